Context: an optimization exercise on an open-source flow, tuned for small area, a short achievable clock period and few clock cycles per item. The choices shown serve that exercise and are no tape-out recipe. At most, simulation tests tie the RTL to the original design; equivalence was not proved. Order is by start time. A run may have started before the one above it ended, and the first run may already hold edits. The series may have gaps, and a smaller design here may also do less where the tests do not look. No functional check of the RTL was part of runs 9 and 10.

==> design/flow/config.mk <==
export PLATFORM = sky130hd
export DESIGN_NAME = gravity_orientation_classifier_top
export DESIGN_NICKNAME = gravity_orientation_classifier_top
export VERILOG_FILES = /design/flow/design.v
export SDC_FILE = /design/flow/constraint.sdc
export NUM_CORES = 4
export LEC_CHECK = 0
export CAP_MARGIN = 20
export CORE_MARGIN = 2
export CORE_UTILIZATION = 40
export SLEW_MARGIN = 20
==> design/flow/design.v <==
package goc_pkg;
  localparam int unsigned AngleTableLen = 24;
  localparam int unsigned CordicScaleShift = 14;
  localparam int unsigned VecW = 33;
  localparam int unsigned ZW = 26;
  localparam int unsigned AtanW = 22;
  localparam int unsigned DegW = 11;
  localparam logic [15:0] MinIntervalReset = 16'd200;
  localparam logic [3:0] TiltRatioReset = 4'd3;
  localparam int HalfTurnDeg = 180;
  localparam int QuarterTurnDeg = 90;
  localparam int FullTurnDeg = 360;
  localparam int Rot0Hi = 30;
  localparam int Rot0Lo = 330;
  localparam int Rot90Lo = 60;
  localparam int Rot90Hi = 120;
  localparam int Rot180Lo = 150;
  localparam int Rot180Hi = 210;
  localparam int Rot270Lo = 240;
  localparam int Rot270Hi = 300;
  localparam logic signed [ZW-1:0] HalfTurnQ16 = ZW'(HalfTurnDeg * 65536);
  localparam logic [ZW-1:0] RoundHalfQ16 = ZW'(32768);
  localparam logic [AngleTableLen*AtanW-1:0] AtanQ16 = {
    22'd0, 22'd1, 22'd2, 22'd4, 22'd7, 22'd14,
    22'd29, 22'd57, 22'd115, 22'd229, 22'd458, 22'd917,
    22'd1833, 22'd3667, 22'd7334, 22'd14668, 22'd29335, 22'd58666,
    22'd117304, 22'd234379, 22'd466945, 22'd919879, 22'd1740967, 22'd2949120
  };
  typedef enum logic [2:0] {
    ORIENT_ROT0    = 3'd0,
    ORIENT_ROT90   = 3'd1,
    ORIENT_ROT180  = 3'd2,
    ORIENT_ROT270  = 3'd3,
    ORIENT_INVALID = 3'd4
  } orient_e;
  typedef enum logic [1:0] {
    BASE_NONE = 2'd0,
    BASE_POS  = 2'd1,
    BASE_NEG  = 2'd2
  } base_e;
  typedef enum logic {
    REG_MIN_INTERVAL = 1'b0,
    REG_TILT_RATIO   = 1'b1
  } reg_e;
  typedef struct packed {
    logic                  vld;
    logic signed [VecW-1:0] a;
    logic signed [VecW-1:0] b;
    logic signed [ZW-1:0]   z;
  } vec_t;
endpackage
import goc_pkg::*;
module goc_cordic_cell
#(
  parameter int unsigned Step = 0
) (
  input  logic                   clk_i,
  input  logic                   rst_ni,
  input  logic                   vld_i,
  input  logic signed [VecW-1:0] a_i,
  input  logic signed [VecW-1:0] b_i,
  input  logic signed [ZW-1:0]   z_i,
  output logic                   vld_o,
  output logic signed [VecW-1:0] a_o,
  output logic signed [VecW-1:0] b_o,
  output logic signed [ZW-1:0]   z_o
);
  logic                   vld_d, vld_q;
  logic signed [VecW-1:0] a_d, a_q;
  logic signed [VecW-1:0] b_d, b_q;
  logic signed [ZW-1:0]   z_d, z_q;
  logic signed [VecW-1:0] da, db;
  logic signed [ZW-1:0] dz;
  always_comb begin
    da = b_i >>> Step;
    db = a_i >>> Step;
    dz = $signed({{(ZW - AtanW){1'b0}}, AtanQ16[Step*AtanW +: AtanW]});
    vld_d = vld_i;
    if (!b_i[VecW-1]) begin
      a_d = a_i + da;
      b_d = b_i - db;
      z_d = z_i + dz;
    end else begin
      a_d = a_i - da;
      b_d = b_i + db;
      z_d = z_i - dz;
    end
  end
  always_ff @(posedge clk_i or negedge rst_ni) begin
    if (!rst_ni) begin
      vld_q <= 1'b0;
      a_q <= '0;
      b_q <= '0;
      z_q <= '0;
    end else begin
      vld_q <= vld_d;
      a_q <= a_d;
      b_q <= b_d;
      z_q <= z_d;
    end
  end
  assign vld_o = vld_q;
  assign a_o = a_q;
  assign b_o = b_q;
  assign z_o = z_q;
endmodule
import goc_pkg::*;
module goc_tilt
(
  input  logic               clk_i,
  input  logic signed [15:0] x_i,
  input  logic signed [15:0] y_i,
  input  logic signed [15:0] z_i,
  input  logic        [3:0]  ratio_i,
  output logic               flat_o
);
  logic signed [31:0] xx_d, yy_d, zz_d;
  logic [30:0] xx_q, yy_q, zz_q;
  logic [31:0] horiz;
  logic [35:0] scaled;
  logic flat_q;
  always_comb begin
    xx_d = x_i * x_i;
    yy_d = y_i * y_i;
    zz_d = z_i * z_i;
    horiz = {1'b0, xx_q} + {1'b0, yy_q};
    scaled = {4'b0, horiz} * {32'b0, ratio_i};
  end
  always_ff @(posedge clk_i) begin
    xx_q <= xx_d[30:0];
    yy_q <= yy_d[30:0];
    zz_q <= zz_d[30:0];
    flat_q <= scaled < {5'b0, zz_q};
  end
  assign flat_o = flat_q;
endmodule
import goc_pkg::*;
module gravity_orientation_classifier_top
#(
  parameter int unsigned ANGLE_ITERATIONS = 16
) (
  input  logic               clk_i,
  input  logic               rst_ni,
  input  logic               psel,
  input  logic               penable,
  input  logic               pwrite,
  input  logic        [2:0]  paddr,
  input  logic        [31:0] pwdata,
  output logic        [31:0] prdata,
  output logic               pready,
  input  logic               in_valid_i,
  output logic               in_ready_o,
  input  logic signed [15:0] gravity_x_i,
  input  logic signed [15:0] gravity_y_i,
  input  logic signed [15:0] gravity_z_i,
  input  logic        [31:0] time_ms_i,
  input  logic               is_gravity_type_i,
  output logic               out_valid_o,
  input  logic               out_ready_i,
  output logic        [2:0]  orientation_o,
  output logic signed [9:0]  angle_deg_o,
  output logic               is_flat_o
);
  logic [15:0] min_q;
  logic [3:0] ratio_q;
  logic [31:0] last_q;
  logic busy_q, pend_q, out_valid_q;
  logic signed [15:0] x_q, y_q, z_q;
  goc_pkg::base_e base_q;
  goc_pkg::base_e base_d;
  logic zero_q, zero_d;
  logic [ANGLE_ITERATIONS:0] vec_vld;
  logic [ANGLE_ITERATIONS:0][VecW-1:0] vec_a;
  logic [ANGLE_ITERATIONS:0][VecW-1:0] vec_b;
  logic [ANGLE_ITERATIONS:0][ZW-1:0] vec_z;
  goc_pkg::vec_t entry_d;
  goc_pkg::vec_t entry_q;
  logic flat;
  logic in_acc, pass, take, cfg_wr, move;
  logic [31:0] diff;
  logic signed [16:0] a0, b0;
  logic signed [ZW-1:0] z_tot;
  logic [ZW-1:0] mag, rnd;
  logic signed [DegW-1:0] angle, deg_raw, deg;
  goc_pkg::orient_e orient_d;
  goc_pkg::orient_e pend_orient_q;
  goc_pkg::orient_e out_orient_q;
  logic signed [9:0] pend_angle_q, out_angle_q;
  logic pend_flat_q, out_flat_q;
  assign pready = 1'b1;
  assign cfg_wr = psel && penable && pwrite && pready;
  assign prdata = (paddr[2] == REG_TILT_RATIO) ? {28'b0, ratio_q} : {16'b0, min_q};
  assign in_ready_o = !busy_q;
  assign in_acc = in_valid_i && in_ready_o;
  assign diff = time_ms_i - last_q;
  assign pass = diff >= {16'b0, min_q};
  assign take = in_acc && pass && is_gravity_type_i;
  assign move = pend_q && (!out_valid_q || out_ready_i);
  always_comb begin
    a0 = -{gravity_x_i[15], gravity_x_i};
    b0 = {gravity_y_i[15], gravity_y_i};
    base_d = BASE_NONE;
    if (a0[16]) begin
      a0 = -a0;
      b0 = -b0;
      base_d = gravity_y_i[15] ? BASE_NEG : BASE_POS;
    end
    zero_d = (gravity_x_i == 16'sd0) && (gravity_y_i == 16'sd0);
    entry_d.vld = take;
    entry_d.a = $signed({{(VecW - 17 - CordicScaleShift){a0[16]}}, a0,
                         {CordicScaleShift{1'b0}}});
    entry_d.b = $signed({{(VecW - 17 - CordicScaleShift){b0[16]}}, b0,
                         {CordicScaleShift{1'b0}}});
    entry_d.z = '0;
  end
  always_ff @(posedge clk_i or negedge rst_ni) begin
    if (!rst_ni) begin
      min_q <= MinIntervalReset;
      ratio_q <= TiltRatioReset;
      last_q <= '0;
      busy_q <= 1'b0;
      pend_q <= 1'b0;
      out_valid_q <= 1'b0;
      entry_q <= '0;
    end else begin
      if (cfg_wr) begin
        case (paddr[2])
          REG_MIN_INTERVAL: min_q <= pwdata[15:0];
          REG_TILT_RATIO:   ratio_q <= pwdata[3:0];
          default: ;
        endcase
      end
      if (in_acc && pass) begin
        last_q <= time_ms_i;
      end
      entry_q <= entry_d;
      if (take) begin
        busy_q <= 1'b1;
      end else if (move) begin
        busy_q <= 1'b0;
      end
      if (vec_vld[ANGLE_ITERATIONS]) begin
        pend_q <= 1'b1;
      end else if (move) begin
        pend_q <= 1'b0;
      end
      if (move) begin
        out_valid_q <= 1'b1;
      end else if (out_ready_i) begin
        out_valid_q <= 1'b0;
      end
    end
  end
  always_ff @(posedge clk_i) begin
    if (take) begin
      x_q <= gravity_x_i;
      y_q <= gravity_y_i;
      z_q <= gravity_z_i;
      base_q <= base_d;
      zero_q <= zero_d;
    end
  end
  goc_tilt u_tilt (
    .clk_i   (clk_i),
    .x_i     (x_q),
    .y_i     (y_q),
    .z_i     (z_q),
    .ratio_i (ratio_q),
    .flat_o  (flat)
  );
  assign vec_vld[0] = entry_q.vld;
  assign vec_a[0] = entry_q.a;
  assign vec_b[0] = entry_q.b;
  assign vec_z[0] = entry_q.z;
  for (genvar i = 0; i < ANGLE_ITERATIONS; i++) begin : g_cell
    goc_cordic_cell #(
      .Step (i)
    ) u_cell (
      .clk_i  (clk_i),
      .rst_ni (rst_ni),
      .vld_i  (vec_vld[i]),
      .a_i    (vec_a[i]),
      .b_i    (vec_b[i]),
      .z_i    (vec_z[i]),
      .vld_o  (vec_vld[i+1]),
      .a_o    (vec_a[i+1]),
      .b_o    (vec_b[i+1]),
      .z_o    (vec_z[i+1])
    );
  end
  always_comb begin
    z_tot = $signed(vec_z[ANGLE_ITERATIONS]);
    case (base_q)
      BASE_POS: z_tot = $signed(vec_z[ANGLE_ITERATIONS]) + HalfTurnQ16;
      BASE_NEG: z_tot = $signed(vec_z[ANGLE_ITERATIONS]) - HalfTurnQ16;
      default:  z_tot = $signed(vec_z[ANGLE_ITERATIONS]);
    endcase
    mag = z_tot[ZW-1] ? ZW'(-z_tot) : ZW'(z_tot);
    rnd = (mag + RoundHalfQ16) >> 16;
    angle = z_tot[ZW-1] ? -$signed(rnd[DegW-1:0]) : $signed(rnd[DegW-1:0]);
    if (zero_q) begin
      angle = DegW'(HalfTurnDeg);
    end
    deg_raw = DegW'(QuarterTurnDeg) - angle;
    deg = deg_raw;
    if (deg_raw < 0) begin
      deg = deg_raw + DegW'(FullTurnDeg);
    end else if (deg_raw >= DegW'(FullTurnDeg)) begin
      deg = deg_raw - DegW'(FullTurnDeg);
    end
    if (deg <= DegW'(Rot0Hi) || deg >= DegW'(Rot0Lo)) begin
      orient_d = ORIENT_ROT0;
    end else if (deg >= DegW'(Rot90Lo) && deg <= DegW'(Rot90Hi)) begin
      orient_d = ORIENT_ROT90;
    end else if (deg >= DegW'(Rot180Lo) && deg <= DegW'(Rot180Hi)) begin
      orient_d = ORIENT_ROT180;
    end else if (deg >= DegW'(Rot270Lo) && deg <= DegW'(Rot270Hi)) begin
      orient_d = ORIENT_ROT270;
    end else begin
      orient_d = ORIENT_INVALID;
    end
  end
  always_ff @(posedge clk_i) begin
    if (vec_vld[ANGLE_ITERATIONS]) begin
      pend_flat_q <= flat;
      if (flat) begin
        pend_orient_q <= ORIENT_INVALID;
        pend_angle_q <= '1;
      end else begin
        pend_orient_q <= orient_d;
        pend_angle_q <= deg[9:0];
      end
    end
    if (move) begin
      out_orient_q <= pend_orient_q;
      out_angle_q <= pend_angle_q;
      out_flat_q <= pend_flat_q;
    end
  end
  assign out_valid_o = out_valid_q;
  assign orientation_o = out_orient_q;
  assign angle_deg_o = out_angle_q;
  assign is_flat_o = out_flat_q;
endmodule
==> design/flow/constraint.sdc <==
create_clock -name core_clock -period 10.0 [get_ports {clk_i}]
set_input_delay 2.0000 -clock core_clock [delete_from_list [all_inputs] [get_ports {clk_i}]]
set_output_delay 2.0000 -clock core_clock [all_outputs]
set_load 0.01 [all_outputs]
==> design/flow/run.sh <==
#!/bin/bash
# synth_recipe.tcl (not shown) runs the flow's synth.tcl, then flattens the netlist and writes it again
# the make line also repeats each setting of config.mk as NAME=value (left out here)
make -C /OpenROAD-flow-scripts/flow DESIGN_CONFIG=/design/flow/config.mk WORK_HOME=/design/flow/orfs CLKGATE_MAP_FILE= SYNTH_SCRIPT=/design/flow/synth_recipe.tcl finish
==> notes.md, run 1 <==
outcome=timing/DRC/antenna clean; Cell variety after synth=116; Final setup viols=0; Fin. Hold Viols=0; Hold WC Path Type=reg -> reg; clk_skew=77.3 ps; share of cells above drive strength 1=3.90%; critical path fanouts, max=8; Setup Buffers After CTS=0; critical path's slowest cell=or4b_1; crit path to=pend_orient_q[1]$_SDFFCE_PP0P_; Initial Util=40.1%; grt ovf=0; worst slew pin tran=1130 ps; DR vias=97531; initial DRC count=4430; Worst setup EP type=flop; Most used DFF post-synth=dfrtp_1; Crit path arrival time=9310 ps; Remaining DRCs=0; Reg-to-Reg End=pend_orient_q[1]$_SDFFCE_PP0P_; Achievable Freq=114 MHz; clk latency of the worst-skew pair=880 ps; Antenna Nets Post-Route=0; Tmin final=8740 ps; Resize count post-CTS=0; wire per inst=15.6 µm; first-pass GRT wire length=495 mm; Mapped Area=134000 µm²; most used cell, CP=ha_1; Placer Congestion=0.888; CP max stage delay=480 ps; Post-Syn Area per Cell=9.16 µm²; Setup TNS=0 ps; Max Slew Vio Count=0; Initial DRT Pass Iterations=6; Worst slew margin=23.9%; # H-tree levels=4; post-synthesis cell count=14593; GR Util met3=1.65%; WL final=300 mm; RSZ-0062 raised after global routing=no; die height=582 µm; CTS max path bufs=4; clock sinks=1461; vias in the first global route=97306; Reg clk slew, reported paths=60 ps; num ports=172; Root Buffer=clkbuf_16; TritonCTS Buffers=179; top post-synthesis cells by area=dfrtp_1 24%, ha_1 15%, fa_1 12%; worst reg-to-reg path cell count=36; Synth top area share=24.1%; #FFs+latches synth=1461; CTS tree=done; GRT Max-Usage Layer=met2; Worst setup SP type=flop; synthesis-to-finish area growth=9.35%; Core Region=333000 µm²; Worst Setup SP=base_q[0]$_SDFFCE_PP0P_; total die area=339000 µm²; worst r2r src=base_q[0]$_SDFFCE_PP0P_; sequential share of the synthesized area=27.3%; post-DP HPWL=243 mm; Port Buffers=136; Vias/cell=5.07; cell taking the most area after synthesis=dfrtp_1; pin count of the biggest net entering global routing=163; Die W=582 µm; Yosys warning count=18; flop2flop setup slack=1260 ps; Hold-fix buffers, CTS=0; initial antenna violation count=14; M1 GR Usage=21.7%; Max-Cap Viols=0; row count=212; Post-synth EDFFs=79; required time worst endpoint=10560 ps; GR Util All Layers=17.7%; Async SR Flop Fraction=88.4%; crit share post-route=87.4%; crit path kind=reg -> reg; nets=17227; global routing usage on met2=32.7%
==> layout by cell type (no fill, tap or decap), types with 32 or more instances in the layout <==
cell type and count:
nand2_1 827, dfrtp_1 1271, nand2b_1 109, o21bai_1 381, o41ai_1 78, a2111oi_0 36
o21ai_0 466, a21boi_0 103, a31oi_1 108, nor3b_1 32, nor2b_1 164, dfxtp_1 91
a21o_1 163, xor2_1 441, o21a_1 109, o2111ai_1 37, xnor2_1 1304, mux2_2 80
buf_4 62, nand3_1 231, o211ai_1 37, nor3_1 455, clkbuf_16 186, or3_1 108
a21oi_1 1073, and3_1 89, clkdlybuf4s50_1 135, a211oi_1 62, and2_1 238, o31ai_1 38
clkinv_2 32, nor2_1 1319, mux2i_1 36, ha_1 1576, a211o_1 35, edfxtp_1 79
nor4_1 100, fa_1 800, inv_1 1827, or2_2 59
==> sequential cells by signal (all words and copies together) (netlist names), 2 cells and up <==
signal,flops
g_cell.u_cell.vld_q,16
y_q,16
z_q,16
pend_orient_q,3
u_tilt.yy_q,30
ratio_q,4
min_q,16
x_q,16
out_orient_q,3
out_angle_q,10
entry_q,35
g_cell.u_cell.a_q,394
u_tilt.xx_q,30
pend_angle_q,10
g_cell.u_cell.b_q,412
u_tilt.zz_q,30
last_q,32
base_q,2
g_cell.u_cell.z_q,379
==> per-stage QoR <==
stage | setup WS [ps] | cells | util, % | hold slack (ps) | instance area (µm²)
6_report | 1260 | 19250 | 43.9 | 304 | 146000
5_1_grt | 402 | 19248 | 43.9 | 300 | 146000
4_1_cts | 1150 | 19248 | 43.9 | 312 | 146000
3_5_place_dp | 1250 | 18934 | 42.1 | 336 | 140000
3_3_place_gp | 1180 | 18934 | 42.1 | 332 | 140000
2_1_floorplan | 902 | 14610 | - | 331 | 134000
==> critical path, delay by kind of cell (launching register included) <==
family	cells	cell delay, ps
buf+inv	5	660
mux	1	130
xor+xnor	4	720
fa+ha+maj	6	1740
flops	1	350
simple gates	9	1790
compound gates	11	3030
==> logic make-up (layout without fill, tap and decap cells) <==
logic type                 Yosys count  in the layout  synth area share (%)
muxes                              117            117                 0.952
AOI/OAI and AO/OA                 2928           2928                  14.0
other                                2             21               0.00562
buffers and inverters             2099           2350                  5.96
and+or+nand+nor                   3861           3861                  13.6
adders and majority gates         2377           2377                  26.7
xor gates and xnor gates          1748           1748                  11.5
DFF                               1461           1461                  27.3
==> worst min-delay path by stage <==
stage                                           start  cells past startpoint                                end  slack (ps)
CTS                  g_cell[8].u_cell.vld_q$_DFF_PN0_                      0   g_cell[9].u_cell.vld_q$_DFF_PN0_         310
global placement    g_cell[12].u_cell.vld_q$_DFF_PN0_                      0  g_cell[13].u_cell.vld_q$_DFF_PN0_         330
finish               g_cell[8].u_cell.vld_q$_DFF_PN0_                      0   g_cell[9].u_cell.vld_q$_DFF_PN0_         300
global route         g_cell[8].u_cell.vld_q$_DFF_PN0_                      0   g_cell[9].u_cell.vld_q$_DFF_PN0_         300
detailed placement  g_cell[12].u_cell.vld_q$_DFF_PN0_                      0  g_cell[13].u_cell.vld_q$_DFF_PN0_         340
floorplan                       entry_q[92]$_DFF_PN0_                      0   g_cell[0].u_cell.vld_q$_DFF_PN0_         330
==> synth_stat cells, types with 32 or more instances <==
master     instances
inv_1           1827
ha_1            1576
nor2_1          1320
xnor2_1         1304
dfrtp_1         1286
a21oi_1         1073
nand2_1          827
fa_1             800
o21ai_0          466
nor3_1           455
xor2_1           441
o21bai_1         381
and2_1           238
nand3_1          231
clkbuf_1         200
nor2b_1          164
a21o_1           163
nand2b_1         109
o21a_1           109
a31oi_1          108
or3_1            108
a21boi_0         103
nor4_1           101
dfxtp_1           91
and3_1            89
mux2_2            80
edfxtp_1          79
o41ai_1           78
a211oi_1          62
or2_2             59
o31ai_1           38
o2111ai_1         37
o211ai_1          37
a2111oi_0         36
mux2i_1           36
a211o_1           35
nor3b_1           32
==> per-layer routing <==
layer	up-vias	share of wire (%)
met3	458	2.6
li1	49453	-
met4	0	3.0
met2	1151	51
met1	46469	43
met5	-	0
==> cell type report <==
class	instances	area [µm²]
antenna	2	5.00
clock buffer	242	5160
clock inverter	72	863
fill	32379	187000
inverter	1833	6880
multi-input combinational	11050	89300
sequential	1461	36500
tap	4387	5490
timing repair buffer	203	1940
Testbench counts, summed over its fixed seeds: cycles 34,914, items 1,797.
Power of run 1 is not shown: the default activity estimate is doubtful for this run.
==> inputs of run 2 (changes only) <==
==> design/flow/design.v (replaced) <==
package goc_pkg;
  localparam int unsigned AW = 31;   
  localparam int unsigned BW = 31;   
  localparam logic [15:0] MinIntervalReset = 16'd200;
  localparam logic [3:0] TiltRatioReset = 4'd3;
  localparam logic [17*8-1:0] BWidth = {
    8'd17, 8'd18, 8'd19, 8'd20, 8'd21, 8'd22, 8'd23, 8'd24,
    8'd25, 8'd26, 8'd27, 8'd28, 8'd28, 8'd29, 8'd30, 8'd31, 8'd31
  };
  typedef enum logic [2:0] {
    ORIENT_ROT0    = 3'd0,
    ORIENT_ROT90   = 3'd1,
    ORIENT_ROT180  = 3'd2,
    ORIENT_ROT270  = 3'd3,
    ORIENT_INVALID = 3'd4
  } orient_e;
endpackage
import goc_pkg::*;
module goc_cordic_cell
#(
  parameter int unsigned Step = 1,
  parameter int unsigned BWI = 31,
  parameter int unsigned BWO = 30
) (
  input  logic                  clk_i,
  input  logic [AW-1:0]         a_i,
  input  logic signed [BW-1:0]  b_i,
  input  logic [15:0]           sig_i,
  output logic [AW-1:0]         a_o,
  output logic signed [BW-1:0]  b_o,
  output logic [15:0]           sig_o
);
  logic signed [BWI-1:0] b;
  logic signed [AW:0]    a_s, da, a_n;
  logic signed [BWI-1:0] db, b_n;
  logic                  pos;
  logic [AW-1:0]         a_q;
  logic signed [BWO-1:0] b_q;
  logic [Step:0]         sig_q;
  always_comb begin
    b   = b_i[BWI-1:0];
    pos = !b[BWI-1];
    a_s = $signed({1'b0, a_i});
    da  = (AW+1)'(b >>> Step);
    db  = BWI'(a_s >>> Step);
    if (pos) begin
      a_n = a_s + da;
      b_n = b - db;
    end else begin
      a_n = a_s - da;
      b_n = b + db;
    end
  end
  always_ff @(posedge clk_i) begin
    a_q   <= a_n[AW-1:0];
    b_q   <= b_n[BWO-1:0];
    sig_q <= {pos, sig_i[Step-1:0]};
  end
  assign a_o   = a_q;
  assign b_o   = BW'(b_q);
  assign sig_o = 16'(sig_q);
endmodule
import goc_pkg::*;
module goc_tilt
(
  input  logic               clk_i,
  input  logic signed [15:0] x_i,
  input  logic signed [15:0] y_i,
  input  logic signed [15:0] z_i,
  input  logic        [3:0]  ratio_i,
  output logic               flat_o
);
  logic signed [31:0] xx_d, yy_d, zz_d;
  logic [30:0] xx_q, yy_q, zz_q, zz2_q;
  logic [31:0] horiz_q;
  logic [35:0] scaled;
  logic flat_q;
  always_comb begin
    xx_d = x_i * x_i;
    yy_d = y_i * y_i;
    zz_d = z_i * z_i;
    scaled = {4'b0, horiz_q} * {32'b0, ratio_i};
  end
  always_ff @(posedge clk_i) begin
    xx_q <= xx_d[30:0];
    yy_q <= yy_d[30:0];
    zz_q <= zz_d[30:0];
    horiz_q <= {1'b0, xx_q} + {1'b0, yy_q};
    zz2_q <= zz_q;
    flat_q <= scaled < {5'b0, zz2_q};
  end
  assign flat_o = flat_q;
endmodule
import goc_pkg::*;
module gravity_orientation_classifier_top
#(
  parameter int unsigned FifoDepth = 16
) (
  input  logic               clk_i,
  input  logic               rst_ni,
  input  logic               psel,
  input  logic               penable,
  input  logic               pwrite,
  input  logic        [2:0]  paddr,
  input  logic        [31:0] pwdata,
  output logic        [31:0] prdata,
  output logic               pready,
  input  logic               in_valid_i,
  output logic               in_ready_o,
  input  logic signed [15:0] gravity_x_i,
  input  logic signed [15:0] gravity_y_i,
  input  logic signed [15:0] gravity_z_i,
  input  logic        [31:0] time_ms_i,
  input  logic               is_gravity_type_i,
  output logic               out_valid_o,
  input  logic               out_ready_i,
  output logic        [2:0]  orientation_o,
  output logic signed [9:0]  angle_deg_o,
  output logic               is_flat_o
);
  localparam int unsigned NCell = 14;         
  localparam int unsigned CW = 5;                
  localparam logic [22:0] HalfSum = 23'd3272908;    
  localparam logic signed [24:0] RoundK = -25'sd6513049;   
  function automatic logic [22:0] atan_sum0(input logic [3:0] s);
    case (s)
      4'd0: atan_sum0 = 23'd0;
      4'd1: atan_sum0 = 23'd2949120;
      4'd2: atan_sum0 = 23'd1740967;
      4'd3: atan_sum0 = 23'd4690087;
      4'd4: atan_sum0 = 23'd919879;
      4'd5: atan_sum0 = 23'd3868999;
      4'd6: atan_sum0 = 23'd2660846;
      4'd7: atan_sum0 = 23'd5609966;
      4'd8: atan_sum0 = 23'd466945;
      4'd9: atan_sum0 = 23'd3416065;
      4'd10: atan_sum0 = 23'd2207912;
      4'd11: atan_sum0 = 23'd5157032;
      4'd12: atan_sum0 = 23'd1386824;
      4'd13: atan_sum0 = 23'd4335944;
      4'd14: atan_sum0 = 23'd3127791;
      4'd15: atan_sum0 = 23'd6076911;
      default: atan_sum0 = '0;
    endcase
  endfunction
  function automatic logic [18:0] atan_sum1(input logic [3:0] s);
    case (s)
      4'd0: atan_sum1 = 19'd0;
      4'd1: atan_sum1 = 19'd234379;
      4'd2: atan_sum1 = 19'd117304;
      4'd3: atan_sum1 = 19'd351683;
      4'd4: atan_sum1 = 19'd58666;
      4'd5: atan_sum1 = 19'd293045;
      4'd6: atan_sum1 = 19'd175970;
      4'd7: atan_sum1 = 19'd410349;
      4'd8: atan_sum1 = 19'd29335;
      4'd9: atan_sum1 = 19'd263714;
      4'd10: atan_sum1 = 19'd146639;
      4'd11: atan_sum1 = 19'd381018;
      4'd12: atan_sum1 = 19'd88001;
      4'd13: atan_sum1 = 19'd322380;
      4'd14: atan_sum1 = 19'd205305;
      4'd15: atan_sum1 = 19'd439684;
      default: atan_sum1 = '0;
    endcase
  endfunction
  function automatic logic [14:0] atan_sum2(input logic [3:0] s);
    case (s)
      4'd0: atan_sum2 = 15'd0;
      4'd1: atan_sum2 = 15'd14668;
      4'd2: atan_sum2 = 15'd7334;
      4'd3: atan_sum2 = 15'd22002;
      4'd4: atan_sum2 = 15'd3667;
      4'd5: atan_sum2 = 15'd18335;
      4'd6: atan_sum2 = 15'd11001;
      4'd7: atan_sum2 = 15'd25669;
      4'd8: atan_sum2 = 15'd1833;
      4'd9: atan_sum2 = 15'd16501;
      4'd10: atan_sum2 = 15'd9167;
      4'd11: atan_sum2 = 15'd23835;
      4'd12: atan_sum2 = 15'd5500;
      4'd13: atan_sum2 = 15'd20168;
      4'd14: atan_sum2 = 15'd12834;
      4'd15: atan_sum2 = 15'd27502;
      default: atan_sum2 = '0;
    endcase
  endfunction
  function automatic logic [10:0] atan_sum3(input logic [3:0] s);
    case (s)
      4'd0: atan_sum3 = 11'd0;
      4'd1: atan_sum3 = 11'd917;
      4'd2: atan_sum3 = 11'd458;
      4'd3: atan_sum3 = 11'd1375;
      4'd4: atan_sum3 = 11'd229;
      4'd5: atan_sum3 = 11'd1146;
      4'd6: atan_sum3 = 11'd687;
      4'd7: atan_sum3 = 11'd1604;
      4'd8: atan_sum3 = 11'd115;
      4'd9: atan_sum3 = 11'd1032;
      4'd10: atan_sum3 = 11'd573;
      4'd11: atan_sum3 = 11'd1490;
      4'd12: atan_sum3 = 11'd344;
      4'd13: atan_sum3 = 11'd1261;
      4'd14: atan_sum3 = 11'd802;
      4'd15: atan_sum3 = 11'd1719;
      default: atan_sum3 = '0;
    endcase
  endfunction
  logic [15:0] min_q;
  logic [3:0]  ratio_q;
  logic        cfg_wr;
  assign pready = 1'b1;
  assign cfg_wr = psel && penable && pwrite;
  assign prdata = paddr[2] ? {28'b0, ratio_q} : {16'b0, min_q};
  always_ff @(posedge clk_i or negedge rst_ni) begin
    if (!rst_ni) begin
      min_q   <= MinIntervalReset;
      ratio_q <= TiltRatioReset;
    end else if (cfg_wr) begin
      if (paddr[2]) ratio_q <= pwdata[3:0];
      else          min_q   <= pwdata[15:0];
    end
  end
  logic               in_rdy_q, v0_q;
  logic signed [15:0] x0_q, y0_q, z0_q;
  logic        [31:0] t0_q;
  logic               g0_q;
  logic               in_acc;
  assign in_ready_o = in_rdy_q;
  assign in_acc = in_valid_i && in_rdy_q;
  always_ff @(posedge clk_i) begin
    x0_q <= gravity_x_i;
    y0_q <= gravity_y_i;
    z0_q <= gravity_z_i;
    t0_q <= time_ms_i;
    g0_q <= is_gravity_type_i;
  end
  logic [31:0] last_q;
  logic        pass, take, drop;
  logic [16:0] ax, ay;
  logic        xpos, sig0;
  logic [1:0]  base_d;    
  logic        zero_d;
  logic [16:0] a1;
  logic signed [16:0] b1;
  assign pass = (t0_q - last_q) >= {16'b0, min_q};
  assign take = v0_q && pass && g0_q;
  assign drop = v0_q && !take;
  always_comb begin
    ax = x0_q[15] ? 17'(-{x0_q[15], x0_q}) : {1'b0, x0_q};
    ay = y0_q[15] ? 17'(-{y0_q[15], y0_q}) : {1'b0, y0_q};
    xpos = !x0_q[15] && (x0_q != 16'sd0);
    sig0 = xpos ? (y0_q[15] || (y0_q == 16'sd0)) : !y0_q[15];
    base_d = xpos ? (y0_q[15] ? 2'b10 : 2'b01) : 2'b00;
    zero_d = (x0_q == 16'sd0) && (y0_q == 16'sd0);
    a1 = ax + ay;
    b1 = sig0 ? $signed(ay - ax) : $signed(ax - ay);
  end
  logic [AW-1:0]        a_p [NCell+1];
  logic signed [BW-1:0] b_p [NCell+1];
  logic [15:0]          s_p [NCell+1];
  logic [1:0]           base_p [NCell+1];
  logic                 zero_p [NCell+1];
  logic                 flat_p [NCell+1];
  logic [NCell:0]       v_p;
  logic                 flat_t;
  always_ff @(posedge clk_i) begin
    a_p[0]    <= {a1, 14'b0};
    b_p[0]    <= BW'($signed({b1, 14'b0}));
    s_p[0]    <= {15'b0, sig0};
    base_p[0] <= base_d;
    zero_p[0] <= zero_d;
  end
  goc_tilt u_tilt (
    .clk_i   (clk_i),
    .x_i     (x0_q),
    .y_i     (y0_q),
    .z_i     (z0_q),
    .ratio_i (ratio_q),
    .flat_o  (flat_t)
  );
  for (genvar k = 1; k <= NCell; k++) begin : g_cell
    goc_cordic_cell #(
      .Step (k),
      .BWI  (BWidth[k*8 +: 8]),
      .BWO  (BWidth[(k+1)*8 +: 8])
    ) u_cell (
      .clk_i (clk_i),
      .a_i   (a_p[k-1]),
      .b_i   (b_p[k-1]),
      .sig_i (s_p[k-1]),
      .a_o   (a_p[k]),
      .b_o   (b_p[k]),
      .sig_o (s_p[k])
    );
  end
  always_ff @(posedge clk_i) begin
    for (int k = 1; k <= NCell; k++) begin
      base_p[k] <= base_p[k-1];
      zero_p[k] <= zero_p[k-1];
      flat_p[k] <= (k == 3) ? flat_t : flat_p[k-1];
    end
  end
  assign flat_p[0] = 1'b0;
  logic [15:0] sig_all;
  logic [22:0] u_q;
  logic [1:0]  base_e;
  logic        zero_e, flat_e, v_e1, v_e2;
  assign sig_all = {!b_p[NCell][BW-1], s_p[NCell][14:0]};
  always_ff @(posedge clk_i) begin
    u_q <= atan_sum0(sig_all[3:0]) + 23'(atan_sum1(sig_all[7:4]))
         + 23'(atan_sum2(sig_all[11:8])) + 23'(atan_sum3(sig_all[15:12]));
    base_e <= base_p[NCell];
    zero_e <= zero_p[NCell];
    flat_e <= flat_p[NCell];
  end
  logic               c_rnd;
  logic signed [24:0] zr;
  logic signed [8:0]  w;
  logic signed [10:0] d_raw, d;
  logic [2:0]         orient;
  logic [12:0]        word;    
  always_comb begin
    c_rnd = base_e[0] || (!base_e[1] && (u_q >= HalfSum));
    zr = $signed({1'b0, u_q, 1'b0}) + RoundK + 25'(c_rnd);
    w = zr[24:16];
    d_raw = 11'sd90 - 11'(w) - (base_e[0] ? 11'sd180 : 11'sd0) + (base_e[1] ? 11'sd180 : 11'sd0);
    if (zero_e) d_raw = 11'sd270;
    d = d_raw;
    if (d_raw < 0) d = d_raw + 11'sd360;
    else if (d_raw >= 11'sd360) d = d_raw - 11'sd360;
    if (d <= 11'sd30 || d >= 11'sd330) orient = ORIENT_ROT0;
    else if (d >= 11'sd60 && d <= 11'sd120) orient = ORIENT_ROT90;
    else if (d >= 11'sd150 && d <= 11'sd210) orient = ORIENT_ROT180;
    else if (d >= 11'sd240 && d <= 11'sd300) orient = ORIENT_ROT270;
    else orient = ORIENT_INVALID;
    if (flat_e) word = {ORIENT_INVALID, 10'h3FF};
    else        word = {orient, d[9:0]};
  end
  logic [CW-1:0] cred_q, cred_d;
  logic          pop;
  always_comb begin
    cred_d = cred_q + CW'(in_acc) - CW'(drop) - CW'(pop);
  end
  always_ff @(posedge clk_i or negedge rst_ni) begin
    if (!rst_ni) begin
      v0_q     <= 1'b0;
      v_p      <= '0;
      v_e1     <= 1'b0;
      v_e2     <= 1'b0;
      last_q   <= '0;
      cred_q   <= '0;
      in_rdy_q <= 1'b1;
    end else begin
      v0_q     <= in_acc;
      v_p      <= {v_p[NCell-1:0], take};
      v_e1     <= v_p[NCell];
      v_e2     <= v_e1;
      if (v0_q && pass) last_q <= t0_q;
      cred_q   <= cred_d;
      in_rdy_q <= cred_d < CW'(FifoDepth);
    end
  end
  logic [FifoDepth:0]    fv_q;
  logic [12:0]           fd_q [FifoDepth];
  logic                  push;
  assign push = v_e1;    
  assign pop = fv_q[0] && out_ready_i;
  always_ff @(posedge clk_i or negedge rst_ni) begin
    if (!rst_ni) begin
      fv_q <= '0;
    end else begin
      for (int j = 0; j < FifoDepth; j++) begin
        if (pop) fv_q[j] <= push ? fv_q[j] : fv_q[j+1];
        else     fv_q[j] <= fv_q[j] || (push && (j == 0 || fv_q[j-1]));
      end
      fv_q[FifoDepth] <= 1'b0;
    end
  end
  always_ff @(posedge clk_i) begin
    for (int j = 0; j < FifoDepth; j++) begin
      if (push && (pop ? (fv_q[j] && !fv_q[j+1])
                       : (!fv_q[j] && (j == 0 || fv_q[j-1])))) begin
        fd_q[j] <= word;
      end else if (pop && j + 1 < FifoDepth) begin
        fd_q[j] <= fd_q[j+1];
      end
    end
  end
  assign out_valid_o   = fv_q[0];
  assign orientation_o = fd_q[0][12:10];
  assign angle_deg_o   = fd_q[0][9:0];
  assign is_flat_o     = fd_q[0][9];
endmodule
==> run 2 against run 1 <==
  * First-iteration DRC count increased by 3.7%
  * Clock-buffer cell count decreased by 35
  * Sequential share of layout area increased by 0.49 points
  * Die area decreased by 16%
  * Worst hold slack got worse by 54 ps
  * Clock skew about the same
  * Non-clock buffer count decreased by 6
  * Final cell count decreased by 16%
  * Utilization increased by 0.27 points
  * Critical path depth decreased by 12
  * Fmax increased by 10%
==> notes.md, run 2 <==
worst slew pin tran=1010 ps (-116 ps); Worst setup EP type=flop; grt ovf=0 (unchanged); vias in the first global route=80734 (-17%); Post-synth EDFFs=208 (+160%); Remaining DRCs=0 (unchanged); Async SR Flop Fraction=6.32% (-82 points); Worst setup SP type=flop; Placed Area=117000 µm² (-16%); die height=533 µm (-8.4%); WL final=257 mm (-15%); num ports=172 (unchanged); cell taking the most area after synthesis=dfxtp_1; pin count of the biggest net entering global routing=53 (-67%); Worst slew margin=32.6% (+8.7 points); initial DRC count=4593 (+3.7%); Reg clk slew, reported paths=60 ps (about the same); clock sinks=1441 (-1.4%); leading cell type in the layout, fill and taps excluded=inv_1; Root Buffer=clkbuf_16; placed insts=15874 (-16%); sequential share of the synthesized area=28.0% (+0.71 points); min-delay src=base_p[2][0]$_DFF_P_; Setup TNS=0 ps (unchanged); worst r2r src=u_q[11]$_DFF_P_; synthesis-to-finish area growth=9.97%; first-pass GRT wire length=421 mm (-15%); Vias/cell=5.06 (-0.14%); top post-synthesis cells by area=dfxtp_1 20%, fa_1 15%, ha_1 13%; #FFs+latches synth=1441 (-1.4%); share of cells above drive strength 1=4.22% (+0.33 points); Hold WC Path Type=reg -> reg; post-DP HPWL=204 mm (-16%); Max Slew Vio Count=0 (unchanged); Port Buffers=136 (unchanged); top-count cell post-synth=inv_1; Post-synth top cells=1400 x inv_1, 1207 x ha_1, 1142 x dfxtp_1, 972 x nor2_1, 859 x nand2_1; max reg flops=350 (-15%); CTS max path bufs=4 (unchanged); Final setup viols=0 (unchanged); crit share post-route=79.4% (-8.0 points); post-synthesis cell count=12242 (-16%); CTS tree=done; clk_skew=76.9 ps (-0.457 ps); nets=14464 (-16%); Die W=533 µm (-8.4%); Layout Cells excl Fill=16182 (-16%); Fin. Hold Viols=0 (unchanged); Max-Cap Viols=0 (unchanged); clk latency of the worst-skew pair=850 ps (-30 ps); Mapped Area=112000 µm² (-16%); Yosys warning count=78 (+60); RSZ-0062 raised after global routing=no; outcome=timing/DRC/antenna clean; Cell variety after synth=104 (-10%); total die area=284000 µm² (-16%); Top reg by flops=g_cell.u_cell.a_q; Most used DFF post-synth=dfxtp_1; initial antenna violation count=7 (-7); DP Worst Slack=1700 ps (+453 ps); row count=194 (-8.5%); GR Util All Layers=17.9% (+0.21 points); Synth top area share=20.4% (-3.7 points); Worst Setup SP=u_q[11]$_DFF_P_; Setup Buffers After CTS=0 (unchanged); Resize count post-CTS=0 (unchanged); # fillers=27307 (-16%); Initial Util=40.2% (about the same); Post-Syn Area per Cell=9.16 µm² (about the same); Initial DRT Pass Iterations=6 (unchanged); DR vias=81874 (-16%); Crit path arrival time=8660 ps (-650 ps); Antenna Nets Post-Route=0 (unchanged); Hold-fix buffers, CTS=0 (unchanged); most frequent cells in the layout=1400 x inv_1, 1207 x ha_1, 1142 x dfxtp_1; wire per inst=15.9 µm (+1.7%); # H-tree levels=4 (unchanged); Tmin final=7940 ps (-802 ps); Placer Congestion=0.875 (-1.5%); Core Region=279000 µm² (-16%); Achievable Freq=126 MHz (+10%); setup ws final=2060 ps (+802 ps); required time worst endpoint=10720 ps (+160 ps); crit path kind=reg -> reg; fin area=123000 µm² (-16%); critical path fanouts, max=16 (+8); Regs by FF count=g_cell.u_cell.a_q (350), g_cell.u_cell.b_q (286), fd_q (208); TritonCTS Buffers=168 (-6.1%)
[run 2: cell types whose count changed after synthesis, moves of 252 or more]
cell / change
dfrtp_1: -1201
dfxtp_1: +1051
xnor2_1: -468
inv_1: -427
ha_1: -369
nor2_1: -348
a21oi_1: -276
o21bai_1: -252
[run 2: path summary, 6_finish.rpt]
path	to	slack (ps)	cells past startpoint
worst min register to register	base_p[3][0]$_DFF_P_	250	0
worst max-delay path	fd_q[1][11]$_DFFE_PP_	2060	24
min in group asynchronous	cred_q[4]$_DFF_PN0_	1130	1
max in group asynchronous	min_q[1]$_DFFE_PN0P_	7720	2
worst max register to register	fd_q[1][11]$_DFFE_PP_	2060	24
worst min-delay path	base_p[3][0]$_DFF_P_	250	0
[run 2: through the flow]
step           hold slack [ps]  utilization [%]
2_1_floorplan              310                -
3_3_place_gp               310             42.1
3_5_place_dp               312             42.1
4_1_cts                    249             44.2
5_1_grt                    269             44.2
6_report                   250             44.2
[run 2: cells by family (layout without fill, tap and decap cells)]
| family | after synthesis | after routing | synth area share, % |
|---|---|---|---|
| DFF | 1441 | 1441 | 28.0 |
| AOI/OAI and AO/OA | 2432 | 2432 | 13.4 |
| adders and majority gates | 2021 | 2021 | 28.0 |
| other | 2 | 18 | 0.00670 |
| and+or+nand+nor | 3263 | 3263 | 13.8 |
| buffers and inverters | 1716 | 1916 | 5.82 |
| xor gates and xnor gates | 1234 | 1234 | 9.64 |
| muxes | 133 | 133 | 1.32 |
[run 2: layout make-up]
class	count	area, µm²	area share (%)
antenna	1	2.50	0.00203
clock buffer	207	4670	3.79
clock inverter	100	1140	0.929
inverter	1412	5300	4.30
multi-input combinational	9100	74300	60.3
sequential	1441	31400	25.5
tap	3724	4660	3.78
timing repair buffer	197	1820	1.47
[run 2: critical path, cell delays in order (launching register included)]
cell,delay [ps]
dfxtp_1,300
nor4_1,480
o21ai_0,210
a2111oi_0,480
o21a_1,220
nor2b_1,80
a21oi_1,200
nor2b_1,230
nand2b_1,110
xnor2_1,180
fa_1,440
ha_1,300
ha_1,380
o21ai_1,420
o21ai_1,140
or2_1,300
or4_1,480
or4_4,560
o21a_1,220
a211oi_1,380
a221oi_4,120
o31ai_1,390
a32oi_1,240
a211oi_4,650
mux2_2,290
[run 2: routing by layer]
metal,vias up,global-route usage (%),part of all wire [%]
li1,41250,-,-
met1,39064,23.9,46
met2,1217,30.5,48
met3,341,2.15,3.6
met4,2,4.86,2.8
met5,-,0,0.0051
Testbench counts for the RTL of run 2, summed over its fixed seeds: cycles 2,726, items 1,797.
Power of run 2 is not shown: default switching activity piles up to over one toggle a cycle in this logic, so the estimate is an artifact.
==> inputs of run 3 (changes only) <==
--- a/design/flow/design.v
+++ b/design/flow/design.v
@@ -31,7 +31,9 @@
   output logic [15:0]           sig_o
 );
   logic signed [BWI-1:0] b;
-  logic signed [AW:0]    a_s, da, a_n;
+  logic                  neg;
+  logic [BWI-2:0]        bm;      
+  logic [AW-1:0]         a_n;
   logic signed [BWI-1:0] db, b_n;
   logic                  pos;
   logic [AW-1:0]         a_q;
@@ -39,17 +41,12 @@
   logic [Step:0]         sig_q;
   always_comb begin
     b   = b_i[BWI-1:0];
-    pos = !b[BWI-1];
-    a_s = $signed({1'b0, a_i});
-    da  = (AW+1)'(b >>> Step);
-    db  = BWI'(a_s >>> Step);
-    if (pos) begin
-      a_n = a_s + da;
-      b_n = b - db;
-    end else begin
-      a_n = a_s - da;
-      b_n = b + db;
-    end
+    neg = b[BWI-1];
+    pos = !neg;
+    bm  = b[BWI-2:0] ^ {(BWI-1){neg}};
+    db  = BWI'(a_i >> Step);
+    a_n = a_i + AW'(bm >> Step) + AW'(neg);
+    b_n = b + (db ^ {BWI{pos}}) + BWI'(pos);
   end
   always_ff @(posedge clk_i) begin
     a_q   <= a_n[AW-1:0];
@@ -70,24 +67,35 @@
   input  logic        [3:0]  ratio_i,
   output logic               flat_o
 );
-  logic signed [31:0] xx_d, yy_d, zz_d;
-  logic [30:0] xx_q, yy_q, zz_q, zz2_q;
-  logic [31:0] horiz_q;
-  logic [35:0] scaled;
-  logic flat_q;
+  function automatic logic [30:0] square(input logic signed [15:0] v);
+    logic [14:0] m;
+    logic [30:0] s;
+    m = v[14:0] ^ {15{v[15]}};
+    s = v[15] ? {15'b0, m, 1'b1} : 31'b0;
+    for (int i = 0; i < 15; i++) begin
+      s = s + (m[i] ? (((31'(m) >> (i + 1)) << (2 * i + 2)) | (31'd1 << (2 * i))) : 31'b0);
+    end
+    square = s;
+  endfunction
+  logic [30:0] xx_q, yy_q, zz_q;
+  logic signed [36:0] diff;
+  logic        flat_q;
   always_comb begin
-    xx_d = x_i * x_i;
-    yy_d = y_i * y_i;
-    zz_d = z_i * z_i;
-    scaled = {4'b0, horiz_q} * {32'b0, ratio_i};
+    diff = $signed({6'b0, zz_q})
+         - (ratio_i[0] ? $signed({6'b0, xx_q})       : 37'sd0)
+         - (ratio_i[0] ? $signed({6'b0, yy_q})       : 37'sd0)
+         - (ratio_i[1] ? $signed({5'b0, xx_q, 1'b0}) : 37'sd0)
+         - (ratio_i[1] ? $signed({5'b0, yy_q, 1'b0}) : 37'sd0)
+         - (ratio_i[2] ? $signed({4'b0, xx_q, 2'b0}) : 37'sd0)
+         - (ratio_i[2] ? $signed({4'b0, yy_q, 2'b0}) : 37'sd0)
+         - (ratio_i[3] ? $signed({3'b0, xx_q, 3'b0}) : 37'sd0)
+         - (ratio_i[3] ? $signed({3'b0, yy_q, 3'b0}) : 37'sd0);
   end
   always_ff @(posedge clk_i) begin
-    xx_q <= xx_d[30:0];
-    yy_q <= yy_d[30:0];
-    zz_q <= zz_d[30:0];
-    horiz_q <= {1'b0, xx_q} + {1'b0, yy_q};
-    zz2_q <= zz_q;
-    flat_q <= scaled < {5'b0, zz2_q};
+    xx_q   <= square(x_i);
+    yy_q   <= square(y_i);
+    zz_q   <= square(z_i);
+    flat_q <= (diff > 37'sd0);
   end
   assign flat_o = flat_q;
 endmodule
@@ -120,91 +128,17 @@
 );
   localparam int unsigned NCell = 14;         
   localparam int unsigned CW = 5;                
-  localparam logic [22:0] HalfSum = 23'd3272908;    
-  localparam logic signed [24:0] RoundK = -25'sd6513049;   
-  function automatic logic [22:0] atan_sum0(input logic [3:0] s);
-    case (s)
-      4'd0: atan_sum0 = 23'd0;
-      4'd1: atan_sum0 = 23'd2949120;
-      4'd2: atan_sum0 = 23'd1740967;
-      4'd3: atan_sum0 = 23'd4690087;
-      4'd4: atan_sum0 = 23'd919879;
-      4'd5: atan_sum0 = 23'd3868999;
-      4'd6: atan_sum0 = 23'd2660846;
-      4'd7: atan_sum0 = 23'd5609966;
-      4'd8: atan_sum0 = 23'd466945;
-      4'd9: atan_sum0 = 23'd3416065;
-      4'd10: atan_sum0 = 23'd2207912;
-      4'd11: atan_sum0 = 23'd5157032;
-      4'd12: atan_sum0 = 23'd1386824;
-      4'd13: atan_sum0 = 23'd4335944;
-      4'd14: atan_sum0 = 23'd3127791;
-      4'd15: atan_sum0 = 23'd6076911;
-      default: atan_sum0 = '0;
-    endcase
+  function automatic logic signed [23:0] atan_sum0(input logic [3:0] s);
+    atan_sum0 = (s[3] ? (s[2] ? (s[1] ? (s[0] ? 24'sd5640773 : -24'sd257467) : (s[0] ? 24'sd2158839 : -24'sd3739401)) : (s[1] ? (s[0] ? 24'sd3801015 : -24'sd2097225) : (s[0] ? 24'sd319081 : -24'sd5579159))) : (s[2] ? (s[1] ? (s[0] ? 24'sd4706883 : -24'sd1191357) : (s[0] ? 24'sd1224949 : -24'sd4673291)) : (s[1] ? (s[0] ? 24'sd2867125 : -24'sd3031115) : (s[0] ? -24'sd614809 : -24'sd6513049))));
   endfunction
-  function automatic logic [18:0] atan_sum1(input logic [3:0] s);
-    case (s)
-      4'd0: atan_sum1 = 19'd0;
-      4'd1: atan_sum1 = 19'd234379;
-      4'd2: atan_sum1 = 19'd117304;
-      4'd3: atan_sum1 = 19'd351683;
-      4'd4: atan_sum1 = 19'd58666;
-      4'd5: atan_sum1 = 19'd293045;
-      4'd6: atan_sum1 = 19'd175970;
-      4'd7: atan_sum1 = 19'd410349;
-      4'd8: atan_sum1 = 19'd29335;
-      4'd9: atan_sum1 = 19'd263714;
-      4'd10: atan_sum1 = 19'd146639;
-      4'd11: atan_sum1 = 19'd381018;
-      4'd12: atan_sum1 = 19'd88001;
-      4'd13: atan_sum1 = 19'd322380;
-      4'd14: atan_sum1 = 19'd205305;
-      4'd15: atan_sum1 = 19'd439684;
-      default: atan_sum1 = '0;
-    endcase
+  function automatic logic signed [23:0] atan_sum1(input logic [3:0] s);
+    atan_sum1 = (s[3] ? (s[2] ? (s[1] ? (s[0] ? 24'sd879368 : 24'sd410610) : (s[0] ? 24'sd644760 : 24'sd176002)) : (s[1] ? (s[0] ? 24'sd762036 : 24'sd293278) : (s[0] ? 24'sd527428 : 24'sd58670))) : (s[2] ? (s[1] ? (s[0] ? 24'sd820698 : 24'sd351940) : (s[0] ? 24'sd586090 : 24'sd117332)) : (s[1] ? (s[0] ? 24'sd703366 : 24'sd234608) : (s[0] ? 24'sd468758 : 24'sd0))));
   endfunction
-  function automatic logic [14:0] atan_sum2(input logic [3:0] s);
-    case (s)
-      4'd0: atan_sum2 = 15'd0;
-      4'd1: atan_sum2 = 15'd14668;
-      4'd2: atan_sum2 = 15'd7334;
-      4'd3: atan_sum2 = 15'd22002;
-      4'd4: atan_sum2 = 15'd3667;
-      4'd5: atan_sum2 = 15'd18335;
-      4'd6: atan_sum2 = 15'd11001;
-      4'd7: atan_sum2 = 15'd25669;
-      4'd8: atan_sum2 = 15'd1833;
-      4'd9: atan_sum2 = 15'd16501;
-      4'd10: atan_sum2 = 15'd9167;
-      4'd11: atan_sum2 = 15'd23835;
-      4'd12: atan_sum2 = 15'd5500;
-      4'd13: atan_sum2 = 15'd20168;
-      4'd14: atan_sum2 = 15'd12834;
-      4'd15: atan_sum2 = 15'd27502;
-      default: atan_sum2 = '0;
-    endcase
+  function automatic logic signed [23:0] atan_sum2(input logic [3:0] s);
+    atan_sum2 = (s[3] ? (s[2] ? (s[1] ? (s[0] ? 24'sd55004 : 24'sd25668) : (s[0] ? 24'sd40336 : 24'sd11000)) : (s[1] ? (s[0] ? 24'sd47670 : 24'sd18334) : (s[0] ? 24'sd33002 : 24'sd3666))) : (s[2] ? (s[1] ? (s[0] ? 24'sd51338 : 24'sd22002) : (s[0] ? 24'sd36670 : 24'sd7334)) : (s[1] ? (s[0] ? 24'sd44004 : 24'sd14668) : (s[0] ? 24'sd29336 : 24'sd0))));
   endfunction
-  function automatic logic [10:0] atan_sum3(input logic [3:0] s);
-    case (s)
-      4'd0: atan_sum3 = 11'd0;
-      4'd1: atan_sum3 = 11'd917;
-      4'd2: atan_sum3 = 11'd458;
-      4'd3: atan_sum3 = 11'd1375;
-      4'd4: atan_sum3 = 11'd229;
-      4'd5: atan_sum3 = 11'd1146;
-      4'd6: atan_sum3 = 11'd687;
-      4'd7: atan_sum3 = 11'd1604;
-      4'd8: atan_sum3 = 11'd115;
-      4'd9: atan_sum3 = 11'd1032;
-      4'd10: atan_sum3 = 11'd573;
-      4'd11: atan_sum3 = 11'd1490;
-      4'd12: atan_sum3 = 11'd344;
-      4'd13: atan_sum3 = 11'd1261;
-      4'd14: atan_sum3 = 11'd802;
-      4'd15: atan_sum3 = 11'd1719;
-      default: atan_sum3 = '0;
-    endcase
+  function automatic logic signed [23:0] atan_sum3(input logic [3:0] s);
+    atan_sum3 = (s[3] ? (s[2] ? (s[1] ? (s[0] ? 24'sd3438 : 24'sd1604) : (s[0] ? 24'sd2522 : 24'sd688)) : (s[1] ? (s[0] ? 24'sd2980 : 24'sd1146) : (s[0] ? 24'sd2064 : 24'sd230))) : (s[2] ? (s[1] ? (s[0] ? 24'sd3208 : 24'sd1374) : (s[0] ? 24'sd2292 : 24'sd458)) : (s[1] ? (s[0] ? 24'sd2750 : 24'sd916) : (s[0] ? 24'sd1834 : 24'sd0))));
   endfunction
   logic [15:0] min_q;
   logic [3:0]  ratio_q;
@@ -243,7 +177,11 @@
   logic        zero_d;
   logic [16:0] a1;
   logic signed [16:0] b1;
-  assign pass = (t0_q - last_q) >= {16'b0, min_q};
+  logic               t_wrap;
+  logic signed [33:0] t_rem;
+  assign t_wrap = t0_q < last_q;
+  assign t_rem  = $signed({2'b0, t0_q}) - $signed({2'b0, last_q}) - $signed({18'b0, min_q});
+  assign pass   = t_wrap ? (t_rem >= -34'sd4294967296) : !t_rem[33];
   assign take = v0_q && pass && g0_q;
   assign drop = v0_q && !take;
   always_comb begin
@@ -298,32 +236,34 @@
     for (int k = 1; k <= NCell; k++) begin
       base_p[k] <= base_p[k-1];
       zero_p[k] <= zero_p[k-1];
-      flat_p[k] <= (k == 3) ? flat_t : flat_p[k-1];
+      flat_p[k] <= (k == 2) ? flat_t : flat_p[k-1];
     end
   end
   assign flat_p[0] = 1'b0;
-  logic [15:0] sig_all;
-  logic [22:0] u_q;
-  logic [1:0]  base_e;
-  logic        zero_e, flat_e, v_e1, v_e2;
+  logic [15:0]        sig_all;
+  logic signed [23:0] v_sum;
+  logic signed [7:0]  w0_q;    
+  logic               tie_q;   
+  logic [1:0]         base_e;
+  logic               zero_e, flat_e, v_e1;
   assign sig_all = {!b_p[NCell][BW-1], s_p[NCell][14:0]};
+  assign v_sum = atan_sum0(sig_all[3:0]) + atan_sum1(sig_all[7:4])
+               + atan_sum2(sig_all[11:8]) + atan_sum3(sig_all[15:12]);
   always_ff @(posedge clk_i) begin
-    u_q <= atan_sum0(sig_all[3:0]) + 23'(atan_sum1(sig_all[7:4]))
-         + 23'(atan_sum2(sig_all[11:8])) + 23'(atan_sum3(sig_all[15:12]));
+    w0_q   <= v_sum[23:16];
+    tie_q  <= &v_sum[15:0];
     base_e <= base_p[NCell];
     zero_e <= zero_p[NCell];
     flat_e <= flat_p[NCell];
   end
-  logic               c_rnd;
-  logic signed [24:0] zr;
-  logic signed [8:0]  w;
+  logic               zq_pos;
+  logic signed [7:0]  w;
   logic signed [10:0] d_raw, d;
   logic [2:0]         orient;
   logic [12:0]        word;    
   always_comb begin
-    c_rnd = base_e[0] || (!base_e[1] && (u_q >= HalfSum));
-    zr = $signed({1'b0, u_q, 1'b0}) + RoundK + 25'(c_rnd);
-    w = zr[24:16];
+    zq_pos = base_e[0] || (!base_e[1] && !w0_q[7]);
+    w = w0_q + 8'(tie_q && zq_pos);
     d_raw = 11'sd90 - 11'(w) - (base_e[0] ? 11'sd180 : 11'sd0) + (base_e[1] ? 11'sd180 : 11'sd0);
     if (zero_e) d_raw = 11'sd270;
     d = d_raw;
@@ -347,7 +287,6 @@
       v0_q     <= 1'b0;
       v_p      <= '0;
       v_e1     <= 1'b0;
-      v_e2     <= 1'b0;
       last_q   <= '0;
       cred_q   <= '0;
       in_rdy_q <= 1'b1;
@@ -355,7 +294,6 @@
       v0_q     <= in_acc;
       v_p      <= {v_p[NCell-1:0], take};
       v_e1     <= v_p[NCell];
-      v_e2     <= v_e1;
       if (v0_q && pass) last_q <= t0_q;
       cred_q   <= cred_d;
       in_rdy_q <= cred_d < CW'(FifoDepth);
--- a/design/flow/config.mk
+++ b/design/flow/config.mk
@@ -8,4 +8,5 @@
 export CAP_MARGIN = 20
 export CORE_MARGIN = 2
 export CORE_UTILIZATION = 40
+export SETUP_SLACK_MARGIN = 5
 export SLEW_MARGIN = 20
==> run 3 against run 2 <==
  * Largest cell class unchanged
  * Design area is 14% lower
  * Clock skew is 27 ps lower
  * Critical path depth is 8 higher
  * Register-to-register slack better by 1400 ps
  * Still clean on timing, DRC and antenna
  * Global-route usage is 0.11 points lower
  * Via count is 19% lower
==> notes.md, run 3 <==
nets=11349 (-22%); top-count cell post-synth=dfxtp_1; clk_skew=49.5 ps (-27.4 ps); hold path endpoint=base_p[11][1]$_DFF_P_; pin count of the biggest net entering global routing=62 (+17%); worst slew pin tran=1090 ps (+80.5 ps); Reg-to-Reg End=u_tilt.zz_q[27]$_DFF_P_; total die area=229000 µm² (-19%); Worst setup SP type=flop; Setup TNS=0 ps (unchanged); Fin. Hold Viols=0 (unchanged); Root Buffer=clkbuf_16; CTS max path bufs=3 (-1); Post-Syn Area per Cell=9.57 µm² (+4.6%); TritonCTS Buffers=149 (-11%); min-delay src=base_p[10][1]$_DFF_P_; cell taking the most area after synthesis=dfxtp_1; Worst slew margin=26.7% (-5.8 points); Top reg by flops=g_cell.u_cell.a_q; first-pass GRT wire length=339 mm (-20%); Initial Util=40.2% (about the same); Vias/cell=5.12 (+1.2%); Crit path arrival time=7240 ps (-1420 ps); Antenna Nets Post-Route=0 (unchanged); post-synthesis cell count=9423 (-23%); worst r2r src=z0_q[15]$_DFF_P_; worst reg-to-reg path cell count=32 (+33%); Max-Cap Viols=0 (unchanged); # fillers=20872 (-24%); Placer Congestion=0.883 (+0.94%); RSZ-0062 raised after global routing=yes; critical path's slowest cell=fa_1; Reg clk slew, reported paths=60 ps (about the same); Tmin final=6580 ps (-1360 ps); crit path kind=reg -> reg; post-DP HPWL=157 mm (-23%); Max Slew Vio Count=0 (unchanged); Core Region=224000 µm² (-20%); flop2flop setup slack=3420 ps (+1360 ps); outcome=timing/DRC/antenna clean; grt ovf=0 (unchanged); Async SR Flop Fraction=6.82% (+0.50 points); WL final=209 mm (-19%); CTS tree=done; required time worst endpoint=10660 ps (-60 ps); Post-synth EDFFs=208 (unchanged); Initial DRT Pass Iterations=6 (unchanged); Mapped Area=90200 µm² (-20%); num ports=172 (unchanged); Port Buffers=136 (unchanged); clock sinks=1335 (-7.4%); Hold Crit Depth=0 (unchanged); Final setup viols=0 (unchanged); Cell variety after synth=98 (-5.8%); clk latency of the worst-skew pair=820 ps (-30 ps); Yosys warning count=78 (unchanged); WP buf/inv=3 (+3); max reg flops=353 (+0.86%); Top Family by Delay on Critical Path=compound AO/OA/AOI/OAI gates; DR vias=66015 (-19%); crit share post-route=65.8% (-14 points); initial antenna violation count=6 (-1); die height=479 µm (-10%); CP max stage delay=540 ps (-110 ps); initial DRC count=2934 (-36%); vias in the first global route=67355 (-17%); Achievable Freq=152 MHz (+21%); critical path fanouts, max=8 (-8); leading cell type in the layout, fill and taps excluded=dfxtp_1; Most used DFF post-synth=dfxtp_1; #FFs+latches synth=1335 (-7.4%); Synth top area share=23.0% (+2.6 points); synthesis-to-finish area growth=17.4%; Remaining DRCs=0 (unchanged); Post-synth top cells=1036 x dfxtp_1, 992 x ha_1, 818 x xnor2_1, 709 x nand2_1, 674 x inv_1; Hold-fix buffers, CTS=0 (unchanged); most used cell, CP=a21oi_2; # H-tree levels=4 (unchanged); Worst setup EP type=flop; row count=174 (-10%); top post-synthesis cells by area=dfxtp_1 23%, ha_1 14%, fa_1 10%; sequential share of the synthesized area=32.4% (+4.4 points); wire per inst=16.2 µm (+2.2%); Regs by FF count=g_cell.u_cell.a_q (353), g_cell.u_cell.b_q (287), fd_q (208); Die W=479 µm (-10%); GR Util All Layers=17.8% (-0.11 points); Hold WC Path Type=reg -> reg; most frequent cells in the layout=993 x dfxtp_1, 876 x ha_1, 806 x xnor2_1; share of cells above drive strength 1=13.8% (+9.6 points)
==> run 3: cell types whose count changed after synthesis, moves of 150 or more <==
cell     previous run  this run
inv_1            1400       674
fa_1              814       461
nor2_1            972       650
nor3_1            324       172
ha_1             1207       992
nand2_1           859       709
a21oi_1           797       485
==> run 3: logic make-up after synthesis <==
| group | share of synthesized area, % |
|---|---|
| XOR/XNOR | 11.7 |
| adder cells (fa/ha/maj) | 24.0 |
| other | 0.00833 |
| multiplexers | 1.45 |
| buffers and inverters | 4.04 |
| AND/OR/NAND/NOR | 13.3 |
| flip-flops | 32.4 |
| AO/OA/AOI/OAI | 13.1 |
==> run 3: final cells by class <==
class,instances,area (µm²),share of cell area [%]
clock inverter,71,990,0.935
tap,2992,3740,3.54
multi-input combinational,7162,60500,57.1
clock buffer,204,4200,3.97
inverter,675,2550,2.41
timing repair buffer,449,4520,4.27
sequential,1335,29400,27.7
antenna,2,5.00,0.00473
timing repair inverter,1,5.00,0.00473
==> run 3: metal layers <==
layer  part of all wire [%]  GRT usage, %  vias to the layer above  wire [µm]
li1                       -             -                    32870          -
met1                     43          21.8                    31657      90700
met2                     49          31.8                     1093     103000
met5                 0.0053             0                        -         11
met4                    3.5          6.50                        2       7330
met3                    3.6          2.37                      393       7460
==> run 3: worst max-delay path by stage <==
stage	from	endpoint	slack (ps)	cells past startpoint
after floorplan	z0_q[15]$_DFF_P_	u_tilt.zz_q[27]$_DFF_P_	3300	31
final	z0_q[15]$_DFF_P_	u_tilt.zz_q[27]$_DFF_P_	3420	32
after CTS	z0_q[15]$_DFF_P_	u_tilt.zz_q[30]$_DFF_P_	3440	30
after detailed placement	z0_q[15]$_DFF_P_	u_tilt.zz_q[27]$_DFF_P_	2630	31
after global placement	z0_q[15]$_DFF_P_	u_tilt.zz_q[30]$_DFF_P_	2660	32
after global routing	z0_q[15]$_DFF_P_	u_tilt.zz_q[30]$_DFF_P_	3010	32
==> run 3: repair_timing <==
item,in CTS,in global routing
endpoints found under the setup margin,252,239
setup buffers,179,92
cloned,5,9
gates resized for setup,296,377
endpoints found under the hold margin,0,0
pin swaps,172,231
==> run 3: through the flow <==
| stage | util, % | worst slack [ps] | hold WS, ps | area (µm²) | std cells |
|---|---|---|---|---|---|
| finish | 47.2 | 3420 | 321 | 106000 | 12891 |
| global route | 47.2 | 3010 | 325 | 106000 | 12890 |
| CTS | 46.2 | 3440 | 318 | 104000 | 12788 |
| detailed placement | 42.6 | 2630 | 312 | 95600 | 12329 |
| global placement | 42.6 | 2660 | 311 | 95600 | 12329 |
| floorplan | - | 3300 | 309 | 91700 | 9440 |
Testbench counts for the RTL of run 3, summed over its fixed seeds: cycles 2,726, items 1,797.
Power of run 3 is left out for the same reason.
==> inputs of run 4 (changes only) <==
--- a/design/flow/config.mk
+++ b/design/flow/config.mk
@@ -7,6 +7,6 @@
 export LEC_CHECK = 0
 export CAP_MARGIN = 20
 export CORE_MARGIN = 2
-export CORE_UTILIZATION = 40
+export CORE_UTILIZATION = 60
 export SETUP_SLACK_MARGIN = 5
 export SLEW_MARGIN = 20
==> run 4 against run 3 <==
  * Flip-flop and latch count is the same
  * Synthesized cell count is the same
  * Register-to-register slack lost 60 ps
  * Worst setup slack lost 59 ps
  * Non-clock buffer count grew 7
  * Design area shrank 0.98%
  * Final cell count shrank 7.5%
  * Die area shrank 33%
  * Still clean
  * Critical endpoint is now u_tilt.zz_q[30]$_DFF_P_
  * Clock-buffer cell count shrank 17
  * Clock skew shrank 12 ps
  * Critical path depth shrank 1
  * Sequential share of layout area grew 0.27 points
  * Critical path type unchanged
==> notes.md, run 4 <==
Tmin final=6640 ps (+59.3 ps); row count=142 (-18%); Final setup viols=0 (unchanged); Worst setup SP type=flop; post-DP HPWL=159 mm (+1.7%); top-count cell post-synth=dfxtp_1; Max Slew Vio Count=0 (unchanged); Antenna Nets Post-Route=0 (unchanged); Mapped Area=90200 µm² (unchanged); synthesis-to-finish area growth=16.2%; Fin. Hold Viols=0 (unchanged); Cell variety after synth=98 (unchanged); initial antenna violation count=6 (unchanged); cell taking the most area after synthesis=dfxtp_1; Max-Cap Viols=0 (unchanged); hold slack=311 ps (-9.27 ps); critical path's slowest cell=fa_1; # fillers=11515 (-45%); outcome=timing/DRC/antenna clean; first-pass GRT wire length=341 mm (+0.49%); DP Worst Slack=2640 ps (+5.28 ps); nets=11356 (+0.062%); most frequent cells in the layout=992 x dfxtp_1, 878 x ha_1, 799 x xnor2_1; # H-tree levels=4 (unchanged); GR Util All Layers=27.4% (+9.6 points); Regs by FF count=g_cell.u_cell.a_q (353), g_cell.u_cell.b_q (287), fd_q (208); Top Family by Delay on Critical Path=adder cells; Synth top area share=23.0% (unchanged); CTS tree=done; Vias/cell=5.62 (+9.8%); Hold-fix buffers, CTS=0 (unchanged); Post-Syn Area per Cell=9.57 µm² (unchanged); Worst slew margin=10.2% (-17 points); Placer Congestion=0.909 (+2.9%); register cell area after layout=29400 µm² (unchanged); num ports=172 (unchanged); required time worst endpoint=10700 ps (+40 ps); setup ws final=3360 ps (-59.3 ps); die height=392 µm (-18%); Achievable Freq=151 MHz (-0.89%); total die area=153000 µm² (-33%); DR vias=67032 (+1.5%); Hold WC Path Type=reg -> reg; Post-synth EDFFs=208 (unchanged); leading cell type in the layout, fill and taps excluded=dfxtp_1; sequential share of the synthesized area=32.4% (unchanged); post-synthesis cell count=9423 (unchanged); clk latency of the worst-skew pair=810 ps (about the same); Root Buffer=clkbuf_16; critical path fanouts, max=6 (-2); Top reg by flops=g_cell.u_cell.a_q; vias in the first global route=66042 (-1.9%); Post-synth top cells=1036 x dfxtp_1, 992 x ha_1, 818 x xnor2_1, 709 x nand2_1, 674 x inv_1; #FFs+latches synth=1335 (unchanged); pin count of the biggest net entering global routing=74 (+19%); RSZ-0062 raised after global routing=yes; most used cell, CP=a21oi_2; TritonCTS Buffers=144 (-3.4%); clock sinks=1335 (unchanged); Initial DRT Pass Iterations=5 (-1); WL final=217 mm (+3.8%); fin util=70.1% (+23 points); clk_skew=37.2 ps (-12.3 ps); Core Region=150000 µm² (-33%); initial DRC count=3408 (+16%); Worst setup EP type=flop; crit share post-route=66.4% (+0.59 points); Port Buffers=136 (unchanged); crit path kind=reg -> reg; Async SR Flop Fraction=6.82% (unchanged); CP max stage delay=490 ps (-50 ps); multi-input logic area=60800 µm² (+0.45%); Remaining DRCs=0 (unchanged); Die W=392 µm (-18%); Crit path arrival time=7340 ps (+100 ps); Yosys warning count=78 (unchanged); top post-synthesis cells by area=dfxtp_1 23%, ha_1 14%, fa_1 10%; max reg flops=353 (unchanged); WP buf/inv=3 (unchanged); CTS max path bufs=3 (unchanged); Initial Util=60.3% (+20 points); share of cells above drive strength 1=13.9% (+0.059 points); worst slew pin tran=1340 ps (+254 ps); Most used DFF post-synth=dfxtp_1; Reg clk slew, reported paths=60 ps (about the same); Setup TNS=0 ps (unchanged); wire per inst=18.2 µm (+12%); grt ovf=0 (unchanged)
[run 4: cell counts after synthesis]
Identical to the previous run, type by type.
[run 4: worst reg2reg max path: cells and delay by family, from the launching register on]
family	cells	cell delay [ps]
adders and majority gates	6	2410
and+or+nand+nor	7	1040
buffers and inverters	3	250
DFF	1	390
xor gates and xnor gates	1	140
AOI/OAI and AO/OA	14	2340
[run 4: per-layer routing]
metal | global-route usage, % | vias to the layer above | share of wire (%)
met5 | 0 | - | 0.0051
li1 | - | 32937 | -
met4 | 7.85 | 2 | 3.0
met1 | 36.2 | 32391 | 44
met3 | 2.86 | 372 | 3.6
met2 | 47.4 | 1330 | 49
[run 4: cell families after synthesis]
family,share of synthesized area [%]
xor+xnor,11.7
simple gates,13.3
buf+inv,4.04
other cells,0.00833
mux,1.45
flops,32.4
fa+ha+maj,24.0
compound gates,13.1
[run 4: final cells by class]
cell class                      count  area share, %
Timing Repair inverter              1        0.00477
Inverter                          675           2.45
Sequential cell                  1335           28.0
Antenna cell                        5         0.0119
Multi-Input combinational cell   7167           58.0
Tap cell                         2016           2.41
Timing Repair Buffer              456           4.31
Clock buffer                      187           3.80
Clock inverter                     77           1.04
[run 4: path summary, 6_finish.rpt]
check,start,endpoint,cells after the start,slack [ps]
max,z0_q[15]$_DFF_P_,u_tilt.zz_q[30]$_DFF_P_,31,3360
min,base_p[0][1]$_SDFF_PN0_,base_p[1][1]$_DFF_P_,0,310
max reg2reg,z0_q[15]$_DFF_P_,u_tilt.zz_q[30]$_DFF_P_,31,3360
min reg2reg,base_p[0][1]$_SDFF_PN0_,base_p[1][1]$_DFF_P_,0,310
max in group asynchronous,rst_ni,ratio_q[3]$_DFFE_PN0P_,2,7540
min in group asynchronous,rst_ni,v_p[14]$_DFF_PN0_,1,1080
[run 4: what timing repair did]
item / 4_1_cts / 5_1_grt
endpoints found under the setup margin: 227 / 259
gates resized for setup: 315 / 432
pin swaps: 209 / 204
cloned: 8 / 11
setup buffers: 196 / 76
[run 4: per-stage QoR]
stage,area [µm²],cells
final,105000,11919
after global routing,105000,11915
after CTS,103000,11827
after detailed placement,94400,11359
after global placement,94400,11358
after floorplan,91700,9440
Power of run 4 is left out for the same reason.
--- run 5: outline of the changes from run 4 ---
design/flow/design.v: 332 -> 1761 lines; modules unchanged: 1
  goc_tilt: edited, 41 -> 1472 lines, shown in part
  gravity_orientation_classifier_top: edited, 230 -> 228 lines
==> module goc_tilt, changes in run 5, first 35 of 1494 lines <==
@@ -7,35 +7,1466 @@
   input  logic        [3:0]  ratio_i,
   output logic               flat_o
 );
-  function automatic logic [30:0] square(input logic signed [15:0] v);
-    logic [14:0] m;
-    logic [30:0] s;
-    m = v[14:0] ^ {15{v[15]}};
-    s = v[15] ? {15'b0, m, 1'b1} : 31'b0;
-    for (int i = 0; i < 15; i++) begin
-      s = s + (m[i] ? (((31'(m) >> (i + 1)) << (2 * i + 2)) | (31'd1 << (2 * i))) : 31'b0);
-    end
-    square = s;
-  endfunction
-  logic [30:0] xx_q, yy_q, zz_q;
-  logic signed [36:0] diff;
-  logic        flat_q;
-  always_comb begin
-    diff = $signed({6'b0, zz_q})
-         - (ratio_i[0] ? $signed({6'b0, xx_q})       : 37'sd0)
-         - (ratio_i[0] ? $signed({6'b0, yy_q})       : 37'sd0)
-         - (ratio_i[1] ? $signed({5'b0, xx_q, 1'b0}) : 37'sd0)
-         - (ratio_i[1] ? $signed({5'b0, yy_q, 1'b0}) : 37'sd0)
-         - (ratio_i[2] ? $signed({4'b0, xx_q, 2'b0}) : 37'sd0)
-         - (ratio_i[2] ? $signed({4'b0, yy_q, 2'b0}) : 37'sd0)
-         - (ratio_i[3] ? $signed({3'b0, xx_q, 3'b0}) : 37'sd0)
-         - (ratio_i[3] ? $signed({3'b0, yy_q, 3'b0}) : 37'sd0);
+  logic [14:0] mx, my, mz;
+  logic        sx, sy, sz;
+  assign sx = x_i[15];
+  assign sy = y_i[15];
+  assign sz = z_i[15];
+  assign mx = x_i[14:0] ^ {15{sx}};
+  assign my = y_i[14:0] ^ {15{sy}};
+  assign mz = z_i[14:0] ^ {15{sz}};
==> module gravity_orientation_classifier_top as of run 5 <==
module gravity_orientation_classifier_top
#(
  parameter int unsigned FifoDepth = 15
) (
  input  logic               clk_i,
  input  logic               rst_ni,
  input  logic               psel,
  input  logic               penable,
  input  logic               pwrite,
  input  logic        [2:0]  paddr,
  input  logic        [31:0] pwdata,
  output logic        [31:0] prdata,
  output logic               pready,
  input  logic               in_valid_i,
  output logic               in_ready_o,
  input  logic signed [15:0] gravity_x_i,
  input  logic signed [15:0] gravity_y_i,
  input  logic signed [15:0] gravity_z_i,
  input  logic        [31:0] time_ms_i,
  input  logic               is_gravity_type_i,
  output logic               out_valid_o,
  input  logic               out_ready_i,
  output logic        [2:0]  orientation_o,
  output logic signed [9:0]  angle_deg_o,
  output logic               is_flat_o
);
  localparam int unsigned NCell = 14;    
  localparam int unsigned CW = 5;        
  localparam int unsigned FlatStage = 4;
  function automatic logic signed [25:0] atan_sum0(input logic [4:0] s);
    atan_sum0 = (s[4] ? (s[3] ? (s[2] ? (s[1] ? (s[0] ? -26'sd6155706 : -26'sd12053946) : (s[0] ? -26'sd9637640 : -26'sd15535880)) : (s[1] ? (s[0] ? -26'sd7995464 : -26'sd13893704) : (s[0] ? -26'sd11477398 : -26'sd17375638))) : (s[2] ? (s[1] ? (s[0] ? -26'sd7089596 : -26'sd12987836) : (s[0] ? -26'sd10571530 : -26'sd16469770)) : (s[1] ? (s[0] ? -26'sd8929354 : -26'sd14827594) : (s[0] ? -26'sd12411288 : -26'sd18309528)))) : (s[3] ? (s[2] ? (s[1] ? (s[0] ? 26'sd5640774 : -26'sd257466) : (s[0] ? 26'sd2158840 : -26'sd3739400)) : (s[1] ? (s[0] ? 26'sd3801016 : -26'sd2097224) : (s[0] ? 26'sd319082 : -26'sd5579158))) : (s[2] ? (s[1] ? (s[0] ? 26'sd4706884 : -26'sd1191356) : (s[0] ? 26'sd1224950 : -26'sd4673290)) : (s[1] ? (s[0] ? 26'sd2867126 : -26'sd3031114) : (s[0] ? -26'sd614808 : -26'sd6513048)))));
  endfunction
  function automatic logic signed [25:0] atan_sum1(input logic [3:0] s);
    atan_sum1 = (s[3] ? (s[2] ? (s[1] ? (s[0] ? 26'sd879368 : 26'sd410610) : (s[0] ? 26'sd644760 : 26'sd176002)) : (s[1] ? (s[0] ? 26'sd762036 : 26'sd293278) : (s[0] ? 26'sd527428 : 26'sd58670))) : (s[2] ? (s[1] ? (s[0] ? 26'sd820698 : 26'sd351940) : (s[0] ? 26'sd586090 : 26'sd117332)) : (s[1] ? (s[0] ? 26'sd703366 : 26'sd234608) : (s[0] ? 26'sd468758 : 26'sd0))));
  endfunction
  function automatic logic signed [25:0] atan_sum2(input logic [3:0] s);
    atan_sum2 = (s[3] ? (s[2] ? (s[1] ? (s[0] ? 26'sd55004 : 26'sd25668) : (s[0] ? 26'sd40336 : 26'sd11000)) : (s[1] ? (s[0] ? 26'sd47670 : 26'sd18334) : (s[0] ? 26'sd33002 : 26'sd3666))) : (s[2] ? (s[1] ? (s[0] ? 26'sd51338 : 26'sd22002) : (s[0] ? 26'sd36670 : 26'sd7334)) : (s[1] ? (s[0] ? 26'sd44004 : 26'sd14668) : (s[0] ? 26'sd29336 : 26'sd0))));
  endfunction
  function automatic logic signed [25:0] atan_sum3(input logic [3:0] s);
    atan_sum3 = (s[3] ? (s[2] ? (s[1] ? (s[0] ? 26'sd3438 : 26'sd1604) : (s[0] ? 26'sd2522 : 26'sd688)) : (s[1] ? (s[0] ? 26'sd2980 : 26'sd1146) : (s[0] ? 26'sd2064 : 26'sd230))) : (s[2] ? (s[1] ? (s[0] ? 26'sd3208 : 26'sd1374) : (s[0] ? 26'sd2292 : 26'sd458)) : (s[1] ? (s[0] ? 26'sd2750 : 26'sd916) : (s[0] ? 26'sd1834 : 26'sd0))));
  endfunction
  function automatic logic [2:0] orient_of(input logic [9:0] angle);
    logic [8:0] d;
    d = angle[8:0];
    if (angle[9]) orient_of = ORIENT_INVALID;
    else if (d <= 9'd30 || d >= 9'd330) orient_of = ORIENT_ROT0;
    else if (d >= 9'd60 && d <= 9'd120) orient_of = ORIENT_ROT90;
    else if (d >= 9'd150 && d <= 9'd210) orient_of = ORIENT_ROT180;
    else if (d >= 9'd240 && d <= 9'd300) orient_of = ORIENT_ROT270;
    else orient_of = ORIENT_INVALID;
  endfunction
  logic [15:0] min_q;
  logic [3:0]  ratio_q;
  logic        cfg_wr;
  assign pready = 1'b1;
  assign cfg_wr = psel && penable && pwrite;
  assign prdata = paddr[2] ? {28'b0, ratio_q} : {16'b0, min_q};
  always_ff @(posedge clk_i or negedge rst_ni) begin
    if (!rst_ni) begin
      min_q   <= MinIntervalReset;
      ratio_q <= TiltRatioReset;
    end else if (cfg_wr) begin
      if (paddr[2]) ratio_q <= pwdata[3:0];
      else          min_q   <= pwdata[15:0];
    end
  end
  logic               in_rdy_q;
  logic               in_acc, pass, take;
  logic [31:0]        last_q;
  logic               t_wrap;
  logic signed [33:0] t_rem;
  logic [16:0]        ax, ay;
  logic               xpos, sig0;
  logic [16:0]        a1;
  logic signed [16:0] b1;
  assign in_ready_o = in_rdy_q;
  assign in_acc = in_valid_i && in_rdy_q;
  assign t_wrap = time_ms_i < last_q;
  assign t_rem  = $signed({2'b0, time_ms_i}) - $signed({2'b0, last_q})
                - $signed({18'b0, min_q});
  assign pass   = t_wrap ? (t_rem >= -34'sd4294967296) : !t_rem[33];
  assign take   = in_acc && pass && is_gravity_type_i;
  always_comb begin
    ax = gravity_x_i[15] ? 17'(-{gravity_x_i[15], gravity_x_i}) : {1'b0, gravity_x_i};
    ay = gravity_y_i[15] ? 17'(-{gravity_y_i[15], gravity_y_i}) : {1'b0, gravity_y_i};
    xpos = !gravity_x_i[15] && (gravity_x_i != 16'sd0);
    sig0 = xpos ? (gravity_y_i[15] || (gravity_y_i == 16'sd0)) : !gravity_y_i[15];
    a1 = ax + ay;
    b1 = sig0 ? $signed(ay - ax) : $signed(ax - ay);
  end
  logic [AW-1:0]        a_p [NCell+1];
  logic signed [BW-1:0] b_p [NCell+1];
  logic [15:0]          s_p [NCell+1];
  logic                 xpos_p [NCell+1];
  logic                 flat_p [NCell+1];
  logic [NCell:0]       v_p;
  logic                 flat_t;
  logic signed [15:0]   x0_q, y0_q, z0_q;
  always_ff @(posedge clk_i) begin
    a_p[0]    <= {a1, 14'b0};
    b_p[0]    <= BW'($signed({b1, 14'b0}));
    s_p[0]    <= {15'b0, sig0};
    xpos_p[0] <= xpos;
    x0_q      <= gravity_x_i;
    y0_q      <= gravity_y_i;
    z0_q      <= gravity_z_i;
  end
  goc_tilt u_tilt (
    .clk_i   (clk_i),
    .x_i     (x0_q),
    .y_i     (y0_q),
    .z_i     (z0_q),
    .ratio_i (ratio_q),
    .flat_o  (flat_t)
  );
  for (genvar k = 1; k <= NCell; k++) begin : g_cell
    goc_cordic_cell #(
      .Step (k),
      .BWI  (BWidth[k*8 +: 8]),
      .BWO  (BWidth[(k+1)*8 +: 8])
    ) u_cell (
      .clk_i (clk_i),
      .a_i   (a_p[k-1]),
      .b_i   (b_p[k-1]),
      .sig_i (s_p[k-1]),
      .a_o   (a_p[k]),
      .b_o   (b_p[k]),
      .sig_o (s_p[k])
    );
  end
  logic zero_q;    
  always_ff @(posedge clk_i) begin
    for (int k = 1; k <= NCell; k++) begin
      xpos_p[k] <= xpos_p[k-1];
      flat_p[k] <= (k == FlatStage) ? flat_t : flat_p[k-1];
    end
    zero_q <= (a_p[NCell-1][AW-1:14] == '0);
  end
  assign flat_p[0] = 1'b0;
  logic [15:0]        sig_all;
  logic signed [25:0] v_sum;
  logic signed [9:0]  w_q;    
  logic               zero_e, flat_e, v_e1;
  assign sig_all = {!b_p[NCell][BW-1], s_p[NCell][14:0]};
  assign v_sum = atan_sum0({xpos_p[NCell], sig_all[3:0]}) + atan_sum1(sig_all[7:4])
               + atan_sum2(sig_all[11:8]) + atan_sum3(sig_all[15:12]);
  always_ff @(posedge clk_i) begin
    w_q    <= v_sum[25:16];
    zero_e <= zero_q;
    flat_e <= flat_p[NCell];
  end
  logic signed [10:0] d_raw, d;
  logic [9:0]         word;    
  always_comb begin
    d_raw = 11'sd90 - 11'(w_q);
    d = d_raw;
    if (d_raw < 0) d = d_raw + 11'sd360;
    else if (d_raw >= 11'sd360) d = d_raw - 11'sd360;
    if (zero_e) d = 11'sd270;
    if (flat_e) word = 10'h3FF;
    else        word = d[9:0];
  end
  logic [CW-1:0] cred_q, cred_d;
  logic          drop_q, pop, push;
  always_comb begin
    cred_d = cred_q + CW'(in_acc) - CW'(drop_q) - CW'(pop);
  end
  always_ff @(posedge clk_i or negedge rst_ni) begin
    if (!rst_ni) begin
      v_p      <= '0;
      v_e1     <= 1'b0;
      drop_q   <= 1'b0;
      last_q   <= '0;
      cred_q   <= '0;
      in_rdy_q <= 1'b1;
    end else begin
      v_p      <= {v_p[NCell-1:0], take};
      v_e1     <= v_p[NCell];
      drop_q   <= in_acc && !take;
      if (in_acc && pass) last_q <= time_ms_i;
      cred_q   <= cred_d;
      in_rdy_q <= cred_d < CW'(FifoDepth);
    end
  end
  logic [FifoDepth:0] fv_q;
  logic [9:0]         fd_q [FifoDepth];
  logic [2:0]         fo_q;
  logic [9:0]         head_d;
  logic               head_ld;
  assign push = v_e1;
  assign pop = fv_q[0] && out_ready_i;
  always_ff @(posedge clk_i or negedge rst_ni) begin
    if (!rst_ni) begin
      fv_q <= '0;
    end else begin
      for (int j = 0; j < FifoDepth; j++) begin
        if (pop) fv_q[j] <= push ? fv_q[j] : fv_q[j+1];
        else     fv_q[j] <= fv_q[j] || (push && (j == 0 || fv_q[j-1]));
      end
      fv_q[FifoDepth] <= 1'b0;
    end
  end
  always_comb begin
    head_ld = 1'b1;
    head_d = fd_q[0];
    if (push && (pop ? (fv_q[0] && !fv_q[1]) : !fv_q[0])) head_d = word;
    else if (pop) head_d = fd_q[1];
    else head_ld = 1'b0;
  end
  always_ff @(posedge clk_i) begin
    if (head_ld) begin
      fd_q[0] <= head_d;
      fo_q    <= orient_of(head_d);
    end
    for (int j = 1; j < FifoDepth; j++) begin
      if (push && (pop ? (fv_q[j] && !fv_q[j+1])
                       : (!fv_q[j] && fv_q[j-1]))) begin
        fd_q[j] <= word;
      end else if (pop && j + 1 < FifoDepth) begin
        fd_q[j] <= fd_q[j+1];
      end
    end
  end
  assign out_valid_o   = fv_q[0];
  assign orientation_o = fo_q;
  assign angle_deg_o   = fd_q[0];
  assign is_flat_o     = fd_q[0][9];
endmodule
--- a/design/flow/config.mk
+++ b/design/flow/config.mk
@@ -7,6 +7,6 @@
 export LEC_CHECK = 0
 export CAP_MARGIN = 20
 export CORE_MARGIN = 2
-export CORE_UTILIZATION = 60
+export CORE_UTILIZATION = 40
 export SETUP_SLACK_MARGIN = 5
 export SLEW_MARGIN = 20
==> run 5 against run 4 <==
  * Still clean on timing, DRC and antenna
  * Global-route usage decreased by 9.2 points
  * Non-clock buffer count decreased by 247
  * First-iteration DRC count decreased by 17%
  * Area after synthesis decreased by 7.4%
  * Via count decreased by 11%
  * Flip-flop and latch count decreased by 29
  * Register-to-register slack improved by 1800 ps
  * Critical path depth decreased by 9
  * Sequential share of layout area increased by 1.9 points
  * Final cell count decreased by 0.76%
  * Utilization decreased by 25 points
  * Clock skew increased by 1.1 ps
==> notes.md, run 5 <==
most used cell, CP=nand4_1; Async SR Flop Fraction=6.89% (+0.075 points); Achievable Freq=178 MHz (+18%); Core Region=207000 µm² (+39%); grt ovf=0 (unchanged); Hold WC Path Type=reg -> reg; Worst setup EP type=flop; crit share post-route=56.1% (-10 points); Hold Crit Depth=0 (unchanged); Die W=461 µm (+18%); Initial Util=40.3% (-20 points); initial antenna violation count=5 (-1); DR vias=59583 (-11%); CTS tree=done; wire per inst=16.3 µm (-10%); share of cells above drive strength 1=6.99% (-6.9 points); Antenna Nets Post-Route=0 (unchanged); Yosys warning count=74 (-5.1%); row count=167 (+18%); CTS max path bufs=3 (unchanged); top-count cell post-synth=dfxtp_1; critical path cell sequence=buf_8 > ha_4 > nor2b_4 > o31a_1 > o41ai_4 > a21boi_2 > a221oi_2 > xnor2_1 > ha_1 > a21oi_2 > nor2b_1 > o21ai_1 > nand4_1 > nor4_2 > o31ai_1 > a211oi_1 > nand4_1 > nor4_4 > a21oi_4 > buf_12 > clkbuf_16 > mux2_4; RSZ-0062 raised after global routing=yes; Post-Syn Area per Cell=9.50 µm² (-0.78%); Mapped Area=83600 µm² (-7.4%); Most used DFF post-synth=dfxtp_1; nets=10292 (-9.4%); Worst setup SP type=primary input; fin area=94100 µm² (-10%); clk_skew=38.4 ps (+1.13 ps); Placed Area=87900 µm² (-6.9%); Remaining DRCs=0 (unchanged); Layout Cells excl Fill=11829 (-0.76%); # H-tree levels=4 (unchanged); die height=461 µm (+18%); outcome=timing/DRC/antenna clean; Crit path arrival time=6310 ps (-1030 ps); sequential share of the synthesized area=33.7% (+1.2 points); top post-synthesis cells by area=dfxtp_1 25%, ha_1 13%, fa_1 9.7%; num ports=172 (unchanged); Max-Cap Viols=0 (unchanged); Cell variety after synth=108 (+10%); Port Buffers=136 (unchanged); Reg clk slew, reported paths=60 ps (about the same); Initial DRT Pass Iterations=5 (unchanged); critical path's slowest cell=o41ai_4; setup ws final=4390 ps (+1030 ps); Hold-fix buffers, CTS=0 (unchanged); DP Worst Slack=2830 ps (+197 ps); first-pass GRT wire length=314 mm (-7.8%); leading cell type in the layout, fill and taps excluded=dfxtp_1; most frequent cells in the layout=1046 x dfxtp_1, 822 x ha_1, 802 x xnor2_1; GR Util All Layers=18.2% (-9.2 points); clock sinks=1306 (-2.2%); TritonCTS Buffers=154 (+6.9%); Top reg by flops=g_cell.u_cell.a_q; Tmin final=5610 ps (-1030 ps); Fin. Hold Viols=0 (unchanged); total die area=213000 µm² (+39%); Vias/cell=5.04 (-10%); crit path kind=in -> reg; worst reg-to-reg path cell count=22 (-29%); #FFs+latches synth=1306 (-2.2%); Post-synth top cells=1063 x dfxtp_1, 851 x ha_1, 804 x xnor2_1, 793 x inv_1, 691 x nor2_1; post-synthesis cell count=8798 (-6.6%); Placer Congestion=0.865 (-4.7%); worst slew pin tran=1120 ps (-223 ps); max reg flops=353 (unchanged); WL final=193 mm (-11%); pin count of the biggest net entering global routing=65 (-12%); vias in the first global route=61100 (-7.5%); Final setup viols=0 (unchanged); required time worst endpoint=10700 ps (about the same); Root Buffer=clkbuf_16; cell taking the most area after synthesis=dfxtp_1; Worst slew margin=25.2% (+15 points); CP max stage delay=350 ps (-140 ps); Synth top area share=25.5% (+2.5 points); clk latency of the worst-skew pair=810 ps (about the same); Setup TNS=0 ps (unchanged); synthesis-to-finish area growth=12.6%; Post-synth EDFFs=153 (-26%); initial DRC count=2812 (-17%); placed insts=11513 (+1.4%); Max Slew Vio Count=0 (unchanged); critical path fanouts, max=4 (-2); post-DP HPWL=150 mm (-5.8%); Regs by FF count=g_cell.u_cell.a_q (353), g_cell.u_cell.b_q (287), fd_q (150)
## run 5: path summary, 6_finish.rpt
path | from | endpoint | slack, ps
max | time_ms_i[1] | last_q[14]$_DFFE_PN0P_ | 4390
min | flat_p[8]$_DFF_P_ | flat_p[9]$_DFF_P_ | 290
max reg2reg | last_q[1]$_DFFE_PN0P_ | last_q[14]$_DFFE_PN0P_ | 5160
min reg2reg | flat_p[8]$_DFF_P_ | flat_p[9]$_DFF_P_ | 290
max in group asynchronous | rst_ni | v_p[0]$_DFF_PN0_ | 7720
min in group asynchronous | rst_ni | cred_q[2]$_DFF_PN0_ | 1170
## run 5: through the flow
step | hold WS, ps | utilization (%)
floorplan | 310 | -
global placement | 312 | 42.4
detailed placement | 312 | 42.4
CTS | 287 | 45.2
global route | 310 | 45.4
finish | 291 | 45.4
## run 5: timing repair
item,CTS,global route
gates cloned,4,1
setup buffers,14,14
pin swaps,13,25
endpoints found under the setup margin,76,63
resized for setup,131,55
## run 5: cell type report
class / count / area [µm²]
tap: 2788 / 3490
antenna: 2 / 5.00
inverter: 796 / 3000
fill: 19686 / 113000
clock inverter: 70 / 963
clock buffer: 211 / 4340
sequential: 1306 / 28200
multi-input combinational: 6447 / 52100
timing repair buffer: 209 / 2070
## run 5: cells by family after synthesis
group                    after synthesis  synth area share, %
AO/OA/AOI/OAI                       1711                 13.0
XOR/XNOR                            1193                 12.5
adder cells (fa/ha/maj)             1255                 22.4
buffers and inverters               1061                 4.86
flip-flops                          1306                 33.7
multiplexers                          99                 1.32
other                                  2              0.00899
AND/OR/NAND/NOR                     2171                 12.2
## run 5: critical path, delay by kind of cell
kind	cells	cell delay (ps)
AND/OR/NAND/NOR	6	1030
multiplexers	1	290
buffers and inverters	3	440
XOR/XNOR	1	110
adder cells (fa/ha/maj)	2	520
AO/OA/AOI/OAI	9	1900
## run 5: routing by layer
metal | GRT usage (%) | part of all wire, %
met1 | 21.4 | 42
met3 | 2.37 | 3.3
met4 | 9.39 | 5.4
met2 | 32.2 | 49
met5 | 0 | 0
Testbench counts for the RTL of run 5, summed over its fixed seeds: cycles 2,728, items 1,797.
Power of run 5 is left out for the same reason.
==> inputs of run 6 (changes only) <==
--- a/design/flow/design.v
+++ b/design/flow/design.v
@@ -61,9 +61,9 @@
 module goc_tilt
 (
   input  logic               clk_i,
-  input  logic signed [15:0] x_i,
-  input  logic signed [15:0] y_i,
-  input  logic signed [15:0] z_i,
+  input  logic        [15:0] x_i,    
+  input  logic        [15:0] y_i,
+  input  logic        [15:0] z_i,
   input  logic        [3:0]  ratio_i,
   output logic               flat_o
 );
@@ -72,9 +72,9 @@
   assign sx = x_i[15];
   assign sy = y_i[15];
   assign sz = z_i[15];
-  assign mx = x_i[14:0] ^ {15{sx}};
-  assign my = y_i[14:0] ^ {15{sy}};
-  assign mz = z_i[14:0] ^ {15{sz}};
+  assign mx = x_i[14:0];
+  assign my = y_i[14:0];
+  assign mz = z_i[14:0];
   logic mx_pp0_1, mx_pp0_2, mx_pp0_3, mx_pp0_4, mx_pp0_5, mx_pp0_6, mx_pp0_7, mx_pp0_8, mx_pp0_9, mx_pp0_10, mx_pp0_11, mx_pp0_12, mx_pp0_13, mx_pp0_14, mx_pp1_2, mx_pp1_3, mx_pp1_4, mx_pp1_5, mx_pp1_6, mx_pp1_7, mx_pp1_8, mx_pp1_9, mx_pp1_10, mx_pp1_11, mx_pp1_12, mx_pp1_13, mx_pp1_14, mx_pp2_3, mx_pp2_4, mx_pp2_5, mx_pp2_6, mx_pp2_7, mx_pp2_8, mx_pp2_9, mx_pp2_10, mx_pp2_11, mx_pp2_12, mx_pp2_13, mx_pp2_14, mx_pp3_4, mx_pp3_5, mx_pp3_6, mx_pp3_7, mx_pp3_8, mx_pp3_9, mx_pp3_10, mx_pp3_11, mx_pp3_12, mx_pp3_13, mx_pp3_14, mx_pp4_5, mx_pp4_6, mx_pp4_7, mx_pp4_8, mx_pp4_9, mx_pp4_10, mx_pp4_11, mx_pp4_12, mx_pp4_13, mx_pp4_14, mx_pp5_6, mx_pp5_7, mx_pp5_8, mx_pp5_9, mx_pp5_10, mx_pp5_11, mx_pp5_12, mx_pp5_13, mx_pp5_14, mx_pp6_7, mx_pp6_8, mx_pp6_9, mx_pp6_10, mx_pp6_11, mx_pp6_12, mx_pp6_13, mx_pp6_14, mx_pp7_8, mx_pp7_9, mx_pp7_10, mx_pp7_11, mx_pp7_12, mx_pp7_13, mx_pp7_14, mx_pp8_9, mx_pp8_10, mx_pp8_11, mx_pp8_12, mx_pp8_13, mx_pp8_14, mx_pp9_10, mx_pp9_11, mx_pp9_12, mx_pp9_13, mx_pp9_14, mx_pp10_11, mx_pp10_12, mx_pp10_13, mx_pp10_14, mx_pp11_12, mx_pp11_13, mx_pp11_14, mx_pp12_13, mx_pp12_14, mx_pp13_14, mx_sc0, mx_sc1, mx_sc2, mx_sc3, mx_sc4, mx_sc5, mx_sc6, mx_sc7, mx_sc8, mx_sc9, mx_sc10, mx_sc11, mx_sc12, mx_sc13, mx_sc14, my_pp0_1, my_pp0_2, my_pp0_3, my_pp0_4, my_pp0_5, my_pp0_6, my_pp0_7, my_pp0_8, my_pp0_9, my_pp0_10, my_pp0_11, my_pp0_12, my_pp0_13, my_pp0_14, my_pp1_2, my_pp1_3, my_pp1_4, my_pp1_5, my_pp1_6, my_pp1_7, my_pp1_8, my_pp1_9, my_pp1_10, my_pp1_11, my_pp1_12, my_pp1_13, my_pp1_14, my_pp2_3, my_pp2_4, my_pp2_5, my_pp2_6, my_pp2_7, my_pp2_8, my_pp2_9, my_pp2_10, my_pp2_11, my_pp2_12, my_pp2_13, my_pp2_14, my_pp3_4, my_pp3_5, my_pp3_6, my_pp3_7, my_pp3_8, my_pp3_9, my_pp3_10, my_pp3_11, my_pp3_12, my_pp3_13, my_pp3_14, my_pp4_5, my_pp4_6, my_pp4_7, my_pp4_8, my_pp4_9, my_pp4_10, my_pp4_11, my_pp4_12, my_pp4_13, my_pp4_14, my_pp5_6, my_pp5_7, my_pp5_8, my_pp5_9, my_pp5_10, my_pp5_11, my_pp5_12, my_pp5_13, my_pp5_14, my_pp6_7, my_pp6_8, my_pp6_9, my_pp6_10, my_pp6_11, my_pp6_12, my_pp6_13, my_pp6_14, my_pp7_8, my_pp7_9, my_pp7_10, my_pp7_11, my_pp7_12, my_pp7_13, my_pp7_14, my_pp8_9, my_pp8_10, my_pp8_11, my_pp8_12, my_pp8_13, my_pp8_14, my_pp9_10, my_pp9_11, my_pp9_12, my_pp9_13, my_pp9_14, my_pp10_11, my_pp10_12, my_pp10_13, my_pp10_14, my_pp11_12, my_pp11_13, my_pp11_14, my_pp12_13, my_pp12_14, my_pp13_14, my_sc0, my_sc1, my_sc2, my_sc3, my_sc4, my_sc5, my_sc6, my_sc7, my_sc8, my_sc9, my_sc10, my_sc11, my_sc12, my_sc13, my_sc14, h_1, h_2, h_3, h_4, h_5, h_6, h_7, h_8, h_9, h_10, h_11, h_12, h_13, h_14, h_15, h_16, h_17, h_18, h_19, h_20, h_21, h_22, h_23, h_24, h_25, h_26, h_27, h_28, h_29, h_30, h_31, h_32, h_33, h_34, h_35, h_36, h_37, h_38, h_39, h_40, h_41, h_42, h_43, h_44, h_45, h_46, h_47, h_48, h_49, h_50, h_51, h_52, h_53, h_54, h_55, h_56, h_57, h_58, h_59, h_60, h_61, h_62, h_63, h_64, h_65, h_66, h_67, h_68, h_69, h_70, h_71, h_72, h_73, h_74, h_75, h_76, h_77, h_78, h_79, h_80, h_81, h_82, h_83, h_84, h_85, h_86, h_87, h_88, h_89, h_90, h_91, h_92, h_93, h_94, h_95, h_96, h_97, h_98, h_99, h_100, h_101, h_102, h_103, h_104, h_105, h_106, h_107, h_108, h_109, h_110, h_111, h_112, h_113, h_114, h_115, h_116, h_117, h_118, h_119, h_120, h_121, h_122, h_123, h_124, h_125, h_126, h_127, h_128, h_129, h_130, h_131, h_132, h_133, h_134, h_135, h_136, h_137, h_138, h_139, h_140, h_141, h_142, h_143, h_144, h_145, h_146, h_147, h_148, h_149, h_150, h_151, h_152, h_153, h_154, h_155, h_156, h_157, h_158, h_159, h_160, h_161, h_162, h_163, h_164, h_165, h_166, h_167, h_168, h_169, h_170, h_171, h_172, h_173, h_174, h_175, h_176, h_177, h_178, h_179, h_180, h_181, h_182, h_183, h_184, h_185, h_186, h_187, h_188, h_189, h_190, h_191, h_192, h_193, h_194, h_195, h_196, h_197, h_198, h_199, h_200, h_201, h_202, h_203, h_204, h_205, h_206, h_207, h_208, h_209, h_210, h_211, h_212, h_213, h_214, h_215, h_216, h_217, h_218, h_219, h_220, h_221, h_222, h_223, h_224, h_225, h_226, h_227, h_228, h_229, h_230, h_231, h_232, h_233, h_234, h_235, h_236, h_237, h_238, h_239, h_240, h_241, h_242, h_243, h_244, h_245, h_246, h_247, h_248, h_249, h_250, h_251, h_252, h_253, h_254, h_255, h_256, h_257, h_258, h_259, h_260, h_261, h_262, h_263, h_264, h_265, h_266, h_267, h_268, h_269, h_270, h_271, h_272, h_273, h_274, h_275, h_276, h_277, h_278, h_279, h_280, h_281, h_282, h_283, h_284, h_285, h_286, h_287, h_288, h_289, h_290, h_291, h_292, h_293, h_294, h_295, h_296, h_297, h_298, h_299, h_300, h_301, h_302, h_303, h_304, h_305, h_306, h_307, h_308, h_309, h_310, h_311, h_312, h_313, h_314, h_315, h_316, h_317, h_318, h_319, h_320, h_321, h_322, h_323, h_324, h_325, h_326, h_327, h_328, h_329, h_330, h_331, h_332, h_333, h_334, h_335, h_336, h_337, h_338, h_339, h_340, h_341, h_342, h_343, h_344, h_345, h_346, h_347, h_348, h_349, h_350, h_351, h_352, h_353, h_354, h_355, h_356, h_357, h_358, h_359, h_360, h_361, h_362, h_363, h_364, h_365, h_366, h_367, h_368, h_369, h_370, h_371, h_372, h_373, h_374, h_375, h_376, h_377, h_378, h_379, h_380, h_381, h_382, h_383, h_384, h_385, h_386, h_387, h_388, h_389, h_390, h_391, h_392, h_393, h_394, h_395, h_396, h_397, h_398, h_399, h_400, h_401, h_402, h_403, h_404, h_405, h_406, h_407, h_408, h_409, h_410, h_411, h_412, h_413, h_414, h_415, h_416, h_417, h_418, h_419, h_420, h_421, h_422, h_423, h_424, h_425, h_426, h_427, h_428, h_429, h_430, h_431, h_432, h_433, h_434, h_435, h_436, h_437, h_438, h_439, h_440, h_441, h_442, h_443, h_444, h_445, h_446, h_447, h_448, h_449, h_450, h_451, h_452, h_453, h_454, h_455, h_456, h_457, h_458, h_459, h_460, h_461, h_462, h_463, h_464, h_465, h_466, h_467, h_468, h_469, h_470, h_471, h_472, h_473, h_474, h_475, h_476, h_477, h_478, h_479, h_480, h_481, h_482;
   assign mx_pp0_1 = mx[0] & mx[1];
   assign mx_pp0_2 = mx[0] & mx[2];
@@ -1533,7 +1533,7 @@
 import goc_pkg::*;
 module gravity_orientation_classifier_top
 #(
-  parameter int unsigned FifoDepth = 15
+  parameter int unsigned FifoDepth = 17
 ) (
   input  logic               clk_i,
   input  logic               rst_ni,
@@ -1559,7 +1559,7 @@
 );
   localparam int unsigned NCell = 14;    
   localparam int unsigned CW = 5;        
-  localparam int unsigned FlatStage = 4;
+  localparam int unsigned FlatStage = 3;
   function automatic logic signed [25:0] atan_sum0(input logic [4:0] s);
     atan_sum0 = (s[4] ? (s[3] ? (s[2] ? (s[1] ? (s[0] ? -26'sd6155706 : -26'sd12053946) : (s[0] ? -26'sd9637640 : -26'sd15535880)) : (s[1] ? (s[0] ? -26'sd7995464 : -26'sd13893704) : (s[0] ? -26'sd11477398 : -26'sd17375638))) : (s[2] ? (s[1] ? (s[0] ? -26'sd7089596 : -26'sd12987836) : (s[0] ? -26'sd10571530 : -26'sd16469770)) : (s[1] ? (s[0] ? -26'sd8929354 : -26'sd14827594) : (s[0] ? -26'sd12411288 : -26'sd18309528)))) : (s[3] ? (s[2] ? (s[1] ? (s[0] ? 26'sd5640774 : -26'sd257466) : (s[0] ? 26'sd2158840 : -26'sd3739400)) : (s[1] ? (s[0] ? 26'sd3801016 : -26'sd2097224) : (s[0] ? 26'sd319082 : -26'sd5579158))) : (s[2] ? (s[1] ? (s[0] ? 26'sd4706884 : -26'sd1191356) : (s[0] ? 26'sd1224950 : -26'sd4673290)) : (s[1] ? (s[0] ? 26'sd2867126 : -26'sd3031114) : (s[0] ? -26'sd614808 : -26'sd6513048)))));
   endfunction
@@ -1587,7 +1587,9 @@
   logic        cfg_wr;
   assign pready = 1'b1;
   assign cfg_wr = psel && penable && pwrite;
-  assign prdata = paddr[2] ? {28'b0, ratio_q} : {16'b0, min_q};
+  always_ff @(posedge clk_i) begin
+    prdata <= paddr[2] ? {28'b0, ratio_q} : {16'b0, min_q};
+  end
   always_ff @(posedge clk_i or negedge rst_ni) begin
     if (!rst_ni) begin
       min_q   <= MinIntervalReset;
@@ -1597,27 +1599,37 @@
       else          min_q   <= pwdata[15:0];
     end
   end
-  logic               in_rdy_q;
-  logic               in_acc, pass, take;
+  logic        in_rdy_q, in_acc, v0_q;
+  logic [15:0] xs0_q, ys0_q, zs0_q;
+  logic [31:0] t0_q;
+  logic        g0_q;
+  assign in_ready_o = in_rdy_q;
+  assign in_acc = in_valid_i && in_rdy_q;
+  always_ff @(posedge clk_i) begin
+    xs0_q <= {gravity_x_i[15], gravity_x_i[14:0] ^ {15{gravity_x_i[15]}}};
+    ys0_q <= {gravity_y_i[15], gravity_y_i[14:0] ^ {15{gravity_y_i[15]}}};
+    zs0_q <= {gravity_z_i[15], gravity_z_i[14:0] ^ {15{gravity_z_i[15]}}};
+    t0_q  <= time_ms_i;
+    g0_q  <= is_gravity_type_i;
+  end
+  logic               pass, take;
   logic [31:0]        last_q;
   logic               t_wrap;
   logic signed [33:0] t_rem;
   logic [16:0]        ax, ay;
-  logic               xpos, sig0;
+  logic               xpos, yzero, sig0;
   logic [16:0]        a1;
   logic signed [16:0] b1;
-  assign in_ready_o = in_rdy_q;
-  assign in_acc = in_valid_i && in_rdy_q;
-  assign t_wrap = time_ms_i < last_q;
-  assign t_rem  = $signed({2'b0, time_ms_i}) - $signed({2'b0, last_q})
-                - $signed({18'b0, min_q});
+  assign t_wrap = t0_q < last_q;
+  assign t_rem  = $signed({2'b0, t0_q}) - $signed({2'b0, last_q}) - $signed({18'b0, min_q});
   assign pass   = t_wrap ? (t_rem >= -34'sd4294967296) : !t_rem[33];
-  assign take   = in_acc && pass && is_gravity_type_i;
+  assign take   = v0_q && pass && g0_q;
   always_comb begin
-    ax = gravity_x_i[15] ? 17'(-{gravity_x_i[15], gravity_x_i}) : {1'b0, gravity_x_i};
-    ay = gravity_y_i[15] ? 17'(-{gravity_y_i[15], gravity_y_i}) : {1'b0, gravity_y_i};
-    xpos = !gravity_x_i[15] && (gravity_x_i != 16'sd0);
-    sig0 = xpos ? (gravity_y_i[15] || (gravity_y_i == 16'sd0)) : !gravity_y_i[15];
+    ax = 17'(xs0_q[14:0]) + 17'(xs0_q[15]);
+    ay = 17'(ys0_q[14:0]) + 17'(ys0_q[15]);
+    xpos = !xs0_q[15] && (xs0_q[14:0] != 15'd0);
+    yzero = !ys0_q[15] && (ys0_q[14:0] == 15'd0);
+    sig0 = xpos ? (ys0_q[15] || yzero) : !ys0_q[15];
     a1 = ax + ay;
     b1 = sig0 ? $signed(ay - ax) : $signed(ax - ay);
   end
@@ -1628,21 +1640,17 @@
   logic                 flat_p [NCell+1];
   logic [NCell:0]       v_p;
   logic                 flat_t;
-  logic signed [15:0]   x0_q, y0_q, z0_q;
   always_ff @(posedge clk_i) begin
     a_p[0]    <= {a1, 14'b0};
     b_p[0]    <= BW'($signed({b1, 14'b0}));
     s_p[0]    <= {15'b0, sig0};
     xpos_p[0] <= xpos;
-    x0_q      <= gravity_x_i;
-    y0_q      <= gravity_y_i;
-    z0_q      <= gravity_z_i;
   end
   goc_tilt u_tilt (
     .clk_i   (clk_i),
-    .x_i     (x0_q),
-    .y_i     (y0_q),
-    .z_i     (z0_q),
+    .x_i     (xs0_q),
+    .y_i     (ys0_q),
+    .z_i     (zs0_q),
     .ratio_i (ratio_q),
     .flat_o  (flat_t)
   );
@@ -1693,13 +1701,25 @@
     if (flat_e) word = 10'h3FF;
     else        word = d[9:0];
   end
-  logic [CW-1:0] cred_q, cred_d;
+  logic [CW-1:0] cred_q, cred_b, cred_d;
   logic          drop_q, pop, push;
+  logic          rdy_00, rdy_01, rdy_10, rdy_11, rdy_d;
   always_comb begin
-    cred_d = cred_q + CW'(in_acc) - CW'(drop_q) - CW'(pop);
+    cred_b = cred_q - CW'(drop_q);
+    rdy_00 = cred_b < CW'(FifoDepth);
+    rdy_01 = cred_b < CW'(FifoDepth + 1);
+    rdy_10 = cred_b < CW'(FifoDepth - 1);
+    rdy_11 = rdy_00;
+    case ({in_acc && is_gravity_type_i, pop})
+      2'b10:   begin cred_d = cred_b + 1'b1; rdy_d = rdy_10; end
+      2'b01:   begin cred_d = cred_b - 1'b1; rdy_d = rdy_01; end
+      2'b11:   begin cred_d = cred_b;        rdy_d = rdy_11; end
+      default: begin cred_d = cred_b;        rdy_d = rdy_00; end
+    endcase
   end
   always_ff @(posedge clk_i or negedge rst_ni) begin
     if (!rst_ni) begin
+      v0_q     <= 1'b0;
       v_p      <= '0;
       v_e1     <= 1'b0;
       drop_q   <= 1'b0;
@@ -1707,12 +1727,13 @@
       cred_q   <= '0;
       in_rdy_q <= 1'b1;
     end else begin
+      v0_q     <= in_acc;
       v_p      <= {v_p[NCell-1:0], take};
       v_e1     <= v_p[NCell];
-      drop_q   <= in_acc && !take;
-      if (in_acc && pass) last_q <= time_ms_i;
+      drop_q   <= v0_q && g0_q && !pass;
+      if (v0_q && pass) last_q <= t0_q;
       cred_q   <= cred_d;
-      in_rdy_q <= cred_d < CW'(FifoDepth);
+      in_rdy_q <= rdy_d;
     end
   end
   logic [FifoDepth:0] fv_q;
@@ -1733,17 +1754,25 @@
       fv_q[FifoDepth] <= 1'b0;
     end
   end
+  logic [2:0] head_o;
   always_comb begin
     head_ld = 1'b1;
     head_d = fd_q[0];
-    if (push && (pop ? (fv_q[0] && !fv_q[1]) : !fv_q[0])) head_d = word;
-    else if (pop) head_d = fd_q[1];
-    else head_ld = 1'b0;
+    head_o = fo_q;
+    if (push && (pop ? (fv_q[0] && !fv_q[1]) : !fv_q[0])) begin
+      head_d = word;
+      head_o = orient_of(word);
+    end else if (pop) begin
+      head_d = fd_q[1];
+      head_o = orient_of(fd_q[1]);
+    end else begin
+      head_ld = 1'b0;
+    end
   end
   always_ff @(posedge clk_i) begin
     if (head_ld) begin
       fd_q[0] <= head_d;
-      fo_q    <= orient_of(head_d);
+      fo_q    <= head_o;
     end
     for (int j = 1; j < FifoDepth; j++) begin
       if (push && (pop ? (fv_q[j] && !fv_q[j+1])
==> run 6 against run 5 <==
  * Via count increased by 2.2%
  * Clock-buffer cell count decreased by 8
  * Worst hold slack got worse by 9.2 ps
  * Routed wire length increased by 0.23%
  * Global-route usage decreased by 0.72 points
  * Flip-flop and latch count increased by 73
  * Non-clock buffer count decreased by 9
  * First-iteration DRC count increased by 5.5%
  * Worst setup slack improved by 800 ps
  * Utilization decreased by 0.45 points
  * Critical path depth unchanged
  * Critical endpoint is now last_q[0]$_DFFE_PN0N_
  * Largest cell class unchanged
==> notes.md, run 6 <==
CTS tree=done; crit path to=last_q[0]$_DFFE_PN0N_; Max-Cap Viols=0 (unchanged); Top reg by flops=g_cell.u_cell.a_q; CTS max path bufs=3 (unchanged); synthesis-to-finish area growth=11.7%; CP max stage delay=400 ps (+50 ps); initial antenna violation count=6 (+1); multi-input logic area=52700 µm² (+1.3%); die height=469 µm (+1.7%); GR Util All Layers=17.5% (-0.72 points); WL final=193 mm (+0.23%); Achievable Freq=208 MHz (+17%); Layout Cells excl Fill=12098 (+2.3%); num ports=172 (unchanged); critical path cell sequence=inv_2 > ha_4 > o211ai_1 > a21oi_2 > o41ai_4 > nand2_1 > a31oi_4 > o21bai_1 > a21oi_1 > xnor2_1 > ha_1 > a2111oi_0 > nand4b_1 > and4bb_1 > o211ai_1 > nand4b_1 > nor4_4 > o2111ai_2 > o211ai_4 > buf_12 > buf_12 > mux2_2; Worst setup SP type=flop; post-synthesis cell count=9007 (+2.4%); Worst Setup SP=last_q[2]$_DFFE_PN0N_; pin count of the biggest net entering global routing=63 (-3.1%); register cell area after layout=29800 µm² (+6.0%); Mapped Area=86400 µm² (+3.4%); Port Buffers=136 (unchanged); Placed Area=90500 µm² (+3.0%); Regs by FF count=g_cell.u_cell.a_q (353), g_cell.u_cell.b_q (287), fd_q (170); Antenna Nets Post-Route=0 (unchanged); Async SR Flop Fraction=6.74% (-0.15 points); Initial Util=40.3% (-0.053 points); vias in the first global route=61761 (+1.1%); Vias/cell=5.04 (about the same); row count=170 (+1.8%); crit share post-route=48.1% (-8.0 points); sequential share of the synthesized area=34.5% (+0.83 points); grt ovf=0 (unchanged); first-pass GRT wire length=314 mm (about the same); cell taking the most area after synthesis=dfxtp_1; Setup TNS=0 ps (unchanged); leading cell type in the layout, fill and taps excluded=dfxtp_1; wire per inst=16.0 µm (-2.0%); Remaining DRCs=0 (unchanged); worst reg-to-reg path cell count=22 (unchanged); # fillers=20322 (+3.2%); Root Buffer=clkbuf_16; DR vias=60917 (+2.2%); Post-Syn Area per Cell=9.59 µm² (+1.0%); clk_skew=65.2 ps (+26.8 ps); outcome=timing/DRC/antenna clean; Cell variety after synth=109 (+0.93%); Worst setup EP type=flop; Die W=469 µm (+1.7%); #FFs+latches synth=1379 (+5.6%); fin area=96500 µm² (+2.5%); max reg flops=353 (unchanged); placed insts=11739 (+2.0%); TritonCTS Buffers=156 (+1.3%); Max Slew Vio Count=0 (unchanged); worst slew pin tran=1120 ps (-0.360 ps); worst r2r src=last_q[2]$_DFFE_PN0N_; Most used DFF post-synth=dfxtp_1; top post-synthesis cells by area=dfxtp_1 26%, ha_1 12%, fa_1 9.3%; Post-synth EDFFs=173 (+13%); total die area=220000 µm² (+3.4%); clock sinks=1379 (+5.6%); required time worst endpoint=10710 ps (about the same); share of cells above drive strength 1=5.63% (-1.4 points); Yosys warning count=74 (unchanged); Final setup viols=0 (unchanged); Synth top area share=25.8% (+0.32 points); flop2flop setup slack=5190 ps (+30 ps); Reg-to-Reg End=last_q[0]$_DFFE_PN0N_; RSZ-0062 raised after global routing=yes; # H-tree levels=4 (unchanged); Placer Congestion=0.876 (+1.3%); Post-synth top cells=1113 x dfxtp_1, 809 x ha_1, 773 x xnor2_1, 742 x inv_1, 686 x nand2_1; critical path fanouts, max=8 (+4); Crit path arrival time=5520 ps (-790 ps); clk latency of the worst-skew pair=810 ps (about the same); hold slack=282 ps (-9.16 ps); Tmin final=4810 ps (-798 ps); post-DP HPWL=148 mm (-1.3%); Core Region=215000 µm² (+3.5%); Worst slew margin=25.2% (-0.078 points); Fin. Hold Viols=0 (unchanged); nets=10407 (+1.1%); top-count cell post-synth=dfxtp_1; most frequent cells in the layout=1098 x dfxtp_1, 807 x ha_1, 773 x xnor2_1; critical path's slowest cell=o41ai_4; Hold WC Path Type=reg -> reg; Reg clk slew, reported paths=60 ps (about the same); crit path kind=reg -> reg; Initial DRT Pass Iterations=8 (+3); initial DRC count=2968 (+5.5%)
[run 6: cells by family after synthesis]
kind of cell    after synthesis  share of synthesized area, %
simple gates               2274                          13.0
compound gates             1757                          12.8
flops                      1379                          34.5
xor+xnor                   1234                          12.5
fa+ha+maj                  1212                          21.1
buf+inv                    1050                          4.73
mux                          99                          1.40
other cells                   2                       0.00869
[run 6: layout make-up]
class	count	area share (%)
clock inverters	85	1.17
clock buffers	203	4.48
repair buffers	200	2.03
diodes	58	0.150
multi-input cells	6593	54.7
inverters	742	2.89
flip-flops and latches	1379	30.9
well taps	2838	3.68
[run 6: through the flow]
step | worst slack, ps | utilization, %
3_3_place_gp | 4250 | 42.2
3_5_place_dp | 4260 | 42.2
5_1_grt | 4870 | 45.0
4_1_cts | 5000 | 44.7
2_1_floorplan | 5370 | -
6_report | 5190 | 45.0
[run 6: worst max-delay path: cells and delay by family (launching register included)]
| family | cells | cell delay, ps |
|---|---|---|
| mux | 1 | 330 |
| xor+xnor | 1 | 130 |
| compound gates | 10 | 2040 |
| fa+ha+maj | 2 | 410 |
| buf+inv | 3 | 390 |
| simple gates | 5 | 1000 |
| flops | 1 | 380 |
[run 6: worst min path at each step]
stage | slack [ps] | depth (start not counted) | startpoint | end
after detailed placement | 310 | 0 | g_cell[9].u_cell.sig_q[8]$_DFF_P_ | g_cell[10].u_cell.sig_q[8]$_DFF_P_
after floorplan | 310 | 0 | flat_p[14]$_DFF_P_ | flat_e$_DFF_P_
after global routing | 280 | 0 | xpos_p[10]$_DFF_P_ | xpos_p[11]$_DFF_P_
final | 280 | 0 | xpos_p[10]$_DFF_P_ | xpos_p[11]$_DFF_P_
after global placement | 310 | 0 | flat_p[9]$_DFF_P_ | flat_p[10]$_DFF_P_
after CTS | 280 | 0 | g_cell[13].u_cell.sig_q[0]$_DFF_P_ | g_cell[14].u_cell.sig_q[0]$_DFF_P_
[run 6: per-layer routing]
metal  share of wire, %  track usage (%)
met2                 49             30.3
met5                  0                0
met4                4.0             7.06
met1                 44             21.7
met3                3.6             2.39
[run 6: what timing repair did]
action	4_1_cts	5_1_grt
setup endpoints to repair	34	43
setup buffers	1	8
gates resized for setup	12	27
hold buffers	0	0
gates cloned	0	3
pin swaps	2	15
Testbench counts for the RTL of run 6, summed over its fixed seeds: cycles 2,709, items 1,797.
Power of run 6 is left out for the same reason.
==> inputs of run 7 (changes only) <==
==> design/flow/flow/run.sh (new file) <==
#!/bin/bash
set -euo pipefail
export SETUP_SLACK_MARGIN=6.0
bash standard.sh > standard.log 2>&1
==> design/flow/standard.sh (new file) <==
#!/bin/bash
# synth_recipe.tcl (not shown) runs the flow's synth.tcl, then flattens the netlist and writes it again
# the make line also repeats each setting of config.mk as NAME=value (left out here)
make -C /OpenROAD-flow-scripts/flow DESIGN_CONFIG=/design/flow/config.mk WORK_HOME=/design/flow/orfs CLKGATE_MAP_FILE= SYNTH_SCRIPT=/design/flow/synth_recipe.tcl "${@:-finish}"
--- a/design/flow/config.mk
+++ b/design/flow/config.mk
@@ -8,5 +8,4 @@
 export CAP_MARGIN = 20
 export CORE_MARGIN = 2
 export CORE_UTILIZATION = 40
-export SETUP_SLACK_MARGIN = 5
 export SLEW_MARGIN = 20
removed: design/flow/run.sh
==> run 7 against run 6 <==
  * Still clean on timing, DRC and antenna
  * Non-clock buffer count up 108
  * Routed wire length grew 2.2%
  * Synthesized cell count did not move
  * Area after synthesis unchanged
  * Die area unchanged
  * Flip-flop and latch count stayed put
  * Register-to-register slack gained 190 ps
  * Highest routed layer is now met5
==> notes.md, run 7 <==
Mapped Area=86400 µm² (unchanged); share of cells above drive strength 1=8.85% (+3.2 points); Final setup viols=0 (unchanged); #FFs+latches synth=1379 (unchanged); hold path endpoint=g_cell[14].u_cell.sig_q[4]$_DFF_P_; Initial DRT Pass Iterations=5 (-3); CTS tree=done; initial DRC count=3274 (+10%); most frequent cells in the layout=1066 x dfxtp_1, 783 x ha_1, 769 x xnor2_1; XOR/XNOR Fraction of Synth Area=12.5% (unchanged); post-synthesis adder-cell area fraction=21.1% (unchanged); Reg clk slew, reported paths=60 ps (about the same); crit share post-route=46.2% (-1.9 points); sequential share of the synthesized area=34.5% (unchanged); min-delay src=g_cell[13].u_cell.sig_q[4]$_DFF_P_; vias in the first global route=62371 (+0.99%); cell taking the most area after synthesis=dfxtp_1; initial antenna violation count=6 (unchanged); # H-tree levels=4 (unchanged); Max Slew Vio Count=0 (unchanged); Post-synth top cells=1113 x dfxtp_1, 809 x ha_1, 773 x xnor2_1, 742 x inv_1, 686 x nand2_1; # fillers=19948 (-1.8%); Post-Syn Area per Cell=9.59 µm² (unchanged); Most used DFF post-synth=dfxtp_1; row count=170 (unchanged); Simple-Gate Fraction of Synth Area=13.0% (unchanged); critical path fanouts, max=5 (-3); top post-synthesis cells by area=dfxtp_1 26%, ha_1 12%, fa_1 9.3%; leading cell type in the layout, fill and taps excluded=dfxtp_1; placed insts=11744 (+0.043%); crit path kind=reg -> reg; mux share of post-synthesis cell area=1.40% (unchanged); Setup TNS=0 ps (unchanged); max reg flops=353 (unchanged); Cell variety after synth=109 (unchanged); total die area=220000 µm² (unchanged); Layout Cells excl Fill=12191 (+0.77%); Fin. Hold Viols=0 (unchanged); Antenna Nets Post-Route=0 (unchanged); first-pass GRT wire length=319 mm (+1.3%); Hold WC Path Type=reg -> reg; clk latency of the worst-skew pair=830 ps (+20 ps); worst slew pin tran=1090 ps (-31.9 ps); clock sinks=1379 (unchanged); Post-synth EDFFs=173 (unchanged); synthesis-to-finish area growth=14.4%; Worst setup SP type=flop; Synth top area share=25.8% (unchanged); Port Buffers=136 (unchanged); wire per inst=16.2 µm (+1.4%); Hold-fix buffers, CTS=0 (unchanged); Crit path arrival time=5320 ps (-200 ps); Vias/cell=5.06 (+0.52%); Async SR Flop Fraction=6.74% (unchanged); worst reg-to-reg path cell count=22 (unchanged); required time worst endpoint=10700 ps (about the same); num ports=172 (unchanged); Placer Congestion=0.887 (+1.2%); CTS max path bufs=3 (unchanged); Tmin final=4620 ps (-191 ps); RSZ-0062 raised after global routing=yes; largest family of logic cells by synthesized area=adder cells; clk_skew=60.8 ps (-4.37 ps); Remaining DRCs=0 (unchanged); register cell area after layout=29900 µm² (+0.34%); Yosys warning count=74 (unchanged); Core Region=215000 µm² (unchanged); Achievable Freq=217 MHz (+4.1%); Worst setup EP type=flop; outcome=timing/DRC/antenna clean; Initial Util=40.3% (unchanged); pin count of the biggest net entering global routing=64 (+1.6%); multi-input logic area=53700 µm² (+1.7%); TritonCTS Buffers=156 (unchanged); nets=10516 (+1.0%); die height=469 µm (unchanged); Die W=469 µm (unchanged); worst r2r src=last_q[0]$_DFFE_PN0N_; Reg-to-Reg End=last_q[22]$_DFFE_PN0N_; Hold Crit Depth=0 (unchanged); Max-Cap Viols=0 (unchanged); compound-gate portion of the synthesized area=12.8% (unchanged); GR Util All Layers=17.7% (+0.30 points); Root Buffer=clkbuf_16; flop2flop setup slack=5380 ps (+190 ps); post-DP HPWL=149 mm (+0.33%); Worst slew margin=27.1% (+2.0 points); DR vias=61704 (+1.3%); Top reg by flops=g_cell.u_cell.a_q; post-synthesis cell count=9007 (unchanged); grt ovf=0 (unchanged); Regs by FF count=g_cell.u_cell.a_q (353), g_cell.u_cell.b_q (287), fd_q (170); WL final=197 mm (+2.2%); top-count cell post-synth=dfxtp_1
run 7: cell counts after synthesis:
Identical to the previous run, type by type.
run 7: critical path: stages (launching register included):
cell,delay [ps]
dfrtp_1,380
ha_4,150
inv_2,30
fa_2,340
a21o_1,200
a31o_4,250
a211oi_2,260
nand2b_4,180
xnor2_2,70
ha_2,160
a21o_1,140
a21o_1,150
a21o_1,160
a222oi_1,230
and4bb_1,220
o211ai_1,80
nand4b_1,230
nor4_4,180
o2111ai_2,200
o211ai_4,240
buf_6,180
clkbuf_16,170
mux2_4,290
run 7: layout make-up:
type	count	share of cell area [%]
inverter	742	2.84
clock inverter	80	1.15
clock buffer	210	4.46
tap	2838	3.59
multi-input combinational	6594	54.3
timing repair buffer	308	3.29
sequential	1379	30.3
antenna	40	0.101
run 7: what timing repair did:
item                                    CTS  global route
setup buffers                            70            34
endpoints found under the setup margin  145           137
hold endpoints to repair                  0             0
gates resized for setup                 171           160
pin swaps                                41            77
gates cloned                              5             7
run 7: worst max path at each step:
stage | slack, ps | end | from | cells after the start
6_report | 5380 | last_q[22]$_DFFE_PN0N_ | last_q[0]$_DFFE_PN0N_ | 22
5_1_grt | 5140 | last_q[2]$_DFFE_PN0N_ | last_q[2]$_DFFE_PN0N_ | 22
4_1_cts | 5290 | last_q[24]$_DFFE_PN0N_ | last_q[2]$_DFFE_PN0N_ | 22
3_5_place_dp | 4710 | last_q[0]$_DFFE_PN0N_ | last_q[2]$_DFFE_PN0N_ | 21
3_3_place_gp | 4710 | last_q[0]$_DFFE_PN0N_ | last_q[8]$_DFFE_PN0N_ | 21
2_1_floorplan | 5740 | last_q[10]$_DFFE_PN0N_ | t0_q[0]$_DFF_P_ | 22
run 7: kinds of logic after synthesis:
| kind of cell | after synthesis |
|---|---|
| fa+ha+maj | 1212 |
| mux | 99 |
| compound gates | 1757 |
| buf+inv | 1050 |
| simple gates | 2274 |
| flops | 1379 |
| other cells | 2 |
| xor+xnor | 1234 |
run 7: metrics by stage:
stage / hold slack (ps) / util [%] / setup WS, ps / cell area [µm²]
after floorplan: 310 / - / 5740 / 86900
after global placement: 310 / 42.3 / 4710 / 90800
after detailed placement: 312 / 42.3 / 4710 / 90800
after CTS: 296 / 45.5 / 5290 / 97700
after global routing: 312 / 46.1 / 5140 / 98900
final: 299 / 46.1 / 5380 / 98900
run 7: metal layers:
| metal | track usage, % | routed length, µm | vias to the layer above |
|---|---|---|---|
| met3 | 2.37 | 6650 | 405 |
| met4 | 8.60 | 9730 | 2 |
| li1 | - | - | 30754 |
| met2 | 30.7 | 95400 | 1046 |
| met5 | 0 | 13 | - |
| met1 | 21.7 | 85600 | 29497 |
Power of run 7 is left out for the same reason.
==> inputs of run 8 (changes only) <==
==> design/flow/flow/run.sh (replaced) <==
#!/bin/bash
set -euo pipefail
export SETUP_SLACK_MARGIN=6.5
bash standard.sh > standard.log 2>&1
==> run 8 against run 7 <==
  * Still clean
  * Sequential share of layout area fell by 1.1 points
  * Clock skew fell by 7.9 ps
  * Synthesized cell count unchanged
  * Critical endpoint is now last_q[31]$_DFFE_PN0N_
==> notes.md, run 8 <==
outcome=timing/DRC/antenna clean; # fillers=19588 (-1.8%); Achievable Freq=210 MHz (-2.9%); Vias/cell=5.08 (+0.34%); total die area=220000 µm² (unchanged); Port Buffers=136 (unchanged); worst reg-to-reg path cell count=23 (+4.5%); Regs by FF count=g_cell.u_cell.a_q (353), g_cell.u_cell.b_q (287), fd_q (170); Async SR Flop Fraction=6.74% (unchanged); DP Worst Slack=4890 ps (+188 ps); placed insts=11742 (-0.017%); Initial Util=40.3% (unchanged); Max Slew Vio Count=0 (unchanged); post-synthesis cell count=9007 (unchanged); share of cells above drive strength 1=14.2% (+5.4 points); worst r2r src=t0_q[0]$_DFF_P_; top post-synthesis cells by area=dfxtp_1 26%, ha_1 12%, fa_1 9.3%; Cell variety after synth=109 (unchanged); nets=10724 (+2.0%); die height=469 µm (unchanged); post-DP HPWL=149 mm (about the same); Max-Cap Viols=0 (unchanged); Mapped Area=86400 µm² (unchanged); DR vias=62945 (+2.0%); required time worst endpoint=10680 ps (-20 ps); wire per inst=16.7 µm (+3.0%); initial DRC count=3191 (-2.5%); crit path kind=reg -> reg; vias in the first global route=63788 (+2.3%); row count=170 (unchanged); GR Util All Layers=18.4% (+0.63 points); Most used DFF post-synth=dfxtp_1; Antenna Nets Post-Route=0 (unchanged); RSZ-0062 raised after global routing=yes; Hold WC Path Type=reg -> reg; clk latency of the worst-skew pair=800 ps (-30 ps); CTS tree=done; CTS max path bufs=3 (unchanged); Post-synth top cells=1113 x dfxtp_1, 809 x ha_1, 773 x xnor2_1, 742 x inv_1, 686 x nand2_1; DRT met1 WL=87.7 mm (+2.4%); #FFs+latches synth=1379 (unchanged); Remaining DRCs=0 (unchanged); hold path endpoint=g_cell[14].u_cell.sig_q[5]$_DFF_P_; Die W=469 µm (unchanged); top sig layer=met4; CP max stage delay=340 ps (-40 ps); Post-Syn Area per Cell=9.59 µm² (unchanged); Fin. Hold Viols=0 (unchanged); most used cell, CP=a21o_1; Worst slew margin=26.4% (-0.68 points); Worst setup EP type=flop; min-delay src=g_cell[13].u_cell.sig_q[5]$_DFF_P_; critical path fanouts, max=8 (+3); metal3 WL=7.79 mm (+17%); TritonCTS Buffers=157 (+0.64%); # H-tree levels=4 (unchanged); cell taking the most area after synthesis=dfxtp_1; initial antenna violation count=8 (+2); Setup TNS=0 ps (unchanged); crit share post-route=47.6% (+1.4 points); critical path's slowest cell=fa_2; Reg-to-Reg End=last_q[31]$_DFFE_PN0N_; max reg flops=353 (unchanged); sequential share of the synthesized area=34.5% (unchanged); synthesis-to-finish area growth=18.9%; Layout Cells excl Fill=12394 (+1.7%); Tmin final=4760 ps (+139 ps); Yosys warning count=74 (unchanged); most frequent cells in the layout=1055 x dfxtp_1, 761 x ha_1, 750 x xnor2_1; Top reg by flops=g_cell.u_cell.a_q; WL final=207 mm (+4.7%); worst slew pin tran=1100 ps (+10.1 ps); Synth top area share=25.8% (unchanged); Initial DRT Pass Iterations=5 (unchanged); Post-synth EDFFs=173 (unchanged); Worst setup SP type=flop; leading cell type in the layout, fill and taps excluded=dfxtp_1; first-pass GRT wire length=328 mm (+3.0%); clock sinks=1379 (unchanged); Crit path arrival time=5440 ps (+120 ps); Hold Crit Depth=0 (unchanged); Reg clk slew, reported paths=70 ps (about the same); Root Buffer=clkbuf_16; flop2flop setup slack=5240 ps (-140 ps); clk_skew=52.9 ps (-7.88 ps); num ports=172 (unchanged); Final setup viols=0 (unchanged); grt ovf=0 (unchanged); Placer Congestion=0.869 (-2.0%); Core Region=215000 µm² (unchanged); WL met2=103 mm (+7.5%); top-count cell post-synth=dfxtp_1; critical path cell sequence=inv_1 > ha_2 > inv_1 > fa_2 > a21o_1 > a31o_4 > a211oi_4 > nand2b_4 > xnor2_1 > ha_1 > a21o_1 > a21o_1 > a21o_1 > a222oi_1 > and4bb_1 > o211ai_1 > nand4b_1 > nor4_4 > o2111ai_2 > o211ai_4 > buf_6 > clkbuf_16 > mux2_4; pin count of the biggest net entering global routing=58 (-9.4%); setup ws final=5240 ps (-139 ps)
run 8: critical path, delay by kind of cell (launching register included):
family                   cells  cell delay (ps)
AO/OA/AOI/OAI               10             1970
XOR/XNOR                     1               70
adder cells (fa/ha/maj)      3              690
buffers and inverters        4              440
flip-flops                   1              310
multiplexers                 1              300
AND/OR/NAND/NOR              4              820
run 8: logic make-up (layout without fill, tap and decap cells):
kind of cell	after synthesis	after routing	synth area share (%)
buffers and inverters	1050	1542	4.73
xor gates and xnor gates	1234	1234	12.5
adders and majority gates	1212	1212	21.1
and+or+nand+nor	2274	2276	13.0
DFF	1379	1379	34.5
AOI/OAI and AO/OA	1757	1757	12.8
other	2	57	0.00869
muxes	99	99	1.40
run 8: routing by layer:
layer,up-vias,global-route usage (%)
met5,-,0
met4,0,7.41
met3,365,2.75
met2,1130,32.8
met1,30257,22.0
li1,31193,-
run 8: metrics by stage:
stage / utilization [%] / instance area, µm² / hold WS (ps)
6_report: 47.9 / 103000 / 299
5_1_grt: 47.9 / 103000 / 318
4_1_cts: 46.6 / 99900 / 305
3_5_place_dp: 42.4 / 91000 / 312
3_3_place_gp: 42.4 / 91000 / 310
2_1_floorplan: - / 87400 / 309
run 8: area by class of cell:
| type | instances | area (µm²) | share of cell area (%) |
|---|---|---|---|
| inverters | 742 | 2820 | 2.74 |
| multi-input cells | 6595 | 55600 | 54.1 |
| clock buffers | 218 | 4480 | 4.36 |
| clock inverters | 68 | 958 | 0.933 |
| repair buffers | 514 | 5240 | 5.10 |
| flip-flops and latches | 1379 | 30000 | 29.2 |
| well taps | 2838 | 3550 | 3.46 |
| diodes | 40 | 100 | 0.0974 |
run 8: worst max-delay path by stage:
stage	cells after the start	start	endpoint	slack, ps
after floorplan	22	t0_q[0]$_DFF_P_	last_q[10]$_DFFE_PN0N_	5740
after global placement	20	last_q[4]$_DFFE_PN0N_	last_q[1]$_DFFE_PN0N_	4960
after detailed placement	21	last_q[2]$_DFFE_PN0N_	last_q[0]$_DFFE_PN0N_	4890
after CTS	22	last_q[2]$_DFFE_PN0N_	last_q[28]$_DFFE_PN0N_	5170
after global routing	23	last_q[1]$_DFFE_PN0N_	last_q[8]$_DFFE_PN0N_	5020
final	23	t0_q[0]$_DFF_P_	last_q[31]$_DFFE_PN0N_	5240
run 8: what timing repair did:
action | in CTS | in global routing
hold buffers | 0 | 0
endpoints found under the setup margin | 430 | 249
setup buffers | 175 | 127
pin swaps | 134 | 213
gates resized for setup | 490 | 360
cloned | 17 | 7
Power of run 8 is left out for the same reason.
==> inputs of run 9 (changes only) <==
--- a/design/flow/design.v
+++ b/design/flow/design.v
@@ -1520,13 +1520,13 @@
   assign c_250 = (c_183 & c_118) | (c_183 & c_182) | (c_118 & c_182);
   assign c_251 = c_g3_34 ^ c_184;
   assign c_252 = c_g3_34 & c_184;
-  logic [36:0] cmp_s, cmp_c, cmp;
-  assign cmp_s = {1'b1, c_252, c_251, c_249, c_247, c_245, c_243, c_241, c_239, c_237, c_235, c_233, c_231, c_229, c_227, c_225, c_223, c_221, c_219, c_217, c_215, c_213, c_211, c_209, c_207, c_205, c_203, c_201, c_199, c_197, c_195, c_193, c_191, c_189, c_187, c_185, v_q[0]};
-  assign cmp_c = {1'b0, 1'b0, c_250, c_248, c_246, c_244, c_242, c_240, c_238, c_236, c_234, c_232, c_230, c_228, c_226, c_224, c_222, c_220, c_218, c_216, c_214, c_212, c_210, c_208, c_206, c_204, c_202, c_200, c_198, c_196, c_194, c_192, c_190, c_188, c_186, 1'b1, c_g0_0};
-  assign cmp = cmp_s + cmp_c;
+  logic [36:0] cmp_s_q, cmp_c_q, cmp;
   logic flat_q;
+  assign cmp = cmp_s_q + cmp_c_q;
   always_ff @(posedge clk_i) begin
-    flat_q <= !cmp[36];
+    cmp_s_q <= {1'b1, c_252, c_251, c_249, c_247, c_245, c_243, c_241, c_239, c_237, c_235, c_233, c_231, c_229, c_227, c_225, c_223, c_221, c_219, c_217, c_215, c_213, c_211, c_209, c_207, c_205, c_203, c_201, c_199, c_197, c_195, c_193, c_191, c_189, c_187, c_185, v_q[0]};
+    cmp_c_q <= {1'b0, 1'b0, c_250, c_248, c_246, c_244, c_242, c_240, c_238, c_236, c_234, c_232, c_230, c_228, c_226, c_224, c_222, c_220, c_218, c_216, c_214, c_212, c_210, c_208, c_206, c_204, c_202, c_200, c_198, c_196, c_194, c_192, c_190, c_188, c_186, 1'b1, c_g0_0};
+    flat_q  <= !cmp[36];
   end
   assign flat_o = flat_q;
 endmodule
@@ -1559,7 +1559,7 @@
 );
   localparam int unsigned NCell = 14;    
   localparam int unsigned CW = 5;        
-  localparam int unsigned FlatStage = 3;
+  localparam int unsigned FlatStage = 4;
   function automatic logic signed [25:0] atan_sum0(input logic [4:0] s);
     atan_sum0 = (s[4] ? (s[3] ? (s[2] ? (s[1] ? (s[0] ? -26'sd6155706 : -26'sd12053946) : (s[0] ? -26'sd9637640 : -26'sd15535880)) : (s[1] ? (s[0] ? -26'sd7995464 : -26'sd13893704) : (s[0] ? -26'sd11477398 : -26'sd17375638))) : (s[2] ? (s[1] ? (s[0] ? -26'sd7089596 : -26'sd12987836) : (s[0] ? -26'sd10571530 : -26'sd16469770)) : (s[1] ? (s[0] ? -26'sd8929354 : -26'sd14827594) : (s[0] ? -26'sd12411288 : -26'sd18309528)))) : (s[3] ? (s[2] ? (s[1] ? (s[0] ? 26'sd5640774 : -26'sd257466) : (s[0] ? 26'sd2158840 : -26'sd3739400)) : (s[1] ? (s[0] ? 26'sd3801016 : -26'sd2097224) : (s[0] ? 26'sd319082 : -26'sd5579158))) : (s[2] ? (s[1] ? (s[0] ? 26'sd4706884 : -26'sd1191356) : (s[0] ? 26'sd1224950 : -26'sd4673290)) : (s[1] ? (s[0] ? 26'sd2867126 : -26'sd3031114) : (s[0] ? -26'sd614808 : -26'sd6513048)))));
   endfunction
@@ -1569,8 +1569,8 @@
   function automatic logic signed [25:0] atan_sum2(input logic [3:0] s);
     atan_sum2 = (s[3] ? (s[2] ? (s[1] ? (s[0] ? 26'sd55004 : 26'sd25668) : (s[0] ? 26'sd40336 : 26'sd11000)) : (s[1] ? (s[0] ? 26'sd47670 : 26'sd18334) : (s[0] ? 26'sd33002 : 26'sd3666))) : (s[2] ? (s[1] ? (s[0] ? 26'sd51338 : 26'sd22002) : (s[0] ? 26'sd36670 : 26'sd7334)) : (s[1] ? (s[0] ? 26'sd44004 : 26'sd14668) : (s[0] ? 26'sd29336 : 26'sd0))));
   endfunction
-  function automatic logic signed [25:0] atan_sum3(input logic [3:0] s);
-    atan_sum3 = (s[3] ? (s[2] ? (s[1] ? (s[0] ? 26'sd3438 : 26'sd1604) : (s[0] ? 26'sd2522 : 26'sd688)) : (s[1] ? (s[0] ? 26'sd2980 : 26'sd1146) : (s[0] ? 26'sd2064 : 26'sd230))) : (s[2] ? (s[1] ? (s[0] ? 26'sd3208 : 26'sd1374) : (s[0] ? 26'sd2292 : 26'sd458)) : (s[1] ? (s[0] ? 26'sd2750 : 26'sd916) : (s[0] ? 26'sd1834 : 26'sd0))));
+  function automatic logic signed [25:0] atan_sum3(input logic [2:0] s);
+    atan_sum3 = (s[2] ? (s[1] ? (s[0] ? 26'sd3208 : 26'sd1374) : (s[0] ? 26'sd2292 : 26'sd458)) : (s[1] ? (s[0] ? 26'sd2750 : 26'sd916) : (s[0] ? 26'sd1834 : 26'sd0)));
   endfunction
   function automatic logic [2:0] orient_of(input logic [9:0] angle);
     logic [8:0] d;
@@ -1602,6 +1602,7 @@
   logic        in_rdy_q, in_acc, v0_q;
   logic [15:0] xs0_q, ys0_q, zs0_q;
   logic [31:0] t0_q;
+  logic [32:0] tm0_q;    
   logic        g0_q;
   assign in_ready_o = in_rdy_q;
   assign in_acc = in_valid_i && in_rdy_q;
@@ -1610,19 +1611,19 @@
     ys0_q <= {gravity_y_i[15], gravity_y_i[14:0] ^ {15{gravity_y_i[15]}}};
     zs0_q <= {gravity_z_i[15], gravity_z_i[14:0] ^ {15{gravity_z_i[15]}}};
     t0_q  <= time_ms_i;
+    tm0_q <= {1'b0, time_ms_i} - {17'b0, min_q};
     g0_q  <= is_gravity_type_i;
   end
   logic               pass, take;
   logic [31:0]        last_q;
-  logic               t_wrap;
-  logic signed [33:0] t_rem;
+  logic               t_ge, tm_ge;
   logic [16:0]        ax, ay;
   logic               xpos, yzero, sig0;
   logic [16:0]        a1;
   logic signed [16:0] b1;
-  assign t_wrap = t0_q < last_q;
-  assign t_rem  = $signed({2'b0, t0_q}) - $signed({2'b0, last_q}) - $signed({18'b0, min_q});
-  assign pass   = t_wrap ? (t_rem >= -34'sd4294967296) : !t_rem[33];
+  assign t_ge   = t0_q >= last_q;
+  assign tm_ge  = tm0_q[31:0] >= last_q;
+  assign pass   = t_ge ? (!tm0_q[32] && tm_ge) : (!tm0_q[32] || tm_ge);
   assign take   = v0_q && pass && g0_q;
   always_comb begin
     ax = 17'(xs0_q[14:0]) + 17'(xs0_q[15]);
@@ -1646,12 +1647,16 @@
     s_p[0]    <= {15'b0, sig0};
     xpos_p[0] <= xpos;
   end
+  logic [3:0] ratio_c;
+  always_ff @(posedge clk_i) begin
+    ratio_c <= ratio_q;
+  end
   goc_tilt u_tilt (
     .clk_i   (clk_i),
     .x_i     (xs0_q),
     .y_i     (ys0_q),
     .z_i     (zs0_q),
-    .ratio_i (ratio_q),
+    .ratio_i (ratio_c),
     .flat_o  (flat_t)
   );
   for (genvar k = 1; k <= NCell; k++) begin : g_cell
@@ -1678,28 +1683,30 @@
     zero_q <= (a_p[NCell-1][AW-1:14] == '0);
   end
   assign flat_p[0] = 1'b0;
-  logic [15:0]        sig_all;
-  logic signed [25:0] v_sum;
+  logic signed [25:0] p1_q, p2_q, v_sum;
   logic signed [9:0]  w_q;    
   logic               zero_e, flat_e, v_e1;
-  assign sig_all = {!b_p[NCell][BW-1], s_p[NCell][14:0]};
-  assign v_sum = atan_sum0({xpos_p[NCell], sig_all[3:0]}) + atan_sum1(sig_all[7:4])
-               + atan_sum2(sig_all[11:8]) + atan_sum3(sig_all[15:12]);
+  always_ff @(posedge clk_i) begin
+    p1_q <= atan_sum0({xpos_p[NCell-2], s_p[NCell-2][3:0]}) + atan_sum1(s_p[NCell-2][7:4])
+          + atan_sum2(s_p[NCell-2][11:8]);
+    p2_q <= p1_q + atan_sum3({!b_p[NCell-1][BW-1], s_p[NCell-1][13:12]});
+  end
+  assign v_sum = p2_q + (b_p[NCell][BW-1] ? 26'sd0 : 26'sd230);
   always_ff @(posedge clk_i) begin
     w_q    <= v_sum[25:16];
     zero_e <= zero_q;
     flat_e <= flat_p[NCell];
   end
   logic signed [10:0] d_raw, d;
-  logic [9:0]         word;    
+  logic [8:0]         word;    
   always_comb begin
     d_raw = 11'sd90 - 11'(w_q);
     d = d_raw;
     if (d_raw < 0) d = d_raw + 11'sd360;
     else if (d_raw >= 11'sd360) d = d_raw - 11'sd360;
     if (zero_e) d = 11'sd270;
-    if (flat_e) word = 10'h3FF;
-    else        word = d[9:0];
+    if (flat_e) word = 9'h1FF;
+    else        word = d[8:0];
   end
   logic [CW-1:0] cred_q, cred_b, cred_d;
   logic          drop_q, pop, push;
@@ -1737,9 +1744,10 @@
     end
   end
   logic [FifoDepth:0] fv_q;
-  logic [9:0]         fd_q [FifoDepth];
+  logic [8:0]         fd_q [1:FifoDepth-1];
+  logic [9:0]         hd_q;
   logic [2:0]         fo_q;
-  logic [9:0]         head_d;
+  logic [8:0]         head_w;
   logic               head_ld;
   assign push = v_e1;
   assign pop = fv_q[0] && out_ready_i;
@@ -1754,25 +1762,20 @@
       fv_q[FifoDepth] <= 1'b0;
     end
   end
-  logic [2:0] head_o;
+  function automatic logic [9:0] angle_of(input logic [8:0] w);
+    angle_of = (w == 9'h1FF) ? 10'h3FF : {1'b0, w};
+  endfunction
   always_comb begin
     head_ld = 1'b1;
-    head_d = fd_q[0];
-    head_o = fo_q;
-    if (push && (pop ? (fv_q[0] && !fv_q[1]) : !fv_q[0])) begin
-      head_d = word;
-      head_o = orient_of(word);
-    end else if (pop) begin
-      head_d = fd_q[1];
-      head_o = orient_of(fd_q[1]);
-    end else begin
-      head_ld = 1'b0;
-    end
+    head_w = word;
+    if (push && (pop ? (fv_q[0] && !fv_q[1]) : !fv_q[0])) head_w = word;
+    else if (pop) head_w = fd_q[1];
+    else head_ld = 1'b0;
   end
   always_ff @(posedge clk_i) begin
     if (head_ld) begin
-      fd_q[0] <= head_d;
-      fo_q    <= head_o;
+      hd_q <= angle_of(head_w);
+      fo_q <= orient_of(angle_of(head_w));
     end
     for (int j = 1; j < FifoDepth; j++) begin
       if (push && (pop ? (fv_q[j] && !fv_q[j+1])
@@ -1785,6 +1788,6 @@
   end
   assign out_valid_o   = fv_q[0];
   assign orientation_o = fo_q;
-  assign angle_deg_o   = fd_q[0];
-  assign is_flat_o     = fd_q[0][9];
+  assign angle_deg_o   = hd_q;
+  assign is_flat_o     = hd_q[9];
 endmodule
==> run 9 against run 8 <==
  * Largest cell class unchanged
  * Fmax increased by 19%
  * Critical path depth fell by 11
  * Design area up 3.5%
  * Still clean on timing, DRC and antenna
  * Area after synthesis up 3.1%
  * Global-route usage shrank 0.58 points
  * Flip-flop and latch count grew 111
  * Worst hold slack better by 6.2 ps
==> notes.md, run 9 <==
GR Util All Layers=17.8% (-0.58 points); #FFs+latches synth=1490 (+8.0%); post-DP HPWL=150 mm (+0.66%); crit share post-route=40.0% (-7.6 points); Crit path arrival time=4670 ps (-770 ps); Post-synth EDFFs=157 (-9.2%); worst slew pin tran=968 ps (-131 ps); clk latency of the worst-skew pair=820 ps (+20 ps); CTS max path bufs=3 (unchanged); # fillers=20350 (+3.9%); Setup TNS=0 ps (unchanged); Hold-fix buffers, CTS=0 (unchanged); top post-synthesis cells by area=dfxtp_1 28%, ha_1 12%, fa_1 8.9%; required time worst endpoint=10670 ps (about the same); Remaining DRCs=0 (unchanged); total die area=227000 µm² (+3.1%); Fin. Hold Viols=0 (unchanged); CP max stage delay=550 ps (+210 ps); Worst setup SP type=flop; Die W=476 µm (+1.5%); Initial DRT Pass Iterations=7 (+2); Worst slew margin=35.0% (+8.6 points); clk_skew=46.8 ps (-6.12 ps); Initial Util=40.2% (-0.096 points); critical path's slowest cell=fa_1; synthesis-to-finish area growth=19.3%; post-synthesis cell count=9182 (+1.9%); die height=476 µm (+1.5%); RSZ-0062 raised after global routing=yes; Top reg by flops=g_cell.u_cell.a_q; hold slack=305 ps (+6.24 ps); Achievable Freq=250 MHz (+19%); critical path cell sequence=buf_12 > and2_4 > fa_1 > inv_2 > fa_1 > inv_2 > fa_1 > inv_1 > fa_1 > inv_1 > fa_2 > fa_2; Tmin final=4000 ps (-760 ps); WP buf/inv=5 (+1); vias in the first global route=64885 (+1.7%); sequential share of the synthesized area=35.8% (+1.3 points); Final setup viols=0 (unchanged); Yosys warning count=74 (unchanged); Synth top area share=27.9% (+2.1 points); cell taking the most area after synthesis=dfxtp_1; TritonCTS Buffers=167 (+6.4%); critical path fanouts, max=7 (-1); Antenna Nets Post-Route=0 (unchanged); first-pass GRT wire length=330 mm (+0.65%); Regs by FF count=g_cell.u_cell.a_q (353), g_cell.u_cell.b_q (287), fd_q (144); pin count of the biggest net entering global routing=66 (+14%); most used cell, CP=fa_1; CTS tree=done; Cell variety after synth=104 (-4.6%); Vias/cell=5.05 (-0.64%); # H-tree levels=4 (unchanged); share of cells above drive strength 1=14.6% (+0.38 points); fin util=47.9% (about the same); register cell area after layout=32100 µm² (+6.9%); Top Family by Delay on Critical Path=adder cells; outcome=timing/DRC/antenna clean; Most used DFF post-synth=dfxtp_1; Worst setup EP type=flop; Core Region=222000 µm² (+3.4%); WL final=208 mm (+0.55%); Max Slew Vio Count=0 (unchanged); Mapped Area=89100 µm² (+3.1%); top-count cell post-synth=dfxtp_1; Post-Syn Area per Cell=9.71 µm² (+1.2%); max reg flops=353 (unchanged); DR vias=64074 (+1.8%); Placer Congestion=0.863 (-0.76%); num ports=172 (unchanged); Root Buffer=clkbuf_16; Post-synth top cells=1240 x dfxtp_1, 851 x ha_1, 797 x xnor2_1, 735 x inv_1, 662 x nand2_1; row count=173 (+1.8%); grt ovf=0 (unchanged); multi-input logic area=56900 µm² (+2.4%); Async SR Flop Fraction=6.24% (-0.50 points); most frequent cells in the layout=1180 x dfxtp_1, 793 x ha_1, 767 x xnor2_1; crit path kind=reg -> reg; Reg clk slew, reported paths=60 ps (about the same); wire per inst=16.4 µm (-1.9%); Port Buffers=136 (unchanged); initial antenna violation count=8 (unchanged); leading cell type in the layout, fill and taps excluded=dfxtp_1; nets=10951 (+2.1%); clock sinks=1490 (+8.0%); Max-Cap Viols=0 (unchanged); initial DRC count=2958 (-7.3%); Hold WC Path Type=reg -> reg
## run 9: cell count changes after synthesis, moves of 18 or more
| cell | before | now |
|---|---|---|
| xor2_1 | 460 | 483 |
| a21oi_1 | 501 | 483 |
| ha_1 | 809 | 851 |
| clkbuf_1 | 240 | 206 |
| mux2_2 | 34 | 67 |
| mux2_4 | 30 | 0 |
| o21ai_0 | 453 | 424 |
| nand2_1 | 686 | 662 |
| nor3_1 | 130 | 162 |
| dfxtp_1 | 1113 | 1240 |
| xnor2_1 | 773 | 797 |
## run 9: repair_timing
action | CTS | global route
pin swaps | 179 | 258
setup buffers | 156 | 133
cloned | 12 | 13
endpoints found under the setup margin | 497 | 368
resized for setup | 563 | 389
## run 9: layout make-up
| cell class | count | share of cell area [%] |
|---|---|---|
| Multi-Input combinational cell | 6694 | 53.5 |
| Sequential cell | 1490 | 30.1 |
| Timing Repair Buffer | 492 | 4.70 |
| Clock buffer | 226 | 4.43 |
| Tap cell | 2975 | 3.50 |
| Inverter | 737 | 2.65 |
| Clock inverter | 81 | 1.03 |
| Antenna cell | 3 | 0.00706 |
## run 9: layer usage
metal  up-vias  track usage [%]  wire length (µm)
li1      31810                -                 -
met1     30727             21.3             88700
met2      1132             32.2            105000
met3       403             2.67              7200
met4         2             6.08              6960
met5         -                0                13
## run 9: cells by family after synthesis
group	Yosys count	synth area share, %
AOI/OAI and AO/OA	1717	12.3
xor gates and xnor gates	1280	12.6
adders and majority gates	1246	20.8
buffers and inverters	1015	4.40
DFF	1490	35.8
muxes	94	1.16
other	2	0.00843
and+or+nand+nor	2338	13.0
## run 9: worst paths after layout
| path | slack [ps] | startpoint | cells past startpoint | end |
|---|---|---|---|---|
| setup / recovery | 6000 | xs0_q[4]$_DFF_P_ | 12 | u_tilt.hs_q[16]$_DFF_P_ |
| hold / removal | 300 | g_cell[7].u_cell.sig_q[6]$_DFF_P_ | 0 | g_cell[8].u_cell.sig_q[6]$_DFF_P_ |
| setup reg to reg | 6000 | xs0_q[4]$_DFF_P_ | 12 | u_tilt.hs_q[16]$_DFF_P_ |
| hold reg to reg | 300 | g_cell[7].u_cell.sig_q[6]$_DFF_P_ | 0 | g_cell[8].u_cell.sig_q[6]$_DFF_P_ |
| max in group asynchronous | 7600 | rst_ni | 2 | min_q[5]$_DFFE_PN0P_ |
| min in group asynchronous | 1160 | rst_ni | 1 | cred_q[1]$_DFF_PN0_ |
## run 9: metrics by stage
| step | area, µm² | setup slack (ps) | cells |
|---|---|---|---|
| after floorplan | 90000 | 5920 | 9197 |
| after global placement | 93900 | 4710 | 12072 |
| after detailed placement | 93900 | 4700 | 12073 |
| after CTS | 103000 | 5990 | 12548 |
| after global routing | 106000 | 5900 | 12697 |
| final | 106000 | 6000 | 12698 |
Power of run 9 is left out for the same reason.
==> inputs of run 10 (changes only) <==
==> design/flow/flow/run.sh (replaced) <==
#!/bin/bash
set -euo pipefail
export SETUP_SLACK_MARGIN=6.0
bash standard.sh > standard.log 2>&1
==> run 10 against run 9 <==
  * Area after synthesis is the same
  * Final cell count decreased by 1.8%
  * Routed wire length fell by 5.7%
  * Synthesized cell count did not move
  * Worst setup slack got worse by 17 ps
  * Worst hold slack improved by 15 ps
  * Critical path depth unchanged
  * Die area unchanged
  * Fmax decreased by 0.43%
  * Largest cell class unchanged
==> notes.md, run 10 <==
Post-synth EDFFs=157 (unchanged); compound-gate portion of the synthesized area=12.3% (unchanged); initial antenna violation count=2 (-6); Port Buffers=136 (unchanged); critical path's slowest cell=fa_2; Reg clk slew, reported paths=60 ps (about the same); Top Family by Delay on Critical Path=adder cells; clock sinks=1490 (unchanged); critical path fanouts, max=8 (+1); Worst setup EP type=flop; Crit path arrival time=4770 ps (+100 ps); Async SR Flop Fraction=6.24% (unchanged); WL final=196 mm (-5.7%); clk latency of the worst-skew pair=820 ps (about the same); crit path kind=reg -> reg; Vias/cell=5.01 (-0.73%); sequential share of the synthesized area=35.8% (unchanged); top-count cell post-synth=dfxtp_1; Worst setup SP type=flop; cell taking the most area after synthesis=dfxtp_1; CP max stage delay=560 ps (about the same); die height=476 µm (unchanged); nets=10713 (-2.2%); Max Slew Vio Count=0 (unchanged); post-synthesis adder-cell area fraction=20.8% (unchanged); Placer Congestion=0.874 (+1.3%); DP Worst Slack=4170 ps (-534 ps); hold slack=319 ps (+14.5 ps); Regs by FF count=g_cell.u_cell.a_q (353), g_cell.u_cell.b_q (287), fd_q (144); DR vias=62434 (-2.6%); row count=173 (unchanged); RSZ-0062 raised after global routing=yes; initial DRC count=3136 (+6.0%); Initial Util=40.2% (unchanged); post-synthesis cell count=9182 (unchanged); # H-tree levels=4 (unchanged); most frequent cells in the layout=1193 x dfxtp_1, 834 x ha_1, 792 x xnor2_1; Hold WC Path Type=reg -> reg; outcome=timing/DRC/antenna clean; Most used DFF post-synth=dfxtp_1; leading cell type in the layout, fill and taps excluded=dfxtp_1; max reg flops=353 (unchanged); vias in the first global route=63371 (-2.3%); WP buf/inv=5 (unchanged); Post-synth top cells=1240 x dfxtp_1, 851 x ha_1, 797 x xnor2_1, 735 x inv_1, 662 x nand2_1; Root Buffer=clkbuf_16; wire per inst=15.7 µm (-3.9%); synthesis-to-finish area growth=13.6%; most used cell, CP=fa_1; grt ovf=0 (unchanged); clk_skew=46.3 ps (-0.536 ps); fin util=45.6% (-2.3 points); Synth top area share=27.9% (unchanged); Simple-Gate Fraction of Synth Area=13.0% (unchanged); XOR/XNOR Fraction of Synth Area=12.6% (unchanged); total die area=227000 µm² (unchanged); Worst slew margin=32.2% (-2.8 points); largest family of logic cells by synthesized area=adder cells; share of cells above drive strength 1=8.05% (-6.6 points); post-DP HPWL=148 mm (-0.85%); Final setup viols=0 (unchanged); CTS tree=done; Die W=476 µm (unchanged); crit share post-route=40.1% (+0.17 points); CTS max path bufs=3 (unchanged); Max-Cap Viols=0 (unchanged); num ports=172 (unchanged); Cell variety after synth=104 (unchanged); GR Util All Layers=17.1% (-0.69 points); Post-Syn Area per Cell=9.71 µm² (unchanged); mux share of post-synthesis cell area=1.16% (unchanged); worst slew pin tran=1020 ps (+49.1 ps); Initial DRT Pass Iterations=5 (-2); Tmin final=4010 ps (+17.4 ps); #FFs+latches synth=1490 (unchanged); TritonCTS Buffers=169 (+1.2%); required time worst endpoint=10750 ps (+80 ps); Fin. Hold Viols=0 (unchanged); antenna fix cells=0 (-3); critical path cell sequence=buf_12 > and2_4 > fa_1 > inv_2 > fa_1 > inv_2 > fa_1 > inv_2 > fa_1 > inv_2 > fa_1 > fa_2; Remaining DRCs=0 (unchanged); pin count of the biggest net entering global routing=59 (-11%); setup ws final=5990 ps (-17.4 ps); Top reg by flops=g_cell.u_cell.a_q; Core Region=222000 µm² (unchanged); top post-synthesis cells by area=dfxtp_1 28%, ha_1 12%, fa_1 8.9%; first-pass GRT wire length=319 mm (-3.3%); Setup TNS=0 ps (unchanged); Mapped Area=89100 µm² (unchanged); Yosys warning count=74 (unchanged); Antenna Nets Post-Route=0 (unchanged); Achievable Freq=249 MHz (-0.43%)
[run 10: worst paths after layout]
kind / start / endpoint / slack, ps / depth (start not counted)
worst max register to register: xs0_q[5]$_DFF_P_ / u_tilt.hs_q[16]$_DFF_P_ / 5990 / 12
worst min-delay path: g_cell[10].u_cell.sig_q[9]$_DFF_P_ / g_cell[11].u_cell.sig_q[9]$_DFF_P_ / 320 / 0
min in group asynchronous: rst_ni / cred_q[4]$_DFF_PN0_ / 1140 / 1
max in group asynchronous: rst_ni / last_q[7]$_DFFE_PN0P_ / 7620 / 2
worst max-delay path: xs0_q[5]$_DFF_P_ / u_tilt.hs_q[16]$_DFF_P_ / 5990 / 12
worst min register to register: g_cell[10].u_cell.sig_q[9]$_DFF_P_ / g_cell[11].u_cell.sig_q[9]$_DFF_P_ / 320 / 0
[run 10: layout make-up]
class                      count  area (µm²)
clock buffer                 226        4800
sequential                  1490       32000
tap                         2975        3720
multi-input combinational   6692       54200
inverter                     737        2790
clock inverter                90        1090
fill                       20862      121000
timing repair buffer         254        2650
[run 10: metal layers]
metal / routed length, µm / track usage [%]
met5: 0 / 0
met2: 98800 / 31.1
met1: 85200 / 20.8
met3: 6320 / 2.33
met4: 5730 / 5.29
[run 10: cells by family after synthesis]
kind of cell    Yosys count
xor+xnor               1280
buf+inv                1015
fa+ha+maj              1246
flops                  1490
other cells               2
mux                      94
simple gates           2338
compound gates         1717
[run 10: worst register-to-register path, stage by stage, from the launching register on]
cell and delay (ps):
dfxtp_2 330, buf_12 140, and2_4 160, fa_1 520, inv_2 40, fa_1 550
inv_2 40, fa_1 520, inv_2 40, fa_1 510, inv_2 40, fa_1 500
fa_2 560
[run 10: stage by stage]
| step | std cells | area [µm²] |
|---|---|---|
| 6_report | 12464 | 101000 |
| 3_5_place_dp | 12072 | 93600 |
| 4_1_cts | 12414 | 100000 |
| 3_3_place_gp | 12071 | 93600 |
| 2_1_floorplan | 9197 | 89400 |
| 5_1_grt | 12464 | 101000 |
[run 10: repair_timing]
| action | 4_1_cts | 5_1_grt |
|---|---|---|
| resized for setup | 139 | 155 |
| hold buffers | 0 | 0 |
| cloned | 5 | 2 |
| pin swaps | 22 | 66 |
| endpoints found under the setup margin | 162 | 162 |
| setup buffers | 21 | 48 |
Power of run 10 is left out for the same reason.
==> inputs of run 11 (changes only) <==
--- a/design/flow/design.v
+++ b/design/flow/design.v
@@ -1533,7 +1533,7 @@
 import goc_pkg::*;
 module gravity_orientation_classifier_top
 #(
-  parameter int unsigned FifoDepth = 17
+  parameter int unsigned FifoDepth = 16
 ) (
   input  logic               clk_i,
   input  logic               rst_ni,
@@ -1557,7 +1557,7 @@
   output logic signed [9:0]  angle_deg_o,
   output logic               is_flat_o
 );
-  localparam int unsigned NCell = 14;    
+  localparam int unsigned NCell = 13;    
   localparam int unsigned CW = 5;        
   localparam int unsigned FlatStage = 4;
   function automatic logic signed [25:0] atan_sum0(input logic [4:0] s);
@@ -1674,27 +1674,35 @@
       .sig_o (s_p[k])
     );
   end
-  logic zero_q;    
   always_ff @(posedge clk_i) begin
     for (int k = 1; k <= NCell; k++) begin
       xpos_p[k] <= xpos_p[k-1];
       flat_p[k] <= (k == FlatStage) ? flat_t : flat_p[k-1];
     end
-    zero_q <= (a_p[NCell-1][AW-1:14] == '0);
   end
   assign flat_p[0] = 1'b0;
-  logic signed [25:0] p1_q, p2_q, v_sum;
-  logic signed [9:0]  w_q;    
-  logic               zero_e, flat_e, v_e1;
-  always_ff @(posedge clk_i) begin
-    p1_q <= atan_sum0({xpos_p[NCell-2], s_p[NCell-2][3:0]}) + atan_sum1(s_p[NCell-2][7:4])
-          + atan_sum2(s_p[NCell-2][11:8]);
-    p2_q <= p1_q + atan_sum3({!b_p[NCell-1][BW-1], s_p[NCell-1][13:12]});
+  localparam int unsigned BW14 = BWidth[14*8 +: 8];
+  logic signed [25:0]   pa_q, p1_q, v_lo, v_hi;
+  logic signed [9:0]    w_q;    
+  logic                 zero_e, flat_e, v_e1;
+  logic signed [BW14-1:0] b14, db14, b15;
+  logic                 pos14, pos15;
+  always_ff @(posedge clk_i) begin
+    pa_q <= atan_sum0({xpos_p[NCell-2], s_p[NCell-2][3:0]}) + atan_sum1(s_p[NCell-2][7:4]);
+    p1_q <= pa_q + atan_sum2(s_p[NCell-1][11:8]);
+  end
+  always_comb begin
+    b14   = b_p[NCell][BW14-1:0];
+    pos14 = !b14[BW14-1];
+    db14  = BW14'(a_p[NCell] >> 14);
+    b15   = b14 + (db14 ^ {BW14{pos14}}) + BW14'(pos14);
+    pos15 = !b15[BW14-1];
+    v_lo  = p1_q + atan_sum3({pos14, s_p[NCell][13:12]});
+    v_hi  = v_lo + 26'sd230;
   end
-  assign v_sum = p2_q + (b_p[NCell][BW-1] ? 26'sd0 : 26'sd230);
   always_ff @(posedge clk_i) begin
-    w_q    <= v_sum[25:16];
-    zero_e <= zero_q;
+    w_q    <= pos15 ? v_hi[25:16] : v_lo[25:16];
+    zero_e <= (a_p[NCell][AW-1:14] == '0);    
     flat_e <= flat_p[NCell];
   end
   logic signed [10:0] d_raw, d;
==> run 11 against run 10 <==
  * Global-route usage up 0.29 points
  * Flip-flop and latch count down 23
  * Still clean
  * Worst setup slack better by 26 ps
  * Routed wire length up 2.0%
  * Register-to-register slack better by 30 ps
  * Largest cell class unchanged
  * Design area down 0.32%
  * Synthesized cell count up 0.41%
==> notes.md, run 11 <==
outcome=timing/DRC/antenna clean; post-synthesis cell count=9220 (+0.41%); Die W=476 µm (about the same); largest family of logic cells by synthesized area=adder cells; top post-synthesis cells by area=dfxtp_1 28%, ha_1 12%, fa_1 8.6%; Placed Area=93600 µm² (about the same); Synth top area share=27.6% (-0.25 points); critical path fanouts, max=18 (+10); critical path's slowest cell=fa_1; Remaining DRCs=0 (unchanged); Post-synth EDFFs=148 (-5.7%); die height=476 µm (about the same); Yosys warning count=70 (-5.4%); Post-Syn Area per Cell=9.66 µm² (-0.48%); clk_skew=27.3 ps (-18.9 ps); leading cell type in the layout, fill and taps excluded=dfxtp_1; Hold-fix buffers, CTS=0 (unchanged); most used cell, CP=fa_1; Final setup viols=0 (unchanged); pin count of the biggest net entering global routing=59 (unchanged); share of cells above drive strength 1=7.60% (-0.45 points); nets=10739 (+0.24%); flop2flop setup slack=6010 ps (+30 ps); # fillers=20975 (+0.54%); Antenna Nets Post-Route=0 (unchanged); required time worst endpoint=10690 ps (-60 ps); grt ovf=0 (unchanged); Setup TNS=0 ps (unchanged); TritonCTS Buffers=163 (-3.6%); cell taking the most area after synthesis=dfxtp_1; Crit path arrival time=4680 ps (-90 ps); Achievable Freq=251 MHz (+0.64%); DR vias=63090 (+1.1%); Fin. Hold Viols=0 (unchanged); max reg flops=353 (unchanged); synthesis-to-finish area growth=13.3%; min-delay src=g_cell[10].u_cell.sig_q[6]$_DFF_P_; Cell variety after synth=114 (+9.6%); Initial DRT Pass Iterations=6 (+1); Root Buffer=clkbuf_16; hold slack=305 ps (-14.0 ps); initial DRC count=2795 (-11%); Max-Cap Viols=0 (unchanged); initial antenna violation count=3 (+1); Hold Crit Depth=0 (unchanged); CP max stage delay=540 ps (-20 ps); clock sinks=1467 (-1.5%); vias in the first global route=63848 (+0.75%); Reg-to-Reg End=u_tilt.hs_q[14]$_DFF_P_; sequential share of the synthesized area=35.2% (-0.61 points); CTS tree=done; post-DP HPWL=152 mm (+2.4%); wire per inst=16.0 µm (+1.9%); # H-tree levels=4 (unchanged); worst slew pin tran=1050 ps (+30.2 ps); Initial Util=40.1% (about the same); Mapped Area=89100 µm² (about the same); num ports=172 (unchanged); Layout Cells excl Fill=12480 (+0.13%); Tmin final=3990 ps (-25.7 ps); mux share of post-synthesis cell area=1.16% (about the same); Core Region=222000 µm² (unchanged); Placer Congestion=0.855 (-2.2%); first-pass GRT wire length=324 mm (+1.4%); Reg clk slew, reported paths=60 ps (about the same); worst reg-to-reg path cell count=11 (-1); Regs by FF count=g_cell.u_cell.a_q (353), g_cell.u_cell.b_q (286), fd_q (135); Post-synth top cells=1228 x dfxtp_1, 863 x ha_1, 821 x xnor2_1, 726 x inv_1, 640 x nand2_1; RSZ-0062 raised after global routing=yes; Simple-Gate Fraction of Synth Area=13.2% (+0.20 points); Top Family by Delay on Critical Path=adder cells; placed insts=12117 (+0.37%); Async SR Flop Fraction=6.20% (-0.038 points); Most used DFF post-synth=dfxtp_1; crit share post-route=39.9% (-0.26 points); Hold WC Path Type=reg -> reg; Max Slew Vio Count=0 (unchanged); post-synthesis adder-cell area fraction=20.7% (-0.099 points); #FFs+latches synth=1467 (-1.5%); CTS max path bufs=3 (unchanged); Top reg by flops=g_cell.u_cell.a_q; XOR/XNOR Fraction of Synth Area=12.6% (+0.027 points); crit path kind=reg -> reg; WL final=200 mm (+2.0%); Worst setup SP type=flop; most frequent cells in the layout=1177 x dfxtp_1, 848 x ha_1, 818 x xnor2_1; Port Buffers=136 (unchanged); critical path cell sequence=and2_1 > fa_1 > inv_1 > fa_1 > inv_1 > fa_1 > inv_1 > fa_1 > inv_1 > fa_1 > fa_1; worst r2r src=xs0_q[13]$_DFF_P_; top-count cell post-synth=dfxtp_1; hold path endpoint=g_cell[11].u_cell.sig_q[6]$_DFF_P_; WP buf/inv=4 (-1); total die area=226000 µm² (about the same); Worst slew margin=29.6% (-2.5 points); clk latency of the worst-skew pair=810 ps (about the same); compound-gate portion of the synthesized area=12.8% (+0.55 points); Worst setup EP type=flop; fin area=101000 µm² (-0.32%); row count=173 (unchanged); GR Util All Layers=17.4% (+0.29 points); Vias/cell=5.06 (+0.92%)
run 11: worst max-delay path by stage:
stage	slack, ps	to	from	cells past startpoint
CTS	6000	u_tilt.hs_q[12]$_DFF_P_	xs0_q[9]$_DFF_P_	10
global route	5910	w_q[9]$_DFF_P_	g_cell[13].u_cell.sig_q[13]$_DFF_P_	16
finish	6010	u_tilt.hs_q[14]$_DFF_P_	xs0_q[13]$_DFF_P_	11
floorplan	5810	tm0_q[18]$_DFF_P_	time_ms_i[0]	14
detailed placement	4640	tm0_q[18]$_DFF_P_	time_ms_i[0]	15
global placement	4650	tm0_q[22]$_DFF_P_	time_ms_i[0]	15
run 11: layer usage:
metal	track usage, %	wire, µm
met2	31.5	100000
met1	21.2	87000
met3	2.22	6770
met4	5.71	6120
met5	0	0
run 11: what timing repair did:
action / 4_1_cts / 5_1_grt
cloned: 1 / 6
setup endpoints to repair: 147 / 213
gates resized for setup: 117 / 176
setup buffers: 27 / 29
pin swaps: 20 / 50
run 11: cells by family after synthesis:
family          Yosys count
other cells               2
fa+ha+maj              1246
buf+inv                1001
compound gates         1778
mux                      93
simple gates           2352
flops                  1467
xor+xnor               1281
run 11: cell type report:
type / instances / area, µm² / share of cell area [%]
clock buffers: 216 / 4550 / 4.51
well taps: 2975 / 3720 / 3.69
diodes: 1 / 2.50 / 0.00248
multi-input cells: 6768 / 54900 / 54.4
clock inverters: 82 / 1060 / 1.05
repair buffers: 242 / 2480 / 2.46
flip-flops and latches: 1467 / 31400 / 31.2
inverters: 729 / 2760 / 2.74
run 11: through the flow:
stage / setup WS, ps / utilization, %
6_report: 6010 / 45.5
5_1_grt: 5910 / 45.5
4_1_cts: 6000 / 45.0
3_5_place_dp: 4640 / 42.2
3_3_place_gp: 4650 / 42.2
2_1_floorplan: 5810 / -
Testbench counts for the RTL of run 11, summed over its fixed seeds: cycles 2,703, items 1,797.
Power of run 11 is left out for the same reason.
==> inputs of run 12 (changes only) <==
==> design/flow/flow/run.sh (replaced) <==
#!/bin/bash
set -euo pipefail
export SETUP_SLACK_MARGIN=6.2
bash standard.sh > standard.log 2>&1
==> run 12 against run 11 <==
  * Critical path type unchanged
  * Sequential share of layout area is 0.55 points lower
  * Utilization is 0.82 points higher
  * Critical endpoint is now u_tilt.hs_q[12]$_DFF_P_
  * Still clean on timing, DRC and antenna
  * Worst hold slack better by 12 ps
==> notes.md, run 12 <==
Initial Util=40.1% (unchanged); Post-synth EDFFs=148 (unchanged); min-delay src=g_cell[2].u_cell.sig_q[2]$_DFF_P_; crit path kind=reg -> reg; first-pass GRT wire length=330 mm (+2.1%); Max-Cap Viols=0 (unchanged); multi-input logic area=55500 µm² (+1.1%); required time worst endpoint=10670 ps (-20 ps); WP buf/inv=4 (unchanged); initial DRC count=3295 (+18%); Setup TNS=0 ps (unchanged); post-DP HPWL=152 mm (+0.22%); most frequent cells in the layout=1175 x dfxtp_1, 835 x ha_1, 813 x xnor2_1; cell taking the most area after synthesis=dfxtp_1; nets=10849 (+1.0%); grt ovf=0 (unchanged); CP max stage delay=520 ps (-20 ps); critical path fanouts, max=5 (-13); Post-Syn Area per Cell=9.66 µm² (unchanged); die height=476 µm (unchanged); CTS tree=done; Yosys warning count=70 (unchanged); Max Slew Vio Count=0 (unchanged); worst slew pin tran=1020 ps (-30.1 ps); TritonCTS Buffers=161 (-1.2%); Hold Crit Depth=0 (unchanged); clk latency of the worst-skew pair=810 ps (about the same); initial antenna violation count=2 (-1); RSZ-0062 raised after global routing=yes; Remaining DRCs=0 (unchanged); worst reg-to-reg path cell count=11 (unchanged); total die area=226000 µm² (unchanged); Antenna Nets Post-Route=0 (unchanged); Synth top area share=27.6% (unchanged); Tmin final=3940 ps (-52.3 ps); hold path endpoint=g_cell[3].u_cell.sig_q[2]$_DFF_P_; Reg clk slew, reported paths=60 ps (about the same); Most used DFF post-synth=dfxtp_1; Final setup viols=0 (unchanged); post-synthesis cell count=9220 (unchanged); Post-synth top cells=1228 x dfxtp_1, 863 x ha_1, 821 x xnor2_1, 726 x inv_1, 640 x nand2_1; share of cells above drive strength 1=9.94% (+2.3 points); max reg flops=353 (unchanged); worst r2r src=xs0_q[0]$_DFF_P_; Placer Congestion=0.860 (+0.58%); Vias/cell=5.09 (+0.63%); Core Region=222000 µm² (unchanged); Reg-to-Reg End=u_tilt.hs_q[12]$_DFF_P_; most used cell, CP=fa_1; critical path's slowest cell=fa_1; top-count cell post-synth=dfxtp_1; WL final=206 mm (+3.0%); Hold-fix buffers, CTS=0 (unchanged); Worst setup SP type=flop; register cell area after layout=31400 µm² (about the same); num ports=172 (unchanged); crit share post-route=39.4% (-0.52 points); Regs by FF count=g_cell.u_cell.a_q (353), g_cell.u_cell.b_q (286), fd_q (135); top post-synthesis cells by area=dfxtp_1 28%, ha_1 12%, fa_1 8.6%; synthesis-to-finish area growth=15.3%; # H-tree levels=4 (unchanged); CTS max path bufs=3 (unchanged); Die W=476 µm (unchanged); outcome=timing/DRC/antenna clean; pin count of the biggest net entering global routing=60 (+1.7%); DR vias=64037 (+1.5%); GR Util All Layers=17.8% (+0.43 points); wire per inst=16.4 µm (+2.1%); critical path cell sequence=buf_12 > buf_12 > and2_4 > fa_1 > fa_1 > fa_1 > inv_2 > fa_1 > inv_1 > fa_2 > fa_2; clock sinks=1467 (unchanged); Top Family by Delay on Critical Path=adder cells; Worst slew margin=31.7% (+2.1 points); Initial DRT Pass Iterations=6 (unchanged); # fillers=20623 (-1.7%); Mapped Area=89100 µm² (unchanged); Top reg by flops=g_cell.u_cell.a_q; vias in the first global route=64690 (+1.3%); Cell variety after synth=114 (unchanged); Root Buffer=clkbuf_16; Achievable Freq=254 MHz (+1.3%); Worst setup EP type=flop; Crit path arrival time=4600 ps (-80 ps); flop2flop setup slack=6060 ps (+50 ps); sequential share of the synthesized area=35.2% (unchanged); Hold WC Path Type=reg -> reg; leading cell type in the layout, fill and taps excluded=dfxtp_1; clk_skew=26.0 ps (-1.37 ps); Port Buffers=136 (unchanged); Fin. Hold Viols=0 (unchanged); Async SR Flop Fraction=6.20% (unchanged); row count=173 (unchanged); #FFs+latches synth=1467 (unchanged)
[run 12: how the worst max path moves through the flow]
stage                startpoint                       to  cells past startpoint
2_1_floorplan      time_ms_i[0]        tm0_q[18]$_DFF_P_                     14
3_3_place_gp       time_ms_i[0]        tm0_q[28]$_DFF_P_                     15
3_5_place_dp       time_ms_i[0]        tm0_q[28]$_DFF_P_                     15
4_1_cts        xs0_q[0]$_DFF_P_  u_tilt.hs_q[14]$_DFF_P_                     12
5_1_grt        xs0_q[5]$_DFF_P_  u_tilt.hs_q[16]$_DFF_P_                     12
6_report       xs0_q[0]$_DFF_P_  u_tilt.hs_q[12]$_DFF_P_                     11
[run 12: area by class of cell]
cell class | instances | area share [%]
Sequential cell | 1467 | 30.6
Tap cell | 2975 | 3.62
Clock buffer | 223 | 4.56
Clock inverter | 71 | 0.931
Inverter | 729 | 2.71
Timing Repair Buffer | 351 | 3.54
Multi-Input combinational cell | 6771 | 54.0
Antenna cell | 1 | 0.00244
[run 12: cells by family (layout without fill, tap and decap cells)]
family / Yosys count / count (layout) / synth area share (%)
AND/OR/NAND/NOR: 2352 / 2354 / 13.2
AO/OA/AOI/OAI: 1778 / 1780 / 12.8
flip-flops: 1467 / 1467 / 35.2
XOR/XNOR: 1281 / 1281 / 12.6
adder cells (fa/ha/maj): 1246 / 1246 / 20.7
buffers and inverters: 1001 / 1374 / 4.33
multiplexers: 93 / 93 / 1.16
other: 2 / 18 / 0.00843
[run 12: routing by layer]
layer	vias to the layer above	global-route usage (%)	wire length, µm
met4	0	5.44	5730
li1	31780	-	-
met3	349	2.42	7530
met5	-	0	0
met2	1130	31.4	101000
met1	30778	22.5	91300
[run 12: metrics by stage]
step	utilization [%]	setup WS, ps	cell area (µm²)	hold slack, ps	instances
after floorplan	-	5810	89600	310	9235
after global placement	42.2	4600	93700	310	12118
after detailed placement	42.2	4600	93700	312	12119
after CTS	45.5	6050	101000	317	12494
after global routing	46.3	5980	103000	321	12588
final	46.3	6060	103000	318	12588
[run 12: timing repair]
action / CTS / global route
setup buffers: 78 / 78
gates resized for setup: 243 / 234
endpoints found under the hold margin: 0 / 0
endpoints found under the setup margin: 251 / 244
gates cloned: 3 / 14
pin swaps: 73 / 125
Power of run 12 is left out for the same reason.
==> inputs of run 13 (changes only) <==
--- a/design/flow/design.v
+++ b/design/flow/design.v
@@ -75,7 +75,7 @@
   assign mx = x_i[14:0];
   assign my = y_i[14:0];
   assign mz = z_i[14:0];
-  logic mx_pp0_1, mx_pp0_2, mx_pp0_3, mx_pp0_4, mx_pp0_5, mx_pp0_6, mx_pp0_7, mx_pp0_8, mx_pp0_9, mx_pp0_10, mx_pp0_11, mx_pp0_12, mx_pp0_13, mx_pp0_14, mx_pp1_2, mx_pp1_3, mx_pp1_4, mx_pp1_5, mx_pp1_6, mx_pp1_7, mx_pp1_8, mx_pp1_9, mx_pp1_10, mx_pp1_11, mx_pp1_12, mx_pp1_13, mx_pp1_14, mx_pp2_3, mx_pp2_4, mx_pp2_5, mx_pp2_6, mx_pp2_7, mx_pp2_8, mx_pp2_9, mx_pp2_10, mx_pp2_11, mx_pp2_12, mx_pp2_13, mx_pp2_14, mx_pp3_4, mx_pp3_5, mx_pp3_6, mx_pp3_7, mx_pp3_8, mx_pp3_9, mx_pp3_10, mx_pp3_11, mx_pp3_12, mx_pp3_13, mx_pp3_14, mx_pp4_5, mx_pp4_6, mx_pp4_7, mx_pp4_8, mx_pp4_9, mx_pp4_10, mx_pp4_11, mx_pp4_12, mx_pp4_13, mx_pp4_14, mx_pp5_6, mx_pp5_7, mx_pp5_8, mx_pp5_9, mx_pp5_10, mx_pp5_11, mx_pp5_12, mx_pp5_13, mx_pp5_14, mx_pp6_7, mx_pp6_8, mx_pp6_9, mx_pp6_10, mx_pp6_11, mx_pp6_12, mx_pp6_13, mx_pp6_14, mx_pp7_8, mx_pp7_9, mx_pp7_10, mx_pp7_11, mx_pp7_12, mx_pp7_13, mx_pp7_14, mx_pp8_9, mx_pp8_10, mx_pp8_11, mx_pp8_12, mx_pp8_13, mx_pp8_14, mx_pp9_10, mx_pp9_11, mx_pp9_12, mx_pp9_13, mx_pp9_14, mx_pp10_11, mx_pp10_12, mx_pp10_13, mx_pp10_14, mx_pp11_12, mx_pp11_13, mx_pp11_14, mx_pp12_13, mx_pp12_14, mx_pp13_14, mx_sc0, mx_sc1, mx_sc2, mx_sc3, mx_sc4, mx_sc5, mx_sc6, mx_sc7, mx_sc8, mx_sc9, mx_sc10, mx_sc11, mx_sc12, mx_sc13, mx_sc14, my_pp0_1, my_pp0_2, my_pp0_3, my_pp0_4, my_pp0_5, my_pp0_6, my_pp0_7, my_pp0_8, my_pp0_9, my_pp0_10, my_pp0_11, my_pp0_12, my_pp0_13, my_pp0_14, my_pp1_2, my_pp1_3, my_pp1_4, my_pp1_5, my_pp1_6, my_pp1_7, my_pp1_8, my_pp1_9, my_pp1_10, my_pp1_11, my_pp1_12, my_pp1_13, my_pp1_14, my_pp2_3, my_pp2_4, my_pp2_5, my_pp2_6, my_pp2_7, my_pp2_8, my_pp2_9, my_pp2_10, my_pp2_11, my_pp2_12, my_pp2_13, my_pp2_14, my_pp3_4, my_pp3_5, my_pp3_6, my_pp3_7, my_pp3_8, my_pp3_9, my_pp3_10, my_pp3_11, my_pp3_12, my_pp3_13, my_pp3_14, my_pp4_5, my_pp4_6, my_pp4_7, my_pp4_8, my_pp4_9, my_pp4_10, my_pp4_11, my_pp4_12, my_pp4_13, my_pp4_14, my_pp5_6, my_pp5_7, my_pp5_8, my_pp5_9, my_pp5_10, my_pp5_11, my_pp5_12, my_pp5_13, my_pp5_14, my_pp6_7, my_pp6_8, my_pp6_9, my_pp6_10, my_pp6_11, my_pp6_12, my_pp6_13, my_pp6_14, my_pp7_8, my_pp7_9, my_pp7_10, my_pp7_11, my_pp7_12, my_pp7_13, my_pp7_14, my_pp8_9, my_pp8_10, my_pp8_11, my_pp8_12, my_pp8_13, my_pp8_14, my_pp9_10, my_pp9_11, my_pp9_12, my_pp9_13, my_pp9_14, my_pp10_11, my_pp10_12, my_pp10_13, my_pp10_14, my_pp11_12, my_pp11_13, my_pp11_14, my_pp12_13, my_pp12_14, my_pp13_14, my_sc0, my_sc1, my_sc2, my_sc3, my_sc4, my_sc5, my_sc6, my_sc7, my_sc8, my_sc9, my_sc10, my_sc11, my_sc12, my_sc13, my_sc14, h_1, h_2, h_3, h_4, h_5, h_6, h_7, h_8, h_9, h_10, h_11, h_12, h_13, h_14, h_15, h_16, h_17, h_18, h_19, h_20, h_21, h_22, h_23, h_24, h_25, h_26, h_27, h_28, h_29, h_30, h_31, h_32, h_33, h_34, h_35, h_36, h_37, h_38, h_39, h_40, h_41, h_42, h_43, h_44, h_45, h_46, h_47, h_48, h_49, h_50, h_51, h_52, h_53, h_54, h_55, h_56, h_57, h_58, h_59, h_60, h_61, h_62, h_63, h_64, h_65, h_66, h_67, h_68, h_69, h_70, h_71, h_72, h_73, h_74, h_75, h_76, h_77, h_78, h_79, h_80, h_81, h_82, h_83, h_84, h_85, h_86, h_87, h_88, h_89, h_90, h_91, h_92, h_93, h_94, h_95, h_96, h_97, h_98, h_99, h_100, h_101, h_102, h_103, h_104, h_105, h_106, h_107, h_108, h_109, h_110, h_111, h_112, h_113, h_114, h_115, h_116, h_117, h_118, h_119, h_120, h_121, h_122, h_123, h_124, h_125, h_126, h_127, h_128, h_129, h_130, h_131, h_132, h_133, h_134, h_135, h_136, h_137, h_138, h_139, h_140, h_141, h_142, h_143, h_144, h_145, h_146, h_147, h_148, h_149, h_150, h_151, h_152, h_153, h_154, h_155, h_156, h_157, h_158, h_159, h_160, h_161, h_162, h_163, h_164, h_165, h_166, h_167, h_168, h_169, h_170, h_171, h_172, h_173, h_174, h_175, h_176, h_177, h_178, h_179, h_180, h_181, h_182, h_183, h_184, h_185, h_186, h_187, h_188, h_189, h_190, h_191, h_192, h_193, h_194, h_195, h_196, h_197, h_198, h_199, h_200, h_201, h_202, h_203, h_204, h_205, h_206, h_207, h_208, h_209, h_210, h_211, h_212, h_213, h_214, h_215, h_216, h_217, h_218, h_219, h_220, h_221, h_222, h_223, h_224, h_225, h_226, h_227, h_228, h_229, h_230, h_231, h_232, h_233, h_234, h_235, h_236, h_237, h_238, h_239, h_240, h_241, h_242, h_243, h_244, h_245, h_246, h_247, h_248, h_249, h_250, h_251, h_252, h_253, h_254, h_255, h_256, h_257, h_258, h_259, h_260, h_261, h_262, h_263, h_264, h_265, h_266, h_267, h_268, h_269, h_270, h_271, h_272, h_273, h_274, h_275, h_276, h_277, h_278, h_279, h_280, h_281, h_282, h_283, h_284, h_285, h_286, h_287, h_288, h_289, h_290, h_291, h_292, h_293, h_294, h_295, h_296, h_297, h_298, h_299, h_300, h_301, h_302, h_303, h_304, h_305, h_306, h_307, h_308, h_309, h_310, h_311, h_312, h_313, h_314, h_315, h_316, h_317, h_318, h_319, h_320, h_321, h_322, h_323, h_324, h_325, h_326, h_327, h_328, h_329, h_330, h_331, h_332, h_333, h_334, h_335, h_336, h_337, h_338, h_339, h_340, h_341, h_342, h_343, h_344, h_345, h_346, h_347, h_348, h_349, h_350, h_351, h_352, h_353, h_354, h_355, h_356, h_357, h_358, h_359, h_360, h_361, h_362, h_363, h_364, h_365, h_366, h_367, h_368, h_369, h_370, h_371, h_372, h_373, h_374, h_375, h_376, h_377, h_378, h_379, h_380, h_381, h_382, h_383, h_384, h_385, h_386, h_387, h_388, h_389, h_390, h_391, h_392, h_393, h_394, h_395, h_396, h_397, h_398, h_399, h_400, h_401, h_402, h_403, h_404, h_405, h_406, h_407, h_408, h_409, h_410, h_411, h_412, h_413, h_414, h_415, h_416, h_417, h_418, h_419, h_420, h_421, h_422, h_423, h_424, h_425, h_426, h_427, h_428, h_429, h_430, h_431, h_432, h_433, h_434, h_435, h_436, h_437, h_438, h_439, h_440, h_441, h_442, h_443, h_444, h_445, h_446, h_447, h_448, h_449, h_450, h_451, h_452, h_453, h_454, h_455, h_456, h_457, h_458, h_459, h_460, h_461, h_462, h_463, h_464, h_465, h_466, h_467, h_468, h_469, h_470, h_471, h_472, h_473, h_474, h_475, h_476, h_477, h_478, h_479, h_480, h_481, h_482;
+  logic mx_pp0_1, mx_pp0_2, mx_pp0_3, mx_pp0_4, mx_pp0_5, mx_pp0_6, mx_pp0_7, mx_pp0_8, mx_pp0_9, mx_pp0_10, mx_pp0_11, mx_pp0_12, mx_pp0_13, mx_pp0_14, mx_pp1_2, mx_pp1_3, mx_pp1_4, mx_pp1_5, mx_pp1_6, mx_pp1_7, mx_pp1_8, mx_pp1_9, mx_pp1_10, mx_pp1_11, mx_pp1_12, mx_pp1_13, mx_pp1_14, mx_pp2_3, mx_pp2_4, mx_pp2_5, mx_pp2_6, mx_pp2_7, mx_pp2_8, mx_pp2_9, mx_pp2_10, mx_pp2_11, mx_pp2_12, mx_pp2_13, mx_pp2_14, mx_pp3_4, mx_pp3_5, mx_pp3_6, mx_pp3_7, mx_pp3_8, mx_pp3_9, mx_pp3_10, mx_pp3_11, mx_pp3_12, mx_pp3_13, mx_pp3_14, mx_pp4_5, mx_pp4_6, mx_pp4_7, mx_pp4_8, mx_pp4_9, mx_pp4_10, mx_pp4_11, mx_pp4_12, mx_pp4_13, mx_pp4_14, mx_pp5_6, mx_pp5_7, mx_pp5_8, mx_pp5_9, mx_pp5_10, mx_pp5_11, mx_pp5_12, mx_pp5_13, mx_pp5_14, mx_pp6_7, mx_pp6_8, mx_pp6_9, mx_pp6_10, mx_pp6_11, mx_pp6_12, mx_pp6_13, mx_pp6_14, mx_pp7_8, mx_pp7_9, mx_pp7_10, mx_pp7_11, mx_pp7_12, mx_pp7_13, mx_pp7_14, mx_pp8_9, mx_pp8_10, mx_pp8_11, mx_pp8_12, mx_pp8_13, mx_pp8_14, mx_pp9_10, mx_pp9_11, mx_pp9_12, mx_pp9_13, mx_pp9_14, mx_pp10_11, mx_pp10_12, mx_pp10_13, mx_pp10_14, mx_pp11_12, mx_pp11_13, mx_pp11_14, mx_pp12_13, mx_pp12_14, mx_pp13_14, mx_sc0, mx_sc1, mx_sc2, mx_sc3, mx_sc4, mx_sc5, mx_sc6, mx_sc7, mx_sc8, mx_sc9, mx_sc10, mx_sc11, mx_sc12, mx_sc13, mx_sc14, my_pp0_1, my_pp0_2, my_pp0_3, my_pp0_4, my_pp0_5, my_pp0_6, my_pp0_7, my_pp0_8, my_pp0_9, my_pp0_10, my_pp0_11, my_pp0_12, my_pp0_13, my_pp0_14, my_pp1_2, my_pp1_3, my_pp1_4, my_pp1_5, my_pp1_6, my_pp1_7, my_pp1_8, my_pp1_9, my_pp1_10, my_pp1_11, my_pp1_12, my_pp1_13, my_pp1_14, my_pp2_3, my_pp2_4, my_pp2_5, my_pp2_6, my_pp2_7, my_pp2_8, my_pp2_9, my_pp2_10, my_pp2_11, my_pp2_12, my_pp2_13, my_pp2_14, my_pp3_4, my_pp3_5, my_pp3_6, my_pp3_7, my_pp3_8, my_pp3_9, my_pp3_10, my_pp3_11, my_pp3_12, my_pp3_13, my_pp3_14, my_pp4_5, my_pp4_6, my_pp4_7, my_pp4_8, my_pp4_9, my_pp4_10, my_pp4_11, my_pp4_12, my_pp4_13, my_pp4_14, my_pp5_6, my_pp5_7, my_pp5_8, my_pp5_9, my_pp5_10, my_pp5_11, my_pp5_12, my_pp5_13, my_pp5_14, my_pp6_7, my_pp6_8, my_pp6_9, my_pp6_10, my_pp6_11, my_pp6_12, my_pp6_13, my_pp6_14, my_pp7_8, my_pp7_9, my_pp7_10, my_pp7_11, my_pp7_12, my_pp7_13, my_pp7_14, my_pp8_9, my_pp8_10, my_pp8_11, my_pp8_12, my_pp8_13, my_pp8_14, my_pp9_10, my_pp9_11, my_pp9_12, my_pp9_13, my_pp9_14, my_pp10_11, my_pp10_12, my_pp10_13, my_pp10_14, my_pp11_12, my_pp11_13, my_pp11_14, my_pp12_13, my_pp12_14, my_pp13_14, my_sc0, my_sc1, my_sc2, my_sc3, my_sc4, my_sc5, my_sc6, my_sc7, my_sc8, my_sc9, my_sc10, my_sc11, my_sc12, my_sc13, my_sc14, h_1, h_2, h_3, h_4, h_5, h_6, h_7, h_8, h_9, h_10, h_11, h_12, h_13, h_14, h_15, h_16, h_17, h_18, h_19, h_20, h_21, h_22, h_23, h_24, h_25, h_26, h_27, h_28, h_29, h_30, h_31, h_32, h_33, h_34, h_35, h_36, h_37, h_38, h_39, h_40, h_41, h_42, h_43, h_44, h_45, h_46, h_47, h_48, h_49, h_50, h_51, h_52, h_53, h_54, h_55, h_56, h_57, h_58, h_59, h_60, h_61, h_62, h_63, h_64, h_65, h_66, h_67, h_68, h_69, h_70, h_71, h_72, h_73, h_74, h_75, h_76, h_77, h_78, h_79, h_80, h_81, h_82, h_83, h_84, h_85, h_86, h_87, h_88, h_89, h_90, h_91, h_92, h_93, h_94, h_95, h_96, h_97, h_98, h_99, h_100, h_101, h_102, h_103, h_104, h_105, h_106, h_107, h_108, h_109, h_110, h_111, h_112, h_113, h_114, h_115, h_116, h_117, h_118, h_119, h_120, h_121, h_122, h_123, h_124, h_125, h_126, h_127, h_128, h_129, h_130, h_131, h_132, h_133, h_134, h_135, h_136, h_137, h_138, h_139, h_140, h_141, h_142, h_143, h_144, h_145, h_146, h_147, h_148, h_149, h_150, h_151, h_152, h_153, h_154, h_155, h_156, h_157, h_158, h_159, h_160, h_161, h_162, h_163, h_164, h_165, h_166, h_167, h_168, h_169, h_170, h_171, h_172, h_173, h_174, h_175, h_176, h_177, h_178, h_179, h_180, h_181, h_182, h_183, h_184, h_185, h_186, h_187, h_188, h_189, h_190, h_191, h_192, h_193, h_194, h_195, h_196, h_197, h_198, h_199, h_200, h_201, h_202, h_203, h_204, h_205, h_206, h_207, h_208, h_209, h_210, h_211, h_212, h_213, h_214, h_215, h_216, h_217, h_218, h_219, h_220, h_221, h_222, h_223, h_224, h_225, h_226, h_227, h_228, h_229, h_230, h_231, h_232, h_233, h_234, h_235, h_236, h_237, h_238, h_239, h_240, h_241, h_242, h_243, h_244, h_245, h_246, h_247, h_248, h_249, h_250, h_251, h_252, h_253, h_254, h_255, h_256, h_257, h_258, h_259, h_260, h_261, h_262, h_263, h_264, h_265, h_266, h_267, h_268, h_269, h_270, h_271, h_272, h_273, h_274, h_275, h_276, h_277, h_278, h_279, h_280, h_281, h_282, h_283, h_284, h_285, h_286, h_287, h_288, h_289, h_290, h_291, h_292, h_293, h_294, h_295, h_296, h_297, h_298, h_299, h_300, h_301, h_302, h_303, h_304, h_305, h_306, h_307, h_308, h_309, h_310, h_311, h_312, h_313, h_314, h_315, h_316, h_317, h_318, h_319, h_320, h_321, h_322, h_323, h_324, h_325, h_326, h_327, h_328, h_329, h_330, h_331, h_332, h_333, h_334, h_335, h_336, h_337, h_338, h_339, h_340, h_341, h_342, h_343, h_344, h_345, h_346, h_347, h_348, h_349, h_350, h_351, h_352, h_353, h_354, h_355, h_356, h_357, h_358, h_359, h_360, h_361, h_362, h_363, h_364, h_365, h_366, h_367, h_368, h_369, h_370, h_371, h_372, h_373, h_374, h_375, h_376, h_377, h_378, h_379, h_380, h_381, h_382, h_383, h_384, h_385, h_386, h_387, h_388, h_389, h_390, h_391, h_392, h_393, h_394, h_395, h_396, h_397, h_398, h_399, h_400, h_401, h_402, h_403, h_404, h_405, h_406, h_407, h_408, h_409, h_410, h_411, h_412, h_413, h_414, h_415, h_416, h_417, h_418, h_419, h_420, h_421, h_422;
   assign mx_pp0_1 = mx[0] & mx[1];
   assign mx_pp0_2 = mx[0] & mx[2];
   assign mx_pp0_3 = mx[0] & mx[3];
@@ -738,66 +738,6 @@
   assign h_420 = (h_363 & h_266) | (h_363 & h_360) | (h_266 & h_360);
   assign h_421 = h_365 ^ my_pp13_14 ^ my[14];
   assign h_422 = (h_365 & my_pp13_14) | (h_365 & my[14]) | (my_pp13_14 & my[14]);
-  assign h_423 = h_367 ^ my[0];
-  assign h_424 = h_367 & my[0];
-  assign h_425 = mx_sc0 ^ my_sc0 ^ h_368;
-  assign h_426 = (mx_sc0 & my_sc0) | (mx_sc0 & h_368) | (my_sc0 & h_368);
-  assign h_427 = h_369 ^ my[1] ^ my_sc1;
-  assign h_428 = (h_369 & my[1]) | (h_369 & my_sc1) | (my[1] & my_sc1);
-  assign h_429 = h_371 ^ h_268 ^ h_370;
-  assign h_430 = (h_371 & h_268) | (h_371 & h_370) | (h_268 & h_370);
-  assign h_431 = h_373 ^ h_270 ^ h_372;
-  assign h_432 = (h_373 & h_270) | (h_373 & h_372) | (h_270 & h_372);
-  assign h_433 = h_375 ^ h_274 ^ h_374;
-  assign h_434 = (h_375 & h_274) | (h_375 & h_374) | (h_274 & h_374);
-  assign h_435 = h_377 ^ h_278 ^ h_376;
-  assign h_436 = (h_377 & h_278) | (h_377 & h_376) | (h_278 & h_376);
-  assign h_437 = h_379 ^ h_282 ^ h_378;
-  assign h_438 = (h_379 & h_282) | (h_379 & h_378) | (h_282 & h_378);
-  assign h_439 = h_381 ^ h_286 ^ h_380;
-  assign h_440 = (h_381 & h_286) | (h_381 & h_380) | (h_286 & h_380);
-  assign h_441 = h_383 ^ h_290 ^ h_382;
-  assign h_442 = (h_383 & h_290) | (h_383 & h_382) | (h_290 & h_382);
-  assign h_443 = h_385 ^ h_294 ^ h_384;
-  assign h_444 = (h_385 & h_294) | (h_385 & h_384) | (h_294 & h_384);
-  assign h_445 = h_387 ^ h_298 ^ h_386;
-  assign h_446 = (h_387 & h_298) | (h_387 & h_386) | (h_298 & h_386);
-  assign h_447 = h_389 ^ h_302 ^ h_388;
-  assign h_448 = (h_389 & h_302) | (h_389 & h_388) | (h_302 & h_388);
-  assign h_449 = h_391 ^ h_306 ^ h_390;
-  assign h_450 = (h_391 & h_306) | (h_391 & h_390) | (h_306 & h_390);
-  assign h_451 = h_393 ^ h_310 ^ h_392;
-  assign h_452 = (h_393 & h_310) | (h_393 & h_392) | (h_310 & h_392);
-  assign h_453 = h_395 ^ h_314 ^ h_394;
-  assign h_454 = (h_395 & h_314) | (h_395 & h_394) | (h_314 & h_394);
-  assign h_455 = h_397 ^ h_318 ^ h_396;
-  assign h_456 = (h_397 & h_318) | (h_397 & h_396) | (h_318 & h_396);
-  assign h_457 = h_399 ^ h_322 ^ h_398;
-  assign h_458 = (h_399 & h_322) | (h_399 & h_398) | (h_322 & h_398);
-  assign h_459 = h_401 ^ h_326 ^ h_400;
-  assign h_460 = (h_401 & h_326) | (h_401 & h_400) | (h_326 & h_400);
-  assign h_461 = h_403 ^ h_330 ^ h_402;
-  assign h_462 = (h_403 & h_330) | (h_403 & h_402) | (h_330 & h_402);
-  assign h_463 = h_405 ^ h_334 ^ h_404;
-  assign h_464 = (h_405 & h_334) | (h_405 & h_404) | (h_334 & h_404);
-  assign h_465 = h_407 ^ h_338 ^ h_406;
-  assign h_466 = (h_407 & h_338) | (h_407 & h_406) | (h_338 & h_406);
-  assign h_467 = h_409 ^ h_342 ^ h_408;
-  assign h_468 = (h_409 & h_342) | (h_409 & h_408) | (h_342 & h_408);
-  assign h_469 = h_411 ^ h_346 ^ h_410;
-  assign h_470 = (h_411 & h_346) | (h_411 & h_410) | (h_346 & h_410);
-  assign h_471 = h_413 ^ h_350 ^ h_412;
-  assign h_472 = (h_413 & h_350) | (h_413 & h_412) | (h_350 & h_412);
-  assign h_473 = h_415 ^ h_354 ^ h_414;
-  assign h_474 = (h_415 & h_354) | (h_415 & h_414) | (h_354 & h_414);
-  assign h_475 = h_417 ^ h_358 ^ h_416;
-  assign h_476 = (h_417 & h_358) | (h_417 & h_416) | (h_358 & h_416);
-  assign h_477 = h_419 ^ h_362 ^ h_418;
-  assign h_478 = (h_419 & h_362) | (h_419 & h_418) | (h_362 & h_418);
-  assign h_479 = h_421 ^ h_364 ^ h_420;
-  assign h_480 = (h_421 & h_364) | (h_421 & h_420) | (h_364 & h_420);
-  assign h_481 = h_366 ^ h_422;
-  assign h_482 = h_366 & h_422;
   logic mz_pp0_1, mz_pp0_2, mz_pp0_3, mz_pp0_4, mz_pp0_5, mz_pp0_6, mz_pp0_7, mz_pp0_8, mz_pp0_9, mz_pp0_10, mz_pp0_11, mz_pp0_12, mz_pp0_13, mz_pp0_14, mz_pp1_2, mz_pp1_3, mz_pp1_4, mz_pp1_5, mz_pp1_6, mz_pp1_7, mz_pp1_8, mz_pp1_9, mz_pp1_10, mz_pp1_11, mz_pp1_12, mz_pp1_13, mz_pp1_14, mz_pp2_3, mz_pp2_4, mz_pp2_5, mz_pp2_6, mz_pp2_7, mz_pp2_8, mz_pp2_9, mz_pp2_10, mz_pp2_11, mz_pp2_12, mz_pp2_13, mz_pp2_14, mz_pp3_4, mz_pp3_5, mz_pp3_6, mz_pp3_7, mz_pp3_8, mz_pp3_9, mz_pp3_10, mz_pp3_11, mz_pp3_12, mz_pp3_13, mz_pp3_14, mz_pp4_5, mz_pp4_6, mz_pp4_7, mz_pp4_8, mz_pp4_9, mz_pp4_10, mz_pp4_11, mz_pp4_12, mz_pp4_13, mz_pp4_14, mz_pp5_6, mz_pp5_7, mz_pp5_8, mz_pp5_9, mz_pp5_10, mz_pp5_11, mz_pp5_12, mz_pp5_13, mz_pp5_14, mz_pp6_7, mz_pp6_8, mz_pp6_9, mz_pp6_10, mz_pp6_11, mz_pp6_12, mz_pp6_13, mz_pp6_14, mz_pp7_8, mz_pp7_9, mz_pp7_10, mz_pp7_11, mz_pp7_12, mz_pp7_13, mz_pp7_14, mz_pp8_9, mz_pp8_10, mz_pp8_11, mz_pp8_12, mz_pp8_13, mz_pp8_14, mz_pp9_10, mz_pp9_11, mz_pp9_12, mz_pp9_13, mz_pp9_14, mz_pp10_11, mz_pp10_12, mz_pp10_13, mz_pp10_14, mz_pp11_12, mz_pp11_13, mz_pp11_14, mz_pp12_13, mz_pp12_14, mz_pp13_14, mz_sc0, mz_sc1, mz_sc2, mz_sc3, mz_sc4, mz_sc5, mz_sc6, mz_sc7, mz_sc8, mz_sc9, mz_sc10, mz_sc11, mz_sc12, mz_sc13, mz_sc14, v_1, v_2, v_3, v_4, v_5, v_6, v_7, v_8, v_9, v_10, v_11, v_12, v_13, v_14, v_15, v_16, v_17, v_18, v_19, v_20, v_21, v_22, v_23, v_24, v_25, v_26, v_27, v_28, v_29, v_30, v_31, v_32, v_33, v_34, v_35, v_36, v_37, v_38, v_39, v_40, v_41, v_42, v_43, v_44, v_45, v_46, v_47, v_48, v_49, v_50, v_51, v_52, v_53, v_54, v_55, v_56, v_57, v_58, v_59, v_60, v_61, v_62, v_63, v_64, v_65, v_66, v_67, v_68, v_69, v_70, v_71, v_72, v_73, v_74, v_75, v_76, v_77, v_78, v_79, v_80, v_81, v_82, v_83, v_84, v_85, v_86, v_87, v_88, v_89, v_90, v_91, v_92, v_93, v_94, v_95, v_96, v_97, v_98, v_99, v_100, v_101, v_102, v_103, v_104, v_105, v_106, v_107, v_108, v_109, v_110, v_111, v_112, v_113, v_114, v_115, v_116, v_117, v_118, v_119, v_120, v_121, v_122, v_123, v_124, v_125, v_126, v_127, v_128, v_129, v_130, v_131, v_132, v_133, v_134, v_135, v_136, v_137, v_138, v_139, v_140, v_141, v_142, v_143, v_144, v_145, v_146, v_147, v_148, v_149, v_150, v_151, v_152, v_153, v_154, v_155, v_156, v_157, v_158, v_159, v_160, v_161, v_162, v_163, v_164, v_165, v_166, v_167, v_168, v_169, v_170, v_171, v_172, v_173, v_174, v_175, v_176, v_177, v_178, v_179, v_180, v_181, v_182, v_183, v_184, v_185, v_186, v_187, v_188, v_189, v_190, v_191, v_192, v_193, v_194, v_195, v_196, v_197, v_198, v_199, v_200, v_201, v_202, v_203, v_204, v_205, v_206, v_207, v_208, v_209, v_210;
   assign mz_pp0_1 = mz[0] & mz[1];
   assign mz_pp0_2 = mz[0] & mz[2];
@@ -1129,14 +1069,17 @@
   assign v_208 = mz_pp12_14 & v_156;
   assign v_209 = mz_pp13_14 ^ mz[14];
   assign v_210 = mz_pp13_14 & mz[14];
-  logic [31:0] hs_q, hc_q, h_q;
+  logic [31:0] ha_q, hb_q, hc_q, h_s, h_c, h_q;
   logic [30:0] vs_q, vc_q, v_q;
+  assign h_s = ha_q ^ hb_q ^ hc_q;
+  assign h_c = {(ha_q[30:0] & hb_q[30:0]) | (ha_q[30:0] & hc_q[30:0]) | (hb_q[30:0] & hc_q[30:0]), 1'b0};
   always_ff @(posedge clk_i) begin
-    hs_q <= {1'b0, h_482, h_481, h_479, h_477, h_475, h_473, h_471, h_469, h_467, h_465, h_463, h_461, h_459, h_457, h_455, h_453, h_451, h_449, h_447, h_445, h_443, h_441, h_439, h_437, h_435, h_433, h_431, h_429, h_427, h_425, h_423};
-    hc_q <= {1'b0, 1'b0, h_480, h_478, h_476, h_474, h_472, h_470, h_468, h_466, h_464, h_462, h_460, h_458, h_456, h_454, h_452, h_450, h_448, h_446, h_444, h_442, h_440, h_438, h_436, h_434, h_432, h_430, h_428, h_426, h_424, sy};
+    ha_q <= {1'b0, 1'b0, h_366, h_421, h_419, h_417, h_415, h_413, h_411, h_409, h_407, h_405, h_403, h_401, h_399, h_397, h_395, h_393, h_391, h_389, h_387, h_385, h_383, h_381, h_379, h_377, h_375, h_373, h_371, h_369, mx_sc0, h_367};
+    hb_q <= {1'b0, 1'b0, h_422, h_364, h_362, h_358, h_354, h_350, h_346, h_342, h_338, h_334, h_330, h_326, h_322, h_318, h_314, h_310, h_306, h_302, h_298, h_294, h_290, h_286, h_282, h_278, h_274, h_270, h_268, my[1], my_sc0, my[0]};
+    hc_q <= {1'b0, 1'b0, 1'b0, h_420, h_418, h_416, h_414, h_412, h_410, h_408, h_406, h_404, h_402, h_400, h_398, h_396, h_394, h_392, h_390, h_388, h_386, h_384, h_382, h_380, h_378, h_376, h_374, h_372, h_370, my_sc1, h_368, sy};
     vs_q <= {1'b0, v_210, v_209, v_207, v_205, v_203, v_201, v_199, v_197, v_195, v_193, v_191, v_189, v_187, v_185, v_183, v_181, v_179, v_177, v_175, v_173, v_171, v_169, v_167, v_165, v_163, v_161, v_159, v_157, mz_sc0, mz[0]};
     vc_q <= {1'b0, 1'b0, v_208, v_206, v_204, v_202, v_200, v_198, v_196, v_194, v_192, v_190, v_188, v_186, v_184, v_182, v_180, v_178, v_176, v_174, v_172, v_170, v_168, v_166, v_164, v_162, v_160, v_158, mz_sc1, 1'b0, sz};
-    h_q <= hs_q + hc_q;
+    h_q <= h_s + h_c;
     v_q <= vs_q + vc_q;
   end
   logic c_g0_0, c_g0_1, c_g0_2, c_g0_3, c_g0_4, c_g0_5, c_g0_6, c_g0_7, c_g0_8, c_g0_9, c_g0_10, c_g0_11, c_g0_12, c_g0_13, c_g0_14, c_g0_15, c_g0_16, c_g0_17, c_g0_18, c_g0_19, c_g0_20, c_g0_21, c_g0_22, c_g0_23, c_g0_24, c_g0_25, c_g0_26, c_g0_27, c_g0_28, c_g0_29, c_g0_30, c_g0_31, c_g1_1, c_g1_2, c_g1_3, c_g1_4, c_g1_5, c_g1_6, c_g1_7, c_g1_8, c_g1_9, c_g1_10, c_g1_11, c_g1_12, c_g1_13, c_g1_14, c_g1_15, c_g1_16, c_g1_17, c_g1_18, c_g1_19, c_g1_20, c_g1_21, c_g1_22, c_g1_23, c_g1_24, c_g1_25, c_g1_26, c_g1_27, c_g1_28, c_g1_29, c_g1_30, c_g1_31, c_g1_32, c_g2_2, c_g2_3, c_g2_4, c_g2_5, c_g2_6, c_g2_7, c_g2_8, c_g2_9, c_g2_10, c_g2_11, c_g2_12, c_g2_13, c_g2_14, c_g2_15, c_g2_16, c_g2_17, c_g2_18, c_g2_19, c_g2_20, c_g2_21, c_g2_22, c_g2_23, c_g2_24, c_g2_25, c_g2_26, c_g2_27, c_g2_28, c_g2_29, c_g2_30, c_g2_31, c_g2_32, c_g2_33, c_g3_3, c_g3_4, c_g3_5, c_g3_6, c_g3_7, c_g3_8, c_g3_9, c_g3_10, c_g3_11, c_g3_12, c_g3_13, c_g3_14, c_g3_15, c_g3_16, c_g3_17, c_g3_18, c_g3_19, c_g3_20, c_g3_21, c_g3_22, c_g3_23, c_g3_24, c_g3_25, c_g3_26, c_g3_27, c_g3_28, c_g3_29, c_g3_30, c_g3_31, c_g3_32, c_g3_33, c_g3_34, c_1, c_2, c_3, c_4, c_5, c_6, c_7, c_8, c_9, c_10, c_11, c_12, c_13, c_14, c_15, c_16, c_17, c_18, c_19, c_20, c_21, c_22, c_23, c_24, c_25, c_26, c_27, c_28, c_29, c_30, c_31, c_32, c_33, c_34, c_35, c_36, c_37, c_38, c_39, c_40, c_41, c_42, c_43, c_44, c_45, c_46, c_47, c_48, c_49, c_50, c_51, c_52, c_53, c_54, c_55, c_56, c_57, c_58, c_59, c_60, c_61, c_62, c_63, c_64, c_65, c_66, c_67, c_68, c_69, c_70, c_71, c_72, c_73, c_74, c_75, c_76, c_77, c_78, c_79, c_80, c_81, c_82, c_83, c_84, c_85, c_86, c_87, c_88, c_89, c_90, c_91, c_92, c_93, c_94, c_95, c_96, c_97, c_98, c_99, c_100, c_101, c_102, c_103, c_104, c_105, c_106, c_107, c_108, c_109, c_110, c_111, c_112, c_113, c_114, c_115, c_116, c_117, c_118, c_119, c_120, c_121, c_122, c_123, c_124, c_125, c_126, c_127, c_128, c_129, c_130, c_131, c_132, c_133, c_134, c_135, c_136, c_137, c_138, c_139, c_140, c_141, c_142, c_143, c_144, c_145, c_146, c_147, c_148, c_149, c_150, c_151, c_152, c_153, c_154, c_155, c_156, c_157, c_158, c_159, c_160, c_161, c_162, c_163, c_164, c_165, c_166, c_167, c_168, c_169, c_170, c_171, c_172, c_173, c_174, c_175, c_176, c_177, c_178, c_179, c_180, c_181, c_182, c_183, c_184, c_185, c_186, c_187, c_188, c_189, c_190, c_191, c_192, c_193, c_194, c_195, c_196, c_197, c_198, c_199, c_200, c_201, c_202, c_203, c_204, c_205, c_206, c_207, c_208, c_209, c_210, c_211, c_212, c_213, c_214, c_215, c_216, c_217, c_218, c_219, c_220, c_221, c_222, c_223, c_224, c_225, c_226, c_227, c_228, c_229, c_230, c_231, c_232, c_233, c_234, c_235, c_236, c_237, c_238, c_239, c_240, c_241, c_242, c_243, c_244, c_245, c_246, c_247, c_248, c_249, c_250, c_251, c_252;
@@ -1617,7 +1560,6 @@
   logic               pass, take;
   logic [31:0]        last_q;
   logic               t_ge, tm_ge;
-  logic [16:0]        ax, ay;
   logic               xpos, yzero, sig0;
   logic [16:0]        a1;
   logic signed [16:0] b1;
@@ -1626,13 +1568,12 @@
   assign pass   = t_ge ? (!tm0_q[32] && tm_ge) : (!tm0_q[32] || tm_ge);
   assign take   = v0_q && pass && g0_q;
   always_comb begin
-    ax = 17'(xs0_q[14:0]) + 17'(xs0_q[15]);
-    ay = 17'(ys0_q[14:0]) + 17'(ys0_q[15]);
     xpos = !xs0_q[15] && (xs0_q[14:0] != 15'd0);
     yzero = !ys0_q[15] && (ys0_q[14:0] == 15'd0);
     sig0 = xpos ? (ys0_q[15] || yzero) : !ys0_q[15];
-    a1 = ax + ay;
-    b1 = sig0 ? $signed(ay - ax) : $signed(ax - ay);
+    a1 = 17'(xs0_q[14:0]) + 17'(ys0_q[14:0]) + 17'(xs0_q[15]) + 17'(ys0_q[15]);
+    b1 = sig0 ? $signed(17'(ys0_q[14:0]) + ~{2'b00, xs0_q[14:0]} + 17'(ys0_q[15]) + 17'(!xs0_q[15]))
+              : $signed(17'(xs0_q[14:0]) + ~{2'b00, ys0_q[14:0]} + 17'(xs0_q[15]) + 17'(!ys0_q[15]));
   end
   logic [AW-1:0]        a_p [NCell+1];
   logic signed [BW-1:0] b_p [NCell+1];
==> run 13 against run 12 <==
  * Utilization decreased by 0.23 points
  * Via count is 0.95% lower
  * Final cell count shrank 0.21%
  * Worst hold slack got worse by 9.5 ps
  * Routed wire length fell by 1.6%
  * Clock-buffer cell count rose by 4
  * Sequential share of layout area grew 0.73 points
  * Critical endpoint is now w_q[9]$_DFF_P_
  * Largest cell class unchanged
  * Highest routed layer is now met5
==> notes.md, run 13 <==
outcome=timing/DRC/antenna clean; Reg-to-Reg End=w_q[9]$_DFF_P_; Worst setup SP type=flop; top post-synthesis cells by area=dfxtp_1 28%, ha_1 13%, fa_1 8.8%; most frequent cells in the layout=1205 x dfxtp_1, 880 x ha_1, 824 x xnor2_1; # H-tree levels=4 (unchanged); Yosys warning count=70 (unchanged); Worst slew margin=31.2% (-0.57 points); Hold WC Path Type=reg -> reg; clk latency of the worst-skew pair=820 ps (about the same); # fillers=20651 (+0.14%); CTS max path bufs=3 (unchanged); RSZ-0062 raised after global routing=yes; crit path kind=reg -> reg; critical path's slowest cell=nor4b_1; total die area=226000 µm² (-0.22%); Initial DRT Pass Iterations=6 (unchanged); required time worst endpoint=10730 ps (+60 ps); clk_skew=36.3 ps (+10.3 ps); top-count cell post-synth=dfxtp_1; worst slew pin tran=1030 ps (+8.46 ps); Most used DFF post-synth=dfxtp_1; grt ovf=0 (unchanged); Synth top area share=28.3% (+0.69 points); post-DP HPWL=153 mm (+0.59%); Placer Congestion=0.865 (+0.51%); hold path endpoint=flat_p[5]$_DFF_P_; TritonCTS Buffers=164 (+1.9%); Antenna Nets Post-Route=0 (unchanged); die height=475 µm (-0.11%); Final setup viols=0 (unchanged); CP max stage delay=710 ps (+190 ps); row count=173 (unchanged); cell taking the most area after synthesis=dfxtp_1; Post-synth EDFFs=148 (unchanged); nets=10852 (+0.028%); clock sinks=1495 (+1.9%); max reg flops=353 (unchanged); Mapped Area=88900 µm² (-0.22%); critical path fanouts, max=4 (-1); first-pass GRT wire length=328 mm (-0.76%); Async SR Flop Fraction=6.09% (-0.12 points); post-synthesis cell count=9186 (-0.37%); Achievable Freq=266 MHz (+4.6%); leading cell type in the layout, fill and taps excluded=dfxtp_1; worst r2r src=g_cell[13].u_cell.sig_q[13]$_DFF_P_; Top Family by Delay on Critical Path=simple AND/OR/NAND/NOR gates; Regs by FF count=g_cell.u_cell.a_q (353), g_cell.u_cell.b_q (286), fd_q (135); Cell variety after synth=99 (-13%); WL final=203 mm (-1.6%); Root Buffer=clkbuf_16; Vias/cell=5.05 (-0.73%); #FFs+latches synth=1495 (+1.9%); Top reg by flops=g_cell.u_cell.a_q; Worst setup EP type=flop; pin count of the biggest net entering global routing=75 (+25%); Remaining DRCs=0 (unchanged); DR vias=63430 (-0.95%); critical path cell sequence=inv_4 > buf_4 > ha_2 > mux2_2 > ha_4 > and3_4 > a221oi_4 > a221oi_2 > nor4b_4 > nor4b_1 > nand3_1 > o21ai_0 > nand3_2 > a21boi_2 > xor2_2; share of cells above drive strength 1=8.89% (-1.0 points); Port Buffers=136 (unchanged); Max Slew Vio Count=0 (unchanged); Worst Setup SP=g_cell[13].u_cell.sig_q[13]$_DFF_P_; worst reg-to-reg path cell count=15 (+4); vias in the first global route=64413 (-0.43%); initial DRC count=3201 (-2.9%); num ports=172 (unchanged); initial antenna violation count=8 (+6); CTS tree=done; Core Region=222000 µm² (about the same); Crit path arrival time=4500 ps (-100 ps); Max-Cap Viols=0 (unchanged); sequential share of the synthesized area=35.9% (+0.71 points); Post-Syn Area per Cell=9.67 µm² (+0.15%); Die W=475 µm (-0.11%); crit share post-route=37.6% (-1.7 points); Hold-fix buffers, CTS=0 (unchanged); Post-synth top cells=1256 x dfxtp_1, 899 x ha_1, 829 x xnor2_1, 701 x inv_1, 669 x nand2_1; Initial Util=40.1% (-0.049 points); Reg clk slew, reported paths=60 ps (about the same); Tmin final=3760 ps (-173 ps); wire per inst=16.1 µm (-1.4%); min-delay src=flat_p[4]$_DFF_P_; WP buf/inv=2 (-2); flop2flop setup slack=6240 ps (+170 ps); GR Util All Layers=17.7% (-0.13 points); Fin. Hold Viols=0 (unchanged); Setup TNS=0 ps (unchanged); Hold Crit Depth=0 (unchanged); synthesis-to-finish area growth=14.9%
-- run 13: cell types whose count changed in the layout (fill, tap and decap cells not counted), sizes merged, moves of 30 or more --
| cell | change |
|---|---|
| nor2 | +156 |
| ha | +36 |
| nor3 | +32 |
| and2 | -203 |
| buf | -34 |
| a21oi | -32 |
| a21o | -47 |
| nand2 | +30 |
| inv | -40 |
| nand3 | +36 |
-- run 13: worst register-to-register path, stage by stage, from the launching register on --
cell	delay, ps
dfxtp_4	370
inv_4	50
buf_4	130
ha_2	170
mux2_2	280
ha_4	310
and3_4	200
a221oi_4	70
a221oi_2	330
nor4b_4	100
nor4b_1	710
nand3_1	160
o21ai_0	290
nand3_2	140
a21boi_2	190
xor2_2	190
-- run 13: area by class of cell --
cell class                 instances  area (µm²)  area share [%]
timing repair inverter             1        5.00         0.00490
clock inverter                    80        1140            1.12
antenna                            4        10.0         0.00980
clock buffer                     227        4680            4.58
sequential                      1495       32000            31.3
timing repair buffer             314        3130            3.07
tap                             2975        3720            3.64
multi-input combinational       6751       54600            53.5
inverter                         714        2810            2.75
-- run 13: stage by stage --
stage,util (%),std cells,setup WS [ps],hold WS [ps],cell area [µm²]
floorplan,-,9201,5830,310,89100
finish,46.1,12561,6240,308,102000
global placement,42.2,12109,4560,312,93500
CTS,45.4,12469,6080,301,101000
detailed placement,42.2,12109,4570,312,93500
global route,46.1,12561,6000,316,102000
-- run 13: logic make-up after synthesis --
logic type	Yosys count	share of synthesized area [%]
multiplexers	90	1.16
other	2	0.00845
flip-flops	1495	35.9
XOR/XNOR	1269	12.5
buffers and inverters	956	4.14
adder cells (fa/ha/maj)	1289	21.4
AND/OR/NAND/NOR	2394	12.9
AO/OA/AOI/OAI	1691	12.0
-- run 13: what timing repair did --
item | 4_1_cts | 5_1_grt
gates resized for setup | 218 | 184
pin swaps | 38 | 73
setup endpoints to repair | 261 | 195
setup buffers | 48 | 79
gates cloned | 5 | 6
-- run 13: metal layers --
metal | up-vias | share of wire [%] | global-route usage (%)
met5 | - | 0.012 | 0
met4 | 4 | 3.8 | 7.02
li1 | 31677 | - | -
met1 | 30181 | 44 | 22.0
met3 | 441 | 3.7 | 2.47
met2 | 1127 | 48 | 30.8
-- run 13: worst max path at each step --
stage                     slack (ps)  cells after the start                end
after floorplan                 5830                     12  tm0_q[31]$_DFF_P_
after global placement          4560                     15  tm0_q[28]$_DFF_P_
after detailed placement        4570                     15  tm0_q[28]$_DFF_P_
after CTS                       6080                     16     w_q[9]$_DFF_P_
after global routing            6000                     15     w_q[9]$_DFF_P_
final                           6240                     15     w_q[9]$_DFF_P_
Testbench counts for the RTL of run 13, summed over its fixed seeds: cycles 2,703, items 1,797.
Power of run 13 is left out for the same reason.
==> inputs of run 14 (changes only) <==
--- a/design/flow/config.mk
+++ b/design/flow/config.mk
@@ -7,5 +7,5 @@
 export LEC_CHECK = 0
 export CAP_MARGIN = 20
 export CORE_MARGIN = 2
-export CORE_UTILIZATION = 40
+export CORE_UTILIZATION = 55
 export SLEW_MARGIN = 20
==> run 14 against run 13 <==
  * Utilization grew 17 points
  * Area after synthesis unchanged
  * Register-to-register slack worse by 30 ps
  * Critical path depth shrank 6
  * Fmax shrank 0.74%
  * Critical endpoint is now u_tilt.ha_q[18]$_DFF_P_
==> notes.md, run 14 <==
Remaining DRCs=0 (unchanged); # H-tree levels=4 (unchanged); TritonCTS Buffers=163 (-0.61%); Crit path arrival time=4470 ps (-30 ps); clk_skew=34.5 ps (-1.77 ps); multi-input logic area=54600 µm² (about the same); Async SR Flop Fraction=6.09% (unchanged); first-pass GRT wire length=329 mm (+0.27%); Port Buffers=136 (unchanged); clk latency of the worst-skew pair=810 ps (about the same); worst r2r src=xs0_q[5]$_DFF_P_; Initial Util=55.3% (+15 points); clock sinks=1495 (unchanged); antenna fix cells=0 (-4); Worst setup EP type=flop; DR vias=63338 (-0.15%); #FFs+latches synth=1495 (unchanged); Regs by FF count=g_cell.u_cell.a_q (353), g_cell.u_cell.b_q (286), fd_q (135); most frequent cells in the layout=1216 x dfxtp_1, 878 x ha_1, 826 x xnor2_1; Top reg by flops=g_cell.u_cell.a_q; wire per inst=17.6 µm (+9.1%); cell taking the most area after synthesis=dfxtp_1; Tmin final=3790 ps (+27.9 ps); RSZ-0062 raised after global routing=yes; Worst setup SP type=flop; Worst slew margin=25.9% (-5.2 points); Post-synth top cells=1256 x dfxtp_1, 899 x ha_1, 829 x xnor2_1, 701 x inv_1, 669 x nand2_1; max reg flops=353 (unchanged); Post-Syn Area per Cell=9.67 µm² (unchanged); crit share post-route=37.9% (+0.28 points); hold slack=321 ps (+12.4 ps); Initial DRT Pass Iterations=9 (+3); Max Slew Vio Count=0 (unchanged); Max-Cap Viols=0 (unchanged); vias in the first global route=63072 (-2.1%); total die area=165000 µm² (-27%); Synth top area share=28.3% (unchanged); leading cell type in the layout, fill and taps excluded=dfxtp_1; post-DP HPWL=156 mm (+1.7%); sequential share of the synthesized area=35.9% (unchanged); Hold Crit Depth=0 (unchanged); # fillers=13539 (-34%); worst reg-to-reg path cell count=9 (-6); nets=10860 (+0.074%); Placer Congestion=0.907 (+4.9%); Antenna Nets Post-Route=0 (unchanged); Cell variety after synth=99 (unchanged); Yosys warning count=70 (unchanged); Reg-to-Reg End=u_tilt.ha_q[18]$_DFF_P_; placed insts=11300 (-6.7%); Mapped Area=88900 µm² (unchanged); Achievable Freq=264 MHz (-0.74%); critical path fanouts, max=11 (+7); Root Buffer=clkbuf_16; grt ovf=0 (unchanged); Setup TNS=0 ps (unchanged); Most used DFF post-synth=dfxtp_1; top post-synthesis cells by area=dfxtp_1 28%, ha_1 13%, fa_1 8.8%; crit path kind=reg -> reg; WL final=207 mm (+2.0%); Hold WC Path Type=reg -> reg; synthesis-to-finish area growth=13.7%; initial DRC count=3378 (+5.5%); Reg clk slew, reported paths=60 ps (about the same); Post-synth EDFFs=148 (unchanged); required time worst endpoint=10680 ps (-50 ps); register cell area after layout=32000 µm² (about the same); die height=406 µm (-15%); share of cells above drive strength 1=8.76% (-0.13 points); CTS max path bufs=3 (unchanged); Layout Cells excl Fill=11746 (-6.5%); Core Region=161000 µm² (-28%); Vias/cell=5.39 (+6.8%); hold path endpoint=xpos_p[2]$_DFF_P_; worst slew pin tran=1110 ps (+81.4 ps); initial antenna violation count=3 (-5); top-count cell post-synth=dfxtp_1; Fin. Hold Viols=0 (unchanged); GR Util All Layers=24.9% (+7.2 points); pin count of the biggest net entering global routing=59 (-21%); min-delay src=xpos_p[1]$_DFF_P_; Final setup viols=0 (unchanged); row count=147 (-15%); post-synthesis cell count=9186 (unchanged); Die W=406 µm (-15%); CTS tree=done; flop2flop setup slack=6210 ps (-30 ps); outcome=timing/DRC/antenna clean; num ports=172 (unchanged)
## run 14: metal layers
layer,up-vias,wire (µm),global-route usage (%)
li1,31697,-,-
met1,30250,90500,31.5
met2,1024,103000,44.0
met3,367,7000,3.01
met4,0,6690,8.45
met5,-,0,0
## run 14: final cells by class
type	instances	share of cell area (%)
Clock buffer	225	4.61
Multi-Input combinational cell	6751	54.0
Timing Repair Buffer	324	3.35
Sequential cell	1495	31.6
Inverter	714	2.78
Clock inverter	77	0.914
Tap cell	2160	2.67
## run 14: critical path, stage by stage, from the launching register on
cell and delay (ps):
dfxtp_4 420, inv_2 250, nor2_1 90, fa_1 490
inv_1 60, fa_1 500, fa_1 540, inv_1 70
fa_1 540, fa_1 710
## run 14: cell families after synthesis
| kind of cell | synth area share [%] |
|---|---|
| simple gates | 12.9 |
| compound gates | 12.0 |
| flops | 35.9 |
| fa+ha+maj | 21.4 |
| xor+xnor | 12.5 |
| buf+inv | 4.14 |
| mux | 1.16 |
| other cells | 0.00845 |
## run 14: repair_timing
action | 4_1_cts | 5_1_grt
hold buffers | 0 | 0
setup buffers | 71 | 58
gates cloned | 9 | 6
pin swaps | 33 | 75
gates resized for setup | 193 | 201
setup endpoints to repair | 268 | 220
## run 14: worst max-delay path by stage
stage / from / to
4_1_cts: g_cell[13].u_cell.b_q[18]$_DFF_P_ / w_q[9]$_DFF_P_
5_1_grt: g_cell[6].u_cell.b_q[25]$_DFF_P_ / g_cell[7].u_cell.b_q[23]$_DFF_P_
3_3_place_gp: out_ready_i / fo_q[0]$_SDFFCE_PP0P_
6_report: xs0_q[5]$_DFF_P_ / u_tilt.ha_q[18]$_DFF_P_
3_5_place_dp: out_ready_i / fo_q[0]$_SDFFCE_PP0P_
2_1_floorplan: time_ms_i[1] / tm0_q[31]$_DFF_P_
## run 14: through the flow
| stage | utilization (%) | instance area [µm²] | setup WS (ps) |
|---|---|---|---|
| after global placement | 57.6 | 92500 | 4540 |
| final | 62.9 | 101000 | 6210 |
| after floorplan | - | 89100 | 5830 |
| after detailed placement | 57.6 | 92500 | 4520 |
| after global routing | 62.9 | 101000 | 6000 |
| after CTS | 62.0 | 99600 | 6200 |
Power of run 14 is left out for the same reason.
==> inputs of run 15 (changes only) <==
--- a/design/flow/config.mk
+++ b/design/flow/config.mk
@@ -7,5 +7,7 @@
 export LEC_CHECK = 0
 export CAP_MARGIN = 20
 export CORE_MARGIN = 2
-export CORE_UTILIZATION = 55
+export CORE_UTILIZATION = 40
+export CTS_CLUSTER_DIAMETER = 100
+export CTS_CLUSTER_SIZE = 30
 export SLEW_MARGIN = 20
==> run 15 against run 14 <==
  * Worst hold slack improved by 10 ps
  * Highest routed layer is now met5
  * Flip-flop and latch count unchanged
  * First-iteration DRC count increased by 0.33%
  * Utilization decreased by 19 points
  * Critical path depth increased by 6
==> notes.md, run 15 <==
Initial DRT Pass Iterations=5 (-4); share of cells above drive strength 1=7.15% (-1.6 points); crit path kind=reg -> reg; Vias/cell=5.06 (-6.2%); Mapped Area=88900 µm² (unchanged); Worst setup EP type=flop; top post-synthesis cells by area=dfxtp_1 28%, ha_1 13%, fa_1 8.8%; placed insts=12109 (+7.2%); crit share post-route=37.9% (+0.038 points); Max-Cap Viols=0 (unchanged); Crit path arrival time=4410 ps (-60 ps); Setup TNS=0 ps (unchanged); RSZ-0062 raised after global routing=yes; wire per inst=16.1 µm (-8.8%); Achievable Freq=264 MHz (-0.10%); Antenna Nets Post-Route=0 (unchanged); Most used DFF post-synth=dfxtp_1; Root Buffer=clkbuf_16; fin area=98400 µm² (-2.6%); total die area=226000 µm² (+37%); required time worst endpoint=10620 ps (-60 ps); initial antenna violation count=6 (+3); worst slew pin tran=993 ps (-114 ps); Layout Cells excl Fill=12360 (+5.2%); first-pass GRT wire length=322 mm (-2.0%); leading cell type in the layout, fill and taps excluded=dfxtp_1; sequential share of the synthesized area=35.9% (unchanged); top-count cell post-synth=dfxtp_1; Hold-fix buffers, CTS=0 (unchanged); DR vias=62513 (-1.3%); Worst slew margin=33.4% (+7.4 points); Worst setup SP type=flop; Regs by FF count=g_cell.u_cell.a_q (353), g_cell.u_cell.b_q (286), fd_q (135); row count=173 (+18%); Placer Congestion=0.865 (-4.6%); Die W=475 µm (+17%); clk latency of the worst-skew pair=760 ps (-50 ps); nets=10748 (-1.0%); Remaining DRCs=0 (unchanged); Yosys warning count=70 (unchanged); hold slack=331 ps (+10.5 ps); post-synthesis cell count=9186 (unchanged); cell taking the most area after synthesis=dfxtp_1; Initial Util=40.1% (-15 points); #FFs+latches synth=1495 (unchanged); Post-synth top cells=1256 x dfxtp_1, 899 x ha_1, 829 x xnor2_1, 701 x inv_1, 669 x nand2_1; synthesis-to-finish area growth=10.7%; CTS max path bufs=3 (unchanged); initial DRC count=3389 (+0.33%); Tmin final=3790 ps (+3.84 ps); TritonCTS Buffers=67 (-59%); Final setup viols=0 (unchanged); outcome=timing/DRC/antenna clean; CTS tree=done; Placed Area=93500 µm² (+1.1%); GR Util All Layers=17.3% (-7.6 points); WL final=199 mm (-4.0%); Hold WC Path Type=reg -> reg; Post-synth EDFFs=148 (unchanged); num ports=172 (unchanged); Synth top area share=28.3% (unchanged); Post-Syn Area per Cell=9.67 µm² (unchanged); Async SR Flop Fraction=6.09% (unchanged); post-DP HPWL=153 mm (-1.7%); Core Region=222000 µm² (+38%); vias in the first global route=63103 (+0.049%); Top reg by flops=g_cell.u_cell.a_q; clk_skew=51.7 ps (+17.1 ps); # H-tree levels=3 (-1); most frequent cells in the layout=1203 x dfxtp_1, 880 x ha_1, 823 x xnor2_1; Fin. Hold Viols=0 (unchanged); critical path fanouts, max=7 (-4); Reg clk slew, reported paths=110 ps (+50 ps); grt ovf=0 (unchanged); clock sinks=1495 (unchanged); Port Buffers=136 (unchanged); max reg flops=353 (unchanged); Cell variety after synth=99 (unchanged); pin count of the biggest net entering global routing=75 (+27%); die height=475 µm (+17%); Max Slew Vio Count=0 (unchanged)
-- run 15: cells by family after synthesis --
kind of cell / after synthesis / share of synthesized area [%]
compound gates: 1691 / 12.0
xor+xnor: 1269 / 12.5
fa+ha+maj: 1289 / 21.4
buf+inv: 956 / 4.14
flops: 1495 / 35.9
mux: 90 / 1.16
other cells: 2 / 0.00845
simple gates: 2394 / 12.9
-- run 15: through the flow --
step / utilization, % / worst slack [ps]
after floorplan: - / 5830
after global placement: 42.2 / 4560
after detailed placement: 42.2 / 4570
after CTS: 43.8 / 6170
after global routing: 44.4 / 5980
final: 44.4 / 6210
-- run 15: what timing repair did --
| action | in CTS | in global routing |
|---|---|---|
| endpoints found under the setup margin | 260 | 193 |
| pin swaps | 43 | 74 |
| gates cloned | 5 | 4 |
| setup buffers | 58 | 64 |
| resized for setup | 222 | 183 |
-- run 15: metal layers --
layer  global-route usage [%]  vias up  wire, µm
met5                        0        -        11
met2                     30.5     1002     96600
met3                     1.90      343      6120
met1                     21.9    29810     89000
li1                         -    31356         -
met4                     5.99        2      6760
-- run 15: worst paths after layout --
| check | startpoint | endpoint | slack (ps) | cells past startpoint |
|---|---|---|---|---|
| max | g_cell[13].u_cell.sig_q[12]$_DFF_P_ | w_q[8]$_DFF_P_ | 6210 | 15 |
| min | g_cell[10].u_cell.sig_q[7]$_DFF_P_ | g_cell[11].u_cell.sig_q[7]$_DFF_P_ | 330 | 0 |
| max reg2reg | g_cell[13].u_cell.sig_q[12]$_DFF_P_ | w_q[8]$_DFF_P_ | 6210 | 15 |
| min reg2reg | g_cell[10].u_cell.sig_q[7]$_DFF_P_ | g_cell[11].u_cell.sig_q[7]$_DFF_P_ | 330 | 0 |
| max in group asynchronous | rst_ni | min_q[6]$_DFFE_PN1P_ | 7900 | 3 |
| min in group asynchronous | rst_ni | fv_q[8]$_DFFE_PN0P_ | 1110 | 1 |
-- run 15: area by class of cell --
class | instances | area (µm²)
inverter | 714 | 2800
clock buffer | 79 | 1730
sequential | 1495 | 32000
clock inverter | 33 | 449
antenna | 5 | 12.5
fill | 21052 | 123000
timing repair inverter | 1 | 5.00
tap | 2975 | 3720
timing repair buffer | 308 | 3060
multi-input combinational | 6750 | 54600
-- run 15: critical path, cell delays in order, from the launching register on --
cell      delay (ps)
dfxtp_4          370
buf_4            160
ha_2             190
mux2_2           280
ha_4             300
and3_4           200
a221oi_4          70
a221oi_2         330
nor4b_4          100
nor4b_1          700
nand3_1          160
o21ai_0          290
nand3_2          150
buf_6            140
buf_6            110
xnor2_4          120
Power of run 15 is left out for the same reason.
==> inputs of run 16 (changes only) <==
==> design/flow/flow/run.sh (replaced) <==
#!/bin/bash
set -euo pipefail
export SETUP_SLACK_MARGIN=6.4
bash standard.sh > standard.log 2>&1
--- a/design/flow/config.mk
+++ b/design/flow/config.mk
@@ -8,6 +8,4 @@
 export CAP_MARGIN = 20
 export CORE_MARGIN = 2
 export CORE_UTILIZATION = 40
-export CTS_CLUSTER_DIAMETER = 100
-export CTS_CLUSTER_SIZE = 30
 export SLEW_MARGIN = 20
==> run 16 against run 15 <==
  * Still clean
  * Largest cell class unchanged
  * Area after synthesis stayed put
  * Clock skew is 5.4 ps lower
  * Final cell count is 2.9% higher
==> notes.md, run 16 <==
worst reg-to-reg path cell count=15 (unchanged); Worst setup EP type=flop; Achievable Freq=270 MHz (+2.5%); row count=173 (unchanged); worst slew pin tran=1040 ps (+43.7 ps); Final setup viols=0 (unchanged); top-count cell post-synth=dfxtp_1; max reg flops=353 (unchanged); Crit path arrival time=4390 ps (-20 ps); wire per inst=16.6 µm (+3.5%); WL final=211 mm (+6.5%); Die W=475 µm (unchanged); crit path kind=reg -> reg; first-pass GRT wire length=337 mm (+4.6%); GR Util All Layers=18.3% (+1.0 points); Cell variety after synth=99 (unchanged); Worst slew margin=30.4% (-2.9 points); Max Slew Vio Count=0 (unchanged); Yosys warning count=70 (unchanged); Setup TNS=0 ps (unchanged); critical path fanouts, max=8 (+1); pin count of the biggest net entering global routing=68 (-9.3%); flop2flop setup slack=6300 ps (+90 ps); Worst setup SP type=flop; Post-Syn Area per Cell=9.67 µm² (unchanged); CP max stage delay=420 ps (-280 ps); fin util=47.0% (+2.6 points); CTS tree=done; DP Worst Slack=4720 ps (+153 ps); Hold WC Path Type=reg -> reg; outcome=timing/DRC/antenna clean; Fin. Hold Viols=0 (unchanged); Root Buffer=clkbuf_16; Antenna Nets Post-Route=0 (unchanged); Hold-fix buffers, CTS=0 (unchanged); Async SR Flop Fraction=6.09% (unchanged); # H-tree levels=4 (+1); Worst Setup SP=g_cell[7].u_cell.b_q[24]$_DFF_P_; die height=475 µm (unchanged); Vias/cell=5.07 (+0.29%); total die area=226000 µm² (unchanged); worst r2r src=g_cell[7].u_cell.b_q[24]$_DFF_P_; critical path cell sequence=clkbuf_16 > mux2_4 > fa_2 > a21o_1 > a21oi_2 > o21bai_1 > a21o_1 > a21oi_2 > o21ai_2 > o41a_1 > a211o_1 > a21oi_4 > buf_12 > nor3b_1 > xor2_1; Initial Util=40.1% (unchanged); post-synthesis cell count=9186 (unchanged); top post-synthesis cells by area=dfxtp_1 28%, ha_1 13%, fa_1 8.8%; Placer Congestion=0.896 (+3.7%); DR vias=64492 (+3.2%); initial antenna violation count=9 (+3); Initial DRT Pass Iterations=5 (unchanged); Hold Crit Depth=0 (unchanged); Tmin final=3700 ps (-91.6 ps); Regs by FF count=g_cell.u_cell.a_q (353), g_cell.u_cell.b_q (286), fd_q (135); Synth top area share=28.3% (unchanged); TritonCTS Buffers=167 (+150%); Core Region=222000 µm² (unchanged); WP buf/inv=2 (-1); Most used DFF post-synth=dfxtp_1; Top Family by Delay on Critical Path=compound AO/OA/AOI/OAI gates; hold path endpoint=u_tilt.cmp_s_q[0]$_DFF_P_; clock sinks=1495 (unchanged); Reg clk slew, reported paths=60 ps (-50 ps); num ports=172 (unchanged); Top reg by flops=g_cell.u_cell.a_q; Post-synth EDFFs=148 (unchanged); most frequent cells in the layout=1202 x dfxtp_1, 876 x ha_1, 816 x xnor2_1; critical path's slowest cell=o41a_1; setup ws final=6300 ps (+91.6 ps); grt ovf=0 (unchanged); leading cell type in the layout, fill and taps excluded=dfxtp_1; #FFs+latches synth=1495 (unchanged); clk latency of the worst-skew pair=840 ps (+80 ps); CTS max path bufs=3 (unchanged); Mapped Area=88900 µm² (unchanged); clk_skew=46.3 ps (-5.39 ps); crit share post-route=37.0% (-0.92 points); Remaining DRCs=0 (unchanged); RSZ-0062 raised after global routing=yes; nets=10999 (+2.3%); share of cells above drive strength 1=11.6% (+4.4 points); Port Buffers=136 (unchanged); vias in the first global route=65598 (+4.0%); required time worst endpoint=10690 ps (+70 ps); initial DRC count=3313 (-2.2%); cell taking the most area after synthesis=dfxtp_1; Reg-to-Reg End=g_cell[8].u_cell.a_q[28]$_DFF_P_; min-delay src=u_tilt.v_q[0]$_DFF_P_; Post-synth top cells=1256 x dfxtp_1, 899 x ha_1, 829 x xnor2_1, 701 x inv_1, 669 x nand2_1; sequential share of the synthesized area=35.9% (unchanged); # fillers=20671 (-1.8%); post-DP HPWL=157 mm (+2.9%); Max-Cap Viols=0 (unchanged); synthesis-to-finish area growth=17.2%
==> run 16: cell types whose count changed in the layout (fill, tap and decap cells not counted), moves of 14 or more <==
cell,previous run,this run
buf_4,140,265
clkbuf_1,11,40
clkbuf_16,70,173
clkbuf_8,3,33
clkdlybuf4s50_1,123,91
clkinv_2,5,26
dlygate4sd2_1,5,38
inv_1,677,663
nor2_1,634,614
o21ai_0,423,396
o21ai_2,20,34
==> run 16: cells by family after synthesis <==
family / Yosys count / share of synthesized area, %
AOI/OAI and AO/OA: 1691 / 12.0
xor gates and xnor gates: 1269 / 12.5
adders and majority gates: 1289 / 21.4
buffers and inverters: 956 / 4.14
DFF: 1495 / 35.9
muxes: 90 / 1.16
other: 2 / 0.00845
and+or+nand+nor: 2394 / 12.9
==> run 16: layout make-up <==
type,instances,area [µm²],share of cell area (%)
clock buffer,241,4790,4.60
multi-input combinational,6753,55400,53.2
inverter,714,2860,2.74
tap,2975,3720,3.57
antenna,6,15.0,0.0144
timing repair buffer,457,4410,4.23
clock inverter,73,981,0.942
sequential,1495,32000,30.7
==> run 16: worst reg2reg max path: stages (launching register included) <==
cell	delay, ps
dfxtp_4	380
clkbuf_16	170
mux2_4	290
fa_2	400
a21o_1	210
a21oi_2	170
o21bai_1	90
a21o_1	190
a21oi_2	200
o21ai_2	80
o41a_1	420
a211o_1	360
a21oi_4	190
buf_12	180
nor3b_1	80
xor2_1	170
==> run 16: worst max-delay path by stage <==
stage / to / slack (ps) / depth (start not counted)
finish: g_cell[8].u_cell.a_q[28]$_DFF_P_ / 6300 / 15
global route: w_q[9]$_DFF_P_ / 6170 / 15
CTS: w_q[9]$_DFF_P_ / 6250 / 15
detailed placement: tm0_q[28]$_DFF_P_ / 4720 / 15
global placement: tm0_q[28]$_DFF_P_ / 4720 / 15
floorplan: tm0_q[31]$_DFF_P_ / 5830 / 12
==> run 16: routing by layer <==
metal	routed length [µm]	track usage [%]	vias to the layer above
met5	7	0	-
met4	9180	7.80	2
met3	8000	2.65	436
met2	106000	33.2	1130
met1	88300	21.5	30916
li1	-	-	32008
==> run 16: per-stage QoR <==
step	hold slack (ps)	instances	cell area [µm²]
after floorplan	309	9201	89400
after global placement	310	12107	93700
after detailed placement	312	12107	93700
after CTS	311	12582	102000
after global routing	316	12711	104000
final	306	12714	104000
==> run 16: repair_timing <==
| item | 4_1_cts | 5_1_grt |
|---|---|---|
| pin swaps | 82 | 142 |
| setup endpoints to repair | 429 | 233 |
| endpoints found under the hold margin | 0 | 0 |
| cloned | 11 | 7 |
| setup buffers | 150 | 118 |
| gates resized for setup | 344 | 280 |
Power of run 16 is left out for the same reason.
==> inputs of run 17 (changes only) <==
--- a/design/flow/design.v
+++ b/design/flow/design.v
@@ -1463,13 +1463,45 @@
   assign c_250 = (c_183 & c_118) | (c_183 & c_182) | (c_118 & c_182);
   assign c_251 = c_g3_34 ^ c_184;
   assign c_252 = c_g3_34 & c_184;
-  logic [36:0] cmp_s_q, cmp_c_q, cmp;
+  logic [36:0] cmp_s, cmp_c, cmp_x;
+  logic [8:0] grp_g, grp_p, grp_g_q, grp_p_q;
+  logic top_q, carry;
+  assign cmp_s = {1'b1, c_252, c_251, c_249, c_247, c_245, c_243, c_241, c_239, c_237, c_235, c_233, c_231, c_229, c_227, c_225, c_223, c_221, c_219, c_217, c_215, c_213, c_211, c_209, c_207, c_205, c_203, c_201, c_199, c_197, c_195, c_193, c_191, c_189, c_187, c_185, v_q[0]};
+  assign cmp_c = {1'b0, 1'b0, c_250, c_248, c_246, c_244, c_242, c_240, c_238, c_236, c_234, c_232, c_230, c_228, c_226, c_224, c_222, c_220, c_218, c_216, c_214, c_212, c_210, c_208, c_206, c_204, c_202, c_200, c_198, c_196, c_194, c_192, c_190, c_188, c_186, 1'b1, c_g0_0};
+  assign cmp_x = cmp_s ^ cmp_c;
+  logic [36:0] g, pp;
+  always_comb begin
+    g = cmp_s & cmp_c;
+    pp = cmp_x;
+    grp_g[0] = g[3] | (pp[3] & (g[2] | (pp[2] & (g[1] | (pp[1] & (g[0]))))));
+    grp_p[0] = pp[3] & pp[2] & pp[1] & pp[0];
+    grp_g[1] = g[7] | (pp[7] & (g[6] | (pp[6] & (g[5] | (pp[5] & (g[4]))))));
+    grp_p[1] = pp[7] & pp[6] & pp[5] & pp[4];
+    grp_g[2] = g[11] | (pp[11] & (g[10] | (pp[10] & (g[9] | (pp[9] & (g[8]))))));
+    grp_p[2] = pp[11] & pp[10] & pp[9] & pp[8];
+    grp_g[3] = g[15] | (pp[15] & (g[14] | (pp[14] & (g[13] | (pp[13] & (g[12]))))));
+    grp_p[3] = pp[15] & pp[14] & pp[13] & pp[12];
+    grp_g[4] = g[19] | (pp[19] & (g[18] | (pp[18] & (g[17] | (pp[17] & (g[16]))))));
+    grp_p[4] = pp[19] & pp[18] & pp[17] & pp[16];
+    grp_g[5] = g[23] | (pp[23] & (g[22] | (pp[22] & (g[21] | (pp[21] & (g[20]))))));
+    grp_p[5] = pp[23] & pp[22] & pp[21] & pp[20];
+    grp_g[6] = g[27] | (pp[27] & (g[26] | (pp[26] & (g[25] | (pp[25] & (g[24]))))));
+    grp_p[6] = pp[27] & pp[26] & pp[25] & pp[24];
+    grp_g[7] = g[31] | (pp[31] & (g[30] | (pp[30] & (g[29] | (pp[29] & (g[28]))))));
+    grp_p[7] = pp[31] & pp[30] & pp[29] & pp[28];
+    grp_g[8] = g[35] | (pp[35] & (g[34] | (pp[34] & (g[33] | (pp[33] & (g[32]))))));
+    grp_p[8] = pp[35] & pp[34] & pp[33] & pp[32];
+  end
+  always_comb begin
+    carry = 1'b0;
+    for (int q = 0; q < 9; q++) carry = grp_g_q[q] | (grp_p_q[q] & carry);
+  end
   logic flat_q;
-  assign cmp = cmp_s_q + cmp_c_q;
   always_ff @(posedge clk_i) begin
-    cmp_s_q <= {1'b1, c_252, c_251, c_249, c_247, c_245, c_243, c_241, c_239, c_237, c_235, c_233, c_231, c_229, c_227, c_225, c_223, c_221, c_219, c_217, c_215, c_213, c_211, c_209, c_207, c_205, c_203, c_201, c_199, c_197, c_195, c_193, c_191, c_189, c_187, c_185, v_q[0]};
-    cmp_c_q <= {1'b0, 1'b0, c_250, c_248, c_246, c_244, c_242, c_240, c_238, c_236, c_234, c_232, c_230, c_228, c_226, c_224, c_222, c_220, c_218, c_216, c_214, c_212, c_210, c_208, c_206, c_204, c_202, c_200, c_198, c_196, c_194, c_192, c_190, c_188, c_186, 1'b1, c_g0_0};
-    flat_q  <= !cmp[36];
+    grp_g_q <= grp_g;
+    grp_p_q <= grp_p;
+    top_q   <= cmp_x[36];
+    flat_q  <= !(top_q ^ carry);
   end
   assign flat_o = flat_q;
 endmodule
==> design/flow/flow/run.sh (replaced) <==
#!/bin/bash
set -euo pipefail
export SETUP_SLACK_MARGIN=6.2
bash standard.sh > standard.log 2>&1
--- a/design/flow/config.mk
+++ b/design/flow/config.mk
@@ -8,4 +8,6 @@
 export CAP_MARGIN = 20
 export CORE_MARGIN = 2
 export CORE_UTILIZATION = 40
+export CTS_CLUSTER_DIAMETER = 100
+export CTS_CLUSTER_SIZE = 30
 export SLEW_MARGIN = 20
==> run 17 against run 16 <==
  * Still clean on timing, DRC and antenna
  * Area after synthesis down 0.92%
  * Critical path type is now in -> reg
  * Routed wire length down 5.5%
  * Sequential share of layout area up 0.99 points
  * Worst hold slack better by 21 ps
  * Utilization down 2.6 points
  * Worst setup slack worse by 160 ps
==> notes.md, run 17 <==
Synth top area share=27.4% (-0.94 points); Post-Syn Area per Cell=9.63 µm² (-0.42%); # H-tree levels=3 (-1); grt ovf=0 (unchanged); Placer Congestion=0.886 (-1.1%); pin count of the biggest net entering global routing=59 (-13%); WL met2=101 mm (-4.4%); Top Family by Delay on Critical Path=simple AND/OR/NAND/NOR gates; post-synthesis cell count=9140 (-0.50%); critical path cell sequence=clkdlybuf4s15_1 > nand2b_4 > or3_4 > or3_4 > or3_4 > or3_4 > buf_12 > a211oi_4 > o41ai_4 > xnor2_1; clk latency of the worst-skew pair=760 ps (-80 ps); Async SR Flop Fraction=6.31% (+0.22 points); Crit path arrival time=4480 ps (+90 ps); Setup TNS=0 ps (unchanged); worst slew pin tran=1060 ps (+19.7 ps); Max-Cap Viols=0 (unchanged); clk_skew=49.8 ps (+3.57 ps); Initial Util=40.1% (+0.057 points); DR vias=62495 (-3.1%); Remaining DRCs=0 (unchanged); #FFs+latches synth=1442 (-3.5%); setup ws final=6140 ps (-156 ps); critical path's slowest cell=or3_4; WL final=200 mm (-5.5%); nets=10685 (-2.9%); cell taking the most area after synthesis=dfxtp_1; crit path kind=in -> reg; Hold WC Path Type=reg -> reg; Die W=473 µm (-0.46%); Regs by FF count=g_cell.u_cell.a_q (353), g_cell.u_cell.b_q (286), fd_q (135); Most used DFF post-synth=dfxtp_1; GR Util All Layers=17.5% (-0.88 points); wire per inst=16.4 µm (-1.5%); Worst slew margin=29.6% (-0.85 points); placed insts=11960 (-1.2%); Max Slew Vio Count=0 (unchanged); clock sinks=1442 (-3.5%); Mapped Area=88000 µm² (-0.92%); vias in the first global route=63283 (-3.5%); Root Buffer=clkbuf_16; Cell variety after synth=101 (+2.0%); die height=473 µm (-0.46%); first-pass GRT wire length=322 mm (-4.6%); DRT met1 WL=84.3 mm (-4.6%); TritonCTS Buffers=68 (-59%); initial DRC count=2913 (-12%); Reg clk slew, reported paths=110 ps (+50 ps); crit share post-route=38.6% (+1.6 points); Antenna Nets Post-Route=0 (unchanged); Core Region=219000 µm² (-1.1%); Top reg by flops=g_cell.u_cell.a_q; most frequent cells in the layout=1161 x dfxtp_1, 884 x ha_1, 837 x xnor2_1; Port Buffers=136 (unchanged); Tmin final=3860 ps (+156 ps); outcome=timing/DRC/antenna clean; required time worst endpoint=10620 ps (-70 ps); Vias/cell=5.12 (+1.0%); most used cell, CP=or3_4; Layout Cells excl Fill=12195 (-4.1%); num ports=172 (unchanged); max reg flops=353 (unchanged); top sig layer=met5; post-DP HPWL=154 mm (-2.2%); Yosys warning count=70 (unchanged); Worst setup EP type=flop; CTS max path bufs=3 (unchanged); RSZ-0062 raised after global routing=yes; Post-synth EDFFs=148 (unchanged); total die area=224000 µm² (-0.92%); critical path fanouts, max=3 (-5); initial antenna violation count=9 (unchanged); Achievable Freq=259 MHz (-4.1%); sequential share of the synthesized area=35.0% (-0.87 points); metal3 WL=7.03 mm (-12%); DP Worst Slack=4680 ps (-48.1 ps); share of cells above drive strength 1=7.59% (-4.0 points); row count=172 (-0.58%); top post-synthesis cells by area=dfxtp_1 27%, ha_1 13%, fa_1 8.8%; Post-synth top cells=1203 x dfxtp_1, 899 x ha_1, 844 x xnor2_1, 726 x inv_1, 683 x nand2_1; CP max stage delay=410 ps (about the same); leading cell type in the layout, fill and taps excluded=dfxtp_1; # fillers=20818 (+0.71%); Fin. Hold Viols=0 (unchanged); top-count cell post-synth=dfxtp_1; CTS tree=done; Initial DRT Pass Iterations=5 (unchanged); synthesis-to-finish area growth=10.7%; WP buf/inv=2 (unchanged); Final setup viols=0 (unchanged); Worst setup SP type=primary input
-- run 17: routing by layer --
layer | vias to the layer above | track usage [%]
met5 | - | 0
met4 | 2 | 5.80
met3 | 354 | 2.22
met2 | 970 | 32.2
met1 | 30050 | 20.8
li1 | 31119 | -
-- run 17: worst register-to-register path, stage by stage (launching register included) --
cell	delay (ps)
dfxtp_2	590
clkinvlp_4	280
nor2_1	160
fa_1	440
fa_1	510
inv_1	60
fa_1	520
inv_1	50
fa_1	500
fa_1	490
-- run 17: cell type report --
type	count	area (µm²)	area share (%)
inverter	739	2890	2.97
antenna	3	7.51	0.00770
timing repair buffer	290	2860	2.93
tap	2871	3590	3.69
sequential	1442	30900	31.7
clock inverter	34	526	0.539
multi-input combinational	6733	54800	56.3
clock buffer	83	1820	1.87
-- run 17: final timing paths --
path / cells after the start / end / slack, ps / startpoint
worst min register to register: 0 / g_cell[12].u_cell.sig_q[10]$_DFF_P_ / 330 / g_cell[11].u_cell.sig_q[10]$_DFF_P_
min in group asynchronous: 1 / last_q[18]$_DFFE_PN0P_ / 1220 / rst_ni
worst max register to register: 9 / u_tilt.ha_q[15]$_DFF_P_ / 6270 / ys0_q[14]$_DFF_P_
worst max-delay path: 10 / tm0_q[28]$_DFF_P_ / 6140 / time_ms_i[19]
max in group asynchronous: 2 / fv_q[0]$_DFFE_PN0P_ / 7590 / rst_ni
worst min-delay path: 0 / g_cell[12].u_cell.sig_q[10]$_DFF_P_ / 330 / g_cell[11].u_cell.sig_q[10]$_DFF_P_
-- run 17: kinds of logic after synthesis --
| family | Yosys count | share of synthesized area, % |
|---|---|---|
| simple gates | 2355 | 12.7 |
| compound gates | 1676 | 12.1 |
| flops | 1442 | 35.0 |
| fa+ha+maj | 1288 | 21.6 |
| xor+xnor | 1278 | 12.7 |
| buf+inv | 982 | 4.28 |
| mux | 117 | 1.54 |
| other cells | 2 | 0.00853 |
-- run 17: what timing repair did --
| action | in CTS | in global routing |
|---|---|---|
| setup buffers | 50 | 55 |
| hold buffers | 0 | 0 |
| resized for setup | 204 | 209 |
| pin swaps | 33 | 62 |
| gates cloned | 2 | 8 |
| setup endpoints to repair | 222 | 183 |
-- run 17: through the flow --
step	utilization, %	area (µm²)	hold slack (ps)
2_1_floorplan	-	88300	310
3_3_place_gp	42.2	92600	310
3_5_place_dp	42.2	92600	312
4_1_cts	43.8	96000	330
5_1_grt	44.4	97400	335
6_report	44.4	97400	327
Testbench counts for the RTL of run 17, summed over its fixed seeds: cycles 2,703, items 1,797.
Power of run 17 is left out for the same reason.
==> inputs of run 18 (changes only) <==
--- a/design/flow/config.mk
+++ b/design/flow/config.mk
@@ -8,6 +8,6 @@
 export CAP_MARGIN = 20
 export CORE_MARGIN = 2
 export CORE_UTILIZATION = 40
-export CTS_CLUSTER_DIAMETER = 100
-export CTS_CLUSTER_SIZE = 30
+export CTS_CLUSTER_DIAMETER = 80
+export CTS_CLUSTER_SIZE = 24
 export SLEW_MARGIN = 20
==> run 18 against run 17 <==
  * Still clean
  * Utilization up 0.64 points
  * Worst hold slack worse by 12 ps
  * Die area unchanged
  * Final cell count up 0.70%
  * Fmax down 0.67%
  * Clock skew up 15 ps
  * Area after synthesis unchanged
  * Routed wire length up 0.93%
  * Largest cell class unchanged
==> notes.md, run 18 <==
Yosys warning count=70 (unchanged); Max-Cap Viols=0 (unchanged); critical path fanouts, max=3 (unchanged); share of cells above drive strength 1=8.57% (+0.99 points); Worst slew margin=28.0% (-1.6 points); Antenna Nets Post-Route=0 (unchanged); vias in the first global route=63511 (+0.36%); critical path cell sequence=buf_8 > nor3_4 > nand2b_4 > or3_4 > or3_4 > or3_4 > or3_4 > buf_6 > a211oi_4 > o41ai_4 > xnor2_1; WL final=201 mm (+0.93%); row count=172 (unchanged); initial antenna violation count=6 (-3); Regs by FF count=g_cell.u_cell.a_q (353), g_cell.u_cell.b_q (286), fd_q (135); worst r2r src=ys0_q[14]$_DFF_P_; Vias/cell=5.12 (about the same); DR vias=62917 (+0.68%); critical path's slowest cell=or3_4; top post-synthesis cells by area=dfxtp_1 27%, ha_1 13%, fa_1 8.8%; Root Buffer=clkbuf_16; #FFs+latches synth=1442 (unchanged); sequential share of the synthesized area=35.0% (unchanged); GR Util All Layers=17.6% (+0.090 points); WP buf/inv=2 (unchanged); Port Buffers=136 (unchanged); Critical Path Stages=11 (+1); Die W=473 µm (unchanged); Placer Congestion=0.886 (unchanged); Async SR Flop Fraction=6.31% (unchanged); cell taking the most area after synthesis=dfxtp_1; Hold WC Path Type=reg -> reg; # H-tree levels=3 (unchanged); CTS tree=done; clk_skew=64.5 ps (+14.7 ps); crit path kind=in -> reg; max reg flops=353 (unchanged); Fin. Hold Viols=0 (unchanged); Post-synth top cells=1203 x dfxtp_1, 899 x ha_1, 844 x xnor2_1, 726 x inv_1, 683 x nand2_1; worst reg-to-reg path cell count=9 (unchanged); Top Family by Delay on Critical Path=simple AND/OR/NAND/NOR gates; most frequent cells in the layout=1161 x dfxtp_1, 883 x ha_1, 835 x xnor2_1; total die area=224000 µm² (unchanged); Initial Util=40.1% (unchanged); clk latency of the worst-skew pair=780 ps (+20 ps); Worst Setup SP=time_ms_i[18]; CP max stage delay=400 ps (about the same); RSZ-0062 raised after global routing=yes; nets=10735 (+0.47%); first-pass GRT wire length=323 mm (+0.55%); Cell variety after synth=101 (unchanged); worst slew pin tran=1080 ps (+23.7 ps); Reg clk slew, reported paths=90 ps (-20 ps); synthesis-to-finish area growth=12.3%; Achievable Freq=257 MHz (-0.67%); crit path to=tm0_q[28]$_DFF_P_; Worst setup EP type=flop; leading cell type in the layout, fill and taps excluded=dfxtp_1; num ports=172 (unchanged); Synth top area share=27.4% (unchanged); Setup TNS=0 ps (unchanged); Crit path arrival time=4530 ps (+50 ps); Remaining DRCs=0 (unchanged); most used cell, CP=or3_4; fin util=45.1% (+0.64 points); initial DRC count=2960 (+1.6%); TritonCTS Buffers=96 (+41%); Mapped Area=88000 µm² (unchanged); Layout Cells excl Fill=12280 (+0.70%); post-synthesis cell count=9140 (unchanged); Tmin final=3890 ps (+26.0 ps); grt ovf=0 (unchanged); Most used DFF post-synth=dfxtp_1; clock sinks=1442 (unchanged); wire per inst=16.4 µm (+0.23%); Core Region=219000 µm² (unchanged); Reg-to-Reg End=u_tilt.ha_q[15]$_DFF_P_; Post-Syn Area per Cell=9.63 µm² (unchanged); top-count cell post-synth=dfxtp_1; post-DP HPWL=154 mm (unchanged); Hold-fix buffers, CTS=0 (unchanged); placed insts=11960 (unchanged); required time worst endpoint=10640 ps (+20 ps); outcome=timing/DRC/antenna clean; CTS max path bufs=3 (unchanged); Final setup viols=0 (unchanged); crit share post-route=38.9% (+0.26 points); die height=473 µm (unchanged); Initial DRT Pass Iterations=7 (+2); flop2flop setup slack=6240 ps (-30 ps); Top reg by flops=g_cell.u_cell.a_q; pin count of the biggest net entering global routing=62 (+5.1%); Worst setup SP type=primary input; Post-synth EDFFs=148 (unchanged); Max Slew Vio Count=0 (unchanged)
run 18: cell counts after synthesis:
Identical to the previous run, type by type.
run 18: worst min path at each step:
stage	start	endpoint	depth (start not counted)
CTS	g_cell[2].u_cell.sig_q[2]$_DFF_P_	g_cell[3].u_cell.sig_q[2]$_DFF_P_	0
global route	g_cell[2].u_cell.sig_q[2]$_DFF_P_	g_cell[3].u_cell.sig_q[2]$_DFF_P_	0
floorplan	g_cell[12].u_cell.sig_q[12]$_DFF_P_	g_cell[13].u_cell.sig_q[12]$_DFF_P_	0
finish	g_cell[2].u_cell.sig_q[2]$_DFF_P_	g_cell[3].u_cell.sig_q[2]$_DFF_P_	0
detailed placement	g_cell[10].u_cell.sig_q[2]$_DFF_P_	g_cell[11].u_cell.sig_q[2]$_DFF_P_	0
global placement	xpos_p[2]$_DFF_P_	xpos_p[3]$_DFF_P_	0
run 18: layout make-up:
type	count	area (µm²)
Clock buffer	108	2480
Multi-Input combinational cell	6734	54900
Clock inverter	70	1020
Timing Repair Buffer	311	3010
Inverter	739	2900
Tap cell	2871	3590
Fill cell	20694	120000
Antenna cell	5	12.5
Sequential cell	1442	30900
run 18: layer usage:
metal / global-route usage [%] / part of all wire, % / up-vias
li1: - / - / 31281
met1: 20.9 / 42 / 30235
met2: 32.4 / 51 / 1041
met3: 2.30 / 3.7 / 360
met4: 5.77 / 3.5 / 0
met5: 0 / 0 / -
run 18: cell families after synthesis:
logic type	after synthesis	synth area share (%)
simple gates	2355	12.7
compound gates	1676	12.1
flops	1442	35.0
fa+ha+maj	1288	21.6
xor+xnor	1278	12.7
buf+inv	982	4.28
mux	117	1.54
other cells	2	0.00853
run 18: through the flow:
stage          setup WS, ps  instance area, µm²  hold slack (ps)
2_1_floorplan          5660               88300              310
3_3_place_gp           4650               92600              310
3_5_place_dp           4680               92600              312
4_1_cts                6040               97100              311
5_1_grt                6050               98800              326
6_report               6110               98900              315
run 18: repair_timing:
action,CTS,global route
setup endpoints to repair,221,220
setup buffers,48,78
gates resized for setup,194,235
pin swaps,31,71
gates cloned,1,10
Power of run 18 is left out for the same reason.
==> inputs of run 19 (changes only) <==
--- a/design/flow/design.v
+++ b/design/flow/design.v
@@ -1655,8 +1655,9 @@
   end
   assign flat_p[0] = 1'b0;
   localparam int unsigned BW14 = BWidth[14*8 +: 8];
-  logic signed [25:0]   pa_q, p1_q, v_lo, v_hi;
+  logic signed [25:0]   pa_q, p1_q, v_lo;
   logic signed [9:0]    w_q;    
+  logic                 inc_q;  
   logic                 zero_e, flat_e, v_e1;
   logic signed [BW14-1:0] b14, db14, b15;
   logic                 pos14, pos15;
@@ -1671,17 +1672,17 @@
     b15   = b14 + (db14 ^ {BW14{pos14}}) + BW14'(pos14);
     pos15 = !b15[BW14-1];
     v_lo  = p1_q + atan_sum3({pos14, s_p[NCell][13:12]});
-    v_hi  = v_lo + 26'sd230;
   end
   always_ff @(posedge clk_i) begin
-    w_q    <= pos15 ? v_hi[25:16] : v_lo[25:16];
+    w_q    <= v_lo[25:16];
+    inc_q  <= pos15 && (v_lo[15:0] >= 16'd65306);
     zero_e <= (a_p[NCell][AW-1:14] == '0);    
     flat_e <= flat_p[NCell];
   end
   logic signed [10:0] d_raw, d;
   logic [8:0]         word;    
   always_comb begin
-    d_raw = 11'sd90 - 11'(w_q);
+    d_raw = 11'sd90 - 11'(w_q) - 11'(inc_q);
     d = d_raw;
     if (d_raw < 0) d = d_raw + 11'sd360;
     else if (d_raw >= 11'sd360) d = d_raw - 11'sd360;
@@ -1746,17 +1747,25 @@
   function automatic logic [9:0] angle_of(input logic [8:0] w);
     angle_of = (w == 9'h1FF) ? 10'h3FF : {1'b0, w};
   endfunction
+  logic [2:0] head_o;
   always_comb begin
     head_ld = 1'b1;
     head_w = word;
-    if (push && (pop ? (fv_q[0] && !fv_q[1]) : !fv_q[0])) head_w = word;
-    else if (pop) head_w = fd_q[1];
-    else head_ld = 1'b0;
+    head_o = orient_of(angle_of(word));
+    if (push && (pop ? (fv_q[0] && !fv_q[1]) : !fv_q[0])) begin
+      head_w = word;
+      head_o = orient_of(angle_of(word));
+    end else if (pop) begin
+      head_w = fd_q[1];
+      head_o = orient_of(angle_of(fd_q[1]));
+    end else begin
+      head_ld = 1'b0;
+    end
   end
   always_ff @(posedge clk_i) begin
     if (head_ld) begin
       hd_q <= angle_of(head_w);
-      fo_q <= orient_of(angle_of(head_w));
+      fo_q <= head_o;
     end
     for (int j = 1; j < FifoDepth; j++) begin
       if (push && (pop ? (fv_q[j] && !fv_q[j+1])
--- a/design/flow/config.mk
+++ b/design/flow/config.mk
@@ -8,6 +8,6 @@
 export CAP_MARGIN = 20
 export CORE_MARGIN = 2
 export CORE_UTILIZATION = 40
-export CTS_CLUSTER_DIAMETER = 80
-export CTS_CLUSTER_SIZE = 24
+export CTS_CLUSTER_DIAMETER = 100
+export CTS_CLUSTER_SIZE = 30
 export SLEW_MARGIN = 20
==> run 19 against run 18 <==
  * Design area is 0.43% lower
  * Fmax is 0.80% lower
  * Global-route usage is 0.24 points lower
  * Area after synthesis is 0.26% higher
==> notes.md, run 19 <==
die height=474 µm (+0.13%); Setup TNS=0 ps (unchanged); total die area=224000 µm² (+0.26%); num ports=172 (unchanged); #FFs+latches synth=1443 (+0.069%); initial DRC count=3403 (+15%); outcome=timing/DRC/antenna clean; Placer Congestion=0.879 (-0.85%); GR Util All Layers=17.3% (-0.24 points); Root Buffer=clkbuf_16; Tmin final=3920 ps (+31.4 ps); Vias/cell=5.11 (-0.29%); worst reg-to-reg path cell count=15 (+6); Core Region=220000 µm² (about the same); TritonCTS Buffers=69 (-28%); Most used DFF post-synth=dfxtp_1; Max Slew Vio Count=0 (unchanged); crit path kind=reg -> reg; Hold WC Path Type=reg -> reg; post-synthesis cell count=9207 (+0.73%); Post-synth EDFFs=148 (unchanged); Post-synth top cells=1204 x dfxtp_1, 907 x ha_1, 797 x xnor2_1, 712 x inv_1, 703 x nand2_1; synthesis-to-finish area growth=11.5%; Worst slew margin=26.9% (-1.1 points); max reg flops=353 (unchanged); RSZ-0062 raised after global routing=yes; Fin. Hold Viols=0 (unchanged); WL final=198 mm (-1.7%); Remaining DRCs=0 (unchanged); DR vias=62879 (-0.060%); worst slew pin tran=1100 ps (+16.0 ps); clock sinks=1443 (+0.069%); Post-Syn Area per Cell=9.59 µm² (-0.47%); critical path cell sequence=inv_2 > ha_4 > ha_4 > inv_2 > fa_2 > inv_2 > o41a_1 > a31o_1 > o21a_4 > or3_4 > and3_4 > a21oi_2 > and4b_1 > o41a_1 > a32o_2; Mapped Area=88300 µm² (+0.26%); vias in the first global route=62922 (-0.93%); sequential share of the synthesized area=34.9% (-0.068 points); Placed Area=92700 µm² (+0.12%); Initial Util=40.2% (+0.065 points); critical path's slowest cell=fa_2; share of cells above drive strength 1=8.25% (-0.32 points); # H-tree levels=3 (unchanged); leading cell type in the layout, fill and taps excluded=dfxtp_1; CP max stage delay=560 ps (+160 ps); Worst setup SP type=flop; wire per inst=16.1 µm (-1.9%); Regs by FF count=g_cell.u_cell.a_q (353), g_cell.u_cell.b_q (286), fd_q (135); Crit path arrival time=4430 ps (-100 ps); top post-synthesis cells by area=dfxtp_1 27%, ha_1 13%, fa_1 8.8%; most used cell, CP=inv_2; first-pass GRT wire length=322 mm (-0.35%); nets=10806 (+0.66%); row count=172 (unchanged); Hold Crit Depth=0 (unchanged); Port Buffers=136 (unchanged); Antenna Nets Post-Route=0 (unchanged); Yosys warning count=70 (unchanged); initial antenna violation count=4 (-2); clk_skew=49.5 ps (-15.0 ps); Final setup viols=0 (unchanged); Achievable Freq=255 MHz (-0.80%); # fillers=20804 (+0.53%); fin area=98400 µm² (-0.43%); CTS tree=done; grt ovf=0 (unchanged); Cell variety after synth=110 (+8.9%); clk latency of the worst-skew pair=750 ps (-30 ps); most frequent cells in the layout=1152 x dfxtp_1, 890 x ha_1, 793 x xnor2_1; required time worst endpoint=10510 ps (-130 ps); CTS max path bufs=3 (unchanged); cell taking the most area after synthesis=dfxtp_1; Initial DRT Pass Iterations=5 (-2); Synth top area share=27.3% (-0.048 points); Async SR Flop Fraction=6.31% (about the same); fin util=44.8% (-0.24 points); Top reg by flops=g_cell.u_cell.a_q; Worst setup EP type=flop; Hold-fix buffers, CTS=0 (unchanged); Max-Cap Viols=0 (unchanged); critical path fanouts, max=4 (+1); pin count of the biggest net entering global routing=59 (-4.8%); flop2flop setup slack=6080 ps (-160 ps); Reg clk slew, reported paths=110 ps (+20 ps); post-DP HPWL=151 mm (-2.1%); Die W=474 µm (+0.13%); top-count cell post-synth=dfxtp_1; crit share post-route=39.2% (+0.31 points)
## run 19: through the flow
stage,setup WS (ps),hold WS (ps),instances
floorplan,5740,310,9222
global placement,4440,311,12009
detailed placement,4450,312,12009
CTS,6010,328,12209
global route,6000,332,12307
finish,6080,326,12308
## run 19: final timing paths
check | start | endpoint
setup / recovery | w_q[0]$_DFF_P_ | fo_q[2]$_DFFE_PP_
hold / removal | g_cell[11].u_cell.sig_q[10]$_DFF_P_ | g_cell[12].u_cell.sig_q[10]$_DFF_P_
setup reg to reg | w_q[0]$_DFF_P_ | fo_q[2]$_DFFE_PP_
hold reg to reg | g_cell[11].u_cell.sig_q[10]$_DFF_P_ | g_cell[12].u_cell.sig_q[10]$_DFF_P_
max in group asynchronous | rst_ni | v_p[6]$_DFF_PN0_
min in group asynchronous | rst_ni | last_q[19]$_DFFE_PN0P_
## run 19: layer usage
layer | global-route usage, % | share of wire [%]
met1 | 22.7 | 46
met2 | 30.0 | 48
met3 | 1.99 | 3.2
met4 | 4.68 | 2.7
met5 | 0 | 0.0071
## run 19: worst max-delay path: cells and delay by family (launching register included)
family / cells / cell delay, ps
simple gates: 3 / 720
buf+inv: 3 / 160
compound gates: 6 / 1630
fa+ha+maj: 3 / 830
flops: 1 / 330
## run 19: cell type report
cell class | instances | area [µm²] | share of cell area, %
Multi-Input combinational cell | 6798 | 55200 | 56.1
Timing Repair Buffer | 345 | 3370 | 3.43
Antenna cell | 4 | 10.0 | 0.0102
Clock inverter | 35 | 553 | 0.562
Timing Repair inverter | 1 | 5.00 | 0.00508
Inverter | 728 | 2860 | 2.90
Clock buffer | 83 | 1820 | 1.85
Sequential cell | 1443 | 31000 | 31.5
Tap cell | 2871 | 3590 | 3.65
## run 19: kinds of logic (layout without fill, tap and decap cells)
| family | Yosys count | in the layout | share of synthesized area (%) |
|---|---|---|---|
| AOI/OAI and AO/OA | 1739 | 1740 | 12.5 |
| and+or+nand+nor | 2388 | 2388 | 12.8 |
| buffers and inverters | 982 | 1192 | 4.29 |
| muxes | 84 | 84 | 1.11 |
| DFF | 1443 | 1443 | 34.9 |
| other | 2 | 21 | 0.00851 |
| adders and majority gates | 1298 | 1298 | 21.7 |
| xor gates and xnor gates | 1271 | 1271 | 12.6 |
## run 19: what timing repair did
action	in CTS	in global routing
cloned	4	6
setup buffers	78	89
gates resized for setup	203	260
pin swaps	41	94
endpoints found under the setup margin	267	290
Testbench counts for the RTL of run 19, summed over its fixed seeds: cycles 2,703, items 1,797.
Power of run 19 is left out for the same reason.
==> inputs of run 20 (changes only) <==
==> design/flow/flow/run.sh (replaced) <==
#!/bin/bash
set -euo pipefail
export SETUP_SLACK_MARGIN=6.0
bash standard.sh > standard.log 2>&1
==> run 20 against run 19 <==
  * Critical endpoint unchanged
  * Non-clock buffer count fell by 106
  * Flip-flop and latch count did not move
  * Still clean on timing, DRC and antenna
  * Register-to-register slack lost 30 ps
  * Via count down 1.0%
  * Fmax is 0.82% lower
  * Critical path depth increased by 2
  * First-iteration DRC count decreased by 13%
  * Design area decreased by 1.9%
  * Utilization down 0.84 points
==> notes.md, run 20 <==
outcome=timing/DRC/antenna clean; Top reg by flops=g_cell.u_cell.a_q; Most used DFF post-synth=dfxtp_1; Hold WC Path Type=reg -> reg; post-DP HPWL=150 mm (-0.44%); Final setup viols=0 (unchanged); TritonCTS Buffers=69 (unchanged); initial antenna violation count=4 (unchanged); DP Worst Slack=4410 ps (-34.6 ps); Max Slew Vio Count=0 (unchanged); Max-Cap Viols=0 (unchanged); Hold-fix buffers, CTS=0 (unchanged); die height=474 µm (unchanged); crit path kind=reg -> reg; required time worst endpoint=10520 ps (about the same); clock sinks=1443 (unchanged); Die W=474 µm (unchanged); CTS tree=done; hold path endpoint=g_cell[12].u_cell.sig_q[10]$_DFF_P_; Worst setup EP type=flop; worst slew pin tran=1020 ps (-71.7 ps); Worst setup SP type=flop; pin count of the biggest net entering global routing=63 (+6.8%); top-count cell post-synth=dfxtp_1; Mapped Area=88300 µm² (unchanged); leading cell type in the layout, fill and taps excluded=dfxtp_1; cell taking the most area after synthesis=dfxtp_1; Achievable Freq=253 MHz (-0.82%); Vias/cell=5.10 (-0.13%); Top Family by Delay on Critical Path=compound AO/OA/AOI/OAI gates; Synth top area share=27.3% (unchanged); Async SR Flop Fraction=6.31% (unchanged); synthesis-to-finish area growth=9.41%; crit share post-route=39.5% (+0.33 points); Root Buffer=clkbuf_16; WP buf/inv=3 (unchanged); max reg flops=353 (unchanged); # H-tree levels=3 (unchanged); top post-synthesis cells by area=dfxtp_1 27%, ha_1 13%, fa_1 8.8%; num ports=172 (unchanged); flop2flop setup slack=6050 ps (-30 ps); WL final=195 mm (-1.5%); GR Util All Layers=17.1% (-0.22 points); Regs by FF count=g_cell.u_cell.a_q (353), g_cell.u_cell.b_q (286), fd_q (135); #FFs+latches synth=1443 (unchanged); clk_skew=38.0 ps (-11.5 ps); DR vias=62242 (-1.0%); Yosys warning count=70 (unchanged); hold slack=319 ps (-6.98 ps); Antenna Nets Post-Route=0 (unchanged); Setup TNS=0 ps (unchanged); most frequent cells in the layout=1161 x dfxtp_1, 894 x ha_1, 794 x xnor2_1; post-synthesis cell count=9207 (unchanged); Remaining DRCs=0 (unchanged); setup ws final=6050 ps (-32.5 ps); Worst slew margin=31.3% (+4.4 points); Reg-to-Reg End=fo_q[2]$_DFFE_PP_; Initial Util=40.2% (unchanged); worst reg-to-reg path cell count=17 (+2); RSZ-0062 raised after global routing=yes; Core Region=220000 µm² (unchanged); Port Buffers=136 (unchanged); sequential share of the synthesized area=34.9% (unchanged); total die area=224000 µm² (unchanged); critical path cell sequence=inv_1 > ha_2 > ha_4 > inv_2 > fa_2 > and3_2 > o211ai_4 > xnor2_4 > and2_4 > o31a_1 > o41ai_2 > a221oi_4 > buf_6 > and4_1 > o32ai_4 > o41a_1 > a32o_1; Initial DRT Pass Iterations=5 (unchanged); Post-synth EDFFs=148 (unchanged); Fin. Hold Viols=0 (unchanged); Crit path arrival time=4470 ps (+40 ps); row count=172 (unchanged); Hold Crit Depth=0 (unchanged); nets=10699 (-0.99%); Post-Syn Area per Cell=9.59 µm² (unchanged); critical path fanouts, max=9 (+5); Cell variety after synth=110 (unchanged); min-delay src=g_cell[11].u_cell.sig_q[10]$_DFF_P_; worst r2r src=inc_q$_DFF_P_; Reg clk slew, reported paths=110 ps (about the same); Placer Congestion=0.867 (-1.3%); vias in the first global route=62610 (-0.50%); CP max stage delay=400 ps (-160 ps); initial DRC count=2947 (-13%); CTS max path bufs=3 (unchanged); Tmin final=3950 ps (+32.5 ps); grt ovf=0 (unchanged); share of cells above drive strength 1=5.98% (-2.3 points); critical path's slowest cell=fa_2; fin util=44.0% (-0.84 points); first-pass GRT wire length=318 mm (-1.4%); clk latency of the worst-skew pair=760 ps (about the same); Post-synth top cells=1204 x dfxtp_1, 907 x ha_1, 797 x xnor2_1, 712 x inv_1, 703 x nand2_1; wire per inst=16.0 µm (-0.64%)
## run 20: layer usage
metal  track usage, %  part of all wire, %  vias to the layer above
met2             29.3                   48                      986
li1                 -                    -                    31200
met5                0                    0                        -
met4             5.65                  3.3                        0
met1             22.4                   46                    29725
met3             1.79                  3.2                      331
## run 20: worst max path at each step
| stage | cells after the start | slack [ps] | end | from |
|---|---|---|---|---|
| final | 17 | 6050 | fo_q[2]$_DFFE_PP_ | inc_q$_DFF_P_ |
| after global routing | 17 | 5890 | fo_q[2]$_DFFE_PP_ | inc_q$_DFF_P_ |
| after global placement | 15 | 4510 | tm0_q[28]$_DFF_P_ | time_ms_i[0] |
| after detailed placement | 15 | 4410 | tm0_q[28]$_DFF_P_ | time_ms_i[0] |
| after CTS | 18 | 5980 | fo_q[0]$_DFFE_PP_ | w_q[1]$_DFF_P_ |
| after floorplan | 14 | 5740 | tm0_q[32]$_DFF_P_ | time_ms_i[0] |
## run 20: area by class of cell
type                            instances  area [µm²]
Antenna cell                            2        5.00
Timing Repair Buffer                  239        2300
Clock inverter                         38         523
Inverter                              728        2810
Multi-Input combinational cell       6798       54600
Fill cell                           20981      123000
Sequential cell                      1443       30900
Clock buffer                           80        1810
Tap cell                             2871        3590
## run 20: timing repair
action	in CTS	in global routing
endpoints found under the setup margin	167	164
gates resized for setup	106	151
gates cloned	2	2
pin swaps	18	37
setup buffers	30	35
## run 20: cell families (layout without fill, tap and decap cells)
kind of cell / Yosys count / after routing / share of synthesized area [%]
and+or+nand+nor: 2388 / 2388 / 12.8
AOI/OAI and AO/OA: 1739 / 1740 / 12.5
DFF: 1443 / 1443 / 34.9
adders and majority gates: 1298 / 1298 / 21.7
xor gates and xnor gates: 1271 / 1271 / 12.6
buffers and inverters: 982 / 1085 / 4.29
muxes: 84 / 84 / 1.11
other: 2 / 19 / 0.00851
## run 20: worst register-to-register path: stages, from the launching register on
cell      delay (ps)
dfxtp_1          320
inv_1             50
ha_2             180
ha_4             140
inv_2             40
fa_2             400
and3_2           320
o211ai_4         280
xnor2_4          230
and2_4           240
o31a_1           160
o41ai_2          110
a221oi_4         330
buf_6            170
and4_1           250
o32ai_4          110
o41a_1           170
a32o_1           240
## run 20: stage by stage
| step | instances | cell area, µm² |
|---|---|---|
| floorplan | 9222 | 88400 |
| global placement | 12009 | 92600 |
| detailed placement | 12010 | 92600 |
| CTS | 12160 | 95600 |
| global route | 12199 | 96600 |
| finish | 12199 | 96600 |
Power of run 20 is left out for the same reason.
==> inputs of run 21 (changes only) <==
==> design/flow/flow/run.sh (replaced) <==
#!/bin/bash
set -euo pipefail
export SETUP_SLACK_MARGIN=6.2
bash standard.sh > standard.log 2>&1
--- a/design/flow/config.mk
+++ b/design/flow/config.mk
@@ -5,6 +5,7 @@
 export SDC_FILE = /design/flow/constraint.sdc
 export NUM_CORES = 4
 export LEC_CHECK = 0
+export ABC_AREA = 1
 export CAP_MARGIN = 20
 export CORE_MARGIN = 2
 export CORE_UTILIZATION = 40
==> run 21 against run 20 <==
  * Fmax increased by 6.7%
  * Register-to-register slack better by 290 ps
  * Clock-buffer cell count is 1 lower
  * Final cell count is 6.3% higher
  * Worst setup slack gained 250 ps
  * Via count rose by 2.0%
  * Global-route usage increased by 0.30 points
  * Sequential share of layout area rose by 0.38 points
  * Design area fell by 1.2%
  * Critical path depth down 5
  * Synthesized cell count increased by 8.8%
  * Still clean on timing, DRC and antenna
==> notes.md, run 21 <==
post-synthesis cell count=10019 (+8.8%); clk latency of the worst-skew pair=740 ps (-20 ps); compound-gate portion of the synthesized area=10.0% (-2.5 points); Antenna Nets Post-Route=0 (unchanged); Synth top area share=27.4% (+0.045 points); Reg clk slew, reported paths=110 ps (about the same); RSZ-0062 raised after global routing=yes; first-pass GRT wire length=321 mm (+1.1%); Core Region=219000 µm² (about the same); CP max stage delay=420 ps (+20 ps); Remaining DRCs=0 (unchanged); CTS max path bufs=3 (unchanged); wire per inst=15.2 µm (-5.0%); Most used DFF post-synth=dfxtp_1; pin count of the biggest net entering global routing=77 (+22%); Async SR Flop Fraction=6.31% (unchanged); Root Buffer=clkbuf_16; Vias/cell=4.90 (-4.1%); initial DRC count=3430 (+16%); most frequent cells in the layout=1843 x nand2_1, 1285 x inv_1, 1173 x dfxtp_1; M1 GR Usage=21.4% (-0.93 points); Max Slew Vio Count=0 (unchanged); Yosys warning count=70 (unchanged); critical path's slowest cell=clkdlybuf4s50_1; fin util=43.5% (-0.50 points); Post-synth EDFFs=148 (unchanged); row count=172 (unchanged); Crit path arrival time=4330 ps (-140 ps); clock sinks=1443 (unchanged); leading cell type in the layout, fill and taps excluded=nand2_1; GR Util met3=1.95% (+0.16 points); Fin. Hold Viols=0 (unchanged); Initial DRT Pass Iterations=6 (+1); DR vias=63504 (+2.0%); worst reg-to-reg path cell count=9 (-8); GRT Max-Usage Layer=met2; Top reg by flops=g_cell.u_cell.a_q; Worst setup EP type=flop; clk_skew=41.9 ps (+3.89 ps); initial antenna violation count=4 (unchanged); total die area=224000 µm² (-0.16%); Tmin final=3700 ps (-249 ps); global routing usage on met2=31.4% (+2.1 points); num ports=172 (unchanged); Worst slew margin=29.3% (-2.0 points); largest family of logic cells by synthesized area=adder cells; post-DP HPWL=155 mm (+3.4%); die height=473 µm (about the same); Simple-Gate Fraction of Synth Area=13.5% (+0.66 points); GR Util All Layers=17.4% (+0.30 points); XOR/XNOR Fraction of Synth Area=12.9% (+0.29 points); Regs by FF count=g_cell.u_cell.a_q (353), g_cell.u_cell.b_q (286), fd_q (135); Layout Cells excl Fill=12973 (+6.3%); Max-Cap Viols=0 (unchanged); nets=11478 (+7.3%); Die W=473 µm (about the same); #FFs+latches synth=1443 (unchanged); required time worst endpoint=10630 ps (+110 ps); post-synthesis adder-cell area fraction=21.7% (+0.025 points); top post-synthesis cells by area=dfxtp_1 27%, ha_1 13%, fa_1 8.9%; worst slew pin tran=1060 ps (+35.2 ps); mux share of post-synthesis cell area=0% (-1.1 points); vias in the first global route=64310 (+2.7%); Post-synth top cells=1863 x nand2_1, 1288 x inv_1, 1204 x dfxtp_1, 907 x ha_1, 758 x xor2_1; # H-tree levels=3 (unchanged); CTS tree=done; Worst setup SP type=primary input; Final setup viols=0 (unchanged); max reg flops=353 (unchanged); TritonCTS Buffers=67 (-2.9%); cell taking the most area after synthesis=dfxtp_1; Hold Crit Depth=0 (unchanged); Port Buffers=136 (unchanged); sequential share of the synthesized area=35.0% (+0.058 points); grt ovf=0 (unchanged); Top Family by Delay on Critical Path=compound AO/OA/AOI/OAI gates; crit path kind=in -> reg; placed insts=12833 (+6.9%); Cell variety after synth=78 (-29%); Mapped Area=88100 µm² (-0.17%); critical path cell sequence=clkdlybuf4s50_1 > ha_1 > a21oi_1 > o21ai_2 > a21boi_2 > o21ai_2 > a21boi_2 > o21ai_2 > a21boi_2 > buf_4 > nand4_1 > xnor2_1; flop2flop setup slack=6340 ps (+290 ps); synthesis-to-finish area growth=8.23%; Post-Syn Area per Cell=8.80 µm² (-8.3%); WL final=197 mm (+1.0%); Achievable Freq=270 MHz (+6.7%); share of cells above drive strength 1=4.74% (-1.2 points); Hold WC Path Type=reg -> reg; crit share post-route=37.0% (-2.5 points); Placer Congestion=0.867 (about the same); Critical Path Stages=12 (-5); top-count cell post-synth=nand2_1; critical path fanouts, max=5 (-4); WP buf/inv=2 (-1); Initial Util=40.2% (about the same); Setup TNS=0 ps (unchanged); outcome=timing/DRC/antenna clean
run 21: changes by cell type in the layout (fill, tap and decap cells not counted), sizes merged, moves of 104 or more:
cell and delta:
a21o -162, a21oi +251, and2 -122, inv +602, nand2 +1192, nand2b -104, nand3 +117, nor2 -230
nor3 -107, xnor2 -267, xor2 +290
run 21: cells by family after synthesis:
logic type      count (synthesis)
simple gates                 2846
buf+inv                      1571
fa+ha+maj                    1297
xor+xnor                     1294
compound gates               1566
other cells                     2
flops                        1443
run 21: layer usage:
metal / vias up / wire length (µm) / share of wire (%)
met2: 1050 / 97200 / 49
li1: 32274 / - / -
met1: 29866 / 86900 / 44
met3: 312 / 6830 / 3.5
met4: 2 / 6060 / 3.1
met5: - / 9 / 0.0046
run 21: area by class of cell:
type / count / area, µm²
Sequential cell: 1443 / 30900
Clock buffer: 79 / 1800
Fill cell: 21272 / 124000
Tap cell: 2871 / 3590
Antenna cell: 1 / 2.50
Inverter: 1318 / 4990
Timing Repair Buffer: 207 / 1980
Clock inverter: 33 / 455
Multi-Input combinational cell: 7021 / 51700
run 21: final timing paths:
path                                   start                 endpoint
min                        flat_p[7]$_DFF_P_        flat_p[8]$_DFF_P_
max                             time_ms_i[6]        tm0_q[27]$_DFF_P_
min in group asynchronous             rst_ni         drop_q$_DFF_PN0_
max reg2reg                xs0_q[11]$_DFF_P_  u_tilt.ha_q[14]$_DFF_P_
min reg2reg                flat_p[7]$_DFF_P_        flat_p[8]$_DFF_P_
max in group asynchronous             rst_ni   ratio_q[3]$_DFFE_PN0P_
run 21: stage by stage:
stage                     instance area (µm²)  hold slack (ps)  setup WS (ps)
after floorplan                         88300              310           6110
after global placement                  92500              310           4570
after detailed placement                92500              312           4510
after CTS                               94900              333           6170
after global routing                    95400              339           6120
final                                   95400              321           6300
run 21: worst reg2reg max path: stages, from the launching register on:
cell and delay [ps]:
dfxtp_2 680, nand2_1 140, fa_1 500, inv_1 60
fa_1 540, inv_1 60, fa_1 530, inv_1 50
fa_1 500, fa_1 480
run 21: repair_timing:
action	in CTS	in global routing
hold buffers	0	0
setup buffers	10	16
cloned	0	1
pin swaps	6	13
endpoints found under the setup margin	292	212
gates resized for setup	40	109
Power of run 21 is left out for the same reason.
==> inputs of run 22 (changes only) <==
--- a/design/flow/design.v
+++ b/design/flow/design.v
@@ -1655,9 +1655,8 @@
   end
   assign flat_p[0] = 1'b0;
   localparam int unsigned BW14 = BWidth[14*8 +: 8];
-  logic signed [25:0]   pa_q, p1_q, v_lo;
+  logic signed [25:0]   pa_q, p1_q, v_lo, v_hi;
   logic signed [9:0]    w_q;    
-  logic                 inc_q;  
   logic                 zero_e, flat_e, v_e1;
   logic signed [BW14-1:0] b14, db14, b15;
   logic                 pos14, pos15;
@@ -1672,17 +1671,17 @@
     b15   = b14 + (db14 ^ {BW14{pos14}}) + BW14'(pos14);
     pos15 = !b15[BW14-1];
     v_lo  = p1_q + atan_sum3({pos14, s_p[NCell][13:12]});
+    v_hi  = v_lo + 26'sd230;
   end
   always_ff @(posedge clk_i) begin
-    w_q    <= v_lo[25:16];
-    inc_q  <= pos15 && (v_lo[15:0] >= 16'd65306);
+    w_q    <= pos15 ? v_hi[25:16] : v_lo[25:16];
     zero_e <= (a_p[NCell][AW-1:14] == '0);    
     flat_e <= flat_p[NCell];
   end
   logic signed [10:0] d_raw, d;
   logic [8:0]         word;    
   always_comb begin
-    d_raw = 11'sd90 - 11'(w_q) - 11'(inc_q);
+    d_raw = 11'sd90 - 11'(w_q);
     d = d_raw;
     if (d_raw < 0) d = d_raw + 11'sd360;
     else if (d_raw >= 11'sd360) d = d_raw - 11'sd360;
@@ -1747,25 +1746,17 @@
   function automatic logic [9:0] angle_of(input logic [8:0] w);
     angle_of = (w == 9'h1FF) ? 10'h3FF : {1'b0, w};
   endfunction
-  logic [2:0] head_o;
   always_comb begin
     head_ld = 1'b1;
     head_w = word;
-    head_o = orient_of(angle_of(word));
-    if (push && (pop ? (fv_q[0] && !fv_q[1]) : !fv_q[0])) begin
-      head_w = word;
-      head_o = orient_of(angle_of(word));
-    end else if (pop) begin
-      head_w = fd_q[1];
-      head_o = orient_of(angle_of(fd_q[1]));
-    end else begin
-      head_ld = 1'b0;
-    end
+    if (push && (pop ? (fv_q[0] && !fv_q[1]) : !fv_q[0])) head_w = word;
+    else if (pop) head_w = fd_q[1];
+    else head_ld = 1'b0;
   end
   always_ff @(posedge clk_i) begin
     if (head_ld) begin
       hd_q <= angle_of(head_w);
-      fo_q <= head_o;
+      fo_q <= orient_of(angle_of(head_w));
     end
     for (int j = 1; j < FifoDepth; j++) begin
       if (push && (pop ? (fv_q[j] && !fv_q[j+1])
==> run 22 against run 21 <==
  * Final cell count fell by 0.72%
  * Design area is 0.11% higher
  * Non-clock buffer count increased by 25
  * Critical path type is now reg -> out
  * Flip-flop and latch count decreased by 1
  * Synthesized cell count down 1.2%
  * Area after synthesis shrank 0.76%
  * Via count shrank 1.2%
  * Global-route usage is 0.16 points lower
==> notes.md, run 22 <==
outcome=timing/DRC/antenna clean; Post-synth EDFFs=148 (unchanged); Post-Syn Area per Cell=8.83 µm² (+0.40%); Synth top area share=27.5% (+0.19 points); Worst slew margin=30.5% (+1.2 points); required time worst endpoint=8000 ps (-2630 ps); Worst Setup SP=fv_q[0]$_DFFE_PN0P_; Regs by FF count=g_cell.u_cell.a_q (353), g_cell.u_cell.b_q (286), fd_q (135); Max-Cap Viols=0 (unchanged); Most used DFF post-synth=dfxtp_1; CTS max path bufs=3 (unchanged); max reg flops=353 (unchanged); Root Buffer=clkbuf_16; Initial Util=40.3% (+0.086 points); cell taking the most area after synthesis=dfxtp_1; nets=11388 (-0.78%); WP buf/inv=1 (-1); Top reg by flops=g_cell.u_cell.a_q; Worst setup SP type=flop; critical path fanouts, max=5 (unchanged); initial DRC count=3269 (-4.7%); Crit path arrival time=1700 ps (-2630 ps); vias in the first global route=63098 (-1.9%); pin count of the biggest net entering global routing=65 (-16%); worst r2r src=xs0_q[13]$_DFF_P_; clk latency of the worst-skew pair=740 ps (about the same); critical path's slowest cell=clkdlybuf4s50_1; setup ws final=6300 ps (-2.73 ps); top post-synthesis cells by area=dfxtp_1 28%, ha_1 13%, fa_1 8.9%; clock sinks=1442 (-0.069%); Post-synth top cells=1760 x nand2_1, 1315 x inv_1, 1203 x dfxtp_1, 899 x ha_1, 780 x xor2_1; GR Util All Layers=17.2% (-0.16 points); CTS tree=done; wire per inst=15.1 µm (-0.80%); Reg clk slew, reported paths=100 ps (about the same); Async SR Flop Fraction=6.31% (about the same); num ports=172 (unchanged); WL final=194 mm (-1.5%); post-synthesis cell count=9903 (-1.2%); Fin. Hold Viols=0 (unchanged); #FFs+latches synth=1442 (-0.069%); first-pass GRT wire length=317 mm (-1.5%); Cell variety after synth=82 (+5.1%); Initial DRT Pass Iterations=6 (unchanged); Placed Area=91900 µm² (-0.70%); Achievable Freq=270 MHz (about the same); clk_skew=45.8 ps (+3.91 ps); share of cells above drive strength 1=5.11% (+0.37 points); multi-input logic area=51200 µm² (-0.99%); Vias/cell=4.87 (-0.48%); grt ovf=0 (unchanged); RSZ-0062 raised after global routing=yes; row count=171 (-0.58%); TritonCTS Buffers=70 (+4.5%); Die W=472 µm (-0.38%); critical path cell sequence=clkdlybuf4s50_1; # fillers=20931 (-1.6%); DR vias=62742 (-1.2%); top-count cell post-synth=nand2_1; Placer Congestion=0.884 (+1.9%); crit share post-route=37.0% (about the same); Tmin final=3700 ps (+2.73 ps); hold slack=317 ps (-3.71 ps); Worst setup EP type=output pin; min-delay src=g_cell[2].u_cell.sig_q[1]$_DFF_P_; Antenna Nets Post-Route=0 (unchanged); # H-tree levels=3 (unchanged); initial antenna violation count=5 (+1); register cell area after layout=30900 µm² (about the same); fin area=95500 µm² (+0.11%); Setup TNS=0 ps (unchanged); Yosys warning count=70 (unchanged); most frequent cells in the layout=1745 x nand2_1, 1308 x inv_1, 1169 x dfxtp_1; Mapped Area=87500 µm² (-0.76%); crit path kind=reg -> out; DP Worst Slack=4840 ps (+337 ps); Remaining DRCs=0 (unchanged); Top Family by Delay on Critical Path=buffers and inverters; leading cell type in the layout, fill and taps excluded=nand2_1; post-DP HPWL=152 mm (-2.0%); total die area=222000 µm² (-0.75%); Max Slew Vio Count=0 (unchanged); die height=472 µm (-0.38%); Core Region=217000 µm² (-0.97%); Port Buffers=136 (unchanged); sequential share of the synthesized area=35.2% (+0.24 points); worst slew pin tran=1040 ps (-18.0 ps); Hold WC Path Type=reg -> reg; Final setup viols=0 (unchanged); CP max stage delay=560 ps (+140 ps); synthesis-to-finish area growth=9.18%
## run 22: changes by cell type after synthesis, moves of 15 or more
cell / previous run / this run
o31ai_1: 13 / 28
inv_1: 1288 / 1315
o21ai_1: 72 / 57
nor2_1: 423 / 462
nand3_1: 267 / 316
nand2_2: 26 / 11
xor2_1: 758 / 780
a31oi_1: 38 / 105
o21ai_0: 433 / 357
nand4_1: 107 / 82
nand2_1: 1863 / 1760
a21oi_1: 721 / 692
## run 22: cell families (layout without fill, tap and decap cells)
group / count (synthesis) / in the layout / share of synthesized area (%)
flops: 1442 / 1442 / 35.2
fa+ha+maj: 1288 / 1288 / 21.8
xor+xnor: 1306 / 1306 / 13.1
other cells: 2 / 19 / 0.00859
compound gates: 1506 / 1506 / 9.80
mux: 1 / 1 / 0.0114
simple gates: 2779 / 2779 / 13.1
buf+inv: 1579 / 1684 / 6.93
## run 22: path summary, 6_finish.rpt
kind | end | slack [ps] | cells past startpoint
setup / recovery | out_valid_o | 6300 | 1
hold / removal | g_cell[3].u_cell.sig_q[1]$_DFF_P_ | 320 | 0
setup reg to reg | u_tilt.ha_q[14]$_DFF_P_ | 6310 | 10
hold reg to reg | g_cell[3].u_cell.sig_q[1]$_DFF_P_ | 320 | 0
max in group asynchronous | v_p[13]$_DFF_PN0_ | 7600 | 2
min in group asynchronous | fv_q[4]$_DFFE_PN0P_ | 1190 | 1
## run 22: per-stage QoR
| step | std cells | util [%] |
|---|---|---|
| 3_3_place_gp | 12712 | 42.3 |
| 3_5_place_dp | 12712 | 42.3 |
| 4_1_cts | 12840 | 43.6 |
| 6_report | 12879 | 44.0 |
| 2_1_floorplan | 9918 | - |
| 5_1_grt | 12878 | 44.0 |
## run 22: what timing repair did
action	in CTS	in global routing
hold buffers	0	0
pin swaps	8	41
gates resized for setup	63	162
gates cloned	0	3
setup buffers	10	34
endpoints found under the setup margin	77	269
## run 22: cell type report
| cell class | count | share of cell area (%) |
|---|---|---|
| Clock buffer | 84 | 2.00 |
| Antenna cell | 2 | 0.00524 |
| Multi-Input combinational cell | 6897 | 53.6 |
| Clock inverter | 34 | 0.645 |
| Tap cell | 2854 | 3.74 |
| Timing Repair Buffer | 232 | 2.40 |
| Inverter | 1334 | 5.28 |
| Sequential cell | 1442 | 32.3 |
## run 22: routing by layer
metal  GRT usage, %  up-vias  share of wire (%)
li1               -    31940                  -
met4           5.04        0                2.7
met2           31.2     1024                 50
met5              0        -                  0
met3           1.77      278                3.4
met1           21.5    29500                 44
Testbench counts for the RTL of run 22, summed over its fixed seeds: cycles 2,703, items 1,797.
Power of run 22 is left out for the same reason.
==> inputs of run 23 (changes only) <==
--- a/design/flow/design.v
+++ b/design/flow/design.v
@@ -1581,12 +1581,22 @@
   logic        g0_q;
   assign in_ready_o = in_rdy_q;
   assign in_acc = in_valid_i && in_rdy_q;
+  logic [16:0] tm_lo;
+  logic [15:0] t_hi_dec;
+  logic [32:0] tm_d;
+  always_comb begin
+    tm_lo    = {1'b0, time_ms_i[15:0]} - {1'b0, min_q};
+    t_hi_dec = time_ms_i[31:16] - 16'd1;
+    tm_d[15:0]  = tm_lo[15:0];
+    tm_d[31:16] = tm_lo[16] ? t_hi_dec : time_ms_i[31:16];
+    tm_d[32]    = tm_lo[16] && (time_ms_i[31:16] == 16'd0);
+  end
   always_ff @(posedge clk_i) begin
     xs0_q <= {gravity_x_i[15], gravity_x_i[14:0] ^ {15{gravity_x_i[15]}}};
     ys0_q <= {gravity_y_i[15], gravity_y_i[14:0] ^ {15{gravity_y_i[15]}}};
     zs0_q <= {gravity_z_i[15], gravity_z_i[14:0] ^ {15{gravity_z_i[15]}}};
     t0_q  <= time_ms_i;
-    tm0_q <= {1'b0, time_ms_i} - {17'b0, min_q};
+    tm0_q <= tm_d;
     g0_q  <= is_gravity_type_i;
   end
   logic               pass, take;
@@ -1655,8 +1665,9 @@
   end
   assign flat_p[0] = 1'b0;
   localparam int unsigned BW14 = BWidth[14*8 +: 8];
-  logic signed [25:0]   pa_q, p1_q, v_lo, v_hi;
+  logic signed [25:0]   pa_q, p1_q, v_lo;
   logic signed [9:0]    w_q;    
+  logic                 inc_q;  
   logic                 zero_e, flat_e, v_e1;
   logic signed [BW14-1:0] b14, db14, b15;
   logic                 pos14, pos15;
@@ -1671,17 +1682,17 @@
     b15   = b14 + (db14 ^ {BW14{pos14}}) + BW14'(pos14);
     pos15 = !b15[BW14-1];
     v_lo  = p1_q + atan_sum3({pos14, s_p[NCell][13:12]});
-    v_hi  = v_lo + 26'sd230;
   end
   always_ff @(posedge clk_i) begin
-    w_q    <= pos15 ? v_hi[25:16] : v_lo[25:16];
+    w_q    <= v_lo[25:16];
+    inc_q  <= pos15 && (v_lo[15:0] >= 16'd65306);
     zero_e <= (a_p[NCell][AW-1:14] == '0);    
     flat_e <= flat_p[NCell];
   end
   logic signed [10:0] d_raw, d;
   logic [8:0]         word;    
   always_comb begin
-    d_raw = 11'sd90 - 11'(w_q);
+    d_raw = 11'sd90 - 11'(w_q) - 11'(inc_q);
     d = d_raw;
     if (d_raw < 0) d = d_raw + 11'sd360;
     else if (d_raw >= 11'sd360) d = d_raw - 11'sd360;
@@ -1728,8 +1739,6 @@
   logic [8:0]         fd_q [1:FifoDepth-1];
   logic [9:0]         hd_q;
   logic [2:0]         fo_q;
-  logic [8:0]         head_w;
-  logic               head_ld;
   assign push = v_e1;
   assign pop = fv_q[0] && out_ready_i;
   always_ff @(posedge clk_i or negedge rst_ni) begin
@@ -1746,25 +1755,20 @@
   function automatic logic [9:0] angle_of(input logic [8:0] w);
     angle_of = (w == 9'h1FF) ? 10'h3FF : {1'b0, w};
   endfunction
+  logic [9:0] hd_pop, hd_keep;
+  logic [2:0] fo_pop, fo_keep;
   always_comb begin
-    head_ld = 1'b1;
-    head_w = word;
-    if (push && (pop ? (fv_q[0] && !fv_q[1]) : !fv_q[0])) head_w = word;
-    else if (pop) head_w = fd_q[1];
-    else head_ld = 1'b0;
+    hd_pop  = fv_q[1] ? angle_of(fd_q[1]) : angle_of(word);
+    fo_pop  = fv_q[1] ? orient_of(angle_of(fd_q[1])) : orient_of(angle_of(word));
+    hd_keep = fv_q[0] ? hd_q : angle_of(word);
+    fo_keep = fv_q[0] ? fo_q : orient_of(angle_of(word));
   end
   always_ff @(posedge clk_i) begin
-    if (head_ld) begin
-      hd_q <= angle_of(head_w);
-      fo_q <= orient_of(angle_of(head_w));
-    end
+    hd_q <= pop ? hd_pop : hd_keep;
+    fo_q <= pop ? fo_pop : fo_keep;
     for (int j = 1; j < FifoDepth; j++) begin
-      if (push && (pop ? (fv_q[j] && !fv_q[j+1])
-                       : (!fv_q[j] && fv_q[j-1]))) begin
-        fd_q[j] <= word;
-      end else if (pop && j + 1 < FifoDepth) begin
-        fd_q[j] <= fd_q[j+1];
-      end
+      if (pop) fd_q[j] <= (j + 1 < FifoDepth && fv_q[j+1]) ? fd_q[j+1] : word;
+      else     fd_q[j] <= fv_q[j] ? fd_q[j] : word;
     end
   end
   assign out_valid_o   = fv_q[0];
==> run 23 against run 22 <==
  * Non-clock buffer count is 38 lower
  * Register-to-register slack worse by 20 ps
  * Fmax is 0.41% lower
  * Utilization is 0.52 points lower
  * Largest cell class unchanged
  * Highest routed layer unchanged
==> notes.md, run 23 <==
critical path fanouts, max=5 (unchanged); first-pass GRT wire length=325 mm (+2.6%); Root Buffer=clkbuf_16; initial DRC count=3094 (-5.4%); critical path cell sequence=clkdlybuf4s50_1 > ha_4 > a21oi_2 > o21ai_1 > a21oi_2 > nand3_2 > nor2_1 > nand2_1 > nor2_2 > inv_2 > nor4_4 > buf_4 > xor2_1; CTS tree=done; worst slew pin tran=1020 ps (-17.0 ps); Tmin final=3720 ps (+15.1 ps); crit share post-route=37.2% (+0.15 points); CP max stage delay=550 ps (about the same); max reg flops=353 (unchanged); Hold WC Path Type=reg -> reg; most used cell, CP=a21oi_2; # fillers=21443 (+2.4%); Setup TNS=0 ps (unchanged); Initial Util=40.2% (-0.072 points); top-count cell post-synth=nand2_1; Reg-to-Reg End=u_tilt.ha_q[16]$_DFF_P_; crit path kind=in -> reg; critical path's slowest cell=clkdlybuf4s50_1; Async SR Flop Fraction=6.31% (about the same); num ports=172 (unchanged); outcome=timing/DRC/antenna clean; TritonCTS Buffers=67 (-4.3%); Worst slew margin=31.6% (+1.1 points); Achievable Freq=269 MHz (-0.41%); nets=11712 (+2.8%); wire per inst=14.9 µm (-0.79%); Crit path arrival time=4380 ps (+2680 ps); vias in the first global route=65154 (+3.3%); flop2flop setup slack=6290 ps (-20 ps); grt ovf=0 (unchanged); top post-synthesis cells by area=dfxtp_1 30%, ha_1 13%, fa_1 8.9%; clk_skew=42.3 ps (-3.55 ps); Post-synth EDFFs=22 (-85%); WL final=197 mm (+1.7%); hold slack=330 ps (+12.8 ps); hold path endpoint=xpos_p[4]$_DFF_P_; row count=172 (+0.58%); post-DP HPWL=157 mm (+2.8%); clk latency of the worst-skew pair=730 ps (about the same); Top Family by Delay on Critical Path=buffers and inverters; initial antenna violation count=3 (-2); Cell variety after synth=85 (+3.7%); WP buf/inv=3 (+2); Placer Congestion=0.883 (-0.11%); GR Util All Layers=17.5% (+0.24 points); Core Region=219000 µm² (+0.98%); Yosys warning count=70 (unchanged); Die W=473 µm (+0.40%); Top reg by flops=g_cell.u_cell.a_q; min-delay src=xpos_p[3]$_DFF_P_; Fin. Hold Viols=0 (unchanged); leading cell type in the layout, fill and taps excluded=nand2_1; Max Slew Vio Count=0 (unchanged); synthesis-to-finish area growth=8.07%; Port Buffers=136 (unchanged); Mapped Area=88200 µm² (+0.80%); DP Worst Slack=5130 ps (+285 ps); register cell area after layout=29600 µm² (-4.0%); RSZ-0062 raised after global routing=yes; Remaining DRCs=0 (unchanged); Vias/cell=4.88 (about the same); Synth top area share=30.2% (+2.7 points); Post-Syn Area per Cell=8.58 µm² (-2.9%); # H-tree levels=3 (unchanged); share of cells above drive strength 1=4.23% (-0.88 points); Hold Crit Depth=0 (unchanged); Most used DFF post-synth=dfxtp_1; CTS max path bufs=3 (unchanged); Antenna Nets Post-Route=0 (unchanged); clock sinks=1443 (+0.069%); cell taking the most area after synthesis=dfxtp_1; Max-Cap Viols=0 (unchanged); required time worst endpoint=10670 ps (+2670 ps); Post-synth top cells=1921 x nand2_1, 1330 x dfxtp_1, 1325 x inv_1, 908 x ha_1, 754 x xor2_1; multi-input logic area=52700 µm² (+3.0%); setup ws final=6280 ps (-15.1 ps); worst reg-to-reg path cell count=9 (-1); die height=473 µm (+0.40%); DR vias=64392 (+2.6%); total die area=224000 µm² (+0.79%); Worst setup EP type=flop; Worst setup SP type=primary input; Regs by FF count=g_cell.u_cell.a_q (353), g_cell.u_cell.b_q (286), fd_q (135); Reg clk slew, reported paths=110 ps (about the same); post-synthesis cell count=10279 (+3.8%); sequential share of the synthesized area=33.5% (-1.7 points); Initial DRT Pass Iterations=5 (-1); most frequent cells in the layout=1916 x nand2_1, 1318 x inv_1, 1298 x dfxtp_1; #FFs+latches synth=1443 (+0.069%); Final setup viols=0 (unchanged); pin count of the biggest net entering global routing=87 (+34%); worst r2r src=xs0_q[1]$_DFF_P_
==> run 23: logic make-up (layout without fill, tap and decap cells) <==
group / Yosys count / in the layout / share of synthesized area (%)
AND/OR/NAND/NOR: 2928 / 2929 / 13.8
multiplexers: 39 / 39 / 0.443
flip-flops: 1443 / 1443 / 33.5
AO/OA/AOI/OAI: 1655 / 1655 / 10.6
other: 2 / 19 / 0.00852
XOR/XNOR: 1291 / 1291 / 12.9
buffers and inverters: 1623 / 1663 / 7.08
adder cells (fa/ha/maj): 1298 / 1298 / 21.7
==> run 23: worst reg2reg max path, stage by stage (launching register included) <==
cell	delay (ps)
dfxtp_2	630
nand2_1	160
fa_1	550
inv_1	50
fa_1	530
inv_1	60
fa_1	540
inv_1	70
fa_1	520
fa_1	540
==> run 23: layer usage <==
layer	GRT usage (%)	vias up	part of all wire, %	wire [µm]
met5	0	-	0	0
met4	4.86	0	2.8	5500
met3	1.73	317	2.9	5760
met2	32.4	998	51	100000
met1	21.3	30071	44	86100
li1	-	33006	-	-
==> run 23: area by class of cell <==
| type | instances | share of cell area [%] |
|---|---|---|
| multi-input cells | 7229 | 55.3 |
| flip-flops and latches | 1443 | 31.1 |
| inverters | 1356 | 5.42 |
| well taps | 2871 | 3.77 |
| repair buffers | 194 | 1.98 |
| clock buffers | 81 | 1.83 |
| clock inverters | 32 | 0.563 |
| diodes | 2 | 0.00525 |
==> run 23: metrics by stage <==
stage | instances | util, % | cell area, µm²
after floorplan | 10294 | - | 88300
after global placement | 13076 | 42.2 | 92500
after detailed placement | 13077 | 42.2 | 92500
after CTS | 13197 | 43.3 | 94900
after global routing | 13208 | 43.4 | 95300
final | 13208 | 43.4 | 95300
==> run 23: timing repair <==
| action | in CTS | in global routing |
|---|---|---|
| pin swaps | 4 | 15 |
| hold buffers | 0 | 0 |
| setup buffers | 7 | 8 |
| gates cloned | 0 | 1 |
| endpoints found under the setup margin | 39 | 86 |
| resized for setup | 37 | 100 |
==> run 23: worst max path at each step <==
stage                                            start  slack (ps)                   to  cells after the start
finish                                   time_ms_i[11]        6280    tm0_q[28]$_DFF_P_                     13
global placement                           out_ready_i        5060  cred_q[4]$_DFF_PN0_                     12
detailed placement                         out_ready_i        5130  cred_q[4]$_DFF_PN0_                     12
global route        g_cell[12].u_cell.sig_q[8]$_DFF_P_        6170     p1_q[24]$_DFF_P_                     17
CTS                 g_cell[11].u_cell.sig_q[2]$_DFF_P_        6180     pa_q[23]$_DFF_P_                     22
floorplan                                  out_ready_i        6100  cred_q[4]$_DFF_PN0_                     13
Testbench counts for the RTL of run 23, summed over its fixed seeds: cycles 2,703, items 1,797.
Power of run 23 is left out for the same reason.
==> inputs of run 24 (changes only) <==
==> design/flow/design.v: back to that of run 17 <==
==> design/flow/flow/run.sh (replaced) <==
#!/bin/bash
set -euo pipefail
export SETUP_SLACK_MARGIN=6.4
bash standard.sh > standard.log 2>&1
==> run 24 against run 23 <==
  * Routed wire length down 0.69%
  * Global-route usage down 0.22 points
  * Critical path depth up 5
  * Register-to-register slack better by 190 ps
==> notes.md, run 24 <==
Worst slew margin=25.5% (-6.1 points); antenna fix cells=0 (-2); initial antenna violation count=3 (unchanged); Post-synth top cells=1760 x nand2_1, 1315 x inv_1, 1203 x dfxtp_1, 899 x ha_1, 780 x xor2_1; GR Util All Layers=17.3% (-0.22 points); Top reg by flops=g_cell.u_cell.a_q; required time worst endpoint=10650 ps (-20 ps); Async SR Flop Fraction=6.31% (about the same); max reg flops=353 (unchanged); Mapped Area=87500 µm² (-0.79%); clock sinks=1442 (-0.069%); post-synthesis cell count=9903 (-3.7%); # H-tree levels=3 (unchanged); outcome=timing/DRC/antenna clean; CTS tree=done; Vias/cell=4.88 (+0.10%); critical path fanouts, max=4 (-1); DP Worst Slack=4800 ps (-329 ps); Max Slew Vio Count=0 (unchanged); Setup TNS=0 ps (unchanged); clk latency of the worst-skew pair=720 ps (about the same); total die area=222000 µm² (-0.79%); Achievable Freq=275 MHz (+2.2%); Layout Cells excl Fill=12953 (-1.9%); row count=171 (-0.58%); Tmin final=3640 ps (-79.7 ps); grt ovf=0 (unchanged); Worst setup EP type=flop; Root Buffer=clkbuf_16; post-DP HPWL=151 mm (-3.4%); Antenna Nets Post-Route=0 (unchanged); vias in the first global route=63392 (-2.7%); worst slew pin tran=1120 ps (+91.2 ps); setup ws final=6360 ps (+79.7 ps); Hold-fix buffers, CTS=0 (unchanged); Post-synth EDFFs=148 (+570%); synthesis-to-finish area growth=10.4%; wire per inst=15.1 µm (+1.3%); Placed Area=91900 µm² (-0.63%); crit share post-route=36.4% (-0.80 points); crit path kind=in -> reg; Core Region=217000 µm² (-0.97%); nets=11468 (-2.1%); sequential share of the synthesized area=35.2% (+1.7 points); Regs by FF count=g_cell.u_cell.a_q (353), g_cell.u_cell.b_q (286), fd_q (135); Port Buffers=136 (unchanged); clk_skew=25.9 ps (-16.4 ps); TritonCTS Buffers=67 (unchanged); num ports=172 (unchanged); DR vias=63215 (-1.8%); top post-synthesis cells by area=dfxtp_1 28%, ha_1 13%, fa_1 8.9%; Post-Syn Area per Cell=8.83 µm² (+3.0%); leading cell type in the layout, fill and taps excluded=nand2_1; Reg clk slew, reported paths=110 ps (about the same); CTS max path bufs=3 (unchanged); Max-Cap Viols=0 (unchanged); fin area=96600 µm² (+1.4%); #FFs+latches synth=1442 (-0.069%); most frequent cells in the layout=1728 x nand2_1, 1293 x inv_1, 1156 x dfxtp_1; Synth top area share=27.5% (-2.7 points); WL final=196 mm (-0.69%); top-count cell post-synth=nand2_1; Placer Congestion=0.868 (-1.6%); Initial DRT Pass Iterations=5 (unchanged); Die W=472 µm (-0.39%); Remaining DRCs=0 (unchanged); Final setup viols=0 (unchanged); die height=472 µm (-0.39%); Initial Util=40.3% (+0.072 points); cell taking the most area after synthesis=dfxtp_1; pin count of the biggest net entering global routing=57 (-34%); placed insts=12708 (-2.8%); initial DRC count=3637 (+18%); Most used DFF post-synth=dfxtp_1; first-pass GRT wire length=318 mm (-1.9%); Crit path arrival time=4290 ps (-90 ps); Hold WC Path Type=reg -> reg; Worst setup SP type=primary input; Fin. Hold Viols=0 (unchanged); RSZ-0062 raised after global routing=yes; share of cells above drive strength 1=6.92% (+2.7 points); Cell variety after synth=82 (-3.5%); Yosys warning count=70 (unchanged)
-- run 24: cell types whose count changed after synthesis, moves of 30 or more --
cell | before | now
dfxtp_1 | 1330 | 1203
a21oi_1 | 722 | 692
edfxtp_1 | 22 | 148
o21ai_1 | 105 | 57
a31oi_1 | 42 | 105
o21ai_0 | 465 | 357
mux2i_1 | 39 | 1
nand2_1 | 1921 | 1760
-- run 24: what timing repair did --
item | CTS | global route
resized for setup | 182 | 243
endpoints found under the setup margin | 400 | 335
pin swaps | 26 | 88
setup buffers | 26 | 97
hold endpoints to repair | 0 | 0
gates cloned | 1 | 10
-- run 24: routing by layer --
| metal | GRT usage (%) | wire, µm | vias up |
|---|---|---|---|
| met5 | 0 | 0 | - |
| met4 | 4.45 | 4440 | 0 |
| met3 | 1.79 | 7280 | 253 |
| met2 | 31.2 | 98300 | 1078 |
| met1 | 21.7 | 86000 | 29782 |
| li1 | - | - | 32102 |
-- run 24: final cells by class --
type                    instances  area, µm²
clock buffers                  81       1790
well taps                    2854       3570
flip-flops and latches       1442      30900
repair buffers                313       3080
repair inverters                1       5.00
clock inverters                30        449
multi-input cells            6898      51700
fillers                     20896     121000
inverters                    1334       5060
-- run 24: final timing paths --
| kind | from | cells past startpoint | slack, ps | to |
|---|---|---|---|---|
| min in group asynchronous | rst_ni | 1 | 1230 | last_q[31]$_DFFE_PN0P_ |
| max | time_ms_i[1] | 18 | 6360 | tm0_q[29]$_DFF_P_ |
| min reg2reg | g_cell[8].u_cell.sig_q[7]$_DFF_P_ | 0 | 330 | g_cell[9].u_cell.sig_q[7]$_DFF_P_ |
| max in group asynchronous | rst_ni | 2 | 7620 | last_q[10]$_DFFE_PN0P_ |
| min | g_cell[8].u_cell.sig_q[7]$_DFF_P_ | 0 | 330 | g_cell[9].u_cell.sig_q[7]$_DFF_P_ |
| max reg2reg | ys0_q[9]$_DFF_P_ | 8 | 6480 | u_tilt.ha_q[18]$_DFF_P_ |
-- run 24: kinds of logic (layout without fill, tap and decap cells) --
logic type	count (synthesis)	after routing	synth area share [%]
compound gates	1506	1506	9.80
mux	1	1	0.0114
fa+ha+maj	1288	1288	21.8
xor+xnor	1306	1306	13.1
other cells	2	17	0.00859
flops	1442	1442	35.2
simple gates	2779	2780	13.1
buf+inv	1579	1759	6.93
-- run 24: critical path: stages --
cell and delay, ps:
clkbuf_2 110, ha_2 260, nand3b_1 100, nand2_2 90, a21boi_4 180, o21ai_2 90
a21oi_2 190, o21bai_2 120, a21boi_2 180, nor2_2 70, a21boi_2 150, inv_1 60
nand2_2 90, nand2_4 60, nor2_4 180, nand2_2 90, nor2_2 120, xor2_1 140
-- run 24: stage by stage --
stage | hold slack [ps] | util, %
finish | 327 | 44.5
global route | 336 | 44.5
CTS | 331 | 43.6
detailed placement | 312 | 42.3
global placement | 311 | 42.3
floorplan | 310 | -
Testbench counts for the RTL of run 24, summed over its fixed seeds: cycles 2,703, items 1,797.
Power of run 24 is left out for the same reason.
==> inputs of run 25 (changes only) <==
==> design/flow/design.v: back to that of run 23 <==
==> run 25 against run 24 <==
  * Clock-buffer cell count increased by 3
  * Critical path depth fell by 17
  * Worst hold slack lost 20 ps
  * Routed wire length up 2.4%
  * Highest routed layer unchanged
==> notes.md, run 25 <==
outcome=timing/DRC/antenna clean; die height=473 µm (+0.40%); post-synthesis cell count=10279 (+3.8%); clk_skew=50.6 ps (+24.7 ps); Cell variety after synth=85 (+3.7%); Hold-fix buffers, CTS=0 (unchanged); initial antenna violation count=6 (+3); Hold WC Path Type=reg -> reg; Placer Congestion=0.899 (+3.6%); Worst setup SP type=flop; Top reg by flops=g_cell.u_cell.a_q; wire per inst=15.1 µm (-0.16%); # fillers=21435 (+2.6%); Worst setup EP type=output pin; WP buf/inv=1 (-1); Max-Cap Viols=0 (unchanged); required time worst endpoint=8000 ps (-2650 ps); Post-synth EDFFs=22 (-85%); # H-tree levels=3 (unchanged); initial DRC count=3334 (-8.3%); Initial Util=40.2% (-0.072 points); Regs by FF count=g_cell.u_cell.a_q (353), g_cell.u_cell.b_q (286), fd_q (135); Top Family by Delay on Critical Path=flip-flops; Most used DFF post-synth=dfxtp_1; worst r2r src=ys0_q[0]$_DFF_P_; grt ovf=0 (unchanged); vias in the first global route=65455 (+3.3%); nets=11778 (+2.7%); pin count of the biggest net entering global routing=88 (+54%); Worst Setup SP=fv_q[0]$_DFFE_PN0P_; TritonCTS Buffers=74 (+10%); sequential share of the synthesized area=33.5% (-1.7 points); top post-synthesis cells by area=dfxtp_1 30%, ha_1 13%, fa_1 8.9%; Synth top area share=30.2% (+2.7 points); first-pass GRT wire length=327 mm (+2.7%); Antenna Nets Post-Route=0 (unchanged); crit share post-route=35.8% (-0.59 points); Post-synth top cells=1921 x nand2_1, 1330 x dfxtp_1, 1325 x inv_1, 908 x ha_1, 754 x xor2_1; crit path kind=reg -> out; WL final=201 mm (+2.4%); cell taking the most area after synthesis=dfxtp_1; worst slew pin tran=1120 ps (+6.19 ps); post-DP HPWL=157 mm (+4.0%); Initial DRT Pass Iterations=7 (+2); CTS max path bufs=3 (unchanged); Fin. Hold Viols=0 (unchanged); Remaining DRCs=0 (unchanged); Die W=473 µm (+0.40%); Setup TNS=0 ps (unchanged); CTS tree=done; GR Util All Layers=17.6% (+0.39 points); RSZ-0062 raised after global routing=yes; most frequent cells in the layout=1909 x nand2_1, 1316 x inv_1, 1292 x dfxtp_1; num ports=172 (unchanged); synthesis-to-finish area growth=9.64%; clock sinks=1443 (+0.069%); min-delay src=g_cell[5].u_cell.sig_q[2]$_DFF_P_; max reg flops=353 (unchanged); Reg clk slew, reported paths=120 ps (about the same); Yosys warning count=70 (unchanged); critical path fanouts, max=4 (unchanged); #FFs+latches synth=1443 (+0.069%); DR vias=65199 (+3.1%); Async SR Flop Fraction=6.31% (about the same); row count=172 (+0.58%); leading cell type in the layout, fill and taps excluded=nand2_1; register cell area after layout=29700 µm² (-4.1%); multi-input logic area=53000 µm² (+2.6%); clk latency of the worst-skew pair=750 ps (+30 ps); critical path's slowest cell=dfrtp_1; Final setup viols=0 (unchanged); Root Buffer=clkbuf_16; Post-Syn Area per Cell=8.58 µm² (-2.9%); Port Buffers=136 (unchanged); Vias/cell=4.91 (+0.60%); Achievable Freq=279 MHz (+1.6%); Tmin final=3580 ps (-58.5 ps); Crit path arrival time=1580 ps (-2710 ps); Max Slew Vio Count=0 (unchanged); critical path cell sequence=dlygate4sd2_1; Worst slew margin=25.1% (-0.41 points); total die area=224000 µm² (+0.79%); Core Region=219000 µm² (+0.98%); top-count cell post-synth=nand2_1; CP max stage delay=520 ps (+260 ps); share of cells above drive strength 1=5.47% (-1.5 points); Mapped Area=88200 µm² (+0.80%)
[run 25: kinds of logic after synthesis]
kind of cell / synth area share (%)
AND/OR/NAND/NOR: 13.8
XOR/XNOR: 12.9
multiplexers: 0.443
other: 0.00852
adder cells (fa/ha/maj): 21.7
flip-flops: 33.5
buffers and inverters: 7.08
AO/OA/AOI/OAI: 10.6
[run 25: per-layer routing]
layer / GRT usage (%) / wire length, µm / up-vias
met2: 31.9 / 99800 / 1113
met3: 1.92 / 7040 / 321
met1: 21.9 / 87500 / 30646
met5: 0 / 0 / -
met4: 5.28 / 6300 / 0
li1: - / - / 33119
[run 25: worst paths after layout]
kind | end | slack (ps) | cells past startpoint
setup / recovery | out_valid_o | 6420 | 1
hold / removal | g_cell[6].u_cell.sig_q[2]$_DFF_P_ | 310 | 0
setup reg to reg | u_tilt.ha_q[15]$_DFF_P_ | 6520 | 10
hold reg to reg | g_cell[6].u_cell.sig_q[2]$_DFF_P_ | 310 | 0
max in group asynchronous | v0_q$_DFF_PN0_ | 7620 | 2
min in group asynchronous | last_q[25]$_DFFE_PN0P_ | 1240 | 1
[run 25: layout make-up]
| type | instances | share of cell area, % |
|---|---|---|
| Tap cell | 2871 | 3.72 |
| Multi-Input combinational cell | 7229 | 54.9 |
| Clock buffer | 84 | 2.02 |
| Antenna cell | 3 | 0.00777 |
| Timing Repair Buffer | 253 | 2.56 |
| Sequential cell | 1443 | 30.7 |
| Clock inverter | 41 | 0.761 |
| Inverter | 1356 | 5.36 |
[run 25: what timing repair did]
item / in CTS / in global routing
resized for setup: 127 / 159
cloned: 0 / 5
setup endpoints to repair: 127 / 136
setup buffers: 10 / 58
pin swaps: 13 / 41
[run 25: metrics by stage]
stage | instances | area, µm² | util (%) | hold WS (ps) | worst slack (ps)
2_1_floorplan | 10294 | 88400 | - | 310 | 6100
3_3_place_gp | 13079 | 92500 | 42.2 | 310 | 5050
3_5_place_dp | 13079 | 92500 | 42.2 | 312 | 5070
4_1_cts | 13214 | 95500 | 43.5 | 303 | 6380
5_1_grt | 13279 | 96600 | 44.1 | 311 | 6320
6_report | 13280 | 96700 | 44.1 | 308 | 6420
Testbench counts for the RTL of run 25, summed over its fixed seeds: cycles 2,703, items 1,797.
Power of run 25 is left out for the same reason.
==> inputs of run 26 (changes only) <==
--- a/design/flow/design.v
+++ b/design/flow/design.v
@@ -1577,37 +1577,38 @@
   logic        in_rdy_q, in_acc, v0_q;
   logic [15:0] xs0_q, ys0_q, zs0_q;
   logic [31:0] t0_q;
-  logic [32:0] tm0_q;    
+  logic [15:0] tlo0_q;   
+  logic        bor0_q;   
+  logic        thz0_q;   
   logic        g0_q;
   assign in_ready_o = in_rdy_q;
   assign in_acc = in_valid_i && in_rdy_q;
   logic [16:0] tm_lo;
-  logic [15:0] t_hi_dec;
-  logic [32:0] tm_d;
-  always_comb begin
-    tm_lo    = {1'b0, time_ms_i[15:0]} - {1'b0, min_q};
-    t_hi_dec = time_ms_i[31:16] - 16'd1;
-    tm_d[15:0]  = tm_lo[15:0];
-    tm_d[31:16] = tm_lo[16] ? t_hi_dec : time_ms_i[31:16];
-    tm_d[32]    = tm_lo[16] && (time_ms_i[31:16] == 16'd0);
-  end
+  assign tm_lo = {1'b0, time_ms_i[15:0]} - {1'b0, min_q};
   always_ff @(posedge clk_i) begin
     xs0_q <= {gravity_x_i[15], gravity_x_i[14:0] ^ {15{gravity_x_i[15]}}};
     ys0_q <= {gravity_y_i[15], gravity_y_i[14:0] ^ {15{gravity_y_i[15]}}};
     zs0_q <= {gravity_z_i[15], gravity_z_i[14:0] ^ {15{gravity_z_i[15]}}};
     t0_q  <= time_ms_i;
-    tm0_q <= tm_d;
+    tlo0_q <= tm_lo[15:0];
+    bor0_q <= tm_lo[16];
+    thz0_q <= (time_ms_i[31:16] == 16'd0);
     g0_q  <= is_gravity_type_i;
   end
   logic               pass, take;
   logic [31:0]        last_q;
-  logic               t_ge, tm_ge;
+  logic               t_ge, tm_ge, tm_neg, ge0, ge1, ge2;
+  logic [16:0]        lp_q;    
   logic               xpos, yzero, sig0;
   logic [16:0]        a1;
   logic signed [16:0] b1;
   assign t_ge   = t0_q >= last_q;
-  assign tm_ge  = tm0_q[31:0] >= last_q;
-  assign pass   = t_ge ? (!tm0_q[32] && tm_ge) : (!tm0_q[32] || tm_ge);
+  assign ge0    = {t0_q[31:16], tlo0_q} >= last_q;
+  assign ge1    = {1'b0, t0_q[31:16], tlo0_q} >= {lp_q, last_q[15:0]};
+  assign ge2    = {16'hFFFF, tlo0_q} >= last_q;
+  assign tm_ge  = !bor0_q ? ge0 : (thz0_q ? ge2 : ge1);
+  assign tm_neg = bor0_q && thz0_q;
+  assign pass   = t_ge ? (!tm_neg && tm_ge) : (!tm_neg || tm_ge);
   assign take   = v0_q && pass && g0_q;
   always_comb begin
     xpos = !xs0_q[15] && (xs0_q[14:0] != 15'd0);
@@ -1723,6 +1724,7 @@
       v_e1     <= 1'b0;
       drop_q   <= 1'b0;
       last_q   <= '0;
+      lp_q     <= 17'd1;
       cred_q   <= '0;
       in_rdy_q <= 1'b1;
     end else begin
@@ -1730,7 +1732,10 @@
       v_p      <= {v_p[NCell-1:0], take};
       v_e1     <= v_p[NCell];
       drop_q   <= v0_q && g0_q && !pass;
-      if (v0_q && pass) last_q <= t0_q;
+      if (v0_q && pass) begin
+        last_q <= t0_q;
+        lp_q   <= {1'b0, t0_q[31:16]} + 17'd1;
+      end
       cred_q   <= cred_d;
       in_rdy_q <= rdy_d;
     end
==> run 26 against run 25 <==
  * Synthesized cell count grew 1.4%
  * Design area grew 0.68%
  * Via count grew 1.2%
  * Critical path depth grew 9
  * Still clean
  * Die area grew 1.0%
  * Worst setup slack gained 78 ps
  * Fmax grew 2.2%
  * Flip-flop and latch count grew 2
  * First-iteration DRC count shrank 8.5%
  * Global-route usage grew 0.39 points
  * Routed wire length grew 3.7%
  * Clock-buffer cell count shrank 9
==> notes.md, run 26 <==
outcome=timing/DRC/antenna clean; initial DRC count=3051 (-8.5%); required time worst endpoint=10690 ps (+2690 ps); Core Region=222000 µm² (+1.2%); GRT Max-Usage Layer=met2; multi-input logic area=53800 µm² (+1.5%); crit share post-route=35.0% (-0.78 points); Synth top area share=29.6% (-0.64 points); clk latency of the worst-skew pair=770 ps (+20 ps); register cell area after layout=29800 µm² (+0.47%); Mapped Area=89100 µm² (+1.0%); max reg flops=353 (unchanged); global routing usage on met2=33.7% (+1.8 points); total die area=226000 µm² (+1.0%); clk_skew=35.6 ps (-15.0 ps); Post-synth top cells=1969 x nand2_1, 1365 x inv_1, 1315 x dfxtp_1, 907 x ha_1, 766 x xor2_1; Worst slew margin=34.5% (+9.3 points); Final setup viols=0 (unchanged); vias in the first global route=66456 (+1.5%); RSZ-0062 raised after global routing=yes; Setup TNS=0 ps (unchanged); DR vias=65983 (+1.2%); Placer Congestion=0.884 (-1.7%); #FFs+latches synth=1445 (+0.14%); XOR/XNOR Fraction of Synth Area=12.7% (-0.17 points); Initial Util=40.1% (-0.059 points); CTS max path bufs=3 (unchanged); post-synthesis cell count=10427 (+1.4%); Async SR Flop Fraction=7.47% (+1.2 points); nets=11921 (+1.2%); GR Util met3=1.37% (-0.55 points); row count=173 (+0.58%); CTS tree=done; top-count cell post-synth=nand2_1; top post-synthesis cells by area=dfxtp_1 30%, ha_1 13%, fa_1 8.8%; # H-tree levels=2 (-1); wire per inst=15.4 µm (+2.0%); cell taking the most area after synthesis=dfxtp_1; # fillers=21574 (+0.65%); Regs by FF count=g_cell.u_cell.a_q (353), g_cell.u_cell.b_q (286), fd_q (135); Remaining DRCs=0 (unchanged); worst slew pin tran=983 ps (-139 ps); post-synthesis adder-cell area fraction=21.5% (-0.23 points); Port Buffers=136 (unchanged); leading cell type in the layout, fill and taps excluded=nand2_1; die height=476 µm (+0.51%); grt ovf=0 (unchanged); critical path's slowest cell=fa_1; Reg clk slew, reported paths=110 ps (about the same); share of cells above drive strength 1=5.51% (+0.038 points); initial antenna violation count=1 (-5); critical path cell sequence=buf_12 > nand2_1 > inv_1 > fa_1 > inv_1 > fa_1 > fa_1 > inv_1 > fa_1 > fa_1; Simple-Gate Fraction of Synth Area=14.3% (+0.52 points); Max Slew Vio Count=0 (unchanged); post-DP HPWL=163 mm (+3.9%); synthesis-to-finish area growth=9.27%; pin count of the biggest net entering global routing=79 (-10%); Achievable Freq=286 MHz (+2.2%); fin util=43.9% (-0.21 points); Post-synth EDFFs=22 (unchanged); WL final=208 mm (+3.7%); CP max stage delay=560 ps (+40 ps); Yosys warning count=70 (unchanged); critical path fanouts, max=15 (+11); flop2flop setup slack=6500 ps (-20 ps); most frequent cells in the layout=1953 x nand2_1, 1352 x inv_1, 1275 x dfxtp_1; Worst setup EP type=flop; largest family of logic cells by synthesized area=adder cells; Die W=476 µm (+0.51%); Post-Syn Area per Cell=8.54 µm² (-0.41%); first-pass GRT wire length=336 mm (+2.8%); Initial DRT Pass Iterations=6 (-1); most used cell, CP=fa_1; Top reg by flops=g_cell.u_cell.a_q; num ports=172 (unchanged); Crit path arrival time=4200 ps (+2620 ps); Layout Cells excl Fill=13510 (+1.7%); Antenna Nets Post-Route=0 (unchanged); compound-gate portion of the synthesized area=10.5% (-0.040 points); Hold WC Path Type=reg -> reg; crit path kind=reg -> reg; mux share of post-synthesis cell area=0.438% (-0.0045 points); Root Buffer=clkbuf_16; Cell variety after synth=90 (+5.9%); clock sinks=1445 (+0.14%); placed insts=13325 (+1.9%); Max-Cap Viols=0 (unchanged); Worst setup SP type=flop; Fin. Hold Viols=0 (unchanged); TritonCTS Buffers=60 (-19%); Top Family by Delay on Critical Path=adder cells; Tmin final=3500 ps (-77.9 ps); M1 GR Usage=22.0% (+0.12 points); WP buf/inv=4 (+3); sequential share of the synthesized area=33.3% (-0.20 points); GR Util All Layers=18.0% (+0.39 points); Most used DFF post-synth=dfxtp_1; Vias/cell=4.88 (-0.52%)
run 26: cell types whose count changed in the layout (fill, tap and decap cells not counted), sizes merged, moves of 14 or more:
cell   delta
nand2    +55
xnor2    -14
nor2     -18
nand4    +40
nand3    -26
o21ai    -23
dfxtp    -15
buf      +21
dfrtp    +16
inv      +21
run 26: cell type report:
cell class | instances | area share (%)
Antenna cell | 1 | 0.00257
Clock buffer | 75 | 1.65
Clock inverter | 20 | 0.343
Inverter | 1392 | 5.45
Multi-Input combinational cell | 7328 | 55.3
Sequential cell | 1445 | 30.6
Tap cell | 2975 | 3.83
Timing Repair Buffer | 274 | 2.78
run 26: kinds of logic (layout without fill, tap and decap cells):
family          Yosys count  in the layout
compound gates         1666           1666
xor+xnor               1288           1288
fa+ha+maj              1297           1297
buf+inv                1670           1761
flops                  1445           1445
mux                      39             39
other cells               2             18
simple gates           3020           3021
run 26: final timing paths:
| path | to | cells after the start | startpoint |
|---|---|---|---|
| min in group asynchronous | cred_q[0]$_DFF_PN0_ | 1 | rst_ni |
| setup / recovery | u_tilt.ha_q[17]$_DFF_P_ | 10 | xs0_q[14]$_DFF_P_ |
| hold reg to reg | g_cell[11].u_cell.sig_q[6]$_DFF_P_ | 0 | g_cell[10].u_cell.sig_q[6]$_DFF_P_ |
| setup reg to reg | u_tilt.ha_q[17]$_DFF_P_ | 10 | xs0_q[14]$_DFF_P_ |
| max in group asynchronous | min_q[5]$_DFFE_PN0P_ | 2 | rst_ni |
| hold / removal | g_cell[11].u_cell.sig_q[6]$_DFF_P_ | 0 | g_cell[10].u_cell.sig_q[6]$_DFF_P_ |
run 26: repair_timing:
item | CTS | global route
endpoints found under the setup margin | 287 | 206
resized for setup | 160 | 195
cloned | 0 | 4
pin swaps | 14 | 58
setup buffers | 27 | 58
hold buffers | 0 | 0
endpoints found under the hold margin | 0 | 0
run 26: layer usage:
metal,up-vias,part of all wire (%)
met5,-,0
met2,1048,51
met3,292,2.9
li1,33632,-
met1,31011,43
met4,0,2.8
run 26: worst reg2reg max path, delay by kind of cell, from the launching register on:
family	cells	cell delay (ps)
simple gates	1	70
fa+ha+maj	5	2710
flops	1	370
buf+inv	4	320
run 26: stage by stage:
step / setup slack (ps) / cell area [µm²] / hold WS [ps]
5_1_grt: 6370 / 97300 / 326
6_report: 6500 / 97300 / 320
2_1_floorplan: 6230 / 89300 / 310
4_1_cts: 6330 / 96100 / 326
3_3_place_gp: 5160 / 93500 / 315
3_5_place_dp: 5230 / 93500 / 312
Testbench counts for the RTL of run 26, summed over its fixed seeds: cycles 2,703, items 1,797.
Power of run 26 is left out for the same reason.
==> inputs of run 27 (changes only) <==
==> design/flow/design.v: back to that of run 23 <==
==> design/flow/flow/run.sh (replaced) <==
#!/bin/bash
set -euo pipefail
export SETUP_SLACK_MARGIN=6.6
bash standard.sh > standard.log 2>&1
==> run 27 against run 26 <==
  * Still clean
  * Design area grew 0.13%
  * Die area shrank 1.0%
  * Synthesized cell count shrank 1.4%
  * Worst hold slack lost 2.2 ps
  * Register-to-register slack gained 90 ps
  * Critical path depth shrank 9
  * Final cell count shrank 1.3%
  * Area after synthesis shrank 1.0%
  * Clock skew shrank 3.6 ps
  * Critical endpoint is now in_ready_o
  * Highest routed layer unchanged
==> notes.md, run 27 <==
Die W=473 µm (-0.50%); cell taking the most area after synthesis=dfxtp_1; Antenna Nets Post-Route=0 (unchanged); top-count cell post-synth=nand2_1; DR vias=65494 (-0.74%); Mapped Area=88200 µm² (-1.0%); RSZ-0062 raised after global routing=yes; top post-synthesis cells by area=dfxtp_1 30%, ha_1 13%, fa_1 8.9%; outcome=timing/DRC/antenna clean; synthesis-to-finish area growth=10.5%; GR Util All Layers=17.7% (-0.34 points); Most used DFF post-synth=dfxtp_1; post-synthesis adder-cell area fraction=21.7% (+0.23 points); WL final=203 mm (-2.6%); leading cell type in the layout, fill and taps excluded=nand2_1; WP buf/inv=1 (-3); #FFs+latches synth=1443 (-0.14%); clock sinks=1443 (-0.14%); total die area=224000 µm² (-1.0%); Hold Crit Depth=0 (unchanged); Critical Path Stages=1 (-9); crit share post-route=34.6% (-0.41 points); Post-Syn Area per Cell=8.58 µm² (+0.41%); post-DP HPWL=157 mm (-4.0%); worst slew pin tran=954 ps (-29.6 ps); CTS max path bufs=3 (unchanged); pin count of the biggest net entering global routing=83 (+5.1%); Placed Area=92600 µm² (-1.0%); Placer Congestion=0.888 (+0.43%); compound-gate portion of the synthesized area=10.6% (+0.040 points); Worst slew margin=36.2% (+1.7 points); GR Util met3=1.58% (+0.22 points); Simple-Gate Fraction of Synth Area=13.8% (-0.52 points); setup ws final=6540 ps (+41.0 ps); CP max stage delay=590 ps (+30 ps); Max Slew Vio Count=0 (unchanged); nets=11849 (-0.60%); critical path fanouts, max=2 (-13); Final setup viols=0 (unchanged); initial DRC count=3269 (+7.1%); required time worst endpoint=8000 ps (-2690 ps); Vias/cell=4.91 (+0.52%); Remaining DRCs=0 (unchanged); Root Buffer=clkbuf_16; grt ovf=0 (unchanged); worst reg-to-reg path cell count=10 (unchanged); Initial DRT Pass Iterations=6 (unchanged); row count=172 (-0.58%); Hold WC Path Type=reg -> reg; Core Region=219000 µm² (-1.2%); Yosys warning count=70 (unchanged); mux share of post-synthesis cell area=0.443% (+0.0045 points); Post-synth EDFFs=22 (unchanged); Synth top area share=30.2% (+0.64 points); CTS tree=done; max reg flops=353 (unchanged); fin area=97400 µm² (+0.13%); sequential share of the synthesized area=33.5% (+0.20 points); Tmin final=3460 ps (-41.0 ps); clk_skew=32.0 ps (-3.59 ps); Crit path arrival time=1460 ps (-2740 ps); Fin. Hold Viols=0 (unchanged); Regs by FF count=g_cell.u_cell.a_q (353), g_cell.u_cell.b_q (286), fd_q (135); XOR/XNOR Fraction of Synth Area=12.9% (+0.17 points); Reg clk slew, reported paths=110 ps (about the same); # H-tree levels=2 (unchanged); critical path's slowest cell=dfstp_2; Top Family by Delay on Critical Path=flip-flops; Async SR Flop Fraction=6.31% (-1.2 points); TritonCTS Buffers=61 (+1.7%); Port Buffers=136 (unchanged); global routing usage on met2=32.6% (-1.0 points); largest family of logic cells by synthesized area=adder cells; Cell variety after synth=85 (-5.6%); num ports=172 (unchanged); DP Worst Slack=5040 ps (-188 ps); post-synthesis cell count=10279 (-1.4%); M1 GR Usage=21.7% (-0.30 points); Achievable Freq=289 MHz (+1.2%); GRT Max-Usage Layer=met2; Max-Cap Viols=0 (unchanged); Top reg by flops=g_cell.u_cell.a_q; Hold-fix buffers, CTS=0 (unchanged); clk latency of the worst-skew pair=760 ps (about the same); Worst setup SP type=flop; die height=473 µm (-0.50%); initial antenna violation count=5 (+4); most frequent cells in the layout=1881 x nand2_1, 1294 x inv_1, 1273 x dfxtp_1; Initial Util=40.2% (+0.059 points); hold slack=318 ps (-2.18 ps); vias in the first global route=65793 (-1.0%); Post-synth top cells=1921 x nand2_1, 1330 x dfxtp_1, 1325 x inv_1, 908 x ha_1, 754 x xor2_1; Worst setup EP type=output pin; share of cells above drive strength 1=7.73% (+2.2 points); first-pass GRT wire length=329 mm (-2.2%); Setup TNS=0 ps (unchanged); critical path cell sequence=buf_6; crit path kind=reg -> out; wire per inst=15.2 µm (-1.4%)
run 27: layer usage:
metal,vias up,wire [µm]
li1,33250,-
met5,-,0
met2,1075,103000
met1,30861,87500
met3,308,6670
met4,0,5930
run 27: cell families after synthesis:
family | count (synthesis)
other | 2
AOI/OAI and AO/OA | 1655
and+or+nand+nor | 2928
xor gates and xnor gates | 1291
DFF | 1443
adders and majority gates | 1298
muxes | 39
buffers and inverters | 1623
run 27: timing repair:
item	in CTS	in global routing
endpoints found under the setup margin	323	255
gates cloned	4	8
resized for setup	305	287
setup buffers	60	86
pin swaps	41	130
run 27: worst reg2reg max path, stage by stage, from the launching register on:
cell and delay, ps:
dfxtp_4 390, clkbuf_16 150, nand2_1 60, inv_1 50
fa_1 490, inv_2 40, fa_1 490, fa_2 550
inv_2 40, fa_2 600, fa_1 420
run 27: metrics by stage:
stage	std cells	util (%)
5_1_grt	13340	44.4
2_1_floorplan	10294	-
3_3_place_gp	13078	42.2
4_1_cts	13243	43.6
6_report	13340	44.4
3_5_place_dp	13078	42.2
run 27: final cells by class:
type / instances / area, µm²
Antenna cell: 3 / 7.51
Clock buffer: 77 / 1650
Clock inverter: 24 / 335
Fill cell: 21229 / 122000
Inverter: 1356 / 5200
Multi-Input combinational cell: 7231 / 53700
Sequential cell: 1443 / 29700
Tap cell: 2871 / 3590
Timing Repair Buffer: 335 / 3270
run 27: final timing paths:
path,startpoint,endpoint,slack (ps)
worst max-delay path,in_rdy_q$_DFF_PN1_,in_ready_o,6540
worst min-delay path,g_cell[10].u_cell.sig_q[6]$_DFF_P_,g_cell[11].u_cell.sig_q[6]$_DFF_P_,320
worst max register to register,xs0_q[2]$_DFF_P_,u_tilt.ha_q[17]$_DFF_P_,6590
worst min register to register,g_cell[10].u_cell.sig_q[6]$_DFF_P_,g_cell[11].u_cell.sig_q[6]$_DFF_P_,320
max in group asynchronous,rst_ni,ratio_q[3]$_DFFE_PN0P_,7620
min in group asynchronous,rst_ni,fv_q[6]$_DFFE_PN0P_,1120
Testbench counts for the RTL of run 27, summed over its fixed seeds: cycles 2,703, items 1,797.
Power of run 27 is left out for the same reason.
==> inputs of run 28 (changes only) <==
==> design/flow/flow/run.sh (replaced) <==
#!/bin/bash
set -euo pipefail
export SETUP_SLACK_MARGIN=6.8
bash standard.sh > standard.log 2>&1
==> run 28 against run 27 <==
  * Still clean on timing, DRC and antenna
  * Sequential share of layout area decreased by 0.89 points
  * Utilization grew 1.4 points
  * First-iteration DRC count is 0.40% lower
  * Final cell count rose by 1.3%
  * Die area is the same
  * Worst hold slack improved by 11 ps
  * Non-clock buffer count rose by 169
  * Fmax is 0.74% higher
  * Via count is 1.5% higher
  * Critical path depth unchanged
  * Flip-flop and latch count unchanged
  * Largest cell class unchanged
==> notes.md, run 28 <==
share of cells above drive strength 1=11.6% (+3.8 points); vias in the first global route=66352 (+0.85%); Max-Cap Viols=0 (unchanged); worst reg-to-reg path cell count=10 (unchanged); Achievable Freq=291 MHz (+0.74%); TritonCTS Buffers=66 (+8.2%); sequential share of the synthesized area=33.5% (unchanged); Synth top area share=30.2% (unchanged); Initial DRT Pass Iterations=7 (+1); Async SR Flop Fraction=6.31% (unchanged); Critical Path Stages=1 (unchanged); Vias/cell=4.92 (+0.20%); Core Region=219000 µm² (unchanged); wire per inst=15.5 µm (+2.2%); num ports=172 (unchanged); DR vias=66481 (+1.5%); synthesis-to-finish area growth=14.1%; critical path's slowest cell=dfstp_2; first-pass GRT wire length=333 mm (+1.2%); Hold WC Path Type=reg -> reg; grt ovf=0 (unchanged); Worst setup EP type=output pin; max reg flops=353 (unchanged); clock sinks=1443 (unchanged); mux share of post-synthesis cell area=0.443% (unchanged); WP buf/inv=1 (unchanged); nets=12023 (+1.5%); worst r2r src=xs0_q[14]$_DFF_P_; Top Family by Delay on Critical Path=flip-flops; critical path fanouts, max=2 (unchanged); Most used DFF post-synth=dfxtp_1; largest family of logic cells by synthesized area=adder cells; RSZ-0062 raised after global routing=yes; Yosys warning count=70 (unchanged); most frequent cells in the layout=1845 x nand2_1, 1278 x inv_1, 1249 x dfxtp_1; Remaining DRCs=0 (unchanged); Tmin final=3440 ps (-25.5 ps); Max Slew Vio Count=0 (unchanged); Cell variety after synth=85 (unchanged); Top reg by flops=g_cell.u_cell.a_q; Post-synth top cells=1921 x nand2_1, 1330 x dfxtp_1, 1325 x inv_1, 908 x ha_1, 754 x xor2_1; Placer Congestion=0.882 (-0.60%); required time worst endpoint=8000 ps (about the same); pin count of the biggest net entering global routing=70 (-16%); worst slew pin tran=896 ps (-57.6 ps); crit path kind=reg -> out; die height=473 µm (unchanged); flop2flop setup slack=6610 ps (+20 ps); critical path cell sequence=buf_6; CP max stage delay=590 ps (about the same); Root Buffer=clkbuf_16; top-count cell post-synth=nand2_1; row count=172 (unchanged); Regs by FF count=g_cell.u_cell.a_q (353), g_cell.u_cell.b_q (286), fd_q (135); outcome=timing/DRC/antenna clean; post-synthesis cell count=10279 (unchanged); Mapped Area=88200 µm² (unchanged); Final setup viols=0 (unchanged); antenna fix cells=0 (-3); Worst slew margin=40.1% (+3.9 points); top post-synthesis cells by area=dfxtp_1 30%, ha_1 13%, fa_1 8.9%; Reg-to-Reg End=u_tilt.ha_q[15]$_DFF_P_; CTS tree=done; Hold-fix buffers, CTS=0 (unchanged); # H-tree levels=3 (+1); Post-Syn Area per Cell=8.58 µm² (unchanged); # fillers=20932 (-1.4%); Port Buffers=136 (unchanged); min-delay src=g_cell[11].u_cell.sig_q[11]$_DFF_P_; clk latency of the worst-skew pair=720 ps (-40 ps); XOR/XNOR Fraction of Synth Area=12.9% (unchanged); clk_skew=42.1 ps (+10.1 ps); Fin. Hold Viols=0 (unchanged); initial antenna violation count=3 (-2); Worst Setup SP=in_rdy_q$_DFF_PN1_; Initial Util=40.2% (unchanged); GR Util All Layers=18.0% (+0.31 points); WL final=210 mm (+3.6%); compound-gate portion of the synthesized area=10.6% (unchanged); Reg clk slew, reported paths=110 ps (about the same); CTS max path bufs=3 (unchanged); Antenna Nets Post-Route=0 (unchanged); Simple-Gate Fraction of Synth Area=13.8% (unchanged); Post-synth EDFFs=22 (unchanged); crit share post-route=34.4% (-0.26 points); total die area=224000 µm² (unchanged); Worst setup SP type=flop; crit path to=in_ready_o; cell taking the most area after synthesis=dfxtp_1; post-synthesis adder-cell area fraction=21.7% (unchanged); Crit path arrival time=1440 ps (-20 ps); leading cell type in the layout, fill and taps excluded=nand2_1; Die W=473 µm (unchanged); initial DRC count=3256 (-0.40%); Setup TNS=0 ps (unchanged); post-DP HPWL=156 mm (-0.33%); #FFs+latches synth=1443 (unchanged)
run 28: cell counts after synthesis:
Identical to the previous run, type by type.
run 28: logic make-up after synthesis:
kind of cell | after synthesis
multiplexers | 39
AND/OR/NAND/NOR | 2928
AO/OA/AOI/OAI | 1655
XOR/XNOR | 1291
flip-flops | 1443
buffers and inverters | 1623
adder cells (fa/ha/maj) | 1298
other | 2
run 28: per-layer routing:
| metal | vias to the layer above | wire, µm | GRT usage (%) |
|---|---|---|---|
| li1 | 33601 | - | - |
| met1 | 31380 | 90100 | 21.8 |
| met2 | 1122 | 106000 | 33.0 |
| met3 | 376 | 6900 | 1.88 |
| met4 | 2 | 7160 | 5.78 |
| met5 | - | 13 | 0 |
run 28: cell type report:
| type | instances | area [µm²] | area share (%) |
|---|---|---|---|
| Sequential cell | 1443 | 29800 | 29.6 |
| Clock inverter | 29 | 434 | 0.432 |
| Tap cell | 2871 | 3590 | 3.57 |
| Multi-Input combinational cell | 7231 | 54900 | 54.6 |
| Inverter | 1356 | 5210 | 5.18 |
| Clock buffer | 80 | 1770 | 1.76 |
| Timing Repair Buffer | 504 | 4900 | 4.87 |
run 28: timing repair:
item / in CTS / in global routing
pin swaps: 107 / 212
endpoints found under the hold margin: 0 / 0
gates cloned: 10 / 8
gates resized for setup: 489 / 508
endpoints found under the setup margin: 457 / 343
setup buffers: 159 / 155
run 28: worst min path at each step:
stage,endpoint,slack [ps],depth (start not counted)
after floorplan,g_cell[11].u_cell.sig_q[1]$_DFF_P_,310,0
after global placement,g_cell[8].u_cell.sig_q[4]$_DFF_P_,310,0
after detailed placement,g_cell[2].u_cell.sig_q[0]$_DFF_P_,310,0
after CTS,g_cell[7].u_cell.sig_q[1]$_DFF_P_,330,0
after global routing,g_cell[1].u_cell.sig_q[0]$_DFF_P_,330,0
final,g_cell[12].u_cell.sig_q[11]$_DFF_P_,330,0
run 28: worst reg2reg max path, cell delays in order, from the launching register on:
cell,delay [ps]
dfxtp_4,460
buf_12,140
nand2_4,40
fa_1,550
inv_2,40
fa_1,500
inv_2,40
fa_2,500
inv_1,50
fa_1,510
fa_2,430
run 28: metrics by stage:
stage	hold slack [ps]	std cells	area, µm²	setup WS [ps]	utilization [%]
6_report	329	13514	101000	6560	45.9
5_1_grt	330	13514	101000	6480	45.9
4_1_cts	329	13351	97400	6470	44.4
3_5_place_dp	312	13073	92700	5040	42.3
3_3_place_gp	310	13073	92700	4980	42.3
2_1_floorplan	309	10294	88800	6110	-
Power of run 28 is left out for the same reason.
==> inputs of run 29 (changes only) <==
==> design/flow/design.v: back to that of run 26 <==
==> design/flow/flow/run.sh (replaced) <==
#!/bin/bash
set -euo pipefail
export SETUP_SLACK_MARGIN=6.6
bash standard.sh > standard.log 2>&1
==> run 29 against run 28 <==
  * Non-clock buffer count decreased by 138
  * Synthesized cell count increased by 1.4%
  * Highest routed layer unchanged
  * Via count increased by 0.54%
  * Area after synthesis increased by 1.0%
  * First-iteration DRC count increased by 5.0%
  * Critical endpoint is now fo_q[2]$_DFFE_PP_
  * Fmax decreased by 1.1%
  * Global-route usage increased by 0.12 points
==> notes.md, run 29 <==
max reg flops=353 (unchanged); Initial Util=40.1% (-0.059 points); share of cells above drive strength 1=8.06% (-3.5 points); Final setup viols=0 (unchanged); vias in the first global route=66783 (+0.65%); Hold WC Path Type=reg -> reg; post-synthesis cell count=10427 (+1.4%); Layout Cells excl Fill=13615 (+0.75%); synthesis-to-finish area growth=11.3%; Most used DFF post-synth=dfxtp_1; Placer Congestion=0.899 (+1.9%); Max-Cap Viols=0 (unchanged); critical path fanouts, max=5 (+3); crit share post-route=34.8% (+0.40 points); row count=173 (+0.58%); Worst setup EP type=flop; Worst setup SP type=flop; wire per inst=15.6 µm (+0.31%); Vias/cell=4.91 (-0.20%); Mapped Area=89100 µm² (+1.0%); Async SR Flop Fraction=7.47% (+1.2 points); Core Region=222000 µm² (+1.2%); clk latency of the worst-skew pair=740 ps (+20 ps); hold slack=314 ps (-14.4 ps); Achievable Freq=288 MHz (-1.1%); Crit path arrival time=3980 ps (+2540 ps); fin area=99100 µm² (-1.4%); RSZ-0062 raised after global routing=yes; Antenna Nets Post-Route=0 (unchanged); leading cell type in the layout, fill and taps excluded=nand2_1; Reg clk slew, reported paths=110 ps (about the same); Cell variety after synth=90 (+5.9%); most used cell, CP=nand3_2; initial antenna violation count=4 (+1); flop2flop setup slack=6520 ps (-90 ps); Tmin final=3480 ps (+39.6 ps); Yosys warning count=70 (unchanged); Remaining DRCs=0 (unchanged); CTS max path bufs=3 (unchanged); Worst slew margin=35.5% (-4.6 points); Initial DRT Pass Iterations=7 (unchanged); Top reg by flops=g_cell.u_cell.a_q; Die W=476 µm (+0.51%); crit path kind=reg -> reg; #FFs+latches synth=1445 (+0.14%); TritonCTS Buffers=60 (-9.1%); initial DRC count=3418 (+5.0%); multi-input logic area=54600 µm² (-0.49%); required time worst endpoint=10500 ps (+2500 ps); GR Util All Layers=18.1% (+0.12 points); # fillers=21543 (+2.9%); critical path's slowest cell=fa_2; num ports=172 (unchanged); WL final=212 mm (+1.1%); clk_skew=29.6 ps (-12.5 ps); cell taking the most area after synthesis=dfxtp_1; sequential share of the synthesized area=33.3% (-0.20 points); Regs by FF count=g_cell.u_cell.a_q (353), g_cell.u_cell.b_q (286), fd_q (135); die height=476 µm (+0.51%); total die area=226000 µm² (+1.0%); Post-synth top cells=1969 x nand2_1, 1365 x inv_1, 1315 x dfxtp_1, 907 x ha_1, 766 x xor2_1; register cell area after layout=29800 µm² (+0.18%); Post-synth EDFFs=22 (unchanged); most frequent cells in the layout=1917 x nand2_1, 1336 x inv_1, 1265 x dfxtp_1; Synth top area share=29.6% (-0.64 points); # H-tree levels=2 (-1); first-pass GRT wire length=337 mm (+1.3%); grt ovf=0 (unchanged); outcome=timing/DRC/antenna clean; CP max stage delay=380 ps (-210 ps); DR vias=66843 (+0.54%); Setup TNS=0 ps (unchanged); Max Slew Vio Count=0 (unchanged); placed insts=13323 (+1.9%); Fin. Hold Viols=0 (unchanged); post-DP HPWL=163 mm (+4.6%); CTS tree=done; nets=12015 (-0.067%); Placed Area=93600 µm² (+0.99%); Post-Syn Area per Cell=8.54 µm² (-0.41%); clock sinks=1445 (+0.14%); Root Buffer=clkbuf_16; top post-synthesis cells by area=dfxtp_1 30%, ha_1 13%, fa_1 8.8%; pin count of the biggest net entering global routing=75 (+7.1%); Port Buffers=136 (unchanged); top-count cell post-synth=nand2_1; worst slew pin tran=968 ps (+71.9 ps)
run 29: cell count changes in the layout (fill, tap and decap cells not counted), moves of 18 or more:
cell,delta
buf_4,-104
nand2_1,+72
inv_1,+58
o21ai_2,-43
nand4_1,+41
buf_6,-40
o21ai_0,+40
a21oi_1,+23
nand3_1,-23
ha_1,+19
dfxtp_2,-18
ha_4,-18
run 29: area by class of cell:
class | instances | share of cell area [%]
multi-input cells | 7330 | 55.1
flip-flops and latches | 1445 | 30.1
inverters | 1392 | 5.38
well taps | 2975 | 3.75
repair buffers | 366 | 3.69
clock buffers | 76 | 1.67
clock inverters | 26 | 0.313
diodes | 5 | 0.0126
run 29: repair_timing:
action / 4_1_cts / 5_1_grt
pin swaps: 42 / 142
setup buffers: 54 / 117
endpoints found under the setup margin: 374 / 305
endpoints found under the hold margin: 0 / 0
gates resized for setup: 308 / 360
cloned: 5 / 9
hold buffers: 0 / 0
run 29: logic make-up after synthesis:
family / after synthesis / synth area share (%)
AND/OR/NAND/NOR: 3020 / 14.3
buffers and inverters: 1670 / 7.20
AO/OA/AOI/OAI: 1666 / 10.5
flip-flops: 1445 / 33.3
adder cells (fa/ha/maj): 1297 / 21.5
XOR/XNOR: 1288 / 12.7
multiplexers: 39 / 0.438
other: 2 / 0.00843
run 29: worst paths after layout:
path                                                          from                            endpoint  cells after the start
min in group asynchronous                                   rst_ni                    v_p[9]$_DFF_PN0_                      1
worst max-delay path                                w_q[0]$_DFF_P_                   fo_q[2]$_DFFE_PP_                     25
max in group asynchronous                                   rst_ni                min_q[1]$_DFFE_PN0P_                      2
worst min-delay path            g_cell[10].u_cell.sig_q[5]$_DFF_P_  g_cell[11].u_cell.sig_q[5]$_DFF_P_                      0
worst max register to register                      w_q[0]$_DFF_P_                   fo_q[2]$_DFFE_PP_                     25
worst min register to register  g_cell[10].u_cell.sig_q[5]$_DFF_P_  g_cell[11].u_cell.sig_q[5]$_DFF_P_                      0
run 29: worst max-delay path, delay by kind of cell, from the launching register on:
kind            cells  cell delay [ps]
compound gates      2              200
fa+ha+maj           3              720
buf+inv             6              610
flops               1              330
simple gates       14             1360
run 29: routing by layer:
metal  global-route usage [%]  share of wire [%]
met1                     21.9                 42
met2                     33.8                 51
met3                     1.48                3.2
met4                     5.59                3.1
met5                        0             0.0057
run 29: metrics by stage:
stage          utilization [%]  worst slack, ps
6_report                  44.7             6520
3_3_place_gp              42.2             4890
4_1_cts                   43.6             6490
2_1_floorplan                -             6230
3_5_place_dp              42.2             4950
5_1_grt                   44.7             6360
Testbench counts for the RTL of run 29, summed over its fixed seeds: cycles 2,703, items 1,797.
Power of run 29 is left out for the same reason.
==> inputs of run 30 (changes only) <==
==> design/flow/design.v: back to that of run 23 <==
==> design/flow/flow/run.sh (replaced) <==
#!/bin/bash
set -euo pipefail
export SETUP_SLACK_MARGIN=6.7
bash standard.sh > standard.log 2>&1
==> run 30 against run 29 <==
  * Still clean
  * Final cell count decreased by 1.2%
  * Worst hold slack improved by 5.1 ps
  * Clock-buffer cell count increased by 8
  * Via count decreased by 1.3%
  * Critical endpoint is now in_ready_o
  * Largest cell class unchanged
==> notes.md, run 30 <==
CTS tree=done; Regs by FF count=g_cell.u_cell.a_q (353), g_cell.u_cell.b_q (286), fd_q (135); wire per inst=15.4 µm (-1.3%); Top reg by flops=g_cell.u_cell.a_q; post-synthesis cell count=10279 (-1.4%); most frequent cells in the layout=1871 x nand2_1, 1291 x inv_1, 1256 x dfxtp_1; initial antenna violation count=3 (-1); Fin. Hold Viols=0 (unchanged); clk latency of the worst-skew pair=740 ps (about the same); Synth top area share=30.2% (+0.64 points); Async SR Flop Fraction=6.31% (-1.2 points); sequential share of the synthesized area=33.5% (+0.20 points); synthesis-to-finish area growth=12.2%; DR vias=65975 (-1.3%); mux share of post-synthesis cell area=0.443% (+0.0045 points); placed insts=13074 (-1.9%); num ports=172 (unchanged); multi-input logic area=54100 µm² (-1.0%); Setup TNS=0 ps (unchanged); pin count of the biggest net entering global routing=81 (+8.0%); # H-tree levels=3 (+1); crit share post-route=34.4% (-0.31 points); CTS max path bufs=3 (unchanged); total die area=224000 µm² (-1.0%); post-synthesis adder-cell area fraction=21.7% (+0.23 points); cell taking the most area after synthesis=dfxtp_1; Max-Cap Viols=0 (unchanged); Vias/cell=4.91 (about the same); Post-synth EDFFs=22 (unchanged); Worst slew margin=41.2% (+5.7 points); Max Slew Vio Count=0 (unchanged); Achievable Freq=290 MHz (+0.89%); top post-synthesis cells by area=dfxtp_1 30%, ha_1 13%, fa_1 8.9%; Most used DFF post-synth=dfxtp_1; die height=473 µm (-0.50%); Final setup viols=0 (unchanged); vias in the first global route=66553 (-0.34%); clock sinks=1443 (-0.14%); CP max stage delay=590 ps (+210 ps); Mapped Area=88200 µm² (-1.0%); crit path kind=reg -> out; worst slew pin tran=879 ps (-88.7 ps); Top Family by Delay on Critical Path=flip-flops; Hold WC Path Type=reg -> reg; Remaining DRCs=0 (unchanged); Yosys warning count=70 (unchanged); leading cell type in the layout, fill and taps excluded=nand2_1; Reg clk slew, reported paths=110 ps (about the same); register cell area after layout=29800 µm² (-0.26%); Worst setup EP type=output pin; Placer Congestion=0.894 (-0.56%); top-count cell post-synth=nand2_1; WL final=207 mm (-2.5%); critical path cell sequence=buf_6; grt ovf=0 (unchanged); Port Buffers=136 (unchanged); Initial Util=40.2% (+0.059 points); Simple-Gate Fraction of Synth Area=13.8% (-0.52 points); Tmin final=3440 ps (-30.8 ps); critical path's slowest cell=dfstp_2; initial DRC count=3115 (-8.9%); GR Util All Layers=18.0% (-0.11 points); clk_skew=56.5 ps (+26.9 ps); compound-gate portion of the synthesized area=10.6% (+0.040 points); nets=11947 (-0.57%); XOR/XNOR Fraction of Synth Area=12.9% (+0.17 points); Post-Syn Area per Cell=8.58 µm² (+0.41%); row count=172 (-0.58%); Initial DRT Pass Iterations=6 (-1); largest family of logic cells by synthesized area=adder cells; Root Buffer=clkbuf_16; Post-synth top cells=1921 x nand2_1, 1330 x dfxtp_1, 1325 x inv_1, 908 x ha_1, 754 x xor2_1; Core Region=219000 µm² (-1.2%); max reg flops=353 (unchanged); Antenna Nets Post-Route=0 (unchanged); outcome=timing/DRC/antenna clean; Cell variety after synth=85 (-5.6%); TritonCTS Buffers=67 (+12%); #FFs+latches synth=1443 (-0.14%); Die W=473 µm (-0.50%); first-pass GRT wire length=334 mm (-1.2%); fin util=45.1% (+0.44 points); Layout Cells excl Fill=13448 (-1.2%); critical path fanouts, max=2 (-3); # fillers=21008 (-2.5%); WP buf/inv=1 (-5); post-DP HPWL=157 mm (-4.0%); required time worst endpoint=8000 ps (-2500 ps); Crit path arrival time=1440 ps (-2540 ps); share of cells above drive strength 1=9.55% (+1.5 points); RSZ-0062 raised after global routing=yes; Worst setup SP type=flop
[run 30: cell families after synthesis]
kind of cell,Yosys count
flops,1443
fa+ha+maj,1298
xor+xnor,1291
other cells,2
buf+inv,1623
mux,39
simple gates,2928
compound gates,1655
[run 30: repair_timing]
item,4_1_cts,5_1_grt
setup endpoints to repair,392,310
cloned,10,6
setup buffers,123,115
pin swaps,87,153
endpoints found under the hold margin,0,0
hold buffers,0,0
gates resized for setup,418,334
[run 30: per-layer routing]
metal | global-route usage (%) | vias to the layer above | wire, µm | part of all wire (%)
li1 | - | 33486 | - | -
met1 | 21.8 | 31053 | 89000 | 43
met2 | 33.2 | 1096 | 105000 | 51
met3 | 2.08 | 340 | 6780 | 3.3
met4 | 5.30 | 0 | 6460 | 3.1
met5 | 0 | - | 0 | 0
[run 30: layout make-up]
cell class / count / share of cell area, %
clock inverters: 31 / 0.422
repair buffers: 427 / 4.20
flip-flops and latches: 1443 / 30.1
well taps: 2871 / 3.63
inverters: 1356 / 5.25
multi-input cells: 7231 / 54.6
clock buffers: 84 / 1.79
diodes: 5 / 0.0126
[run 30: stage by stage]
step | hold slack, ps | area (µm²) | setup slack (ps)
global placement | 310 | 92600 | 4830
detailed placement | 312 | 92600 | 4910
floorplan | 309 | 88700 | 6110
finish | 319 | 99000 | 6560
CTS | 315 | 96700 | 6470
global route | 310 | 98900 | 6460
[run 30: worst paths after layout]
check	from	endpoint	slack, ps	cells after the start
setup / recovery	in_rdy_q$_DFF_PN1_	in_ready_o	6560	1
hold / removal	xpos_p[0]$_DFF_P_	xpos_p[1]$_DFF_P_	320	0
setup reg to reg	xs0_q[1]$_DFF_P_	u_tilt.ha_q[12]$_DFF_P_	6560	11
hold reg to reg	xpos_p[0]$_DFF_P_	xpos_p[1]$_DFF_P_	320	0
max in group asynchronous	rst_ni	min_q[10]$_DFFE_PN0P_	7560	2
min in group asynchronous	rst_ni	last_q[12]$_DFFE_PN0P_	1240	1
Testbench counts for the RTL of run 30, summed over its fixed seeds: cycles 2,703, items 1,797.
Power of run 30 is left out for the same reason.
==> inputs of run 31 (changes only) <==
==> design/flow/flow/run.sh (replaced) <==
#!/bin/bash
set -euo pipefail
export SETUP_SLACK_MARGIN=6.5
bash standard.sh > standard.log 2>&1
==> run 31 against run 30 <==
  * Still clean on timing, DRC and antenna
  * Design area shrank 2.2%
  * Worst hold slack gained 2.0 ps
  * Utilization shrank 0.97 points
  * Fmax shrank 0.74%
  * Critical path type unchanged
  * Critical endpoint unchanged
==> notes.md, run 31 <==
nets=11825 (-1.0%); critical path's slowest cell=dfstp_2; Async SR Flop Fraction=6.31% (unchanged); Setup TNS=0 ps (unchanged); synthesis-to-finish area growth=9.83%; Most used DFF post-synth=dfxtp_1; Tmin final=3470 ps (+25.8 ps); Worst setup EP type=output pin; Reg clk slew, reported paths=110 ps (about the same); WL final=201 mm (-3.0%); Antenna Nets Post-Route=0 (unchanged); Remaining DRCs=0 (unchanged); critical path fanouts, max=2 (unchanged); CTS tree=done; Hold WC Path Type=reg -> reg; RSZ-0062 raised after global routing=yes; worst slew pin tran=1010 ps (+131 ps); TritonCTS Buffers=61 (-9.0%); CP max stage delay=590 ps (about the same); Fin. Hold Viols=0 (unchanged); share of cells above drive strength 1=6.39% (-3.2 points); # H-tree levels=2 (-1); Max-Cap Viols=0 (unchanged); Port Buffers=136 (unchanged); most frequent cells in the layout=1903 x nand2_1, 1313 x inv_1, 1282 x dfxtp_1; outcome=timing/DRC/antenna clean; top-count cell post-synth=nand2_1; CTS max path bufs=3 (unchanged); Initial DRT Pass Iterations=6 (unchanged); Yosys warning count=70 (unchanged); fin util=44.2% (-0.97 points); clock sinks=1443 (unchanged); Worst setup SP type=flop; Final setup viols=0 (unchanged); WP buf/inv=1 (unchanged); leading cell type in the layout, fill and taps excluded=nand2_1; initial DRC count=3112 (-0.096%); DP Worst Slack=5100 ps (+192 ps); Worst slew margin=32.4% (-8.8 points); num ports=172 (unchanged); Cell variety after synth=85 (unchanged); grt ovf=0 (unchanged); clk latency of the worst-skew pair=770 ps (+30 ps); post-DP HPWL=156 mm (-0.60%); row count=172 (unchanged); min-delay src=xpos_p[1]$_DFF_P_; Vias/cell=4.89 (-0.32%); Post-synth EDFFs=22 (unchanged); pin count of the biggest net entering global routing=76 (-6.2%); crit path kind=reg -> out; Initial Util=40.2% (unchanged); worst r2r src=xs0_q[15]$_DFF_P_; Synth top area share=30.2% (unchanged); Die W=473 µm (unchanged); clk_skew=59.5 ps (+3.01 ps); required time worst endpoint=8000 ps (about the same); Worst Setup SP=in_rdy_q$_DFF_PN1_; die height=473 µm (unchanged); Core Region=219000 µm² (unchanged); Top reg by flops=g_cell.u_cell.a_q; top post-synthesis cells by area=dfxtp_1 30%, ha_1 13%, fa_1 8.9%; GR Util All Layers=17.5% (-0.50 points); Hold-fix buffers, CTS=0 (unchanged); setup ws final=6530 ps (-25.8 ps); Root Buffer=clkbuf_16; first-pass GRT wire length=325 mm (-2.4%); Max Slew Vio Count=0 (unchanged); crit share post-route=34.7% (+0.26 points); Placer Congestion=0.893 (about the same); DR vias=65119 (-1.3%); Regs by FF count=g_cell.u_cell.a_q (353), g_cell.u_cell.b_q (286), fd_q (135); Crit path arrival time=1470 ps (+30 ps); Post-Syn Area per Cell=8.58 µm² (unchanged); max reg flops=353 (unchanged); cell taking the most area after synthesis=dfxtp_1; critical path cell sequence=buf_6; wire per inst=15.1 µm (-2.0%); vias in the first global route=65188 (-2.1%); Achievable Freq=288 MHz (-0.74%); total die area=224000 µm² (unchanged); Top Family by Delay on Critical Path=flip-flops; Mapped Area=88200 µm² (unchanged); #FFs+latches synth=1443 (unchanged); initial antenna violation count=8 (+5); Post-synth top cells=1921 x nand2_1, 1330 x dfxtp_1, 1325 x inv_1, 908 x ha_1, 754 x xor2_1; sequential share of the synthesized area=33.5% (unchanged); post-synthesis cell count=10279 (unchanged)
[run 31: stage by stage]
step	hold WS, ps	cells	cell area, µm²
after global routing	321	13315	96800
after CTS	320	13224	95300
after floorplan	310	10294	88500
final	322	13316	96800
after global placement	310	13079	92500
after detailed placement	312	13079	92500
[run 31: cell families (layout without fill, tap and decap cells)]
group           Yosys count  after routing  synth area share, %
compound gates         1655           1655                 10.6
xor+xnor               1291           1291                 12.9
fa+ha+maj              1298           1298                 21.7
buf+inv                1623           1767                 7.08
flops                  1443           1443                 33.5
mux                      39             39                0.443
other cells               2             22              0.00852
simple gates           2928           2930                 13.8
[run 31: final cells by class]
class	instances	area [µm²]
clock inverter	25	369
antenna	5	12.5
tap	2871	3590
clock buffer	74	1620
sequential	1443	29700
inverter	1356	5190
multi-input combinational	7230	53300
timing repair buffer	312	3080
fill	21268	122000
[run 31: routing by layer]
metal  global-route usage, %  share of wire, %  routed length (µm)
met5                       0                 0                   0
met3                    1.81               3.4                6820
met1                    21.2                43               86600
met4                    5.09               3.2                6360
met2                    32.4                50              101000
[run 31: worst register-to-register path, stage by stage, from the launching register on]
cell	delay, ps
dfxtp_2	350
buf_12	140
fa_1	590
ha_4	160
inv_4	50
fa_2	360
inv_2	60
nand3_2	60
nand2_2	90
a21oi_2	60
o21bai_1	220
a31oi_1	160
buf_4	160
buf_4	120
buf_4	120
buf_4	120
buf_4	110
buf_4	130
xnor2_2	120
nand2_1	90
nand2_1	80
[run 31: final timing paths]
| check | end | slack, ps | depth (start not counted) |
|---|---|---|---|
| setup / recovery | in_ready_o | 6530 | 1 |
| hold / removal | xpos_p[2]$_DFF_P_ | 320 | 0 |
| setup reg to reg | b_p[0][22]$_DFF_P_ | 6560 | 20 |
| hold reg to reg | xpos_p[2]$_DFF_P_ | 320 | 0 |
| max in group asynchronous | v0_q$_DFF_PN0_ | 7620 | 2 |
| min in group asynchronous | last_q[26]$_DFFE_PN0P_ | 1160 | 1 |
[run 31: repair_timing]
item / CTS / global route
setup buffers: 44 / 80
resized for setup: 193 / 204
cloned: 2 / 7
setup endpoints to repair: 212 / 198
pin swaps: 23 / 85
Power of run 31 is left out for the same reason.

[port drivers added, routing unchanged]
No port has a modelled driver above. Below, the same layouts with a new extraction and two added sets of constraints.
Step 1, drivers: a clkbuf_16 drives clk_i and a buf_2 each remaining input, both assumed.
Step 2 moves the port delays by t, midway between the first and last clock arrival at a register: inputs arrive t later, outputs are due t later. That takes back most of the time a late clock gives input paths.
Three values: ideal, step 1, step 2; two values: the first two.
run | t (ns) | setup WS [ns] | hold WS [ns] | latest minus earliest clock arrival (ns)
run 1 | 0.937 | 1.256 / 1.256 / 1.114 | 0.304 / 0.304 / 0.304 | 0.089 / 0.090
run 2 | 0.902 | 2.057 / 2.057 / 2.057 | 0.250 / 0.250 / 0.250 | 0.086 / 0.086
run 3 | 0.885 | 3.421 / 3.421 / 3.421 | 0.321 / 0.321 / 0.321 | 0.051 / 0.051
run 4 | 0.871 | 3.362 / 3.362 / 3.362 | 0.311 / 0.311 / 0.311 | 0.043 / 0.043
run 5 | 0.871 | 4.394 / 4.426 / 3.555 | 0.291 / 0.291 / 0.291 | 0.042 / 0.042
run 6 | 0.873 | 5.193 / 5.193 / 5.193 | 0.282 / 0.282 / 0.282 | 0.073 / 0.073
run 7 | 0.889 | 5.384 / 5.384 / 5.323 | 0.299 / 0.299 / 0.299 | 0.061 / 0.061
run 8 | 0.867 | 5.245 / 5.245 / 5.245 | 0.299 / 0.299 / 0.299 | 0.058 / 0.058
run 9 | 0.883 | 6.004 / 6.004 / 5.449 | 0.305 / 0.305 / 0.305 | 0.054 / 0.053
run 10 | 0.882 | 5.987 / 5.987 / 5.240 | 0.319 / 0.319 / 0.319 | 0.048 / 0.048
run 11 | 0.889 | 6.013 / 6.013 / 5.240 | 0.305 / 0.305 / 0.305 | 0.030 / 0.030
run 12 | 0.893 | 6.065 / 6.065 / 5.402 | 0.318 / 0.318 / 0.318 | 0.032 / 0.032
run 13 | 0.894 | 6.238 / 6.210 / 5.370 | 0.308 / 0.308 / 0.308 | 0.044 / 0.044
run 14 | 0.873 | 6.210 / 6.207 / 5.386 | 0.321 / 0.321 / 0.321 | 0.042 / 0.042
run 15 | 0.816 | 6.206 / 6.197 / 5.381 | 0.331 / 0.331 / 0.331 | 0.054 / 0.054
run 16 | 0.907 | 6.297 / 6.297 / 5.398 | 0.306 / 0.306 / 0.306 | 0.054 / 0.054
run 17 | 0.821 | 6.141 / 6.155 / 5.335 | 0.327 / 0.327 / 0.327 | 0.065 / 0.065
run 18 | 0.830 | 6.115 / 6.160 / 5.331 | 0.315 / 0.315 / 0.315 | 0.083 / 0.083
run 19 | 0.802 | 6.084 / 6.084 / 5.333 | 0.326 / 0.326 / 0.326 | 0.051 / 0.051
run 20 | 0.817 | 6.051 / 6.045 / 5.282 | 0.319 / 0.319 / 0.319 | 0.053 / 0.053
run 21 | 0.801 | 6.300 / 6.264 / 5.544 | 0.321 / 0.321 / 0.321 | 0.059 / 0.058
run 22 | 0.795 | 6.297 / 6.197 / 5.402 | 0.317 / 0.317 / 0.317 | 0.059 / 0.058
run 23 | 0.798 | 6.282 / 6.252 / 5.541 | 0.330 / 0.330 / 0.330 | 0.049 / 0.049
run 24 | 0.792 | 6.362 / 6.360 / 5.567 | 0.327 / 0.327 / 0.327 | 0.047 / 0.047
run 25 | 0.809 | 6.420 / 6.334 / 5.663 | 0.308 / 0.308 / 0.308 | 0.062 / 0.062
run 26 | 0.835 | 6.498 / 6.415 / 5.779 | 0.320 / 0.320 / 0.320 | 0.060 / 0.060
run 27 | 0.830 | 6.539 / 6.452 / 5.812 | 0.318 / 0.318 / 0.318 | 0.046 / 0.046
run 28 | 0.802 | 6.565 / 6.472 / 5.811 | 0.329 / 0.329 / 0.329 | 0.060 / 0.061
run 29 | 0.823 | 6.525 / 6.503 / 5.827 | 0.314 / 0.314 / 0.314 | 0.037 / 0.037
run 30 | 0.799 | 6.556 / 6.468 / 5.729 | 0.319 / 0.319 / 0.319 | 0.064 / 0.064
run 31 | 0.834 | 6.530 / 6.442 / 5.732 | 0.322 / 0.322 / 0.322 | 0.065 / 0.064
After both steps every run listed still meets setup and hold. For run 16, which loses most, drivers alone change the setup slack by 0.000 ns; drivers and shift together by -0.899 ns.
